This is an optimization exercise on Yosys and OpenROAD, whose aim is small area, a short achievable clock period and few clock cycles per item, not a production implementation. Only simulation tests tie the RTL to the original design; equivalence was not proved. The runs stand in the order in which they began. Some may have run side by side, so a run need not build on the results above it, and the first need not be the original design. The series may have gaps, and a smaller design here may also do less where the tests do not look. The flow treats the clock pin as an ideal source, which a real chip does not have.

==> design/flow/design.v <==
`timescale 1ns/100ps
`default_nettype none
module mul_lo32 (
    input  wire        clk,
    input  wire [31:0] a,
    input  wire [31:0] b,
    output wire [31:0] p
);
    logic one0, two0, neg0;
    logic pp0_0;
    logic pp0_1;
    logic pp0_2;
    logic pp0_3;
    logic pp0_4;
    logic pp0_5;
    logic pp0_6;
    logic pp0_7;
    logic pp0_8;
    logic pp0_9;
    logic pp0_10;
    logic pp0_11;
    logic pp0_12;
    logic pp0_13;
    logic pp0_14;
    logic pp0_15;
    logic pp0_16;
    logic pp0_17;
    logic pp0_18;
    logic pp0_19;
    logic pp0_20;
    logic pp0_21;
    logic pp0_22;
    logic pp0_23;
    logic pp0_24;
    logic pp0_25;
    logic pp0_26;
    logic pp0_27;
    logic pp0_28;
    logic pp0_29;
    logic pp0_30;
    logic pp0_31;
    logic one1, two1, neg1;
    logic pp1_0;
    logic pp1_1;
    logic pp1_2;
    logic pp1_3;
    logic pp1_4;
    logic pp1_5;
    logic pp1_6;
    logic pp1_7;
    logic pp1_8;
    logic pp1_9;
    logic pp1_10;
    logic pp1_11;
    logic pp1_12;
    logic pp1_13;
    logic pp1_14;
    logic pp1_15;
    logic pp1_16;
    logic pp1_17;
    logic pp1_18;
    logic pp1_19;
    logic pp1_20;
    logic pp1_21;
    logic pp1_22;
    logic pp1_23;
    logic pp1_24;
    logic pp1_25;
    logic pp1_26;
    logic pp1_27;
    logic pp1_28;
    logic pp1_29;
    logic one2, two2, neg2;
    logic pp2_0;
    logic pp2_1;
    logic pp2_2;
    logic pp2_3;
    logic pp2_4;
    logic pp2_5;
    logic pp2_6;
    logic pp2_7;
    logic pp2_8;
    logic pp2_9;
    logic pp2_10;
    logic pp2_11;
    logic pp2_12;
    logic pp2_13;
    logic pp2_14;
    logic pp2_15;
    logic pp2_16;
    logic pp2_17;
    logic pp2_18;
    logic pp2_19;
    logic pp2_20;
    logic pp2_21;
    logic pp2_22;
    logic pp2_23;
    logic pp2_24;
    logic pp2_25;
    logic pp2_26;
    logic pp2_27;
    logic one3, two3, neg3;
    logic pp3_0;
    logic pp3_1;
    logic pp3_2;
    logic pp3_3;
    logic pp3_4;
    logic pp3_5;
    logic pp3_6;
    logic pp3_7;
    logic pp3_8;
    logic pp3_9;
    logic pp3_10;
    logic pp3_11;
    logic pp3_12;
    logic pp3_13;
    logic pp3_14;
    logic pp3_15;
    logic pp3_16;
    logic pp3_17;
    logic pp3_18;
    logic pp3_19;
    logic pp3_20;
    logic pp3_21;
    logic pp3_22;
    logic pp3_23;
    logic pp3_24;
    logic pp3_25;
    logic one4, two4, neg4;
    logic pp4_0;
    logic pp4_1;
    logic pp4_2;
    logic pp4_3;
    logic pp4_4;
    logic pp4_5;
    logic pp4_6;
    logic pp4_7;
    logic pp4_8;
    logic pp4_9;
    logic pp4_10;
    logic pp4_11;
    logic pp4_12;
    logic pp4_13;
    logic pp4_14;
    logic pp4_15;
    logic pp4_16;
    logic pp4_17;
    logic pp4_18;
    logic pp4_19;
    logic pp4_20;
    logic pp4_21;
    logic pp4_22;
    logic pp4_23;
    logic one5, two5, neg5;
    logic pp5_0;
    logic pp5_1;
    logic pp5_2;
    logic pp5_3;
    logic pp5_4;
    logic pp5_5;
    logic pp5_6;
    logic pp5_7;
    logic pp5_8;
    logic pp5_9;
    logic pp5_10;
    logic pp5_11;
    logic pp5_12;
    logic pp5_13;
    logic pp5_14;
    logic pp5_15;
    logic pp5_16;
    logic pp5_17;
    logic pp5_18;
    logic pp5_19;
    logic pp5_20;
    logic pp5_21;
    logic one6, two6, neg6;
    logic pp6_0;
    logic pp6_1;
    logic pp6_2;
    logic pp6_3;
    logic pp6_4;
    logic pp6_5;
    logic pp6_6;
    logic pp6_7;
    logic pp6_8;
    logic pp6_9;
    logic pp6_10;
    logic pp6_11;
    logic pp6_12;
    logic pp6_13;
    logic pp6_14;
    logic pp6_15;
    logic pp6_16;
    logic pp6_17;
    logic pp6_18;
    logic pp6_19;
    logic one7, two7, neg7;
    logic pp7_0;
    logic pp7_1;
    logic pp7_2;
    logic pp7_3;
    logic pp7_4;
    logic pp7_5;
    logic pp7_6;
    logic pp7_7;
    logic pp7_8;
    logic pp7_9;
    logic pp7_10;
    logic pp7_11;
    logic pp7_12;
    logic pp7_13;
    logic pp7_14;
    logic pp7_15;
    logic pp7_16;
    logic pp7_17;
    logic one8, two8, neg8;
    logic pp8_0;
    logic pp8_1;
    logic pp8_2;
    logic pp8_3;
    logic pp8_4;
    logic pp8_5;
    logic pp8_6;
    logic pp8_7;
    logic pp8_8;
    logic pp8_9;
    logic pp8_10;
    logic pp8_11;
    logic pp8_12;
    logic pp8_13;
    logic pp8_14;
    logic pp8_15;
    logic one9, two9, neg9;
    logic pp9_0;
    logic pp9_1;
    logic pp9_2;
    logic pp9_3;
    logic pp9_4;
    logic pp9_5;
    logic pp9_6;
    logic pp9_7;
    logic pp9_8;
    logic pp9_9;
    logic pp9_10;
    logic pp9_11;
    logic pp9_12;
    logic pp9_13;
    logic one10, two10, neg10;
    logic pp10_0;
    logic pp10_1;
    logic pp10_2;
    logic pp10_3;
    logic pp10_4;
    logic pp10_5;
    logic pp10_6;
    logic pp10_7;
    logic pp10_8;
    logic pp10_9;
    logic pp10_10;
    logic pp10_11;
    logic one11, two11, neg11;
    logic pp11_0;
    logic pp11_1;
    logic pp11_2;
    logic pp11_3;
    logic pp11_4;
    logic pp11_5;
    logic pp11_6;
    logic pp11_7;
    logic pp11_8;
    logic pp11_9;
    logic one12, two12, neg12;
    logic pp12_0;
    logic pp12_1;
    logic pp12_2;
    logic pp12_3;
    logic pp12_4;
    logic pp12_5;
    logic pp12_6;
    logic pp12_7;
    logic one13, two13, neg13;
    logic pp13_0;
    logic pp13_1;
    logic pp13_2;
    logic pp13_3;
    logic pp13_4;
    logic pp13_5;
    logic one14, two14, neg14;
    logic pp14_0;
    logic pp14_1;
    logic pp14_2;
    logic pp14_3;
    logic one15, two15, neg15;
    logic pp15_0;
    logic pp15_1;
    logic s1;
    logic k2;
    logic s3;
    logic k4;
    logic s5;
    logic k6;
    logic s7;
    logic k8;
    logic s9;
    logic k10;
    logic s11;
    logic k12;
    logic s13;
    logic k14;
    logic s15;
    logic k16;
    logic s17;
    logic k18;
    logic s19;
    logic k20;
    logic s21;
    logic k22;
    logic s23;
    logic k24;
    logic s25;
    logic k26;
    logic s27;
    logic k28;
    logic s29;
    logic k30;
    logic s31;
    logic k32;
    logic s33;
    logic s34;
    logic s35;
    logic s36;
    logic s37;
    logic k38;
    logic s39;
    logic k40;
    logic s41;
    logic k42;
    logic s43;
    logic k44;
    logic s45;
    logic k46;
    logic s47;
    logic k48;
    logic s49;
    logic k50;
    logic s51;
    logic k52;
    logic s53;
    logic k54;
    logic s55;
    logic k56;
    logic s57;
    logic k58;
    logic s59;
    logic k60;
    logic s61;
    logic k62;
    logic s63;
    logic k64;
    logic s65;
    logic k66;
    logic s67;
    logic k68;
    logic s69;
    logic k70;
    logic s71;
    logic k72;
    logic s73;
    logic k74;
    logic s75;
    logic k76;
    logic s77;
    logic k78;
    logic s79;
    logic k80;
    logic s81;
    logic k82;
    logic s83;
    logic k84;
    logic s85;
    logic k86;
    logic s87;
    logic k88;
    logic s89;
    logic k90;
    logic s91;
    logic k92;
    logic s93;
    logic k94;
    logic s95;
    logic k96;
    logic s97;
    logic k98;
    logic s99;
    logic k100;
    logic s101;
    logic k102;
    logic s103;
    logic k104;
    logic s105;
    logic k106;
    logic s107;
    logic k108;
    logic s109;
    logic k110;
    logic s111;
    logic k112;
    logic s113;
    logic k114;
    logic s115;
    logic k116;
    logic s117;
    logic k118;
    logic s119;
    logic k120;
    logic s121;
    logic k122;
    logic s123;
    logic k124;
    logic s125;
    logic k126;
    logic s127;
    logic k128;
    logic s129;
    logic k130;
    logic s131;
    logic k132;
    logic s133;
    logic s134;
    logic s135;
    logic s136;
    logic s137;
    logic k138;
    logic s139;
    logic k140;
    logic s141;
    logic k142;
    logic s143;
    logic k144;
    logic s145;
    logic k146;
    logic s147;
    logic k148;
    logic s149;
    logic k150;
    logic s151;
    logic k152;
    logic s153;
    logic k154;
    logic s155;
    logic k156;
    logic s157;
    logic k158;
    logic s159;
    logic k160;
    logic s161;
    logic k162;
    logic s163;
    logic k164;
    logic s165;
    logic k166;
    logic s167;
    logic k168;
    logic s169;
    logic k170;
    logic s171;
    logic k172;
    logic s173;
    logic k174;
    logic s175;
    logic k176;
    logic s177;
    logic k178;
    logic s179;
    logic k180;
    logic s181;
    logic k182;
    logic s183;
    logic k184;
    logic s185;
    logic k186;
    logic s187;
    logic k188;
    logic s189;
    logic k190;
    logic s191;
    logic k192;
    logic s193;
    logic k194;
    logic s195;
    logic k196;
    logic s197;
    logic k198;
    logic s199;
    logic k200;
    logic s201;
    logic k202;
    logic s203;
    logic k204;
    logic s205;
    logic k206;
    logic s207;
    logic k208;
    logic s209;
    logic k210;
    logic s211;
    logic k212;
    logic s213;
    logic k214;
    logic s215;
    logic k216;
    logic s217;
    logic k218;
    logic s219;
    logic k220;
    logic s221;
    logic k222;
    logic s223;
    logic k224;
    logic s225;
    logic k226;
    logic s227;
    logic k228;
    logic s229;
    logic k230;
    logic s231;
    logic k232;
    logic s233;
    logic k234;
    logic s235;
    logic k236;
    logic s237;
    logic k238;
    logic s239;
    logic k240;
    logic s241;
    logic k242;
    logic s243;
    logic k244;
    logic s245;
    logic k246;
    logic s247;
    logic k248;
    logic s249;
    logic k250;
    logic s251;
    logic s252;
    logic s253;
    logic s254;
    logic k255;
    logic s256;
    logic k257;
    logic s258;
    logic k259;
    logic s260;
    logic k261;
    logic s262;
    logic k263;
    logic s264;
    logic k265;
    logic s266;
    logic k267;
    logic s268;
    logic k269;
    logic s270;
    logic k271;
    logic s272;
    logic k273;
    logic s274;
    logic k275;
    logic s276;
    logic k277;
    logic s278;
    logic k279;
    logic s280;
    logic k281;
    logic s282;
    logic k283;
    logic s284;
    logic k285;
    logic s286;
    logic k287;
    logic s288;
    logic k289;
    logic s290;
    logic k291;
    logic s292;
    logic k293;
    logic s294;
    logic k295;
    logic s296;
    logic k297;
    logic s298;
    logic k299;
    logic s300;
    logic k301;
    logic s302;
    logic k303;
    logic s304;
    logic k305;
    logic s306;
    logic k307;
    logic s308;
    logic k309;
    logic s310;
    logic k311;
    logic s312;
    logic k313;
    logic s314;
    logic k315;
    logic s316;
    logic k317;
    logic s318;
    logic k319;
    logic s320;
    logic k321;
    logic s322;
    logic k323;
    logic s324;
    logic k325;
    logic s326;
    logic k327;
    logic s328;
    logic k329;
    logic s330;
    logic k331;
    logic s332;
    logic k333;
    logic s334;
    logic k335;
    logic s336;
    logic k337;
    logic s338;
    logic k339;
    logic s340;
    logic k341;
    logic s342;
    logic k343;
    logic s344;
    logic k345;
    logic s346;
    logic k347;
    logic s348;
    logic k349;
    logic s350;
    logic s351;
    logic s352;
    logic k353;
    logic s354;
    logic k355;
    logic s356;
    logic k357;
    logic s358;
    logic k359;
    logic s360;
    logic k361;
    logic s362;
    logic k363;
    logic s364;
    logic k365;
    logic s366;
    logic k367;
    logic s368;
    logic k369;
    logic s370;
    logic k371;
    logic s372;
    logic k373;
    logic s374;
    logic k375;
    logic s376;
    logic k377;
    logic s378;
    logic k379;
    logic s380;
    logic k381;
    logic s382;
    logic k383;
    logic s384;
    logic k385;
    logic s386;
    logic k387;
    logic s388;
    logic k389;
    logic s390;
    logic k391;
    logic s392;
    logic k393;
    logic s394;
    logic k395;
    logic s396;
    logic k397;
    logic s398;
    logic k399;
    logic s400;
    logic k401;
    logic s402;
    logic k403;
    logic s404;
    logic k405;
    logic s406;
    logic s407;
    logic k408;
    logic s409;
    logic k410;
    logic s411;
    logic k412;
    logic s413;
    logic k414;
    logic s415;
    logic k416;
    logic s417;
    logic k418;
    logic s419;
    logic k420;
    logic s421;
    logic k422;
    logic s423;
    logic k424;
    logic s425;
    logic k426;
    logic s427;
    logic k428;
    logic s429;
    logic k430;
    logic s431;
    logic k432;
    logic s433;
    logic k434;
    logic s435;
    logic k436;
    logic s437;
    logic k438;
    logic s439;
    logic k440;
    logic s441;
    logic k442;
    logic s443;
    logic k444;
    logic s445;
    logic k446;
    logic s447;
    logic k448;
    logic s449;
    logic k450;
    logic s451;
    logic k452;
    logic s453;
    logic k454;
    logic s455;
    logic k456;
    logic s457;
    logic k458;
    logic s459;
    logic k460;
    logic s461;
    logic k462;
    logic s463;
    logic k464;
    logic s465;
    logic q_c0_0;
    logic q_c0_1;
    logic q_c1_0;
    logic q_c2_0;
    logic q_c2_1;
    logic q_c2_2;
    logic q_c3_0;
    logic q_c3_1;
    logic q_c4_0;
    logic q_c4_1;
    logic q_c4_2;
    logic q_c4_3;
    logic q_c5_0;
    logic q_c5_1;
    logic q_c5_2;
    logic q_c6_0;
    logic q_c6_1;
    logic q_c6_2;
    logic q_c6_3;
    logic q_c7_0;
    logic q_c7_1;
    logic q_c7_2;
    logic q_c7_3;
    logic q_c8_0;
    logic q_c8_1;
    logic q_c8_2;
    logic q_c8_3;
    logic q_c9_0;
    logic q_c9_1;
    logic q_c9_2;
    logic q_c9_3;
    logic q_c10_0;
    logic q_c10_1;
    logic q_c10_2;
    logic q_c10_3;
    logic q_c11_0;
    logic q_c11_1;
    logic q_c11_2;
    logic q_c11_3;
    logic q_c12_0;
    logic q_c12_1;
    logic q_c12_2;
    logic q_c12_3;
    logic q_c13_0;
    logic q_c13_1;
    logic q_c13_2;
    logic q_c13_3;
    logic q_c14_0;
    logic q_c14_1;
    logic q_c14_2;
    logic q_c14_3;
    logic q_c15_0;
    logic q_c15_1;
    logic q_c15_2;
    logic q_c15_3;
    logic q_c16_0;
    logic q_c16_1;
    logic q_c16_2;
    logic q_c16_3;
    logic q_c17_0;
    logic q_c17_1;
    logic q_c17_2;
    logic q_c17_3;
    logic q_c18_0;
    logic q_c18_1;
    logic q_c18_2;
    logic q_c18_3;
    logic q_c19_0;
    logic q_c19_1;
    logic q_c19_2;
    logic q_c19_3;
    logic q_c20_0;
    logic q_c20_1;
    logic q_c20_2;
    logic q_c20_3;
    logic q_c21_0;
    logic q_c21_1;
    logic q_c21_2;
    logic q_c21_3;
    logic q_c22_0;
    logic q_c22_1;
    logic q_c22_2;
    logic q_c22_3;
    logic q_c23_0;
    logic q_c23_1;
    logic q_c23_2;
    logic q_c23_3;
    logic q_c24_0;
    logic q_c24_1;
    logic q_c24_2;
    logic q_c24_3;
    logic q_c25_0;
    logic q_c25_1;
    logic q_c25_2;
    logic q_c25_3;
    logic q_c26_0;
    logic q_c26_1;
    logic q_c26_2;
    logic q_c26_3;
    logic q_c27_0;
    logic q_c27_1;
    logic q_c27_2;
    logic q_c27_3;
    logic q_c28_0;
    logic q_c28_1;
    logic q_c28_2;
    logic q_c28_3;
    logic q_c29_0;
    logic q_c29_1;
    logic q_c29_2;
    logic q_c29_3;
    logic q_c30_0;
    logic q_c30_1;
    logic q_c30_2;
    logic q_c30_3;
    logic q_c31_0;
    logic q_c31_1;
    logic q_c31_2;
    logic q_c31_3;
    logic [31:0] row_a, row_b;
    assign one0 = b[0] ^ 1'b0;
    assign two0 = (b[1] & ~b[0] & ~1'b0) | (~b[1] & b[0] & 1'b0);
    assign neg0 = b[1] & ~(b[0] & 1'b0);
    assign pp0_0 = ((one0 & a[0]) | (two0 & 1'b0)) ^ neg0;
    assign pp0_1 = ((one0 & a[1]) | (two0 & a[0])) ^ neg0;
    assign pp0_2 = ((one0 & a[2]) | (two0 & a[1])) ^ neg0;
    assign pp0_3 = ((one0 & a[3]) | (two0 & a[2])) ^ neg0;
    assign pp0_4 = ((one0 & a[4]) | (two0 & a[3])) ^ neg0;
    assign pp0_5 = ((one0 & a[5]) | (two0 & a[4])) ^ neg0;
    assign pp0_6 = ((one0 & a[6]) | (two0 & a[5])) ^ neg0;
    assign pp0_7 = ((one0 & a[7]) | (two0 & a[6])) ^ neg0;
    assign pp0_8 = ((one0 & a[8]) | (two0 & a[7])) ^ neg0;
    assign pp0_9 = ((one0 & a[9]) | (two0 & a[8])) ^ neg0;
    assign pp0_10 = ((one0 & a[10]) | (two0 & a[9])) ^ neg0;
    assign pp0_11 = ((one0 & a[11]) | (two0 & a[10])) ^ neg0;
    assign pp0_12 = ((one0 & a[12]) | (two0 & a[11])) ^ neg0;
    assign pp0_13 = ((one0 & a[13]) | (two0 & a[12])) ^ neg0;
    assign pp0_14 = ((one0 & a[14]) | (two0 & a[13])) ^ neg0;
    assign pp0_15 = ((one0 & a[15]) | (two0 & a[14])) ^ neg0;
    assign pp0_16 = ((one0 & a[16]) | (two0 & a[15])) ^ neg0;
    assign pp0_17 = ((one0 & a[17]) | (two0 & a[16])) ^ neg0;
    assign pp0_18 = ((one0 & a[18]) | (two0 & a[17])) ^ neg0;
    assign pp0_19 = ((one0 & a[19]) | (two0 & a[18])) ^ neg0;
    assign pp0_20 = ((one0 & a[20]) | (two0 & a[19])) ^ neg0;
    assign pp0_21 = ((one0 & a[21]) | (two0 & a[20])) ^ neg0;
    assign pp0_22 = ((one0 & a[22]) | (two0 & a[21])) ^ neg0;
    assign pp0_23 = ((one0 & a[23]) | (two0 & a[22])) ^ neg0;
    assign pp0_24 = ((one0 & a[24]) | (two0 & a[23])) ^ neg0;
    assign pp0_25 = ((one0 & a[25]) | (two0 & a[24])) ^ neg0;
    assign pp0_26 = ((one0 & a[26]) | (two0 & a[25])) ^ neg0;
    assign pp0_27 = ((one0 & a[27]) | (two0 & a[26])) ^ neg0;
    assign pp0_28 = ((one0 & a[28]) | (two0 & a[27])) ^ neg0;
    assign pp0_29 = ((one0 & a[29]) | (two0 & a[28])) ^ neg0;
    assign pp0_30 = ((one0 & a[30]) | (two0 & a[29])) ^ neg0;
    assign pp0_31 = ((one0 & a[31]) | (two0 & a[30])) ^ neg0;
    assign one1 = b[2] ^ b[1];
    assign two1 = (b[3] & ~b[2] & ~b[1]) | (~b[3] & b[2] & b[1]);
    assign neg1 = b[3] & ~(b[2] & b[1]);
    assign pp1_0 = ((one1 & a[0]) | (two1 & 1'b0)) ^ neg1;
    assign pp1_1 = ((one1 & a[1]) | (two1 & a[0])) ^ neg1;
    assign pp1_2 = ((one1 & a[2]) | (two1 & a[1])) ^ neg1;
    assign pp1_3 = ((one1 & a[3]) | (two1 & a[2])) ^ neg1;
    assign pp1_4 = ((one1 & a[4]) | (two1 & a[3])) ^ neg1;
    assign pp1_5 = ((one1 & a[5]) | (two1 & a[4])) ^ neg1;
    assign pp1_6 = ((one1 & a[6]) | (two1 & a[5])) ^ neg1;
    assign pp1_7 = ((one1 & a[7]) | (two1 & a[6])) ^ neg1;
    assign pp1_8 = ((one1 & a[8]) | (two1 & a[7])) ^ neg1;
    assign pp1_9 = ((one1 & a[9]) | (two1 & a[8])) ^ neg1;
    assign pp1_10 = ((one1 & a[10]) | (two1 & a[9])) ^ neg1;
    assign pp1_11 = ((one1 & a[11]) | (two1 & a[10])) ^ neg1;
    assign pp1_12 = ((one1 & a[12]) | (two1 & a[11])) ^ neg1;
    assign pp1_13 = ((one1 & a[13]) | (two1 & a[12])) ^ neg1;
    assign pp1_14 = ((one1 & a[14]) | (two1 & a[13])) ^ neg1;
    assign pp1_15 = ((one1 & a[15]) | (two1 & a[14])) ^ neg1;
    assign pp1_16 = ((one1 & a[16]) | (two1 & a[15])) ^ neg1;
    assign pp1_17 = ((one1 & a[17]) | (two1 & a[16])) ^ neg1;
    assign pp1_18 = ((one1 & a[18]) | (two1 & a[17])) ^ neg1;
    assign pp1_19 = ((one1 & a[19]) | (two1 & a[18])) ^ neg1;
    assign pp1_20 = ((one1 & a[20]) | (two1 & a[19])) ^ neg1;
    assign pp1_21 = ((one1 & a[21]) | (two1 & a[20])) ^ neg1;
    assign pp1_22 = ((one1 & a[22]) | (two1 & a[21])) ^ neg1;
    assign pp1_23 = ((one1 & a[23]) | (two1 & a[22])) ^ neg1;
    assign pp1_24 = ((one1 & a[24]) | (two1 & a[23])) ^ neg1;
    assign pp1_25 = ((one1 & a[25]) | (two1 & a[24])) ^ neg1;
    assign pp1_26 = ((one1 & a[26]) | (two1 & a[25])) ^ neg1;
    assign pp1_27 = ((one1 & a[27]) | (two1 & a[26])) ^ neg1;
    assign pp1_28 = ((one1 & a[28]) | (two1 & a[27])) ^ neg1;
    assign pp1_29 = ((one1 & a[29]) | (two1 & a[28])) ^ neg1;
    assign one2 = b[4] ^ b[3];
    assign two2 = (b[5] & ~b[4] & ~b[3]) | (~b[5] & b[4] & b[3]);
    assign neg2 = b[5] & ~(b[4] & b[3]);
    assign pp2_0 = ((one2 & a[0]) | (two2 & 1'b0)) ^ neg2;
    assign pp2_1 = ((one2 & a[1]) | (two2 & a[0])) ^ neg2;
    assign pp2_2 = ((one2 & a[2]) | (two2 & a[1])) ^ neg2;
    assign pp2_3 = ((one2 & a[3]) | (two2 & a[2])) ^ neg2;
    assign pp2_4 = ((one2 & a[4]) | (two2 & a[3])) ^ neg2;
    assign pp2_5 = ((one2 & a[5]) | (two2 & a[4])) ^ neg2;
    assign pp2_6 = ((one2 & a[6]) | (two2 & a[5])) ^ neg2;
    assign pp2_7 = ((one2 & a[7]) | (two2 & a[6])) ^ neg2;
    assign pp2_8 = ((one2 & a[8]) | (two2 & a[7])) ^ neg2;
    assign pp2_9 = ((one2 & a[9]) | (two2 & a[8])) ^ neg2;
    assign pp2_10 = ((one2 & a[10]) | (two2 & a[9])) ^ neg2;
    assign pp2_11 = ((one2 & a[11]) | (two2 & a[10])) ^ neg2;
    assign pp2_12 = ((one2 & a[12]) | (two2 & a[11])) ^ neg2;
    assign pp2_13 = ((one2 & a[13]) | (two2 & a[12])) ^ neg2;
    assign pp2_14 = ((one2 & a[14]) | (two2 & a[13])) ^ neg2;
    assign pp2_15 = ((one2 & a[15]) | (two2 & a[14])) ^ neg2;
    assign pp2_16 = ((one2 & a[16]) | (two2 & a[15])) ^ neg2;
    assign pp2_17 = ((one2 & a[17]) | (two2 & a[16])) ^ neg2;
    assign pp2_18 = ((one2 & a[18]) | (two2 & a[17])) ^ neg2;
    assign pp2_19 = ((one2 & a[19]) | (two2 & a[18])) ^ neg2;
    assign pp2_20 = ((one2 & a[20]) | (two2 & a[19])) ^ neg2;
    assign pp2_21 = ((one2 & a[21]) | (two2 & a[20])) ^ neg2;
    assign pp2_22 = ((one2 & a[22]) | (two2 & a[21])) ^ neg2;
    assign pp2_23 = ((one2 & a[23]) | (two2 & a[22])) ^ neg2;
    assign pp2_24 = ((one2 & a[24]) | (two2 & a[23])) ^ neg2;
    assign pp2_25 = ((one2 & a[25]) | (two2 & a[24])) ^ neg2;
    assign pp2_26 = ((one2 & a[26]) | (two2 & a[25])) ^ neg2;
    assign pp2_27 = ((one2 & a[27]) | (two2 & a[26])) ^ neg2;
    assign one3 = b[6] ^ b[5];
    assign two3 = (b[7] & ~b[6] & ~b[5]) | (~b[7] & b[6] & b[5]);
    assign neg3 = b[7] & ~(b[6] & b[5]);
    assign pp3_0 = ((one3 & a[0]) | (two3 & 1'b0)) ^ neg3;
    assign pp3_1 = ((one3 & a[1]) | (two3 & a[0])) ^ neg3;
    assign pp3_2 = ((one3 & a[2]) | (two3 & a[1])) ^ neg3;
    assign pp3_3 = ((one3 & a[3]) | (two3 & a[2])) ^ neg3;
    assign pp3_4 = ((one3 & a[4]) | (two3 & a[3])) ^ neg3;
    assign pp3_5 = ((one3 & a[5]) | (two3 & a[4])) ^ neg3;
    assign pp3_6 = ((one3 & a[6]) | (two3 & a[5])) ^ neg3;
    assign pp3_7 = ((one3 & a[7]) | (two3 & a[6])) ^ neg3;
    assign pp3_8 = ((one3 & a[8]) | (two3 & a[7])) ^ neg3;
    assign pp3_9 = ((one3 & a[9]) | (two3 & a[8])) ^ neg3;
    assign pp3_10 = ((one3 & a[10]) | (two3 & a[9])) ^ neg3;
    assign pp3_11 = ((one3 & a[11]) | (two3 & a[10])) ^ neg3;
    assign pp3_12 = ((one3 & a[12]) | (two3 & a[11])) ^ neg3;
    assign pp3_13 = ((one3 & a[13]) | (two3 & a[12])) ^ neg3;
    assign pp3_14 = ((one3 & a[14]) | (two3 & a[13])) ^ neg3;
    assign pp3_15 = ((one3 & a[15]) | (two3 & a[14])) ^ neg3;
    assign pp3_16 = ((one3 & a[16]) | (two3 & a[15])) ^ neg3;
    assign pp3_17 = ((one3 & a[17]) | (two3 & a[16])) ^ neg3;
    assign pp3_18 = ((one3 & a[18]) | (two3 & a[17])) ^ neg3;
    assign pp3_19 = ((one3 & a[19]) | (two3 & a[18])) ^ neg3;
    assign pp3_20 = ((one3 & a[20]) | (two3 & a[19])) ^ neg3;
    assign pp3_21 = ((one3 & a[21]) | (two3 & a[20])) ^ neg3;
    assign pp3_22 = ((one3 & a[22]) | (two3 & a[21])) ^ neg3;
    assign pp3_23 = ((one3 & a[23]) | (two3 & a[22])) ^ neg3;
    assign pp3_24 = ((one3 & a[24]) | (two3 & a[23])) ^ neg3;
    assign pp3_25 = ((one3 & a[25]) | (two3 & a[24])) ^ neg3;
    assign one4 = b[8] ^ b[7];
    assign two4 = (b[9] & ~b[8] & ~b[7]) | (~b[9] & b[8] & b[7]);
    assign neg4 = b[9] & ~(b[8] & b[7]);
    assign pp4_0 = ((one4 & a[0]) | (two4 & 1'b0)) ^ neg4;
    assign pp4_1 = ((one4 & a[1]) | (two4 & a[0])) ^ neg4;
    assign pp4_2 = ((one4 & a[2]) | (two4 & a[1])) ^ neg4;
    assign pp4_3 = ((one4 & a[3]) | (two4 & a[2])) ^ neg4;
    assign pp4_4 = ((one4 & a[4]) | (two4 & a[3])) ^ neg4;
    assign pp4_5 = ((one4 & a[5]) | (two4 & a[4])) ^ neg4;
    assign pp4_6 = ((one4 & a[6]) | (two4 & a[5])) ^ neg4;
    assign pp4_7 = ((one4 & a[7]) | (two4 & a[6])) ^ neg4;
    assign pp4_8 = ((one4 & a[8]) | (two4 & a[7])) ^ neg4;
    assign pp4_9 = ((one4 & a[9]) | (two4 & a[8])) ^ neg4;
    assign pp4_10 = ((one4 & a[10]) | (two4 & a[9])) ^ neg4;
    assign pp4_11 = ((one4 & a[11]) | (two4 & a[10])) ^ neg4;
    assign pp4_12 = ((one4 & a[12]) | (two4 & a[11])) ^ neg4;
    assign pp4_13 = ((one4 & a[13]) | (two4 & a[12])) ^ neg4;
    assign pp4_14 = ((one4 & a[14]) | (two4 & a[13])) ^ neg4;
    assign pp4_15 = ((one4 & a[15]) | (two4 & a[14])) ^ neg4;
    assign pp4_16 = ((one4 & a[16]) | (two4 & a[15])) ^ neg4;
    assign pp4_17 = ((one4 & a[17]) | (two4 & a[16])) ^ neg4;
    assign pp4_18 = ((one4 & a[18]) | (two4 & a[17])) ^ neg4;
    assign pp4_19 = ((one4 & a[19]) | (two4 & a[18])) ^ neg4;
    assign pp4_20 = ((one4 & a[20]) | (two4 & a[19])) ^ neg4;
    assign pp4_21 = ((one4 & a[21]) | (two4 & a[20])) ^ neg4;
    assign pp4_22 = ((one4 & a[22]) | (two4 & a[21])) ^ neg4;
    assign pp4_23 = ((one4 & a[23]) | (two4 & a[22])) ^ neg4;
    assign one5 = b[10] ^ b[9];
    assign two5 = (b[11] & ~b[10] & ~b[9]) | (~b[11] & b[10] & b[9]);
    assign neg5 = b[11] & ~(b[10] & b[9]);
    assign pp5_0 = ((one5 & a[0]) | (two5 & 1'b0)) ^ neg5;
    assign pp5_1 = ((one5 & a[1]) | (two5 & a[0])) ^ neg5;
    assign pp5_2 = ((one5 & a[2]) | (two5 & a[1])) ^ neg5;
    assign pp5_3 = ((one5 & a[3]) | (two5 & a[2])) ^ neg5;
    assign pp5_4 = ((one5 & a[4]) | (two5 & a[3])) ^ neg5;
    assign pp5_5 = ((one5 & a[5]) | (two5 & a[4])) ^ neg5;
    assign pp5_6 = ((one5 & a[6]) | (two5 & a[5])) ^ neg5;
    assign pp5_7 = ((one5 & a[7]) | (two5 & a[6])) ^ neg5;
    assign pp5_8 = ((one5 & a[8]) | (two5 & a[7])) ^ neg5;
    assign pp5_9 = ((one5 & a[9]) | (two5 & a[8])) ^ neg5;
    assign pp5_10 = ((one5 & a[10]) | (two5 & a[9])) ^ neg5;
    assign pp5_11 = ((one5 & a[11]) | (two5 & a[10])) ^ neg5;
    assign pp5_12 = ((one5 & a[12]) | (two5 & a[11])) ^ neg5;
    assign pp5_13 = ((one5 & a[13]) | (two5 & a[12])) ^ neg5;
    assign pp5_14 = ((one5 & a[14]) | (two5 & a[13])) ^ neg5;
    assign pp5_15 = ((one5 & a[15]) | (two5 & a[14])) ^ neg5;
    assign pp5_16 = ((one5 & a[16]) | (two5 & a[15])) ^ neg5;
    assign pp5_17 = ((one5 & a[17]) | (two5 & a[16])) ^ neg5;
    assign pp5_18 = ((one5 & a[18]) | (two5 & a[17])) ^ neg5;
    assign pp5_19 = ((one5 & a[19]) | (two5 & a[18])) ^ neg5;
    assign pp5_20 = ((one5 & a[20]) | (two5 & a[19])) ^ neg5;
    assign pp5_21 = ((one5 & a[21]) | (two5 & a[20])) ^ neg5;
    assign one6 = b[12] ^ b[11];
    assign two6 = (b[13] & ~b[12] & ~b[11]) | (~b[13] & b[12] & b[11]);
    assign neg6 = b[13] & ~(b[12] & b[11]);
    assign pp6_0 = ((one6 & a[0]) | (two6 & 1'b0)) ^ neg6;
    assign pp6_1 = ((one6 & a[1]) | (two6 & a[0])) ^ neg6;
    assign pp6_2 = ((one6 & a[2]) | (two6 & a[1])) ^ neg6;
    assign pp6_3 = ((one6 & a[3]) | (two6 & a[2])) ^ neg6;
    assign pp6_4 = ((one6 & a[4]) | (two6 & a[3])) ^ neg6;
    assign pp6_5 = ((one6 & a[5]) | (two6 & a[4])) ^ neg6;
    assign pp6_6 = ((one6 & a[6]) | (two6 & a[5])) ^ neg6;
    assign pp6_7 = ((one6 & a[7]) | (two6 & a[6])) ^ neg6;
    assign pp6_8 = ((one6 & a[8]) | (two6 & a[7])) ^ neg6;
    assign pp6_9 = ((one6 & a[9]) | (two6 & a[8])) ^ neg6;
    assign pp6_10 = ((one6 & a[10]) | (two6 & a[9])) ^ neg6;
    assign pp6_11 = ((one6 & a[11]) | (two6 & a[10])) ^ neg6;
    assign pp6_12 = ((one6 & a[12]) | (two6 & a[11])) ^ neg6;
    assign pp6_13 = ((one6 & a[13]) | (two6 & a[12])) ^ neg6;
    assign pp6_14 = ((one6 & a[14]) | (two6 & a[13])) ^ neg6;
    assign pp6_15 = ((one6 & a[15]) | (two6 & a[14])) ^ neg6;
    assign pp6_16 = ((one6 & a[16]) | (two6 & a[15])) ^ neg6;
    assign pp6_17 = ((one6 & a[17]) | (two6 & a[16])) ^ neg6;
    assign pp6_18 = ((one6 & a[18]) | (two6 & a[17])) ^ neg6;
    assign pp6_19 = ((one6 & a[19]) | (two6 & a[18])) ^ neg6;
    assign one7 = b[14] ^ b[13];
    assign two7 = (b[15] & ~b[14] & ~b[13]) | (~b[15] & b[14] & b[13]);
    assign neg7 = b[15] & ~(b[14] & b[13]);
    assign pp7_0 = ((one7 & a[0]) | (two7 & 1'b0)) ^ neg7;
    assign pp7_1 = ((one7 & a[1]) | (two7 & a[0])) ^ neg7;
    assign pp7_2 = ((one7 & a[2]) | (two7 & a[1])) ^ neg7;
    assign pp7_3 = ((one7 & a[3]) | (two7 & a[2])) ^ neg7;
    assign pp7_4 = ((one7 & a[4]) | (two7 & a[3])) ^ neg7;
    assign pp7_5 = ((one7 & a[5]) | (two7 & a[4])) ^ neg7;
    assign pp7_6 = ((one7 & a[6]) | (two7 & a[5])) ^ neg7;
    assign pp7_7 = ((one7 & a[7]) | (two7 & a[6])) ^ neg7;
    assign pp7_8 = ((one7 & a[8]) | (two7 & a[7])) ^ neg7;
    assign pp7_9 = ((one7 & a[9]) | (two7 & a[8])) ^ neg7;
    assign pp7_10 = ((one7 & a[10]) | (two7 & a[9])) ^ neg7;
    assign pp7_11 = ((one7 & a[11]) | (two7 & a[10])) ^ neg7;
    assign pp7_12 = ((one7 & a[12]) | (two7 & a[11])) ^ neg7;
    assign pp7_13 = ((one7 & a[13]) | (two7 & a[12])) ^ neg7;
    assign pp7_14 = ((one7 & a[14]) | (two7 & a[13])) ^ neg7;
    assign pp7_15 = ((one7 & a[15]) | (two7 & a[14])) ^ neg7;
    assign pp7_16 = ((one7 & a[16]) | (two7 & a[15])) ^ neg7;
    assign pp7_17 = ((one7 & a[17]) | (two7 & a[16])) ^ neg7;
    assign one8 = b[16] ^ b[15];
    assign two8 = (b[17] & ~b[16] & ~b[15]) | (~b[17] & b[16] & b[15]);
    assign neg8 = b[17] & ~(b[16] & b[15]);
    assign pp8_0 = ((one8 & a[0]) | (two8 & 1'b0)) ^ neg8;
    assign pp8_1 = ((one8 & a[1]) | (two8 & a[0])) ^ neg8;
    assign pp8_2 = ((one8 & a[2]) | (two8 & a[1])) ^ neg8;
    assign pp8_3 = ((one8 & a[3]) | (two8 & a[2])) ^ neg8;
    assign pp8_4 = ((one8 & a[4]) | (two8 & a[3])) ^ neg8;
    assign pp8_5 = ((one8 & a[5]) | (two8 & a[4])) ^ neg8;
    assign pp8_6 = ((one8 & a[6]) | (two8 & a[5])) ^ neg8;
    assign pp8_7 = ((one8 & a[7]) | (two8 & a[6])) ^ neg8;
    assign pp8_8 = ((one8 & a[8]) | (two8 & a[7])) ^ neg8;
    assign pp8_9 = ((one8 & a[9]) | (two8 & a[8])) ^ neg8;
    assign pp8_10 = ((one8 & a[10]) | (two8 & a[9])) ^ neg8;
    assign pp8_11 = ((one8 & a[11]) | (two8 & a[10])) ^ neg8;
    assign pp8_12 = ((one8 & a[12]) | (two8 & a[11])) ^ neg8;
    assign pp8_13 = ((one8 & a[13]) | (two8 & a[12])) ^ neg8;
    assign pp8_14 = ((one8 & a[14]) | (two8 & a[13])) ^ neg8;
    assign pp8_15 = ((one8 & a[15]) | (two8 & a[14])) ^ neg8;
    assign one9 = b[18] ^ b[17];
    assign two9 = (b[19] & ~b[18] & ~b[17]) | (~b[19] & b[18] & b[17]);
    assign neg9 = b[19] & ~(b[18] & b[17]);
    assign pp9_0 = ((one9 & a[0]) | (two9 & 1'b0)) ^ neg9;
    assign pp9_1 = ((one9 & a[1]) | (two9 & a[0])) ^ neg9;
    assign pp9_2 = ((one9 & a[2]) | (two9 & a[1])) ^ neg9;
    assign pp9_3 = ((one9 & a[3]) | (two9 & a[2])) ^ neg9;
    assign pp9_4 = ((one9 & a[4]) | (two9 & a[3])) ^ neg9;
    assign pp9_5 = ((one9 & a[5]) | (two9 & a[4])) ^ neg9;
    assign pp9_6 = ((one9 & a[6]) | (two9 & a[5])) ^ neg9;
    assign pp9_7 = ((one9 & a[7]) | (two9 & a[6])) ^ neg9;
    assign pp9_8 = ((one9 & a[8]) | (two9 & a[7])) ^ neg9;
    assign pp9_9 = ((one9 & a[9]) | (two9 & a[8])) ^ neg9;
    assign pp9_10 = ((one9 & a[10]) | (two9 & a[9])) ^ neg9;
    assign pp9_11 = ((one9 & a[11]) | (two9 & a[10])) ^ neg9;
    assign pp9_12 = ((one9 & a[12]) | (two9 & a[11])) ^ neg9;
    assign pp9_13 = ((one9 & a[13]) | (two9 & a[12])) ^ neg9;
    assign one10 = b[20] ^ b[19];
    assign two10 = (b[21] & ~b[20] & ~b[19]) | (~b[21] & b[20] & b[19]);
    assign neg10 = b[21] & ~(b[20] & b[19]);
    assign pp10_0 = ((one10 & a[0]) | (two10 & 1'b0)) ^ neg10;
    assign pp10_1 = ((one10 & a[1]) | (two10 & a[0])) ^ neg10;
    assign pp10_2 = ((one10 & a[2]) | (two10 & a[1])) ^ neg10;
    assign pp10_3 = ((one10 & a[3]) | (two10 & a[2])) ^ neg10;
    assign pp10_4 = ((one10 & a[4]) | (two10 & a[3])) ^ neg10;
    assign pp10_5 = ((one10 & a[5]) | (two10 & a[4])) ^ neg10;
    assign pp10_6 = ((one10 & a[6]) | (two10 & a[5])) ^ neg10;
    assign pp10_7 = ((one10 & a[7]) | (two10 & a[6])) ^ neg10;
    assign pp10_8 = ((one10 & a[8]) | (two10 & a[7])) ^ neg10;
    assign pp10_9 = ((one10 & a[9]) | (two10 & a[8])) ^ neg10;
    assign pp10_10 = ((one10 & a[10]) | (two10 & a[9])) ^ neg10;
    assign pp10_11 = ((one10 & a[11]) | (two10 & a[10])) ^ neg10;
    assign one11 = b[22] ^ b[21];
    assign two11 = (b[23] & ~b[22] & ~b[21]) | (~b[23] & b[22] & b[21]);
    assign neg11 = b[23] & ~(b[22] & b[21]);
    assign pp11_0 = ((one11 & a[0]) | (two11 & 1'b0)) ^ neg11;
    assign pp11_1 = ((one11 & a[1]) | (two11 & a[0])) ^ neg11;
    assign pp11_2 = ((one11 & a[2]) | (two11 & a[1])) ^ neg11;
    assign pp11_3 = ((one11 & a[3]) | (two11 & a[2])) ^ neg11;
    assign pp11_4 = ((one11 & a[4]) | (two11 & a[3])) ^ neg11;
    assign pp11_5 = ((one11 & a[5]) | (two11 & a[4])) ^ neg11;
    assign pp11_6 = ((one11 & a[6]) | (two11 & a[5])) ^ neg11;
    assign pp11_7 = ((one11 & a[7]) | (two11 & a[6])) ^ neg11;
    assign pp11_8 = ((one11 & a[8]) | (two11 & a[7])) ^ neg11;
    assign pp11_9 = ((one11 & a[9]) | (two11 & a[8])) ^ neg11;
    assign one12 = b[24] ^ b[23];
    assign two12 = (b[25] & ~b[24] & ~b[23]) | (~b[25] & b[24] & b[23]);
    assign neg12 = b[25] & ~(b[24] & b[23]);
    assign pp12_0 = ((one12 & a[0]) | (two12 & 1'b0)) ^ neg12;
    assign pp12_1 = ((one12 & a[1]) | (two12 & a[0])) ^ neg12;
    assign pp12_2 = ((one12 & a[2]) | (two12 & a[1])) ^ neg12;
    assign pp12_3 = ((one12 & a[3]) | (two12 & a[2])) ^ neg12;
    assign pp12_4 = ((one12 & a[4]) | (two12 & a[3])) ^ neg12;
    assign pp12_5 = ((one12 & a[5]) | (two12 & a[4])) ^ neg12;
    assign pp12_6 = ((one12 & a[6]) | (two12 & a[5])) ^ neg12;
    assign pp12_7 = ((one12 & a[7]) | (two12 & a[6])) ^ neg12;
    assign one13 = b[26] ^ b[25];
    assign two13 = (b[27] & ~b[26] & ~b[25]) | (~b[27] & b[26] & b[25]);
    assign neg13 = b[27] & ~(b[26] & b[25]);
    assign pp13_0 = ((one13 & a[0]) | (two13 & 1'b0)) ^ neg13;
    assign pp13_1 = ((one13 & a[1]) | (two13 & a[0])) ^ neg13;
    assign pp13_2 = ((one13 & a[2]) | (two13 & a[1])) ^ neg13;
    assign pp13_3 = ((one13 & a[3]) | (two13 & a[2])) ^ neg13;
    assign pp13_4 = ((one13 & a[4]) | (two13 & a[3])) ^ neg13;
    assign pp13_5 = ((one13 & a[5]) | (two13 & a[4])) ^ neg13;
    assign one14 = b[28] ^ b[27];
    assign two14 = (b[29] & ~b[28] & ~b[27]) | (~b[29] & b[28] & b[27]);
    assign neg14 = b[29] & ~(b[28] & b[27]);
    assign pp14_0 = ((one14 & a[0]) | (two14 & 1'b0)) ^ neg14;
    assign pp14_1 = ((one14 & a[1]) | (two14 & a[0])) ^ neg14;
    assign pp14_2 = ((one14 & a[2]) | (two14 & a[1])) ^ neg14;
    assign pp14_3 = ((one14 & a[3]) | (two14 & a[2])) ^ neg14;
    assign one15 = b[30] ^ b[29];
    assign two15 = (b[31] & ~b[30] & ~b[29]) | (~b[31] & b[30] & b[29]);
    assign neg15 = b[31] & ~(b[30] & b[29]);
    assign pp15_0 = ((one15 & a[0]) | (two15 & 1'b0)) ^ neg15;
    assign pp15_1 = ((one15 & a[1]) | (two15 & a[0])) ^ neg15;
    assign s1 = pp0_24 ^ pp1_22;
    assign k2 = pp0_24 & pp1_22;
    assign s3 = pp0_25 ^ pp1_23;
    assign k4 = pp0_25 & pp1_23;
    assign s5 = pp0_26 ^ pp1_24 ^ pp2_22;
    assign k6 = (pp0_26 & pp1_24) | (pp0_26 & pp2_22) | (pp1_24 & pp2_22);
    assign s7 = pp3_20 ^ pp4_18;
    assign k8 = pp3_20 & pp4_18;
    assign s9 = pp0_27 ^ pp1_25 ^ pp2_23;
    assign k10 = (pp0_27 & pp1_25) | (pp0_27 & pp2_23) | (pp1_25 & pp2_23);
    assign s11 = pp3_21 ^ pp4_19;
    assign k12 = pp3_21 & pp4_19;
    assign s13 = pp0_28 ^ pp1_26 ^ pp2_24;
    assign k14 = (pp0_28 & pp1_26) | (pp0_28 & pp2_24) | (pp1_26 & pp2_24);
    assign s15 = pp3_22 ^ pp4_20 ^ pp5_18;
    assign k16 = (pp3_22 & pp4_20) | (pp3_22 & pp5_18) | (pp4_20 & pp5_18);
    assign s17 = pp6_16 ^ pp7_14;
    assign k18 = pp6_16 & pp7_14;
    assign s19 = pp0_29 ^ pp1_27 ^ pp2_25;
    assign k20 = (pp0_29 & pp1_27) | (pp0_29 & pp2_25) | (pp1_27 & pp2_25);
    assign s21 = pp3_23 ^ pp4_21 ^ pp5_19;
    assign k22 = (pp3_23 & pp4_21) | (pp3_23 & pp5_19) | (pp4_21 & pp5_19);
    assign s23 = pp6_17 ^ pp7_15;
    assign k24 = pp6_17 & pp7_15;
    assign s25 = pp0_30 ^ pp1_28 ^ pp2_26;
    assign k26 = (pp0_30 & pp1_28) | (pp0_30 & pp2_26) | (pp1_28 & pp2_26);
    assign s27 = pp3_24 ^ pp4_22 ^ pp5_20;
    assign k28 = (pp3_24 & pp4_22) | (pp3_24 & pp5_20) | (pp4_22 & pp5_20);
    assign s29 = pp6_18 ^ pp7_16 ^ pp8_14;
    assign k30 = (pp6_18 & pp7_16) | (pp6_18 & pp8_14) | (pp7_16 & pp8_14);
    assign s31 = pp9_12 ^ pp10_10;
    assign k32 = pp9_12 & pp10_10;
    assign s33 = pp0_31 ^ pp1_29 ^ pp2_27;
    assign s34 = pp3_25 ^ pp4_23 ^ pp5_21;
    assign s35 = pp6_19 ^ pp7_17 ^ pp8_15;
    assign s36 = pp9_13 ^ pp10_11;
    assign s37 = pp0_16 ^ pp1_14;
    assign k38 = pp0_16 & pp1_14;
    assign s39 = pp0_17 ^ pp1_15;
    assign k40 = pp0_17 & pp1_15;
    assign s41 = pp0_18 ^ pp1_16 ^ pp2_14;
    assign k42 = (pp0_18 & pp1_16) | (pp0_18 & pp2_14) | (pp1_16 & pp2_14);
    assign s43 = pp3_12 ^ pp4_10;
    assign k44 = pp3_12 & pp4_10;
    assign s45 = pp0_19 ^ pp1_17 ^ pp2_15;
    assign k46 = (pp0_19 & pp1_17) | (pp0_19 & pp2_15) | (pp1_17 & pp2_15);
    assign s47 = pp3_13 ^ pp4_11;
    assign k48 = pp3_13 & pp4_11;
    assign s49 = pp0_20 ^ pp1_18 ^ pp2_16;
    assign k50 = (pp0_20 & pp1_18) | (pp0_20 & pp2_16) | (pp1_18 & pp2_16);
    assign s51 = pp3_14 ^ pp4_12 ^ pp5_10;
    assign k52 = (pp3_14 & pp4_12) | (pp3_14 & pp5_10) | (pp4_12 & pp5_10);
    assign s53 = pp6_8 ^ pp7_6;
    assign k54 = pp6_8 & pp7_6;
    assign s55 = pp0_21 ^ pp1_19 ^ pp2_17;
    assign k56 = (pp0_21 & pp1_19) | (pp0_21 & pp2_17) | (pp1_19 & pp2_17);
    assign s57 = pp3_15 ^ pp4_13 ^ pp5_11;
    assign k58 = (pp3_15 & pp4_13) | (pp3_15 & pp5_11) | (pp4_13 & pp5_11);
    assign s59 = pp6_9 ^ pp7_7;
    assign k60 = pp6_9 & pp7_7;
    assign s61 = pp0_22 ^ pp1_20 ^ pp2_18;
    assign k62 = (pp0_22 & pp1_20) | (pp0_22 & pp2_18) | (pp1_20 & pp2_18);
    assign s63 = pp3_16 ^ pp4_14 ^ pp5_12;
    assign k64 = (pp3_16 & pp4_14) | (pp3_16 & pp5_12) | (pp4_14 & pp5_12);
    assign s65 = pp6_10 ^ pp7_8 ^ pp8_6;
    assign k66 = (pp6_10 & pp7_8) | (pp6_10 & pp8_6) | (pp7_8 & pp8_6);
    assign s67 = pp9_4 ^ pp10_2;
    assign k68 = pp9_4 & pp10_2;
    assign s69 = pp0_23 ^ pp1_21 ^ pp2_19;
    assign k70 = (pp0_23 & pp1_21) | (pp0_23 & pp2_19) | (pp1_21 & pp2_19);
    assign s71 = pp3_17 ^ pp4_15 ^ pp5_13;
    assign k72 = (pp3_17 & pp4_15) | (pp3_17 & pp5_13) | (pp4_15 & pp5_13);
    assign s73 = pp6_11 ^ pp7_9 ^ pp8_7;
    assign k74 = (pp6_11 & pp7_9) | (pp6_11 & pp8_7) | (pp7_9 & pp8_7);
    assign s75 = pp9_5 ^ pp10_3;
    assign k76 = pp9_5 & pp10_3;
    assign s77 = s1 ^ pp2_20 ^ pp3_18;
    assign k78 = (s1 & pp2_20) | (s1 & pp3_18) | (pp2_20 & pp3_18);
    assign s79 = pp4_16 ^ pp5_14 ^ pp6_12;
    assign k80 = (pp4_16 & pp5_14) | (pp4_16 & pp6_12) | (pp5_14 & pp6_12);
    assign s81 = pp7_10 ^ pp8_8 ^ pp9_6;
    assign k82 = (pp7_10 & pp8_8) | (pp7_10 & pp9_6) | (pp8_8 & pp9_6);
    assign s83 = pp10_4 ^ pp11_2 ^ pp12_0;
    assign k84 = (pp10_4 & pp11_2) | (pp10_4 & pp12_0) | (pp11_2 & pp12_0);
    assign s85 = k2 ^ s3 ^ pp2_21;
    assign k86 = (k2 & s3) | (k2 & pp2_21) | (s3 & pp2_21);
    assign s87 = pp3_19 ^ pp4_17 ^ pp5_15;
    assign k88 = (pp3_19 & pp4_17) | (pp3_19 & pp5_15) | (pp4_17 & pp5_15);
    assign s89 = pp6_13 ^ pp7_11 ^ pp8_9;
    assign k90 = (pp6_13 & pp7_11) | (pp6_13 & pp8_9) | (pp7_11 & pp8_9);
    assign s91 = pp9_7 ^ pp10_5 ^ pp11_3;
    assign k92 = (pp9_7 & pp10_5) | (pp9_7 & pp11_3) | (pp10_5 & pp11_3);
    assign s93 = k4 ^ s5 ^ s7;
    assign k94 = (k4 & s5) | (k4 & s7) | (s5 & s7);
    assign s95 = pp5_16 ^ pp6_14 ^ pp7_12;
    assign k96 = (pp5_16 & pp6_14) | (pp5_16 & pp7_12) | (pp6_14 & pp7_12);
    assign s97 = pp8_10 ^ pp9_8 ^ pp10_6;
    assign k98 = (pp8_10 & pp9_8) | (pp8_10 & pp10_6) | (pp9_8 & pp10_6);
    assign s99 = pp11_4 ^ pp12_2 ^ pp13_0;
    assign k100 = (pp11_4 & pp12_2) | (pp11_4 & pp13_0) | (pp12_2 & pp13_0);
    assign s101 = k6 ^ k8 ^ s9;
    assign k102 = (k6 & k8) | (k6 & s9) | (k8 & s9);
    assign s103 = s11 ^ pp5_17 ^ pp6_15;
    assign k104 = (s11 & pp5_17) | (s11 & pp6_15) | (pp5_17 & pp6_15);
    assign s105 = pp7_13 ^ pp8_11 ^ pp9_9;
    assign k106 = (pp7_13 & pp8_11) | (pp7_13 & pp9_9) | (pp8_11 & pp9_9);
    assign s107 = pp10_7 ^ pp11_5 ^ pp12_3;
    assign k108 = (pp10_7 & pp11_5) | (pp10_7 & pp12_3) | (pp11_5 & pp12_3);
    assign s109 = k10 ^ k12 ^ s13;
    assign k110 = (k10 & k12) | (k10 & s13) | (k12 & s13);
    assign s111 = s15 ^ s17 ^ pp8_12;
    assign k112 = (s15 & s17) | (s15 & pp8_12) | (s17 & pp8_12);
    assign s113 = pp9_10 ^ pp10_8 ^ pp11_6;
    assign k114 = (pp9_10 & pp10_8) | (pp9_10 & pp11_6) | (pp10_8 & pp11_6);
    assign s115 = pp12_4 ^ pp13_2 ^ pp14_0;
    assign k116 = (pp12_4 & pp13_2) | (pp12_4 & pp14_0) | (pp13_2 & pp14_0);
    assign s117 = k14 ^ k16 ^ k18;
    assign k118 = (k14 & k16) | (k14 & k18) | (k16 & k18);
    assign s119 = s19 ^ s21 ^ s23;
    assign k120 = (s19 & s21) | (s19 & s23) | (s21 & s23);
    assign s121 = pp8_13 ^ pp9_11 ^ pp10_9;
    assign k122 = (pp8_13 & pp9_11) | (pp8_13 & pp10_9) | (pp9_11 & pp10_9);
    assign s123 = pp11_7 ^ pp12_5 ^ pp13_3;
    assign k124 = (pp11_7 & pp12_5) | (pp11_7 & pp13_3) | (pp12_5 & pp13_3);
    assign s125 = k20 ^ k22 ^ k24;
    assign k126 = (k20 & k22) | (k20 & k24) | (k22 & k24);
    assign s127 = s25 ^ s27 ^ s29;
    assign k128 = (s25 & s27) | (s25 & s29) | (s27 & s29);
    assign s129 = s31 ^ pp11_8 ^ pp12_6;
    assign k130 = (s31 & pp11_8) | (s31 & pp12_6) | (pp11_8 & pp12_6);
    assign s131 = pp13_4 ^ pp14_2 ^ pp15_0;
    assign k132 = (pp13_4 & pp14_2) | (pp13_4 & pp15_0) | (pp14_2 & pp15_0);
    assign s133 = k26 ^ k28 ^ k30;
    assign s134 = k32 ^ s33 ^ s34;
    assign s135 = s35 ^ s36 ^ pp11_9;
    assign s136 = pp12_7 ^ pp13_5 ^ pp14_3;
    assign s137 = pp0_10 ^ pp1_8;
    assign k138 = pp0_10 & pp1_8;
    assign s139 = pp0_11 ^ pp1_9;
    assign k140 = pp0_11 & pp1_9;
    assign s141 = pp0_12 ^ pp1_10 ^ pp2_8;
    assign k142 = (pp0_12 & pp1_10) | (pp0_12 & pp2_8) | (pp1_10 & pp2_8);
    assign s143 = pp3_6 ^ pp4_4;
    assign k144 = pp3_6 & pp4_4;
    assign s145 = pp0_13 ^ pp1_11 ^ pp2_9;
    assign k146 = (pp0_13 & pp1_11) | (pp0_13 & pp2_9) | (pp1_11 & pp2_9);
    assign s147 = pp3_7 ^ pp4_5;
    assign k148 = pp3_7 & pp4_5;
    assign s149 = pp0_14 ^ pp1_12 ^ pp2_10;
    assign k150 = (pp0_14 & pp1_12) | (pp0_14 & pp2_10) | (pp1_12 & pp2_10);
    assign s151 = pp3_8 ^ pp4_6 ^ pp5_4;
    assign k152 = (pp3_8 & pp4_6) | (pp3_8 & pp5_4) | (pp4_6 & pp5_4);
    assign s153 = pp6_2 ^ pp7_0;
    assign k154 = pp6_2 & pp7_0;
    assign s155 = pp0_15 ^ pp1_13 ^ pp2_11;
    assign k156 = (pp0_15 & pp1_13) | (pp0_15 & pp2_11) | (pp1_13 & pp2_11);
    assign s157 = pp3_9 ^ pp4_7 ^ pp5_5;
    assign k158 = (pp3_9 & pp4_7) | (pp3_9 & pp5_5) | (pp4_7 & pp5_5);
    assign s159 = pp6_3 ^ pp7_1;
    assign k160 = pp6_3 & pp7_1;
    assign s161 = s37 ^ pp2_12 ^ pp3_10;
    assign k162 = (s37 & pp2_12) | (s37 & pp3_10) | (pp2_12 & pp3_10);
    assign s163 = pp4_8 ^ pp5_6 ^ pp6_4;
    assign k164 = (pp4_8 & pp5_6) | (pp4_8 & pp6_4) | (pp5_6 & pp6_4);
    assign s165 = pp7_2 ^ pp8_0 ^ neg8;
    assign k166 = (pp7_2 & pp8_0) | (pp7_2 & neg8) | (pp8_0 & neg8);
    assign s167 = k38 ^ s39 ^ pp2_13;
    assign k168 = (k38 & s39) | (k38 & pp2_13) | (s39 & pp2_13);
    assign s169 = pp3_11 ^ pp4_9 ^ pp5_7;
    assign k170 = (pp3_11 & pp4_9) | (pp3_11 & pp5_7) | (pp4_9 & pp5_7);
    assign s171 = pp6_5 ^ pp7_3 ^ pp8_1;
    assign k172 = (pp6_5 & pp7_3) | (pp6_5 & pp8_1) | (pp7_3 & pp8_1);
    assign s173 = k40 ^ s41 ^ s43;
    assign k174 = (k40 & s41) | (k40 & s43) | (s41 & s43);
    assign s175 = pp5_8 ^ pp6_6 ^ pp7_4;
    assign k176 = (pp5_8 & pp6_6) | (pp5_8 & pp7_4) | (pp6_6 & pp7_4);
    assign s177 = pp8_2 ^ pp9_0 ^ neg9;
    assign k178 = (pp8_2 & pp9_0) | (pp8_2 & neg9) | (pp9_0 & neg9);
    assign s179 = k42 ^ k44 ^ s45;
    assign k180 = (k42 & k44) | (k42 & s45) | (k44 & s45);
    assign s181 = s47 ^ pp5_9 ^ pp6_7;
    assign k182 = (s47 & pp5_9) | (s47 & pp6_7) | (pp5_9 & pp6_7);
    assign s183 = pp7_5 ^ pp8_3 ^ pp9_1;
    assign k184 = (pp7_5 & pp8_3) | (pp7_5 & pp9_1) | (pp8_3 & pp9_1);
    assign s185 = k46 ^ k48 ^ s49;
    assign k186 = (k46 & k48) | (k46 & s49) | (k48 & s49);
    assign s187 = s51 ^ s53 ^ pp8_4;
    assign k188 = (s51 & s53) | (s51 & pp8_4) | (s53 & pp8_4);
    assign s189 = pp9_2 ^ pp10_0 ^ neg10;
    assign k190 = (pp9_2 & pp10_0) | (pp9_2 & neg10) | (pp10_0 & neg10);
    assign s191 = k50 ^ k52 ^ k54;
    assign k192 = (k50 & k52) | (k50 & k54) | (k52 & k54);
    assign s193 = s55 ^ s57 ^ s59;
    assign k194 = (s55 & s57) | (s55 & s59) | (s57 & s59);
    assign s195 = pp8_5 ^ pp9_3 ^ pp10_1;
    assign k196 = (pp8_5 & pp9_3) | (pp8_5 & pp10_1) | (pp9_3 & pp10_1);
    assign s197 = k56 ^ k58 ^ k60;
    assign k198 = (k56 & k58) | (k56 & k60) | (k58 & k60);
    assign s199 = s61 ^ s63 ^ s65;
    assign k200 = (s61 & s63) | (s61 & s65) | (s63 & s65);
    assign s201 = s67 ^ pp11_0 ^ neg11;
    assign k202 = (s67 & pp11_0) | (s67 & neg11) | (pp11_0 & neg11);
    assign s203 = k62 ^ k64 ^ k66;
    assign k204 = (k62 & k64) | (k62 & k66) | (k64 & k66);
    assign s205 = k68 ^ s69 ^ s71;
    assign k206 = (k68 & s69) | (k68 & s71) | (s69 & s71);
    assign s207 = s73 ^ s75 ^ pp11_1;
    assign k208 = (s73 & s75) | (s73 & pp11_1) | (s75 & pp11_1);
    assign s209 = k70 ^ k72 ^ k74;
    assign k210 = (k70 & k72) | (k70 & k74) | (k72 & k74);
    assign s211 = k76 ^ s77 ^ s79;
    assign k212 = (k76 & s77) | (k76 & s79) | (s77 & s79);
    assign s213 = s81 ^ s83 ^ neg12;
    assign k214 = (s81 & s83) | (s81 & neg12) | (s83 & neg12);
    assign s215 = k78 ^ k80 ^ k82;
    assign k216 = (k78 & k80) | (k78 & k82) | (k80 & k82);
    assign s217 = k84 ^ s85 ^ s87;
    assign k218 = (k84 & s85) | (k84 & s87) | (s85 & s87);
    assign s219 = s89 ^ s91 ^ pp12_1;
    assign k220 = (s89 & s91) | (s89 & pp12_1) | (s91 & pp12_1);
    assign s221 = k86 ^ k88 ^ k90;
    assign k222 = (k86 & k88) | (k86 & k90) | (k88 & k90);
    assign s223 = k92 ^ s93 ^ s95;
    assign k224 = (k92 & s93) | (k92 & s95) | (s93 & s95);
    assign s225 = s97 ^ s99 ^ neg13;
    assign k226 = (s97 & s99) | (s97 & neg13) | (s99 & neg13);
    assign s227 = k94 ^ k96 ^ k98;
    assign k228 = (k94 & k96) | (k94 & k98) | (k96 & k98);
    assign s229 = k100 ^ s101 ^ s103;
    assign k230 = (k100 & s101) | (k100 & s103) | (s101 & s103);
    assign s231 = s105 ^ s107 ^ pp13_1;
    assign k232 = (s105 & s107) | (s105 & pp13_1) | (s107 & pp13_1);
    assign s233 = k102 ^ k104 ^ k106;
    assign k234 = (k102 & k104) | (k102 & k106) | (k104 & k106);
    assign s235 = k108 ^ s109 ^ s111;
    assign k236 = (k108 & s109) | (k108 & s111) | (s109 & s111);
    assign s237 = s113 ^ s115 ^ neg14;
    assign k238 = (s113 & s115) | (s113 & neg14) | (s115 & neg14);
    assign s239 = k110 ^ k112 ^ k114;
    assign k240 = (k110 & k112) | (k110 & k114) | (k112 & k114);
    assign s241 = k116 ^ s117 ^ s119;
    assign k242 = (k116 & s117) | (k116 & s119) | (s117 & s119);
    assign s243 = s121 ^ s123 ^ pp14_1;
    assign k244 = (s121 & s123) | (s121 & pp14_1) | (s123 & pp14_1);
    assign s245 = k118 ^ k120 ^ k122;
    assign k246 = (k118 & k120) | (k118 & k122) | (k120 & k122);
    assign s247 = k124 ^ s125 ^ s127;
    assign k248 = (k124 & s125) | (k124 & s127) | (s125 & s127);
    assign s249 = s129 ^ s131 ^ neg15;
    assign k250 = (s129 & s131) | (s129 & neg15) | (s131 & neg15);
    assign s251 = k126 ^ k128 ^ k130;
    assign s252 = k132 ^ s133 ^ s134;
    assign s253 = s135 ^ s136 ^ pp15_1;
    assign s254 = pp0_6 ^ pp1_4;
    assign k255 = pp0_6 & pp1_4;
    assign s256 = pp0_7 ^ pp1_5;
    assign k257 = pp0_7 & pp1_5;
    assign s258 = pp0_8 ^ pp1_6 ^ pp2_4;
    assign k259 = (pp0_8 & pp1_6) | (pp0_8 & pp2_4) | (pp1_6 & pp2_4);
    assign s260 = pp3_2 ^ pp4_0;
    assign k261 = pp3_2 & pp4_0;
    assign s262 = pp0_9 ^ pp1_7 ^ pp2_5;
    assign k263 = (pp0_9 & pp1_7) | (pp0_9 & pp2_5) | (pp1_7 & pp2_5);
    assign s264 = pp3_3 ^ pp4_1;
    assign k265 = pp3_3 & pp4_1;
    assign s266 = s137 ^ pp2_6 ^ pp3_4;
    assign k267 = (s137 & pp2_6) | (s137 & pp3_4) | (pp2_6 & pp3_4);
    assign s268 = pp4_2 ^ pp5_0 ^ neg5;
    assign k269 = (pp4_2 & pp5_0) | (pp4_2 & neg5) | (pp5_0 & neg5);
    assign s270 = k138 ^ s139 ^ pp2_7;
    assign k271 = (k138 & s139) | (k138 & pp2_7) | (s139 & pp2_7);
    assign s272 = pp3_5 ^ pp4_3 ^ pp5_1;
    assign k273 = (pp3_5 & pp4_3) | (pp3_5 & pp5_1) | (pp4_3 & pp5_1);
    assign s274 = k140 ^ s141 ^ s143;
    assign k275 = (k140 & s141) | (k140 & s143) | (s141 & s143);
    assign s276 = pp5_2 ^ pp6_0 ^ neg6;
    assign k277 = (pp5_2 & pp6_0) | (pp5_2 & neg6) | (pp6_0 & neg6);
    assign s278 = k142 ^ k144 ^ s145;
    assign k279 = (k142 & k144) | (k142 & s145) | (k144 & s145);
    assign s280 = s147 ^ pp5_3 ^ pp6_1;
    assign k281 = (s147 & pp5_3) | (s147 & pp6_1) | (pp5_3 & pp6_1);
    assign s282 = k146 ^ k148 ^ s149;
    assign k283 = (k146 & k148) | (k146 & s149) | (k148 & s149);
    assign s284 = s151 ^ s153 ^ neg7;
    assign k285 = (s151 & s153) | (s151 & neg7) | (s153 & neg7);
    assign s286 = k150 ^ k152 ^ k154;
    assign k287 = (k150 & k152) | (k150 & k154) | (k152 & k154);
    assign s288 = s155 ^ s157 ^ s159;
    assign k289 = (s155 & s157) | (s155 & s159) | (s157 & s159);
    assign s290 = k156 ^ k158 ^ k160;
    assign k291 = (k156 & k158) | (k156 & k160) | (k158 & k160);
    assign s292 = s161 ^ s163 ^ s165;
    assign k293 = (s161 & s163) | (s161 & s165) | (s163 & s165);
    assign s294 = k162 ^ k164 ^ k166;
    assign k295 = (k162 & k164) | (k162 & k166) | (k164 & k166);
    assign s296 = s167 ^ s169 ^ s171;
    assign k297 = (s167 & s169) | (s167 & s171) | (s169 & s171);
    assign s298 = k168 ^ k170 ^ k172;
    assign k299 = (k168 & k170) | (k168 & k172) | (k170 & k172);
    assign s300 = s173 ^ s175 ^ s177;
    assign k301 = (s173 & s175) | (s173 & s177) | (s175 & s177);
    assign s302 = k174 ^ k176 ^ k178;
    assign k303 = (k174 & k176) | (k174 & k178) | (k176 & k178);
    assign s304 = s179 ^ s181 ^ s183;
    assign k305 = (s179 & s181) | (s179 & s183) | (s181 & s183);
    assign s306 = k180 ^ k182 ^ k184;
    assign k307 = (k180 & k182) | (k180 & k184) | (k182 & k184);
    assign s308 = s185 ^ s187 ^ s189;
    assign k309 = (s185 & s187) | (s185 & s189) | (s187 & s189);
    assign s310 = k186 ^ k188 ^ k190;
    assign k311 = (k186 & k188) | (k186 & k190) | (k188 & k190);
    assign s312 = s191 ^ s193 ^ s195;
    assign k313 = (s191 & s193) | (s191 & s195) | (s193 & s195);
    assign s314 = k192 ^ k194 ^ k196;
    assign k315 = (k192 & k194) | (k192 & k196) | (k194 & k196);
    assign s316 = s197 ^ s199 ^ s201;
    assign k317 = (s197 & s199) | (s197 & s201) | (s199 & s201);
    assign s318 = k198 ^ k200 ^ k202;
    assign k319 = (k198 & k200) | (k198 & k202) | (k200 & k202);
    assign s320 = s203 ^ s205 ^ s207;
    assign k321 = (s203 & s205) | (s203 & s207) | (s205 & s207);
    assign s322 = k204 ^ k206 ^ k208;
    assign k323 = (k204 & k206) | (k204 & k208) | (k206 & k208);
    assign s324 = s209 ^ s211 ^ s213;
    assign k325 = (s209 & s211) | (s209 & s213) | (s211 & s213);
    assign s326 = k210 ^ k212 ^ k214;
    assign k327 = (k210 & k212) | (k210 & k214) | (k212 & k214);
    assign s328 = s215 ^ s217 ^ s219;
    assign k329 = (s215 & s217) | (s215 & s219) | (s217 & s219);
    assign s330 = k216 ^ k218 ^ k220;
    assign k331 = (k216 & k218) | (k216 & k220) | (k218 & k220);
    assign s332 = s221 ^ s223 ^ s225;
    assign k333 = (s221 & s223) | (s221 & s225) | (s223 & s225);
    assign s334 = k222 ^ k224 ^ k226;
    assign k335 = (k222 & k224) | (k222 & k226) | (k224 & k226);
    assign s336 = s227 ^ s229 ^ s231;
    assign k337 = (s227 & s229) | (s227 & s231) | (s229 & s231);
    assign s338 = k228 ^ k230 ^ k232;
    assign k339 = (k228 & k230) | (k228 & k232) | (k230 & k232);
    assign s340 = s233 ^ s235 ^ s237;
    assign k341 = (s233 & s235) | (s233 & s237) | (s235 & s237);
    assign s342 = k234 ^ k236 ^ k238;
    assign k343 = (k234 & k236) | (k234 & k238) | (k236 & k238);
    assign s344 = s239 ^ s241 ^ s243;
    assign k345 = (s239 & s241) | (s239 & s243) | (s241 & s243);
    assign s346 = k240 ^ k242 ^ k244;
    assign k347 = (k240 & k242) | (k240 & k244) | (k242 & k244);
    assign s348 = s245 ^ s247 ^ s249;
    assign k349 = (s245 & s247) | (s245 & s249) | (s247 & s249);
    assign s350 = k246 ^ k248 ^ k250;
    assign s351 = s251 ^ s252 ^ s253;
    assign s352 = q_c4_0 ^ q_c4_1;
    assign k353 = q_c4_0 & q_c4_1;
    assign s354 = q_c5_0 ^ q_c5_1;
    assign k355 = q_c5_0 & q_c5_1;
    assign s356 = q_c6_0 ^ q_c6_1 ^ q_c6_2;
    assign k357 = (q_c6_0 & q_c6_1) | (q_c6_0 & q_c6_2) | (q_c6_1 & q_c6_2);
    assign s358 = q_c7_0 ^ q_c7_1 ^ q_c7_2;
    assign k359 = (q_c7_0 & q_c7_1) | (q_c7_0 & q_c7_2) | (q_c7_1 & q_c7_2);
    assign s360 = q_c8_0 ^ q_c8_1 ^ q_c8_2;
    assign k361 = (q_c8_0 & q_c8_1) | (q_c8_0 & q_c8_2) | (q_c8_1 & q_c8_2);
    assign s362 = q_c9_0 ^ q_c9_1 ^ q_c9_2;
    assign k363 = (q_c9_0 & q_c9_1) | (q_c9_0 & q_c9_2) | (q_c9_1 & q_c9_2);
    assign s364 = q_c10_0 ^ q_c10_1 ^ q_c10_2;
    assign k365 = (q_c10_0 & q_c10_1) | (q_c10_0 & q_c10_2) | (q_c10_1 & q_c10_2);
    assign s366 = q_c11_0 ^ q_c11_1 ^ q_c11_2;
    assign k367 = (q_c11_0 & q_c11_1) | (q_c11_0 & q_c11_2) | (q_c11_1 & q_c11_2);
    assign s368 = q_c12_0 ^ q_c12_1 ^ q_c12_2;
    assign k369 = (q_c12_0 & q_c12_1) | (q_c12_0 & q_c12_2) | (q_c12_1 & q_c12_2);
    assign s370 = q_c13_0 ^ q_c13_1 ^ q_c13_2;
    assign k371 = (q_c13_0 & q_c13_1) | (q_c13_0 & q_c13_2) | (q_c13_1 & q_c13_2);
    assign s372 = q_c14_0 ^ q_c14_1 ^ q_c14_2;
    assign k373 = (q_c14_0 & q_c14_1) | (q_c14_0 & q_c14_2) | (q_c14_1 & q_c14_2);
    assign s374 = q_c15_0 ^ q_c15_1 ^ q_c15_2;
    assign k375 = (q_c15_0 & q_c15_1) | (q_c15_0 & q_c15_2) | (q_c15_1 & q_c15_2);
    assign s376 = q_c16_0 ^ q_c16_1 ^ q_c16_2;
    assign k377 = (q_c16_0 & q_c16_1) | (q_c16_0 & q_c16_2) | (q_c16_1 & q_c16_2);
    assign s378 = q_c17_0 ^ q_c17_1 ^ q_c17_2;
    assign k379 = (q_c17_0 & q_c17_1) | (q_c17_0 & q_c17_2) | (q_c17_1 & q_c17_2);
    assign s380 = q_c18_0 ^ q_c18_1 ^ q_c18_2;
    assign k381 = (q_c18_0 & q_c18_1) | (q_c18_0 & q_c18_2) | (q_c18_1 & q_c18_2);
    assign s382 = q_c19_0 ^ q_c19_1 ^ q_c19_2;
    assign k383 = (q_c19_0 & q_c19_1) | (q_c19_0 & q_c19_2) | (q_c19_1 & q_c19_2);
    assign s384 = q_c20_0 ^ q_c20_1 ^ q_c20_2;
    assign k385 = (q_c20_0 & q_c20_1) | (q_c20_0 & q_c20_2) | (q_c20_1 & q_c20_2);
    assign s386 = q_c21_0 ^ q_c21_1 ^ q_c21_2;
    assign k387 = (q_c21_0 & q_c21_1) | (q_c21_0 & q_c21_2) | (q_c21_1 & q_c21_2);
    assign s388 = q_c22_0 ^ q_c22_1 ^ q_c22_2;
    assign k389 = (q_c22_0 & q_c22_1) | (q_c22_0 & q_c22_2) | (q_c22_1 & q_c22_2);
    assign s390 = q_c23_0 ^ q_c23_1 ^ q_c23_2;
    assign k391 = (q_c23_0 & q_c23_1) | (q_c23_0 & q_c23_2) | (q_c23_1 & q_c23_2);
    assign s392 = q_c24_0 ^ q_c24_1 ^ q_c24_2;
    assign k393 = (q_c24_0 & q_c24_1) | (q_c24_0 & q_c24_2) | (q_c24_1 & q_c24_2);
    assign s394 = q_c25_0 ^ q_c25_1 ^ q_c25_2;
    assign k395 = (q_c25_0 & q_c25_1) | (q_c25_0 & q_c25_2) | (q_c25_1 & q_c25_2);
    assign s396 = q_c26_0 ^ q_c26_1 ^ q_c26_2;
    assign k397 = (q_c26_0 & q_c26_1) | (q_c26_0 & q_c26_2) | (q_c26_1 & q_c26_2);
    assign s398 = q_c27_0 ^ q_c27_1 ^ q_c27_2;
    assign k399 = (q_c27_0 & q_c27_1) | (q_c27_0 & q_c27_2) | (q_c27_1 & q_c27_2);
    assign s400 = q_c28_0 ^ q_c28_1 ^ q_c28_2;
    assign k401 = (q_c28_0 & q_c28_1) | (q_c28_0 & q_c28_2) | (q_c28_1 & q_c28_2);
    assign s402 = q_c29_0 ^ q_c29_1 ^ q_c29_2;
    assign k403 = (q_c29_0 & q_c29_1) | (q_c29_0 & q_c29_2) | (q_c29_1 & q_c29_2);
    assign s404 = q_c30_0 ^ q_c30_1 ^ q_c30_2;
    assign k405 = (q_c30_0 & q_c30_1) | (q_c30_0 & q_c30_2) | (q_c30_1 & q_c30_2);
    assign s406 = q_c31_0 ^ q_c31_1 ^ q_c31_2;
    assign s407 = q_c2_0 ^ q_c2_1;
    assign k408 = q_c2_0 & q_c2_1;
    assign s409 = q_c3_0 ^ q_c3_1;
    assign k410 = q_c3_0 & q_c3_1;
    assign s411 = s352 ^ q_c4_2 ^ q_c4_3;
    assign k412 = (s352 & q_c4_2) | (s352 & q_c4_3) | (q_c4_2 & q_c4_3);
    assign s413 = k353 ^ s354 ^ q_c5_2;
    assign k414 = (k353 & s354) | (k353 & q_c5_2) | (s354 & q_c5_2);
    assign s415 = k355 ^ s356 ^ q_c6_3;
    assign k416 = (k355 & s356) | (k355 & q_c6_3) | (s356 & q_c6_3);
    assign s417 = k357 ^ s358 ^ q_c7_3;
    assign k418 = (k357 & s358) | (k357 & q_c7_3) | (s358 & q_c7_3);
    assign s419 = k359 ^ s360 ^ q_c8_3;
    assign k420 = (k359 & s360) | (k359 & q_c8_3) | (s360 & q_c8_3);
    assign s421 = k361 ^ s362 ^ q_c9_3;
    assign k422 = (k361 & s362) | (k361 & q_c9_3) | (s362 & q_c9_3);
    assign s423 = k363 ^ s364 ^ q_c10_3;
    assign k424 = (k363 & s364) | (k363 & q_c10_3) | (s364 & q_c10_3);
    assign s425 = k365 ^ s366 ^ q_c11_3;
    assign k426 = (k365 & s366) | (k365 & q_c11_3) | (s366 & q_c11_3);
    assign s427 = k367 ^ s368 ^ q_c12_3;
    assign k428 = (k367 & s368) | (k367 & q_c12_3) | (s368 & q_c12_3);
    assign s429 = k369 ^ s370 ^ q_c13_3;
    assign k430 = (k369 & s370) | (k369 & q_c13_3) | (s370 & q_c13_3);
    assign s431 = k371 ^ s372 ^ q_c14_3;
    assign k432 = (k371 & s372) | (k371 & q_c14_3) | (s372 & q_c14_3);
    assign s433 = k373 ^ s374 ^ q_c15_3;
    assign k434 = (k373 & s374) | (k373 & q_c15_3) | (s374 & q_c15_3);
    assign s435 = k375 ^ s376 ^ q_c16_3;
    assign k436 = (k375 & s376) | (k375 & q_c16_3) | (s376 & q_c16_3);
    assign s437 = k377 ^ s378 ^ q_c17_3;
    assign k438 = (k377 & s378) | (k377 & q_c17_3) | (s378 & q_c17_3);
    assign s439 = k379 ^ s380 ^ q_c18_3;
    assign k440 = (k379 & s380) | (k379 & q_c18_3) | (s380 & q_c18_3);
    assign s441 = k381 ^ s382 ^ q_c19_3;
    assign k442 = (k381 & s382) | (k381 & q_c19_3) | (s382 & q_c19_3);
    assign s443 = k383 ^ s384 ^ q_c20_3;
    assign k444 = (k383 & s384) | (k383 & q_c20_3) | (s384 & q_c20_3);
    assign s445 = k385 ^ s386 ^ q_c21_3;
    assign k446 = (k385 & s386) | (k385 & q_c21_3) | (s386 & q_c21_3);
    assign s447 = k387 ^ s388 ^ q_c22_3;
    assign k448 = (k387 & s388) | (k387 & q_c22_3) | (s388 & q_c22_3);
    assign s449 = k389 ^ s390 ^ q_c23_3;
    assign k450 = (k389 & s390) | (k389 & q_c23_3) | (s390 & q_c23_3);
    assign s451 = k391 ^ s392 ^ q_c24_3;
    assign k452 = (k391 & s392) | (k391 & q_c24_3) | (s392 & q_c24_3);
    assign s453 = k393 ^ s394 ^ q_c25_3;
    assign k454 = (k393 & s394) | (k393 & q_c25_3) | (s394 & q_c25_3);
    assign s455 = k395 ^ s396 ^ q_c26_3;
    assign k456 = (k395 & s396) | (k395 & q_c26_3) | (s396 & q_c26_3);
    assign s457 = k397 ^ s398 ^ q_c27_3;
    assign k458 = (k397 & s398) | (k397 & q_c27_3) | (s398 & q_c27_3);
    assign s459 = k399 ^ s400 ^ q_c28_3;
    assign k460 = (k399 & s400) | (k399 & q_c28_3) | (s400 & q_c28_3);
    assign s461 = k401 ^ s402 ^ q_c29_3;
    assign k462 = (k401 & s402) | (k401 & q_c29_3) | (s402 & q_c29_3);
    assign s463 = k403 ^ s404 ^ q_c30_3;
    assign k464 = (k403 & s404) | (k403 & q_c30_3) | (s404 & q_c30_3);
    assign s465 = k405 ^ s406 ^ q_c31_3;
    always_ff @(posedge clk) begin
        q_c0_0 <= pp0_0;
        q_c0_1 <= neg0;
        q_c1_0 <= pp0_1;
        q_c2_0 <= pp0_2;
        q_c2_1 <= pp1_0;
        q_c2_2 <= neg1;
        q_c3_0 <= pp0_3;
        q_c3_1 <= pp1_1;
        q_c4_0 <= pp0_4;
        q_c4_1 <= pp1_2;
        q_c4_2 <= pp2_0;
        q_c4_3 <= neg2;
        q_c5_0 <= pp0_5;
        q_c5_1 <= pp1_3;
        q_c5_2 <= pp2_1;
        q_c6_0 <= s254;
        q_c6_1 <= pp2_2;
        q_c6_2 <= pp3_0;
        q_c6_3 <= neg3;
        q_c7_0 <= k255;
        q_c7_1 <= s256;
        q_c7_2 <= pp2_3;
        q_c7_3 <= pp3_1;
        q_c8_0 <= k257;
        q_c8_1 <= s258;
        q_c8_2 <= s260;
        q_c8_3 <= neg4;
        q_c9_0 <= k259;
        q_c9_1 <= k261;
        q_c9_2 <= s262;
        q_c9_3 <= s264;
        q_c10_0 <= k263;
        q_c10_1 <= k265;
        q_c10_2 <= s266;
        q_c10_3 <= s268;
        q_c11_0 <= k267;
        q_c11_1 <= k269;
        q_c11_2 <= s270;
        q_c11_3 <= s272;
        q_c12_0 <= k271;
        q_c12_1 <= k273;
        q_c12_2 <= s274;
        q_c12_3 <= s276;
        q_c13_0 <= k275;
        q_c13_1 <= k277;
        q_c13_2 <= s278;
        q_c13_3 <= s280;
        q_c14_0 <= k279;
        q_c14_1 <= k281;
        q_c14_2 <= s282;
        q_c14_3 <= s284;
        q_c15_0 <= k283;
        q_c15_1 <= k285;
        q_c15_2 <= s286;
        q_c15_3 <= s288;
        q_c16_0 <= k287;
        q_c16_1 <= k289;
        q_c16_2 <= s290;
        q_c16_3 <= s292;
        q_c17_0 <= k291;
        q_c17_1 <= k293;
        q_c17_2 <= s294;
        q_c17_3 <= s296;
        q_c18_0 <= k295;
        q_c18_1 <= k297;
        q_c18_2 <= s298;
        q_c18_3 <= s300;
        q_c19_0 <= k299;
        q_c19_1 <= k301;
        q_c19_2 <= s302;
        q_c19_3 <= s304;
        q_c20_0 <= k303;
        q_c20_1 <= k305;
        q_c20_2 <= s306;
        q_c20_3 <= s308;
        q_c21_0 <= k307;
        q_c21_1 <= k309;
        q_c21_2 <= s310;
        q_c21_3 <= s312;
        q_c22_0 <= k311;
        q_c22_1 <= k313;
        q_c22_2 <= s314;
        q_c22_3 <= s316;
        q_c23_0 <= k315;
        q_c23_1 <= k317;
        q_c23_2 <= s318;
        q_c23_3 <= s320;
        q_c24_0 <= k319;
        q_c24_1 <= k321;
        q_c24_2 <= s322;
        q_c24_3 <= s324;
        q_c25_0 <= k323;
        q_c25_1 <= k325;
        q_c25_2 <= s326;
        q_c25_3 <= s328;
        q_c26_0 <= k327;
        q_c26_1 <= k329;
        q_c26_2 <= s330;
        q_c26_3 <= s332;
        q_c27_0 <= k331;
        q_c27_1 <= k333;
        q_c27_2 <= s334;
        q_c27_3 <= s336;
        q_c28_0 <= k335;
        q_c28_1 <= k337;
        q_c28_2 <= s338;
        q_c28_3 <= s340;
        q_c29_0 <= k339;
        q_c29_1 <= k341;
        q_c29_2 <= s342;
        q_c29_3 <= s344;
        q_c30_0 <= k343;
        q_c30_1 <= k345;
        q_c30_2 <= s346;
        q_c30_3 <= s348;
        q_c31_0 <= k347;
        q_c31_1 <= k349;
        q_c31_2 <= s350;
        q_c31_3 <= s351;
    end
    assign row_a = {k464, k462, k460, k458, k456, k454, k452, k450, k448, k446, k444, k442, k440, k438, k436, k434, k432, k430, k428, k426, k424, k422, k420, k418, k416, k414, k412, k410, k408, s407, q_c1_0, q_c0_0};
    assign row_b = {s465, s463, s461, s459, s457, s455, s453, s451, s449, s447, s445, s443, s441, s439, s437, s435, s433, s431, s429, s427, s425, s423, s421, s419, s417, s415, s413, s411, s409, q_c2_2, 1'b0, q_c0_1};
    assign p = row_a + row_b;
endmodule
`default_nettype wire
`timescale 1ns/100ps
`default_nettype none
module ooo_top (
    input  wire        clk,
    input  wire        rst,
    input  wire        issue_valid,
    input  wire [31:0] issue_instr,
    output wire        issue_ready,
    output wire        result0_valid,
    output wire [3:0]  result0_tag,
    output wire [31:0] result0_data,
    output wire [3:0]  result0_rd,
    output wire        result1_valid,
    output wire [3:0]  result1_tag,
    output wire [31:0] result1_data,
    output wire [3:0]  result1_rd
);
    localparam logic [2:0] OP_ADD  = 3'd0;
    localparam logic [2:0] OP_SUB  = 3'd1;
    localparam logic [2:0] OP_AND  = 3'd2;
    localparam logic [2:0] OP_OR   = 3'd3;
    localparam logic [2:0] OP_XOR  = 3'd4;
    localparam logic [2:0] OP_SLL  = 3'd5;
    localparam logic [2:0] OP_ADDI = 3'd6;
    localparam logic [2:0] OP_MUL  = 3'd7;
    logic [3:0]  tag_q;
    logic        ir_v;
    logic [2:0]  ir_op;
    logic [3:0]  ir_rd;
    logic [3:0]  ir_rs;
    logic [17:0] ir_lo;      
    logic [3:0]  ir_tag;
    logic        haz_q;      
    logic        e_v;
    logic [2:0]  e_op;
    logic [3:0]  e_rd;
    logic [3:0]  e_tag;
    logic [31:0] e_a;
    logic [31:0] e_b;
    logic        m_v;
    logic [3:0]  m_rd;
    logic [3:0]  m_tag;
    logic [31:0] m_p;
    logic        wb_v;
    logic [3:0]  wb_rd;
    logic [31:0] wb_d;
    logic [31:0] rf [16];
    logic [15:0] rz;
    logic        r0_v;
    logic [3:0]  r0_tag;
    logic [3:0]  r0_rd;
    logic [31:0] r0_d;
    logic        r1_v;
    logic [3:0]  r1_tag;
    logic [3:0]  r1_rd;
    logic [31:0] r1_d;
    logic        accept;
    logic        adv;
    logic        haz_d;
    logic [3:0]  in_rs;
    logic [3:0]  in_rt;
    assign issue_ready = !haz_q;
    assign accept      = issue_valid && !haz_q && !rst;
    assign adv         = ir_v && !haz_q;
    assign in_rs       = issue_instr[21:18];
    assign in_rt       = issue_instr[17:14];
    assign haz_d       = accept && adv && ir_op == OP_MUL
                         && (ir_rd == in_rs || ir_rd == in_rt);
    always_ff @(posedge clk) begin
        if (rst) begin
            tag_q <= 4'd1;
            ir_v  <= 1'b0;
            haz_q <= 1'b0;
        end else begin
            if (accept) tag_q <= (tag_q == 4'd15) ? 4'd1 : tag_q + 4'd1;
            ir_v  <= accept || (ir_v && haz_q);
            haz_q <= haz_d;
        end
    end
    always_ff @(posedge clk) begin
        if (!haz_q) begin
            ir_op  <= issue_instr[28:26];
            ir_rd  <= issue_instr[25:22];
            ir_rs  <= issue_instr[21:18];
            ir_lo  <= issue_instr[17:0];
            ir_tag <= tag_q;
        end
    end
    logic        e_alu;
    logic [31:0] alu_res;
    assign e_alu = e_v && e_op != OP_MUL;
    function automatic logic [31:0] rd_op(
        input logic [3:0]  r,
        input logic [31:0] rf_val,
        input logic        rz_val,
        input logic        e_hit,
        input logic [31:0] e_val,
        input logic        m_hit,
        input logic [31:0] m_val,
        input logic        w_hit,
        input logic [31:0] w_val
    );
        logic [31:0] v;
        v = rz_val ? 32'd0 : rf_val;
        if (w_hit) v = w_val;
        if (m_hit) v = m_val;
        if (e_hit) v = e_val;
        rd_op = v;
    endfunction
    logic [3:0]  ir_rt;
    logic [31:0] rs_val;
    logic [31:0] rt_val;
    assign ir_rt = ir_lo[17:14];
    assign rs_val = rd_op(ir_rs, rf[ir_rs], rz[ir_rs],
                          e_alu && e_rd == ir_rs, alu_res,
                          m_v && m_rd == ir_rs, m_p,
                          wb_v && wb_rd == ir_rs, wb_d);
    assign rt_val = rd_op(ir_rt, rf[ir_rt], rz[ir_rt],
                          e_alu && e_rd == ir_rt, alu_res,
                          m_v && m_rd == ir_rt, m_p,
                          wb_v && wb_rd == ir_rt, wb_d);
    always_ff @(posedge clk) begin
        if (rst) e_v <= 1'b0;
        else     e_v <= adv;
    end
    always_ff @(posedge clk) begin
        e_op  <= ir_op;
        e_rd  <= ir_rd;
        e_tag <= ir_tag;
        e_a   <= rs_val;
        e_b   <= (ir_op == OP_ADDI) ? {{16{ir_lo[15]}}, ir_lo[15:0]} : rt_val;
    end
    logic        is_sub;
    logic [31:0] sum;
    assign is_sub = e_op == OP_SUB;
    assign sum    = e_a + (e_b ^ {32{is_sub}}) + {31'd0, is_sub};
    always_comb begin
        case (e_op)
            OP_AND:  alu_res = e_a & e_b;
            OP_OR:   alu_res = e_a | e_b;
            OP_XOR:  alu_res = e_a ^ e_b;
            OP_SLL:  alu_res = e_a << e_b[4:0];
            default: alu_res = sum;
        endcase
    end
    mul_lo32 mul (
        .clk (clk),
        .a   (e_a),
        .b   (e_b),
        .p   (m_p)
    );
    always_ff @(posedge clk) begin
        if (rst) m_v <= 1'b0;
        else     m_v <= e_v && e_op == OP_MUL;
    end
    always_ff @(posedge clk) begin
        m_rd  <= e_rd;
        m_tag <= e_tag;
    end
    logic        w_en;
    logic [3:0]  w_rd;
    logic [31:0] w_d;
    always_comb begin
        w_en = 1'b1;
        if (e_alu) begin
            w_rd = e_rd;
            w_d  = alu_res;
        end else if (m_v) begin
            w_rd = m_rd;
            w_d  = m_p;
        end else begin
            w_en = wb_v;
            w_rd = wb_rd;
            w_d  = wb_d;
        end
    end
    for (genvar r = 0; r < 16; r++) begin : g_rf
        always_ff @(posedge clk) begin
            if (w_en && w_rd == r) rf[r] <= w_d;
        end
    end
    always_ff @(posedge clk) begin
        if (rst) begin
            rz <= 16'hffff;
        end else if (w_en) begin
            rz[w_rd] <= 1'b0;
        end
    end
    always_ff @(posedge clk) begin
        if (rst) begin
            wb_v <= 1'b0;
        end else if (e_alu && m_v) begin
            wb_v <= m_rd != e_rd;    
        end else if (e_alu) begin
            wb_v <= wb_v && wb_rd != e_rd;
        end else begin
            wb_v <= 1'b0;            
        end
    end
    always_ff @(posedge clk) begin
        if (e_alu && m_v) begin
            wb_rd <= m_rd;
            wb_d  <= m_p;
        end
    end
    always_ff @(posedge clk) begin
        if (rst) begin
            r0_v <= 1'b0;
            r1_v <= 1'b0;
        end else begin
            r0_v <= e_alu;
            r1_v <= m_v;
        end
    end
    always_ff @(posedge clk) begin
        r0_tag <= e_tag;
        r0_rd  <= e_rd;
        r0_d   <= alu_res;
        r1_tag <= m_tag;
        r1_rd  <= m_rd;
        r1_d   <= m_p;
    end
    assign result0_valid = r0_v;
    assign result0_tag   = r0_tag;
    assign result0_data  = r0_d;
    assign result0_rd    = r0_rd;
    assign result1_valid = r1_v;
    assign result1_tag   = r1_tag;
    assign result1_data  = r1_d;
    assign result1_rd    = r1_rd;
endmodule
`default_nettype wire
==> design/flow/run.sh <==
#!/bin/bash
# synth_recipe.tcl (not shown) runs the flow's synth.tcl, then flattens the netlist and writes it again
# the make line also repeats each setting of config.mk as NAME=value (left out here)
make -C /OpenROAD-flow-scripts/flow DESIGN_CONFIG=/design/flow/config.mk WORK_HOME=/design/flow/orfs CLKGATE_MAP_FILE= SYNTH_SCRIPT=/design/flow/synth_recipe.tcl finish
==> design/flow/config.mk <==
export PLATFORM = sky130hd
export DESIGN_NAME = ooo_top
export DESIGN_NICKNAME = ooo_top
export VERILOG_FILES = /design/flow/design.v
export SDC_FILE = /design/flow/constraint.sdc
export NUM_CORES = 4
export LEC_CHECK = 0
export CAP_MARGIN = 20
export CORE_MARGIN = 2
export CORE_UTILIZATION = 40
export SLEW_MARGIN = 20
==> design/flow/constraint.sdc <==
create_clock -name core_clock -period 10.0 [get_ports {clk}]
set_input_delay 2.0000 -clock core_clock [delete_from_list [all_inputs] [get_ports {clk}]]
set_output_delay 2.0000 -clock core_clock [all_outputs]
set_load 0.01 [all_outputs]
==> run_summary.xml, run 1 <==
<?xml version="1.0" encoding="UTF-8"?>
<metrics>
  <group name="clocking">
    <metric name="clock_path_buffers" unit="">3</metric>
    <metric name="post_cts_repair_resize_count" unit="">0</metric>
    <metric name="cts_hold_fix_bufs" unit="">0</metric>
    <metric name="tritoncts" unit="">built</metric>
    <metric name="number_of_clock_buffers_inserted_by_tritoncts" unit="">97</metric>
    <metric name="cts_root_buf" unit="">sky130_fd_sc_hd__clkbuf_16</metric>
    <metric name="clk-insertion-delay-late" unit="ns">0.77</metric>
    <metric name="path_clk_slew" unit="ns">0.06</metric>
    <metric name="cts.htree.levels" unit="">3</metric>
    <metric name="cts.sinks" unit="">882</metric>
    <metric name="postCtsSetupRepairBufs" unit="">0</metric>
  </group>
  <group name="timing">
    <metric name="setup_repair_after_global_routing_missed_its_margin" unit="">no</metric>
    <metric name="report.final.hold_viol_count" unit="">0</metric>
    <metric name="max_slew.worst_pin.slew" unit="ns">1.25</metric>
    <metric name="max-slew-margin-rel" unit="">0.169</metric>
    <metric name="totalNegativeSetupSlack" unit="ns">0</metric>
    <metric name="finalClockSkew" unit="ns">0.0716</metric>
    <metric name="layout_worst_path_cycle_share" unit="">0.528</metric>
    <metric name="final_period_minus_worst_setup_slack" unit="ns">5.28</metric>
    <metric name="setup-violations-final" unit="">0</metric>
    <metric name="fmax" unit="MHz">189</metric>
    <metric name="timing_max_transition_violations_final" unit="">0</metric>
  </group>
  <group name="worst_setup_path">
    <metric name="critPathKind" unit="">reg -&gt; reg</metric>
    <metric name="crit-reg2reg-launch" unit="">mul.q_c4_1$_DFF_P_</metric>
    <metric name="worst_ep_arrival_time" unit="ns">5.69</metric>
    <metric name="cp-end-kind" unit="">register</metric>
    <metric name="critPathRequiredTime" unit="ns">10.41</metric>
    <metric name="r2r.worst_path.cells" unit="">12</metric>
    <metric name="path_max_fanout" unit="">16</metric>
    <metric name="r2r-end" unit="">rf[4][22]$_DFFE_PP_</metric>
    <metric name="timing.reg2reg.setup_slack" unit="ns">4.72</metric>
    <metric name="crit_path_start_kind" unit="">register</metric>
  </group>
  <group name="cells_and_area">
    <metric name="final_layout_size_suffix_gt1_frac" unit="">0.102</metric>
    <metric name="ff_latch_area" unit="um2">23500</metric>
    <metric name="final_nets" unit="">5201</metric>
    <metric name="number_of_filler_instances_in_the_final_layout" unit="">11900</metric>
    <metric name="multi_input_comb_area" unit="um2">26600</metric>
    <metric name="synthToLayoutAreaGrowth" unit="%">13.2</metric>
  </group>
  <group name="hold_path">
    <metric name="hold-path-cell-count" unit="">0</metric>
    <metric name="hold_crit_endpoint" unit="">m_tag[0]$_DFF_P_</metric>
    <metric name="holdCritStartpoint" unit="">e_tag[0]$_DFF_P_</metric>
    <metric name="worstHoldPathType" unit="">reg -&gt; reg</metric>
  </group>
  <group name="routing">
    <metric name="routed_wl" unit="um">206000</metric>
    <metric name="total_via_count_in_the_routed_design" unit="">43000</metric>
    <metric name="wire_per_inst" unit="um">31.1</metric>
    <metric name="avgViaCountPerCell" unit="">6.49</metric>
    <metric name="first_iter_violations" unit="">6638</metric>
    <metric name="detail-route-antenna-nets" unit="">0</metric>
    <metric name="detail_route.first_pass.iterations" unit="">9</metric>
    <metric name="drt_drc_violations_left" unit="">0</metric>
  </group>
  <group name="grt">
    <metric name="grt_max_degree" unit="">74</metric>
    <metric name="grt_pass1_vias" unit="">41200</metric>
    <metric name="antenna_found_initial" unit="">13</metric>
    <metric name="grt.total_usage" unit="">0.304</metric>
    <metric name="global_route_wire_length_before_repair" unit="um">295000</metric>
    <metric name="gr-total-overflow" unit="">0</metric>
  </group>
  <group name="floorplanning">
    <metric name="fp.dieH" unit="um">365</metric>
    <metric name="die_area" unit="um2">133000</metric>
    <metric name="core_region" unit="um2">129000</metric>
    <metric name="initial_standard_cell_utilization_of_the_core" unit="">0.402</metric>
    <metric name="core.rowCount" unit="">132</metric>
    <metric name="num_io_pins" unit="">118</metric>
    <metric name="die_width" unit="um">365</metric>
  </group>
  <group name="logic_synthesis">
    <metric name="yosys_most_used_dff" unit="">sky130_fd_sc_hd__edfxtp_1</metric>
    <metric name="syn_area_per_cell" unit="um2">10.9</metric>
    <metric name="yosys.area.top_type_share" unit="">0.336</metric>
    <metric name="synthDominantAreaCellType" unit="">sky130_fd_sc_hd__edfxtp_1</metric>
    <metric name="syn_nets" unit="">5189</metric>
    <metric name="syn_area" unit="um2">52000</metric>
    <metric name="async_flop_share" unit="">0</metric>
    <metric name="seq_area_frac_synth" unit="">0.451</metric>
    <metric name="yosys_register_bits" unit="">882</metric>
    <metric name="netlist_top_cells_area" unit="">sky130_fd_sc_hd__edfxtp_1 34%, sky130_fd_sc_hd__dfxtp_1 12%, sky130_fd_sc_hd__fa_1 7.4%, sky130_fd_sc_hd__a22oi_1 6.9%, sky130_fd_sc_hd__xnor2_1 4.5%</metric>
    <metric name="synth-warning-count" unit="">3</metric>
    <metric name="synthCells" unit="">4788</metric>
    <metric name="synth-edff-count" unit="">581</metric>
    <metric name="netlist-cell-type-count" unit="">94</metric>
  </group>
  <group name="run_status">
    <metric name="run_status" unit="">no timing/DRC/antenna violations</metric>
  </group>
  <group name="flow_run">
    <metric name="cap_violations" unit="">0</metric>
  </group>
  <group name="placed_design">
    <metric name="place_hpwl" unit="um">133000</metric>
    <metric name="gp_congestion" unit="">0.961</metric>
    <metric name="io_buffers" unit="">114</metric>
  </group>
</metrics>
==> routing by layer <==
| metal | global-route usage | vias up | wire length [um] |
|---|---|---|---|
| met5 | 0 | - | 26 |
| li1 | - | 18000 | - |
| met2 | 0.468 | 3269 | 90100 |
| met4 | 0.147 | 4 | 11800 |
| met1 | 0.391 | 21000 | 77000 |
| met3 | 0.0889 | 769 | 26900 |
==> synth_stat cells (55+ instances only) <==
cell,instances
sky130_fd_sc_hd__ha_1,175
sky130_fd_sc_hd__a221oi_1,77
sky130_fd_sc_hd__edfxtp_1,581
sky130_fd_sc_hd__a22oi_1,477
sky130_fd_sc_hd__nand3_1,126
sky130_fd_sc_hd__a21oi_1,246
sky130_fd_sc_hd__xor2_1,146
sky130_fd_sc_hd__fa_1,191
sky130_fd_sc_hd__inv_1,202
sky130_fd_sc_hd__nor2_1,183
sky130_fd_sc_hd__dfxtp_1,301
sky130_fd_sc_hd__xnor2_1,269
sky130_fd_sc_hd__a22o_1,69
sky130_fd_sc_hd__o21ai_0,219
sky130_fd_sc_hd__o211ai_1,56
sky130_fd_sc_hd__nand2_1,290
sky130_fd_sc_hd__mux2i_1,70
sky130_fd_sc_hd__clkbuf_1,265
sky130_fd_sc_hd__buf_2,69
sky130_fd_sc_hd__buf_1,55
==> critical path: stages, from the launching register on <==
cell	delay (ns)
sky130_fd_sc_hd__dfxtp_1	0.30
sky130_fd_sc_hd__ha_1	0.29
sky130_fd_sc_hd__fa_1	0.44
sky130_fd_sc_hd__ha_1	0.30
sky130_fd_sc_hd__o21ai_0	0.21
sky130_fd_sc_hd__nor2_1	0.38
sky130_fd_sc_hd__o21ai_0	0.26
sky130_fd_sc_hd__a221oi_1	0.56
sky130_fd_sc_hd__nor3_1	0.19
sky130_fd_sc_hd__o21bai_1	0.23
sky130_fd_sc_hd__xor2_1	0.89
sky130_fd_sc_hd__a211oi_1	0.21
sky130_fd_sc_hd__a21oi_2	0.71
==> layout by cell type (no fill, tap or decap), drive strengths merged, types with 17 or more instances in the layout <==
cell,instances
nor3,47
buf,193
and3,26
a222oi,38
edfxtp,581
o211ai,56
nand2,290
clkdlybuf4s50,113
a31oi,34
nand4,54
o21ai,230
nand3,127
inv,209
o311ai,20
a22oi,477
a221oi,77
fa,191
xor2,146
a21o,52
nand2b,35
a21oi,247
or3,17
a211oi,31
o21a,17
a22o,69
nor2,185
ha,175
mux2i,70
mux2,33
dfxtp,301
and2,17
o22ai,47
clkinv,45
clkbuf,123
mux4,24
nor2b,26
xnor2,269
==> sequential cells by signal, summed over array words and instances, names as in the netlist, 16 cells and up <==
name / count
rz: 16
r0_d: 32
r1_d: 32
rf: 512
ir_lo: 18
wb_d: 32
e_b: 32
e_a: 32
==> cell families after synthesis <==
logic type / count (synthesis) / synth area share
multiplexers: 127 / 0.0311
AND/OR/NAND/NOR: 889 / 0.0842
AO/OA/AOI/OAI: 1507 / 0.202
adder cells (fa/ha/maj): 366 / 0.116
flip-flops: 882 / 0.451
buffers and inverters: 602 / 0.0455
XOR/XNOR: 415 / 0.0699
==> worst max path at each step <==
stage | slack, ns | cells after the start | end | start
floorplan | 5.64 | 16 | mul.q_c29_3$_DFF_P_ | e_b[2]$_DFF_P_
global route | 4.48 | 13 | rf[15][26]$_DFFE_PP_ | mul.q_c7_2$_DFF_P_
global placement | 4.46 | 12 | rf[12][22]$_DFFE_PP_ | mul.q_c4_1$_DFF_P_
detailed placement | 4.43 | 12 | rf[15][30]$_DFFE_PP_ | mul.q_c7_2$_DFF_P_
finish | 4.72 | 12 | rf[4][22]$_DFFE_PP_ | mul.q_c4_1$_DFF_P_
CTS | 4.46 | 12 | rf[3][30]$_DFFE_PP_ | mul.q_c7_2$_DFF_P_
==> through the flow <==
stage               utilization  instance area (um2)  worst slack [ns]  hold WS [ns]  std cells
floorplan                     -                52000              5.64         0.310       4788
global placement          0.430                55600              4.46         0.313       6442
detailed placement        0.430                55600              4.43         0.314       6443
CTS                       0.455                58900              4.46         0.333       6624
global route              0.455                58900              4.48         0.342       6625
finish                    0.455                58900              4.72         0.331       6629
==> cell type report <==
type,instances,area share
multi-input cells,3304,0.451
diodes,5,0.000212
clock buffers,123,0.0441
flip-flops and latches,882,0.399
well taps,1742,0.0370
clock inverters,58,0.0114
inverters,209,0.0133
repair buffers,306,0.0440
Testbench counts, summed over its fixed seeds: cycles 20,402, instrs 20,000.
Power of run 1 is not shown: the default activity estimate is doubtful for this run.
==> run 2, diff against run 1 <==
--- a/design/flow/design.v
+++ b/design/flow/design.v
@@ -3,7 +3,9 @@
 module mul_lo32 (
     input  wire        clk,
     input  wire [31:0] a,
-    input  wire [31:0] b,
+    input  wire [15:0] b_one,    
+    input  wire [15:0] b_two,
+    input  wire [15:0] b_neg,
     output wire [31:0] p
 );
     logic one0, two0, neg0;
@@ -879,9 +881,9 @@
     logic q_c31_2;
     logic q_c31_3;
     logic [31:0] row_a, row_b;
-    assign one0 = b[0] ^ 1'b0;
-    assign two0 = (b[1] & ~b[0] & ~1'b0) | (~b[1] & b[0] & 1'b0);
-    assign neg0 = b[1] & ~(b[0] & 1'b0);
+    assign one0 = b_one[0];
+    assign two0 = b_two[0];
+    assign neg0 = b_neg[0];
     assign pp0_0 = ((one0 & a[0]) | (two0 & 1'b0)) ^ neg0;
     assign pp0_1 = ((one0 & a[1]) | (two0 & a[0])) ^ neg0;
     assign pp0_2 = ((one0 & a[2]) | (two0 & a[1])) ^ neg0;
@@ -914,9 +916,9 @@
     assign pp0_29 = ((one0 & a[29]) | (two0 & a[28])) ^ neg0;
     assign pp0_30 = ((one0 & a[30]) | (two0 & a[29])) ^ neg0;
     assign pp0_31 = ((one0 & a[31]) | (two0 & a[30])) ^ neg0;
-    assign one1 = b[2] ^ b[1];
-    assign two1 = (b[3] & ~b[2] & ~b[1]) | (~b[3] & b[2] & b[1]);
-    assign neg1 = b[3] & ~(b[2] & b[1]);
+    assign one1 = b_one[1];
+    assign two1 = b_two[1];
+    assign neg1 = b_neg[1];
     assign pp1_0 = ((one1 & a[0]) | (two1 & 1'b0)) ^ neg1;
     assign pp1_1 = ((one1 & a[1]) | (two1 & a[0])) ^ neg1;
     assign pp1_2 = ((one1 & a[2]) | (two1 & a[1])) ^ neg1;
@@ -947,9 +949,9 @@
     assign pp1_27 = ((one1 & a[27]) | (two1 & a[26])) ^ neg1;
     assign pp1_28 = ((one1 & a[28]) | (two1 & a[27])) ^ neg1;
     assign pp1_29 = ((one1 & a[29]) | (two1 & a[28])) ^ neg1;
-    assign one2 = b[4] ^ b[3];
-    assign two2 = (b[5] & ~b[4] & ~b[3]) | (~b[5] & b[4] & b[3]);
-    assign neg2 = b[5] & ~(b[4] & b[3]);
+    assign one2 = b_one[2];
+    assign two2 = b_two[2];
+    assign neg2 = b_neg[2];
     assign pp2_0 = ((one2 & a[0]) | (two2 & 1'b0)) ^ neg2;
     assign pp2_1 = ((one2 & a[1]) | (two2 & a[0])) ^ neg2;
     assign pp2_2 = ((one2 & a[2]) | (two2 & a[1])) ^ neg2;
@@ -978,9 +980,9 @@
     assign pp2_25 = ((one2 & a[25]) | (two2 & a[24])) ^ neg2;
     assign pp2_26 = ((one2 & a[26]) | (two2 & a[25])) ^ neg2;
     assign pp2_27 = ((one2 & a[27]) | (two2 & a[26])) ^ neg2;
-    assign one3 = b[6] ^ b[5];
-    assign two3 = (b[7] & ~b[6] & ~b[5]) | (~b[7] & b[6] & b[5]);
-    assign neg3 = b[7] & ~(b[6] & b[5]);
+    assign one3 = b_one[3];
+    assign two3 = b_two[3];
+    assign neg3 = b_neg[3];
     assign pp3_0 = ((one3 & a[0]) | (two3 & 1'b0)) ^ neg3;
     assign pp3_1 = ((one3 & a[1]) | (two3 & a[0])) ^ neg3;
     assign pp3_2 = ((one3 & a[2]) | (two3 & a[1])) ^ neg3;
@@ -1007,9 +1009,9 @@
     assign pp3_23 = ((one3 & a[23]) | (two3 & a[22])) ^ neg3;
     assign pp3_24 = ((one3 & a[24]) | (two3 & a[23])) ^ neg3;
     assign pp3_25 = ((one3 & a[25]) | (two3 & a[24])) ^ neg3;
-    assign one4 = b[8] ^ b[7];
-    assign two4 = (b[9] & ~b[8] & ~b[7]) | (~b[9] & b[8] & b[7]);
-    assign neg4 = b[9] & ~(b[8] & b[7]);
+    assign one4 = b_one[4];
+    assign two4 = b_two[4];
+    assign neg4 = b_neg[4];
     assign pp4_0 = ((one4 & a[0]) | (two4 & 1'b0)) ^ neg4;
     assign pp4_1 = ((one4 & a[1]) | (two4 & a[0])) ^ neg4;
     assign pp4_2 = ((one4 & a[2]) | (two4 & a[1])) ^ neg4;
@@ -1034,9 +1036,9 @@
     assign pp4_21 = ((one4 & a[21]) | (two4 & a[20])) ^ neg4;
     assign pp4_22 = ((one4 & a[22]) | (two4 & a[21])) ^ neg4;
     assign pp4_23 = ((one4 & a[23]) | (two4 & a[22])) ^ neg4;
-    assign one5 = b[10] ^ b[9];
-    assign two5 = (b[11] & ~b[10] & ~b[9]) | (~b[11] & b[10] & b[9]);
-    assign neg5 = b[11] & ~(b[10] & b[9]);
+    assign one5 = b_one[5];
+    assign two5 = b_two[5];
+    assign neg5 = b_neg[5];
     assign pp5_0 = ((one5 & a[0]) | (two5 & 1'b0)) ^ neg5;
     assign pp5_1 = ((one5 & a[1]) | (two5 & a[0])) ^ neg5;
     assign pp5_2 = ((one5 & a[2]) | (two5 & a[1])) ^ neg5;
@@ -1059,9 +1061,9 @@
     assign pp5_19 = ((one5 & a[19]) | (two5 & a[18])) ^ neg5;
     assign pp5_20 = ((one5 & a[20]) | (two5 & a[19])) ^ neg5;
     assign pp5_21 = ((one5 & a[21]) | (two5 & a[20])) ^ neg5;
-    assign one6 = b[12] ^ b[11];
-    assign two6 = (b[13] & ~b[12] & ~b[11]) | (~b[13] & b[12] & b[11]);
-    assign neg6 = b[13] & ~(b[12] & b[11]);
+    assign one6 = b_one[6];
+    assign two6 = b_two[6];
+    assign neg6 = b_neg[6];
     assign pp6_0 = ((one6 & a[0]) | (two6 & 1'b0)) ^ neg6;
     assign pp6_1 = ((one6 & a[1]) | (two6 & a[0])) ^ neg6;
     assign pp6_2 = ((one6 & a[2]) | (two6 & a[1])) ^ neg6;
@@ -1082,9 +1084,9 @@
     assign pp6_17 = ((one6 & a[17]) | (two6 & a[16])) ^ neg6;
     assign pp6_18 = ((one6 & a[18]) | (two6 & a[17])) ^ neg6;
     assign pp6_19 = ((one6 & a[19]) | (two6 & a[18])) ^ neg6;
-    assign one7 = b[14] ^ b[13];
-    assign two7 = (b[15] & ~b[14] & ~b[13]) | (~b[15] & b[14] & b[13]);
-    assign neg7 = b[15] & ~(b[14] & b[13]);
+    assign one7 = b_one[7];
+    assign two7 = b_two[7];
+    assign neg7 = b_neg[7];
     assign pp7_0 = ((one7 & a[0]) | (two7 & 1'b0)) ^ neg7;
     assign pp7_1 = ((one7 & a[1]) | (two7 & a[0])) ^ neg7;
     assign pp7_2 = ((one7 & a[2]) | (two7 & a[1])) ^ neg7;
@@ -1103,9 +1105,9 @@
     assign pp7_15 = ((one7 & a[15]) | (two7 & a[14])) ^ neg7;
     assign pp7_16 = ((one7 & a[16]) | (two7 & a[15])) ^ neg7;
     assign pp7_17 = ((one7 & a[17]) | (two7 & a[16])) ^ neg7;
-    assign one8 = b[16] ^ b[15];
-    assign two8 = (b[17] & ~b[16] & ~b[15]) | (~b[17] & b[16] & b[15]);
-    assign neg8 = b[17] & ~(b[16] & b[15]);
+    assign one8 = b_one[8];
+    assign two8 = b_two[8];
+    assign neg8 = b_neg[8];
     assign pp8_0 = ((one8 & a[0]) | (two8 & 1'b0)) ^ neg8;
     assign pp8_1 = ((one8 & a[1]) | (two8 & a[0])) ^ neg8;
     assign pp8_2 = ((one8 & a[2]) | (two8 & a[1])) ^ neg8;
@@ -1122,9 +1124,9 @@
     assign pp8_13 = ((one8 & a[13]) | (two8 & a[12])) ^ neg8;
     assign pp8_14 = ((one8 & a[14]) | (two8 & a[13])) ^ neg8;
     assign pp8_15 = ((one8 & a[15]) | (two8 & a[14])) ^ neg8;
-    assign one9 = b[18] ^ b[17];
-    assign two9 = (b[19] & ~b[18] & ~b[17]) | (~b[19] & b[18] & b[17]);
-    assign neg9 = b[19] & ~(b[18] & b[17]);
+    assign one9 = b_one[9];
+    assign two9 = b_two[9];
+    assign neg9 = b_neg[9];
     assign pp9_0 = ((one9 & a[0]) | (two9 & 1'b0)) ^ neg9;
     assign pp9_1 = ((one9 & a[1]) | (two9 & a[0])) ^ neg9;
     assign pp9_2 = ((one9 & a[2]) | (two9 & a[1])) ^ neg9;
@@ -1139,9 +1141,9 @@
     assign pp9_11 = ((one9 & a[11]) | (two9 & a[10])) ^ neg9;
     assign pp9_12 = ((one9 & a[12]) | (two9 & a[11])) ^ neg9;
     assign pp9_13 = ((one9 & a[13]) | (two9 & a[12])) ^ neg9;
-    assign one10 = b[20] ^ b[19];
-    assign two10 = (b[21] & ~b[20] & ~b[19]) | (~b[21] & b[20] & b[19]);
-    assign neg10 = b[21] & ~(b[20] & b[19]);
+    assign one10 = b_one[10];
+    assign two10 = b_two[10];
+    assign neg10 = b_neg[10];
     assign pp10_0 = ((one10 & a[0]) | (two10 & 1'b0)) ^ neg10;
     assign pp10_1 = ((one10 & a[1]) | (two10 & a[0])) ^ neg10;
     assign pp10_2 = ((one10 & a[2]) | (two10 & a[1])) ^ neg10;
@@ -1154,9 +1156,9 @@
     assign pp10_9 = ((one10 & a[9]) | (two10 & a[8])) ^ neg10;
     assign pp10_10 = ((one10 & a[10]) | (two10 & a[9])) ^ neg10;
     assign pp10_11 = ((one10 & a[11]) | (two10 & a[10])) ^ neg10;
-    assign one11 = b[22] ^ b[21];
-    assign two11 = (b[23] & ~b[22] & ~b[21]) | (~b[23] & b[22] & b[21]);
-    assign neg11 = b[23] & ~(b[22] & b[21]);
+    assign one11 = b_one[11];
+    assign two11 = b_two[11];
+    assign neg11 = b_neg[11];
     assign pp11_0 = ((one11 & a[0]) | (two11 & 1'b0)) ^ neg11;
     assign pp11_1 = ((one11 & a[1]) | (two11 & a[0])) ^ neg11;
     assign pp11_2 = ((one11 & a[2]) | (two11 & a[1])) ^ neg11;
@@ -1167,9 +1169,9 @@
     assign pp11_7 = ((one11 & a[7]) | (two11 & a[6])) ^ neg11;
     assign pp11_8 = ((one11 & a[8]) | (two11 & a[7])) ^ neg11;
     assign pp11_9 = ((one11 & a[9]) | (two11 & a[8])) ^ neg11;
-    assign one12 = b[24] ^ b[23];
-    assign two12 = (b[25] & ~b[24] & ~b[23]) | (~b[25] & b[24] & b[23]);
-    assign neg12 = b[25] & ~(b[24] & b[23]);
+    assign one12 = b_one[12];
+    assign two12 = b_two[12];
+    assign neg12 = b_neg[12];
     assign pp12_0 = ((one12 & a[0]) | (two12 & 1'b0)) ^ neg12;
     assign pp12_1 = ((one12 & a[1]) | (two12 & a[0])) ^ neg12;
     assign pp12_2 = ((one12 & a[2]) | (two12 & a[1])) ^ neg12;
@@ -1178,25 +1180,25 @@
     assign pp12_5 = ((one12 & a[5]) | (two12 & a[4])) ^ neg12;
     assign pp12_6 = ((one12 & a[6]) | (two12 & a[5])) ^ neg12;
     assign pp12_7 = ((one12 & a[7]) | (two12 & a[6])) ^ neg12;
-    assign one13 = b[26] ^ b[25];
-    assign two13 = (b[27] & ~b[26] & ~b[25]) | (~b[27] & b[26] & b[25]);
-    assign neg13 = b[27] & ~(b[26] & b[25]);
+    assign one13 = b_one[13];
+    assign two13 = b_two[13];
+    assign neg13 = b_neg[13];
     assign pp13_0 = ((one13 & a[0]) | (two13 & 1'b0)) ^ neg13;
     assign pp13_1 = ((one13 & a[1]) | (two13 & a[0])) ^ neg13;
     assign pp13_2 = ((one13 & a[2]) | (two13 & a[1])) ^ neg13;
     assign pp13_3 = ((one13 & a[3]) | (two13 & a[2])) ^ neg13;
     assign pp13_4 = ((one13 & a[4]) | (two13 & a[3])) ^ neg13;
     assign pp13_5 = ((one13 & a[5]) | (two13 & a[4])) ^ neg13;
-    assign one14 = b[28] ^ b[27];
-    assign two14 = (b[29] & ~b[28] & ~b[27]) | (~b[29] & b[28] & b[27]);
-    assign neg14 = b[29] & ~(b[28] & b[27]);
+    assign one14 = b_one[14];
+    assign two14 = b_two[14];
+    assign neg14 = b_neg[14];
     assign pp14_0 = ((one14 & a[0]) | (two14 & 1'b0)) ^ neg14;
     assign pp14_1 = ((one14 & a[1]) | (two14 & a[0])) ^ neg14;
     assign pp14_2 = ((one14 & a[2]) | (two14 & a[1])) ^ neg14;
     assign pp14_3 = ((one14 & a[3]) | (two14 & a[2])) ^ neg14;
-    assign one15 = b[30] ^ b[29];
-    assign two15 = (b[31] & ~b[30] & ~b[29]) | (~b[31] & b[30] & b[29]);
-    assign neg15 = b[31] & ~(b[30] & b[29]);
+    assign one15 = b_one[15];
+    assign two15 = b_two[15];
+    assign neg15 = b_neg[15];
     assign pp15_0 = ((one15 & a[0]) | (two15 & 1'b0)) ^ neg15;
     assign pp15_1 = ((one15 & a[1]) | (two15 & a[0])) ^ neg15;
     assign s1 = pp0_24 ^ pp1_22;
@@ -1789,6 +1791,19 @@
     assign row_b = {s465, s463, s461, s459, s457, s455, s453, s451, s449, s447, s445, s443, s441, s439, s437, s435, s433, s431, s429, s427, s425, s423, s421, s419, s417, s415, s413, s411, s409, q_c2_2, 1'b0, q_c0_1};
     assign p = row_a + row_b;
 endmodule
+module booth_enc (
+    input  wire [31:0] b,
+    output wire [15:0] one,
+    output wire [15:0] two,
+    output wire [15:0] neg
+);
+    wire [32:0] bx = {b, 1'b0};
+    for (genvar j = 0; j < 16; j++) begin : g_dig
+        assign one[j] = bx[2*j+1] ^ bx[2*j];
+        assign two[j] = (bx[2*j+2] & ~bx[2*j+1] & ~bx[2*j]) | (~bx[2*j+2] & bx[2*j+1] & bx[2*j]);
+        assign neg[j] = bx[2*j+2] & ~(bx[2*j+1] & bx[2*j]);
+    end
+endmodule
 `default_nettype wire
 `timescale 1ns/100ps
 `default_nettype none
@@ -1824,18 +1839,25 @@
     logic [3:0]  ir_tag;
     logic        haz_q;      
     logic        e_v;
-    logic [2:0]  e_op;
+    logic        e_mul;
+    logic        e_add;      
+    logic        e_cin;      
+    logic        e_and;
+    logic        e_or;
+    logic        e_xor;
+    logic        e_sll;
     logic [3:0]  e_rd;
     logic [3:0]  e_tag;
     logic [31:0] e_a;
     logic [31:0] e_b;
+    logic [31:0] ma;
+    logic [15:0] mb_one;
+    logic [15:0] mb_two;
+    logic [15:0] mb_neg;
     logic        m_v;
     logic [3:0]  m_rd;
     logic [3:0]  m_tag;
     logic [31:0] m_p;
-    logic        wb_v;
-    logic [3:0]  wb_rd;
-    logic [31:0] wb_d;
     logic [31:0] rf [16];
     logic [15:0] rz;
     logic        r0_v;
@@ -1843,6 +1865,7 @@
     logic [3:0]  r0_rd;
     logic [31:0] r0_d;
     logic        r1_v;
+    logic        p1;
     logic [3:0]  r1_tag;
     logic [3:0]  r1_rd;
     logic [31:0] r1_d;
@@ -1880,137 +1903,122 @@
     end
     logic        e_alu;
     logic [31:0] alu_res;
-    assign e_alu = e_v && e_op != OP_MUL;
+    assign e_alu = e_v && !e_mul;
     function automatic logic [31:0] rd_op(
-        input logic [3:0]  r,
         input logic [31:0] rf_val,
         input logic        rz_val,
         input logic        e_hit,
         input logic [31:0] e_val,
         input logic        m_hit,
         input logic [31:0] m_val,
-        input logic        w_hit,
-        input logic [31:0] w_val
+        input logic        r0_hit,
+        input logic [31:0] r0_val,
+        input logic        r1_hit,
+        input logic [31:0] r1_val
     );
         logic [31:0] v;
         v = rz_val ? 32'd0 : rf_val;
-        if (w_hit) v = w_val;
-        if (m_hit) v = m_val;
-        if (e_hit) v = e_val;
+        if (r1_hit) v = r1_val;
+        if (r0_hit) v = r0_val;
+        if (m_hit)  v = m_val;
+        if (e_hit)  v = e_val;
         rd_op = v;
     endfunction
     logic [3:0]  ir_rt;
     logic [31:0] rs_val;
     logic [31:0] rt_val;
-    assign ir_rt = ir_lo[17:14];
-    assign rs_val = rd_op(ir_rs, rf[ir_rs], rz[ir_rs],
+    logic        ir_sub;
+    assign ir_rt  = ir_lo[17:14];
+    assign ir_sub = ir_op == OP_SUB;
+    assign rs_val = rd_op(rf[ir_rs], rz[ir_rs],
                           e_alu && e_rd == ir_rs, alu_res,
                           m_v && m_rd == ir_rs, m_p,
-                          wb_v && wb_rd == ir_rs, wb_d);
-    assign rt_val = rd_op(ir_rt, rf[ir_rt], rz[ir_rt],
+                          r0_v && r0_rd == ir_rs, r0_d,
+                          p1 && r1_rd == ir_rs, r1_d);
+    assign rt_val = rd_op(rf[ir_rt], rz[ir_rt],
                           e_alu && e_rd == ir_rt, alu_res,
                           m_v && m_rd == ir_rt, m_p,
-                          wb_v && wb_rd == ir_rt, wb_d);
+                          r0_v && r0_rd == ir_rt, r0_d,
+                          p1 && r1_rd == ir_rt, r1_d);
+    logic [15:0] bo_one;
+    logic [15:0] bo_two;
+    logic [15:0] bo_neg;
+    booth_enc benc (
+        .b   (rt_val),
+        .one (bo_one),
+        .two (bo_two),
+        .neg (bo_neg)
+    );
+    always_ff @(posedge clk) begin
+        ma     <= rs_val;
+        mb_one <= bo_one;
+        mb_two <= bo_two;
+        mb_neg <= bo_neg;
+    end
     always_ff @(posedge clk) begin
         if (rst) e_v <= 1'b0;
         else     e_v <= adv;
     end
     always_ff @(posedge clk) begin
-        e_op  <= ir_op;
+        e_mul <= ir_op == OP_MUL;
+        e_add <= ir_op == OP_ADD || ir_op == OP_SUB || ir_op == OP_ADDI;
+        e_cin <= ir_sub;
+        e_and <= ir_op == OP_AND;
+        e_or  <= ir_op == OP_OR;
+        e_xor <= ir_op == OP_XOR;
+        e_sll <= ir_op == OP_SLL;
         e_rd  <= ir_rd;
         e_tag <= ir_tag;
         e_a   <= rs_val;
-        e_b   <= (ir_op == OP_ADDI) ? {{16{ir_lo[15]}}, ir_lo[15:0]} : rt_val;
+        e_b   <= (ir_op == OP_ADDI) ? {{16{ir_lo[15]}}, ir_lo[15:0]}
+                                    : (rt_val ^ {32{ir_sub}});
     end
-    logic        is_sub;
     logic [31:0] sum;
-    assign is_sub = e_op == OP_SUB;
-    assign sum    = e_a + (e_b ^ {32{is_sub}}) + {31'd0, is_sub};
+    assign sum = e_a + e_b + {31'd0, e_cin};
     always_comb begin
-        case (e_op)
-            OP_AND:  alu_res = e_a & e_b;
-            OP_OR:   alu_res = e_a | e_b;
-            OP_XOR:  alu_res = e_a ^ e_b;
-            OP_SLL:  alu_res = e_a << e_b[4:0];
-            default: alu_res = sum;
-        endcase
+        alu_res = ({32{e_add}} & sum)
+                | ({32{e_and}} & (e_a & e_b))
+                | ({32{e_or}}  & (e_a | e_b))
+                | ({32{e_xor}} & (e_a ^ e_b))
+                | ({32{e_sll}} & (e_a << e_b[4:0]));
     end
     mul_lo32 mul (
         .clk (clk),
-        .a   (e_a),
-        .b   (e_b),
-        .p   (m_p)
+        .a     (ma),
+        .b_one (mb_one),
+        .b_two (mb_two),
+        .b_neg (mb_neg),
+        .p     (m_p)
     );
     always_ff @(posedge clk) begin
         if (rst) m_v <= 1'b0;
-        else     m_v <= e_v && e_op == OP_MUL;
+        else     m_v <= e_v && e_mul;
     end
     always_ff @(posedge clk) begin
         m_rd  <= e_rd;
         m_tag <= e_tag;
     end
-    logic        w_en;
-    logic [3:0]  w_rd;
-    logic [31:0] w_d;
-    always_comb begin
-        w_en = 1'b1;
-        if (e_alu) begin
-            w_rd = e_rd;
-            w_d  = alu_res;
-        end else if (m_v) begin
-            w_rd = m_rd;
-            w_d  = m_p;
-        end else begin
-            w_en = wb_v;
-            w_rd = wb_rd;
-            w_d  = wb_d;
-        end
-    end
-    for (genvar r = 0; r < 16; r++) begin : g_rf
-        always_ff @(posedge clk) begin
-            if (w_en && w_rd == r) rf[r] <= w_d;
-        end
-    end
-    always_ff @(posedge clk) begin
-        if (rst) begin
-            rz <= 16'hffff;
-        end else if (w_en) begin
-            rz[w_rd] <= 1'b0;
-        end
-    end
-    always_ff @(posedge clk) begin
-        if (rst) begin
-            wb_v <= 1'b0;
-        end else if (e_alu && m_v) begin
-            wb_v <= m_rd != e_rd;    
-        end else if (e_alu) begin
-            wb_v <= wb_v && wb_rd != e_rd;
-        end else begin
-            wb_v <= 1'b0;            
-        end
-    end
-    always_ff @(posedge clk) begin
-        if (e_alu && m_v) begin
-            wb_rd <= m_rd;
-            wb_d  <= m_p;
-        end
-    end
     always_ff @(posedge clk) begin
         if (rst) begin
             r0_v <= 1'b0;
             r1_v <= 1'b0;
+            p1   <= 1'b0;
         end else begin
             r0_v <= e_alu;
             r1_v <= m_v;
+            if (m_v)                         p1 <= 1'b1;
+            else if (!r0_v || r0_rd == r1_rd) p1 <= 1'b0;
         end
     end
     always_ff @(posedge clk) begin
         r0_tag <= e_tag;
         r0_rd  <= e_rd;
         r0_d   <= alu_res;
-        r1_tag <= m_tag;
-        r1_rd  <= m_rd;
-        r1_d   <= m_p;
+        if (m_v) begin
+            r1_tag <= m_tag;
+            r1_rd  <= m_rd;
+            r1_d   <= m_p;
+        end
     end
     assign result0_valid = r0_v;
     assign result0_tag   = r0_tag;
@@ -2020,5 +2028,23 @@
     assign result1_tag   = r1_tag;
     assign result1_data  = r1_d;
     assign result1_rd    = r1_rd;
+    logic        w_en;
+    logic [3:0]  w_rd;
+    logic [31:0] w_d;
+    assign w_en = r0_v || p1;
+    assign w_rd = r0_v ? r0_rd : r1_rd;
+    assign w_d  = r0_v ? r0_d : r1_d;
+    for (genvar r = 0; r < 16; r++) begin : g_rf
+        always_ff @(posedge clk) begin
+            if (w_en && w_rd == r) rf[r] <= w_d;
+        end
+    end
+    always_ff @(posedge clk) begin
+        if (rst) begin
+            rz <= 16'hffff;
+        end else if (w_en) begin
+            rz[w_rd] <= 1'b0;
+        end
+    end
 endmodule
 `default_nettype wire
--- a/design/flow/config.mk
+++ b/design/flow/config.mk
@@ -7,5 +7,5 @@
 export LEC_CHECK = 0
 export CAP_MARGIN = 20
 export CORE_MARGIN = 2
-export CORE_UTILIZATION = 40
+export CORE_UTILIZATION = 65
 export SLEW_MARGIN = 20
==> run 2 against run 1 <==
Net effect:
- maximum frequency down 2.9%
- synthesized cell count up 0.79%
- area after synthesis up 2.4%
- die area down 37%
- sequential share of layout area up 0.69 points
- via count up 9.0%
- flip-flop and latch count up 16
- final cell count down 11%
- critical endpoint is now mb_two[14]$_DFF_P_
==> run_summary.xml, run 2 <==
<?xml version="1.0" encoding="UTF-8"?>
<metrics>
  <group name="timing">
    <metric name="setup-violations-final" unit="">0</metric>
    <metric name="totalNegativeSetupSlack" unit="ns">0</metric>
    <metric name="setup_repair_after_global_routing_missed_its_margin" unit="">no</metric>
    <metric name="timing_max_transition_violations_final" unit="">0</metric>
    <metric name="hold_slack" unit="ns">0.316</metric>
    <metric name="report.final.hold_viol_count" unit="">0</metric>
    <metric name="finalClockSkew" unit="ns">0.0234</metric>
    <metric name="max_slew.worst_pin.slew" unit="ns">1.29</metric>
    <metric name="fmax" unit="MHz">184</metric>
    <metric name="max-slew-margin-rel" unit="">0.134</metric>
    <metric name="final_period_minus_worst_setup_slack" unit="ns">5.44</metric>
    <metric name="layout_worst_path_cycle_share" unit="">0.544</metric>
  </group>
  <group name="clocking">
    <metric name="cts_root_buf" unit="">sky130_fd_sc_hd__clkbuf_16</metric>
    <metric name="number_of_clock_buffers_inserted_by_tritoncts" unit="">95</metric>
    <metric name="clk-insertion-delay-late" unit="ns">0.68</metric>
    <metric name="postCtsSetupRepairBufs" unit="">0</metric>
    <metric name="cts.sinks" unit="">898</metric>
    <metric name="tritoncts" unit="">built</metric>
    <metric name="cts.htree.levels" unit="">3</metric>
    <metric name="path_clk_slew" unit="ns">0.07</metric>
    <metric name="cts_hold_fix_bufs" unit="">0</metric>
    <metric name="clock_path_buffers" unit="">3</metric>
    <metric name="post_cts_repair_resize_count" unit="">0</metric>
  </group>
  <group name="cells_and_area">
    <metric name="ff_latch_area" unit="um2">23900</metric>
    <metric name="largest_reg_flops" unit="">512</metric>
    <metric name="final_layout_size_suffix_gt1_frac" unit="">0.108</metric>
    <metric name="final_cell_mix" unit="">585 x sky130_fd_sc_hd__edfxtp_1, 489 x sky130_fd_sc_hd__a22oi_1, 297 x sky130_fd_sc_hd__dfxtp_1, 283 x sky130_fd_sc_hd__nand2_1, 224 x sky130_fd_sc_hd__xnor2_1</metric>
    <metric name="regMostFlops" unit="">rf</metric>
    <metric name="multi_input_comb_area" unit="um2">27200</metric>
    <metric name="synthToLayoutAreaGrowth" unit="%">10.5</metric>
    <metric name="final_nets" unit="">5145</metric>
    <metric name="mostFrequentLayoutCell" unit="">sky130_fd_sc_hd__edfxtp_1</metric>
    <metric name="number_of_filler_instances_in_the_final_layout" unit="">5747</metric>
  </group>
  <group name="hold_path">
    <metric name="worstHoldPathType" unit="">reg -&gt; reg</metric>
    <metric name="holdCritStartpoint" unit="">e_tag[2]$_DFF_P_</metric>
    <metric name="hold-path-cell-count" unit="">0</metric>
    <metric name="hold_crit_endpoint" unit="">m_tag[2]$_DFF_P_</metric>
  </group>
  <group name="floorplanning">
    <metric name="num_io_pins" unit="">118</metric>
    <metric name="die_width" unit="um">290</metric>
    <metric name="initial_standard_cell_utilization_of_the_core" unit="">0.659</metric>
    <metric name="core.rowCount" unit="">104</metric>
    <metric name="die_area" unit="um2">84200</metric>
    <metric name="core_region" unit="um2">80800</metric>
    <metric name="fp.dieH" unit="um">290</metric>
  </group>
  <group name="logic_synthesis">
    <metric name="yosys.area.top_type_share" unit="">0.330</metric>
    <metric name="syn_nets" unit="">5195</metric>
    <metric name="seq_area_frac_synth" unit="">0.448</metric>
    <metric name="synth_top_cells_by_count" unit="">585 x sky130_fd_sc_hd__edfxtp_1, 489 x sky130_fd_sc_hd__a22oi_1, 313 x sky130_fd_sc_hd__dfxtp_1</metric>
    <metric name="synthCells" unit="">4826</metric>
    <metric name="synth-edff-count" unit="">585</metric>
    <metric name="yosysMostFrequentCell" unit="">sky130_fd_sc_hd__edfxtp_1</metric>
    <metric name="synth-warning-count" unit="">3</metric>
    <metric name="yosys_most_used_dff" unit="">sky130_fd_sc_hd__edfxtp_1</metric>
    <metric name="synthDominantAreaCellType" unit="">sky130_fd_sc_hd__edfxtp_1</metric>
    <metric name="yosys_register_bits" unit="">898</metric>
    <metric name="netlist_top_cells_area" unit="">sky130_fd_sc_hd__edfxtp_1 33%, sky130_fd_sc_hd__dfxtp_1 12%, sky130_fd_sc_hd__fa_1 7.2%, sky130_fd_sc_hd__a22oi_1 6.9%, sky130_fd_sc_hd__xnor2_1 3.7%</metric>
    <metric name="async_flop_share" unit="">0</metric>
    <metric name="syn_area_per_cell" unit="um2">11.0</metric>
    <metric name="syn_area" unit="um2">53200</metric>
    <metric name="netlist-cell-type-count" unit="">97</metric>
  </group>
  <group name="worst_setup_path">
    <metric name="r2r-end" unit="">mb_two[14]$_DFF_P_</metric>
    <metric name="r2r.worst_path.cells" unit="">12</metric>
    <metric name="worst_ep_arrival_time" unit="ns">6.04</metric>
    <metric name="total_buffers_and_inverters_traversed_by_the_critical_path" unit="">2</metric>
    <metric name="critPathLaunch" unit="">e_b[3]$_DFF_P_</metric>
    <metric name="crit_path_top_delay_cell" unit="">sky130_fd_sc_hd__a311oi_1</metric>
    <metric name="crit_path_start_kind" unit="">register</metric>
    <metric name="timing.reg2reg.setup_slack" unit="ns">4.56</metric>
    <metric name="timing.critical_path.slowest_cell_delay" unit="ns">1.02</metric>
    <metric name="path_max_fanout" unit="">33</metric>
    <metric name="worstPathCellList" unit="">buf_4 -&gt; clkinv_1 -&gt; ha_1 -&gt; and2_1 -&gt; a221oi_1 -&gt; a211o_1 -&gt; a21o_1 -&gt; nand2_1 -&gt; a311oi_1 -&gt; a22oi_1 -&gt; or3_1 -&gt; mux2i_1</metric>
    <metric name="crit-reg2reg-launch" unit="">e_b[3]$_DFF_P_</metric>
    <metric name="critPathKind" unit="">reg -&gt; reg</metric>
    <metric name="critPathRequiredTime" unit="ns">10.60</metric>
    <metric name="cp-end-kind" unit="">register</metric>
    <metric name="critPathTopFamily" unit="">compound AO/OA/AOI/OAI gates</metric>
  </group>
  <group name="placed_design">
    <metric name="gp_congestion" unit="">1.01</metric>
    <metric name="place_hpwl" unit="um">136000</metric>
    <metric name="io_buffers" unit="">114</metric>
  </group>
  <group name="run_status">
    <metric name="run_status" unit="">no timing/DRC/antenna violations</metric>
  </group>
  <group name="routing">
    <metric name="routed_wl" unit="um">214000</metric>
    <metric name="first_iter_violations" unit="">9395</metric>
    <metric name="avgViaCountPerCell" unit="">7.91</metric>
    <metric name="detail_route.first_pass.iterations" unit="">12</metric>
    <metric name="total_via_count_in_the_routed_design" unit="">46900</metric>
    <metric name="detail-route-antenna-nets" unit="">0</metric>
    <metric name="wire_per_inst" unit="um">36.1</metric>
    <metric name="drt_drc_violations_left" unit="">0</metric>
  </group>
  <group name="grt">
    <metric name="grt.total_usage" unit="">0.497</metric>
    <metric name="grt_pass1_vias" unit="">45100</metric>
    <metric name="grt_max_degree" unit="">87</metric>
    <metric name="gr-total-overflow" unit="">0</metric>
    <metric name="global_route_wire_length_before_repair" unit="um">305000</metric>
    <metric name="antenna_found_initial" unit="">5</metric>
  </group>
  <group name="flow_run">
    <metric name="cap_violations" unit="">0</metric>
  </group>
</metrics>
-- run 2: changes by cell type in the layout (fill, tap and decap cells not counted), sizes merged, moves of 21 or more --
cell / delta
a32oi: +28
a222oi: -21
mux2i: -24
o21ai: -55
a21oi: -37
buf: -31
mux4: +30
xnor2: -45
mux2: +43
nand3: -35
ha: -33
-- run 2: through the flow --
step | std cells | worst slack (ns) | util | cell area (um2)
after floorplan | 4826 | 6.00 | - | 53200
after global placement | 5738 | 4.94 | 0.688 | 55600
after detailed placement | 5738 | 4.91 | 0.688 | 55600
after CTS | 5916 | 4.87 | 0.727 | 58700
after global routing | 5917 | 4.47 | 0.727 | 58800
final | 5929 | 4.56 | 0.728 | 58800
-- run 2: per-layer routing --
layer,GRT usage,vias to the layer above,routed length [um]
met5,0.0193,-,253
met4,0.286,14,15600
met3,0.247,1198,42200
met2,0.677,5034,84800
met1,0.636,22400,70900
li1,-,18300,-
-- run 2: worst max-delay path by stage --
stage | cells past startpoint | endpoint | slack [ns]
after floorplan | 14 | mb_two[12]$_DFF_P_ | 6.00
final | 12 | mb_two[14]$_DFF_P_ | 4.56
after CTS | 12 | mb_two[14]$_DFF_P_ | 4.87
after detailed placement | 12 | mb_two[14]$_DFF_P_ | 4.91
after global placement | 12 | mb_two[14]$_DFF_P_ | 4.94
after global routing | 12 | mb_two[14]$_DFF_P_ | 4.47
-- run 2: final cells by class --
type	instances	share of cell area
Timing Repair Buffer	276	0.0406
Clock inverter	59	0.0101
Inverter	220	0.0140
Multi-Input combinational cell	3285	0.463
Sequential cell	898	0.406
Clock buffer	119	0.0435
Antenna cell	12	0.000511
Tap cell	1060	0.0226
-- run 2: kinds of logic after synthesis --
family	Yosys count	synth area share
muxes	176	0.0476
DFF	898	0.448
xor gates and xnor gates	381	0.0627
buffers and inverters	643	0.0481
AOI/OAI and AO/OA	1525	0.207
and+or+nand+nor	869	0.0818
adders and majority gates	334	0.106
Testbench counts for the RTL of run 2, summed over its fixed seeds: cycles 20,402, instrs 20,000.
Power of run 2 is not shown: the default activity estimate is doubtful for this run.
==> run 3, diff against run 2 <==
--- a/design/flow/config.mk
+++ b/design/flow/config.mk
@@ -8,4 +8,5 @@
 export CAP_MARGIN = 20
 export CORE_MARGIN = 2
 export CORE_UTILIZATION = 65
+export SETUP_SLACK_MARGIN = 5
 export SLEW_MARGIN = 20
==> run 3 against run 2 <==
Net effect:
- non-clock buffer count stayed put
- routed wire length is essentially flat
- design area about the same
- final cell count barely moved
- utilization about the same
==> run_summary.xml, run 3 <==
<?xml version="1.0" encoding="UTF-8"?>
<metrics>
  <group name="run_status">
    <metric name="run_status" unit="">no timing/DRC/antenna violations</metric>
  </group>
  <group name="routing">
    <metric name="drt_drc_violations_left" unit="">0</metric>
    <metric name="first_iter_violations" unit="">9340</metric>
    <metric name="top_layer" unit="">met5</metric>
    <metric name="wire_per_inst" unit="um">36.1</metric>
    <metric name="detail_route.first_pass.iterations" unit="">9</metric>
    <metric name="avgViaCountPerCell" unit="">7.88</metric>
    <metric name="routed-wl-met2" unit="um">84800</metric>
    <metric name="wl_met1" unit="um">71100</metric>
    <metric name="routed-wl-met3" unit="um">41900</metric>
    <metric name="total_via_count_in_the_routed_design" unit="">46700</metric>
    <metric name="routed_wl" unit="um">214000</metric>
    <metric name="detail-route-antenna-nets" unit="">0</metric>
  </group>
  <group name="placed_design">
    <metric name="place_hpwl" unit="um">136000</metric>
    <metric name="dpl_cell_area" unit="um2">55600</metric>
    <metric name="io_buffers" unit="">114</metric>
    <metric name="gp_congestion" unit="">1.01</metric>
  </group>
  <group name="hold_path">
    <metric name="holdCritStartpoint" unit="">e_tag[2]$_DFF_P_</metric>
    <metric name="worstHoldPathType" unit="">reg -&gt; reg</metric>
  </group>
  <group name="timing">
    <metric name="totalNegativeSetupSlack" unit="ns">0</metric>
    <metric name="report.final.hold_viol_count" unit="">0</metric>
    <metric name="final_period_minus_worst_setup_slack" unit="ns">5.19</metric>
    <metric name="layout_worst_path_cycle_share" unit="">0.519</metric>
    <metric name="finalClockSkew" unit="ns">0.0229</metric>
    <metric name="setup-violations-final" unit="">0</metric>
    <metric name="timing_max_transition_violations_final" unit="">0</metric>
    <metric name="max-slew-margin-rel" unit="">0.132</metric>
    <metric name="setup_repair_after_global_routing_missed_its_margin" unit="">no</metric>
    <metric name="fmax" unit="MHz">193</metric>
    <metric name="max_slew.worst_pin.slew" unit="ns">1.29</metric>
  </group>
  <group name="clocking">
    <metric name="cts.htree.levels" unit="">3</metric>
    <metric name="cts_root_buf" unit="">sky130_fd_sc_hd__clkbuf_16</metric>
    <metric name="cts.sinks" unit="">898</metric>
    <metric name="clock_path_buffers" unit="">3</metric>
    <metric name="path_clk_slew" unit="ns">0.07</metric>
    <metric name="number_of_clock_buffers_inserted_by_tritoncts" unit="">95</metric>
    <metric name="postCtsSetupRepairBufs" unit="">0</metric>
    <metric name="clk-insertion-delay-late" unit="ns">0.68</metric>
    <metric name="tritoncts" unit="">built</metric>
  </group>
  <group name="floorplanning">
    <metric name="die_area" unit="um2">84200</metric>
    <metric name="initial_standard_cell_utilization_of_the_core" unit="">0.659</metric>
    <metric name="core_region" unit="um2">80800</metric>
    <metric name="core.rowCount" unit="">104</metric>
    <metric name="die_width" unit="um">290</metric>
    <metric name="fp.dieH" unit="um">290</metric>
    <metric name="num_io_pins" unit="">118</metric>
  </group>
  <group name="logic_synthesis">
    <metric name="syn_area_per_cell" unit="um2">11.0</metric>
    <metric name="yosys_register_bits" unit="">898</metric>
    <metric name="yosysMostFrequentCell" unit="">sky130_fd_sc_hd__edfxtp_1</metric>
    <metric name="syn_area" unit="um2">53200</metric>
    <metric name="async_flop_share" unit="">0</metric>
    <metric name="synthCells" unit="">4826</metric>
    <metric name="yosys_most_used_dff" unit="">sky130_fd_sc_hd__edfxtp_1</metric>
    <metric name="netlist-cell-type-count" unit="">97</metric>
    <metric name="netlist_top_cells_area" unit="">sky130_fd_sc_hd__edfxtp_1 33%, sky130_fd_sc_hd__dfxtp_1 12%, sky130_fd_sc_hd__fa_1 7.2%, sky130_fd_sc_hd__a22oi_1 6.9%, sky130_fd_sc_hd__xnor2_1 3.7%</metric>
    <metric name="syn_nets" unit="">5195</metric>
    <metric name="seq_area_frac_synth" unit="">0.448</metric>
    <metric name="synth-warning-count" unit="">3</metric>
    <metric name="synthDominantAreaCellType" unit="">sky130_fd_sc_hd__edfxtp_1</metric>
    <metric name="yosys.area.top_type_share" unit="">0.330</metric>
    <metric name="synth-edff-count" unit="">585</metric>
    <metric name="synth_top_cells_by_count" unit="">585 x sky130_fd_sc_hd__edfxtp_1, 489 x sky130_fd_sc_hd__a22oi_1, 313 x sky130_fd_sc_hd__dfxtp_1</metric>
  </group>
  <group name="cells_and_area">
    <metric name="synthToLayoutAreaGrowth" unit="%">10.5</metric>
    <metric name="largest_reg_flops" unit="">512</metric>
    <metric name="regMostFlops" unit="">rf</metric>
    <metric name="final_nets" unit="">5145</metric>
    <metric name="ff_latch_area" unit="um2">23900</metric>
    <metric name="final_layout_size_suffix_gt1_frac" unit="">0.110</metric>
    <metric name="final_area" unit="um2">58800</metric>
    <metric name="number_of_filler_instances_in_the_final_layout" unit="">5740</metric>
    <metric name="multi_input_comb_area" unit="um2">27300</metric>
    <metric name="mostFrequentLayoutCell" unit="">sky130_fd_sc_hd__edfxtp_1</metric>
    <metric name="final_cell_mix" unit="">585 x sky130_fd_sc_hd__edfxtp_1, 488 x sky130_fd_sc_hd__a22oi_1, 297 x sky130_fd_sc_hd__dfxtp_1, 283 x sky130_fd_sc_hd__nand2_1, 222 x sky130_fd_sc_hd__xnor2_1</metric>
  </group>
  <group name="flow_run">
    <metric name="cap_violations" unit="">0</metric>
  </group>
  <group name="worst_setup_path">
    <metric name="worstPathCellList" unit="">buf_4 -&gt; buf_4 -&gt; clkinv_1 -&gt; a32oi_1 -&gt; nand3_1 -&gt; a2111oi_0 -&gt; o221ai_1 -&gt; o211a_1 -&gt; mux2_2 -&gt; a21oi_1</metric>
    <metric name="critPathTopFamily" unit="">compound AO/OA/AOI/OAI gates</metric>
    <metric name="crit_path_top_delay_cell" unit="">sky130_fd_sc_hd__a2111oi_0</metric>
    <metric name="critPathRequiredTime" unit="ns">10.56</metric>
    <metric name="cp-end-kind" unit="">register</metric>
    <metric name="critPathKind" unit="">reg -&gt; reg</metric>
    <metric name="crit_path_start_kind" unit="">register</metric>
    <metric name="path_max_fanout" unit="">50</metric>
    <metric name="crit-reg2reg-launch" unit="">ir_lo[14]$_DFFE_PN_</metric>
    <metric name="total_buffers_and_inverters_traversed_by_the_critical_path" unit="">3</metric>
    <metric name="timing.critical_path.mode_cell" unit="">sky130_fd_sc_hd__buf_4</metric>
    <metric name="critPathLaunch" unit="">ir_lo[14]$_DFFE_PN_</metric>
    <metric name="worst_ep_arrival_time" unit="ns">5.75</metric>
    <metric name="timing.critical_path.slowest_cell_delay" unit="ns">0.85</metric>
  </group>
  <group name="grt">
    <metric name="grt_max_degree" unit="">87</metric>
    <metric name="gr-total-overflow" unit="">0</metric>
    <metric name="global_route_wire_length_before_repair" unit="um">305000</metric>
    <metric name="grt.total_usage" unit="">0.496</metric>
    <metric name="grt_pass1_vias" unit="">45300</metric>
    <metric name="antenna_found_initial" unit="">7</metric>
  </group>
</metrics>
[run 3: path summary, 6_finish.rpt]
check	end	slack, ns	depth (start not counted)
worst max-delay path	e_b[14]$_DFF_P_	4.81	10
worst min-delay path	m_tag[2]$_DFF_P_	0.32	0
worst max register to register	e_b[14]$_DFF_P_	4.81	10
worst min register to register	m_tag[2]$_DFF_P_	0.32	0
[run 3: timing repair]
action	in CTS	in global routing
resized for setup	4	5
hold buffers	0	0
pin swaps	0	0
hold endpoints to repair	0	0
setup endpoints to repair	5	17
[run 3: cells by family after synthesis]
group / after synthesis / synth area share
AOI/OAI and AO/OA: 1525 / 0.207
muxes: 176 / 0.0476
buffers and inverters: 643 / 0.0481
adders and majority gates: 334 / 0.106
xor gates and xnor gates: 381 / 0.0627
DFF: 898 / 0.448
and+or+nand+nor: 869 / 0.0818
[run 3: worst register-to-register path: cells and delay by family, from the launching register on]
| family | cells | cell delay (ns) |
|---|---|---|
| multiplexers | 1 | 0.40 |
| AO/OA/AOI/OAI | 5 | 2.17 |
| flip-flops | 1 | 0.33 |
| buffers and inverters | 3 | 2.08 |
| AND/OR/NAND/NOR | 1 | 0.10 |
[run 3: metrics by stage]
step                       util  instances  setup WS [ns]  hold slack, ns
after global routing      0.728       5917           5.01           0.340
after global placement    0.688       5738           4.94           0.310
after detailed placement  0.688       5738           4.91           0.314
after CTS                 0.727       5916           5.02           0.319
after floorplan               -       4826           6.00           0.310
final                     0.728       5926           4.81           0.316
[run 3: layout make-up]
type                            count  area share
Timing Repair Buffer              276      0.0406
Multi-Input combinational cell   3285       0.463
Inverter                          220      0.0141
Antenna cell                        9    0.000383
Sequential cell                   898       0.405
Tap cell                         1060      0.0225
Clock inverter                     59      0.0101
Clock buffer                      119      0.0435
[run 3: per-layer routing]
metal | global-route usage | vias to the layer above
met5 | 0.00964 | -
met4 | 0.293 | 16
met3 | 0.251 | 1147
met2 | 0.676 | 4966
met1 | 0.631 | 22300
li1 | - | 18300
Power of run 3 is not shown: the default activity estimate is doubtful for this run.
==> run 4, diff against run 3 <==
--- a/design/flow/design.v
+++ b/design/flow/design.v
@@ -772,114 +772,87 @@
     logic q_c4_0;
     logic q_c4_1;
     logic q_c4_2;
-    logic q_c4_3;
     logic q_c5_0;
     logic q_c5_1;
     logic q_c5_2;
     logic q_c6_0;
     logic q_c6_1;
     logic q_c6_2;
-    logic q_c6_3;
     logic q_c7_0;
     logic q_c7_1;
     logic q_c7_2;
-    logic q_c7_3;
     logic q_c8_0;
     logic q_c8_1;
     logic q_c8_2;
-    logic q_c8_3;
     logic q_c9_0;
     logic q_c9_1;
     logic q_c9_2;
-    logic q_c9_3;
     logic q_c10_0;
     logic q_c10_1;
     logic q_c10_2;
-    logic q_c10_3;
     logic q_c11_0;
     logic q_c11_1;
     logic q_c11_2;
-    logic q_c11_3;
     logic q_c12_0;
     logic q_c12_1;
     logic q_c12_2;
-    logic q_c12_3;
     logic q_c13_0;
     logic q_c13_1;
     logic q_c13_2;
-    logic q_c13_3;
     logic q_c14_0;
     logic q_c14_1;
     logic q_c14_2;
-    logic q_c14_3;
     logic q_c15_0;
     logic q_c15_1;
     logic q_c15_2;
-    logic q_c15_3;
     logic q_c16_0;
     logic q_c16_1;
     logic q_c16_2;
-    logic q_c16_3;
     logic q_c17_0;
     logic q_c17_1;
     logic q_c17_2;
-    logic q_c17_3;
     logic q_c18_0;
     logic q_c18_1;
     logic q_c18_2;
-    logic q_c18_3;
     logic q_c19_0;
     logic q_c19_1;
     logic q_c19_2;
-    logic q_c19_3;
     logic q_c20_0;
     logic q_c20_1;
     logic q_c20_2;
-    logic q_c20_3;
     logic q_c21_0;
     logic q_c21_1;
     logic q_c21_2;
-    logic q_c21_3;
     logic q_c22_0;
     logic q_c22_1;
     logic q_c22_2;
-    logic q_c22_3;
     logic q_c23_0;
     logic q_c23_1;
     logic q_c23_2;
-    logic q_c23_3;
     logic q_c24_0;
     logic q_c24_1;
     logic q_c24_2;
-    logic q_c24_3;
     logic q_c25_0;
     logic q_c25_1;
     logic q_c25_2;
-    logic q_c25_3;
     logic q_c26_0;
     logic q_c26_1;
     logic q_c26_2;
-    logic q_c26_3;
     logic q_c27_0;
     logic q_c27_1;
     logic q_c27_2;
-    logic q_c27_3;
     logic q_c28_0;
     logic q_c28_1;
     logic q_c28_2;
-    logic q_c28_3;
     logic q_c29_0;
     logic q_c29_1;
     logic q_c29_2;
-    logic q_c29_3;
     logic q_c30_0;
     logic q_c30_1;
     logic q_c30_2;
-    logic q_c30_3;
     logic q_c31_0;
     logic q_c31_1;
     logic q_c31_2;
-    logic q_c31_3;
     logic [31:0] row_a, row_b;
     assign one0 = b_one[0];
     assign two0 = b_two[0];
@@ -1206,31 +1179,31 @@
     assign s3 = pp0_25 ^ pp1_23;
     assign k4 = pp0_25 & pp1_23;
     assign s5 = pp0_26 ^ pp1_24 ^ pp2_22;
-    assign k6 = (pp0_26 & pp1_24) | (pp0_26 & pp2_22) | (pp1_24 & pp2_22);
+    assign k6 = (pp0_26 & pp1_24) | (pp2_22 & (pp0_26 ^ pp1_24));
     assign s7 = pp3_20 ^ pp4_18;
     assign k8 = pp3_20 & pp4_18;
     assign s9 = pp0_27 ^ pp1_25 ^ pp2_23;
-    assign k10 = (pp0_27 & pp1_25) | (pp0_27 & pp2_23) | (pp1_25 & pp2_23);
+    assign k10 = (pp0_27 & pp1_25) | (pp2_23 & (pp0_27 ^ pp1_25));
     assign s11 = pp3_21 ^ pp4_19;
     assign k12 = pp3_21 & pp4_19;
     assign s13 = pp0_28 ^ pp1_26 ^ pp2_24;
-    assign k14 = (pp0_28 & pp1_26) | (pp0_28 & pp2_24) | (pp1_26 & pp2_24);
+    assign k14 = (pp0_28 & pp1_26) | (pp2_24 & (pp0_28 ^ pp1_26));
     assign s15 = pp3_22 ^ pp4_20 ^ pp5_18;
-    assign k16 = (pp3_22 & pp4_20) | (pp3_22 & pp5_18) | (pp4_20 & pp5_18);
+    assign k16 = (pp3_22 & pp4_20) | (pp5_18 & (pp3_22 ^ pp4_20));
     assign s17 = pp6_16 ^ pp7_14;
     assign k18 = pp6_16 & pp7_14;
     assign s19 = pp0_29 ^ pp1_27 ^ pp2_25;
-    assign k20 = (pp0_29 & pp1_27) | (pp0_29 & pp2_25) | (pp1_27 & pp2_25);
+    assign k20 = (pp0_29 & pp1_27) | (pp2_25 & (pp0_29 ^ pp1_27));
     assign s21 = pp3_23 ^ pp4_21 ^ pp5_19;
-    assign k22 = (pp3_23 & pp4_21) | (pp3_23 & pp5_19) | (pp4_21 & pp5_19);
+    assign k22 = (pp3_23 & pp4_21) | (pp5_19 & (pp3_23 ^ pp4_21));
     assign s23 = pp6_17 ^ pp7_15;
     assign k24 = pp6_17 & pp7_15;
     assign s25 = pp0_30 ^ pp1_28 ^ pp2_26;
-    assign k26 = (pp0_30 & pp1_28) | (pp0_30 & pp2_26) | (pp1_28 & pp2_26);
+    assign k26 = (pp0_30 & pp1_28) | (pp2_26 & (pp0_30 ^ pp1_28));
     assign s27 = pp3_24 ^ pp4_22 ^ pp5_20;
-    assign k28 = (pp3_24 & pp4_22) | (pp3_24 & pp5_20) | (pp4_22 & pp5_20);
+    assign k28 = (pp3_24 & pp4_22) | (pp5_20 & (pp3_24 ^ pp4_22));
     assign s29 = pp6_18 ^ pp7_16 ^ pp8_14;
-    assign k30 = (pp6_18 & pp7_16) | (pp6_18 & pp8_14) | (pp7_16 & pp8_14);
+    assign k30 = (pp6_18 & pp7_16) | (pp8_14 & (pp6_18 ^ pp7_16));
     assign s31 = pp9_12 ^ pp10_10;
     assign k32 = pp9_12 & pp10_10;
     assign s33 = pp0_31 ^ pp1_29 ^ pp2_27;
@@ -1242,97 +1215,97 @@
     assign s39 = pp0_17 ^ pp1_15;
     assign k40 = pp0_17 & pp1_15;
     assign s41 = pp0_18 ^ pp1_16 ^ pp2_14;
-    assign k42 = (pp0_18 & pp1_16) | (pp0_18 & pp2_14) | (pp1_16 & pp2_14);
+    assign k42 = (pp0_18 & pp1_16) | (pp2_14 & (pp0_18 ^ pp1_16));
     assign s43 = pp3_12 ^ pp4_10;
     assign k44 = pp3_12 & pp4_10;
     assign s45 = pp0_19 ^ pp1_17 ^ pp2_15;
-    assign k46 = (pp0_19 & pp1_17) | (pp0_19 & pp2_15) | (pp1_17 & pp2_15);
+    assign k46 = (pp0_19 & pp1_17) | (pp2_15 & (pp0_19 ^ pp1_17));
     assign s47 = pp3_13 ^ pp4_11;
     assign k48 = pp3_13 & pp4_11;
     assign s49 = pp0_20 ^ pp1_18 ^ pp2_16;
-    assign k50 = (pp0_20 & pp1_18) | (pp0_20 & pp2_16) | (pp1_18 & pp2_16);
+    assign k50 = (pp0_20 & pp1_18) | (pp2_16 & (pp0_20 ^ pp1_18));
     assign s51 = pp3_14 ^ pp4_12 ^ pp5_10;
-    assign k52 = (pp3_14 & pp4_12) | (pp3_14 & pp5_10) | (pp4_12 & pp5_10);
+    assign k52 = (pp3_14 & pp4_12) | (pp5_10 & (pp3_14 ^ pp4_12));
     assign s53 = pp6_8 ^ pp7_6;
     assign k54 = pp6_8 & pp7_6;
     assign s55 = pp0_21 ^ pp1_19 ^ pp2_17;
-    assign k56 = (pp0_21 & pp1_19) | (pp0_21 & pp2_17) | (pp1_19 & pp2_17);
+    assign k56 = (pp0_21 & pp1_19) | (pp2_17 & (pp0_21 ^ pp1_19));
     assign s57 = pp3_15 ^ pp4_13 ^ pp5_11;
-    assign k58 = (pp3_15 & pp4_13) | (pp3_15 & pp5_11) | (pp4_13 & pp5_11);
+    assign k58 = (pp3_15 & pp4_13) | (pp5_11 & (pp3_15 ^ pp4_13));
     assign s59 = pp6_9 ^ pp7_7;
     assign k60 = pp6_9 & pp7_7;
     assign s61 = pp0_22 ^ pp1_20 ^ pp2_18;
-    assign k62 = (pp0_22 & pp1_20) | (pp0_22 & pp2_18) | (pp1_20 & pp2_18);
+    assign k62 = (pp0_22 & pp1_20) | (pp2_18 & (pp0_22 ^ pp1_20));
     assign s63 = pp3_16 ^ pp4_14 ^ pp5_12;
-    assign k64 = (pp3_16 & pp4_14) | (pp3_16 & pp5_12) | (pp4_14 & pp5_12);
+    assign k64 = (pp3_16 & pp4_14) | (pp5_12 & (pp3_16 ^ pp4_14));
     assign s65 = pp6_10 ^ pp7_8 ^ pp8_6;
-    assign k66 = (pp6_10 & pp7_8) | (pp6_10 & pp8_6) | (pp7_8 & pp8_6);
+    assign k66 = (pp6_10 & pp7_8) | (pp8_6 & (pp6_10 ^ pp7_8));
     assign s67 = pp9_4 ^ pp10_2;
     assign k68 = pp9_4 & pp10_2;
     assign s69 = pp0_23 ^ pp1_21 ^ pp2_19;
-    assign k70 = (pp0_23 & pp1_21) | (pp0_23 & pp2_19) | (pp1_21 & pp2_19);
+    assign k70 = (pp0_23 & pp1_21) | (pp2_19 & (pp0_23 ^ pp1_21));
     assign s71 = pp3_17 ^ pp4_15 ^ pp5_13;
-    assign k72 = (pp3_17 & pp4_15) | (pp3_17 & pp5_13) | (pp4_15 & pp5_13);
+    assign k72 = (pp3_17 & pp4_15) | (pp5_13 & (pp3_17 ^ pp4_15));
     assign s73 = pp6_11 ^ pp7_9 ^ pp8_7;
-    assign k74 = (pp6_11 & pp7_9) | (pp6_11 & pp8_7) | (pp7_9 & pp8_7);
+    assign k74 = (pp6_11 & pp7_9) | (pp8_7 & (pp6_11 ^ pp7_9));
     assign s75 = pp9_5 ^ pp10_3;
     assign k76 = pp9_5 & pp10_3;
     assign s77 = s1 ^ pp2_20 ^ pp3_18;
-    assign k78 = (s1 & pp2_20) | (s1 & pp3_18) | (pp2_20 & pp3_18);
+    assign k78 = (s1 & pp2_20) | (pp3_18 & (s1 ^ pp2_20));
     assign s79 = pp4_16 ^ pp5_14 ^ pp6_12;
-    assign k80 = (pp4_16 & pp5_14) | (pp4_16 & pp6_12) | (pp5_14 & pp6_12);
+    assign k80 = (pp4_16 & pp5_14) | (pp6_12 & (pp4_16 ^ pp5_14));
     assign s81 = pp7_10 ^ pp8_8 ^ pp9_6;
-    assign k82 = (pp7_10 & pp8_8) | (pp7_10 & pp9_6) | (pp8_8 & pp9_6);
+    assign k82 = (pp7_10 & pp8_8) | (pp9_6 & (pp7_10 ^ pp8_8));
     assign s83 = pp10_4 ^ pp11_2 ^ pp12_0;
-    assign k84 = (pp10_4 & pp11_2) | (pp10_4 & pp12_0) | (pp11_2 & pp12_0);
+    assign k84 = (pp10_4 & pp11_2) | (pp12_0 & (pp10_4 ^ pp11_2));
     assign s85 = k2 ^ s3 ^ pp2_21;
-    assign k86 = (k2 & s3) | (k2 & pp2_21) | (s3 & pp2_21);
+    assign k86 = (k2 & s3) | (pp2_21 & (k2 ^ s3));
     assign s87 = pp3_19 ^ pp4_17 ^ pp5_15;
-    assign k88 = (pp3_19 & pp4_17) | (pp3_19 & pp5_15) | (pp4_17 & pp5_15);
+    assign k88 = (pp3_19 & pp4_17) | (pp5_15 & (pp3_19 ^ pp4_17));
     assign s89 = pp6_13 ^ pp7_11 ^ pp8_9;
-    assign k90 = (pp6_13 & pp7_11) | (pp6_13 & pp8_9) | (pp7_11 & pp8_9);
+    assign k90 = (pp6_13 & pp7_11) | (pp8_9 & (pp6_13 ^ pp7_11));
     assign s91 = pp9_7 ^ pp10_5 ^ pp11_3;
-    assign k92 = (pp9_7 & pp10_5) | (pp9_7 & pp11_3) | (pp10_5 & pp11_3);
+    assign k92 = (pp9_7 & pp10_5) | (pp11_3 & (pp9_7 ^ pp10_5));
     assign s93 = k4 ^ s5 ^ s7;
-    assign k94 = (k4 & s5) | (k4 & s7) | (s5 & s7);
+    assign k94 = (k4 & s5) | (s7 & (k4 ^ s5));
     assign s95 = pp5_16 ^ pp6_14 ^ pp7_12;
-    assign k96 = (pp5_16 & pp6_14) | (pp5_16 & pp7_12) | (pp6_14 & pp7_12);
+    assign k96 = (pp5_16 & pp6_14) | (pp7_12 & (pp5_16 ^ pp6_14));
     assign s97 = pp8_10 ^ pp9_8 ^ pp10_6;
-    assign k98 = (pp8_10 & pp9_8) | (pp8_10 & pp10_6) | (pp9_8 & pp10_6);
+    assign k98 = (pp8_10 & pp9_8) | (pp10_6 & (pp8_10 ^ pp9_8));
     assign s99 = pp11_4 ^ pp12_2 ^ pp13_0;
-    assign k100 = (pp11_4 & pp12_2) | (pp11_4 & pp13_0) | (pp12_2 & pp13_0);
+    assign k100 = (pp11_4 & pp12_2) | (pp13_0 & (pp11_4 ^ pp12_2));
     assign s101 = k6 ^ k8 ^ s9;
-    assign k102 = (k6 & k8) | (k6 & s9) | (k8 & s9);
+    assign k102 = (k6 & k8) | (s9 & (k6 ^ k8));
     assign s103 = s11 ^ pp5_17 ^ pp6_15;
-    assign k104 = (s11 & pp5_17) | (s11 & pp6_15) | (pp5_17 & pp6_15);
+    assign k104 = (s11 & pp5_17) | (pp6_15 & (s11 ^ pp5_17));
     assign s105 = pp7_13 ^ pp8_11 ^ pp9_9;
-    assign k106 = (pp7_13 & pp8_11) | (pp7_13 & pp9_9) | (pp8_11 & pp9_9);
+    assign k106 = (pp7_13 & pp8_11) | (pp9_9 & (pp7_13 ^ pp8_11));
     assign s107 = pp10_7 ^ pp11_5 ^ pp12_3;
-    assign k108 = (pp10_7 & pp11_5) | (pp10_7 & pp12_3) | (pp11_5 & pp12_3);
+    assign k108 = (pp10_7 & pp11_5) | (pp12_3 & (pp10_7 ^ pp11_5));
     assign s109 = k10 ^ k12 ^ s13;
-    assign k110 = (k10 & k12) | (k10 & s13) | (k12 & s13);
+    assign k110 = (k10 & k12) | (s13 & (k10 ^ k12));
     assign s111 = s15 ^ s17 ^ pp8_12;
-    assign k112 = (s15 & s17) | (s15 & pp8_12) | (s17 & pp8_12);
+    assign k112 = (s15 & s17) | (pp8_12 & (s15 ^ s17));
     assign s113 = pp9_10 ^ pp10_8 ^ pp11_6;
-    assign k114 = (pp9_10 & pp10_8) | (pp9_10 & pp11_6) | (pp10_8 & pp11_6);
+    assign k114 = (pp9_10 & pp10_8) | (pp11_6 & (pp9_10 ^ pp10_8));
     assign s115 = pp12_4 ^ pp13_2 ^ pp14_0;
-    assign k116 = (pp12_4 & pp13_2) | (pp12_4 & pp14_0) | (pp13_2 & pp14_0);
+    assign k116 = (pp12_4 & pp13_2) | (pp14_0 & (pp12_4 ^ pp13_2));
     assign s117 = k14 ^ k16 ^ k18;
-    assign k118 = (k14 & k16) | (k14 & k18) | (k16 & k18);
+    assign k118 = (k14 & k16) | (k18 & (k14 ^ k16));
     assign s119 = s19 ^ s21 ^ s23;
-    assign k120 = (s19 & s21) | (s19 & s23) | (s21 & s23);
+    assign k120 = (s19 & s21) | (s23 & (s19 ^ s21));
     assign s121 = pp8_13 ^ pp9_11 ^ pp10_9;
-    assign k122 = (pp8_13 & pp9_11) | (pp8_13 & pp10_9) | (pp9_11 & pp10_9);
+    assign k122 = (pp8_13 & pp9_11) | (pp10_9 & (pp8_13 ^ pp9_11));
     assign s123 = pp11_7 ^ pp12_5 ^ pp13_3;
-    assign k124 = (pp11_7 & pp12_5) | (pp11_7 & pp13_3) | (pp12_5 & pp13_3);
+    assign k124 = (pp11_7 & pp12_5) | (pp13_3 & (pp11_7 ^ pp12_5));
     assign s125 = k20 ^ k22 ^ k24;
-    assign k126 = (k20 & k22) | (k20 & k24) | (k22 & k24);
+    assign k126 = (k20 & k22) | (k24 & (k20 ^ k22));
     assign s127 = s25 ^ s27 ^ s29;
-    assign k128 = (s25 & s27) | (s25 & s29) | (s27 & s29);
+    assign k128 = (s25 & s27) | (s29 & (s25 ^ s27));
     assign s129 = s31 ^ pp11_8 ^ pp12_6;
-    assign k130 = (s31 & pp11_8) | (s31 & pp12_6) | (pp11_8 & pp12_6);
+    assign k130 = (s31 & pp11_8) | (pp12_6 & (s31 ^ pp11_8));
     assign s131 = pp13_4 ^ pp14_2 ^ pp15_0;
-    assign k132 = (pp13_4 & pp14_2) | (pp13_4 & pp15_0) | (pp14_2 & pp15_0);
+    assign k132 = (pp13_4 & pp14_2) | (pp15_0 & (pp13_4 ^ pp14_2));
     assign s133 = k26 ^ k28 ^ k30;
     assign s134 = k32 ^ s33 ^ s34;
     assign s135 = s35 ^ s36 ^ pp11_9;
@@ -1342,115 +1315,115 @@
     assign s139 = pp0_11 ^ pp1_9;
     assign k140 = pp0_11 & pp1_9;
     assign s141 = pp0_12 ^ pp1_10 ^ pp2_8;
-    assign k142 = (pp0_12 & pp1_10) | (pp0_12 & pp2_8) | (pp1_10 & pp2_8);
+    assign k142 = (pp0_12 & pp1_10) | (pp2_8 & (pp0_12 ^ pp1_10));
     assign s143 = pp3_6 ^ pp4_4;
     assign k144 = pp3_6 & pp4_4;
     assign s145 = pp0_13 ^ pp1_11 ^ pp2_9;
-    assign k146 = (pp0_13 & pp1_11) | (pp0_13 & pp2_9) | (pp1_11 & pp2_9);
+    assign k146 = (pp0_13 & pp1_11) | (pp2_9 & (pp0_13 ^ pp1_11));
     assign s147 = pp3_7 ^ pp4_5;
     assign k148 = pp3_7 & pp4_5;
     assign s149 = pp0_14 ^ pp1_12 ^ pp2_10;
-    assign k150 = (pp0_14 & pp1_12) | (pp0_14 & pp2_10) | (pp1_12 & pp2_10);
+    assign k150 = (pp0_14 & pp1_12) | (pp2_10 & (pp0_14 ^ pp1_12));
     assign s151 = pp3_8 ^ pp4_6 ^ pp5_4;
-    assign k152 = (pp3_8 & pp4_6) | (pp3_8 & pp5_4) | (pp4_6 & pp5_4);
+    assign k152 = (pp3_8 & pp4_6) | (pp5_4 & (pp3_8 ^ pp4_6));
     assign s153 = pp6_2 ^ pp7_0;
     assign k154 = pp6_2 & pp7_0;
     assign s155 = pp0_15 ^ pp1_13 ^ pp2_11;
-    assign k156 = (pp0_15 & pp1_13) | (pp0_15 & pp2_11) | (pp1_13 & pp2_11);
+    assign k156 = (pp0_15 & pp1_13) | (pp2_11 & (pp0_15 ^ pp1_13));
     assign s157 = pp3_9 ^ pp4_7 ^ pp5_5;
-    assign k158 = (pp3_9 & pp4_7) | (pp3_9 & pp5_5) | (pp4_7 & pp5_5);
+    assign k158 = (pp3_9 & pp4_7) | (pp5_5 & (pp3_9 ^ pp4_7));
     assign s159 = pp6_3 ^ pp7_1;
     assign k160 = pp6_3 & pp7_1;
     assign s161 = s37 ^ pp2_12 ^ pp3_10;
-    assign k162 = (s37 & pp2_12) | (s37 & pp3_10) | (pp2_12 & pp3_10);
+    assign k162 = (s37 & pp2_12) | (pp3_10 & (s37 ^ pp2_12));
     assign s163 = pp4_8 ^ pp5_6 ^ pp6_4;
-    assign k164 = (pp4_8 & pp5_6) | (pp4_8 & pp6_4) | (pp5_6 & pp6_4);
+    assign k164 = (pp4_8 & pp5_6) | (pp6_4 & (pp4_8 ^ pp5_6));
     assign s165 = pp7_2 ^ pp8_0 ^ neg8;
-    assign k166 = (pp7_2 & pp8_0) | (pp7_2 & neg8) | (pp8_0 & neg8);
+    assign k166 = (pp7_2 & pp8_0) | (neg8 & (pp7_2 ^ pp8_0));
     assign s167 = k38 ^ s39 ^ pp2_13;
-    assign k168 = (k38 & s39) | (k38 & pp2_13) | (s39 & pp2_13);
+    assign k168 = (k38 & s39) | (pp2_13 & (k38 ^ s39));
     assign s169 = pp3_11 ^ pp4_9 ^ pp5_7;
-    assign k170 = (pp3_11 & pp4_9) | (pp3_11 & pp5_7) | (pp4_9 & pp5_7);
+    assign k170 = (pp3_11 & pp4_9) | (pp5_7 & (pp3_11 ^ pp4_9));
     assign s171 = pp6_5 ^ pp7_3 ^ pp8_1;
-    assign k172 = (pp6_5 & pp7_3) | (pp6_5 & pp8_1) | (pp7_3 & pp8_1);
+    assign k172 = (pp6_5 & pp7_3) | (pp8_1 & (pp6_5 ^ pp7_3));
     assign s173 = k40 ^ s41 ^ s43;
-    assign k174 = (k40 & s41) | (k40 & s43) | (s41 & s43);
+    assign k174 = (k40 & s41) | (s43 & (k40 ^ s41));
     assign s175 = pp5_8 ^ pp6_6 ^ pp7_4;
-    assign k176 = (pp5_8 & pp6_6) | (pp5_8 & pp7_4) | (pp6_6 & pp7_4);
+    assign k176 = (pp5_8 & pp6_6) | (pp7_4 & (pp5_8 ^ pp6_6));
     assign s177 = pp8_2 ^ pp9_0 ^ neg9;
-    assign k178 = (pp8_2 & pp9_0) | (pp8_2 & neg9) | (pp9_0 & neg9);
+    assign k178 = (pp8_2 & pp9_0) | (neg9 & (pp8_2 ^ pp9_0));
     assign s179 = k42 ^ k44 ^ s45;
-    assign k180 = (k42 & k44) | (k42 & s45) | (k44 & s45);
+    assign k180 = (k42 & k44) | (s45 & (k42 ^ k44));
     assign s181 = s47 ^ pp5_9 ^ pp6_7;
-    assign k182 = (s47 & pp5_9) | (s47 & pp6_7) | (pp5_9 & pp6_7);
+    assign k182 = (s47 & pp5_9) | (pp6_7 & (s47 ^ pp5_9));
     assign s183 = pp7_5 ^ pp8_3 ^ pp9_1;
-    assign k184 = (pp7_5 & pp8_3) | (pp7_5 & pp9_1) | (pp8_3 & pp9_1);
+    assign k184 = (pp7_5 & pp8_3) | (pp9_1 & (pp7_5 ^ pp8_3));
     assign s185 = k46 ^ k48 ^ s49;
-    assign k186 = (k46 & k48) | (k46 & s49) | (k48 & s49);
+    assign k186 = (k46 & k48) | (s49 & (k46 ^ k48));
     assign s187 = s51 ^ s53 ^ pp8_4;
-    assign k188 = (s51 & s53) | (s51 & pp8_4) | (s53 & pp8_4);
+    assign k188 = (s51 & s53) | (pp8_4 & (s51 ^ s53));
     assign s189 = pp9_2 ^ pp10_0 ^ neg10;
-    assign k190 = (pp9_2 & pp10_0) | (pp9_2 & neg10) | (pp10_0 & neg10);
+    assign k190 = (pp9_2 & pp10_0) | (neg10 & (pp9_2 ^ pp10_0));
     assign s191 = k50 ^ k52 ^ k54;
-    assign k192 = (k50 & k52) | (k50 & k54) | (k52 & k54);
+    assign k192 = (k50 & k52) | (k54 & (k50 ^ k52));
     assign s193 = s55 ^ s57 ^ s59;
-    assign k194 = (s55 & s57) | (s55 & s59) | (s57 & s59);
+    assign k194 = (s55 & s57) | (s59 & (s55 ^ s57));
     assign s195 = pp8_5 ^ pp9_3 ^ pp10_1;
-    assign k196 = (pp8_5 & pp9_3) | (pp8_5 & pp10_1) | (pp9_3 & pp10_1);
+    assign k196 = (pp8_5 & pp9_3) | (pp10_1 & (pp8_5 ^ pp9_3));
     assign s197 = k56 ^ k58 ^ k60;
-    assign k198 = (k56 & k58) | (k56 & k60) | (k58 & k60);
+    assign k198 = (k56 & k58) | (k60 & (k56 ^ k58));
     assign s199 = s61 ^ s63 ^ s65;
-    assign k200 = (s61 & s63) | (s61 & s65) | (s63 & s65);
+    assign k200 = (s61 & s63) | (s65 & (s61 ^ s63));
     assign s201 = s67 ^ pp11_0 ^ neg11;
-    assign k202 = (s67 & pp11_0) | (s67 & neg11) | (pp11_0 & neg11);
+    assign k202 = (s67 & pp11_0) | (neg11 & (s67 ^ pp11_0));
     assign s203 = k62 ^ k64 ^ k66;
-    assign k204 = (k62 & k64) | (k62 & k66) | (k64 & k66);
+    assign k204 = (k62 & k64) | (k66 & (k62 ^ k64));
     assign s205 = k68 ^ s69 ^ s71;
-    assign k206 = (k68 & s69) | (k68 & s71) | (s69 & s71);
+    assign k206 = (k68 & s69) | (s71 & (k68 ^ s69));
     assign s207 = s73 ^ s75 ^ pp11_1;
-    assign k208 = (s73 & s75) | (s73 & pp11_1) | (s75 & pp11_1);
+    assign k208 = (s73 & s75) | (pp11_1 & (s73 ^ s75));
     assign s209 = k70 ^ k72 ^ k74;
-    assign k210 = (k70 & k72) | (k70 & k74) | (k72 & k74);
+    assign k210 = (k70 & k72) | (k74 & (k70 ^ k72));
     assign s211 = k76 ^ s77 ^ s79;
-    assign k212 = (k76 & s77) | (k76 & s79) | (s77 & s79);
+    assign k212 = (k76 & s77) | (s79 & (k76 ^ s77));
     assign s213 = s81 ^ s83 ^ neg12;
-    assign k214 = (s81 & s83) | (s81 & neg12) | (s83 & neg12);
+    assign k214 = (s81 & s83) | (neg12 & (s81 ^ s83));
     assign s215 = k78 ^ k80 ^ k82;
-    assign k216 = (k78 & k80) | (k78 & k82) | (k80 & k82);
+    assign k216 = (k78 & k80) | (k82 & (k78 ^ k80));
     assign s217 = k84 ^ s85 ^ s87;
-    assign k218 = (k84 & s85) | (k84 & s87) | (s85 & s87);
+    assign k218 = (k84 & s85) | (s87 & (k84 ^ s85));
     assign s219 = s89 ^ s91 ^ pp12_1;
-    assign k220 = (s89 & s91) | (s89 & pp12_1) | (s91 & pp12_1);
+    assign k220 = (s89 & s91) | (pp12_1 & (s89 ^ s91));
     assign s221 = k86 ^ k88 ^ k90;
-    assign k222 = (k86 & k88) | (k86 & k90) | (k88 & k90);
+    assign k222 = (k86 & k88) | (k90 & (k86 ^ k88));
     assign s223 = k92 ^ s93 ^ s95;
-    assign k224 = (k92 & s93) | (k92 & s95) | (s93 & s95);
+    assign k224 = (k92 & s93) | (s95 & (k92 ^ s93));
     assign s225 = s97 ^ s99 ^ neg13;
-    assign k226 = (s97 & s99) | (s97 & neg13) | (s99 & neg13);
+    assign k226 = (s97 & s99) | (neg13 & (s97 ^ s99));
     assign s227 = k94 ^ k96 ^ k98;
-    assign k228 = (k94 & k96) | (k94 & k98) | (k96 & k98);
+    assign k228 = (k94 & k96) | (k98 & (k94 ^ k96));
     assign s229 = k100 ^ s101 ^ s103;
-    assign k230 = (k100 & s101) | (k100 & s103) | (s101 & s103);
+    assign k230 = (k100 & s101) | (s103 & (k100 ^ s101));
     assign s231 = s105 ^ s107 ^ pp13_1;
-    assign k232 = (s105 & s107) | (s105 & pp13_1) | (s107 & pp13_1);
+    assign k232 = (s105 & s107) | (pp13_1 & (s105 ^ s107));
     assign s233 = k102 ^ k104 ^ k106;
-    assign k234 = (k102 & k104) | (k102 & k106) | (k104 & k106);
+    assign k234 = (k102 & k104) | (k106 & (k102 ^ k104));
     assign s235 = k108 ^ s109 ^ s111;
-    assign k236 = (k108 & s109) | (k108 & s111) | (s109 & s111);
+    assign k236 = (k108 & s109) | (s111 & (k108 ^ s109));
     assign s237 = s113 ^ s115 ^ neg14;
-    assign k238 = (s113 & s115) | (s113 & neg14) | (s115 & neg14);
+    assign k238 = (s113 & s115) | (neg14 & (s113 ^ s115));
     assign s239 = k110 ^ k112 ^ k114;
-    assign k240 = (k110 & k112) | (k110 & k114) | (k112 & k114);
+    assign k240 = (k110 & k112) | (k114 & (k110 ^ k112));
     assign s241 = k116 ^ s117 ^ s119;
-    assign k242 = (k116 & s117) | (k116 & s119) | (s117 & s119);
+    assign k242 = (k116 & s117) | (s119 & (k116 ^ s117));
     assign s243 = s121 ^ s123 ^ pp14_1;
-    assign k244 = (s121 & s123) | (s121 & pp14_1) | (s123 & pp14_1);
+    assign k244 = (s121 & s123) | (pp14_1 & (s121 ^ s123));
     assign s245 = k118 ^ k120 ^ k122;
-    assign k246 = (k118 & k120) | (k118 & k122) | (k120 & k122);
+    assign k246 = (k118 & k120) | (k122 & (k118 ^ k120));
     assign s247 = k124 ^ s125 ^ s127;
-    assign k248 = (k124 & s125) | (k124 & s127) | (s125 & s127);
+    assign k248 = (k124 & s125) | (s127 & (k124 ^ s125));
     assign s249 = s129 ^ s131 ^ neg15;
-    assign k250 = (s129 & s131) | (s129 & neg15) | (s131 & neg15);
+    assign k250 = (s129 & s131) | (neg15 & (s129 ^ s131));
     assign s251 = k126 ^ k128 ^ k130;
     assign s252 = k132 ^ s133 ^ s134;
     assign s253 = s135 ^ s136 ^ pp15_1;
@@ -1459,213 +1432,213 @@
     assign s256 = pp0_7 ^ pp1_5;
     assign k257 = pp0_7 & pp1_5;
     assign s258 = pp0_8 ^ pp1_6 ^ pp2_4;
-    assign k259 = (pp0_8 & pp1_6) | (pp0_8 & pp2_4) | (pp1_6 & pp2_4);
+    assign k259 = (pp0_8 & pp1_6) | (pp2_4 & (pp0_8 ^ pp1_6));
     assign s260 = pp3_2 ^ pp4_0;
     assign k261 = pp3_2 & pp4_0;
     assign s262 = pp0_9 ^ pp1_7 ^ pp2_5;
-    assign k263 = (pp0_9 & pp1_7) | (pp0_9 & pp2_5) | (pp1_7 & pp2_5);
+    assign k263 = (pp0_9 & pp1_7) | (pp2_5 & (pp0_9 ^ pp1_7));
     assign s264 = pp3_3 ^ pp4_1;
     assign k265 = pp3_3 & pp4_1;
     assign s266 = s137 ^ pp2_6 ^ pp3_4;
-    assign k267 = (s137 & pp2_6) | (s137 & pp3_4) | (pp2_6 & pp3_4);
+    assign k267 = (s137 & pp2_6) | (pp3_4 & (s137 ^ pp2_6));
     assign s268 = pp4_2 ^ pp5_0 ^ neg5;
-    assign k269 = (pp4_2 & pp5_0) | (pp4_2 & neg5) | (pp5_0 & neg5);
+    assign k269 = (pp4_2 & pp5_0) | (neg5 & (pp4_2 ^ pp5_0));
     assign s270 = k138 ^ s139 ^ pp2_7;
-    assign k271 = (k138 & s139) | (k138 & pp2_7) | (s139 & pp2_7);
+    assign k271 = (k138 & s139) | (pp2_7 & (k138 ^ s139));
     assign s272 = pp3_5 ^ pp4_3 ^ pp5_1;
-    assign k273 = (pp3_5 & pp4_3) | (pp3_5 & pp5_1) | (pp4_3 & pp5_1);
+    assign k273 = (pp3_5 & pp4_3) | (pp5_1 & (pp3_5 ^ pp4_3));
     assign s274 = k140 ^ s141 ^ s143;
-    assign k275 = (k140 & s141) | (k140 & s143) | (s141 & s143);
+    assign k275 = (k140 & s141) | (s143 & (k140 ^ s141));
     assign s276 = pp5_2 ^ pp6_0 ^ neg6;
-    assign k277 = (pp5_2 & pp6_0) | (pp5_2 & neg6) | (pp6_0 & neg6);
+    assign k277 = (pp5_2 & pp6_0) | (neg6 & (pp5_2 ^ pp6_0));
     assign s278 = k142 ^ k144 ^ s145;
-    assign k279 = (k142 & k144) | (k142 & s145) | (k144 & s145);
+    assign k279 = (k142 & k144) | (s145 & (k142 ^ k144));
     assign s280 = s147 ^ pp5_3 ^ pp6_1;
-    assign k281 = (s147 & pp5_3) | (s147 & pp6_1) | (pp5_3 & pp6_1);
+    assign k281 = (s147 & pp5_3) | (pp6_1 & (s147 ^ pp5_3));
     assign s282 = k146 ^ k148 ^ s149;
-    assign k283 = (k146 & k148) | (k146 & s149) | (k148 & s149);
+    assign k283 = (k146 & k148) | (s149 & (k146 ^ k148));
     assign s284 = s151 ^ s153 ^ neg7;
-    assign k285 = (s151 & s153) | (s151 & neg7) | (s153 & neg7);
+    assign k285 = (s151 & s153) | (neg7 & (s151 ^ s153));
     assign s286 = k150 ^ k152 ^ k154;
-    assign k287 = (k150 & k152) | (k150 & k154) | (k152 & k154);
+    assign k287 = (k150 & k152) | (k154 & (k150 ^ k152));
     assign s288 = s155 ^ s157 ^ s159;
-    assign k289 = (s155 & s157) | (s155 & s159) | (s157 & s159);
+    assign k289 = (s155 & s157) | (s159 & (s155 ^ s157));
     assign s290 = k156 ^ k158 ^ k160;
-    assign k291 = (k156 & k158) | (k156 & k160) | (k158 & k160);
+    assign k291 = (k156 & k158) | (k160 & (k156 ^ k158));
     assign s292 = s161 ^ s163 ^ s165;
-    assign k293 = (s161 & s163) | (s161 & s165) | (s163 & s165);
+    assign k293 = (s161 & s163) | (s165 & (s161 ^ s163));
     assign s294 = k162 ^ k164 ^ k166;
-    assign k295 = (k162 & k164) | (k162 & k166) | (k164 & k166);
+    assign k295 = (k162 & k164) | (k166 & (k162 ^ k164));
     assign s296 = s167 ^ s169 ^ s171;
-    assign k297 = (s167 & s169) | (s167 & s171) | (s169 & s171);
+    assign k297 = (s167 & s169) | (s171 & (s167 ^ s169));
     assign s298 = k168 ^ k170 ^ k172;
-    assign k299 = (k168 & k170) | (k168 & k172) | (k170 & k172);
+    assign k299 = (k168 & k170) | (k172 & (k168 ^ k170));
     assign s300 = s173 ^ s175 ^ s177;
-    assign k301 = (s173 & s175) | (s173 & s177) | (s175 & s177);
+    assign k301 = (s173 & s175) | (s177 & (s173 ^ s175));
     assign s302 = k174 ^ k176 ^ k178;
-    assign k303 = (k174 & k176) | (k174 & k178) | (k176 & k178);
+    assign k303 = (k174 & k176) | (k178 & (k174 ^ k176));
     assign s304 = s179 ^ s181 ^ s183;
-    assign k305 = (s179 & s181) | (s179 & s183) | (s181 & s183);
+    assign k305 = (s179 & s181) | (s183 & (s179 ^ s181));
     assign s306 = k180 ^ k182 ^ k184;
-    assign k307 = (k180 & k182) | (k180 & k184) | (k182 & k184);
+    assign k307 = (k180 & k182) | (k184 & (k180 ^ k182));
     assign s308 = s185 ^ s187 ^ s189;
-    assign k309 = (s185 & s187) | (s185 & s189) | (s187 & s189);
+    assign k309 = (s185 & s187) | (s189 & (s185 ^ s187));
     assign s310 = k186 ^ k188 ^ k190;
-    assign k311 = (k186 & k188) | (k186 & k190) | (k188 & k190);
+    assign k311 = (k186 & k188) | (k190 & (k186 ^ k188));
     assign s312 = s191 ^ s193 ^ s195;
-    assign k313 = (s191 & s193) | (s191 & s195) | (s193 & s195);
+    assign k313 = (s191 & s193) | (s195 & (s191 ^ s193));
     assign s314 = k192 ^ k194 ^ k196;
-    assign k315 = (k192 & k194) | (k192 & k196) | (k194 & k196);
+    assign k315 = (k192 & k194) | (k196 & (k192 ^ k194));
     assign s316 = s197 ^ s199 ^ s201;
-    assign k317 = (s197 & s199) | (s197 & s201) | (s199 & s201);
+    assign k317 = (s197 & s199) | (s201 & (s197 ^ s199));
     assign s318 = k198 ^ k200 ^ k202;
-    assign k319 = (k198 & k200) | (k198 & k202) | (k200 & k202);
+    assign k319 = (k198 & k200) | (k202 & (k198 ^ k200));
     assign s320 = s203 ^ s205 ^ s207;
-    assign k321 = (s203 & s205) | (s203 & s207) | (s205 & s207);
+    assign k321 = (s203 & s205) | (s207 & (s203 ^ s205));
     assign s322 = k204 ^ k206 ^ k208;
-    assign k323 = (k204 & k206) | (k204 & k208) | (k206 & k208);
+    assign k323 = (k204 & k206) | (k208 & (k204 ^ k206));
     assign s324 = s209 ^ s211 ^ s213;
-    assign k325 = (s209 & s211) | (s209 & s213) | (s211 & s213);
+    assign k325 = (s209 & s211) | (s213 & (s209 ^ s211));
     assign s326 = k210 ^ k212 ^ k214;
-    assign k327 = (k210 & k212) | (k210 & k214) | (k212 & k214);
+    assign k327 = (k210 & k212) | (k214 & (k210 ^ k212));
     assign s328 = s215 ^ s217 ^ s219;
-    assign k329 = (s215 & s217) | (s215 & s219) | (s217 & s219);
+    assign k329 = (s215 & s217) | (s219 & (s215 ^ s217));
     assign s330 = k216 ^ k218 ^ k220;
-    assign k331 = (k216 & k218) | (k216 & k220) | (k218 & k220);
+    assign k331 = (k216 & k218) | (k220 & (k216 ^ k218));
     assign s332 = s221 ^ s223 ^ s225;
-    assign k333 = (s221 & s223) | (s221 & s225) | (s223 & s225);
+    assign k333 = (s221 & s223) | (s225 & (s221 ^ s223));
     assign s334 = k222 ^ k224 ^ k226;
-    assign k335 = (k222 & k224) | (k222 & k226) | (k224 & k226);
+    assign k335 = (k222 & k224) | (k226 & (k222 ^ k224));
     assign s336 = s227 ^ s229 ^ s231;
-    assign k337 = (s227 & s229) | (s227 & s231) | (s229 & s231);
+    assign k337 = (s227 & s229) | (s231 & (s227 ^ s229));
     assign s338 = k228 ^ k230 ^ k232;
-    assign k339 = (k228 & k230) | (k228 & k232) | (k230 & k232);
+    assign k339 = (k228 & k230) | (k232 & (k228 ^ k230));
     assign s340 = s233 ^ s235 ^ s237;
-    assign k341 = (s233 & s235) | (s233 & s237) | (s235 & s237);
+    assign k341 = (s233 & s235) | (s237 & (s233 ^ s235));
     assign s342 = k234 ^ k236 ^ k238;
-    assign k343 = (k234 & k236) | (k234 & k238) | (k236 & k238);
+    assign k343 = (k234 & k236) | (k238 & (k234 ^ k236));
     assign s344 = s239 ^ s241 ^ s243;
-    assign k345 = (s239 & s241) | (s239 & s243) | (s241 & s243);
+    assign k345 = (s239 & s241) | (s243 & (s239 ^ s241));
     assign s346 = k240 ^ k242 ^ k244;
-    assign k347 = (k240 & k242) | (k240 & k244) | (k242 & k244);
+    assign k347 = (k240 & k242) | (k244 & (k240 ^ k242));
     assign s348 = s245 ^ s247 ^ s249;
-    assign k349 = (s245 & s247) | (s245 & s249) | (s247 & s249);
+    assign k349 = (s245 & s247) | (s249 & (s245 ^ s247));
     assign s350 = k246 ^ k248 ^ k250;
     assign s351 = s251 ^ s252 ^ s253;
-    assign s352 = q_c4_0 ^ q_c4_1;
-    assign k353 = q_c4_0 & q_c4_1;
-    assign s354 = q_c5_0 ^ q_c5_1;
-    assign k355 = q_c5_0 & q_c5_1;
-    assign s356 = q_c6_0 ^ q_c6_1 ^ q_c6_2;
-    assign k357 = (q_c6_0 & q_c6_1) | (q_c6_0 & q_c6_2) | (q_c6_1 & q_c6_2);
-    assign s358 = q_c7_0 ^ q_c7_1 ^ q_c7_2;
-    assign k359 = (q_c7_0 & q_c7_1) | (q_c7_0 & q_c7_2) | (q_c7_1 & q_c7_2);
-    assign s360 = q_c8_0 ^ q_c8_1 ^ q_c8_2;
-    assign k361 = (q_c8_0 & q_c8_1) | (q_c8_0 & q_c8_2) | (q_c8_1 & q_c8_2);
-    assign s362 = q_c9_0 ^ q_c9_1 ^ q_c9_2;
-    assign k363 = (q_c9_0 & q_c9_1) | (q_c9_0 & q_c9_2) | (q_c9_1 & q_c9_2);
-    assign s364 = q_c10_0 ^ q_c10_1 ^ q_c10_2;
-    assign k365 = (q_c10_0 & q_c10_1) | (q_c10_0 & q_c10_2) | (q_c10_1 & q_c10_2);
-    assign s366 = q_c11_0 ^ q_c11_1 ^ q_c11_2;
-    assign k367 = (q_c11_0 & q_c11_1) | (q_c11_0 & q_c11_2) | (q_c11_1 & q_c11_2);
-    assign s368 = q_c12_0 ^ q_c12_1 ^ q_c12_2;
-    assign k369 = (q_c12_0 & q_c12_1) | (q_c12_0 & q_c12_2) | (q_c12_1 & q_c12_2);
-    assign s370 = q_c13_0 ^ q_c13_1 ^ q_c13_2;
-    assign k371 = (q_c13_0 & q_c13_1) | (q_c13_0 & q_c13_2) | (q_c13_1 & q_c13_2);
-    assign s372 = q_c14_0 ^ q_c14_1 ^ q_c14_2;
-    assign k373 = (q_c14_0 & q_c14_1) | (q_c14_0 & q_c14_2) | (q_c14_1 & q_c14_2);
-    assign s374 = q_c15_0 ^ q_c15_1 ^ q_c15_2;
-    assign k375 = (q_c15_0 & q_c15_1) | (q_c15_0 & q_c15_2) | (q_c15_1 & q_c15_2);
-    assign s376 = q_c16_0 ^ q_c16_1 ^ q_c16_2;
-    assign k377 = (q_c16_0 & q_c16_1) | (q_c16_0 & q_c16_2) | (q_c16_1 & q_c16_2);
-    assign s378 = q_c17_0 ^ q_c17_1 ^ q_c17_2;
-    assign k379 = (q_c17_0 & q_c17_1) | (q_c17_0 & q_c17_2) | (q_c17_1 & q_c17_2);
-    assign s380 = q_c18_0 ^ q_c18_1 ^ q_c18_2;
-    assign k381 = (q_c18_0 & q_c18_1) | (q_c18_0 & q_c18_2) | (q_c18_1 & q_c18_2);
-    assign s382 = q_c19_0 ^ q_c19_1 ^ q_c19_2;
-    assign k383 = (q_c19_0 & q_c19_1) | (q_c19_0 & q_c19_2) | (q_c19_1 & q_c19_2);
-    assign s384 = q_c20_0 ^ q_c20_1 ^ q_c20_2;
-    assign k385 = (q_c20_0 & q_c20_1) | (q_c20_0 & q_c20_2) | (q_c20_1 & q_c20_2);
-    assign s386 = q_c21_0 ^ q_c21_1 ^ q_c21_2;
-    assign k387 = (q_c21_0 & q_c21_1) | (q_c21_0 & q_c21_2) | (q_c21_1 & q_c21_2);
-    assign s388 = q_c22_0 ^ q_c22_1 ^ q_c22_2;
-    assign k389 = (q_c22_0 & q_c22_1) | (q_c22_0 & q_c22_2) | (q_c22_1 & q_c22_2);
-    assign s390 = q_c23_0 ^ q_c23_1 ^ q_c23_2;
-    assign k391 = (q_c23_0 & q_c23_1) | (q_c23_0 & q_c23_2) | (q_c23_1 & q_c23_2);
-    assign s392 = q_c24_0 ^ q_c24_1 ^ q_c24_2;
-    assign k393 = (q_c24_0 & q_c24_1) | (q_c24_0 & q_c24_2) | (q_c24_1 & q_c24_2);
-    assign s394 = q_c25_0 ^ q_c25_1 ^ q_c25_2;
-    assign k395 = (q_c25_0 & q_c25_1) | (q_c25_0 & q_c25_2) | (q_c25_1 & q_c25_2);
-    assign s396 = q_c26_0 ^ q_c26_1 ^ q_c26_2;
-    assign k397 = (q_c26_0 & q_c26_1) | (q_c26_0 & q_c26_2) | (q_c26_1 & q_c26_2);
-    assign s398 = q_c27_0 ^ q_c27_1 ^ q_c27_2;
-    assign k399 = (q_c27_0 & q_c27_1) | (q_c27_0 & q_c27_2) | (q_c27_1 & q_c27_2);
-    assign s400 = q_c28_0 ^ q_c28_1 ^ q_c28_2;
-    assign k401 = (q_c28_0 & q_c28_1) | (q_c28_0 & q_c28_2) | (q_c28_1 & q_c28_2);
-    assign s402 = q_c29_0 ^ q_c29_1 ^ q_c29_2;
-    assign k403 = (q_c29_0 & q_c29_1) | (q_c29_0 & q_c29_2) | (q_c29_1 & q_c29_2);
-    assign s404 = q_c30_0 ^ q_c30_1 ^ q_c30_2;
-    assign k405 = (q_c30_0 & q_c30_1) | (q_c30_0 & q_c30_2) | (q_c30_1 & q_c30_2);
-    assign s406 = q_c31_0 ^ q_c31_1 ^ q_c31_2;
+    assign s352 = pp0_4 ^ pp1_2;
+    assign k353 = pp0_4 & pp1_2;
+    assign s354 = pp0_5 ^ pp1_3;
+    assign k355 = pp0_5 & pp1_3;
+    assign s356 = s254 ^ pp2_2 ^ pp3_0;
+    assign k357 = (s254 & pp2_2) | (pp3_0 & (s254 ^ pp2_2));
+    assign s358 = k255 ^ s256 ^ pp2_3;
+    assign k359 = (k255 & s256) | (pp2_3 & (k255 ^ s256));
+    assign s360 = k257 ^ s258 ^ s260;
+    assign k361 = (k257 & s258) | (s260 & (k257 ^ s258));
+    assign s362 = k259 ^ k261 ^ s262;
+    assign k363 = (k259 & k261) | (s262 & (k259 ^ k261));
+    assign s364 = k263 ^ k265 ^ s266;
+    assign k365 = (k263 & k265) | (s266 & (k263 ^ k265));
+    assign s366 = k267 ^ k269 ^ s270;
+    assign k367 = (k267 & k269) | (s270 & (k267 ^ k269));
+    assign s368 = k271 ^ k273 ^ s274;
+    assign k369 = (k271 & k273) | (s274 & (k271 ^ k273));
+    assign s370 = k275 ^ k277 ^ s278;
+    assign k371 = (k275 & k277) | (s278 & (k275 ^ k277));
+    assign s372 = k279 ^ k281 ^ s282;
+    assign k373 = (k279 & k281) | (s282 & (k279 ^ k281));
+    assign s374 = k283 ^ k285 ^ s286;
+    assign k375 = (k283 & k285) | (s286 & (k283 ^ k285));
+    assign s376 = k287 ^ k289 ^ s290;
+    assign k377 = (k287 & k289) | (s290 & (k287 ^ k289));
+    assign s378 = k291 ^ k293 ^ s294;
+    assign k379 = (k291 & k293) | (s294 & (k291 ^ k293));
+    assign s380 = k295 ^ k297 ^ s298;
+    assign k381 = (k295 & k297) | (s298 & (k295 ^ k297));
+    assign s382 = k299 ^ k301 ^ s302;
+    assign k383 = (k299 & k301) | (s302 & (k299 ^ k301));
+    assign s384 = k303 ^ k305 ^ s306;
+    assign k385 = (k303 & k305) | (s306 & (k303 ^ k305));
+    assign s386 = k307 ^ k309 ^ s310;
+    assign k387 = (k307 & k309) | (s310 & (k307 ^ k309));
+    assign s388 = k311 ^ k313 ^ s314;
+    assign k389 = (k311 & k313) | (s314 & (k311 ^ k313));
+    assign s390 = k315 ^ k317 ^ s318;
+    assign k391 = (k315 & k317) | (s318 & (k315 ^ k317));
+    assign s392 = k319 ^ k321 ^ s322;
+    assign k393 = (k319 & k321) | (s322 & (k319 ^ k321));
+    assign s394 = k323 ^ k325 ^ s326;
+    assign k395 = (k323 & k325) | (s326 & (k323 ^ k325));
+    assign s396 = k327 ^ k329 ^ s330;
+    assign k397 = (k327 & k329) | (s330 & (k327 ^ k329));
+    assign s398 = k331 ^ k333 ^ s334;
+    assign k399 = (k331 & k333) | (s334 & (k331 ^ k333));
+    assign s400 = k335 ^ k337 ^ s338;
+    assign k401 = (k335 & k337) | (s338 & (k335 ^ k337));
+    assign s402 = k339 ^ k341 ^ s342;
+    assign k403 = (k339 & k341) | (s342 & (k339 ^ k341));
+    assign s404 = k343 ^ k345 ^ s346;
+    assign k405 = (k343 & k345) | (s346 & (k343 ^ k345));
+    assign s406 = k347 ^ k349 ^ s350;
     assign s407 = q_c2_0 ^ q_c2_1;
     assign k408 = q_c2_0 & q_c2_1;
     assign s409 = q_c3_0 ^ q_c3_1;
     assign k410 = q_c3_0 & q_c3_1;
-    assign s411 = s352 ^ q_c4_2 ^ q_c4_3;
-    assign k412 = (s352 & q_c4_2) | (s352 & q_c4_3) | (q_c4_2 & q_c4_3);
-    assign s413 = k353 ^ s354 ^ q_c5_2;
-    assign k414 = (k353 & s354) | (k353 & q_c5_2) | (s354 & q_c5_2);
-    assign s415 = k355 ^ s356 ^ q_c6_3;
-    assign k416 = (k355 & s356) | (k355 & q_c6_3) | (s356 & q_c6_3);
-    assign s417 = k357 ^ s358 ^ q_c7_3;
-    assign k418 = (k357 & s358) | (k357 & q_c7_3) | (s358 & q_c7_3);
-    assign s419 = k359 ^ s360 ^ q_c8_3;
-    assign k420 = (k359 & s360) | (k359 & q_c8_3) | (s360 & q_c8_3);
-    assign s421 = k361 ^ s362 ^ q_c9_3;
-    assign k422 = (k361 & s362) | (k361 & q_c9_3) | (s362 & q_c9_3);
-    assign s423 = k363 ^ s364 ^ q_c10_3;
-    assign k424 = (k363 & s364) | (k363 & q_c10_3) | (s364 & q_c10_3);
-    assign s425 = k365 ^ s366 ^ q_c11_3;
-    assign k426 = (k365 & s366) | (k365 & q_c11_3) | (s366 & q_c11_3);
-    assign s427 = k367 ^ s368 ^ q_c12_3;
-    assign k428 = (k367 & s368) | (k367 & q_c12_3) | (s368 & q_c12_3);
-    assign s429 = k369 ^ s370 ^ q_c13_3;
-    assign k430 = (k369 & s370) | (k369 & q_c13_3) | (s370 & q_c13_3);
-    assign s431 = k371 ^ s372 ^ q_c14_3;
-    assign k432 = (k371 & s372) | (k371 & q_c14_3) | (s372 & q_c14_3);
-    assign s433 = k373 ^ s374 ^ q_c15_3;
-    assign k434 = (k373 & s374) | (k373 & q_c15_3) | (s374 & q_c15_3);
-    assign s435 = k375 ^ s376 ^ q_c16_3;
-    assign k436 = (k375 & s376) | (k375 & q_c16_3) | (s376 & q_c16_3);
-    assign s437 = k377 ^ s378 ^ q_c17_3;
-    assign k438 = (k377 & s378) | (k377 & q_c17_3) | (s378 & q_c17_3);
-    assign s439 = k379 ^ s380 ^ q_c18_3;
-    assign k440 = (k379 & s380) | (k379 & q_c18_3) | (s380 & q_c18_3);
-    assign s441 = k381 ^ s382 ^ q_c19_3;
-    assign k442 = (k381 & s382) | (k381 & q_c19_3) | (s382 & q_c19_3);
-    assign s443 = k383 ^ s384 ^ q_c20_3;
-    assign k444 = (k383 & s384) | (k383 & q_c20_3) | (s384 & q_c20_3);
-    assign s445 = k385 ^ s386 ^ q_c21_3;
-    assign k446 = (k385 & s386) | (k385 & q_c21_3) | (s386 & q_c21_3);
-    assign s447 = k387 ^ s388 ^ q_c22_3;
-    assign k448 = (k387 & s388) | (k387 & q_c22_3) | (s388 & q_c22_3);
-    assign s449 = k389 ^ s390 ^ q_c23_3;
-    assign k450 = (k389 & s390) | (k389 & q_c23_3) | (s390 & q_c23_3);
-    assign s451 = k391 ^ s392 ^ q_c24_3;
-    assign k452 = (k391 & s392) | (k391 & q_c24_3) | (s392 & q_c24_3);
-    assign s453 = k393 ^ s394 ^ q_c25_3;
-    assign k454 = (k393 & s394) | (k393 & q_c25_3) | (s394 & q_c25_3);
-    assign s455 = k395 ^ s396 ^ q_c26_3;
-    assign k456 = (k395 & s396) | (k395 & q_c26_3) | (s396 & q_c26_3);
-    assign s457 = k397 ^ s398 ^ q_c27_3;
-    assign k458 = (k397 & s398) | (k397 & q_c27_3) | (s398 & q_c27_3);
-    assign s459 = k399 ^ s400 ^ q_c28_3;
-    assign k460 = (k399 & s400) | (k399 & q_c28_3) | (s400 & q_c28_3);
-    assign s461 = k401 ^ s402 ^ q_c29_3;
-    assign k462 = (k401 & s402) | (k401 & q_c29_3) | (s402 & q_c29_3);
-    assign s463 = k403 ^ s404 ^ q_c30_3;
-    assign k464 = (k403 & s404) | (k403 & q_c30_3) | (s404 & q_c30_3);
-    assign s465 = k405 ^ s406 ^ q_c31_3;
+    assign s411 = q_c4_0 ^ q_c4_1 ^ q_c4_2;
+    assign k412 = (q_c4_0 & q_c4_1) | (q_c4_2 & (q_c4_0 ^ q_c4_1));
+    assign s413 = q_c5_0 ^ q_c5_1 ^ q_c5_2;
+    assign k414 = (q_c5_0 & q_c5_1) | (q_c5_2 & (q_c5_0 ^ q_c5_1));
+    assign s415 = q_c6_0 ^ q_c6_1 ^ q_c6_2;
+    assign k416 = (q_c6_0 & q_c6_1) | (q_c6_2 & (q_c6_0 ^ q_c6_1));
+    assign s417 = q_c7_0 ^ q_c7_1 ^ q_c7_2;
+    assign k418 = (q_c7_0 & q_c7_1) | (q_c7_2 & (q_c7_0 ^ q_c7_1));
+    assign s419 = q_c8_0 ^ q_c8_1 ^ q_c8_2;
+    assign k420 = (q_c8_0 & q_c8_1) | (q_c8_2 & (q_c8_0 ^ q_c8_1));
+    assign s421 = q_c9_0 ^ q_c9_1 ^ q_c9_2;
+    assign k422 = (q_c9_0 & q_c9_1) | (q_c9_2 & (q_c9_0 ^ q_c9_1));
+    assign s423 = q_c10_0 ^ q_c10_1 ^ q_c10_2;
+    assign k424 = (q_c10_0 & q_c10_1) | (q_c10_2 & (q_c10_0 ^ q_c10_1));
+    assign s425 = q_c11_0 ^ q_c11_1 ^ q_c11_2;
+    assign k426 = (q_c11_0 & q_c11_1) | (q_c11_2 & (q_c11_0 ^ q_c11_1));
+    assign s427 = q_c12_0 ^ q_c12_1 ^ q_c12_2;
+    assign k428 = (q_c12_0 & q_c12_1) | (q_c12_2 & (q_c12_0 ^ q_c12_1));
+    assign s429 = q_c13_0 ^ q_c13_1 ^ q_c13_2;
+    assign k430 = (q_c13_0 & q_c13_1) | (q_c13_2 & (q_c13_0 ^ q_c13_1));
+    assign s431 = q_c14_0 ^ q_c14_1 ^ q_c14_2;
+    assign k432 = (q_c14_0 & q_c14_1) | (q_c14_2 & (q_c14_0 ^ q_c14_1));
+    assign s433 = q_c15_0 ^ q_c15_1 ^ q_c15_2;
+    assign k434 = (q_c15_0 & q_c15_1) | (q_c15_2 & (q_c15_0 ^ q_c15_1));
+    assign s435 = q_c16_0 ^ q_c16_1 ^ q_c16_2;
+    assign k436 = (q_c16_0 & q_c16_1) | (q_c16_2 & (q_c16_0 ^ q_c16_1));
+    assign s437 = q_c17_0 ^ q_c17_1 ^ q_c17_2;
+    assign k438 = (q_c17_0 & q_c17_1) | (q_c17_2 & (q_c17_0 ^ q_c17_1));
+    assign s439 = q_c18_0 ^ q_c18_1 ^ q_c18_2;
+    assign k440 = (q_c18_0 & q_c18_1) | (q_c18_2 & (q_c18_0 ^ q_c18_1));
+    assign s441 = q_c19_0 ^ q_c19_1 ^ q_c19_2;
+    assign k442 = (q_c19_0 & q_c19_1) | (q_c19_2 & (q_c19_0 ^ q_c19_1));
+    assign s443 = q_c20_0 ^ q_c20_1 ^ q_c20_2;
+    assign k444 = (q_c20_0 & q_c20_1) | (q_c20_2 & (q_c20_0 ^ q_c20_1));
+    assign s445 = q_c21_0 ^ q_c21_1 ^ q_c21_2;
+    assign k446 = (q_c21_0 & q_c21_1) | (q_c21_2 & (q_c21_0 ^ q_c21_1));
+    assign s447 = q_c22_0 ^ q_c22_1 ^ q_c22_2;
+    assign k448 = (q_c22_0 & q_c22_1) | (q_c22_2 & (q_c22_0 ^ q_c22_1));
+    assign s449 = q_c23_0 ^ q_c23_1 ^ q_c23_2;
+    assign k450 = (q_c23_0 & q_c23_1) | (q_c23_2 & (q_c23_0 ^ q_c23_1));
+    assign s451 = q_c24_0 ^ q_c24_1 ^ q_c24_2;
+    assign k452 = (q_c24_0 & q_c24_1) | (q_c24_2 & (q_c24_0 ^ q_c24_1));
+    assign s453 = q_c25_0 ^ q_c25_1 ^ q_c25_2;
+    assign k454 = (q_c25_0 & q_c25_1) | (q_c25_2 & (q_c25_0 ^ q_c25_1));
+    assign s455 = q_c26_0 ^ q_c26_1 ^ q_c26_2;
+    assign k456 = (q_c26_0 & q_c26_1) | (q_c26_2 & (q_c26_0 ^ q_c26_1));
+    assign s457 = q_c27_0 ^ q_c27_1 ^ q_c27_2;
+    assign k458 = (q_c27_0 & q_c27_1) | (q_c27_2 & (q_c27_0 ^ q_c27_1));
+    assign s459 = q_c28_0 ^ q_c28_1 ^ q_c28_2;
+    assign k460 = (q_c28_0 & q_c28_1) | (q_c28_2 & (q_c28_0 ^ q_c28_1));
+    assign s461 = q_c29_0 ^ q_c29_1 ^ q_c29_2;
+    assign k462 = (q_c29_0 & q_c29_1) | (q_c29_2 & (q_c29_0 ^ q_c29_1));
+    assign s463 = q_c30_0 ^ q_c30_1 ^ q_c30_2;
+    assign k464 = (q_c30_0 & q_c30_1) | (q_c30_2 & (q_c30_0 ^ q_c30_1));
+    assign s465 = q_c31_0 ^ q_c31_1 ^ q_c31_2;
     always_ff @(posedge clk) begin
         q_c0_0 <= pp0_0;
         q_c0_1 <= neg0;
@@ -1675,117 +1648,90 @@
         q_c2_2 <= neg1;
         q_c3_0 <= pp0_3;
         q_c3_1 <= pp1_1;
-        q_c4_0 <= pp0_4;
-        q_c4_1 <= pp1_2;
-        q_c4_2 <= pp2_0;
-        q_c4_3 <= neg2;
-        q_c5_0 <= pp0_5;
-        q_c5_1 <= pp1_3;
+        q_c4_0 <= s352;
+        q_c4_1 <= pp2_0;
+        q_c4_2 <= neg2;
+        q_c5_0 <= k353;
+        q_c5_1 <= s354;
         q_c5_2 <= pp2_1;
-        q_c6_0 <= s254;
-        q_c6_1 <= pp2_2;
-        q_c6_2 <= pp3_0;
-        q_c6_3 <= neg3;
-        q_c7_0 <= k255;
-        q_c7_1 <= s256;
-        q_c7_2 <= pp2_3;
-        q_c7_3 <= pp3_1;
-        q_c8_0 <= k257;
-        q_c8_1 <= s258;
-        q_c8_2 <= s260;
-        q_c8_3 <= neg4;
-        q_c9_0 <= k259;
-        q_c9_1 <= k261;
-        q_c9_2 <= s262;
-        q_c9_3 <= s264;
-        q_c10_0 <= k263;
-        q_c10_1 <= k265;
-        q_c10_2 <= s266;
-        q_c10_3 <= s268;
-        q_c11_0 <= k267;
-        q_c11_1 <= k269;
-        q_c11_2 <= s270;
-        q_c11_3 <= s272;
-        q_c12_0 <= k271;
-        q_c12_1 <= k273;
-        q_c12_2 <= s274;
-        q_c12_3 <= s276;
-        q_c13_0 <= k275;
-        q_c13_1 <= k277;
-        q_c13_2 <= s278;
-        q_c13_3 <= s280;
-        q_c14_0 <= k279;
-        q_c14_1 <= k281;
-        q_c14_2 <= s282;
-        q_c14_3 <= s284;
-        q_c15_0 <= k283;
-        q_c15_1 <= k285;
-        q_c15_2 <= s286;
-        q_c15_3 <= s288;
-        q_c16_0 <= k287;
-        q_c16_1 <= k289;
-        q_c16_2 <= s290;
-        q_c16_3 <= s292;
-        q_c17_0 <= k291;
-        q_c17_1 <= k293;
-        q_c17_2 <= s294;
-        q_c17_3 <= s296;
-        q_c18_0 <= k295;
-        q_c18_1 <= k297;
-        q_c18_2 <= s298;
-        q_c18_3 <= s300;
-        q_c19_0 <= k299;
-        q_c19_1 <= k301;
-        q_c19_2 <= s302;
-        q_c19_3 <= s304;
-        q_c20_0 <= k303;
-        q_c20_1 <= k305;
-        q_c20_2 <= s306;
-        q_c20_3 <= s308;
-        q_c21_0 <= k307;
-        q_c21_1 <= k309;
-        q_c21_2 <= s310;
-        q_c21_3 <= s312;
-        q_c22_0 <= k311;
-        q_c22_1 <= k313;
-        q_c22_2 <= s314;
-        q_c22_3 <= s316;
-        q_c23_0 <= k315;
-        q_c23_1 <= k317;
-        q_c23_2 <= s318;
-        q_c23_3 <= s320;
-        q_c24_0 <= k319;
-        q_c24_1 <= k321;
-        q_c24_2 <= s322;
-        q_c24_3 <= s324;
-        q_c25_0 <= k323;
-        q_c25_1 <= k325;
-        q_c25_2 <= s326;
-        q_c25_3 <= s328;
-        q_c26_0 <= k327;
-        q_c26_1 <= k329;
-        q_c26_2 <= s330;
-        q_c26_3 <= s332;
-        q_c27_0 <= k331;
-        q_c27_1 <= k333;
-        q_c27_2 <= s334;
-        q_c27_3 <= s336;
-        q_c28_0 <= k335;
-        q_c28_1 <= k337;
-        q_c28_2 <= s338;
-        q_c28_3 <= s340;
-        q_c29_0 <= k339;
-        q_c29_1 <= k341;
-        q_c29_2 <= s342;
-        q_c29_3 <= s344;
-        q_c30_0 <= k343;
-        q_c30_1 <= k345;
-        q_c30_2 <= s346;
-        q_c30_3 <= s348;
-        q_c31_0 <= k347;
-        q_c31_1 <= k349;
-        q_c31_2 <= s350;
-        q_c31_3 <= s351;
+        q_c6_0 <= k355;
+        q_c6_1 <= s356;
+        q_c6_2 <= neg3;
+        q_c7_0 <= k357;
+        q_c7_1 <= s358;
+        q_c7_2 <= pp3_1;
+        q_c8_0 <= k359;
+        q_c8_1 <= s360;
+        q_c8_2 <= neg4;
+        q_c9_0 <= k361;
+        q_c9_1 <= s362;
+        q_c9_2 <= s264;
+        q_c10_0 <= k363;
+        q_c10_1 <= s364;
+        q_c10_2 <= s268;
+        q_c11_0 <= k365;
+        q_c11_1 <= s366;
+        q_c11_2 <= s272;
+        q_c12_0 <= k367;
+        q_c12_1 <= s368;
+        q_c12_2 <= s276;
+        q_c13_0 <= k369;
+        q_c13_1 <= s370;
+        q_c13_2 <= s280;
+        q_c14_0 <= k371;
+        q_c14_1 <= s372;
+        q_c14_2 <= s284;
+        q_c15_0 <= k373;
+        q_c15_1 <= s374;
+        q_c15_2 <= s288;
+        q_c16_0 <= k375;
+        q_c16_1 <= s376;
+        q_c16_2 <= s292;
+        q_c17_0 <= k377;
+        q_c17_1 <= s378;
+        q_c17_2 <= s296;
+        q_c18_0 <= k379;
+        q_c18_1 <= s380;
+        q_c18_2 <= s300;
+        q_c19_0 <= k381;
+        q_c19_1 <= s382;
+        q_c19_2 <= s304;
+        q_c20_0 <= k383;
+        q_c20_1 <= s384;
+        q_c20_2 <= s308;
+        q_c21_0 <= k385;
+        q_c21_1 <= s386;
+        q_c21_2 <= s312;
+        q_c22_0 <= k387;
+        q_c22_1 <= s388;
+        q_c22_2 <= s316;
+        q_c23_0 <= k389;
+        q_c23_1 <= s390;
+        q_c23_2 <= s320;
+        q_c24_0 <= k391;
+        q_c24_1 <= s392;
+        q_c24_2 <= s324;
+        q_c25_0 <= k393;
+        q_c25_1 <= s394;
+        q_c25_2 <= s328;
+        q_c26_0 <= k395;
+        q_c26_1 <= s396;
+        q_c26_2 <= s332;
+        q_c27_0 <= k397;
+        q_c27_1 <= s398;
+        q_c27_2 <= s336;
+        q_c28_0 <= k399;
+        q_c28_1 <= s400;
+        q_c28_2 <= s340;
+        q_c29_0 <= k401;
+        q_c29_1 <= s402;
+        q_c29_2 <= s344;
+        q_c30_0 <= k403;
+        q_c30_1 <= s404;
+        q_c30_2 <= s348;
+        q_c31_0 <= k405;
+        q_c31_1 <= s406;
+        q_c31_2 <= s351;
     end
     assign row_a = {k464, k462, k460, k458, k456, k454, k452, k450, k448, k446, k444, k442, k440, k438, k436, k434, k432, k430, k428, k426, k424, k422, k420, k418, k416, k414, k412, k410, k408, s407, q_c1_0, q_c0_0};
     assign row_b = {s465, s463, s461, s459, s457, s455, s453, s451, s449, s447, s445, s443, s441, s439, s437, s435, s433, s431, s429, s427, s425, s423, s421, s419, s417, s415, s413, s411, s409, q_c2_2, 1'b0, q_c0_1};
@@ -1845,7 +1791,6 @@
     logic        e_and;
     logic        e_or;
     logic        e_xor;
-    logic        e_sll;
     logic [3:0]  e_rd;
     logic [3:0]  e_tag;
     logic [31:0] e_a;
@@ -1879,7 +1824,7 @@
     assign adv         = ir_v && !haz_q;
     assign in_rs       = issue_instr[21:18];
     assign in_rt       = issue_instr[17:14];
-    assign haz_d       = accept && adv && ir_op == OP_MUL
+    assign haz_d       = accept && adv && (ir_op == OP_MUL || ir_op == OP_SLL)
                          && (ir_rd == in_rs || ir_rd == in_rt);
     always_ff @(posedge clk) begin
         if (rst) begin
@@ -1949,24 +1894,31 @@
         .two (bo_two),
         .neg (bo_neg)
     );
+    logic [15:0] sh_one;
+    logic [15:0] sh_two;
+    always_comb begin
+        for (int j = 0; j < 16; j++) begin
+            sh_one[j] = rt_val[4:0] == 5'(2 * j);
+            sh_two[j] = rt_val[4:0] == 5'(2 * j + 1);
+        end
+    end
     always_ff @(posedge clk) begin
         ma     <= rs_val;
-        mb_one <= bo_one;
-        mb_two <= bo_two;
-        mb_neg <= bo_neg;
+        mb_one <= (ir_op == OP_SLL) ? sh_one : bo_one;
+        mb_two <= (ir_op == OP_SLL) ? sh_two : bo_two;
+        mb_neg <= (ir_op == OP_SLL) ? 16'd0 : bo_neg;
     end
     always_ff @(posedge clk) begin
         if (rst) e_v <= 1'b0;
         else     e_v <= adv;
     end
     always_ff @(posedge clk) begin
-        e_mul <= ir_op == OP_MUL;
+        e_mul <= ir_op == OP_MUL || ir_op == OP_SLL;
         e_add <= ir_op == OP_ADD || ir_op == OP_SUB || ir_op == OP_ADDI;
         e_cin <= ir_sub;
         e_and <= ir_op == OP_AND;
         e_or  <= ir_op == OP_OR;
         e_xor <= ir_op == OP_XOR;
-        e_sll <= ir_op == OP_SLL;
         e_rd  <= ir_rd;
         e_tag <= ir_tag;
         e_a   <= rs_val;
@@ -1979,8 +1931,7 @@
         alu_res = ({32{e_add}} & sum)
                 | ({32{e_and}} & (e_a & e_b))
                 | ({32{e_or}}  & (e_a | e_b))
-                | ({32{e_xor}} & (e_a ^ e_b))
-                | ({32{e_sll}} & (e_a << e_b[4:0]));
+                | ({32{e_xor}} & (e_a ^ e_b));
     end
     mul_lo32 mul (
         .clk (clk),
==> design/flow/flow/run.sh (new file) <==
#!/bin/bash
# The standard layout (standard.sh, unchanged synthesis), with ORFS's
# timing repair asked for 6.4 ns of setup slack at the design's 10 ns clock,
# so that it sizes the critical paths for a shorter achieved period.
set -o pipefail
{
    echo "== standard.sh as given"
    cat standard.sh
    echo "== config.mk as given"
    cat config.mk
} > flow_inputs.log 2>&1
export SETUP_SLACK_MARGIN=6.4
bash standard.sh > standard.log 2>&1
rc=$?
grep -h "repair_timing" orfs/logs/*/*/*/*.log > repair_cmds.log 2>&1
exit $rc
==> design/flow/standard.sh (new file) <==
#!/bin/bash
# synth_recipe.tcl (not shown) runs the flow's synth.tcl, then flattens the netlist and writes it again
# the make line also repeats each setting of config.mk as NAME=value (left out here)
make -C /OpenROAD-flow-scripts/flow DESIGN_CONFIG=/design/flow/config.mk WORK_HOME=/design/flow/orfs CLKGATE_MAP_FILE= SYNTH_SCRIPT=/design/flow/synth_recipe.tcl "${@:-finish}"
--- a/design/flow/config.mk
+++ b/design/flow/config.mk
@@ -8,5 +8,4 @@
 export CAP_MARGIN = 20
 export CORE_MARGIN = 2
 export CORE_UTILIZATION = 65
-export SETUP_SLACK_MARGIN = 5
 export SLEW_MARGIN = 20
removed: design/flow/run.sh
==> run 4 against run 3 <==
Net effect:
- still clean on timing, DRC and antenna
- maximum frequency up 33%
- utilization up 6.1 points
- register-to-register slack better by 1.3 ns
- critical path depth up 4
- clock-buffer cell count up 2
- critical endpoint is now mb_two[7]$_DFF_P_
- largest cell class unchanged
==> run_summary.xml, run 4 <==
<?xml version="1.0" encoding="UTF-8"?>
<metrics>
  <group name="cells_and_area">
    <metric name="regMostFlops" unit="">rf</metric>
    <metric name="final_area" unit="um2">61200</metric>
    <metric name="largest_reg_flops" unit="">512</metric>
    <metric name="final_cell_mix" unit="">585 x sky130_fd_sc_hd__edfxtp_1, 511 x sky130_fd_sc_hd__a22oi_1, 272 x sky130_fd_sc_hd__inv_1, 261 x sky130_fd_sc_hd__buf_4, 232 x sky130_fd_sc_hd__nand2_1</metric>
    <metric name="number_of_filler_instances_in_the_final_layout" unit="">4841</metric>
    <metric name="final_layout_size_suffix_gt1_frac" unit="">0.204</metric>
    <metric name="mostFrequentLayoutCell" unit="">sky130_fd_sc_hd__edfxtp_1</metric>
    <metric name="final_nets" unit="">5229</metric>
    <metric name="synthToLayoutAreaGrowth" unit="%">20.0</metric>
    <metric name="finish.utilization" unit="">0.789</metric>
  </group>
  <group name="logic_synthesis">
    <metric name="synth_top_cells_by_count" unit="">585 x sky130_fd_sc_hd__edfxtp_1, 529 x sky130_fd_sc_hd__a22oi_1, 285 x sky130_fd_sc_hd__dfxtp_1</metric>
    <metric name="seq_area_frac_synth" unit="">0.456</metric>
    <metric name="synthDominantAreaCellType" unit="">sky130_fd_sc_hd__edfxtp_1</metric>
    <metric name="yosys_register_bits" unit="">870</metric>
    <metric name="synth-edff-count" unit="">585</metric>
    <metric name="yosys_most_used_dff" unit="">sky130_fd_sc_hd__edfxtp_1</metric>
    <metric name="syn_nets" unit="">5050</metric>
    <metric name="synthCells" unit="">4682</metric>
    <metric name="netlist_top_cells_area" unit="">sky130_fd_sc_hd__edfxtp_1 34%, sky130_fd_sc_hd__dfxtp_1 11%, sky130_fd_sc_hd__a22oi_1 7.8%, sky130_fd_sc_hd__fa_1 7.5%, sky130_fd_sc_hd__ha_1 3.5%</metric>
    <metric name="syn_area_per_cell" unit="um2">10.9</metric>
    <metric name="netlist-cell-type-count" unit="">102</metric>
    <metric name="syn_area" unit="um2">51000</metric>
    <metric name="synth-warning-count" unit="">3</metric>
    <metric name="async_flop_share" unit="">0</metric>
    <metric name="yosys.area.top_type_share" unit="">0.344</metric>
    <metric name="yosysMostFrequentCell" unit="">sky130_fd_sc_hd__edfxtp_1</metric>
  </group>
  <group name="floorplanning">
    <metric name="die_width" unit="um">284</metric>
    <metric name="initial_standard_cell_utilization_of_the_core" unit="">0.657</metric>
    <metric name="core_region" unit="um2">77600</metric>
    <metric name="fp.dieH" unit="um">284</metric>
    <metric name="die_area" unit="um2">80700</metric>
    <metric name="num_io_pins" unit="">118</metric>
    <metric name="core.rowCount" unit="">102</metric>
  </group>
  <group name="placed_design">
    <metric name="dpl_cell_area" unit="um2">53200</metric>
    <metric name="place_hpwl" unit="um">125000</metric>
    <metric name="gp_congestion" unit="">0.985</metric>
    <metric name="io_buffers" unit="">114</metric>
  </group>
  <group name="routing">
    <metric name="avgViaCountPerCell" unit="">7.72</metric>
    <metric name="detail_route.first_pass.iterations" unit="">13</metric>
    <metric name="total_via_count_in_the_routed_design" unit="">46300</metric>
    <metric name="first_iter_violations" unit="">9667</metric>
    <metric name="wire_per_inst" unit="um">35.5</metric>
    <metric name="detail-route-antenna-nets" unit="">0</metric>
    <metric name="drt_drc_violations_left" unit="">0</metric>
    <metric name="routed_wl" unit="um">213000</metric>
  </group>
  <group name="worst_setup_path">
    <metric name="cp-end-kind" unit="">register</metric>
    <metric name="critPathKind" unit="">reg -&gt; reg</metric>
    <metric name="crit_path_start_kind" unit="">register</metric>
    <metric name="path_max_fanout" unit="">13</metric>
    <metric name="critPathRequiredTime" unit="ns">10.54</metric>
    <metric name="worst_ep_arrival_time" unit="ns">4.45</metric>
  </group>
  <group name="timing">
    <metric name="setup-violations-final" unit="">0</metric>
    <metric name="fmax" unit="MHz">256</metric>
    <metric name="report.final.hold_viol_count" unit="">0</metric>
    <metric name="totalNegativeSetupSlack" unit="ns">0</metric>
    <metric name="final_period_minus_worst_setup_slack" unit="ns">3.91</metric>
    <metric name="hold_slack" unit="ns">0.325</metric>
    <metric name="setup_repair_after_global_routing_missed_its_margin" unit="">yes</metric>
    <metric name="max-slew-margin-rel" unit="">0.302</metric>
    <metric name="max_slew.worst_pin.slew" unit="ns">1.04</metric>
    <metric name="finalClockSkew" unit="ns">0.0283</metric>
    <metric name="layout_worst_path_cycle_share" unit="">0.391</metric>
    <metric name="timing_max_transition_violations_final" unit="">0</metric>
  </group>
  <group name="grt">
    <metric name="grt_max_degree" unit="">62</metric>
    <metric name="antenna_found_initial" unit="">14</metric>
    <metric name="grt_pass1_vias" unit="">43300</metric>
    <metric name="gr-total-overflow" unit="">0</metric>
    <metric name="grt.total_usage" unit="">0.502</metric>
    <metric name="global_route_wire_length_before_repair" unit="um">294000</metric>
  </group>
  <group name="clocking">
    <metric name="tritoncts" unit="">built</metric>
    <metric name="clock_path_buffers" unit="">3</metric>
    <metric name="clk-insertion-delay-late" unit="ns">0.69</metric>
    <metric name="number_of_clock_buffers_inserted_by_tritoncts" unit="">94</metric>
    <metric name="cts.sinks" unit="">870</metric>
    <metric name="cts_root_buf" unit="">sky130_fd_sc_hd__clkbuf_16</metric>
    <metric name="path_clk_slew" unit="ns">0.06</metric>
    <metric name="cts.htree.levels" unit="">3</metric>
    <metric name="cts_hold_fix_bufs" unit="">0</metric>
  </group>
  <group name="flow_run">
    <metric name="cap_violations" unit="">0</metric>
  </group>
  <group name="run_status">
    <metric name="run_status" unit="">no timing/DRC/antenna violations</metric>
  </group>
  <group name="hold_path">
    <metric name="worstHoldPathType" unit="">reg -&gt; reg</metric>
  </group>
</metrics>
-- run 4: layout make-up --
class | instances | area [um2] | share of cell area
sequential | 870 | 23400 | 0.383
antenna | 17 | 42.5 | 0.000695
clock inverter | 53 | 482 | 0.00787
tap | 1040 | 1300 | 0.0213
clock buffer | 121 | 2560 | 0.0418
multi-input combinational | 3128 | 27400 | 0.447
inverter | 286 | 1090 | 0.0178
timing repair buffer | 481 | 4950 | 0.0808
-- run 4: final timing paths --
check                       from                end  slack (ns)  cells after the start
max reg2reg  ir_lo[14]$_DFFE_PN_  mb_two[7]$_DFF_P_        6.09                     14
max          ir_lo[14]$_DFFE_PN_  mb_two[7]$_DFF_P_        6.09                     14
min             e_tag[2]$_DFF_P_   m_tag[2]$_DFF_P_        0.32                      0
min reg2reg     e_tag[2]$_DFF_P_   m_tag[2]$_DFF_P_        0.32                      0
-- run 4: critical path, stage by stage (launching register included) --
cell and delay (ns):
sky130_fd_sc_hd__edfxtp_1 0.42, sky130_fd_sc_hd__buf_12 0.19, sky130_fd_sc_hd__buf_16 0.19, sky130_fd_sc_hd__and4b_2 0.46, sky130_fd_sc_hd__buf_8 0.26, sky130_fd_sc_hd__a222oi_1 0.14
sky130_fd_sc_hd__o211ai_1 0.13, sky130_fd_sc_hd__nor2_1 0.11, sky130_fd_sc_hd__o41ai_1 0.40, sky130_fd_sc_hd__mux2i_1 0.16, sky130_fd_sc_hd__o211ai_1 0.45, sky130_fd_sc_hd__o21a_2 0.35
sky130_fd_sc_hd__buf_4 0.16, sky130_fd_sc_hd__mux2i_1 0.17, sky130_fd_sc_hd__o22ai_1 0.11
-- run 4: repair_timing --
action	in CTS	in global routing
setup endpoints to repair	180	82
setup buffers	101	100
gates cloned	11	9
gates resized for setup	474	283
pin swaps	64	124
-- run 4: kinds of logic after synthesis --
logic type	Yosys count	synth area share
xor gates and xnor gates	385	0.0661
adders and majority gates	333	0.110
muxes	105	0.0248
buffers and inverters	685	0.0543
DFF	870	0.456
and+or+nand+nor	798	0.0788
AOI/OAI and AO/OA	1506	0.210
-- run 4: through the flow --
stage | setup slack, ns | std cells
4_1_cts | 6.28 | 5870
6_report | 6.09 | 5996
3_5_place_dp | 4.92 | 5584
3_3_place_gp | 4.97 | 5584
5_1_grt | 6.12 | 5981
2_1_floorplan | 6.39 | 4682
-- run 4: routing by layer --
| metal | global-route usage | wire (um) | up-vias |
|---|---|---|---|
| li1 | - | - | 17900 |
| met1 | 0.656 | 69000 | 21900 |
| met2 | 0.684 | 84500 | 5156 |
| met3 | 0.234 | 42500 | 1272 |
| met4 | 0.288 | 16800 | 14 |
| met5 | 0.0119 | 361 | - |
Testbench counts for the RTL of run 4, summed over its fixed seeds: cycles 20,774, instrs 20,000.
Power of run 4 is not shown: the default activity estimate is doubtful for this run.
==> run 5, diff against run 4 <==
--- a/design/flow/design.v
+++ b/design/flow/design.v
@@ -1782,6 +1782,8 @@
     logic [3:0]  ir_rd;
     logic [3:0]  ir_rs;
     logic [17:0] ir_lo;      
+    logic [15:0] ir_rs_oh;   
+    logic [15:0] ir_rt_oh;
     logic [3:0]  ir_tag;
     logic        haz_q;      
     logic        e_v;
@@ -1843,15 +1845,26 @@
             ir_rd  <= issue_instr[25:22];
             ir_rs  <= issue_instr[21:18];
             ir_lo  <= issue_instr[17:0];
+            ir_rs_oh <= 16'd1 << issue_instr[21:18];
+            ir_rt_oh <= 16'd1 << issue_instr[17:14];
             ir_tag <= tag_q;
         end
     end
     logic        e_alu;
     logic [31:0] alu_res;
     assign e_alu = e_v && !e_mul;
+    logic [31:0] rf_rs;
+    logic [31:0] rf_rt;
+    always_comb begin
+        rf_rs = 32'd0;
+        rf_rt = 32'd0;
+        for (int r = 0; r < 16; r++) begin
+            rf_rs = rf_rs | ({32{ir_rs_oh[r] && !rz[r]}} & rf[r]);
+            rf_rt = rf_rt | ({32{ir_rt_oh[r] && !rz[r]}} & rf[r]);
+        end
+    end
     function automatic logic [31:0] rd_op(
         input logic [31:0] rf_val,
-        input logic        rz_val,
         input logic        e_hit,
         input logic [31:0] e_val,
         input logic        m_hit,
@@ -1862,7 +1875,7 @@
         input logic [31:0] r1_val
     );
         logic [31:0] v;
-        v = rz_val ? 32'd0 : rf_val;
+        v = rf_val;
         if (r1_hit) v = r1_val;
         if (r0_hit) v = r0_val;
         if (m_hit)  v = m_val;
@@ -1875,12 +1888,12 @@
     logic        ir_sub;
     assign ir_rt  = ir_lo[17:14];
     assign ir_sub = ir_op == OP_SUB;
-    assign rs_val = rd_op(rf[ir_rs], rz[ir_rs],
+    assign rs_val = rd_op(rf_rs,
                           e_alu && e_rd == ir_rs, alu_res,
                           m_v && m_rd == ir_rs, m_p,
                           r0_v && r0_rd == ir_rs, r0_d,
                           p1 && r1_rd == ir_rs, r1_d);
-    assign rt_val = rd_op(rf[ir_rt], rz[ir_rt],
+    assign rt_val = rd_op(rf_rt,
                           e_alu && e_rd == ir_rt, alu_res,
                           m_v && m_rd == ir_rt, m_p,
                           r0_v && r0_rd == ir_rt, r0_d,
==> design/flow/flow/run.sh (replaced) <==
#!/bin/bash
# The standard layout (standard.sh, unchanged synthesis and steps),
# with two settings changed through the environment:
#  - ORFS's timing repair is asked for 6.4 ns of setup slack at the design's
#    10 ns clock, so that it sizes the critical paths for a shorter achieved
#    period (the constraints themselves are not touched);
#  - clock tree synthesis inserts no dummy loads.
set -o pipefail
{
    echo "== standard.sh as given"
    cat standard.sh
    echo "== config.mk as given"
    cat config.mk
} > flow_inputs.log 2>&1
export SETUP_SLACK_MARGIN=6.4
export CTS_ARGS="-sink_clustering_enable -repair_clock_nets -dont_use_dummy_load"
bash standard.sh > standard.log 2>&1
rc=$?
grep -h "repair_timing\|clock_tree_synthesis" orfs/logs/*/*/*/*.log > repair_cmds.log 2>&1
exit $rc
--- a/design/flow/config.mk
+++ b/design/flow/config.mk
@@ -7,5 +7,5 @@
 export LEC_CHECK = 0
 export CAP_MARGIN = 20
 export CORE_MARGIN = 2
-export CORE_UTILIZATION = 65
+export CORE_UTILIZATION = 70
 export SLEW_MARGIN = 20
==> run 5 against run 4 <==
Net effect:
- register-to-register slack worse by 0.16 ns
- area after synthesis down 2.3%
- still clean
- non-clock buffer count down 118
==> run_summary.xml, run 5 <==
<?xml version="1.0" encoding="UTF-8"?>
<metrics>
  <group name="clocking">
    <metric name="cts.sinks" unit="">902</metric>
    <metric name="cts_hold_fix_bufs" unit="">0</metric>
    <metric name="path_clk_slew" unit="ns">0.06</metric>
    <metric name="number_of_clock_buffers_inserted_by_tritoncts" unit="">92</metric>
    <metric name="tritoncts" unit="">built</metric>
    <metric name="clk-insertion-delay-late" unit="ns">0.68</metric>
  </group>
  <group name="cells_and_area">
    <metric name="largest_reg_flops" unit="">512</metric>
    <metric name="ff_latch_area" unit="um2">24400</metric>
    <metric name="synthToLayoutAreaGrowth" unit="%">15.8</metric>
    <metric name="final_layout_size_suffix_gt1_frac" unit="">0.160</metric>
    <metric name="mostFrequentLayoutCell" unit="">sky130_fd_sc_hd__edfxtp_1</metric>
    <metric name="multi_input_comb_area" unit="um2">25200</metric>
    <metric name="regMostFlops" unit="">rf</metric>
    <metric name="final_nets" unit="">4873</metric>
    <metric name="final_cell_mix" unit="">617 x sky130_fd_sc_hd__edfxtp_1, 574 x sky130_fd_sc_hd__a22oi_1, 260 x sky130_fd_sc_hd__inv_1, 225 x sky130_fd_sc_hd__dfxtp_1, 196 x sky130_fd_sc_hd__nand2_1</metric>
    <metric name="number_of_filler_instances_in_the_final_layout" unit="">3998</metric>
  </group>
  <group name="routing">
    <metric name="first_iter_violations" unit="">8448</metric>
    <metric name="drt_drc_violations_left" unit="">0</metric>
    <metric name="wire_per_inst" unit="um">34.2</metric>
    <metric name="avgViaCountPerCell" unit="">7.81</metric>
    <metric name="total_via_count_in_the_routed_design" unit="">42600</metric>
    <metric name="detail-route-antenna-nets" unit="">0</metric>
    <metric name="detail_route.first_pass.iterations" unit="">13</metric>
    <metric name="routed_wl" unit="um">186000</metric>
  </group>
  <group name="logic_synthesis">
    <metric name="yosys_register_bits" unit="">902</metric>
    <metric name="netlist_top_cells_area" unit="">sky130_fd_sc_hd__edfxtp_1 37%, sky130_fd_sc_hd__dfxtp_1 11%, sky130_fd_sc_hd__a22oi_1 8.9%, sky130_fd_sc_hd__fa_1 7.7%, sky130_fd_sc_hd__ha_1 3.6%</metric>
    <metric name="yosys.area.top_type_share" unit="">0.372</metric>
    <metric name="syn_nets" unit="">4760</metric>
    <metric name="syn_area" unit="um2">49800</metric>
    <metric name="synth-warning-count" unit="">3</metric>
    <metric name="syn_area_per_cell" unit="um2">11.3</metric>
    <metric name="yosys_most_used_dff" unit="">sky130_fd_sc_hd__edfxtp_1</metric>
    <metric name="yosysMostFrequentCell" unit="">sky130_fd_sc_hd__edfxtp_1</metric>
    <metric name="netlist-cell-type-count" unit="">79</metric>
    <metric name="seq_area_frac_synth" unit="">0.486</metric>
    <metric name="synthCells" unit="">4391</metric>
    <metric name="async_flop_share" unit="">0</metric>
    <metric name="synthDominantAreaCellType" unit="">sky130_fd_sc_hd__edfxtp_1</metric>
    <metric name="synth-edff-count" unit="">617</metric>
    <metric name="synth_top_cells_by_count" unit="">617 x sky130_fd_sc_hd__edfxtp_1, 591 x sky130_fd_sc_hd__a22oi_1, 291 x sky130_fd_sc_hd__clkbuf_1</metric>
  </group>
  <group name="timing">
    <metric name="finalClockSkew" unit="ns">0.0718</metric>
    <metric name="layout_worst_path_cycle_share" unit="">0.407</metric>
    <metric name="setup_repair_after_global_routing_missed_its_margin" unit="">yes</metric>
    <metric name="fmax" unit="MHz">246</metric>
    <metric name="max_slew.worst_pin.slew" unit="ns">1.23</metric>
    <metric name="report.final.hold_viol_count" unit="">0</metric>
    <metric name="final_period_minus_worst_setup_slack" unit="ns">4.07</metric>
    <metric name="setup-violations-final" unit="">0</metric>
    <metric name="totalNegativeSetupSlack" unit="ns">0</metric>
    <metric name="max-slew-margin-rel" unit="">0.182</metric>
    <metric name="timing_max_transition_violations_final" unit="">0</metric>
  </group>
  <group name="worst_setup_path">
    <metric name="timing.critical_path.slowest_cell_delay" unit="ns">0.60</metric>
    <metric name="crit_path_top_delay_cell" unit="">sky130_fd_sc_hd__fa_1</metric>
    <metric name="timing.critical_path.mode_cell" unit="">sky130_fd_sc_hd__ha_4</metric>
    <metric name="timing.critical_path.depth" unit="">16</metric>
    <metric name="cp-end-kind" unit="">register</metric>
    <metric name="worst_ep_arrival_time" unit="ns">4.57</metric>
    <metric name="total_buffers_and_inverters_traversed_by_the_critical_path" unit="">2</metric>
    <metric name="path_max_fanout" unit="">5</metric>
    <metric name="critPathKind" unit="">reg -&gt; reg</metric>
    <metric name="r2r.worst_path.cells" unit="">16</metric>
    <metric name="worstPathCellList" unit="">fa_1 -&gt; ha_4 -&gt; a2111oi_2 -&gt; nor3_1 -&gt; a221oi_2 -&gt; buf_4 -&gt; a211oi_4 -&gt; o21ai_2 -&gt; or4b_4 -&gt; o311ai_4 -&gt; buf_6 -&gt; o211ai_1 -&gt; nand2_2 -&gt; ha_4 -&gt; nand2_1 -&gt; o21ai_1</metric>
    <metric name="critPathRequiredTime" unit="ns">10.50</metric>
    <metric name="crit_path_start_kind" unit="">register</metric>
    <metric name="critPathTopFamily" unit="">compound AO/OA/AOI/OAI gates</metric>
  </group>
  <group name="floorplanning">
    <metric name="num_io_pins" unit="">118</metric>
    <metric name="die_area" unit="um2">73300</metric>
    <metric name="initial_standard_cell_utilization_of_the_core" unit="">0.709</metric>
    <metric name="fp.dieH" unit="um">271</metric>
    <metric name="core.rowCount" unit="">97</metric>
    <metric name="die_width" unit="um">271</metric>
    <metric name="core_region" unit="um2">70300</metric>
  </group>
  <group name="placed_design">
    <metric name="place_hpwl" unit="um">106000</metric>
    <metric name="gp_congestion" unit="">0.985</metric>
    <metric name="io_buffers" unit="">114</metric>
  </group>
  <group name="grt">
    <metric name="grt.total_usage" unit="">0.489</metric>
    <metric name="antenna_found_initial" unit="">9</metric>
    <metric name="grt_max_degree" unit="">72</metric>
    <metric name="gr-total-overflow" unit="">0</metric>
    <metric name="grt_pass1_vias" unit="">41100</metric>
    <metric name="global_route_wire_length_before_repair" unit="um">264000</metric>
  </group>
  <group name="run_status">
    <metric name="run_status" unit="">no timing/DRC/antenna violations</metric>
  </group>
  <group name="hold_path">
    <metric name="hold-path-cell-count" unit="">0</metric>
    <metric name="worstHoldPathType" unit="">reg -&gt; reg</metric>
  </group>
  <group name="flow_run">
    <metric name="cap_violations" unit="">0</metric>
  </group>
</metrics>
## run 5: cell count changes after synthesis, moves of 19 or more
cell | previous run | this run
sky130_fd_sc_hd__edfxtp_1 | 585 | 617
sky130_fd_sc_hd__o21ai_0 | 145 | 109
sky130_fd_sc_hd__a21oi_1 | 246 | 120
sky130_fd_sc_hd__clkbuf_1 | 242 | 291
sky130_fd_sc_hd__o211ai_1 | 49 | 68
sky130_fd_sc_hd__a22o_1 | 76 | 103
sky130_fd_sc_hd__nand3_1 | 105 | 59
sky130_fd_sc_hd__nor2b_1 | 18 | 46
sky130_fd_sc_hd__nand4_1 | 70 | 107
sky130_fd_sc_hd__a22oi_1 | 529 | 591
sky130_fd_sc_hd__nand2_1 | 241 | 205
sky130_fd_sc_hd__buf_2 | 83 | 1
sky130_fd_sc_hd__a221oi_1 | 70 | 108
## run 5: final timing paths
kind                                    startpoint           endpoint  slack, ns
worst max register to register  mul.q_c7_2$_DFF_P_  mb_one[8]$_DFF_P_       5.93
worst min register to register    e_tag[3]$_DFF_P_   m_tag[3]$_DFF_P_       0.33
worst min-delay path              e_tag[3]$_DFF_P_   m_tag[3]$_DFF_P_       0.33
worst max-delay path            mul.q_c7_2$_DFF_P_  mb_one[8]$_DFF_P_       5.93
## run 5: kinds of logic after synthesis
group / after synthesis / share of synthesized area
compound gates: 1368 / 0.202
xor+xnor: 384 / 0.0675
fa+ha+maj: 334 / 0.113
buf+inv: 612 / 0.0461
flops: 902 / 0.486
mux: 67 / 0.0146
simple gates: 724 / 0.0711
## run 5: layer usage
layer  part of all wire  wire [um]  up-vias  GRT usage
met5            0.00059        110        -          0
met4              0.073      13700        6      0.275
met3               0.19      35500     1079      0.192
met2               0.41      76100     4598      0.686
met1               0.33      60800    20200      0.650
li1                   -          -    16700          -
## run 5: per-stage QoR
stage	std cells	instance area [um2]	hold slack (ns)	util	setup WS (ns)
2_1_floorplan	4391	50000	0.310	-	6.35
3_3_place_gp	5211	52200	0.313	0.743	5.26
3_5_place_dp	5211	52200	0.312	0.743	5.23
4_1_cts	5387	56200	0.327	0.800	6.07
5_1_grt	5442	57700	0.341	0.821	5.79
6_report	5449	57700	0.328	0.821	5.93
## run 5: repair_timing
action,in CTS,in global routing
endpoints found under the setup margin,205,104
gates resized for setup,290,213
pin swaps,45,53
setup buffers,78,50
gates cloned,6,5
## run 5: area by class of cell
class	count	area share
repair buffers	363	0.0629
multi-input cells	2877	0.437
inverters	268	0.0176
flip-flops and latches	902	0.422
diodes	7	0.000304
clock buffers	92	0.0399
well taps	940	0.0204
## run 5: worst reg2reg max path: stages, from the launching register on
cell and delay, ns:
sky130_fd_sc_hd__dfxtp_2 0.32, sky130_fd_sc_hd__fa_1 0.60, sky130_fd_sc_hd__ha_4 0.25, sky130_fd_sc_hd__a2111oi_2 0.38
sky130_fd_sc_hd__nor3_1 0.13, sky130_fd_sc_hd__a221oi_2 0.26, sky130_fd_sc_hd__buf_4 0.19, sky130_fd_sc_hd__a211oi_4 0.08
sky130_fd_sc_hd__o21ai_2 0.17, sky130_fd_sc_hd__or4b_4 0.50, sky130_fd_sc_hd__o311ai_4 0.12, sky130_fd_sc_hd__buf_6 0.16
sky130_fd_sc_hd__o211ai_1 0.17, sky130_fd_sc_hd__nand2_2 0.28, sky130_fd_sc_hd__ha_4 0.23, sky130_fd_sc_hd__nand2_1 0.04
sky130_fd_sc_hd__o21ai_1 0.07
Testbench counts for the RTL of run 5, summed over its fixed seeds: cycles 20,774, instrs 20,000.
Power of run 5 is not shown: the default activity estimate is doubtful for this run.
==> run 6, diff against run 5 <==
==> design/flow/flow/run.sh (replaced) <==
#!/bin/bash
# The standard layout (standard.sh: unchanged synthesis and steps),
# with some ORFS settings changed through the environment:
#  - timing repair is asked for 6.4 ns of setup slack at the design's 10 ns
#    clock, so that it sizes the critical paths for a shorter achieved period
#    (the constraints themselves are not touched), and works on the worst
#    10% of the violating endpoints only;
#  - clock tree synthesis inserts no dummy loads;
#  - every input and output port still gets a buffer, a buf_2.
set -o pipefail
{
    echo "== standard.sh as given"
    cat standard.sh
    echo "== config.mk as given"
    cat config.mk
} > flow_inputs.log 2>&1
export SETUP_SLACK_MARGIN=6.4
export TNS_END_PERCENT=10
export CTS_ARGS="-sink_clustering_enable -repair_clock_nets -dont_use_dummy_load"
export BUFFER_PORTS_ARGS="-buffer_cell sky130_fd_sc_hd__buf_2"
bash standard.sh > standard.log 2>&1
rc=$?
grep -h "repair_timing\|clock_tree_synthesis\|buffer_ports\|RSZ-002[78]" orfs/logs/*/*/*/*.log > flow_cmds.log 2>&1
exit $rc
==> run 6 against run 5 <==
Net effect:
- still clean
- worst hold slack worse by 0.0060 ns
- critical path depth decreased by 1
- synthesized cell count is the same
- maximum frequency increased by 0.41%
- die area unchanged
- register-to-register slack better by 0.02 ns
- highest routed layer unchanged
==> run_summary.xml, run 6 <==
<?xml version="1.0" encoding="UTF-8"?>
<metrics>
  <group name="worst_setup_path">
    <metric name="critPathKind" unit="">reg -&gt; reg</metric>
    <metric name="crit_path_start_kind" unit="">register</metric>
    <metric name="critPathTopFamily" unit="">simple AND/OR/NAND/NOR gates</metric>
    <metric name="r2r.worst_path.cells" unit="">15</metric>
    <metric name="timing.reg2reg.setup_slack" unit="ns">5.95</metric>
    <metric name="timing.critical_path.depth" unit="">15</metric>
    <metric name="worstPathCellList" unit="">fa_1 -&gt; ha_4 -&gt; o211ai_1 -&gt; nor3_2 -&gt; a221oi_2 -&gt; buf_4 -&gt; a211oi_2 -&gt; o21ai_1 -&gt; or4b_4 -&gt; o311ai_2 -&gt; buf_4 -&gt; o211ai_1 -&gt; nand2_2 -&gt; or4_1 -&gt; nand3_1</metric>
    <metric name="crit-reg2reg-launch" unit="">mul.q_c7_2$_DFF_P_</metric>
    <metric name="path_max_fanout" unit="">5</metric>
    <metric name="r2r-end" unit="">mb_two[8]$_DFF_P_</metric>
    <metric name="critPathLaunch" unit="">mul.q_c7_2$_DFF_P_</metric>
    <metric name="total_buffers_and_inverters_traversed_by_the_critical_path" unit="">2</metric>
    <metric name="cp-end-kind" unit="">register</metric>
    <metric name="critPathRequiredTime" unit="ns">10.55</metric>
    <metric name="crit_path_end" unit="">mb_two[8]$_DFF_P_</metric>
    <metric name="crit_path_top_delay_cell" unit="">sky130_fd_sc_hd__fa_1</metric>
    <metric name="timing.critical_path.slowest_cell_delay" unit="ns">0.52</metric>
    <metric name="worst_ep_arrival_time" unit="ns">4.60</metric>
  </group>
  <group name="run_status">
    <metric name="run_status" unit="">no timing/DRC/antenna violations</metric>
  </group>
  <group name="routing">
    <metric name="routed_wl" unit="um">182000</metric>
    <metric name="drt_drc_violations_left" unit="">0</metric>
    <metric name="detail_route.first_pass.iterations" unit="">7</metric>
    <metric name="wire_per_inst" unit="um">34.0</metric>
    <metric name="detail-route-antenna-nets" unit="">0</metric>
    <metric name="total_via_count_in_the_routed_design" unit="">41400</metric>
    <metric name="avgViaCountPerCell" unit="">7.73</metric>
    <metric name="first_iter_violations" unit="">7961</metric>
  </group>
  <group name="floorplanning">
    <metric name="initial_standard_cell_utilization_of_the_core" unit="">0.709</metric>
    <metric name="die_width" unit="um">271</metric>
    <metric name="core_region" unit="um2">70300</metric>
    <metric name="die_area" unit="um2">73300</metric>
    <metric name="core.rowCount" unit="">97</metric>
    <metric name="num_io_pins" unit="">118</metric>
    <metric name="fp.dieH" unit="um">271</metric>
  </group>
  <group name="logic_synthesis">
    <metric name="syn_area" unit="um2">49800</metric>
    <metric name="synth_top_cells_by_count" unit="">617 x sky130_fd_sc_hd__edfxtp_1, 591 x sky130_fd_sc_hd__a22oi_1, 291 x sky130_fd_sc_hd__clkbuf_1</metric>
    <metric name="seq_area_frac_synth" unit="">0.486</metric>
    <metric name="netlist_top_cells_area" unit="">sky130_fd_sc_hd__edfxtp_1 37%, sky130_fd_sc_hd__dfxtp_1 11%, sky130_fd_sc_hd__a22oi_1 8.9%, sky130_fd_sc_hd__fa_1 7.7%, sky130_fd_sc_hd__ha_1 3.6%</metric>
    <metric name="netlist-cell-type-count" unit="">79</metric>
    <metric name="yosysMostFrequentCell" unit="">sky130_fd_sc_hd__edfxtp_1</metric>
    <metric name="yosys_most_used_dff" unit="">sky130_fd_sc_hd__edfxtp_1</metric>
    <metric name="async_flop_share" unit="">0</metric>
    <metric name="yosys.area.top_type_share" unit="">0.372</metric>
    <metric name="yosys_register_bits" unit="">902</metric>
    <metric name="synth-edff-count" unit="">617</metric>
    <metric name="synth-warning-count" unit="">3</metric>
    <metric name="syn_area_per_cell" unit="um2">11.3</metric>
    <metric name="synthCells" unit="">4391</metric>
    <metric name="synthDominantAreaCellType" unit="">sky130_fd_sc_hd__edfxtp_1</metric>
    <metric name="syn_nets" unit="">4760</metric>
  </group>
  <group name="timing">
    <metric name="report.final.hold_viol_count" unit="">0</metric>
    <metric name="finalClockSkew" unit="ns">0.0671</metric>
    <metric name="setup_repair_after_global_routing_missed_its_margin" unit="">yes</metric>
    <metric name="max_slew.worst_pin.slew" unit="ns">1.15</metric>
    <metric name="setup-violations-final" unit="">0</metric>
    <metric name="fmax" unit="MHz">247</metric>
    <metric name="timing_max_transition_violations_final" unit="">0</metric>
    <metric name="final_period_minus_worst_setup_slack" unit="ns">4.05</metric>
    <metric name="totalNegativeSetupSlack" unit="ns">0</metric>
    <metric name="layout_worst_path_cycle_share" unit="">0.405</metric>
    <metric name="hold_slack" unit="ns">0.322</metric>
    <metric name="max-slew-margin-rel" unit="">0.234</metric>
  </group>
  <group name="clocking">
    <metric name="tritoncts" unit="">built</metric>
    <metric name="cts.sinks" unit="">902</metric>
    <metric name="path_clk_slew" unit="ns">0.06</metric>
    <metric name="number_of_clock_buffers_inserted_by_tritoncts" unit="">91</metric>
    <metric name="cts_hold_fix_bufs" unit="">0</metric>
    <metric name="clk-insertion-delay-late" unit="ns">0.66</metric>
  </group>
  <group name="flow_run">
    <metric name="cap_violations" unit="">0</metric>
  </group>
  <group name="placed_design">
    <metric name="io_buffers" unit="">114</metric>
    <metric name="gp_congestion" unit="">0.983</metric>
    <metric name="place_hpwl" unit="um">107000</metric>
    <metric name="dpl_cell_area" unit="um2">51500</metric>
    <metric name="dp.cells" unit="">5206</metric>
  </group>
  <group name="cells_and_area">
    <metric name="largest_reg_flops" unit="">512</metric>
    <metric name="non_filler_cells_final" unit="">5351</metric>
    <metric name="final_layout_size_suffix_gt1_frac" unit="">0.140</metric>
    <metric name="final_area" unit="um2">55400</metric>
    <metric name="final_cell_mix" unit="">617 x sky130_fd_sc_hd__edfxtp_1, 589 x sky130_fd_sc_hd__a22oi_1, 266 x sky130_fd_sc_hd__dfxtp_1, 263 x sky130_fd_sc_hd__inv_1, 200 x sky130_fd_sc_hd__nand2_1</metric>
    <metric name="final_nets" unit="">4781</metric>
    <metric name="mostFrequentLayoutCell" unit="">sky130_fd_sc_hd__edfxtp_1</metric>
    <metric name="synthToLayoutAreaGrowth" unit="%">11.2</metric>
    <metric name="regMostFlops" unit="">rf</metric>
  </group>
  <group name="grt">
    <metric name="gr-total-overflow" unit="">0</metric>
    <metric name="antenna_found_initial" unit="">8</metric>
    <metric name="grt.total_usage" unit="">0.490</metric>
    <metric name="grt_max_degree" unit="">72</metric>
    <metric name="global_route_wire_length_before_repair" unit="um">263000</metric>
    <metric name="grt_pass1_vias" unit="">40700</metric>
  </group>
  <group name="hold_path">
    <metric name="worstHoldPathType" unit="">reg -&gt; reg</metric>
  </group>
</metrics>
## run 6: cell counts after synthesis
Identical to the previous run, type by type.
## run 6: timing repair
| action | in CTS | in global routing |
|---|---|---|
| setup endpoints to repair | 161 | 133 |
| resized for setup | 201 | 15 |
| pin swaps | 50 | 6 |
| hold endpoints to repair | 0 | 0 |
| setup buffers | 42 | 7 |
| cloned | 4 | 0 |
## run 6: per-layer routing
metal	wire (um)	global-route usage
met5	49	0
met4	12700	0.275
met3	32400	0.180
met2	75000	0.694
met1	61600	0.655
## run 6: area by class of cell
type                       count  area (um2)
sequential                   902       24300
timing repair buffer         272        2030
multi-input combinational   2877       24600
tap                          940        1180
clock buffer                  91        2280
fill                        4421       14900
inverter                     268        1010
antenna                        1        2.50
## run 6: metrics by stage
stage | worst slack, ns | utilization
4_1_cts | 6.16 | 0.786
2_1_floorplan | 6.32 | -
5_1_grt | 5.96 | 0.788
6_report | 5.95 | 0.788
3_5_place_dp | 5.14 | 0.733
3_3_place_gp | 5.21 | 0.733
## run 6: logic make-up (layout without fill, tap and decap cells)
family | after synthesis | in the layout | synth area share
XOR/XNOR | 384 | 384 | 0.0675
multiplexers | 67 | 67 | 0.0146
other | 0 | 1 | 0
AND/OR/NAND/NOR | 724 | 724 | 0.0711
AO/OA/AOI/OAI | 1368 | 1368 | 0.202
buffers and inverters | 612 | 631 | 0.0461
flip-flops | 902 | 902 | 0.486
adder cells (fa/ha/maj) | 334 | 334 | 0.113
## run 6: worst min-delay path by stage
stage | start | to | slack, ns | cells after the start
finish | e_tag[0]$_DFF_P_ | m_tag[0]$_DFF_P_ | 0.32 | 0
floorplan | e_tag[0]$_DFF_P_ | m_tag[0]$_DFF_P_ | 0.31 | 0
detailed placement | e_tag[0]$_DFF_P_ | m_tag[0]$_DFF_P_ | 0.31 | 0
global placement | e_tag[1]$_DFF_P_ | m_tag[1]$_DFF_P_ | 0.31 | 0
global route | e_tag[0]$_DFF_P_ | m_tag[0]$_DFF_P_ | 0.33 | 0
CTS | e_tag[0]$_DFF_P_ | m_tag[0]$_DFF_P_ | 0.32 | 0
Power of run 6 is not shown: the default activity estimate is doubtful for this run.
==> run 7, diff against run 6 <==
--- a/design/flow/flow/run.sh
+++ b/design/flow/flow/run.sh
@@ -5,7 +5,8 @@
 #    clock, so that it sizes the critical paths for a shorter achieved period
 #    (the constraints themselves are not touched), and works on the worst
 #    10% of the violating endpoints only;
-#  - clock tree synthesis inserts no dummy loads;
+#  - clock tree synthesis inserts no dummy loads and clusters up to 20
+#    sinks within 80 um per leaf buffer;
 #  - every input and output port still gets a buffer, a buf_2.
 set -o pipefail
 {
@@ -16,7 +17,7 @@
 } > flow_inputs.log 2>&1
 export SETUP_SLACK_MARGIN=6.4
 export TNS_END_PERCENT=10
-export CTS_ARGS="-sink_clustering_enable -repair_clock_nets -dont_use_dummy_load"
+export CTS_ARGS="-sink_clustering_enable -repair_clock_nets -dont_use_dummy_load -sink_clustering_size 20 -sink_clustering_max_diameter 80"
 export BUFFER_PORTS_ARGS="-buffer_cell sky130_fd_sc_hd__buf_2"
 bash standard.sh > standard.log 2>&1
 rc=$?
==> run 7 against run 6 <==
Net effect:
- die area stayed put
- final cell count down 0.34%
- first-iteration DRC count rose by 3.0%
- utilization down 0.83 points
==> run_summary.xml, run 7 <==
<?xml version="1.0" encoding="UTF-8"?>
<metrics>
  <group name="logic_synthesis">
    <metric name="syn_area" unit="um2">49800</metric>
    <metric name="synth-edff-count" unit="">617</metric>
    <metric name="yosys_most_used_dff" unit="">sky130_fd_sc_hd__edfxtp_1</metric>
    <metric name="synth_top_cells_by_count" unit="">617 x sky130_fd_sc_hd__edfxtp_1, 591 x sky130_fd_sc_hd__a22oi_1, 291 x sky130_fd_sc_hd__clkbuf_1</metric>
    <metric name="netlist_top_cells_area" unit="">sky130_fd_sc_hd__edfxtp_1 37%, sky130_fd_sc_hd__dfxtp_1 11%, sky130_fd_sc_hd__a22oi_1 8.9%, sky130_fd_sc_hd__fa_1 7.7%, sky130_fd_sc_hd__ha_1 3.6%</metric>
    <metric name="syn_nets" unit="">4760</metric>
    <metric name="yosys.area.top_type_share" unit="">0.372</metric>
    <metric name="synth-warning-count" unit="">3</metric>
    <metric name="async_flop_share" unit="">0</metric>
    <metric name="synthCells" unit="">4391</metric>
    <metric name="yosys_register_bits" unit="">902</metric>
    <metric name="yosysMostFrequentCell" unit="">sky130_fd_sc_hd__edfxtp_1</metric>
    <metric name="netlist-cell-type-count" unit="">79</metric>
    <metric name="syn_area_per_cell" unit="um2">11.3</metric>
    <metric name="seq_area_frac_synth" unit="">0.486</metric>
    <metric name="synthDominantAreaCellType" unit="">sky130_fd_sc_hd__edfxtp_1</metric>
  </group>
  <group name="routing">
    <metric name="total_via_count_in_the_routed_design" unit="">41300</metric>
    <metric name="detail_route.first_pass.iterations" unit="">10</metric>
    <metric name="wire_per_inst" unit="um">34.2</metric>
    <metric name="avgViaCountPerCell" unit="">7.75</metric>
    <metric name="routed_wl" unit="um">182000</metric>
    <metric name="detail-route-antenna-nets" unit="">0</metric>
    <metric name="first_iter_violations" unit="">8198</metric>
    <metric name="drt_drc_violations_left" unit="">0</metric>
  </group>
  <group name="hold_path">
    <metric name="worstHoldPathType" unit="">reg -&gt; reg</metric>
    <metric name="holdCritStartpoint" unit="">e_tag[0]$_DFF_P_</metric>
    <metric name="hold_crit_endpoint" unit="">m_tag[0]$_DFF_P_</metric>
    <metric name="hold-path-cell-count" unit="">0</metric>
  </group>
  <group name="timing">
    <metric name="final_period_minus_worst_setup_slack" unit="ns">4.06</metric>
    <metric name="layout_worst_path_cycle_share" unit="">0.406</metric>
    <metric name="max-slew-margin-rel" unit="">0.223</metric>
    <metric name="finalClockSkew" unit="ns">0.0743</metric>
    <metric name="max_slew.worst_pin.slew" unit="ns">1.16</metric>
    <metric name="setup_repair_after_global_routing_missed_its_margin" unit="">yes</metric>
    <metric name="report.final.hold_viol_count" unit="">0</metric>
    <metric name="fmax" unit="MHz">247</metric>
    <metric name="timing_max_transition_violations_final" unit="">0</metric>
    <metric name="totalNegativeSetupSlack" unit="ns">0</metric>
    <metric name="setup-violations-final" unit="">0</metric>
  </group>
  <group name="grt">
    <metric name="gr-total-overflow" unit="">0</metric>
    <metric name="grt_max_degree" unit="">72</metric>
    <metric name="grt_pass1_vias" unit="">40300</metric>
    <metric name="grt.total_usage" unit="">0.490</metric>
    <metric name="antenna_found_initial" unit="">3</metric>
    <metric name="global_route_wire_length_before_repair" unit="um">263000</metric>
  </group>
  <group name="cells_and_area">
    <metric name="ff_latch_area" unit="um2">24300</metric>
    <metric name="multi_input_comb_area" unit="um2">24700</metric>
    <metric name="final_nets" unit="">4759</metric>
    <metric name="regMostFlops" unit="">rf</metric>
    <metric name="synthToLayoutAreaGrowth" unit="%">9.99</metric>
    <metric name="largest_reg_flops" unit="">512</metric>
    <metric name="number_of_filler_instances_in_the_final_layout" unit="">4508</metric>
    <metric name="final_cell_mix" unit="">617 x sky130_fd_sc_hd__edfxtp_1, 589 x sky130_fd_sc_hd__a22oi_1, 262 x sky130_fd_sc_hd__dfxtp_1, 260 x sky130_fd_sc_hd__inv_1, 200 x sky130_fd_sc_hd__nand2_1</metric>
    <metric name="final_layout_size_suffix_gt1_frac" unit="">0.138</metric>
    <metric name="mostFrequentLayoutCell" unit="">sky130_fd_sc_hd__edfxtp_1</metric>
  </group>
  <group name="clocking">
    <metric name="path_clk_slew" unit="ns">0.08</metric>
    <metric name="tritoncts" unit="">built</metric>
    <metric name="number_of_clock_buffers_inserted_by_tritoncts" unit="">54</metric>
    <metric name="cts.sinks" unit="">902</metric>
    <metric name="clk-insertion-delay-late" unit="ns">0.67</metric>
  </group>
  <group name="worst_setup_path">
    <metric name="r2r-end" unit="">mb_one[8]$_DFF_P_</metric>
    <metric name="timing.reg2reg.setup_slack" unit="ns">5.94</metric>
    <metric name="critPathKind" unit="">reg -&gt; reg</metric>
    <metric name="cp-end-kind" unit="">register</metric>
    <metric name="crit_path_start_kind" unit="">register</metric>
    <metric name="critPathLaunch" unit="">mul.q_c7_0$_DFF_P_</metric>
    <metric name="critPathRequiredTime" unit="ns">10.49</metric>
    <metric name="worst_ep_arrival_time" unit="ns">4.55</metric>
    <metric name="r2r.worst_path.cells" unit="">16</metric>
    <metric name="crit-reg2reg-launch" unit="">mul.q_c7_0$_DFF_P_</metric>
    <metric name="path_max_fanout" unit="">5</metric>
  </group>
  <group name="floorplanning">
    <metric name="num_io_pins" unit="">118</metric>
    <metric name="core_region" unit="um2">70300</metric>
    <metric name="core.rowCount" unit="">97</metric>
    <metric name="die_width" unit="um">271</metric>
    <metric name="die_area" unit="um2">73300</metric>
    <metric name="initial_standard_cell_utilization_of_the_core" unit="">0.709</metric>
    <metric name="fp.dieH" unit="um">271</metric>
  </group>
  <group name="flow_run">
    <metric name="cap_violations" unit="">0</metric>
  </group>
  <group name="run_status">
    <metric name="run_status" unit="">no timing/DRC/antenna violations</metric>
  </group>
  <group name="placed_design">
    <metric name="io_buffers" unit="">114</metric>
    <metric name="place_hpwl" unit="um">107000</metric>
    <metric name="gp_congestion" unit="">0.983</metric>
  </group>
</metrics>
-- run 7: repair_timing --
| item | CTS | global route |
|---|---|---|
| cloned | 8 | 0 |
| pin swaps | 56 | 14 |
| setup buffers | 53 | 7 |
| resized for setup | 228 | 15 |
| setup endpoints to repair | 160 | 120 |
| hold buffers | 0 | 0 |
-- run 7: logic make-up (layout without fill, tap and decap cells) --
kind of cell / after synthesis / in the layout / share of synthesized area
other cells: 0 / 5 / 0
flops: 902 / 902 / 0.486
fa+ha+maj: 334 / 334 / 0.113
xor+xnor: 384 / 384 / 0.0675
mux: 67 / 67 / 0.0146
simple gates: 724 / 724 / 0.0711
buf+inv: 612 / 609 / 0.0461
compound gates: 1368 / 1368 / 0.202
-- run 7: area by class of cell --
class | count | area share
Multi-Input combinational cell | 2877 | 0.450
Sequential cell | 902 | 0.443
Timing Repair Buffer | 287 | 0.0417
Clock buffer | 54 | 0.0247
Tap cell | 940 | 0.0215
Inverter | 268 | 0.0186
Antenna cell | 5 | 0.000228
-- run 7: routing by layer --
layer  track usage  wire length (um)  vias to the layer above
li1              -                 -                    16500
met1         0.649             61200                    19700
met2         0.692             74800                     4185
met3         0.194             33400                      971
met4         0.266             12800                       10
met5       0.00526                64                        -
-- run 7: worst max path at each step --
stage	endpoint	slack, ns	cells after the start
after global placement	mb_two[15]$_DFF_P_	5.21	14
after detailed placement	mb_two[15]$_DFF_P_	5.14	14
after CTS	mb_one[8]$_DFF_P_	6.15	16
final	mb_one[8]$_DFF_P_	5.94	16
after floorplan	mul.q_c28_1$_DFF_P_	6.32	12
after global routing	mb_one[15]$_DFF_P_	5.88	17
-- run 7: stage by stage --
step	instance area [um2]	util	hold WS, ns	worst slack [ns]	cells
2_1_floorplan	49900	-	0.310	6.32	4391
3_3_place_gp	51500	0.733	0.312	5.21	5206
3_5_place_dp	51500	0.733	0.313	5.14	5206
4_1_cts	54700	0.778	0.328	6.15	5321
5_1_grt	54800	0.780	0.334	5.88	5328
6_report	54800	0.780	0.325	5.94	5333
-- run 7: worst max-delay path: stages (launching register included) --
cell and delay (ns):
sky130_fd_sc_hd__dfxtp_2 0.33, sky130_fd_sc_hd__fa_1 0.60, sky130_fd_sc_hd__ha_4 0.25, sky130_fd_sc_hd__a2111oi_4 0.36, sky130_fd_sc_hd__nor3_2 0.09, sky130_fd_sc_hd__a221oi_2 0.23, sky130_fd_sc_hd__buf_4 0.19, sky130_fd_sc_hd__a211oi_4 0.07
sky130_fd_sc_hd__o21ai_2 0.15, sky130_fd_sc_hd__or4b_4 0.49, sky130_fd_sc_hd__o311ai_4 0.10, sky130_fd_sc_hd__buf_6 0.17, sky130_fd_sc_hd__o211ai_1 0.25, sky130_fd_sc_hd__nand2_2 0.30, sky130_fd_sc_hd__ha_4 0.24, sky130_fd_sc_hd__nand2_2 0.04
sky130_fd_sc_hd__o21ai_1 0.07
Power of run 7 is not shown: the default activity estimate is doubtful for this run.
==> run 8, diff against run 7 <==
--- a/design/flow/design.v
+++ b/design/flow/design.v
@@ -1798,6 +1798,7 @@
     logic [31:0] e_a;
     logic [31:0] e_b;
     logic [31:0] ma;
+    logic [31:0] mb;
     logic [15:0] mb_one;
     logic [15:0] mb_two;
     logic [15:0] mb_neg;
@@ -1898,28 +1899,9 @@
                           m_v && m_rd == ir_rt, m_p,
                           r0_v && r0_rd == ir_rt, r0_d,
                           p1 && r1_rd == ir_rt, r1_d);
-    logic [15:0] bo_one;
-    logic [15:0] bo_two;
-    logic [15:0] bo_neg;
-    booth_enc benc (
-        .b   (rt_val),
-        .one (bo_one),
-        .two (bo_two),
-        .neg (bo_neg)
-    );
-    logic [15:0] sh_one;
-    logic [15:0] sh_two;
-    always_comb begin
-        for (int j = 0; j < 16; j++) begin
-            sh_one[j] = rt_val[4:0] == 5'(2 * j);
-            sh_two[j] = rt_val[4:0] == 5'(2 * j + 1);
-        end
-    end
     always_ff @(posedge clk) begin
-        ma     <= rs_val;
-        mb_one <= (ir_op == OP_SLL) ? sh_one : bo_one;
-        mb_two <= (ir_op == OP_SLL) ? sh_two : bo_two;
-        mb_neg <= (ir_op == OP_SLL) ? 16'd0 : bo_neg;
+        ma <= rs_val;
+        mb <= (ir_op == OP_SLL) ? (32'd1 << rt_val[4:0]) : rt_val;
     end
     always_ff @(posedge clk) begin
         if (rst) e_v <= 1'b0;
@@ -1946,6 +1928,12 @@
                 | ({32{e_or}}  & (e_a | e_b))
                 | ({32{e_xor}} & (e_a ^ e_b));
     end
+    booth_enc benc (
+        .b   (mb),
+        .one (mb_one),
+        .two (mb_two),
+        .neg (mb_neg)
+    );
     mul_lo32 mul (
         .clk (clk),
         .a     (ma),
==> run 8 against run 7 <==
Net effect:
- still clean
- flip-flop and latch count fell by 16
- synthesized cell count fell by 1.2%
- first-iteration DRC count rose by 1.2%
- utilization rose by 0.40 points
- die area fell by 0.94%
- design area barely moved
- routed wire length rose by 1.4%
- register-to-register slack improved by 0.21 ns
- maximum frequency rose by 5.4%
- final cell count fell by 0.62%
- highest routed layer unchanged
==> run_summary.xml, run 8 <==
<?xml version="1.0" encoding="UTF-8"?>
<metrics>
  <group name="clocking">
    <metric name="tritoncts" unit="">built</metric>
    <metric name="path_clk_slew" unit="ns">0.08</metric>
    <metric name="cts.sinks" unit="">886</metric>
    <metric name="clk-insertion-delay-late" unit="ns">0.68</metric>
    <metric name="number_of_clock_buffers_inserted_by_tritoncts" unit="">52</metric>
  </group>
  <group name="timing">
    <metric name="final_period_minus_worst_setup_slack" unit="ns">3.85</metric>
    <metric name="timing_max_transition_violations_final" unit="">0</metric>
    <metric name="finalWorstSetupSlack" unit="ns">6.15</metric>
    <metric name="setup-violations-final" unit="">0</metric>
    <metric name="finalClockSkew" unit="ns">0.115</metric>
    <metric name="max-slew-margin-rel" unit="">0.209</metric>
    <metric name="totalNegativeSetupSlack" unit="ns">0</metric>
    <metric name="hold_slack" unit="ns">0.330</metric>
    <metric name="fmax" unit="MHz">260</metric>
    <metric name="setup_repair_after_global_routing_missed_its_margin" unit="">yes</metric>
    <metric name="report.final.hold_viol_count" unit="">0</metric>
    <metric name="max_slew.worst_pin.slew" unit="ns">1.18</metric>
    <metric name="layout_worst_path_cycle_share" unit="">0.385</metric>
  </group>
  <group name="logic_synthesis">
    <metric name="synth_top_cells_by_count" unit="">617 x sky130_fd_sc_hd__edfxtp_1, 542 x sky130_fd_sc_hd__a22oi_1, 272 x sky130_fd_sc_hd__clkbuf_1</metric>
    <metric name="seq_area_frac_synth" unit="">0.485</metric>
    <metric name="netlist_top_cells_area" unit="">sky130_fd_sc_hd__edfxtp_1 38%, sky130_fd_sc_hd__dfxtp_1 11%, sky130_fd_sc_hd__a22oi_1 8.2%, sky130_fd_sc_hd__fa_1 7.8%, sky130_fd_sc_hd__ha_1 3.7%</metric>
    <metric name="synthDominantAreaCellType" unit="">sky130_fd_sc_hd__edfxtp_1</metric>
    <metric name="synth-warning-count" unit="">3</metric>
    <metric name="synth-edff-count" unit="">617</metric>
    <metric name="synthCells" unit="">4340</metric>
    <metric name="async_flop_share" unit="">0</metric>
    <metric name="yosys_most_used_dff" unit="">sky130_fd_sc_hd__edfxtp_1</metric>
    <metric name="syn_area_per_cell" unit="um2">11.4</metric>
    <metric name="yosysMostFrequentCell" unit="">sky130_fd_sc_hd__edfxtp_1</metric>
    <metric name="yosys.area.top_type_share" unit="">0.375</metric>
    <metric name="syn_nets" unit="">4711</metric>
    <metric name="netlist-cell-type-count" unit="">72</metric>
    <metric name="syn_area" unit="um2">49300</metric>
    <metric name="yosys_register_bits" unit="">886</metric>
  </group>
  <group name="cells_and_area">
    <metric name="number_of_filler_instances_in_the_final_layout" unit="">4305</metric>
    <metric name="final_cell_mix" unit="">617 x sky130_fd_sc_hd__edfxtp_1, 524 x sky130_fd_sc_hd__a22oi_1, 242 x sky130_fd_sc_hd__dfxtp_1, 235 x sky130_fd_sc_hd__inv_1, 200 x sky130_fd_sc_hd__xor2_1</metric>
    <metric name="final_nets" unit="">4727</metric>
    <metric name="final_layout_size_suffix_gt1_frac" unit="">0.153</metric>
    <metric name="synthToLayoutAreaGrowth" unit="%">11.0</metric>
    <metric name="mostFrequentLayoutCell" unit="">sky130_fd_sc_hd__edfxtp_1</metric>
    <metric name="multi_input_comb_area" unit="um2">24800</metric>
    <metric name="ff_latch_area" unit="um2">24000</metric>
    <metric name="regMostFlops" unit="">rf</metric>
    <metric name="largest_reg_flops" unit="">512</metric>
  </group>
  <group name="routing">
    <metric name="avgViaCountPerCell" unit="">7.83</metric>
    <metric name="drt_drc_violations_left" unit="">0</metric>
    <metric name="wire_per_inst" unit="um">34.9</metric>
    <metric name="detail_route.first_pass.iterations" unit="">10</metric>
    <metric name="first_iter_violations" unit="">8295</metric>
    <metric name="total_via_count_in_the_routed_design" unit="">41500</metric>
    <metric name="routed_wl" unit="um">185000</metric>
    <metric name="detail-route-antenna-nets" unit="">0</metric>
  </group>
  <group name="grt">
    <metric name="gr-total-overflow" unit="">0</metric>
    <metric name="grt_max_degree" unit="">66</metric>
    <metric name="grt_pass1_vias" unit="">40100</metric>
    <metric name="global_route_wire_length_before_repair" unit="um">264000</metric>
    <metric name="antenna_found_initial" unit="">5</metric>
    <metric name="grt.total_usage" unit="">0.497</metric>
  </group>
  <group name="placed_design">
    <metric name="detailedPlace.worstSlack" unit="ns">5.31</metric>
    <metric name="gp_congestion" unit="">0.995</metric>
    <metric name="place_hpwl" unit="um">109000</metric>
    <metric name="io_buffers" unit="">114</metric>
  </group>
  <group name="flow_run">
    <metric name="cap_violations" unit="">0</metric>
  </group>
  <group name="floorplanning">
    <metric name="core_region" unit="um2">69900</metric>
    <metric name="initial_standard_cell_utilization_of_the_core" unit="">0.706</metric>
    <metric name="fp.dieH" unit="um">270</metric>
    <metric name="core.rowCount" unit="">97</metric>
    <metric name="die_area" unit="um2">72600</metric>
    <metric name="die_width" unit="um">270</metric>
    <metric name="num_io_pins" unit="">118</metric>
  </group>
  <group name="run_status">
    <metric name="run_status" unit="">no timing/DRC/antenna violations</metric>
  </group>
  <group name="worst_setup_path">
    <metric name="critPathKind" unit="">reg -&gt; reg</metric>
    <metric name="worst_ep_arrival_time" unit="ns">4.34</metric>
    <metric name="cp-end-kind" unit="">register</metric>
    <metric name="critPathRequiredTime" unit="ns">10.49</metric>
    <metric name="crit_path_start_kind" unit="">register</metric>
    <metric name="path_max_fanout" unit="">4</metric>
  </group>
  <group name="hold_path">
    <metric name="worstHoldPathType" unit="">reg -&gt; reg</metric>
  </group>
</metrics>
## run 8: cell count changes after synthesis, moves of 16 or more
cell | before | now
sky130_fd_sc_hd__a21oi_1 | 120 | 150
sky130_fd_sc_hd__nand3_1 | 59 | 79
sky130_fd_sc_hd__inv_1 | 267 | 249
sky130_fd_sc_hd__nor2_1 | 164 | 126
sky130_fd_sc_hd__clkbuf_1 | 291 | 272
sky130_fd_sc_hd__o22ai_1 | 58 | 84
sky130_fd_sc_hd__dfxtp_1 | 285 | 269
sky130_fd_sc_hd__nand2_1 | 205 | 180
sky130_fd_sc_hd__nand2b_1 | 27 | 44
sky130_fd_sc_hd__a22oi_1 | 591 | 542
## run 8: logic make-up (layout without fill, tap and decap cells)
| kind of cell | Yosys count | in the layout | synth area share |
|---|---|---|---|
| other cells | 0 | 6 | 0 |
| flops | 886 | 886 | 0.485 |
| fa+ha+maj | 336 | 336 | 0.114 |
| xor+xnor | 389 | 389 | 0.0690 |
| compound gates | 1380 | 1380 | 0.202 |
| mux | 63 | 63 | 0.0136 |
| buf+inv | 590 | 604 | 0.0450 |
| simple gates | 696 | 696 | 0.0718 |
## run 8: critical path, cell delays in order, from the launching register on
cell and delay [ns]:
sky130_fd_sc_hd__dfxtp_2 0.33, sky130_fd_sc_hd__fa_1 0.54, sky130_fd_sc_hd__ha_4 0.20, sky130_fd_sc_hd__or3_4 0.38, sky130_fd_sc_hd__o221ai_4 0.24, sky130_fd_sc_hd__o211ai_1 0.15, sky130_fd_sc_hd__buf_4 0.20, sky130_fd_sc_hd__o211ai_1 0.16
sky130_fd_sc_hd__buf_4 0.17, sky130_fd_sc_hd__nand3_1 0.13, sky130_fd_sc_hd__xor2_2 0.26, sky130_fd_sc_hd__o21ai_0 0.27, sky130_fd_sc_hd__a21oi_1 0.11, sky130_fd_sc_hd__a21oi_2 0.39, sky130_fd_sc_hd__o22ai_1 0.17
## run 8: layout make-up
class                   count  share of cell area
multi-input cells        2864               0.453
clock buffers              52              0.0237
flip-flops and latches    886               0.438
well taps                 940              0.0215
repair buffers            302              0.0466
diodes                      6            0.000274
inverters                 250              0.0172
## run 8: final timing paths
| path | depth (start not counted) | slack (ns) | endpoint | from |
|---|---|---|---|---|
| hold reg to reg | 0 | 0.33 | m_tag[0]$_DFF_P_ | e_tag[0]$_DFF_P_ |
| setup / recovery | 14 | 6.15 | mb[25]$_DFF_P_ | mul.q_c4_0$_DFF_P_ |
| setup reg to reg | 14 | 6.15 | mb[25]$_DFF_P_ | mul.q_c4_0$_DFF_P_ |
| hold / removal | 0 | 0.33 | m_tag[0]$_DFF_P_ | e_tag[0]$_DFF_P_ |
## run 8: stage by stage
stage	instances	area (um2)	utilization
floorplan	4340	49600	-
global placement	5168	51200	0.733
detailed placement	5168	51200	0.733
CTS	5275	54200	0.775
global route	5295	54800	0.784
finish	5300	54800	0.784
## run 8: repair_timing
action | CTS | global route
cloned | 11 | 1
resized for setup | 231 | 90
hold buffers | 0 | 0
endpoints found under the setup margin | 195 | 148
pin swaps | 75 | 46
setup buffers | 44 | 18
## run 8: metal layers
metal  up-vias  part of all wire  global-route usage
li1      16300                 -                   -
met1     19600              0.32               0.619
met2      4359              0.41               0.708
met3      1187              0.18               0.211
met4         4             0.090               0.330
met5         -           0.00013                   0
Testbench counts for the RTL of run 8, summed over its fixed seeds: cycles 20,774, instrs 20,000.
Power of run 8 is not shown: the default activity estimate is doubtful for this run.
==> run 9, diff against run 8 <==
--- a/design/flow/design.v
+++ b/design/flow/design.v
@@ -1920,8 +1920,10 @@
         e_b   <= (ir_op == OP_ADDI) ? {{16{ir_lo[15]}}, ir_lo[15:0]}
                                     : (rt_val ^ {32{ir_sub}});
     end
+    logic [32:0] sum_x;
     logic [31:0] sum;
-    assign sum = e_a + e_b + {31'd0, e_cin};
+    assign sum_x = {e_a, e_cin} + {e_b, e_cin};
+    assign sum   = sum_x[32:1];
     always_comb begin
         alu_res = ({32{e_add}} & sum)
                 | ({32{e_and}} & (e_a & e_b))
==> run 9 against run 8 <==
Net effect:
- clock-buffer cell count increased by 2
- global-route usage decreased by 0.25 points
- die area is 0.88% higher
- register-to-register slack worse by 0.09 ns
- flip-flop and latch count is the same
- area after synthesis up 0.89%
- largest cell class unchanged
==> run_summary.xml, run 9 <==
<?xml version="1.0" encoding="UTF-8"?>
<metrics>
  <group name="worst_setup_path">
    <metric name="total_buffers_and_inverters_traversed_by_the_critical_path" unit="">0</metric>
    <metric name="worstPathCellList" unit="">fa_2 -&gt; ha_1 -&gt; nand2_1 -&gt; nor3_1 -&gt; o21ai_2 -&gt; a21boi_0 -&gt; nor2_1 -&gt; xnor2_1 -&gt; o21ai_1 -&gt; nand3_1 -&gt; mux2i_1</metric>
    <metric name="timing.critical_path.slowest_cell_delay" unit="ns">0.68</metric>
    <metric name="cp-end-kind" unit="">register</metric>
    <metric name="crit_path_top_delay_cell" unit="">sky130_fd_sc_hd__ha_1</metric>
    <metric name="critPathKind" unit="">reg -&gt; reg</metric>
    <metric name="r2r.worst_path.cells" unit="">11</metric>
    <metric name="path_max_fanout" unit="">5</metric>
    <metric name="crit-reg2reg-launch" unit="">mul.q_c14_2$_DFF_P_</metric>
    <metric name="worst_ep_arrival_time" unit="ns">4.44</metric>
    <metric name="crit_path_start_kind" unit="">register</metric>
    <metric name="critPathRequiredTime" unit="ns">10.50</metric>
    <metric name="timing.critical_path.depth" unit="">11</metric>
    <metric name="critPathTopFamily" unit="">adder cells</metric>
    <metric name="crit_path_end" unit="">e_b[23]$_DFF_P_</metric>
    <metric name="r2r-end" unit="">e_b[23]$_DFF_P_</metric>
    <metric name="timing.reg2reg.setup_slack" unit="ns">6.06</metric>
    <metric name="critPathLaunch" unit="">mul.q_c14_2$_DFF_P_</metric>
  </group>
  <group name="floorplanning">
    <metric name="fp.dieH" unit="um">271</metric>
    <metric name="die_area" unit="um2">73300</metric>
    <metric name="die_width" unit="um">271</metric>
    <metric name="core_region" unit="um2">70300</metric>
    <metric name="core.rowCount" unit="">97</metric>
    <metric name="initial_standard_cell_utilization_of_the_core" unit="">0.709</metric>
    <metric name="num_io_pins" unit="">118</metric>
  </group>
  <group name="routing">
    <metric name="first_iter_violations" unit="">8045</metric>
    <metric name="detail_route.first_pass.iterations" unit="">13</metric>
    <metric name="total_via_count_in_the_routed_design" unit="">41900</metric>
    <metric name="routed-wl-met3" unit="um">34400</metric>
    <metric name="routed-wl-met2" unit="um">75200</metric>
    <metric name="avgViaCountPerCell" unit="">7.81</metric>
    <metric name="top_layer" unit="">met5</metric>
    <metric name="wl_met1" unit="um">60900</metric>
    <metric name="detail-route-antenna-nets" unit="">0</metric>
    <metric name="drt_drc_violations_left" unit="">0</metric>
    <metric name="wire_per_inst" unit="um">34.4</metric>
    <metric name="routed_wl" unit="um">185000</metric>
  </group>
  <group name="clocking">
    <metric name="tritoncts" unit="">built</metric>
    <metric name="path_clk_slew" unit="ns">0.08</metric>
    <metric name="cts.sinks" unit="">886</metric>
    <metric name="number_of_clock_buffers_inserted_by_tritoncts" unit="">54</metric>
    <metric name="clk-insertion-delay-late" unit="ns">0.68</metric>
  </group>
  <group name="timing">
    <metric name="max_slew.worst_pin.slew" unit="ns">1.21</metric>
    <metric name="max-slew-margin-rel" unit="">0.184</metric>
    <metric name="report.final.hold_viol_count" unit="">0</metric>
    <metric name="setup_repair_after_global_routing_missed_its_margin" unit="">yes</metric>
    <metric name="setup-violations-final" unit="">0</metric>
    <metric name="final_period_minus_worst_setup_slack" unit="ns">3.94</metric>
    <metric name="timing_max_transition_violations_final" unit="">0</metric>
    <metric name="totalNegativeSetupSlack" unit="ns">0</metric>
    <metric name="finalClockSkew" unit="ns">0.106</metric>
    <metric name="fmax" unit="MHz">254</metric>
    <metric name="layout_worst_path_cycle_share" unit="">0.394</metric>
  </group>
  <group name="cells_and_area">
    <metric name="number_of_filler_instances_in_the_final_layout" unit="">4485</metric>
    <metric name="regMostFlops" unit="">rf</metric>
    <metric name="mostFrequentLayoutCell" unit="">sky130_fd_sc_hd__edfxtp_1</metric>
    <metric name="largest_reg_flops" unit="">512</metric>
    <metric name="synthToLayoutAreaGrowth" unit="%">9.71</metric>
    <metric name="final_nets" unit="">4787</metric>
    <metric name="final_cell_mix" unit="">617 x sky130_fd_sc_hd__edfxtp_1, 534 x sky130_fd_sc_hd__a22oi_1, 249 x sky130_fd_sc_hd__dfxtp_1, 241 x sky130_fd_sc_hd__inv_1, 201 x sky130_fd_sc_hd__xor2_1</metric>
    <metric name="final_layout_size_suffix_gt1_frac" unit="">0.133</metric>
  </group>
  <group name="logic_synthesis">
    <metric name="synth-warning-count" unit="">3</metric>
    <metric name="combinational_family_with_the_most_area_after_synthesis" unit="">compound AO/OA/AOI/OAI gates</metric>
    <metric name="synth-edff-count" unit="">617</metric>
    <metric name="yosys_register_bits" unit="">886</metric>
    <metric name="yosysMostFrequentCell" unit="">sky130_fd_sc_hd__edfxtp_1</metric>
    <metric name="synthDominantAreaCellType" unit="">sky130_fd_sc_hd__edfxtp_1</metric>
    <metric name="synthXorXnorAreaFrac" unit="">0.0679</metric>
    <metric name="yosys.area.top_type_share" unit="">0.372</metric>
    <metric name="synthCells" unit="">4411</metric>
    <metric name="netlist-cell-type-count" unit="">74</metric>
    <metric name="syn_area_per_cell" unit="um2">11.3</metric>
    <metric name="mux_share_of_post_synthesis_cell_area" unit="">0.0171</metric>
    <metric name="post_synth_fa_ha_maj_area_fraction" unit="">0.113</metric>
    <metric name="yosys_most_used_dff" unit="">sky130_fd_sc_hd__edfxtp_1</metric>
    <metric name="synth_compound_gate_area_share" unit="">0.197</metric>
    <metric name="seq_area_frac_synth" unit="">0.480</metric>
    <metric name="post_synth_and_or_nand_nor_area_fraction" unit="">0.0803</metric>
    <metric name="synth_top_cells_by_count" unit="">617 x sky130_fd_sc_hd__edfxtp_1, 550 x sky130_fd_sc_hd__a22oi_1, 281 x sky130_fd_sc_hd__clkbuf_1</metric>
    <metric name="syn_area" unit="um2">49800</metric>
    <metric name="syn_nets" unit="">4781</metric>
    <metric name="netlist_top_cells_area" unit="">sky130_fd_sc_hd__edfxtp_1 37%, sky130_fd_sc_hd__dfxtp_1 11%, sky130_fd_sc_hd__a22oi_1 8.3%, sky130_fd_sc_hd__fa_1 7.7%, sky130_fd_sc_hd__ha_1 3.6%</metric>
    <metric name="async_flop_share" unit="">0</metric>
  </group>
  <group name="grt">
    <metric name="global_route_wire_length_before_repair" unit="um">264000</metric>
    <metric name="antenna_found_initial" unit="">5</metric>
    <metric name="grt.total_usage" unit="">0.494</metric>
    <metric name="grt_pass1_vias" unit="">40700</metric>
    <metric name="grt_max_degree" unit="">67</metric>
    <metric name="gr-total-overflow" unit="">0</metric>
  </group>
  <group name="hold_path">
    <metric name="hold-path-cell-count" unit="">0</metric>
    <metric name="worstHoldPathType" unit="">reg -&gt; reg</metric>
  </group>
  <group name="flow_run">
    <metric name="cap_violations" unit="">0</metric>
  </group>
  <group name="placed_design">
    <metric name="io_buffers" unit="">114</metric>
    <metric name="gp_congestion" unit="">0.984</metric>
    <metric name="place_hpwl" unit="um">112000</metric>
  </group>
  <group name="run_status">
    <metric name="run_status" unit="">no timing/DRC/antenna violations</metric>
  </group>
</metrics>
==> run 9: cell count changes in the layout (fill, tap and decap cells not counted), moves of 11 or more <==
cell / delta
sky130_fd_sc_hd__nor2_1: +37
sky130_fd_sc_hd__and3b_1: +29
sky130_fd_sc_hd__ha_1: +19
sky130_fd_sc_hd__o22ai_1: -15
sky130_fd_sc_hd__a21oi_1: +13
sky130_fd_sc_hd__a221oi_1: -13
sky130_fd_sc_hd__a22o_1: -13
sky130_fd_sc_hd__buf_6: -12
sky130_fd_sc_hd__ha_4: -12
sky130_fd_sc_hd__nand4_1: -12
sky130_fd_sc_hd__o211ai_1: -12
sky130_fd_sc_hd__o21ai_0: +12
sky130_fd_sc_hd__a21o_1: -11
==> run 9: cell type report <==
class	count	area, um2	area share
multi-input cells	2940	24800	0.453
flip-flops and latches	886	24000	0.439
repair buffers	290	2450	0.0448
clock buffers	54	1350	0.0247
well taps	940	1180	0.0215
inverters	245	923	0.0169
diodes	4	10.0	0.000183
==> run 9: timing repair <==
item,CTS,global route
pin swaps,41,24
resized for setup,147,69
hold buffers,0,0
setup endpoints to repair,113,107
gates cloned,12,1
setup buffers,35,8
==> run 9: worst min path at each step <==
stage,slack (ns),end,from
global placement,0.31,m_tag[3]$_DFF_P_,e_tag[3]$_DFF_P_
CTS,0.33,m_tag[0]$_DFF_P_,e_tag[0]$_DFF_P_
finish,0.33,m_tag[0]$_DFF_P_,e_tag[0]$_DFF_P_
global route,0.34,m_tag[3]$_DFF_P_,e_tag[3]$_DFF_P_
floorplan,0.31,m_tag[0]$_DFF_P_,e_tag[0]$_DFF_P_
detailed placement,0.31,m_tag[0]$_DFF_P_,e_tag[0]$_DFF_P_
==> run 9: routing by layer <==
metal / global-route usage / vias to the layer above
met2: 0.699 / 4375
met1: 0.634 / 19900
met5: 0.00197 / -
li1: - / 16500
met4: 0.283 / 6
met3: 0.217 / 1069
==> run 9: through the flow <==
step                cell area, um2  cells  hold WS (ns)   util  worst slack (ns)
floorplan                    49900   4411         0.310      -              6.30
global placement             51700   5245         0.312  0.735              5.72
detailed placement           51700   5245         0.312  0.735              5.69
CTS                          54300   5346         0.330  0.772              6.23
global route                 54600   5355         0.338  0.777              6.09
finish                       54600   5359         0.332  0.777              6.06
==> run 9: logic make-up after synthesis <==
| family | after synthesis |
|---|---|
| adder cells (fa/ha/maj) | 335 |
| multiplexers | 80 |
| flip-flops | 886 |
| XOR/XNOR | 386 |
| AND/OR/NAND/NOR | 774 |
| buffers and inverters | 586 |
| AO/OA/AOI/OAI | 1364 |
Testbench counts for the RTL of run 9, summed over its fixed seeds: cycles 20,774, instrs 20,000.
Power of run 9 is not shown: the default activity estimate is doubtful for this run.
==> run 10, diff against run 9 <==
==> design/flow/run.sh (new file) <==
#!/bin/bash
# synth_recipe.tcl (not shown) runs the flow's synth.tcl, then flattens the netlist and writes it again
# the make line also repeats each setting of config.mk as NAME=value (left out here)
make -C /OpenROAD-flow-scripts/flow DESIGN_CONFIG=/design/flow/config.mk WORK_HOME=/design/flow/orfs CLKGATE_MAP_FILE= SYNTH_SCRIPT=/design/flow/synth_recipe.tcl finish
--- a/design/flow/config.mk
+++ b/design/flow/config.mk
@@ -8,4 +8,6 @@
 export CAP_MARGIN = 20
 export CORE_MARGIN = 2
 export CORE_UTILIZATION = 70
+export SETUP_SLACK_MARGIN = 5
 export SLEW_MARGIN = 20
+export TNS_END_PERCENT = 10
removed: design/flow/flow/run.sh
removed: design/flow/standard.sh
==> run 10 against run 9 <==
Net effect:
- via count is 0.22% lower
- maximum frequency is 20% lower
- clock-buffer cell count is 52 higher
- critical path depth stayed put
- area after synthesis stayed put
- synthesized cell count stayed put
- worst hold slack hardly changed
- largest cell class unchanged
- critical endpoint is now mb[27]$_DFF_P_
- final cell count is 0.91% higher
- sequential share of layout area is 0.49 points lower
- highest routed layer unchanged
==> run_summary.xml, run 10 <==
<?xml version="1.0" encoding="UTF-8"?>
<metrics>
  <group name="clocking">
    <metric name="clk-insertion-delay-late" unit="ns">0.68</metric>
    <metric name="clock_path_buffers" unit="">3</metric>
    <metric name="number_of_clock_buffers_inserted_by_tritoncts" unit="">89</metric>
    <metric name="post_cts_repair_resize_count" unit="">0</metric>
    <metric name="postCtsSetupRepairBufs" unit="">0</metric>
    <metric name="cts.sinks" unit="">886</metric>
    <metric name="tritoncts" unit="">built</metric>
    <metric name="cts_hold_fix_bufs" unit="">0</metric>
    <metric name="cts.htree.levels" unit="">3</metric>
    <metric name="path_clk_slew" unit="ns">0.07</metric>
    <metric name="cts_root_buf" unit="">sky130_fd_sc_hd__clkbuf_16</metric>
  </group>
  <group name="logic_synthesis">
    <metric name="synthCells" unit="">4411</metric>
    <metric name="synth-warning-count" unit="">3</metric>
    <metric name="yosys.area.top_type_share" unit="">0.372</metric>
    <metric name="syn_nets" unit="">4781</metric>
    <metric name="yosysMostFrequentCell" unit="">sky130_fd_sc_hd__edfxtp_1</metric>
    <metric name="syn_area_per_cell" unit="um2">11.3</metric>
    <metric name="yosys_register_bits" unit="">886</metric>
    <metric name="yosys_most_used_dff" unit="">sky130_fd_sc_hd__edfxtp_1</metric>
    <metric name="synth-edff-count" unit="">617</metric>
    <metric name="synth_top_cells_by_count" unit="">617 x sky130_fd_sc_hd__edfxtp_1, 550 x sky130_fd_sc_hd__a22oi_1, 281 x sky130_fd_sc_hd__clkbuf_1</metric>
    <metric name="synthDominantAreaCellType" unit="">sky130_fd_sc_hd__edfxtp_1</metric>
    <metric name="seq_area_frac_synth" unit="">0.480</metric>
    <metric name="netlist-cell-type-count" unit="">74</metric>
    <metric name="async_flop_share" unit="">0</metric>
    <metric name="syn_area" unit="um2">49800</metric>
    <metric name="netlist_top_cells_area" unit="">sky130_fd_sc_hd__edfxtp_1 37%, sky130_fd_sc_hd__dfxtp_1 11%, sky130_fd_sc_hd__a22oi_1 8.3%, sky130_fd_sc_hd__fa_1 7.7%, sky130_fd_sc_hd__ha_1 3.6%</metric>
  </group>
  <group name="placed_design">
    <metric name="gp_congestion" unit="">0.964</metric>
    <metric name="io_buffers" unit="">114</metric>
    <metric name="place_hpwl" unit="um">112000</metric>
    <metric name="dp.cells" unit="">5243</metric>
    <metric name="detailedPlace.worstSlack" unit="ns">5.24</metric>
  </group>
  <group name="grt">
    <metric name="global_route_wire_length_before_repair" unit="um">263000</metric>
    <metric name="gr-total-overflow" unit="">0</metric>
    <metric name="grt_pass1_vias" unit="">40600</metric>
    <metric name="grt.total_usage" unit="">0.491</metric>
    <metric name="antenna_found_initial" unit="">5</metric>
    <metric name="grt_max_degree" unit="">66</metric>
  </group>
  <group name="floorplanning">
    <metric name="die_width" unit="um">271</metric>
    <metric name="core.rowCount" unit="">97</metric>
    <metric name="core_region" unit="um2">70300</metric>
    <metric name="initial_standard_cell_utilization_of_the_core" unit="">0.709</metric>
    <metric name="die_area" unit="um2">73300</metric>
    <metric name="num_io_pins" unit="">118</metric>
    <metric name="fp.dieH" unit="um">271</metric>
  </group>
  <group name="routing">
    <metric name="drt_drc_violations_left" unit="">0</metric>
    <metric name="detail_route.first_pass.iterations" unit="">8</metric>
    <metric name="wire_per_inst" unit="um">34.0</metric>
    <metric name="detail-route-antenna-nets" unit="">0</metric>
    <metric name="total_via_count_in_the_routed_design" unit="">41800</metric>
    <metric name="routed_wl" unit="um">184000</metric>
    <metric name="avgViaCountPerCell" unit="">7.72</metric>
    <metric name="first_iter_violations" unit="">8513</metric>
  </group>
  <group name="worst_setup_path">
    <metric name="critPathKind" unit="">reg -&gt; reg</metric>
    <metric name="worst_ep_arrival_time" unit="ns">5.40</metric>
    <metric name="cp-end-kind" unit="">register</metric>
    <metric name="critPathRequiredTime" unit="ns">10.50</metric>
    <metric name="path_max_fanout" unit="">18</metric>
    <metric name="crit_path_start_kind" unit="">register</metric>
    <metric name="timing.reg2reg.setup_slack" unit="ns">5.10</metric>
  </group>
  <group name="hold_path">
    <metric name="worstHoldPathType" unit="">reg -&gt; reg</metric>
  </group>
  <group name="timing">
    <metric name="totalNegativeSetupSlack" unit="ns">0</metric>
    <metric name="report.final.hold_viol_count" unit="">0</metric>
    <metric name="setup_repair_after_global_routing_missed_its_margin" unit="">no</metric>
    <metric name="finalClockSkew" unit="ns">0.0531</metric>
    <metric name="max_slew.worst_pin.slew" unit="ns">1.20</metric>
    <metric name="timing_max_transition_violations_final" unit="">0</metric>
    <metric name="finalWorstSetupSlack" unit="ns">5.10</metric>
    <metric name="setup-violations-final" unit="">0</metric>
    <metric name="fmax" unit="MHz">204</metric>
    <metric name="final_period_minus_worst_setup_slack" unit="ns">4.90</metric>
    <metric name="max-slew-margin-rel" unit="">0.192</metric>
    <metric name="layout_worst_path_cycle_share" unit="">0.490</metric>
  </group>
  <group name="cells_and_area">
    <metric name="final_layout_size_suffix_gt1_frac" unit="">0.0871</metric>
    <metric name="regMostFlops" unit="">rf</metric>
    <metric name="synthToLayoutAreaGrowth" unit="%">10.8</metric>
    <metric name="number_of_filler_instances_in_the_final_layout" unit="">4440</metric>
    <metric name="largest_reg_flops" unit="">512</metric>
    <metric name="final_nets" unit="">4765</metric>
    <metric name="mostFrequentLayoutCell" unit="">sky130_fd_sc_hd__edfxtp_1</metric>
    <metric name="non_filler_cells_final" unit="">5408</metric>
    <metric name="final_cell_mix" unit="">617 x sky130_fd_sc_hd__edfxtp_1, 550 x sky130_fd_sc_hd__a22oi_1, 265 x sky130_fd_sc_hd__dfxtp_1, 244 x sky130_fd_sc_hd__inv_1, 202 x sky130_fd_sc_hd__xor2_1</metric>
  </group>
  <group name="run_status">
    <metric name="run_status" unit="">no timing/DRC/antenna violations</metric>
  </group>
  <group name="flow_run">
    <metric name="cap_violations" unit="">0</metric>
  </group>
</metrics>
==> run 10: cell types whose count changed in the layout (fill, tap and decap cells not counted), moves of 14 or more <==
cell / before / now
sky130_fd_sc_hd__buf_2: 116 / 0
sky130_fd_sc_hd__clkdlybuf4s50_1: 0 / 114
sky130_fd_sc_hd__clkbuf_16: 55 / 89
sky130_fd_sc_hd__buf_12: 19 / 0
sky130_fd_sc_hd__clkinv_2: 0 / 17
sky130_fd_sc_hd__a22oi_1: 534 / 550
sky130_fd_sc_hd__a22oi_2: 16 / 0
sky130_fd_sc_hd__dfxtp_1: 249 / 265
sky130_fd_sc_hd__fa_1: 177 / 191
sky130_fd_sc_hd__fa_2: 14 / 0
==> run 10: final cells by class <==
cell class              count  area (um2)  share of cell area
clock inverters            57         636              0.0115
diodes                      1        2.50           0.0000454
flip-flops and latches    886       23900               0.434
repair buffers            234        2050              0.0371
multi-input cells        2939       24100               0.437
well taps                 940        1180              0.0213
inverters                 245         920              0.0167
clock buffers             106        2340              0.0424
==> run 10: logic make-up after synthesis <==
group,Yosys count,share of synthesized area
compound gates,1364,0.197
flops,886,0.480
simple gates,774,0.0803
buf+inv,586,0.0443
xor+xnor,386,0.0679
fa+ha+maj,335,0.113
mux,80,0.0171
==> run 10: critical path: stages (launching register included) <==
cell and delay (ns):
sky130_fd_sc_hd__dfxtp_1 0.98, sky130_fd_sc_hd__inv_1 0.17, sky130_fd_sc_hd__ha_1 0.43, sky130_fd_sc_hd__nand2_1 0.10, sky130_fd_sc_hd__o21ai_0 0.27, sky130_fd_sc_hd__a211oi_1 0.62
sky130_fd_sc_hd__a21oi_1 0.23, sky130_fd_sc_hd__a21oi_1 0.51, sky130_fd_sc_hd__xor2_1 0.19, sky130_fd_sc_hd__o221ai_1 0.31, sky130_fd_sc_hd__a21oi_1 0.66, sky130_fd_sc_hd__o22ai_1 0.24
==> run 10: per-stage QoR <==
step                      utilization  area, um2  hold WS [ns]
after floorplan                     -      49800         0.310
after global placement          0.742      52200         0.313
after detailed placement        0.742      52200         0.315
after CTS                       0.785      55100         0.333
after global routing            0.785      55200         0.339
final                           0.785      55200         0.331
==> run 10: final timing paths <==
path / end / startpoint / cells past startpoint
worst max-delay path: mb[27]$_DFF_P_ / ma[15]$_DFF_P_ / 11
worst min-delay path: m_tag[1]$_DFF_P_ / e_tag[1]$_DFF_P_ / 0
worst max register to register: mb[27]$_DFF_P_ / ma[15]$_DFF_P_ / 11
worst min register to register: m_tag[1]$_DFF_P_ / e_tag[1]$_DFF_P_ / 0
==> run 10: layer usage <==
layer,share of wire,track usage,vias up
met4,0.083,0.311,4
met2,0.40,0.686,4402
li1,-,-,16600
met1,0.33,0.643,19700
met3,0.19,0.191,1087
met5,0.00015,0,-
Power of run 10 is not shown: the default activity estimate is doubtful for this run.

[separate check: timing with driven ports]
The results above use ideal ports. As a check the final layouts listed here were re-extracted and re-timed, cells and wires unchanged. Step 1 (the two cells are an assumption about what drives the block):
set clk [get_ports {clk}]
set_driving_cell -lib_cell sky130_fd_sc_hd__clkbuf_16 $clk
set_driving_cell -lib_cell sky130_fd_sc_hd__buf_2 [delete_from_list [all_inputs] $clk]
Step 2 also shifts input and output timing later by t, the mid clock arrival at the registers, as if the neighbouring blocks saw the same clock. Slacks: no drivers / after step 1 / after step 2; pairs: no drivers / after step 1.
run	shift t [ns]	setup slack, ns	hold slack, ns
run 1	0.806	4.722 / 4.722 / 4.722	0.331 / 0.331 / 0.331
run 2	0.752	4.563 / 4.563 / 4.563	0.316 / 0.316 / 0.316
run 3	0.750	4.807 / 4.807 / 4.807	0.316 / 0.316 / 0.316
run 4	0.745	6.094 / 6.094 / 6.094	0.325 / 0.325 / 0.325
run 5	0.711	5.930 / 5.930 / 5.930	0.328 / 0.328 / 0.328
run 6	0.700	5.946 / 5.946 / 5.946	0.322 / 0.322 / 0.322
run 7	0.702	5.944 / 5.944 / 5.944	0.325 / 0.325 / 0.325
run 8	0.700	6.153 / 6.153 / 6.153	0.330 / 0.330 / 0.330
run 9	0.703	6.059 / 6.059 / 6.059	0.332 / 0.332 / 0.332
run 10	0.722	5.100 / 5.100 / 5.100	0.331 / 0.331 / 0.331
After both steps setup and hold are still met in every run listed.
